Source: an optimization exercise on an open RTL-to-GDS flow (aim: small area). Production flows keep margins and buffers that such runs may drop. At most, simulation tests tie the RTL to the original design; equivalence was not proved. The runs stand in the order in which they began. Some may have run side by side, so a run need not build on the results above it, and the first need not be the original design. The series may have gaps, and a smaller design here may also do less where the tests do not look. For runs 1 and 9, only the layout was checked, not whether the RTL still works. Power and IR drop assume default switching activity.

### flow/design.v
module vmem_accum_seq #(
  parameter int ADDR_W = 32,
  parameter int DATA_W = 32,
  parameter int LEN_W  = 11
) (
  input  logic              clk,
  input  logic              reset,
  input  logic              start,
  input  logic              op,
  input  logic [ADDR_W-1:0] src_a,
  input  logic [ADDR_W-1:0] src_b,
  input  logic [ADDR_W-1:0] dst,
  input  logic [LEN_W-1:0]  len,
  input  logic              reduce,
  output logic              busy,
  output logic              done,
  output logic [ADDR_W-1:0] vm_addr_a,
  output logic [ADDR_W-1:0] vm_addr_b,
  output logic [ADDR_W-1:0] vm_addr_c,
  output logic [DATA_W-1:0] vm_wd,
  output logic              vm_we,
  input  logic [DATA_W-1:0] vm_rv_a,
  input  logic [DATA_W-1:0] vm_rv_b
);
  logic              mulm, addm, dn_q, red_q;
  logic [LEN_W-1:0]  rem_q;
  logic [29:0]       pa_q, pb_q, pc_q;
  logic run, idle, acc, nz, last, cont;
  assign run  = mulm | addm;
  assign idle = ~run & ~dn_q;
  assign acc  = idle & start;
  assign nz   = (len != '0);
  assign last = (rem_q == LEN_W'(1));
  assign cont = run & ~last;
  logic red_in;
  assign red_in = reduce;
  always_ff @(posedge clk) begin
    if (reset) begin
      mulm <= 1'b0;
      addm <= 1'b0;
      dn_q <= 1'b0;
      pa_q <= '0;
      pb_q <= '0;
      pc_q <= '0;
    end else begin
      mulm <= acc ? (op & nz)  : (mulm & ~last);
      addm <= acc ? (~op & nz) : (addm & ~last);
      dn_q <= acc ? ~nz : (run & last);
      pa_q <= (acc & nz) ? src_a[31:2] : (cont ? pa_q + 30'd1 : '0);
      pb_q <= (acc & nz) ? src_b[31:2] : (cont ? pb_q + 30'd1 : '0);
      pc_q <= (acc & nz) ? dst[31:2]   : (cont ? pc_q + {29'd0, ~red_q} : '0);
    end
  end
  always_ff @(posedge clk) begin
    if (acc) begin
      rem_q <= len;
      red_q <= red_in;
    end else begin
      rem_q <= rem_q - LEN_W'(1);
    end
  end
  assign vm_addr_a = {pa_q, 2'b00};
  assign vm_addr_b = {pb_q, 2'b00};
  assign vm_addr_c = {pc_q, 2'b00};
  assign vm_we     = run;
  assign busy      = run | dn_q;
  assign done      = dn_q;
  logic [31:0] a, b;
  logic [15:0] one, two, neg;
  assign a = vm_rv_a;
  assign b = vm_rv_b;
  always_comb begin
    for (int j = 0; j < 16; j++) begin
      logic bh, bm, bl;
      bh = b[2*j+1];
      bm = b[2*j];
      bl = (j == 0) ? 1'b0 : b[2*j-1];
      one[j] = mulm & (bm ^ bl);
      two[j] = mulm & ((bh & ~bm & ~bl) | (~bh & bm & bl));
      neg[j] = mulm & bh;
    end
    one[0] = (mulm & b[0]) | addm;
  end
  logic pp0_0, pp0_1, pp0_2, pp0_3, pp0_4, pp0_5, pp0_6, pp0_7, pp0_8, pp0_9, pp0_10, pp0_11, pp0_12, pp0_13, pp0_14, pp0_15, pp0_16, pp0_17, pp0_18, pp0_19, pp0_20, pp0_21, pp0_22, pp0_23, pp0_24, pp0_25, pp0_26, pp0_27, pp0_28, pp0_29, pp0_30, pp0_31, pp1_2, pp1_3, pp1_4, pp1_5, pp1_6, pp1_7, pp1_8, pp1_9, pp1_10, pp1_11, pp1_12, pp1_13, pp1_14, pp1_15, pp1_16, pp1_17, pp1_18, pp1_19, pp1_20, pp1_21, pp1_22, pp1_23, pp1_24, pp1_25, pp1_26, pp1_27, pp1_28, pp1_29, pp1_30, pp1_31, pp2_4, pp2_5, pp2_6, pp2_7, pp2_8, pp2_9, pp2_10, pp2_11, pp2_12, pp2_13, pp2_14, pp2_15, pp2_16, pp2_17, pp2_18, pp2_19, pp2_20, pp2_21, pp2_22, pp2_23, pp2_24, pp2_25, pp2_26, pp2_27, pp2_28, pp2_29, pp2_30, pp2_31, pp3_6, pp3_7, pp3_8, pp3_9, pp3_10, pp3_11, pp3_12, pp3_13, pp3_14, pp3_15, pp3_16, pp3_17, pp3_18, pp3_19, pp3_20, pp3_21, pp3_22, pp3_23, pp3_24, pp3_25, pp3_26, pp3_27, pp3_28, pp3_29, pp3_30, pp3_31, pp4_8, pp4_9, pp4_10, pp4_11, pp4_12, pp4_13, pp4_14, pp4_15, pp4_16, pp4_17, pp4_18, pp4_19, pp4_20, pp4_21, pp4_22, pp4_23, pp4_24, pp4_25, pp4_26, pp4_27, pp4_28, pp4_29, pp4_30, pp4_31, pp5_10, pp5_11, pp5_12, pp5_13, pp5_14, pp5_15, pp5_16, pp5_17, pp5_18, pp5_19, pp5_20, pp5_21, pp5_22, pp5_23, pp5_24, pp5_25, pp5_26, pp5_27, pp5_28, pp5_29, pp5_30, pp5_31, pp6_12, pp6_13, pp6_14, pp6_15, pp6_16, pp6_17, pp6_18, pp6_19, pp6_20, pp6_21, pp6_22, pp6_23, pp6_24, pp6_25, pp6_26, pp6_27, pp6_28, pp6_29, pp6_30, pp6_31, pp7_14, pp7_15, pp7_16, pp7_17, pp7_18, pp7_19, pp7_20, pp7_21, pp7_22, pp7_23, pp7_24, pp7_25, pp7_26, pp7_27, pp7_28, pp7_29, pp7_30, pp7_31, pp8_16, pp8_17, pp8_18, pp8_19, pp8_20, pp8_21, pp8_22, pp8_23, pp8_24, pp8_25, pp8_26, pp8_27, pp8_28, pp8_29, pp8_30, pp8_31, pp9_18, pp9_19, pp9_20, pp9_21, pp9_22, pp9_23, pp9_24, pp9_25, pp9_26, pp9_27, pp9_28, pp9_29, pp9_30, pp9_31, pp10_20, pp10_21, pp10_22, pp10_23, pp10_24, pp10_25, pp10_26, pp10_27, pp10_28, pp10_29, pp10_30, pp10_31, pp11_22, pp11_23, pp11_24, pp11_25, pp11_26, pp11_27, pp11_28, pp11_29, pp11_30, pp11_31, pp12_24, pp12_25, pp12_26, pp12_27, pp12_28, pp12_29, pp12_30, pp12_31, pp13_26, pp13_27, pp13_28, pp13_29, pp13_30, pp13_31, pp14_28, pp14_29, pp14_30, pp14_31, pp15_30, pp15_31, addb0, addb1, s0, c0, s1, c1, s2, c2, s3, c3, s4, c4, s5, c5, s6, c6, s7, c7, s8, c8, s9, c9, s10, c10, s11, c11, s12, c12, s13, c13, s14, c14, s15, c15, s16, c16, s17, c17, s18, c18, s19, c19, s20, c20, s21, c21, s22, c22, s23, c23, s24, c24, s25, c25, s26, c26, s27, c27, s28, c28, s29, c29, s30, c30, s31, c31, s32, c32, s33, c33, s34, c34, s35, c35, s36, c36, s37, c37, s38, c38, s39, c39, s40, c40, s41, c41, s42, c42, s43, c43, s44, c44, s45, c45, s46, c46, s47, c47, s48, c48, s49, c49, s50, c50, s51, c51, s52, c52, s53, c53, s54, c54, s55, c55, s56, c56, s57, c57, s58, c58, s59, c59, s60, c60, s61, c61, s62, c62, s63, c63, s64, c64, s65, c65, s66, c66, s67, c67, s68, c68, s69, c69, s70, c70, s71, c71, s72, c72, s73, c73, s74, c74, s75, c75, s76, c76, s77, c77, s78, c78, s79, c79, s80, c80, s81, c81, s82, c82, s83, c83, s84, c84, s85, c85, s86, c86, s87, c87, s88, c88, s89, c89, s90, c90, s91, c91, s92, c92, s93, c93, s94, c94, s95, c95, s96, c96, s97, c97, s98, c98, s99, c99, s100, c100, s101, c101, s102, c102, s103, c103, s104, c104, s105, c105, s106, c106, s107, c107, s108, c108, s109, c109, s110, c110, s111, c111, s112, c112, s113, c113, s114, c114, s115, c115, s116, c116, s117, c117, s118, c118, s119, c119, s120, c120, s121, c121, s122, c122, s123, c123, s124, c124, s125, c125, s126, c126, s127, c127, s128, c128, s129, c129, s130, c130, s131, c131, s132, c132, s133, c133, s134, c134, s135, c135, s136, c136, s137, c137, s138, c138, s139, c139, s140, c140, s141, c141, s142, c142, s143, c143, s144, c144, s145, c145, s146, c146, s147, c147, s148, c148, s149, c149, s150, c150, s151, c151, s152, c152, s153, c153, s154, c154, s155, c155, s156, c156, s157, c157, s158, c158, s159, c159, s160, c160, s161, c161, s162, c162, s163, c163, s164, c164, s165, c165, s166, c166, s167, c167, s168, c168, s169, c169, s170, c170, s171, c171, s172, c172, s173, c173, s174, c174, s175, c175, s176, c176, s177, c177, s178, c178, s179, c179, s180, c180, s181, c181, s182, c182, s183, c183, s184, c184, s185, c185, s186, c186, s187, c187, s188, c188, s189, c189, s190, c190, s191, c191, s192, c192, s193, c193, s194, c194, s195, c195, s196, c196, s197, c197, s198, c198, s199, c199, s200, c200, s201, c201, s202, c202, s203, c203, s204, c204, s205, c205, s206, c206, s207, c207, s208, c208, s209, c209, s210, c210, s211, c211, s212, c212, s213, c213, s214, c214, s215, c215, s216, c216, s217, c217, s218, c218, s219, c219, s220, c220, s221, c221, s222, c222, s223, c223, s224, c224, s225, c225, s226, c226;
  assign pp0_0 = ((one[0] & a[0])) ^ neg[0];
  assign pp0_1 = ((one[0] & a[1]) | (two[0] & a[0])) ^ neg[0];
  assign pp0_2 = ((one[0] & a[2]) | (two[0] & a[1])) ^ neg[0];
  assign pp0_3 = ((one[0] & a[3]) | (two[0] & a[2])) ^ neg[0];
  assign pp0_4 = ((one[0] & a[4]) | (two[0] & a[3])) ^ neg[0];
  assign pp0_5 = ((one[0] & a[5]) | (two[0] & a[4])) ^ neg[0];
  assign pp0_6 = ((one[0] & a[6]) | (two[0] & a[5])) ^ neg[0];
  assign pp0_7 = ((one[0] & a[7]) | (two[0] & a[6])) ^ neg[0];
  assign pp0_8 = ((one[0] & a[8]) | (two[0] & a[7])) ^ neg[0];
  assign pp0_9 = ((one[0] & a[9]) | (two[0] & a[8])) ^ neg[0];
  assign pp0_10 = ((one[0] & a[10]) | (two[0] & a[9])) ^ neg[0];
  assign pp0_11 = ((one[0] & a[11]) | (two[0] & a[10])) ^ neg[0];
  assign pp0_12 = ((one[0] & a[12]) | (two[0] & a[11])) ^ neg[0];
  assign pp0_13 = ((one[0] & a[13]) | (two[0] & a[12])) ^ neg[0];
  assign pp0_14 = ((one[0] & a[14]) | (two[0] & a[13])) ^ neg[0];
  assign pp0_15 = ((one[0] & a[15]) | (two[0] & a[14])) ^ neg[0];
  assign pp0_16 = ((one[0] & a[16]) | (two[0] & a[15])) ^ neg[0];
  assign pp0_17 = ((one[0] & a[17]) | (two[0] & a[16])) ^ neg[0];
  assign pp0_18 = ((one[0] & a[18]) | (two[0] & a[17])) ^ neg[0];
  assign pp0_19 = ((one[0] & a[19]) | (two[0] & a[18])) ^ neg[0];
  assign pp0_20 = ((one[0] & a[20]) | (two[0] & a[19])) ^ neg[0];
  assign pp0_21 = ((one[0] & a[21]) | (two[0] & a[20])) ^ neg[0];
  assign pp0_22 = ((one[0] & a[22]) | (two[0] & a[21])) ^ neg[0];
  assign pp0_23 = ((one[0] & a[23]) | (two[0] & a[22])) ^ neg[0];
  assign pp0_24 = ((one[0] & a[24]) | (two[0] & a[23])) ^ neg[0];
  assign pp0_25 = ((one[0] & a[25]) | (two[0] & a[24])) ^ neg[0];
  assign pp0_26 = ((one[0] & a[26]) | (two[0] & a[25])) ^ neg[0];
  assign pp0_27 = ((one[0] & a[27]) | (two[0] & a[26])) ^ neg[0];
  assign pp0_28 = ((one[0] & a[28]) | (two[0] & a[27])) ^ neg[0];
  assign pp0_29 = ((one[0] & a[29]) | (two[0] & a[28])) ^ neg[0];
  assign pp0_30 = ((one[0] & a[30]) | (two[0] & a[29])) ^ neg[0];
  assign pp0_31 = ((one[0] & a[31]) | (two[0] & a[30])) ^ neg[0];
  assign pp1_2 = ((one[1] & a[0]) | (addm & b[2])) ^ neg[1];
  assign pp1_3 = ((one[1] & a[1]) | (two[1] & a[0]) | (addm & b[3])) ^ neg[1];
  assign pp1_4 = ((one[1] & a[2]) | (two[1] & a[1]) | (addm & b[4])) ^ neg[1];
  assign pp1_5 = ((one[1] & a[3]) | (two[1] & a[2]) | (addm & b[5])) ^ neg[1];
  assign pp1_6 = ((one[1] & a[4]) | (two[1] & a[3]) | (addm & b[6])) ^ neg[1];
  assign pp1_7 = ((one[1] & a[5]) | (two[1] & a[4]) | (addm & b[7])) ^ neg[1];
  assign pp1_8 = ((one[1] & a[6]) | (two[1] & a[5]) | (addm & b[8])) ^ neg[1];
  assign pp1_9 = ((one[1] & a[7]) | (two[1] & a[6]) | (addm & b[9])) ^ neg[1];
  assign pp1_10 = ((one[1] & a[8]) | (two[1] & a[7]) | (addm & b[10])) ^ neg[1];
  assign pp1_11 = ((one[1] & a[9]) | (two[1] & a[8]) | (addm & b[11])) ^ neg[1];
  assign pp1_12 = ((one[1] & a[10]) | (two[1] & a[9]) | (addm & b[12])) ^ neg[1];
  assign pp1_13 = ((one[1] & a[11]) | (two[1] & a[10]) | (addm & b[13])) ^ neg[1];
  assign pp1_14 = ((one[1] & a[12]) | (two[1] & a[11]) | (addm & b[14])) ^ neg[1];
  assign pp1_15 = ((one[1] & a[13]) | (two[1] & a[12]) | (addm & b[15])) ^ neg[1];
  assign pp1_16 = ((one[1] & a[14]) | (two[1] & a[13]) | (addm & b[16])) ^ neg[1];
  assign pp1_17 = ((one[1] & a[15]) | (two[1] & a[14]) | (addm & b[17])) ^ neg[1];
  assign pp1_18 = ((one[1] & a[16]) | (two[1] & a[15]) | (addm & b[18])) ^ neg[1];
  assign pp1_19 = ((one[1] & a[17]) | (two[1] & a[16]) | (addm & b[19])) ^ neg[1];
  assign pp1_20 = ((one[1] & a[18]) | (two[1] & a[17]) | (addm & b[20])) ^ neg[1];
  assign pp1_21 = ((one[1] & a[19]) | (two[1] & a[18]) | (addm & b[21])) ^ neg[1];
  assign pp1_22 = ((one[1] & a[20]) | (two[1] & a[19]) | (addm & b[22])) ^ neg[1];
  assign pp1_23 = ((one[1] & a[21]) | (two[1] & a[20]) | (addm & b[23])) ^ neg[1];
  assign pp1_24 = ((one[1] & a[22]) | (two[1] & a[21]) | (addm & b[24])) ^ neg[1];
  assign pp1_25 = ((one[1] & a[23]) | (two[1] & a[22]) | (addm & b[25])) ^ neg[1];
  assign pp1_26 = ((one[1] & a[24]) | (two[1] & a[23]) | (addm & b[26])) ^ neg[1];
  assign pp1_27 = ((one[1] & a[25]) | (two[1] & a[24]) | (addm & b[27])) ^ neg[1];
  assign pp1_28 = ((one[1] & a[26]) | (two[1] & a[25]) | (addm & b[28])) ^ neg[1];
  assign pp1_29 = ((one[1] & a[27]) | (two[1] & a[26]) | (addm & b[29])) ^ neg[1];
  assign pp1_30 = ((one[1] & a[28]) | (two[1] & a[27]) | (addm & b[30])) ^ neg[1];
  assign pp1_31 = ((one[1] & a[29]) | (two[1] & a[28]) | (addm & b[31])) ^ neg[1];
  assign pp2_4 = ((one[2] & a[0])) ^ neg[2];
  assign pp2_5 = ((one[2] & a[1]) | (two[2] & a[0])) ^ neg[2];
  assign pp2_6 = ((one[2] & a[2]) | (two[2] & a[1])) ^ neg[2];
  assign pp2_7 = ((one[2] & a[3]) | (two[2] & a[2])) ^ neg[2];
  assign pp2_8 = ((one[2] & a[4]) | (two[2] & a[3])) ^ neg[2];
  assign pp2_9 = ((one[2] & a[5]) | (two[2] & a[4])) ^ neg[2];
  assign pp2_10 = ((one[2] & a[6]) | (two[2] & a[5])) ^ neg[2];
  assign pp2_11 = ((one[2] & a[7]) | (two[2] & a[6])) ^ neg[2];
  assign pp2_12 = ((one[2] & a[8]) | (two[2] & a[7])) ^ neg[2];
  assign pp2_13 = ((one[2] & a[9]) | (two[2] & a[8])) ^ neg[2];
  assign pp2_14 = ((one[2] & a[10]) | (two[2] & a[9])) ^ neg[2];
  assign pp2_15 = ((one[2] & a[11]) | (two[2] & a[10])) ^ neg[2];
  assign pp2_16 = ((one[2] & a[12]) | (two[2] & a[11])) ^ neg[2];
  assign pp2_17 = ((one[2] & a[13]) | (two[2] & a[12])) ^ neg[2];
  assign pp2_18 = ((one[2] & a[14]) | (two[2] & a[13])) ^ neg[2];
  assign pp2_19 = ((one[2] & a[15]) | (two[2] & a[14])) ^ neg[2];
  assign pp2_20 = ((one[2] & a[16]) | (two[2] & a[15])) ^ neg[2];
  assign pp2_21 = ((one[2] & a[17]) | (two[2] & a[16])) ^ neg[2];
  assign pp2_22 = ((one[2] & a[18]) | (two[2] & a[17])) ^ neg[2];
  assign pp2_23 = ((one[2] & a[19]) | (two[2] & a[18])) ^ neg[2];
  assign pp2_24 = ((one[2] & a[20]) | (two[2] & a[19])) ^ neg[2];
  assign pp2_25 = ((one[2] & a[21]) | (two[2] & a[20])) ^ neg[2];
  assign pp2_26 = ((one[2] & a[22]) | (two[2] & a[21])) ^ neg[2];
  assign pp2_27 = ((one[2] & a[23]) | (two[2] & a[22])) ^ neg[2];
  assign pp2_28 = ((one[2] & a[24]) | (two[2] & a[23])) ^ neg[2];
  assign pp2_29 = ((one[2] & a[25]) | (two[2] & a[24])) ^ neg[2];
  assign pp2_30 = ((one[2] & a[26]) | (two[2] & a[25])) ^ neg[2];
  assign pp2_31 = ((one[2] & a[27]) | (two[2] & a[26])) ^ neg[2];
  assign pp3_6 = ((one[3] & a[0])) ^ neg[3];
  assign pp3_7 = ((one[3] & a[1]) | (two[3] & a[0])) ^ neg[3];
  assign pp3_8 = ((one[3] & a[2]) | (two[3] & a[1])) ^ neg[3];
  assign pp3_9 = ((one[3] & a[3]) | (two[3] & a[2])) ^ neg[3];
  assign pp3_10 = ((one[3] & a[4]) | (two[3] & a[3])) ^ neg[3];
  assign pp3_11 = ((one[3] & a[5]) | (two[3] & a[4])) ^ neg[3];
  assign pp3_12 = ((one[3] & a[6]) | (two[3] & a[5])) ^ neg[3];
  assign pp3_13 = ((one[3] & a[7]) | (two[3] & a[6])) ^ neg[3];
  assign pp3_14 = ((one[3] & a[8]) | (two[3] & a[7])) ^ neg[3];
  assign pp3_15 = ((one[3] & a[9]) | (two[3] & a[8])) ^ neg[3];
  assign pp3_16 = ((one[3] & a[10]) | (two[3] & a[9])) ^ neg[3];
  assign pp3_17 = ((one[3] & a[11]) | (two[3] & a[10])) ^ neg[3];
  assign pp3_18 = ((one[3] & a[12]) | (two[3] & a[11])) ^ neg[3];
  assign pp3_19 = ((one[3] & a[13]) | (two[3] & a[12])) ^ neg[3];
  assign pp3_20 = ((one[3] & a[14]) | (two[3] & a[13])) ^ neg[3];
  assign pp3_21 = ((one[3] & a[15]) | (two[3] & a[14])) ^ neg[3];
  assign pp3_22 = ((one[3] & a[16]) | (two[3] & a[15])) ^ neg[3];
  assign pp3_23 = ((one[3] & a[17]) | (two[3] & a[16])) ^ neg[3];
  assign pp3_24 = ((one[3] & a[18]) | (two[3] & a[17])) ^ neg[3];
  assign pp3_25 = ((one[3] & a[19]) | (two[3] & a[18])) ^ neg[3];
  assign pp3_26 = ((one[3] & a[20]) | (two[3] & a[19])) ^ neg[3];
  assign pp3_27 = ((one[3] & a[21]) | (two[3] & a[20])) ^ neg[3];
  assign pp3_28 = ((one[3] & a[22]) | (two[3] & a[21])) ^ neg[3];
  assign pp3_29 = ((one[3] & a[23]) | (two[3] & a[22])) ^ neg[3];
  assign pp3_30 = ((one[3] & a[24]) | (two[3] & a[23])) ^ neg[3];
  assign pp3_31 = ((one[3] & a[25]) | (two[3] & a[24])) ^ neg[3];
  assign pp4_8 = ((one[4] & a[0])) ^ neg[4];
  assign pp4_9 = ((one[4] & a[1]) | (two[4] & a[0])) ^ neg[4];
  assign pp4_10 = ((one[4] & a[2]) | (two[4] & a[1])) ^ neg[4];
  assign pp4_11 = ((one[4] & a[3]) | (two[4] & a[2])) ^ neg[4];
  assign pp4_12 = ((one[4] & a[4]) | (two[4] & a[3])) ^ neg[4];
  assign pp4_13 = ((one[4] & a[5]) | (two[4] & a[4])) ^ neg[4];
  assign pp4_14 = ((one[4] & a[6]) | (two[4] & a[5])) ^ neg[4];
  assign pp4_15 = ((one[4] & a[7]) | (two[4] & a[6])) ^ neg[4];
  assign pp4_16 = ((one[4] & a[8]) | (two[4] & a[7])) ^ neg[4];
  assign pp4_17 = ((one[4] & a[9]) | (two[4] & a[8])) ^ neg[4];
  assign pp4_18 = ((one[4] & a[10]) | (two[4] & a[9])) ^ neg[4];
  assign pp4_19 = ((one[4] & a[11]) | (two[4] & a[10])) ^ neg[4];
  assign pp4_20 = ((one[4] & a[12]) | (two[4] & a[11])) ^ neg[4];
  assign pp4_21 = ((one[4] & a[13]) | (two[4] & a[12])) ^ neg[4];
  assign pp4_22 = ((one[4] & a[14]) | (two[4] & a[13])) ^ neg[4];
  assign pp4_23 = ((one[4] & a[15]) | (two[4] & a[14])) ^ neg[4];
  assign pp4_24 = ((one[4] & a[16]) | (two[4] & a[15])) ^ neg[4];
  assign pp4_25 = ((one[4] & a[17]) | (two[4] & a[16])) ^ neg[4];
  assign pp4_26 = ((one[4] & a[18]) | (two[4] & a[17])) ^ neg[4];
  assign pp4_27 = ((one[4] & a[19]) | (two[4] & a[18])) ^ neg[4];
  assign pp4_28 = ((one[4] & a[20]) | (two[4] & a[19])) ^ neg[4];
  assign pp4_29 = ((one[4] & a[21]) | (two[4] & a[20])) ^ neg[4];
  assign pp4_30 = ((one[4] & a[22]) | (two[4] & a[21])) ^ neg[4];
  assign pp4_31 = ((one[4] & a[23]) | (two[4] & a[22])) ^ neg[4];
  assign pp5_10 = ((one[5] & a[0])) ^ neg[5];
  assign pp5_11 = ((one[5] & a[1]) | (two[5] & a[0])) ^ neg[5];
  assign pp5_12 = ((one[5] & a[2]) | (two[5] & a[1])) ^ neg[5];
  assign pp5_13 = ((one[5] & a[3]) | (two[5] & a[2])) ^ neg[5];
  assign pp5_14 = ((one[5] & a[4]) | (two[5] & a[3])) ^ neg[5];
  assign pp5_15 = ((one[5] & a[5]) | (two[5] & a[4])) ^ neg[5];
  assign pp5_16 = ((one[5] & a[6]) | (two[5] & a[5])) ^ neg[5];
  assign pp5_17 = ((one[5] & a[7]) | (two[5] & a[6])) ^ neg[5];
  assign pp5_18 = ((one[5] & a[8]) | (two[5] & a[7])) ^ neg[5];
  assign pp5_19 = ((one[5] & a[9]) | (two[5] & a[8])) ^ neg[5];
  assign pp5_20 = ((one[5] & a[10]) | (two[5] & a[9])) ^ neg[5];
  assign pp5_21 = ((one[5] & a[11]) | (two[5] & a[10])) ^ neg[5];
  assign pp5_22 = ((one[5] & a[12]) | (two[5] & a[11])) ^ neg[5];
  assign pp5_23 = ((one[5] & a[13]) | (two[5] & a[12])) ^ neg[5];
  assign pp5_24 = ((one[5] & a[14]) | (two[5] & a[13])) ^ neg[5];
  assign pp5_25 = ((one[5] & a[15]) | (two[5] & a[14])) ^ neg[5];
  assign pp5_26 = ((one[5] & a[16]) | (two[5] & a[15])) ^ neg[5];
  assign pp5_27 = ((one[5] & a[17]) | (two[5] & a[16])) ^ neg[5];
  assign pp5_28 = ((one[5] & a[18]) | (two[5] & a[17])) ^ neg[5];
  assign pp5_29 = ((one[5] & a[19]) | (two[5] & a[18])) ^ neg[5];
  assign pp5_30 = ((one[5] & a[20]) | (two[5] & a[19])) ^ neg[5];
  assign pp5_31 = ((one[5] & a[21]) | (two[5] & a[20])) ^ neg[5];
  assign pp6_12 = ((one[6] & a[0])) ^ neg[6];
  assign pp6_13 = ((one[6] & a[1]) | (two[6] & a[0])) ^ neg[6];
  assign pp6_14 = ((one[6] & a[2]) | (two[6] & a[1])) ^ neg[6];
  assign pp6_15 = ((one[6] & a[3]) | (two[6] & a[2])) ^ neg[6];
  assign pp6_16 = ((one[6] & a[4]) | (two[6] & a[3])) ^ neg[6];
  assign pp6_17 = ((one[6] & a[5]) | (two[6] & a[4])) ^ neg[6];
  assign pp6_18 = ((one[6] & a[6]) | (two[6] & a[5])) ^ neg[6];
  assign pp6_19 = ((one[6] & a[7]) | (two[6] & a[6])) ^ neg[6];
  assign pp6_20 = ((one[6] & a[8]) | (two[6] & a[7])) ^ neg[6];
  assign pp6_21 = ((one[6] & a[9]) | (two[6] & a[8])) ^ neg[6];
  assign pp6_22 = ((one[6] & a[10]) | (two[6] & a[9])) ^ neg[6];
  assign pp6_23 = ((one[6] & a[11]) | (two[6] & a[10])) ^ neg[6];
  assign pp6_24 = ((one[6] & a[12]) | (two[6] & a[11])) ^ neg[6];
  assign pp6_25 = ((one[6] & a[13]) | (two[6] & a[12])) ^ neg[6];
  assign pp6_26 = ((one[6] & a[14]) | (two[6] & a[13])) ^ neg[6];
  assign pp6_27 = ((one[6] & a[15]) | (two[6] & a[14])) ^ neg[6];
  assign pp6_28 = ((one[6] & a[16]) | (two[6] & a[15])) ^ neg[6];
  assign pp6_29 = ((one[6] & a[17]) | (two[6] & a[16])) ^ neg[6];
  assign pp6_30 = ((one[6] & a[18]) | (two[6] & a[17])) ^ neg[6];
  assign pp6_31 = ((one[6] & a[19]) | (two[6] & a[18])) ^ neg[6];
  assign pp7_14 = ((one[7] & a[0])) ^ neg[7];
  assign pp7_15 = ((one[7] & a[1]) | (two[7] & a[0])) ^ neg[7];
  assign pp7_16 = ((one[7] & a[2]) | (two[7] & a[1])) ^ neg[7];
  assign pp7_17 = ((one[7] & a[3]) | (two[7] & a[2])) ^ neg[7];
  assign pp7_18 = ((one[7] & a[4]) | (two[7] & a[3])) ^ neg[7];
  assign pp7_19 = ((one[7] & a[5]) | (two[7] & a[4])) ^ neg[7];
  assign pp7_20 = ((one[7] & a[6]) | (two[7] & a[5])) ^ neg[7];
  assign pp7_21 = ((one[7] & a[7]) | (two[7] & a[6])) ^ neg[7];
  assign pp7_22 = ((one[7] & a[8]) | (two[7] & a[7])) ^ neg[7];
  assign pp7_23 = ((one[7] & a[9]) | (two[7] & a[8])) ^ neg[7];
  assign pp7_24 = ((one[7] & a[10]) | (two[7] & a[9])) ^ neg[7];
  assign pp7_25 = ((one[7] & a[11]) | (two[7] & a[10])) ^ neg[7];
  assign pp7_26 = ((one[7] & a[12]) | (two[7] & a[11])) ^ neg[7];
  assign pp7_27 = ((one[7] & a[13]) | (two[7] & a[12])) ^ neg[7];
  assign pp7_28 = ((one[7] & a[14]) | (two[7] & a[13])) ^ neg[7];
  assign pp7_29 = ((one[7] & a[15]) | (two[7] & a[14])) ^ neg[7];
  assign pp7_30 = ((one[7] & a[16]) | (two[7] & a[15])) ^ neg[7];
  assign pp7_31 = ((one[7] & a[17]) | (two[7] & a[16])) ^ neg[7];
  assign pp8_16 = ((one[8] & a[0])) ^ neg[8];
  assign pp8_17 = ((one[8] & a[1]) | (two[8] & a[0])) ^ neg[8];
  assign pp8_18 = ((one[8] & a[2]) | (two[8] & a[1])) ^ neg[8];
  assign pp8_19 = ((one[8] & a[3]) | (two[8] & a[2])) ^ neg[8];
  assign pp8_20 = ((one[8] & a[4]) | (two[8] & a[3])) ^ neg[8];
  assign pp8_21 = ((one[8] & a[5]) | (two[8] & a[4])) ^ neg[8];
  assign pp8_22 = ((one[8] & a[6]) | (two[8] & a[5])) ^ neg[8];
  assign pp8_23 = ((one[8] & a[7]) | (two[8] & a[6])) ^ neg[8];
  assign pp8_24 = ((one[8] & a[8]) | (two[8] & a[7])) ^ neg[8];
  assign pp8_25 = ((one[8] & a[9]) | (two[8] & a[8])) ^ neg[8];
  assign pp8_26 = ((one[8] & a[10]) | (two[8] & a[9])) ^ neg[8];
  assign pp8_27 = ((one[8] & a[11]) | (two[8] & a[10])) ^ neg[8];
  assign pp8_28 = ((one[8] & a[12]) | (two[8] & a[11])) ^ neg[8];
  assign pp8_29 = ((one[8] & a[13]) | (two[8] & a[12])) ^ neg[8];
  assign pp8_30 = ((one[8] & a[14]) | (two[8] & a[13])) ^ neg[8];
  assign pp8_31 = ((one[8] & a[15]) | (two[8] & a[14])) ^ neg[8];
  assign pp9_18 = ((one[9] & a[0])) ^ neg[9];
  assign pp9_19 = ((one[9] & a[1]) | (two[9] & a[0])) ^ neg[9];
  assign pp9_20 = ((one[9] & a[2]) | (two[9] & a[1])) ^ neg[9];
  assign pp9_21 = ((one[9] & a[3]) | (two[9] & a[2])) ^ neg[9];
  assign pp9_22 = ((one[9] & a[4]) | (two[9] & a[3])) ^ neg[9];
  assign pp9_23 = ((one[9] & a[5]) | (two[9] & a[4])) ^ neg[9];
  assign pp9_24 = ((one[9] & a[6]) | (two[9] & a[5])) ^ neg[9];
  assign pp9_25 = ((one[9] & a[7]) | (two[9] & a[6])) ^ neg[9];
  assign pp9_26 = ((one[9] & a[8]) | (two[9] & a[7])) ^ neg[9];
  assign pp9_27 = ((one[9] & a[9]) | (two[9] & a[8])) ^ neg[9];
  assign pp9_28 = ((one[9] & a[10]) | (two[9] & a[9])) ^ neg[9];
  assign pp9_29 = ((one[9] & a[11]) | (two[9] & a[10])) ^ neg[9];
  assign pp9_30 = ((one[9] & a[12]) | (two[9] & a[11])) ^ neg[9];
  assign pp9_31 = ((one[9] & a[13]) | (two[9] & a[12])) ^ neg[9];
  assign pp10_20 = ((one[10] & a[0])) ^ neg[10];
  assign pp10_21 = ((one[10] & a[1]) | (two[10] & a[0])) ^ neg[10];
  assign pp10_22 = ((one[10] & a[2]) | (two[10] & a[1])) ^ neg[10];
  assign pp10_23 = ((one[10] & a[3]) | (two[10] & a[2])) ^ neg[10];
  assign pp10_24 = ((one[10] & a[4]) | (two[10] & a[3])) ^ neg[10];
  assign pp10_25 = ((one[10] & a[5]) | (two[10] & a[4])) ^ neg[10];
  assign pp10_26 = ((one[10] & a[6]) | (two[10] & a[5])) ^ neg[10];
  assign pp10_27 = ((one[10] & a[7]) | (two[10] & a[6])) ^ neg[10];
  assign pp10_28 = ((one[10] & a[8]) | (two[10] & a[7])) ^ neg[10];
  assign pp10_29 = ((one[10] & a[9]) | (two[10] & a[8])) ^ neg[10];
  assign pp10_30 = ((one[10] & a[10]) | (two[10] & a[9])) ^ neg[10];
  assign pp10_31 = ((one[10] & a[11]) | (two[10] & a[10])) ^ neg[10];
  assign pp11_22 = ((one[11] & a[0])) ^ neg[11];
  assign pp11_23 = ((one[11] & a[1]) | (two[11] & a[0])) ^ neg[11];
  assign pp11_24 = ((one[11] & a[2]) | (two[11] & a[1])) ^ neg[11];
  assign pp11_25 = ((one[11] & a[3]) | (two[11] & a[2])) ^ neg[11];
  assign pp11_26 = ((one[11] & a[4]) | (two[11] & a[3])) ^ neg[11];
  assign pp11_27 = ((one[11] & a[5]) | (two[11] & a[4])) ^ neg[11];
  assign pp11_28 = ((one[11] & a[6]) | (two[11] & a[5])) ^ neg[11];
  assign pp11_29 = ((one[11] & a[7]) | (two[11] & a[6])) ^ neg[11];
  assign pp11_30 = ((one[11] & a[8]) | (two[11] & a[7])) ^ neg[11];
  assign pp11_31 = ((one[11] & a[9]) | (two[11] & a[8])) ^ neg[11];
  assign pp12_24 = ((one[12] & a[0])) ^ neg[12];
  assign pp12_25 = ((one[12] & a[1]) | (two[12] & a[0])) ^ neg[12];
  assign pp12_26 = ((one[12] & a[2]) | (two[12] & a[1])) ^ neg[12];
  assign pp12_27 = ((one[12] & a[3]) | (two[12] & a[2])) ^ neg[12];
  assign pp12_28 = ((one[12] & a[4]) | (two[12] & a[3])) ^ neg[12];
  assign pp12_29 = ((one[12] & a[5]) | (two[12] & a[4])) ^ neg[12];
  assign pp12_30 = ((one[12] & a[6]) | (two[12] & a[5])) ^ neg[12];
  assign pp12_31 = ((one[12] & a[7]) | (two[12] & a[6])) ^ neg[12];
  assign pp13_26 = ((one[13] & a[0])) ^ neg[13];
  assign pp13_27 = ((one[13] & a[1]) | (two[13] & a[0])) ^ neg[13];
  assign pp13_28 = ((one[13] & a[2]) | (two[13] & a[1])) ^ neg[13];
  assign pp13_29 = ((one[13] & a[3]) | (two[13] & a[2])) ^ neg[13];
  assign pp13_30 = ((one[13] & a[4]) | (two[13] & a[3])) ^ neg[13];
  assign pp13_31 = ((one[13] & a[5]) | (two[13] & a[4])) ^ neg[13];
  assign pp14_28 = ((one[14] & a[0])) ^ neg[14];
  assign pp14_29 = ((one[14] & a[1]) | (two[14] & a[0])) ^ neg[14];
  assign pp14_30 = ((one[14] & a[2]) | (two[14] & a[1])) ^ neg[14];
  assign pp14_31 = ((one[14] & a[3]) | (two[14] & a[2])) ^ neg[14];
  assign pp15_30 = ((one[15] & a[0])) ^ neg[15];
  assign pp15_31 = ((one[15] & a[1]) | (two[15] & a[0])) ^ neg[15];
  assign addb0 = addm & b[0];
  assign addb1 = addm & b[1];
  assign s0 = neg[12] ^ pp0_24;
  assign c0 = neg[12] & pp0_24;
  assign s1 = pp0_25 ^ pp10_25;
  assign c1 = pp0_25 & pp10_25;
  assign s2 = neg[13] ^ pp0_26 ^ pp10_26;
  assign c2 = (neg[13] & pp0_26) | (neg[13] & pp10_26) | (pp0_26 & pp10_26);
  assign s3 = pp11_26 ^ pp12_26;
  assign c3 = pp11_26 & pp12_26;
  assign s4 = pp0_27 ^ pp10_27 ^ pp11_27;
  assign c4 = (pp0_27 & pp10_27) | (pp0_27 & pp11_27) | (pp10_27 & pp11_27);
  assign s5 = pp12_27 ^ pp13_27;
  assign c5 = pp12_27 & pp13_27;
  assign s6 = neg[14] ^ pp0_28 ^ pp10_28;
  assign c6 = (neg[14] & pp0_28) | (neg[14] & pp10_28) | (pp0_28 & pp10_28);
  assign s7 = pp11_28 ^ pp12_28 ^ pp13_28;
  assign c7 = (pp11_28 & pp12_28) | (pp11_28 & pp13_28) | (pp12_28 & pp13_28);
  assign s8 = pp14_28 ^ pp1_28;
  assign c8 = pp14_28 & pp1_28;
  assign s9 = pp0_29 ^ pp10_29 ^ pp11_29;
  assign c9 = (pp0_29 & pp10_29) | (pp0_29 & pp11_29) | (pp10_29 & pp11_29);
  assign s10 = pp12_29 ^ pp13_29 ^ pp14_29;
  assign c10 = (pp12_29 & pp13_29) | (pp12_29 & pp14_29) | (pp13_29 & pp14_29);
  assign s11 = pp1_29 ^ pp2_29;
  assign c11 = pp1_29 & pp2_29;
  assign s12 = neg[15] ^ pp0_30 ^ pp10_30;
  assign c12 = (neg[15] & pp0_30) | (neg[15] & pp10_30) | (pp0_30 & pp10_30);
  assign s13 = pp11_30 ^ pp12_30 ^ pp13_30;
  assign c13 = (pp11_30 & pp12_30) | (pp11_30 & pp13_30) | (pp12_30 & pp13_30);
  assign s14 = pp14_30 ^ pp15_30 ^ pp1_30;
  assign c14 = (pp14_30 & pp15_30) | (pp14_30 & pp1_30) | (pp15_30 & pp1_30);
  assign s15 = pp2_30 ^ pp3_30;
  assign c15 = pp2_30 & pp3_30;
  assign s16 = neg[8] ^ pp0_16;
  assign c16 = neg[8] & pp0_16;
  assign s17 = pp0_17 ^ pp1_17;
  assign c17 = pp0_17 & pp1_17;
  assign s18 = neg[9] ^ pp0_18 ^ pp1_18;
  assign c18 = (neg[9] & pp0_18) | (neg[9] & pp1_18) | (pp0_18 & pp1_18);
  assign s19 = pp2_18 ^ pp3_18;
  assign c19 = pp2_18 & pp3_18;
  assign s20 = pp0_19 ^ pp1_19 ^ pp2_19;
  assign c20 = (pp0_19 & pp1_19) | (pp0_19 & pp2_19) | (pp1_19 & pp2_19);
  assign s21 = pp3_19 ^ pp4_19;
  assign c21 = pp3_19 & pp4_19;
  assign s22 = neg[10] ^ pp0_20 ^ pp10_20;
  assign c22 = (neg[10] & pp0_20) | (neg[10] & pp10_20) | (pp0_20 & pp10_20);
  assign s23 = pp1_20 ^ pp2_20 ^ pp3_20;
  assign c23 = (pp1_20 & pp2_20) | (pp1_20 & pp3_20) | (pp2_20 & pp3_20);
  assign s24 = pp4_20 ^ pp5_20;
  assign c24 = pp4_20 & pp5_20;
  assign s25 = pp0_21 ^ pp10_21 ^ pp1_21;
  assign c25 = (pp0_21 & pp10_21) | (pp0_21 & pp1_21) | (pp10_21 & pp1_21);
  assign s26 = pp2_21 ^ pp3_21 ^ pp4_21;
  assign c26 = (pp2_21 & pp3_21) | (pp2_21 & pp4_21) | (pp3_21 & pp4_21);
  assign s27 = pp5_21 ^ pp6_21;
  assign c27 = pp5_21 & pp6_21;
  assign s28 = neg[11] ^ pp0_22 ^ pp10_22;
  assign c28 = (neg[11] & pp0_22) | (neg[11] & pp10_22) | (pp0_22 & pp10_22);
  assign s29 = pp11_22 ^ pp1_22 ^ pp2_22;
  assign c29 = (pp11_22 & pp1_22) | (pp11_22 & pp2_22) | (pp1_22 & pp2_22);
  assign s30 = pp3_22 ^ pp4_22 ^ pp5_22;
  assign c30 = (pp3_22 & pp4_22) | (pp3_22 & pp5_22) | (pp4_22 & pp5_22);
  assign s31 = pp6_22 ^ pp7_22;
  assign c31 = pp6_22 & pp7_22;
  assign s32 = pp0_23 ^ pp10_23 ^ pp11_23;
  assign c32 = (pp0_23 & pp10_23) | (pp0_23 & pp11_23) | (pp10_23 & pp11_23);
  assign s33 = pp1_23 ^ pp2_23 ^ pp3_23;
  assign c33 = (pp1_23 & pp2_23) | (pp1_23 & pp3_23) | (pp2_23 & pp3_23);
  assign s34 = pp4_23 ^ pp5_23 ^ pp6_23;
  assign c34 = (pp4_23 & pp5_23) | (pp4_23 & pp6_23) | (pp5_23 & pp6_23);
  assign s35 = pp7_23 ^ pp8_23;
  assign c35 = pp7_23 & pp8_23;
  assign s36 = pp10_24 ^ pp11_24 ^ pp12_24;
  assign c36 = (pp10_24 & pp11_24) | (pp10_24 & pp12_24) | (pp11_24 & pp12_24);
  assign s37 = pp1_24 ^ pp2_24 ^ pp3_24;
  assign c37 = (pp1_24 & pp2_24) | (pp1_24 & pp3_24) | (pp2_24 & pp3_24);
  assign s38 = pp4_24 ^ pp5_24 ^ pp6_24;
  assign c38 = (pp4_24 & pp5_24) | (pp4_24 & pp6_24) | (pp5_24 & pp6_24);
  assign s39 = pp7_24 ^ pp8_24 ^ pp9_24;
  assign c39 = (pp7_24 & pp8_24) | (pp7_24 & pp9_24) | (pp8_24 & pp9_24);
  assign s40 = pp11_25 ^ pp12_25 ^ pp1_25;
  assign c40 = (pp11_25 & pp12_25) | (pp11_25 & pp1_25) | (pp12_25 & pp1_25);
  assign s41 = pp2_25 ^ pp3_25 ^ pp4_25;
  assign c41 = (pp2_25 & pp3_25) | (pp2_25 & pp4_25) | (pp3_25 & pp4_25);
  assign s42 = pp5_25 ^ pp6_25 ^ pp7_25;
  assign c42 = (pp5_25 & pp6_25) | (pp5_25 & pp7_25) | (pp6_25 & pp7_25);
  assign s43 = pp8_25 ^ pp9_25 ^ c0;
  assign c43 = (pp8_25 & pp9_25) | (pp8_25 & c0) | (pp9_25 & c0);
  assign s44 = pp13_26 ^ pp1_26 ^ pp2_26;
  assign c44 = (pp13_26 & pp1_26) | (pp13_26 & pp2_26) | (pp1_26 & pp2_26);
  assign s45 = pp3_26 ^ pp4_26 ^ pp5_26;
  assign c45 = (pp3_26 & pp4_26) | (pp3_26 & pp5_26) | (pp4_26 & pp5_26);
  assign s46 = pp6_26 ^ pp7_26 ^ pp8_26;
  assign c46 = (pp6_26 & pp7_26) | (pp6_26 & pp8_26) | (pp7_26 & pp8_26);
  assign s47 = pp9_26 ^ c1 ^ s3;
  assign c47 = (pp9_26 & c1) | (pp9_26 & s3) | (c1 & s3);
  assign s48 = pp1_27 ^ pp2_27 ^ pp3_27;
  assign c48 = (pp1_27 & pp2_27) | (pp1_27 & pp3_27) | (pp2_27 & pp3_27);
  assign s49 = pp4_27 ^ pp5_27 ^ pp6_27;
  assign c49 = (pp4_27 & pp5_27) | (pp4_27 & pp6_27) | (pp5_27 & pp6_27);
  assign s50 = pp7_27 ^ pp8_27 ^ pp9_27;
  assign c50 = (pp7_27 & pp8_27) | (pp7_27 & pp9_27) | (pp8_27 & pp9_27);
  assign s51 = c3 ^ s5 ^ c2;
  assign c51 = (c3 & s5) | (c3 & c2) | (s5 & c2);
  assign s52 = pp2_28 ^ pp3_28 ^ pp4_28;
  assign c52 = (pp2_28 & pp3_28) | (pp2_28 & pp4_28) | (pp3_28 & pp4_28);
  assign s53 = pp5_28 ^ pp6_28 ^ pp7_28;
  assign c53 = (pp5_28 & pp6_28) | (pp5_28 & pp7_28) | (pp6_28 & pp7_28);
  assign s54 = pp8_28 ^ pp9_28 ^ c5;
  assign c54 = (pp8_28 & pp9_28) | (pp8_28 & c5) | (pp9_28 & c5);
  assign s55 = s8 ^ c4 ^ s6;
  assign c55 = (s8 & c4) | (s8 & s6) | (c4 & s6);
  assign s56 = pp3_29 ^ pp4_29 ^ pp5_29;
  assign c56 = (pp3_29 & pp4_29) | (pp3_29 & pp5_29) | (pp4_29 & pp5_29);
  assign s57 = pp6_29 ^ pp7_29 ^ pp8_29;
  assign c57 = (pp6_29 & pp7_29) | (pp6_29 & pp8_29) | (pp7_29 & pp8_29);
  assign s58 = pp9_29 ^ c8 ^ s11;
  assign c58 = (pp9_29 & c8) | (pp9_29 & s11) | (c8 & s11);
  assign s59 = c6 ^ c7 ^ s10;
  assign c59 = (c6 & c7) | (c6 & s10) | (c7 & s10);
  assign s60 = pp4_30 ^ pp5_30 ^ pp6_30;
  assign c60 = (pp4_30 & pp5_30) | (pp4_30 & pp6_30) | (pp5_30 & pp6_30);
  assign s61 = pp7_30 ^ pp8_30 ^ pp9_30;
  assign c61 = (pp7_30 & pp8_30) | (pp7_30 & pp9_30) | (pp8_30 & pp9_30);
  assign s62 = c11 ^ s15 ^ c10;
  assign c62 = (c11 & s15) | (c11 & c10) | (s15 & c10);
  assign s63 = c9 ^ s12 ^ s13;
  assign c63 = (c9 & s12) | (c9 & s13) | (s12 & s13);
  assign s64 = neg[5] ^ pp0_10;
  assign c64 = neg[5] & pp0_10;
  assign s65 = pp0_11 ^ pp1_11;
  assign c65 = pp0_11 & pp1_11;
  assign s66 = neg[6] ^ pp0_12 ^ pp1_12;
  assign c66 = (neg[6] & pp0_12) | (neg[6] & pp1_12) | (pp0_12 & pp1_12);
  assign s67 = pp2_12 ^ pp3_12;
  assign c67 = pp2_12 & pp3_12;
  assign s68 = pp0_13 ^ pp1_13 ^ pp2_13;
  assign c68 = (pp0_13 & pp1_13) | (pp0_13 & pp2_13) | (pp1_13 & pp2_13);
  assign s69 = pp3_13 ^ pp4_13;
  assign c69 = pp3_13 & pp4_13;
  assign s70 = neg[7] ^ pp0_14 ^ pp1_14;
  assign c70 = (neg[7] & pp0_14) | (neg[7] & pp1_14) | (pp0_14 & pp1_14);
  assign s71 = pp2_14 ^ pp3_14 ^ pp4_14;
  assign c71 = (pp2_14 & pp3_14) | (pp2_14 & pp4_14) | (pp3_14 & pp4_14);
  assign s72 = pp5_14 ^ pp6_14;
  assign c72 = pp5_14 & pp6_14;
  assign s73 = pp0_15 ^ pp1_15 ^ pp2_15;
  assign c73 = (pp0_15 & pp1_15) | (pp0_15 & pp2_15) | (pp1_15 & pp2_15);
  assign s74 = pp3_15 ^ pp4_15 ^ pp5_15;
  assign c74 = (pp3_15 & pp4_15) | (pp3_15 & pp5_15) | (pp4_15 & pp5_15);
  assign s75 = pp6_15 ^ pp7_15;
  assign c75 = pp6_15 & pp7_15;
  assign s76 = pp1_16 ^ pp2_16 ^ pp3_16;
  assign c76 = (pp1_16 & pp2_16) | (pp1_16 & pp3_16) | (pp2_16 & pp3_16);
  assign s77 = pp4_16 ^ pp5_16 ^ pp6_16;
  assign c77 = (pp4_16 & pp5_16) | (pp4_16 & pp6_16) | (pp5_16 & pp6_16);
  assign s78 = pp7_16 ^ pp8_16 ^ s16;
  assign c78 = (pp7_16 & pp8_16) | (pp7_16 & s16) | (pp8_16 & s16);
  assign s79 = pp2_17 ^ pp3_17 ^ pp4_17;
  assign c79 = (pp2_17 & pp3_17) | (pp2_17 & pp4_17) | (pp3_17 & pp4_17);
  assign s80 = pp5_17 ^ pp6_17 ^ pp7_17;
  assign c80 = (pp5_17 & pp6_17) | (pp5_17 & pp7_17) | (pp6_17 & pp7_17);
  assign s81 = pp8_17 ^ c16 ^ s17;
  assign c81 = (pp8_17 & c16) | (pp8_17 & s17) | (c16 & s17);
  assign s82 = pp4_18 ^ pp5_18 ^ pp6_18;
  assign c82 = (pp4_18 & pp5_18) | (pp4_18 & pp6_18) | (pp5_18 & pp6_18);
  assign s83 = pp7_18 ^ pp8_18 ^ pp9_18;
  assign c83 = (pp7_18 & pp8_18) | (pp7_18 & pp9_18) | (pp8_18 & pp9_18);
  assign s84 = c17 ^ s19 ^ s18;
  assign c84 = (c17 & s19) | (c17 & s18) | (s19 & s18);
  assign s85 = pp5_19 ^ pp6_19 ^ pp7_19;
  assign c85 = (pp5_19 & pp6_19) | (pp5_19 & pp7_19) | (pp6_19 & pp7_19);
  assign s86 = pp8_19 ^ pp9_19 ^ c19;
  assign c86 = (pp8_19 & pp9_19) | (pp8_19 & c19) | (pp9_19 & c19);
  assign s87 = s21 ^ c18 ^ s20;
  assign c87 = (s21 & c18) | (s21 & s20) | (c18 & s20);
  assign s88 = pp6_20 ^ pp7_20 ^ pp8_20;
  assign c88 = (pp6_20 & pp7_20) | (pp6_20 & pp8_20) | (pp7_20 & pp8_20);
  assign s89 = pp9_20 ^ c21 ^ s24;
  assign c89 = (pp9_20 & c21) | (pp9_20 & s24) | (c21 & s24);
  assign s90 = c20 ^ s22 ^ s23;
  assign c90 = (c20 & s22) | (c20 & s23) | (s22 & s23);
  assign s91 = pp7_21 ^ pp8_21 ^ pp9_21;
  assign c91 = (pp7_21 & pp8_21) | (pp7_21 & pp9_21) | (pp8_21 & pp9_21);
  assign s92 = c24 ^ s27 ^ c22;
  assign c92 = (c24 & s27) | (c24 & c22) | (s27 & c22);
  assign s93 = c23 ^ s25 ^ s26;
  assign c93 = (c23 & s25) | (c23 & s26) | (s25 & s26);
  assign s94 = pp8_22 ^ pp9_22 ^ c27;
  assign c94 = (pp8_22 & pp9_22) | (pp8_22 & c27) | (pp9_22 & c27);
  assign s95 = s31 ^ c25 ^ c26;
  assign c95 = (s31 & c25) | (s31 & c26) | (c25 & c26);
  assign s96 = s28 ^ s29 ^ s30;
  assign c96 = (s28 & s29) | (s28 & s30) | (s29 & s30);
  assign s97 = pp9_23 ^ c31 ^ s35;
  assign c97 = (pp9_23 & c31) | (pp9_23 & s35) | (c31 & s35);
  assign s98 = c28 ^ c29 ^ c30;
  assign c98 = (c28 & c29) | (c28 & c30) | (c29 & c30);
  assign s99 = s32 ^ s33 ^ s34;
  assign c99 = (s32 & s33) | (s32 & s34) | (s33 & s34);
  assign s100 = c35 ^ s0 ^ c32;
  assign c100 = (c35 & s0) | (c35 & c32) | (s0 & c32);
  assign s101 = c33 ^ c34 ^ s36;
  assign c101 = (c33 & c34) | (c33 & s36) | (c34 & s36);
  assign s102 = s37 ^ s38 ^ s39;
  assign c102 = (s37 & s38) | (s37 & s39) | (s38 & s39);
  assign s103 = s1 ^ c36 ^ c37;
  assign c103 = (s1 & c36) | (s1 & c37) | (c36 & c37);
  assign s104 = c38 ^ c39 ^ s40;
  assign c104 = (c38 & c39) | (c38 & s40) | (c39 & s40);
  assign s105 = s41 ^ s42 ^ s43;
  assign c105 = (s41 & s42) | (s41 & s43) | (s42 & s43);
  assign s106 = c40 ^ c41 ^ c42;
  assign c106 = (c40 & c41) | (c40 & c42) | (c41 & c42);
  assign s107 = s2 ^ s44 ^ s45;
  assign c107 = (s2 & s44) | (s2 & s45) | (s44 & s45);
  assign s108 = s46 ^ c43 ^ s47;
  assign c108 = (s46 & c43) | (s46 & s47) | (c43 & s47);
  assign s109 = c44 ^ c45 ^ c46;
  assign c109 = (c44 & c45) | (c44 & c46) | (c45 & c46);
  assign s110 = s4 ^ s48 ^ s49;
  assign c110 = (s4 & s48) | (s4 & s49) | (s48 & s49);
  assign s111 = s50 ^ c47 ^ s51;
  assign c111 = (s50 & c47) | (s50 & s51) | (c47 & s51);
  assign s112 = c48 ^ c49 ^ c50;
  assign c112 = (c48 & c49) | (c48 & c50) | (c49 & c50);
  assign s113 = s52 ^ s53 ^ s7;
  assign c113 = (s52 & s53) | (s52 & s7) | (s53 & s7);
  assign s114 = s54 ^ c51 ^ s55;
  assign c114 = (s54 & c51) | (s54 & s55) | (c51 & s55);
  assign s115 = c52 ^ c53 ^ s56;
  assign c115 = (c52 & c53) | (c52 & s56) | (c53 & s56);
  assign s116 = s57 ^ s9 ^ c54;
  assign c116 = (s57 & s9) | (s57 & c54) | (s9 & c54);
  assign s117 = s58 ^ c55 ^ s59;
  assign c117 = (s58 & c55) | (s58 & s59) | (c55 & s59);
  assign s118 = c56 ^ c57 ^ s14;
  assign c118 = (c56 & c57) | (c56 & s14) | (c57 & s14);
  assign s119 = s60 ^ s61 ^ c58;
  assign c119 = (s60 & s61) | (s60 & c58) | (s61 & c58);
  assign s120 = s62 ^ c59 ^ s63;
  assign c120 = (s62 & c59) | (s62 & s63) | (c59 & s63);
  assign s121 = neg[3] ^ pp0_6;
  assign c121 = neg[3] & pp0_6;
  assign s122 = pp0_7 ^ pp1_7;
  assign c122 = pp0_7 & pp1_7;
  assign s123 = neg[4] ^ pp0_8 ^ pp1_8;
  assign c123 = (neg[4] & pp0_8) | (neg[4] & pp1_8) | (pp0_8 & pp1_8);
  assign s124 = pp2_8 ^ pp3_8;
  assign c124 = pp2_8 & pp3_8;
  assign s125 = pp0_9 ^ pp1_9 ^ pp2_9;
  assign c125 = (pp0_9 & pp1_9) | (pp0_9 & pp2_9) | (pp1_9 & pp2_9);
  assign s126 = pp3_9 ^ pp4_9;
  assign c126 = pp3_9 & pp4_9;
  assign s127 = pp1_10 ^ pp2_10 ^ pp3_10;
  assign c127 = (pp1_10 & pp2_10) | (pp1_10 & pp3_10) | (pp2_10 & pp3_10);
  assign s128 = pp4_10 ^ pp5_10 ^ s64;
  assign c128 = (pp4_10 & pp5_10) | (pp4_10 & s64) | (pp5_10 & s64);
  assign s129 = pp2_11 ^ pp3_11 ^ pp4_11;
  assign c129 = (pp2_11 & pp3_11) | (pp2_11 & pp4_11) | (pp3_11 & pp4_11);
  assign s130 = pp5_11 ^ c64 ^ s65;
  assign c130 = (pp5_11 & c64) | (pp5_11 & s65) | (c64 & s65);
  assign s131 = pp4_12 ^ pp5_12 ^ pp6_12;
  assign c131 = (pp4_12 & pp5_12) | (pp4_12 & pp6_12) | (pp5_12 & pp6_12);
  assign s132 = c65 ^ s67 ^ s66;
  assign c132 = (c65 & s67) | (c65 & s66) | (s67 & s66);
  assign s133 = pp5_13 ^ pp6_13 ^ c67;
  assign c133 = (pp5_13 & pp6_13) | (pp5_13 & c67) | (pp6_13 & c67);
  assign s134 = s69 ^ c66 ^ s68;
  assign c134 = (s69 & c66) | (s69 & s68) | (c66 & s68);
  assign s135 = pp7_14 ^ c69 ^ s72;
  assign c135 = (pp7_14 & c69) | (pp7_14 & s72) | (c69 & s72);
  assign s136 = c68 ^ s70 ^ s71;
  assign c136 = (c68 & s70) | (c68 & s71) | (s70 & s71);
  assign s137 = c72 ^ s75 ^ c70;
  assign c137 = (c72 & s75) | (c72 & c70) | (s75 & c70);
  assign s138 = c71 ^ s73 ^ s74;
  assign c138 = (c71 & s73) | (c71 & s74) | (s73 & s74);
  assign s139 = c75 ^ c73 ^ c74;
  assign c139 = (c75 & c73) | (c75 & c74) | (c73 & c74);
  assign s140 = s76 ^ s77 ^ s78;
  assign c140 = (s76 & s77) | (s76 & s78) | (s77 & s78);
  assign s141 = c76 ^ c77 ^ s79;
  assign c141 = (c76 & c77) | (c76 & s79) | (c77 & s79);
  assign s142 = s80 ^ c78 ^ s81;
  assign c142 = (s80 & c78) | (s80 & s81) | (c78 & s81);
  assign s143 = c79 ^ c80 ^ s82;
  assign c143 = (c79 & c80) | (c79 & s82) | (c80 & s82);
  assign s144 = s83 ^ c81 ^ s84;
  assign c144 = (s83 & c81) | (s83 & s84) | (c81 & s84);
  assign s145 = c82 ^ c83 ^ s85;
  assign c145 = (c82 & c83) | (c82 & s85) | (c83 & s85);
  assign s146 = s86 ^ c84 ^ s87;
  assign c146 = (s86 & c84) | (s86 & s87) | (c84 & s87);
  assign s147 = c85 ^ s88 ^ c86;
  assign c147 = (c85 & s88) | (c85 & c86) | (s88 & c86);
  assign s148 = s89 ^ c87 ^ s90;
  assign c148 = (s89 & c87) | (s89 & s90) | (c87 & s90);
  assign s149 = c88 ^ s91 ^ c89;
  assign c149 = (c88 & s91) | (c88 & c89) | (s91 & c89);
  assign s150 = s92 ^ c90 ^ s93;
  assign c150 = (s92 & c90) | (s92 & s93) | (c90 & s93);
  assign s151 = c91 ^ s94 ^ c92;
  assign c151 = (c91 & s94) | (c91 & c92) | (s94 & c92);
  assign s152 = s95 ^ c93 ^ s96;
  assign c152 = (s95 & c93) | (s95 & s96) | (c93 & s96);
  assign s153 = c94 ^ s97 ^ c95;
  assign c153 = (c94 & s97) | (c94 & c95) | (s97 & c95);
  assign s154 = s98 ^ c96 ^ s99;
  assign c154 = (s98 & c96) | (s98 & s99) | (c96 & s99);
  assign s155 = c97 ^ c98 ^ s100;
  assign c155 = (c97 & c98) | (c97 & s100) | (c98 & s100);
  assign s156 = c99 ^ s101 ^ s102;
  assign c156 = (c99 & s101) | (c99 & s102) | (s101 & s102);
  assign s157 = c100 ^ s103 ^ c101;
  assign c157 = (c100 & s103) | (c100 & c101) | (s103 & c101);
  assign s158 = c102 ^ s104 ^ s105;
  assign c158 = (c102 & s104) | (c102 & s105) | (s104 & s105);
  assign s159 = c103 ^ s106 ^ c104;
  assign c159 = (c103 & s106) | (c103 & c104) | (s106 & c104);
  assign s160 = s107 ^ c105 ^ s108;
  assign c160 = (s107 & c105) | (s107 & s108) | (c105 & s108);
  assign s161 = c106 ^ s109 ^ c107;
  assign c161 = (c106 & s109) | (c106 & c107) | (s109 & c107);
  assign s162 = s110 ^ c108 ^ s111;
  assign c162 = (s110 & c108) | (s110 & s111) | (c108 & s111);
  assign s163 = c109 ^ s112 ^ c110;
  assign c163 = (c109 & s112) | (c109 & c110) | (s112 & c110);
  assign s164 = s113 ^ c111 ^ s114;
  assign c164 = (s113 & c111) | (s113 & s114) | (c111 & s114);
  assign s165 = c112 ^ c113 ^ s115;
  assign c165 = (c112 & c113) | (c112 & s115) | (c113 & s115);
  assign s166 = s116 ^ c114 ^ s117;
  assign c166 = (s116 & c114) | (s116 & s117) | (c114 & s117);
  assign s167 = c115 ^ s118 ^ c116;
  assign c167 = (c115 & s118) | (c115 & c116) | (s118 & c116);
  assign s168 = s119 ^ c117 ^ s120;
  assign c168 = (s119 & c117) | (s119 & s120) | (c117 & s120);
  assign s169 = neg[2] ^ pp0_4;
  assign c169 = neg[2] & pp0_4;
  assign s170 = pp0_5 ^ pp1_5;
  assign c170 = pp0_5 & pp1_5;
  assign s171 = pp1_6 ^ pp2_6 ^ pp3_6;
  assign c171 = (pp1_6 & pp2_6) | (pp1_6 & pp3_6) | (pp2_6 & pp3_6);
  assign s172 = pp2_7 ^ pp3_7 ^ c121;
  assign c172 = (pp2_7 & pp3_7) | (pp2_7 & c121) | (pp3_7 & c121);
  assign s173 = pp4_8 ^ c122 ^ s124;
  assign c173 = (pp4_8 & c122) | (pp4_8 & s124) | (c122 & s124);
  assign s174 = c124 ^ s126 ^ c123;
  assign c174 = (c124 & s126) | (c124 & c123) | (s126 & c123);
  assign s175 = c126 ^ c125 ^ s127;
  assign c175 = (c126 & c125) | (c126 & s127) | (c125 & s127);
  assign s176 = c127 ^ s129 ^ c128;
  assign c176 = (c127 & s129) | (c127 & c128) | (s129 & c128);
  assign s177 = c129 ^ s131 ^ c130;
  assign c177 = (c129 & s131) | (c129 & c130) | (s131 & c130);
  assign s178 = c131 ^ s133 ^ c132;
  assign c178 = (c131 & s133) | (c131 & c132) | (s133 & c132);
  assign s179 = c133 ^ s135 ^ c134;
  assign c179 = (c133 & s135) | (c133 & c134) | (s135 & c134);
  assign s180 = c135 ^ s137 ^ c136;
  assign c180 = (c135 & s137) | (c135 & c136) | (s137 & c136);
  assign s181 = c137 ^ s139 ^ c138;
  assign c181 = (c137 & s139) | (c137 & c138) | (s139 & c138);
  assign s182 = c139 ^ s141 ^ c140;
  assign c182 = (c139 & s141) | (c139 & c140) | (s141 & c140);
  assign s183 = c141 ^ s143 ^ c142;
  assign c183 = (c141 & s143) | (c141 & c142) | (s143 & c142);
  assign s184 = c143 ^ s145 ^ c144;
  assign c184 = (c143 & s145) | (c143 & c144) | (s145 & c144);
  assign s185 = c145 ^ s147 ^ c146;
  assign c185 = (c145 & s147) | (c145 & c146) | (s147 & c146);
  assign s186 = c147 ^ s149 ^ c148;
  assign c186 = (c147 & s149) | (c147 & c148) | (s149 & c148);
  assign s187 = c149 ^ s151 ^ c150;
  assign c187 = (c149 & s151) | (c149 & c150) | (s151 & c150);
  assign s188 = c151 ^ s153 ^ c152;
  assign c188 = (c151 & s153) | (c151 & c152) | (s153 & c152);
  assign s189 = c153 ^ c154 ^ s155;
  assign c189 = (c153 & c154) | (c153 & s155) | (c154 & s155);
  assign s190 = c155 ^ c156 ^ s157;
  assign c190 = (c155 & c156) | (c155 & s157) | (c156 & s157);
  assign s191 = c157 ^ s159 ^ c158;
  assign c191 = (c157 & s159) | (c157 & c158) | (s159 & c158);
  assign s192 = c159 ^ s161 ^ c160;
  assign c192 = (c159 & s161) | (c159 & c160) | (s161 & c160);
  assign s193 = c161 ^ s163 ^ c162;
  assign c193 = (c161 & s163) | (c161 & c162) | (s163 & c162);
  assign s194 = c163 ^ s165 ^ c164;
  assign c194 = (c163 & s165) | (c163 & c164) | (s165 & c164);
  assign s195 = c165 ^ s167 ^ c166;
  assign c195 = (c165 & s167) | (c165 & c166) | (s167 & c166);
  assign s196 = addb0 ^ neg[0];
  assign c196 = addb0 & neg[0];
  assign s197 = addb1 ^ pp0_1;
  assign c197 = addb1 & pp0_1;
  assign s198 = neg[1] ^ pp0_2 ^ pp1_2;
  assign c198 = (neg[1] & pp0_2) | (neg[1] & pp1_2) | (pp0_2 & pp1_2);
  assign s199 = pp0_3 ^ pp1_3;
  assign c199 = pp0_3 & pp1_3;
  assign s200 = pp1_4 ^ pp2_4 ^ s169;
  assign c200 = (pp1_4 & pp2_4) | (pp1_4 & s169) | (pp2_4 & s169);
  assign s201 = pp2_5 ^ c169 ^ s170;
  assign c201 = (pp2_5 & c169) | (pp2_5 & s170) | (c169 & s170);
  assign s202 = c170 ^ s121 ^ s171;
  assign c202 = (c170 & s121) | (c170 & s171) | (s121 & s171);
  assign s203 = s122 ^ c171 ^ s172;
  assign c203 = (s122 & c171) | (s122 & s172) | (c171 & s172);
  assign s204 = s123 ^ c172 ^ s173;
  assign c204 = (s123 & c172) | (s123 & s173) | (c172 & s173);
  assign s205 = s125 ^ c173 ^ s174;
  assign c205 = (s125 & c173) | (s125 & s174) | (c173 & s174);
  assign s206 = s128 ^ c174 ^ s175;
  assign c206 = (s128 & c174) | (s128 & s175) | (c174 & s175);
  assign s207 = s130 ^ c175 ^ s176;
  assign c207 = (s130 & c175) | (s130 & s176) | (c175 & s176);
  assign s208 = s132 ^ c176 ^ s177;
  assign c208 = (s132 & c176) | (s132 & s177) | (c176 & s177);
  assign s209 = s134 ^ c177 ^ s178;
  assign c209 = (s134 & c177) | (s134 & s178) | (c177 & s178);
  assign s210 = s136 ^ c178 ^ s179;
  assign c210 = (s136 & c178) | (s136 & s179) | (c178 & s179);
  assign s211 = s138 ^ c179 ^ s180;
  assign c211 = (s138 & c179) | (s138 & s180) | (c179 & s180);
  assign s212 = s140 ^ c180 ^ s181;
  assign c212 = (s140 & c180) | (s140 & s181) | (c180 & s181);
  assign s213 = s142 ^ c181 ^ s182;
  assign c213 = (s142 & c181) | (s142 & s182) | (c181 & s182);
  assign s214 = s144 ^ c182 ^ s183;
  assign c214 = (s144 & c182) | (s144 & s183) | (c182 & s183);
  assign s215 = s146 ^ c183 ^ s184;
  assign c215 = (s146 & c183) | (s146 & s184) | (c183 & s184);
  assign s216 = s148 ^ c184 ^ s185;
  assign c216 = (s148 & c184) | (s148 & s185) | (c184 & s185);
  assign s217 = s150 ^ c185 ^ s186;
  assign c217 = (s150 & c185) | (s150 & s186) | (c185 & s186);
  assign s218 = s152 ^ c186 ^ s187;
  assign c218 = (s152 & c186) | (s152 & s187) | (c186 & s187);
  assign s219 = s154 ^ c187 ^ s188;
  assign c219 = (s154 & c187) | (s154 & s188) | (c187 & s188);
  assign s220 = s156 ^ c188 ^ s189;
  assign c220 = (s156 & c188) | (s156 & s189) | (c188 & s189);
  assign s221 = s158 ^ c189 ^ s190;
  assign c221 = (s158 & c189) | (s158 & s190) | (c189 & s190);
  assign s222 = s160 ^ c190 ^ s191;
  assign c222 = (s160 & c190) | (s160 & s191) | (c190 & s191);
  assign s223 = s162 ^ c191 ^ s192;
  assign c223 = (s162 & c191) | (s162 & s192) | (c191 & s192);
  assign s224 = s164 ^ c192 ^ s193;
  assign c224 = (s164 & c192) | (s164 & s193) | (c192 & s193);
  assign s225 = s166 ^ c193 ^ s194;
  assign c225 = (s166 & c193) | (s166 & s194) | (c193 & s194);
  assign s226 = s168 ^ c194 ^ s195;
  assign c226 = (s168 & c194) | (s168 & s195) | (c194 & s195);
  logic [30:0] fx, fy;
  assign fx = {s226, s225, s224, s223, s222, s221, s220, s219, s218, s217, s216, s215, s214, s213, s212, s211, s210, s209, s208, s207, s206, s205, s204, s203, s202, s201, s200, s199, s198, s197, pp0_0};
  assign fy = {c225, c224, c223, c222, c221, c220, c219, c218, c217, c216, c215, c214, c213, c212, c211, c210, c209, c208, c207, c206, c205, c204, c203, c202, c201, c200, c199, c198, c197, c196, s196};
  logic [31:0] fsum;
  assign fsum = {1'b0, fx} + {1'b0, fy};
  assign vm_wd = {fsum[31] ^ pp0_31 ^ pp1_31 ^ pp2_31 ^ pp3_31 ^ pp4_31 ^ pp5_31 ^ pp6_31 ^ pp7_31 ^ pp8_31 ^ pp9_31 ^ pp10_31 ^ pp11_31 ^ pp12_31 ^ pp13_31 ^ pp14_31 ^ pp15_31 ^ c12 ^ c13 ^ c14 ^ c15 ^ c60 ^ c61 ^ c62 ^ c63 ^ c118 ^ c119 ^ c120 ^ c167 ^ c168 ^ c195 ^ c226, fsum[30:0]};
endmodule
### flow/run.sh
#!/bin/bash
# synth_recipe.tcl (not shown) runs the flow's synth.tcl, then flattens the netlist and writes it again
# the make line also repeats each setting of config.mk as NAME=value (left out here)
make -C /OpenROAD-flow-scripts/flow DESIGN_CONFIG=/design/flow/config.mk WORK_HOME=/design/flow/orfs CLKGATE_MAP_FILE= SYNTH_SCRIPT=/design/flow/synth_recipe.tcl finish
### flow/config.mk
export PLATFORM = sky130hd
export DESIGN_NAME = vmem_accum_seq
export DESIGN_NICKNAME = vmem_accum_seq
export VERILOG_FILES = /design/flow/design.v
export SDC_FILE = /design/flow/constraint.sdc
export NUM_CORES = 4
export LEC_CHECK = 0
export ABC_AREA = 1
export CAP_MARGIN = 20
export CORE_MARGIN = 2
export CORE_UTILIZATION = 40
export SLEW_MARGIN = 20
### flow/constraint.sdc
create_clock -name core_clock -period 12.5 [get_ports {clk}]
set_input_delay 2.5000 -clock core_clock [delete_from_list [all_inputs] [get_ports {clk}]]
set_output_delay 2.5000 -clock core_clock [all_outputs]
set_load 0.01 [all_outputs]
==> results of run 1 <==
## cell usage in the layout (no fill, tap or decap), types with 3 or more instances in the layout
cell / n
a21o_1: 10
a21oi_1: 153
a221oi_1: 9
a22oi_1: 13
a31oi_1: 22
buf_4: 81
bufinv_16: 3
clkbuf_16: 9
clkdlybuf4s50_1: 293
clkinv_1: 17
conb_1: 6
dfxtp_1: 103
diode_2: 3
fa_1: 196
ha_1: 67
inv_1: 481
inv_2: 13
inv_6: 3
nand2_1: 491
nand2_2: 5
nand2_4: 3
nand2_8: 6
nand3_1: 106
nand3b_1: 3
nand4_1: 33
nor2_1: 150
nor3_1: 34
nor3_2: 4
nor4_1: 22
o211ai_1: 44
o21a_1: 3
o21ai_0: 100
o21bai_1: 5
o221ai_1: 6
o22ai_1: 182
or2_2: 22
xnor2_1: 20
xor2_1: 255
## worst max-delay path: cells and delay by family
| family | cells | cell delay (ps) |
|---|---|---|
| buffers and inverters | 8 | 2080 |
| AO/OA/AOI/OAI | 6 | 960 |
| XOR/XNOR | 1 | 190 |
| AND/OR/NAND/NOR | 7 | 1140 |
| adder cells (fa/ha/maj) | 6 | 2680 |
## through the flow
step / util, % / hold slack (ps) / cells / setup slack, ps / cell area, sq um
final: 49.4 / 472 / 3606 / 441 / 23100
after global routing: 49.4 / 539 / 3604 / 114 / 23100
after CTS: 49.4 / 468 / 3603 / 519 / 23100
after detailed placement: 48.6 / 457 / 3587 / 531 / 22700
after global placement: 48.6 / 454 / 3587 / 565 / 22700
after floorplan: - / 438 / 2740 / 1980 / 19000
## cell families (layout without fill, tap and decap cells)
| family | count (synthesis) | count (layout) | share of synthesized area, % |
|---|---|---|---|
| other | 1 | 9 | 0.0197 |
| AOI/OAI and AO/OA | 553 | 553 | 17.3 |
| and+or+nand+nor | 887 | 887 | 20.5 |
| DFF | 105 | 105 | 11.1 |
| buffers and inverters | 651 | 907 | 13.4 |
| xor gates and xnor gates | 275 | 275 | 12.7 |
| adders and majority gates | 263 | 263 | 25.1 |
## sequential cells by signal, summed over array words and instances (netlist names)
signal / cells
pc_q: 30
red_q: 1
rem_q: 11
addm: 1
mulm: 1
pb_q: 30
pa_q: 30
dn_q: 1
## final timing paths
path,from,endpoint,slack [ps],depth (start not counted)
hold / removal,rem_q[7]$_DFF_P_,rem_q[7]$_DFF_P_,470,2
hold reg to reg,rem_q[7]$_DFF_P_,rem_q[7]$_DFF_P_,470,2
setup reg to reg,addm$_SDFF_PP0_,pb_q[15]$_SDFF_PP0_,9320,9
setup / recovery,vm_rv_b[5],vm_wd[31],440,28
## power breakdown
part	internal, mW	leakage (nW)	switching (mW)
registers	0.363	0.864	0.0298
clock network	0.200	0.174	0.150
logic	1.80	9.41	2.22
## routing by layer
layer / GRT usage [%] / share of wire [%] / vias to the layer above
met5: 0 / 0.024 / -
met4: 11.8 / 3.9 / 4
met3: 6.88 / 8.5 / 130
met2: 47.0 / 45 / 801
met1: 38.7 / 42 / 9319
li1: - / - / 9343
## final cells by class
cell class              count  area [sq um]  share of cell area, %
flip-flops and latches    105          2110                   9.15
clock buffers               9           225                  0.975
multi-input cells        1984         14400                   62.2
well taps                 607           759                   3.29
inverters                 516          1950                   8.45
clock inverters             7           133                  0.574
repair buffers            375          3550                   15.3
diodes                      3          7.51                 0.0325
==> results.json, run 1 <==
{
  "status": "complete, no violations",
  "htree_levels": 3,
  "finalCritPeriodShare_pct": 96.5,
  "tns_ps": 0,
  "relSlewSlack_pct": 27.0,
  "clock_latency_ps": 380,
  "start_util_pct": 40.6,
  "cts_sinks": 105,
  "leakagePower_nw": 10.5,
  "antenna_found_initial": 5,
  "cts_resized": 0,
  "crit_required_ps": 10000,
  "syn_inst": 2735,
  "drt-total-wl_um": 74200,
  "grt_pass1_wl_um": 113000,
  "cp.arrival_ps": 9560,
  "synth_cell_type_count": 52,
  "grt_pass1_vias": 19300,
  "grt_max_degree": 94,
  "synth_area_leader_cell": "fa_1",
  "dr.pass1.iters": 5,
  "synth_flop_cell": "dfxtp_1",
  "place.gp.congestion": 1.01,
  "root_buffer": "clkbuf_16",
  "cp_slowest_cell": "clkdlybuf4s50_1",
  "rsz0062_at_grt": "no",
  "vias": 19600,
  "ys_seq_area_share_pct": 11.1,
  "numPortBuffers": 294,
  "path_clk_slew_ps": 70,
  "rows": 79,
  "synth.most_common_cell": "nand2_1",
  "hp-class": "flop to flop",
  "critPathMaxFanout": 15,
  "worstSetupStartpointType": "input pin",
  "vdd.ir_drop.worst_uv": 306,
  "cts_tree": "done",
  "cp-end-kind": "output port",
  "io_pins": 307,
  "cts_setup_buffers": 0,
  "p_per_area_nw_per_um2": 206,
  "drt_iter0_markers": 1728,
  "wl_per_cell_um": 20.6,
  "drc_errors": 0,
  "n_fill_cell": 4766,
  "worst_pin_slew_ps": 1100,
  "grt-ovfl-total": 0,
  "syn_area_per_cell_sq_um": 6.95,
  "hpwl_um": 60400,
  "die_x_um": 222,
  "synth-edff-count": 1,
  "clk_path_buf_depth": 2,
  "fin_skew_ps": 13.5,
  "ys_ff_latch": 105,
  "setup_viol": 0,
  "die_area_sq_um": 49300,
  "worst-setup-path-type": "input pin to output port",
  "drive_gt1_share_pct": 5.34,
  "synth_area_sq_um": 19000,
  "async_flop_share_pct": 0,
  "grt_usage_pct": 29.5,
  "period_needed_ps": 12060,
  "timing.final.max_slew_violations": 0,
  "synthTopCellsByCount": "nand2_1, inv_1, xor2_1, fa_1, o22ai_1",
  "synthTopCellsByArea": "fa_1, xor2_1, dfxtp_1, nand2_1, inv_1",
  "antenna_left": 0,
  "core_sq_um": 46800,
  "drv_cap": 0,
  "finalHoldViolCount": 0,
  "fmax_mhz": 82.9,
  "yosys_warnings": 1,
  "postCtsHoldBufs": 0,
  "vias_per_cell": 5.43,
  "synth.top_cell.area_share_pct": 20.7,
  "critPathMaxStageDelay_ps": 620,
  "area_growth_pct": 21.6,
  "finalNetCount": 3430,
  "die_h_um": 222,
  "finalPower_mw": 4.76,
  "cts_buffers": 9
}
==> run 2, diff against run 1 <==
--- a/flow/design.v
+++ b/flow/design.v
@@ -35,4 +35,19 @@
   logic red_in;
   assign red_in = reduce;
+  logic [29:0] ia, ib, ic;
+  logic [30:0] ka, kb, kc;
+  assign ka[0] = 1'b1;
+  assign kb[0] = 1'b1;
+  assign kc[0] = ~red_q;
+  always_comb begin
+    for (int i = 0; i < 30; i++) begin
+      ia[i]   = pa_q[i] ^ ka[i];
+      ka[i+1] = pa_q[i] & ka[i];
+      ib[i]   = pb_q[i] ^ kb[i];
+      kb[i+1] = pb_q[i] & kb[i];
+      ic[i]   = pc_q[i] ^ kc[i];
+      kc[i+1] = pc_q[i] & kc[i];
+    end
+  end
   always_ff @(posedge clk) begin
     if (reset) begin
@@ -40,16 +55,27 @@
       addm <= 1'b0;
       dn_q <= 1'b0;
-      pa_q <= '0;
-      pb_q <= '0;
-      pc_q <= '0;
     end else begin
       mulm <= acc ? (op & nz)  : (mulm & ~last);
       addm <= acc ? (~op & nz) : (addm & ~last);
       dn_q <= acc ? ~nz : (run & last);
-      pa_q <= (acc & nz) ? src_a[31:2] : (cont ? pa_q + 30'd1 : '0);
-      pb_q <= (acc & nz) ? src_b[31:2] : (cont ? pb_q + 30'd1 : '0);
-      pc_q <= (acc & nz) ? dst[31:2]   : (cont ? pc_q + {29'd0, ~red_q} : '0);
     end
   end
+  logic [LEN_W-1:0] rd;
+  logic [LEN_W:0]   kr;
+  assign kr[0] = 1'b1;
+  always_comb begin
+    for (int i = 0; i < LEN_W; i++) begin
+      rd[i]   = rem_q[i] ^ kr[i];
+      kr[i+1] = ~rem_q[i] & kr[i];
+    end
+  end
+  logic ldr, cr;
+  assign ldr = ~reset & acc & nz;
+  assign cr  = ~reset & cont;
+  always_ff @(posedge clk) begin
+    pa_q <= ({30{ldr}} & src_a[31:2]) | ({30{cr}} & ia);
+    pb_q <= ({30{ldr}} & src_b[31:2]) | ({30{cr}} & ib);
+    pc_q <= ({30{ldr}} & dst[31:2])   | ({30{cr}} & ic);
+  end
   always_ff @(posedge clk) begin
     if (acc) begin
@@ -57,5 +83,5 @@
       red_q <= red_in;
     end else begin
-      rem_q <= rem_q - LEN_W'(1);
+      rem_q <= rd;
     end
   end
@@ -815,5 +841,251 @@
   assign fy = {c225, c224, c223, c222, c221, c220, c219, c218, c217, c216, c215, c214, c213, c212, c211, c210, c209, c208, c207, c206, c205, c204, c203, c202, c201, c200, c199, c198, c197, c196, s196};
   logic [31:0] fsum;
-  assign fsum = {1'b0, fx} + {1'b0, fy};
-  assign vm_wd = {fsum[31] ^ pp0_31 ^ pp1_31 ^ pp2_31 ^ pp3_31 ^ pp4_31 ^ pp5_31 ^ pp6_31 ^ pp7_31 ^ pp8_31 ^ pp9_31 ^ pp10_31 ^ pp11_31 ^ pp12_31 ^ pp13_31 ^ pp14_31 ^ pp15_31 ^ c12 ^ c13 ^ c14 ^ c15 ^ c60 ^ c61 ^ c62 ^ c63 ^ c118 ^ c119 ^ c120 ^ c167 ^ c168 ^ c195 ^ c226, fsum[30:0]};
+  logic [31:0] fc;    
+  assign fc[0] = 1'b0;
+  assign fsum[0] = fx[0] ^ fy[0] ^ fc[0];
+  assign fc[1] = (fx[0] & fy[0]) | (fx[0] & fc[0]) | (fy[0] & fc[0]);
+  assign fsum[1] = fx[1] ^ fy[1] ^ fc[1];
+  assign fc[2] = (fx[1] & fy[1]) | (fx[1] & fc[1]) | (fy[1] & fc[1]);
+  assign fsum[2] = fx[2] ^ fy[2] ^ fc[2];
+  assign fc[3] = (fx[2] & fy[2]) | (fx[2] & fc[2]) | (fy[2] & fc[2]);
+  assign fsum[3] = fx[3] ^ fy[3] ^ fc[3];
+  assign fc[4] = (fx[3] & fy[3]) | (fx[3] & fc[3]) | (fy[3] & fc[3]);
+  assign fsum[4] = fx[4] ^ fy[4] ^ fc[4];
+  assign fc[5] = (fx[4] & fy[4]) | (fx[4] & fc[4]) | (fy[4] & fc[4]);
+  assign fsum[5] = fx[5] ^ fy[5] ^ fc[5];
+  assign fc[6] = (fx[5] & fy[5]) | (fx[5] & fc[5]) | (fy[5] & fc[5]);
+  logic fg6, fp6, fg7, fp7, fg8, fp8, fg9, fp9, fg10, fp10, fg11, fp11, fg12, fp12, fg13, fp13, fg14, fp14, fg15, fp15, fg16, fp16, fg17, fp17, fg18, fp18, fg19, fp19, fg20, fp20, fg21, fp21, fg22, fp22, fg23, fp23, fg24, fp24, fg25, fp25, fg26, fp26, fg27, fp27, fg28, fp28, fg29, fp29, fg30, fp30;
+  assign fg6 = fx[6] & fy[6];
+  assign fp6 = fx[6] ^ fy[6];
+  assign fg7 = fx[7] & fy[7];
+  assign fp7 = fx[7] ^ fy[7];
+  assign fg8 = fx[8] & fy[8];
+  assign fp8 = fx[8] ^ fy[8];
+  assign fg9 = fx[9] & fy[9];
+  assign fp9 = fx[9] ^ fy[9];
+  assign fg10 = fx[10] & fy[10];
+  assign fp10 = fx[10] ^ fy[10];
+  assign fg11 = fx[11] & fy[11];
+  assign fp11 = fx[11] ^ fy[11];
+  assign fg12 = fx[12] & fy[12];
+  assign fp12 = fx[12] ^ fy[12];
+  assign fg13 = fx[13] & fy[13];
+  assign fp13 = fx[13] ^ fy[13];
+  assign fg14 = fx[14] & fy[14];
+  assign fp14 = fx[14] ^ fy[14];
+  assign fg15 = fx[15] & fy[15];
+  assign fp15 = fx[15] ^ fy[15];
+  assign fg16 = fx[16] & fy[16];
+  assign fp16 = fx[16] ^ fy[16];
+  assign fg17 = fx[17] & fy[17];
+  assign fp17 = fx[17] ^ fy[17];
+  assign fg18 = fx[18] & fy[18];
+  assign fp18 = fx[18] ^ fy[18];
+  assign fg19 = fx[19] & fy[19];
+  assign fp19 = fx[19] ^ fy[19];
+  assign fg20 = fx[20] & fy[20];
+  assign fp20 = fx[20] ^ fy[20];
+  assign fg21 = fx[21] & fy[21];
+  assign fp21 = fx[21] ^ fy[21];
+  assign fg22 = fx[22] & fy[22];
+  assign fp22 = fx[22] ^ fy[22];
+  assign fg23 = fx[23] & fy[23];
+  assign fp23 = fx[23] ^ fy[23];
+  assign fg24 = fx[24] & fy[24];
+  assign fp24 = fx[24] ^ fy[24];
+  assign fg25 = fx[25] & fy[25];
+  assign fp25 = fx[25] ^ fy[25];
+  assign fg26 = fx[26] & fy[26];
+  assign fp26 = fx[26] ^ fy[26];
+  assign fg27 = fx[27] & fy[27];
+  assign fp27 = fx[27] ^ fy[27];
+  assign fg28 = fx[28] & fy[28];
+  assign fp28 = fx[28] ^ fy[28];
+  assign fg29 = fx[29] & fy[29];
+  assign fp29 = fx[29] ^ fy[29];
+  assign fg30 = fx[30] & fy[30];
+  assign fp30 = fx[30] ^ fy[30];
+  logic bg1, bp1;
+  assign bg1 = fg6 | (fp6 & fc[6]);
+  assign bp1 = fp6 & 1'b0;
+  logic bg2, bp2;
+  assign bg2 = fg8 | (fp8 & fg7);
+  assign bp2 = fp8 & fp7;
+  logic bg3, bp3;
+  assign bg3 = fg10 | (fp10 & fg9);
+  assign bp3 = fp10 & fp9;
+  logic bg4, bp4;
+  assign bg4 = fg12 | (fp12 & fg11);
+  assign bp4 = fp12 & fp11;
+  logic bg5, bp5;
+  assign bg5 = fg14 | (fp14 & fg13);
+  assign bp5 = fp14 & fp13;
+  logic bg6, bp6;
+  assign bg6 = fg16 | (fp16 & fg15);
+  assign bp6 = fp16 & fp15;
+  logic bg7, bp7;
+  assign bg7 = fg18 | (fp18 & fg17);
+  assign bp7 = fp18 & fp17;
+  logic bg8, bp8;
+  assign bg8 = fg20 | (fp20 & fg19);
+  assign bp8 = fp20 & fp19;
+  logic bg9, bp9;
+  assign bg9 = fg22 | (fp22 & fg21);
+  assign bp9 = fp22 & fp21;
+  logic bg10, bp10;
+  assign bg10 = fg24 | (fp24 & fg23);
+  assign bp10 = fp24 & fp23;
+  logic bg11, bp11;
+  assign bg11 = fg26 | (fp26 & fg25);
+  assign bp11 = fp26 & fp25;
+  logic bg12, bp12;
+  assign bg12 = fg28 | (fp28 & fg27);
+  assign bp12 = fp28 & fp27;
+  logic bg13, bp13;
+  assign bg13 = fg30 | (fp30 & fg29);
+  assign bp13 = fp30 & fp29;
+  logic bg14, bp14;
+  assign bg14 = bg2 | (bp2 & bg1);
+  assign bp14 = bp2 & bp1;
+  logic bg15, bp15;
+  assign bg15 = bg4 | (bp4 & bg3);
+  assign bp15 = bp4 & bp3;
+  logic bg16, bp16;
+  assign bg16 = bg6 | (bp6 & bg5);
+  assign bp16 = bp6 & bp5;
+  logic bg17, bp17;
+  assign bg17 = bg8 | (bp8 & bg7);
+  assign bp17 = bp8 & bp7;
+  logic bg18, bp18;
+  assign bg18 = bg10 | (bp10 & bg9);
+  assign bp18 = bp10 & bp9;
+  logic bg19, bp19;
+  assign bg19 = bg12 | (bp12 & bg11);
+  assign bp19 = bp12 & bp11;
+  logic bg20, bp20;
+  assign bg20 = bg15 | (bp15 & bg14);
+  assign bp20 = bp15 & bp14;
+  logic bg21, bp21;
+  assign bg21 = bg17 | (bp17 & bg16);
+  assign bp21 = bp17 & bp16;
+  logic bg22, bp22;
+  assign bg22 = bg19 | (bp19 & bg18);
+  assign bp22 = bp19 & bp18;
+  logic bg23, bp23;
+  assign bg23 = bg21 | (bp21 & bg20);
+  assign bp23 = bp21 & bp20;
+  logic bg24, bp24;
+  assign bg24 = bg22 | (bp22 & bg23);
+  assign bp24 = bp22 & bp23;
+  logic bg25, bp25;
+  assign bg25 = bg16 | (bp16 & bg20);
+  assign bp25 = bp16 & bp20;
+  logic bg26, bp26;
+  assign bg26 = bg18 | (bp18 & bg23);
+  assign bp26 = bp18 & bp23;
+  logic bg27, bp27;
+  assign bg27 = bg3 | (bp3 & bg14);
+  assign bp27 = bp3 & bp14;
+  logic bg28, bp28;
+  assign bg28 = bg5 | (bp5 & bg20);
+  assign bp28 = bp5 & bp20;
+  logic bg29, bp29;
+  assign bg29 = bg7 | (bp7 & bg25);
+  assign bp29 = bp7 & bp25;
+  logic bg30, bp30;
+  assign bg30 = bg9 | (bp9 & bg23);
+  assign bp30 = bp9 & bp23;
+  logic bg31, bp31;
+  assign bg31 = bg11 | (bp11 & bg26);
+  assign bp31 = bp11 & bp26;
+  logic bg32, bp32;
+  assign bg32 = bg13 | (bp13 & bg24);
+  assign bp32 = bp13 & bp24;
+  logic bg33, bp33;
+  assign bg33 = fg7 | (fp7 & bg1);
+  assign bp33 = fp7 & bp1;
+  logic bg34, bp34;
+  assign bg34 = fg9 | (fp9 & bg14);
+  assign bp34 = fp9 & bp14;
+  logic bg35, bp35;
+  assign bg35 = fg11 | (fp11 & bg27);
+  assign bp35 = fp11 & bp27;
+  logic bg36, bp36;
+  assign bg36 = fg13 | (fp13 & bg20);
+  assign bp36 = fp13 & bp20;
+  logic bg37, bp37;
+  assign bg37 = fg15 | (fp15 & bg28);
+  assign bp37 = fp15 & bp28;
+  logic bg38, bp38;
+  assign bg38 = fg17 | (fp17 & bg25);
+  assign bp38 = fp17 & bp25;
+  logic bg39, bp39;
+  assign bg39 = fg19 | (fp19 & bg29);
+  assign bp39 = fp19 & bp29;
+  logic bg40, bp40;
+  assign bg40 = fg21 | (fp21 & bg23);
+  assign bp40 = fp21 & bp23;
+  logic bg41, bp41;
+  assign bg41 = fg23 | (fp23 & bg30);
+  assign bp41 = fp23 & bp30;
+  logic bg42, bp42;
+  assign bg42 = fg25 | (fp25 & bg26);
+  assign bp42 = fp25 & bp26;
+  logic bg43, bp43;
+  assign bg43 = fg27 | (fp27 & bg31);
+  assign bp43 = fp27 & bp31;
+  logic bg44, bp44;
+  assign bg44 = fg29 | (fp29 & bg24);
+  assign bp44 = fp29 & bp24;
+  assign fc[7] = bg1;
+  assign fsum[6] = fp6 ^ fc[6];
+  assign fc[8] = bg33;
+  assign fsum[7] = fp7 ^ fc[7];
+  assign fc[9] = bg14;
+  assign fsum[8] = fp8 ^ fc[8];
+  assign fc[10] = bg34;
+  assign fsum[9] = fp9 ^ fc[9];
+  assign fc[11] = bg27;
+  assign fsum[10] = fp10 ^ fc[10];
+  assign fc[12] = bg35;
+  assign fsum[11] = fp11 ^ fc[11];
+  assign fc[13] = bg20;
+  assign fsum[12] = fp12 ^ fc[12];
+  assign fc[14] = bg36;
+  assign fsum[13] = fp13 ^ fc[13];
+  assign fc[15] = bg28;
+  assign fsum[14] = fp14 ^ fc[14];
+  assign fc[16] = bg37;
+  assign fsum[15] = fp15 ^ fc[15];
+  assign fc[17] = bg25;
+  assign fsum[16] = fp16 ^ fc[16];
+  assign fc[18] = bg38;
+  assign fsum[17] = fp17 ^ fc[17];
+  assign fc[19] = bg29;
+  assign fsum[18] = fp18 ^ fc[18];
+  assign fc[20] = bg39;
+  assign fsum[19] = fp19 ^ fc[19];
+  assign fc[21] = bg23;
+  assign fsum[20] = fp20 ^ fc[20];
+  assign fc[22] = bg40;
+  assign fsum[21] = fp21 ^ fc[21];
+  assign fc[23] = bg30;
+  assign fsum[22] = fp22 ^ fc[22];
+  assign fc[24] = bg41;
+  assign fsum[23] = fp23 ^ fc[23];
+  assign fc[25] = bg26;
+  assign fsum[24] = fp24 ^ fc[24];
+  assign fc[26] = bg42;
+  assign fsum[25] = fp25 ^ fc[25];
+  assign fc[27] = bg31;
+  assign fsum[26] = fp26 ^ fc[26];
+  assign fc[28] = bg43;
+  assign fsum[27] = fp27 ^ fc[27];
+  assign fc[29] = bg24;
+  assign fsum[28] = fp28 ^ fc[28];
+  assign fc[30] = bg44;
+  assign fsum[29] = fp29 ^ fc[29];
+  assign fc[31] = bg32;
+  assign fsum[30] = fp30 ^ fc[30];
+  assign vm_wd = {fc[31] ^ pp0_31 ^ pp1_31 ^ pp2_31 ^ pp3_31 ^ pp4_31 ^ pp5_31 ^ pp6_31 ^ pp7_31 ^ pp8_31 ^ pp9_31 ^ pp10_31 ^ pp11_31 ^ pp12_31 ^ pp13_31 ^ pp14_31 ^ pp15_31 ^ c12 ^ c13 ^ c14 ^ c15 ^ c60 ^ c61 ^ c62 ^ c63 ^ c118 ^ c119 ^ c120 ^ c167 ^ c168 ^ c195 ^ c226, fsum[30:0]};
 endmodule
==> run 2 against run 1 <==
Clock skew rose by 3.9 ps. Final cell count fell by 16%. Critical path type unchanged. Core utilization barely moved. Sequential share of layout area rose by 0.80 points. Register-to-register slack got worse by 3000 ps. Total power fell by 7.3%. Global-route usage fell by 2.1 points. Clock power fell by 19%. Wire length fell by 18%.
==> results.json, run 2 <==
{
  "status": "complete, no violations",
  "crit_required_ps": 10000,
  "worst_pin_slew_ps": 989,
  "vias_per_cell": 5.36,
  "htree_levels": 3,
  "wl_per_cell_um": 20.1,
  "cp_slowest_cell": "clkdlybuf4s50_1",
  "grt_usage_pct": 27.4,
  "drive_gt1_share_pct": 4.12,
  "syn_area_per_cell_sq_um": 7.84,
  "synth-compound-area-share_pct": 14.6,
  "root_buffer": "clkbuf_16",
  "clock_latency_ps": 360,
  "drv_cap": 0,
  "grt_pass1_wl_um": 94100,
  "synth_cell_type_count": 42,
  "die_h_um": 212,
  "cp_common_cell": "fa_1",
  "final_cell_mix": "inv_1, clkdlybuf4s50_1, nand2_1",
  "async_flop_share_pct": 0,
  "critPathMaxFanout": 24,
  "cts_resized": 0,
  "n_fill_cell": 4227,
  "synthAdderAreaFrac_pct": 35.3,
  "grt_max_degree": 94,
  "timing.final.max_slew_violations": 0,
  "die_area_sq_um": 45100,
  "fin_area_sq_um": 21200,
  "finalCritPeriodShare_pct": 96.1,
  "clk_path_buf_depth": 2,
  "leakagePower_nw": 9.84,
  "yosys_warnings": 1,
  "area_growth_pct": 22.2,
  "synth_mux_area_share_pct": 0,
  "synth_area_leader_cell": "fa_1",
  "antenna_left": 0,
  "cts_setup_buffers": 0,
  "synth_xor_area_share_pct": 12.6,
  "vias": 16300,
  "synth_area_sq_um": 17400,
  "ys_ff_latch": 105,
  "synthTopCellsByCount": "inv_1, nand2_1, xor2_1, fa_1, o22ai_1",
  "finalNetCount": 2985,
  "synth.top_cell.area_share_pct": 24.5,
  "place.gp.congestion": 0.988,
  "critPathMaxStageDelay_ps": 600,
  "drt-total-wl_um": 61000,
  "die_x_um": 212,
  "core_sq_um": 43000,
  "antenna_found_initial": 4,
  "synth_comb_area_leader": "adder cells",
  "drt_iter0_markers": 1538,
  "hpwl_um": 49300,
  "vdd.ir_drop.worst_uv": 459,
  "synth.most_common_cell": "inv_1",
  "ys_seq_area_share_pct": 12.2,
  "start_util_pct": 40.4,
  "cts_buffers": 9,
  "synthTopCellsByArea": "fa_1, xor2_1, dfxtp_1, ha_1, inv_1",
  "grt_pass1_vias": 16100,
  "placed_cell_area_sq_um": 20900,
  "syn_inst": 2217,
  "cp-end-kind": "output port",
  "cts_sinks": 105,
  "synth-edff-count": 1,
  "io_pins": 307,
  "numPortBuffers": 294,
  "setup_viol": 0,
  "worst-setup-path-type": "input pin to output port",
  "postCtsHoldBufs": 0,
  "yosys.area_share.simple_pct": 12.2,
  "relSlewSlack_pct": 34.1,
  "path_clk_slew_ps": 80,
  "worstSetupStartpointType": "input pin",
  "cp.arrival_ps": 9520,
  "finalHoldViolCount": 0,
  "p_per_area_nw_per_um2": 208,
  "fin_skew_ps": 17.4,
  "fmax_mhz": 83.2,
  "synth_flop_cell": "dfxtp_1",
  "final_common_cell": "inv_1",
  "largestRegisters": "pa_q: 30 flops, pb_q: 30 flops, pc_q: 30 flops",
  "grt-ovfl-total": 0,
  "rows": 76,
  "rsz0062_at_grt": "no",
  "tns_ps": 0,
  "period_needed_ps": 12020,
  "cts_tree": "done",
  "drc_errors": 0,
  "dr.pass1.iters": 6,
  "hp-class": "flop to flop"
}
-- run 2: cell count changes after synthesis, sizes merged, moves of 18 or more --
cell	change
a21oi	-140
ha	+83
inv	-63
nand2	-229
nand3	+27
nand4	-19
nor2	-111
nor3	-26
nor4	-19
o21ai	+54
or2	-18
-- run 2: stage by stage --
| stage | hold WS [ps] | instances | setup WS, ps | total power [mW] | utilization (%) |
|---|---|---|---|---|---|
| final | 499 | 3037 | 482 | 4.41 | 49.4 |
| after global routing | 513 | 3036 | 111 | 4.93 | 49.4 |
| after CTS | 499 | 3034 | 554 | 4.49 | 49.4 |
| after detailed placement | 481 | 3019 | 566 | 4.19 | 48.7 |
| after global placement | 479 | 3019 | 593 | 4.12 | 48.7 |
| after floorplan | 455 | 2222 | 2010 | 2.66 | - |
-- run 2: area by class of cell --
type / count / area [sq um] / share of cell area (%)
multi-input combinational: 1532 / 13000 / 61.4
timing repair buffer: 348 / 3360 / 15.8
sequential: 105 / 2110 / 9.95
tap: 585 / 732 / 3.45
inverter: 450 / 1690 / 7.97
clock buffer: 9 / 225 / 1.06
antenna: 2 / 5.00 / 0.0236
clock inverter: 6 / 62.6 / 0.295
-- run 2: logic make-up (layout without fill, tap and decap cells) --
logic type	count (synthesis)	count (layout)
DFF	105	105
other	1	8
AOI/OAI and AO/OA	425	425
adders and majority gates	363	363
and+or+nand+nor	489	489
buffers and inverters	585	813
xor gates and xnor gates	249	249
-- run 2: critical path, delay by kind of cell --
family                   cells  cell delay, ps
adder cells (fa/ha/maj)      7            3070
buffers and inverters        7            1820
AND/OR/NAND/NOR              8             980
AO/OA/AOI/OAI                3             640
XOR/XNOR                     2             490
-- run 2: path summary, 6_finish.rpt --
| path | slack (ps) | start | endpoint | cells past startpoint |
|---|---|---|---|---|
| max reg2reg | 6360 | red_q$_DFFE_PP_ | pc_q[29]$_DFF_P_ | 33 |
| min | 500 | pb_q[0]$_DFF_P_ | pb_q[0]$_DFF_P_ | 1 |
| max | 480 | vm_rv_b[3] | vm_wd[28] | 27 |
| min reg2reg | 500 | pb_q[0]$_DFF_P_ | pb_q[0]$_DFF_P_ | 1 |
-- run 2: report_power, final --
group          switching (mW)  internal, mW
clock                   0.142         0.140
combinational            1.94          1.80
sequential             0.0217         0.370
-- run 2: layer usage --
layer	GRT usage, %	vias to the layer above	routed length [um]
met1	36.8	7789	25700
met5	0	-	33
met4	9.55	4	2270
met3	6.17	125	5740
li1	-	7595	-
met2	43.4	764	27200
==> run 3, diff against run 2 <==
==> flow/flow/run.sh (new file) <==
#!/bin/bash
# Standard ORFS flow with three changes:
#  - after the standard synthesis, the combinational logic between the registers,
#    full adders and half adders is mapped again by ABC (flow/remap.abc); the
#    registers, full adders and half adders are kept as they are;
#  - flow/fixfa.py then moves inverters off full-adder and XOR pins (full adders
#    are self-dual);
#  - the port buffers that global placement inserts use sky130_fd_sc_hd__buf_1.
set -euo pipefail
R=orfs/results/${FLOW_PLATFORM}/vmem_accum_seq/base
LIB=${FLOW_HOME}/platforms/sky130hd/lib/sky130_fd_sc_hd__tt_025C_1v80.lib
bash standard.sh synth > synth.log 2>&1
cp $R/1_2_yosys.v $R/1_2_yosys.std.v
yosys -l remap.log -p "read_liberty -ignore_miss_func $LIB; read_verilog $R/1_2_yosys.std.v; hierarchy -top $FLOW_TOP; blackbox sky130_fd_sc_hd__fa_* sky130_fd_sc_hd__ha_* sky130_fd_sc_hd__df* sky130_fd_sc_hd__edf* sky130_fd_sc_hd__sdf* sky130_fd_sc_hd__dl* sky130_fd_sc_hd__conb_1; flatten; opt_clean -purge; abc -liberty $LIB -dont_use sky130_fd_sc_hd__probe_p_8 -dont_use sky130_fd_sc_hd__probec_p_8 -dont_use sky130_fd_sc_hd__lpflow_bleeder_1 -dont_use sky130_fd_sc_hd__lpflow_clkbufkapwr_1 -dont_use sky130_fd_sc_hd__lpflow_clkbufkapwr_16 -dont_use sky130_fd_sc_hd__lpflow_clkbufkapwr_2 -dont_use sky130_fd_sc_hd__lpflow_clkbufkapwr_4 -dont_use sky130_fd_sc_hd__lpflow_clkbufkapwr_8 -dont_use sky130_fd_sc_hd__lpflow_clkinvkapwr_1 -dont_use sky130_fd_sc_hd__lpflow_clkinvkapwr_16 -dont_use sky130_fd_sc_hd__lpflow_clkinvkapwr_2 -dont_use sky130_fd_sc_hd__lpflow_clkinvkapwr_4 -dont_use sky130_fd_sc_hd__lpflow_clkinvkapwr_8 -dont_use sky130_fd_sc_hd__lpflow_decapkapwr_12 -dont_use sky130_fd_sc_hd__lpflow_decapkapwr_3 -dont_use sky130_fd_sc_hd__lpflow_decapkapwr_4 -dont_use sky130_fd_sc_hd__lpflow_decapkapwr_6 -dont_use sky130_fd_sc_hd__lpflow_decapkapwr_8 -dont_use sky130_fd_sc_hd__lpflow_inputiso0n_1 -dont_use sky130_fd_sc_hd__lpflow_inputiso0p_1 -dont_use sky130_fd_sc_hd__lpflow_inputiso1n_1 -dont_use sky130_fd_sc_hd__lpflow_inputiso1p_1 -dont_use sky130_fd_sc_hd__lpflow_inputisolatch_1 -dont_use sky130_fd_sc_hd__lpflow_isobufsrc_1 -dont_use sky130_fd_sc_hd__lpflow_isobufsrc_16 -dont_use sky130_fd_sc_hd__lpflow_isobufsrc_2 -dont_use sky130_fd_sc_hd__lpflow_isobufsrc_4 -dont_use sky130_fd_sc_hd__lpflow_isobufsrc_8 -dont_use sky130_fd_sc_hd__lpflow_isobufsrckapwr_16 -dont_use sky130_fd_sc_hd__lpflow_lsbuf_lh_hl_isowell_tap_1 -dont_use sky130_fd_sc_hd__lpflow_lsbuf_lh_hl_isowell_tap_2  -script flow/remap.abc -D 4000; opt_clean -purge; rename -hide w:*.*; opt_clean -purge; hilomap -singleton -hicell sky130_fd_sc_hd__conb_1 HI -locell sky130_fd_sc_hd__conb_1 LO; splitnets; opt_clean -purge; insbuf -buf sky130_fd_sc_hd__buf_1 A X; stat -liberty $LIB; write_verilog -noattr -noexpr -nohex -nodec $R/1_2_yosys.remap.v" > /dev/null
python3 flow/fixfa.py $R/1_2_yosys.remap.v $R/1_2_yosys.v > fixfa.log 2>&1
rm -f $R/1_synth.odb $R/1_synth.sdc
bash standard.sh "BUFFER_PORTS_ARGS=-buffer_cell sky130_fd_sc_hd__buf_1" finish > layout.log 2>&1
==> flow/flow/fixfa.py (new file) <==
#!/usr/bin/env python3
"""Netlist post-pass: moves inverters off full-adder pins.

A full adder is self-dual: FA(~a,~b,~c) = (~sum, ~cout). XOR/XNOR gates can
absorb an inversion on any pin by swapping XOR2<->XNOR2. This pass picks, for
every full adder and XOR/XNOR gate, whether its output net carries the true or
the complemented value, so that as few nets as possible need an inverter, and
rewrites the netlist accordingly. Registers and ports are untouched.
usage: fixfa.py in.v out.v
"""
import re, sys, random

OUTPINS = {"X", "Y", "Q", "Q_N", "SUM", "COUT", "HI", "LO"}
P = "sky130_fd_sc_hd__"
XORT = {"xor2_1": "xnor2_1", "xnor2_1": "xor2_1", "xor2_2": "xnor2_2", "xnor2_2": "xor2_2",
        "xor2_4": "xnor2_4", "xnor2_4": "xor2_4", "xor3_1": "xnor3_1", "xnor3_1": "xor3_1",
        "xor3_2": "xnor3_2", "xnor3_2": "xor3_2", "xor3_4": "xnor3_4", "xnor3_4": "xor3_4"}
INVT = {"inv_1", "inv_2", "inv_4", "inv_6", "inv_8", "inv_12", "inv_16",
        "clkinv_1", "clkinv_2", "clkinv_4", "clkinv_8", "clkinv_16"}

src = open(sys.argv[1]).read()
m_end = src.rindex("endmodule")
cell_re = re.compile(r"^  (" + P + r"(\w+))\s+(\S+)\s*\((.*?)\);\n", re.S | re.M)
pin_re = re.compile(r"\.(\w+)\(\s*(.*?)\s*\)(?:,|\s*$)", re.S)

cells = []
first = None
for m in cell_re.finditer(src):
    if first is None:
        first = m.start()
    typ, name, body = m.group(2), m.group(3), m.group(4)
    pins = [(p, n.strip()) for p, n in pin_re.findall(body)]
    cells.append({"typ": typ, "name": name, "pins": pins})
header = src[:first]
tail = src[cell_re.search(src, 0) and 0:0]
body_end = max(m.end() for m in cell_re.finditer(src))
footer = src[body_end:]
assert footer.strip().startswith("endmodule"), footer[:200]

ports = set()
for m in re.finditer(r"^\s*(input|output)\s+(\[(\d+):(\d+)\]\s+)?(\S+);", header, re.M):
    nm = m.group(5)
    if m.group(2):
        hi, lo = int(m.group(3)), int(m.group(4))
        for i in range(min(hi, lo), max(hi, lo) + 1):
            ports.add(f"{nm}[{i}]")
    else:
        ports.add(nm)

driver = {}
for ci, c in enumerate(cells):
    for p, n in c["pins"]:
        if p in OUTPINS:
            driver[n] = (ci, p)

def is_inv(c):
    return c["typ"] in INVT

# canonical literal of a net: follow inverters back to a non-inverter net
def canon(n):
    q = 0
    seen = 0
    while n in driver and is_inv(cells[driver[n][0]]) and seen < 8:
        c = cells[driver[n][0]]
        n = dict(c["pins"])["A"]
        q ^= 1
        seen += 1
    return n, q

def kind(c):
    if c["typ"].startswith("fa_"):
        return "fa"
    if c["typ"] in XORT:
        return "xor"
    return "other"

# Flippable cells: full adders and xor gates whose outputs are not ports.
flip_ok = []
for ci, c in enumerate(cells):
    k = kind(c)
    ok = k in ("fa", "xor")
    if ok:
        for p, n in c["pins"]:
            if p in OUTPINS and n in ports:
                ok = False
    flip_ok.append(ok)

# consumers: for each non-inverter cell input pin -> (base, q)
cons = {}   # base -> list of (ci, pin, q)
for ci, c in enumerate(cells):
    if is_inv(c):
        continue
    for p, n in c["pins"]:
        if p in OUTPINS or p == "CLK":
            continue
        if re.match(r"^\d+'", n):
            continue
        b, q = canon(n)
        cons.setdefault(b, []).append((ci, p, q))
# inverter outputs that are ports: keep those inverters as they are
keep_inv = set()
for ci, c in enumerate(cells):
    if is_inv(c) and dict(c["pins"])["Y"] in ports:
        keep_inv.add(ci)
        b, q = canon(dict(c["pins"])["A"])
        # its input is a consumer demanding polarity q^... treat as 'other' pin
        cons.setdefault(b, []).append((ci, "A", q))

flip = [0] * len(cells)

def phi(b):
    d = driver.get(b)
    return flip[d[0]] if d else 0

def need(b):
    f = phi(b)
    for ci, p, q in cons.get(b, []):
        k = kind(cells[ci])
        if k == "xor" and ci not in keep_inv:
            continue
        r = q ^ f ^ (flip[ci] if k == "fa" else 0)
        if r:
            return 1
    return 0

def affected(ci):
    s = set()
    for p, n in cells[ci]["pins"]:
        if p in OUTPINS:
            s.add(n)
        elif not re.match(r"^\d+'", n):
            s.add(canon(n)[0])
    return s

before = sum(need(b) for b in cons)
cand = [ci for ci in range(len(cells)) if flip_ok[ci]]
random.seed(1)
import math
affc = {ci: list(affected(ci)) for ci in cand}
cur = before
best = before
best_flip = flip[:]
steps = 60000
for st in range(steps):
    T = 1.5 * (1 - st / steps) + 0.02
    ci = random.choice(cand)
    aff = affc[ci]
    old = sum(need(b) for b in aff)
    flip[ci] ^= 1
    new = sum(need(b) for b in aff)
    d = new - old
    if d <= 0 or random.random() < math.exp(-d / T):
        cur += d
        if cur < best:
            best = cur
            best_flip = flip[:]
    else:
        flip[ci] ^= 1
flip[:] = best_flip
# final greedy clean-up
improved = True
while improved:
    improved = False
    for ci in cand:
        aff = affc[ci]
        old = sum(need(b) for b in aff)
        flip[ci] ^= 1
        if sum(need(b) for b in aff) < old:
            improved = True
        else:
            flip[ci] ^= 1
after = sum(need(b) for b in cons)
sys.stderr.write(f"fixfa: inverted nets {before} -> {after}, flipped {sum(flip)} cells\n")

# Rewrite.
newwires = []
invname = {}
out_cells = []
cnt = 0
def inv_of(b):
    global cnt
    if b not in invname:
        cnt += 1
        nn = f"_fxn{cnt}_"
        invname[b] = nn
        newwires.append(nn)
        out_cells.append(("inv_1", f"_fxi{cnt}_", [("A", b), ("Y", nn)]))
    return invname[b]

for ci, c in enumerate(cells):
    if is_inv(c) and ci not in keep_inv:
        continue
    k = kind(c)
    typ = c["typ"]
    par = flip[ci] if k == "xor" else 0
    pins = []
    for p, n in c["pins"]:
        if p in OUTPINS or p == "CLK" or re.match(r"^\d+'", n):
            pins.append((p, n))
            continue
        b, q = canon(n)
        r = q ^ phi(b) ^ (flip[ci] if k == "fa" else 0)
        if k == "xor" and ci not in keep_inv:
            par ^= r
            pins.append((p, b))
        elif ci in keep_inv and r:
            typ = "buf_1"
            pins.append((p, b))
        else:
            pins.append((p, inv_of(b) if r else b))
    if typ == "buf_1" and ci in keep_inv:
        pins = [("X" if p == "Y" else p, n) for p, n in pins]
    if par:
        ntyp = XORT[typ]
        if ntyp.startswith("xnor2"):
            pins = [("Y" if p == "X" else p, n) for p, n in pins]
        elif ntyp.startswith("xor2"):
            pins = [("X" if p == "Y" else p, n) for p, n in pins]
        typ = ntyp
    out_cells.append((typ, c["name"], pins))

def fmt(typ, name, pins):
    s = f"  {P}{typ} {name} (\n"
    s += ",\n".join(f"    .{p}({n}{' ' if n.startswith(chr(92)) else ''})" for p, n in pins)
    return s + "\n  );\n"

decl = "".join(f"  wire {w};\n" for w in newwires)
out = header + decl + "".join(fmt(*c) for c in out_cells) + footer
open(sys.argv[2], "w").write(out)
ninv_old = sum(1 for c in cells if is_inv(c))
ninv_new = sum(1 for c in out_cells if c[0] in INVT)
sys.stderr.write(f"fixfa: inverter cells {ninv_old} -> {ninv_new}\n")
==> flow/flow/remap.abc (new file) <==
&get -n
&st
&dch
&nf -R 1000
&put
buffer -c
upsize -c
dnsize -c
==> flow/standard.sh (new file) <==
#!/bin/bash
# synth_recipe.tcl (not shown) runs the flow's synth.tcl, then flattens the netlist and writes it again
# the make line also repeats each setting of config.mk as NAME=value (left out here)
make -C /OpenROAD-flow-scripts/flow DESIGN_CONFIG=/design/flow/config.mk WORK_HOME=/design/flow/orfs CLKGATE_MAP_FILE= SYNTH_SCRIPT=/design/flow/synth_recipe.tcl "${@:-finish}"
removed: flow/run.sh
==> run 3 against run 2 <==
Critical path depth rose by 1. Core utilization fell by 3.1 points. Sequential power barely moved. Non-clock buffer count rose by 11. Clock power rose by 5%. Fmax rose by 0.80%. Critical path type unchanged.
==> results.json, run 3 <==
{
  "fmax_mhz": 83.9,
  "area_growth_pct": 14.7,
  "critical_path_buf_inv_count": 5,
  "leakagePower_nw": 7.53,
  "cts_tree": "done",
  "cpLargestDelayFamily": "adder cells",
  "place.gp.congestion": 0.929,
  "r2r_cells": 31,
  "hp-start": "addm$_SDFF_PP0_",
  "fin_skew_ps": 12.7,
  "worstSetupStartpointType": "input pin",
  "cp_slowest_cell": "fa_1",
  "start_util_pct": 40.4,
  "worst_pin_slew_ps": 1060,
  "yosys_warnings": 1,
  "rows": 72,
  "tns_ps": 0,
  "final_util_pct": 46.3,
  "antenna_left": 0,
  "setup_viol": 0,
  "drc_errors": 0,
  "ff_latch_area_sq_um": 2110,
  "clk_path_buf_depth": 2,
  "hold_path_depth": 2,
  "syn_area_per_cell_sq_um": 10.3,
  "finalNetCount": 2335,
  "finalHoldViolCount": 0,
  "final_common_cell": "buf_1",
  "grt_max_degree": 93,
  "multi_input_area_sq_um": 13000,
  "syn_inst": 1512,
  "largestRegisters": "pa_q: 30 flops, pb_q: 30 flops, pc_q: 30 flops",
  "timing.final.max_slew_violations": 0,
  "hp-class": "flop to flop",
  "finalPower_mw": 3.96,
  "cts_buffers": 9,
  "vdd.ir_drop.worst_uv": 212,
  "drive_gt1_share_pct": 6.61,
  "final_cell_mix": "buf_1, xor2_1, fa_1",
  "die_h_um": 201,
  "met3_usage_pct": 6.09,
  "grt-busiest-layer": "met2",
  "p_per_area_nw_per_um2": 222,
  "use_met2_pct": 45.2,
  "wl_per_cell_um": 22.8,
  "worstReg2RegStart": "red_q$_DFFE_PP_",
  "postCtsHoldBufs": 0,
  "grt_pass1_wl_um": 82800,
  "cts_resized": 0,
  "holdWs_ps": 498,
  "cp.arrival_ps": 9420,
  "drt_iter0_markers": 1299,
  "core_sq_um": 38600,
  "critPathMaxFanout": 18,
  "met1_usage_pct": 32.3,
  "critPathMaxStageDelay_ps": 500,
  "cts_sinks": 105,
  "r2r_end": "pc_q[28]$_DFF_P_",
  "die_x_um": 201,
  "die_area_sq_um": 40500,
  "htree_levels": 3,
  "drt-total-wl_um": 53000,
  "reg2reg_slack_ps": 6350,
  "grt-ovfl-total": 0,
  "crit_required_ps": 10000,
  "root_buffer": "clkbuf_16",
  "vias_per_cell": 5.90,
  "grt_pass1_vias": 14100,
  "cp-startpoint": "vm_rv_b[1]",
  "cp_common_cell": "fa_1",
  "synth_area_sq_um": 15600,
  "rsz0062_at_grt": "no",
  "cp-end-kind": "output port",
  "finalCritPeriodShare_pct": 95.4,
  "cts_setup_buffers": 0,
  "vias": 13700,
  "numPortBuffers": 294,
  "dr.pass1.iters": 7,
  "drv_cap": 0,
  "clock_latency_ps": 360,
  "hold_end": "addm$_SDFF_PP0_",
  "n_fill_cell": 3830,
  "antenna_found_initial": 10,
  "io_pins": 307,
  "worst-setup-path-type": "input pin to output port",
  "period_needed_ps": 11920,
  "path_clk_slew_ps": 70,
  "hpwl_um": 41600,
  "relSlewSlack_pct": 29.4,
  "grt_usage_pct": 26.3,
  "status": "complete, no violations"
}
-- run 3: layer usage --
layer | routed length (um) | part of all wire [%]
met5 | 67 | 0.13
met4 | 1780 | 3.4
met3 | 5420 | 10
met2 | 25800 | 49
met1 | 20000 | 38
-- run 3: worst max path at each step --
stage                            to  slack, ps  depth (start not counted)
final                     vm_wd[28]        580                         28
after global routing      vm_wd[28]         10                         29
after CTS                 vm_wd[28]        220                         28
after detailed placement  vm_wd[28]        290                         28
after global placement    vm_wd[28]        280                         28
after floorplan           vm_wd[28]       1040                         27
-- run 3: where the power goes --
part	leakage, nW	switching, mW	internal, mW
Sequential	0.864	0.0245	0.370
Combinational	6.52	1.94	1.34
Clock	0.148	0.135	0.160
Total	7.53	2.10	1.87
-- run 3: metrics by stage --
step           cells  cell area, sq um  worst slack (ps)
6_report        2323             17900               577
5_1_grt         2320             17900              13.3
4_1_cts         2318             17800               220
3_5_place_dp    2302             17500               285
3_3_place_gp    2302             17500               277
2_1_floorplan   1517             15600              1040
-- run 3: layout make-up --
cell class / instances / area share [%]
antenna: 4 / 0.0560
inverter: 45 / 0.946
sequential: 105 / 11.8
clock buffer: 10 / 1.28
tap: 518 / 3.63
timing repair buffer: 359 / 8.92
clock inverter: 6 / 0.462
multi-input combinational: 1276 / 72.9
-- run 3: worst reg2reg max path: cells and delay by family (launching register included) --
family	cells	cell delay (ps)
DFF	1	340
AOI/OAI and AO/OA	1	210
adders and majority gates	29	5450
buffers and inverters	1	40
==> run 4, diff against run 3 <==
--- a/flow/config.mk
+++ b/flow/config.mk
@@ -10,3 +10,4 @@
 export CORE_MARGIN = 2
 export CORE_UTILIZATION = 40
+export GPL_TIMING_DRIVEN = 0
 export SLEW_MARGIN = 20
==> run 4 against run 3 <==
Register-to-register slack better by 60 ps. Design area shrank 0.52%. Synthesized cell count stayed put. Hold slack got worse by 1.3 ps. Flip-flop and latch count did not move. Critical path depth is 2 higher. Highest routed layer unchanged.
==> results.json, run 4 <==
{
  "antenna_found_initial": 12,
  "htree_levels": 3,
  "hold_path_depth": 1,
  "p_per_area_nw_per_um2": 228,
  "vias": 14100,
  "start_util_pct": 40.4,
  "grt_pass1_vias": 14400,
  "dpl_worst_slack_ps": -950,
  "rsz0062_at_grt": "no",
  "worstReg2RegStart": "red_q$_DFFE_PP_",
  "hold_end": "rem_q[0]$_DFF_P_",
  "cts_buffers": 9,
  "die_h_um": 201,
  "status": "complete, no violations",
  "finalCritPeriodShare_pct": 96.5,
  "drt_iter0_markers": 1806,
  "final_util_pct": 46.1,
  "grt_usage_pct": 28.8,
  "worst_pin_slew_ps": 1150,
  "r2r_end": "pc_q[28]$_DFF_P_",
  "rows": 72,
  "cts_tree": "done",
  "numPortBuffers": 294,
  "cp-end-kind": "output port",
  "hp-class": "flop to flop",
  "drt-total-wl_um": 58000,
  "cts_sinks": 105,
  "path_clk_slew_ps": 70,
  "cp.arrival_ps": 9560,
  "timing.final.max_slew_violations": 0,
  "die_x_um": 201,
  "die_area_sq_um": 40500,
  "dr.pass1.iters": 12,
  "wl_per_cell_um": 24.7,
  "crit_required_ps": 10000,
  "drive_gt1_share_pct": 3.93,
  "cp_common_cell": "fa_1",
  "final_cell_mix": "buf_1, xor2_1, fa_1",
  "place.gp.congestion": 0.944,
  "setup_slack_ps": 436,
  "fin_area_sq_um": 17800,
  "largestRegisters": "pa_q: 30 flops, pb_q: 30 flops, pc_q: 30 flops",
  "relSlewSlack_pct": 23.2,
  "r2r_cells": 31,
  "placed_cell_area_sq_um": 17400,
  "holdWs_ps": 497,
  "period_needed_ps": 12060,
  "clock_latency_ps": 370,
  "yosys_warnings": 1,
  "finalPower_mw": 4.05,
  "drc_errors": 0,
  "grt_pass1_wl_um": 88400,
  "antenna_left": 0,
  "critPathMaxFanout": 10,
  "worst-setup-path-type": "input pin to output port",
  "hpwl_um": 45500,
  "syn_area_per_cell_sq_um": 10.3,
  "critPathMaxStageDelay_ps": 510,
  "leakagePower_nw": 7.40,
  "hp-start": "rem_q[0]$_DFF_P_",
  "cp_slowest_cell": "fa_1",
  "final_common_cell": "buf_1",
  "grt_max_degree": 49,
  "setup_viol": 0,
  "synth_area_sq_um": 15600,
  "worstSetupStartpointType": "input pin",
  "vdd.ir_drop.worst_uv": 206,
  "fmax_mhz": 82.9,
  "drv_cap": 0,
  "finalNetCount": 2365,
  "root_buffer": "clkbuf_16",
  "vias_per_cell": 5.99,
  "finalHoldViolCount": 0,
  "fin_skew_ps": 14.8,
  "reg2reg_slack_ps": 6410,
  "syn_inst": 1512,
  "area_growth_pct": 14.1,
  "io_pins": 307,
  "clk_path_buf_depth": 2,
  "core_sq_um": 38600,
  "grt-ovfl-total": 0
}
==> run 4: worst max-delay path by stage <==
stage | start | endpoint | slack (ps) | cells past startpoint
floorplan | vm_rv_b[0] | vm_wd[28] | 1040 | 27
global placement | vm_rv_b[0] | vm_wd[28] | -1060 | 29
detailed placement | vm_rv_b[0] | vm_wd[28] | -950 | 29
CTS | vm_rv_b[1] | vm_wd[28] | 40 | 27
finish | vm_rv_b[0] | vm_wd[28] | 440 | 30
global route | vm_rv_b[0] | vm_wd[28] | 8 | 30
==> run 4: metal layers <==
layer | GRT usage [%] | routed length (um) | vias up
li1 | - | - | 6173
met1 | 35.7 | 21300 | 6913
met2 | 48.5 | 27900 | 837
met3 | 7.03 | 6380 | 160
met4 | 10.7 | 2380 | 16
met5 | 0 | 111 | -
==> run 4: worst max-delay path: cells and delay by family <==
family,cells,cell delay [ps]
AO/OA/AOI/OAI,6,1070
XOR/XNOR,1,140
adder cells (fa/ha/maj),8,3420
buffers and inverters,5,1130
AND/OR/NAND/NOR,10,1300
==> run 4: layout make-up <==
type                       instances  area (sq um)
inverter                          45           169
fill                            3794         20800
multi-input combinational       1275         13000
buffer                            92           358
antenna                            3          7.51
clock buffer                      10           229
timing repair buffer             298          1200
sequential                       105          2120
tap                              518           648
clock inverter                     6          61.3
==> run 4: repair_timing <==
item	in CTS	in global routing
pin swaps	0	1
gates resized for setup	7	10
hold endpoints to repair	0	0
hold buffers	0	0
setup endpoints to repair	11	9
setup buffers	0	2
==> run 4: per-stage QoR <==
| stage | instances | setup TNS, ps |
|---|---|---|
| floorplan | 1517 | 0 |
| global placement | 2329 | -9020 |
| detailed placement | 2331 | -7590 |
| CTS | 2347 | 0 |
| global route | 2351 | 0 |
| finish | 2352 | 0 |
==> run 4: report_power, final <==
| group | total (mW) | switching [mW] | internal (mW) | leakage (nW) |
|---|---|---|---|---|
| combinational | 3.37 | 1.98 | 1.39 | 6.39 |
| sequential | 0.401 | 0.0311 | 0.370 | 0.865 |
| clock | 0.282 | 0.141 | 0.141 | 0.139 |
| total | 4.05 | 2.16 | 1.90 | 7.40 |
==> run 5, diff against run 4 <==
--- a/flow/config.mk
+++ b/flow/config.mk
@@ -9,5 +9,4 @@
 export CAP_MARGIN = 20
 export CORE_MARGIN = 2
-export CORE_UTILIZATION = 40
-export GPL_TIMING_DRIVEN = 0
+export CORE_UTILIZATION = 65
 export SLEW_MARGIN = 20
==> run 5 against run 4 <==
Still clean on timing, DRC and antenna. Die area fell by 38%. Sequential power fell by 2%. Global-route usage rose by 10 points. Via count fell by 0.63%. Hold slack improved by 3.5 ps. Clock-buffer cell count did not move. Non-clock buffer count fell by 32. Critical path depth fell by 1. Area after synthesis did not move. Clock power barely moved. Critical endpoint unchanged. Largest cell class unchanged. Highest routed layer is now met4.
==> results.json, run 5 <==
{
  "status": "complete, no violations",
  "tns_ps": 0,
  "die_h_um": 159,
  "fmax_mhz": 85.5,
  "core_sq_um": 23500,
  "hold_path_depth": 1,
  "clock_latency_ps": 350,
  "fin_skew_ps": 13.4,
  "cts_sinks": 105,
  "r2r_cells": 31,
  "hp-class": "flop to flop",
  "drv_cap": 0,
  "cts_buffers": 9,
  "timing.final.max_slew_violations": 0,
  "hp-start": "pa_q[0]$_DFF_P_",
  "grt_usage_pct": 39.1,
  "final_common_cell": "buf_1",
  "postCtsHoldBufs": 0,
  "die_area_sq_um": 25200,
  "setup_viol": 0,
  "cts_resized": 0,
  "leakagePower_nw": 7.51,
  "vias_per_cell": 6.58,
  "critPathMaxStageDelay_ps": 500,
  "reg2reg_slack_ps": 6380,
  "vias": 14000,
  "worstReg2RegStart": "red_q$_DFFE_PP_",
  "crit_required_ps": 10000,
  "drt-total-wl_um": 49600,
  "syn_area_per_cell_sq_um": 10.3,
  "grt_pass1_wl_um": 77800,
  "relSlewSlack_pct": 23.6,
  "drt_iter0_markers": 1568,
  "critPathMaxFanout": 22,
  "cp_common_cell": "fa_1",
  "p_per_area_nw_per_um2": 231,
  "largestRegisters": "pa_q: 30 flops, pb_q: 30 flops, pc_q: 30 flops",
  "drive_gt1_share_pct": 6.34,
  "cts_tree": "done",
  "grt-ovfl-total": 0,
  "finalCritPeriodShare_pct": 93.6,
  "n_fill_cell": 1785,
  "antenna_found_initial": 9,
  "r2r_end": "pc_q[28]$_DFF_P_",
  "htree_levels": 3,
  "period_needed_ps": 11700,
  "numPortBuffers": 294,
  "cts_setup_buffers": 0,
  "path_clk_slew_ps": 70,
  "ff_latch_area_sq_um": 2110,
  "cp-end-kind": "output port",
  "vdd.ir_drop.worst_uv": 493,
  "clk_path_buf_depth": 2,
  "start_util_pct": 66.3,
  "wl_per_cell_um": 23.3,
  "grt_pass1_vias": 14500,
  "worst_pin_slew_ps": 1150,
  "synth_area_sq_um": 15600,
  "worstSetupStartpointType": "input pin",
  "finalPower_mw": 4.07,
  "dr.pass1.iters": 9,
  "rows": 56,
  "place.gp.congestion": 0.925,
  "hold_end": "pa_q[0]$_DFF_P_",
  "rsz0062_at_grt": "no",
  "multi_input_area_sq_um": 13000,
  "syn_inst": 1512,
  "antenna_left": 0,
  "grt_max_degree": 93,
  "hpwl_um": 37700,
  "finalNetCount": 2333,
  "io_pins": 307,
  "area_growth_pct": 13.1,
  "yosys_warnings": 1,
  "worst-setup-path-type": "input pin to output port",
  "finalHoldViolCount": 0,
  "cp_slowest_cell": "fa_1",
  "final_cell_mix": "buf_1, xor2_1, fa_1",
  "cp.arrival_ps": 9200,
  "drc_errors": 0,
  "root_buffer": "clkbuf_16",
  "die_x_um": 159
}
-- run 5: critical path: cells and delay by family --
| family | cells | cell delay [ps] |
|---|---|---|
| and+or+nand+nor | 8 | 930 |
| adders and majority gates | 8 | 3400 |
| AOI/OAI and AO/OA | 7 | 1280 |
| buffers and inverters | 5 | 940 |
| xor gates and xnor gates | 1 | 130 |
-- run 5: power breakdown --
part	total, mW	switching [mW]	internal, mW
registers	0.392	0.0221	0.370
clock network	0.283	0.128	0.156
logic	3.40	2.02	1.38
-- run 5: area by class of cell --
cell class	count	share of cell area [%]
diodes	11	0.156
clock buffers	10	1.30
clock inverters	5	0.355
inverters	45	0.959
multi-input cells	1275	73.9
flip-flops and latches	105	12.0
well taps	319	2.27
repair buffers	358	9.07
-- run 5: how the worst max path moves through the flow --
stage / slack (ps) / startpoint / cells after the start / to
6_report: 800 / vm_rv_b[0] / 29 / vm_wd[28]
3_5_place_dp: 810 / vm_rv_b[0] / 29 / vm_wd[28]
4_1_cts: 760 / vm_rv_b[0] / 29 / vm_wd[28]
3_3_place_gp: 910 / vm_rv_b[0] / 29 / vm_wd[28]
2_1_floorplan: 1040 / vm_rv_b[0] / 27 / vm_wd[28]
5_1_grt: 290 / vm_rv_b[0] / 28 / vm_wd[28]
-- run 5: metal layers --
layer	global-route usage, %	routed length, um	up-vias
met5	0	0	-
met2	65.0	23700	933
li1	-	-	6116
met4	21.9	2810	0
met1	47.7	17700	6766
met3	7.63	5330	195
-- run 5: stage by stage --
| stage | cells | cell area, sq um | utilization [%] | worst slack (ps) | hold slack (ps) |
|---|---|---|---|---|---|
| floorplan | 1517 | 15600 | - | 1040 | 455 |
| global placement | 2102 | 17300 | 73.6 | 911 | 472 |
| detailed placement | 2102 | 17300 | 73.6 | 809 | 487 |
| CTS | 2117 | 17600 | 74.9 | 757 | 495 |
| global route | 2126 | 17600 | 75.0 | 293 | 524 |
| finish | 2128 | 17600 | 75.0 | 805 | 500 |
==> run 6, diff against run 5 <==
--- a/flow/config.mk
+++ b/flow/config.mk
@@ -9,4 +9,5 @@
 export CAP_MARGIN = 20
 export CORE_MARGIN = 2
-export CORE_UTILIZATION = 65
+export CORE_UTILIZATION = 40
+export CTS_BUF_LIST = sky130_fd_sc_hd__clkbuf_4 sky130_fd_sc_hd__clkbuf_8
 export SLEW_MARGIN = 20
==> run 6 against run 5 <==
Die area rose by 61%. Total power fell by 4.3%. Clock-buffer cell count did not move. Final cell count rose by 9.3%. Sequential power barely moved. Core utilization fell by 29 points. Design area rose by 0.93%. Via count fell by 2.4%. Clock skew rose by 5.6 ps. Sequential share of layout area fell by 0.11 points. Critical path type unchanged. Critical endpoint unchanged. Largest cell class unchanged.
==> results.json, run 6 <==
{
  "leakagePower_nw": 7.49,
  "grt_max_degree": 93,
  "root_buffer": "clkbuf_8",
  "worst-setup-path-type": "input pin to output port",
  "drt_iter0_markers": 1432,
  "drc_errors": 0,
  "period_needed_ps": 11920,
  "crit_required_ps": 10000,
  "cp-end-kind": "output port",
  "p_per_area_nw_per_um2": 219,
  "rsz0062_at_grt": "no",
  "start_util_pct": 40.4,
  "critPathMaxFanout": 18,
  "cts_buffers": 9,
  "cp_slowest_cell": "fa_1",
  "timing.final.max_slew_violations": 0,
  "grt-busiest-layer": "met2",
  "fin_skew_ps": 19.0,
  "syn_inst": 1512,
  "grt-ovfl-total": 0,
  "die_h_um": 201,
  "finalNetCount": 2335,
  "tns_ps": 0,
  "vias": 13700,
  "worstSetupStartpointType": "input pin",
  "hp-class": "flop to flop",
  "final_common_cell": "buf_1",
  "numPortBuffers": 294,
  "met1_usage_pct": 32.3,
  "drive_gt1_share_pct": 6.66,
  "syn_area_per_cell_sq_um": 10.3,
  "relSlewSlack_pct": 30.0,
  "antenna_found_initial": 9,
  "cts_sinks": 105,
  "worst_pin_slew_ps": 1050,
  "grt_usage_pct": 26.3,
  "cts_tree": "done",
  "htree_levels": 3,
  "drt-total-wl_um": 52900,
  "cts_setup_buffers": 0,
  "synth_area_sq_um": 15600,
  "die_area_sq_um": 40500,
  "vias_per_cell": 5.88,
  "setup_viol": 0,
  "core_sq_um": 38600,
  "clock_latency_ps": 400,
  "place.gp.congestion": 0.929,
  "dpl.cell_count": 2302,
  "area_growth_pct": 14.1,
  "antenna_left": 0,
  "io_pins": 307,
  "cp_common_cell": "fa_1",
  "n_fill_cell": 3844,
  "finalCritPeriodShare_pct": 95.4,
  "dpl_worst_slack_ps": 285,
  "cp.arrival_ps": 9420,
  "path_clk_slew_ps": 100,
  "yosys_warnings": 1,
  "fmax_mhz": 83.9,
  "grt_pass1_vias": 14100,
  "drv_cap": 0,
  "critPathMaxStageDelay_ps": 500,
  "post_layout_nonfiller_instances": 2325,
  "largestRegisters": "pa_q: 30 flops, pb_q: 30 flops, pc_q: 30 flops",
  "grt_pass1_wl_um": 82900,
  "final_cell_mix": "buf_1, xor2_1, fa_1",
  "die_x_um": 201,
  "setup_slack_ps": 579,
  "status": "complete, no violations",
  "dr.pass1.iters": 8,
  "clk_path_buf_depth": 2,
  "hpwl_um": 41600,
  "met3_usage_pct": 5.93,
  "finalHoldViolCount": 0,
  "vdd.ir_drop.worst_uv": 212,
  "use_met2_pct": 45.3,
  "wl_per_cell_um": 22.7,
  "rows": 72
}
-- run 6: power breakdown --
group	internal [mW]	switching (mW)
sequential	0.370	0.0244
clock	0.0994	0.128
combinational	1.34	1.93
total	1.81	2.09
-- run 6: critical path: cells and delay by family --
kind                     cells  cell delay, ps
AO/OA/AOI/OAI                5            1020
adder cells (fa/ha/maj)      8            3480
AND/OR/NAND/NOR              9            1170
XOR/XNOR                     1             140
buffers and inverters        5            1100
-- run 6: per-layer routing --
metal	part of all wire, %	vias up
met4	3.5	8
met5	0.10	-
met3	10	99
met2	48	755
met1	38	6696
li1	-	6117
-- run 6: repair_timing --
| item | CTS | global route |
|---|---|---|
| setup endpoints to repair | 0 | 2 |
| hold buffers | 0 | 0 |
| resized for setup | 0 | 1 |
| hold endpoints to repair | 0 | 0 |
-- run 6: path summary, 6_finish.rpt --
path	startpoint	endpoint	slack, ps	cells after the start
worst max register to register	red_q$_DFFE_PP_	pc_q[28]$_DFF_P_	6340	31
worst min-delay path	addm$_SDFF_PP0_	addm$_SDFF_PP0_	500	2
worst min register to register	addm$_SDFF_PP0_	addm$_SDFF_PP0_	500	2
worst max-delay path	vm_rv_b[1]	vm_wd[28]	580	28
-- run 6: layout make-up --
| type | instances | area, sq um | area share [%] |
|---|---|---|---|
| sequential | 105 | 2110 | 11.9 |
| clock buffer | 10 | 131 | 0.739 |
| inverter | 45 | 169 | 0.950 |
| timing repair buffer | 359 | 1590 | 8.96 |
| tap | 518 | 648 | 3.65 |
| antenna | 6 | 15.0 | 0.0845 |
| clock inverter | 6 | 82.6 | 0.465 |
| multi-input combinational | 1276 | 13000 | 73.3 |
-- run 6: stage by stage --
stage	util (%)	area [sq um]	power (mW)	hold slack, ps
after floorplan	-	15600	2.78	455
after global placement	45.5	17500	3.69	477
after detailed placement	45.5	17500	3.73	494
after CTS	46.0	17700	3.98	507
after global routing	46.1	17800	4.38	540
final	46.1	17800	3.90	503
==> run 7, diff against run 6 <==
==> flow/flow/run.sh (replaced) <==
#!/bin/bash
# Standard ORFS flow with three changes:
#  - after the standard synthesis, the combinational logic between the registers,
#    full adders and half adders is mapped again by ABC (flow/remap.abc); the
#    registers, full adders and half adders are kept as they are;
#  - flow/fixfa.py then moves inverters off full-adder and XOR pins (full adders
#    are self-dual);
#  - the port buffers that global placement inserts use sky130_fd_sc_hd__buf_1.
set -euo pipefail
R=orfs/results/${FLOW_PLATFORM}/vmem_accum_seq/base
LIB=${FLOW_HOME}/platforms/sky130hd/lib/sky130_fd_sc_hd__tt_025C_1v80.lib
bash standard.sh synth > synth.log 2>&1
cp $R/1_2_yosys.v $R/1_2_yosys.std.v
yosys -l remap.log -p "read_liberty -ignore_miss_func $LIB; read_verilog $R/1_2_yosys.std.v; hierarchy -top $FLOW_TOP; blackbox sky130_fd_sc_hd__fa_* sky130_fd_sc_hd__ha_* sky130_fd_sc_hd__df* sky130_fd_sc_hd__edf* sky130_fd_sc_hd__sdf* sky130_fd_sc_hd__dl* sky130_fd_sc_hd__conb_1; flatten; opt_clean -purge; abc -liberty $LIB -dont_use sky130_fd_sc_hd__probe_p_8 -dont_use sky130_fd_sc_hd__probec_p_8 -dont_use sky130_fd_sc_hd__lpflow_bleeder_1 -dont_use sky130_fd_sc_hd__lpflow_clkbufkapwr_1 -dont_use sky130_fd_sc_hd__lpflow_clkbufkapwr_16 -dont_use sky130_fd_sc_hd__lpflow_clkbufkapwr_2 -dont_use sky130_fd_sc_hd__lpflow_clkbufkapwr_4 -dont_use sky130_fd_sc_hd__lpflow_clkbufkapwr_8 -dont_use sky130_fd_sc_hd__lpflow_clkinvkapwr_1 -dont_use sky130_fd_sc_hd__lpflow_clkinvkapwr_16 -dont_use sky130_fd_sc_hd__lpflow_clkinvkapwr_2 -dont_use sky130_fd_sc_hd__lpflow_clkinvkapwr_4 -dont_use sky130_fd_sc_hd__lpflow_clkinvkapwr_8 -dont_use sky130_fd_sc_hd__lpflow_decapkapwr_12 -dont_use sky130_fd_sc_hd__lpflow_decapkapwr_3 -dont_use sky130_fd_sc_hd__lpflow_decapkapwr_4 -dont_use sky130_fd_sc_hd__lpflow_decapkapwr_6 -dont_use sky130_fd_sc_hd__lpflow_decapkapwr_8 -dont_use sky130_fd_sc_hd__lpflow_inputiso0n_1 -dont_use sky130_fd_sc_hd__lpflow_inputiso0p_1 -dont_use sky130_fd_sc_hd__lpflow_inputiso1n_1 -dont_use sky130_fd_sc_hd__lpflow_inputiso1p_1 -dont_use sky130_fd_sc_hd__lpflow_inputisolatch_1 -dont_use sky130_fd_sc_hd__lpflow_isobufsrc_1 -dont_use sky130_fd_sc_hd__lpflow_isobufsrc_16 -dont_use sky130_fd_sc_hd__lpflow_isobufsrc_2 -dont_use sky130_fd_sc_hd__lpflow_isobufsrc_4 -dont_use sky130_fd_sc_hd__lpflow_isobufsrc_8 -dont_use sky130_fd_sc_hd__lpflow_isobufsrckapwr_16 -dont_use sky130_fd_sc_hd__lpflow_lsbuf_lh_hl_isowell_tap_1 -dont_use sky130_fd_sc_hd__lpflow_lsbuf_lh_hl_isowell_tap_2  -script flow/remap.abc; opt_clean -purge; rename -hide w:*.*; opt_clean -purge; hilomap -singleton -hicell sky130_fd_sc_hd__conb_1 HI -locell sky130_fd_sc_hd__conb_1 LO; splitnets; opt_clean -purge; insbuf -buf sky130_fd_sc_hd__buf_1 A X; stat -liberty $LIB; write_verilog -noattr -noexpr -nohex -nodec $R/1_2_yosys.remap.v" > /dev/null
python3 flow/fixfa.py $R/1_2_yosys.remap.v $R/1_2_yosys.v > fixfa.log 2>&1
rm -f $R/1_synth.odb $R/1_synth.sdc
bash standard.sh "BUFFER_PORTS_ARGS=-buffer_cell sky130_fd_sc_hd__buf_1" finish > layout.log 2>&1
==> flow/flow/remap.abc (replaced) <==
&get -n
&st
&dch
&nf -R 1000
&put
--- a/flow/config.mk
+++ b/flow/config.mk
@@ -10,4 +10,3 @@
 export CORE_MARGIN = 2
 export CORE_UTILIZATION = 40
-export CTS_BUF_LIST = sky130_fd_sc_hd__clkbuf_4 sky130_fd_sc_hd__clkbuf_8
 export SLEW_MARGIN = 20
==> run 7 against run 6 <==
Still clean on timing, DRC and antenna. Total power increased by 3.3%. Flip-flop and latch count unchanged. Design area about the same. Critical path type unchanged. Highest routed layer unchanged.
==> results.json, run 7 <==
{
  "antenna_found_initial": 5,
  "fmax_mhz": 85.7,
  "vias_per_cell": 5.86,
  "grt_usage_pct": 26.6,
  "setup_viol": 0,
  "start_util_pct": 40.3,
  "crit_required_ps": 10000,
  "fin_area_sq_um": 17800,
  "worst_pin_slew_ps": 1150,
  "worst-setup-path-type": "input pin to output port",
  "fin_skew_ps": 22.0,
  "period_needed_ps": 11660,
  "vdd.ir_drop.worst_uv": 176,
  "cts_sinks": 105,
  "yosys_warnings": 1,
  "die_area_sq_um": 39300,
  "drive_gt1_share_pct": 5.75,
  "finalCritPeriodShare_pct": 93.3,
  "wl_per_cell_um": 22.2,
  "core_sq_um": 37400,
  "cts_resized": 0,
  "hold_path_depth": 1,
  "cts_buffers": 9,
  "timing.final.max_slew_violations": 0,
  "final_common_cell": "buf_1",
  "relSlewSlack_pct": 23.2,
  "final_cell_mix": "buf_1, xor2_1, fa_1",
  "reg2reg_slack_ps": 6450,
  "rows": 71,
  "clk_path_buf_depth": 2,
  "grt_max_degree": 93,
  "finalNetCount": 2342,
  "drv_cap": 0,
  "switching_share_pct": 53.2,
  "cts_tree": "done",
  "p_per_area_nw_per_um2": 227,
  "worstSetupStartpointType": "input pin",
  "grt-ovfl-total": 0,
  "pwr-share-clk_pct": 7.5,
  "dr.pass1.iters": 8,
  "drc_errors": 0,
  "placed_cell_area_sq_um": 17400,
  "numPortBuffers": 294,
  "die_h_um": 198,
  "cts_setup_buffers": 0,
  "antenna_left": 0,
  "hp-class": "flop to flop",
  "rsz0062_at_grt": "no",
  "hp-start": "rem_q[0]$_DFF_P_",
  "hold_end": "rem_q[0]$_DFF_P_",
  "vias": 13600,
  "dpl_worst_slack_ps": 782,
  "critPathMaxFanout": 11,
  "clock_latency_ps": 370,
  "tns_ps": 0,
  "htree_levels": 3,
  "internal_power_mw": 1.88,
  "finalPower_mw": 4.02,
  "status": "complete, no violations",
  "grt_pass1_vias": 13700,
  "p_comb_share_pct": 82.8,
  "io_pins": 307,
  "setup_slack_ps": 835,
  "syn_area_per_cell_sq_um": 10.6,
  "drt-total-wl_um": 51600,
  "cp-end-kind": "output port",
  "grt_pass1_wl_um": 79900,
  "cp-startpoint": "vm_rv_a[0]",
  "postCtsHoldBufs": 0,
  "r2r_end": "pc_q[28]$_DFF_P_",
  "place.gp.congestion": 0.881,
  "path_clk_slew_ps": 80,
  "root_buffer": "clkbuf_16",
  "syn_inst": 1428,
  "hpwl_um": 40200,
  "r2r_cells": 31,
  "leakagePower_nw": 7.47,
  "p_sw_mw": 2.14,
  "worstReg2RegStart": "red_q$_DFFE_PP_",
  "pwr-share-seq_pct": 9.7,
  "die_x_um": 198,
  "final_util_pct": 47.5,
  "drt_iter0_markers": 1431,
  "cp.arrival_ps": 9160,
  "synth_area_sq_um": 15100,
  "finalHoldViolCount": 0,
  "area_growth_pct": 17.8,
  "largestRegisters": "pa_q: 30 flops, pb_q: 30 flops, pc_q: 30 flops"
}
[run 7: worst max-delay path by stage]
stage	slack, ps	endpoint	cells after the start
final	840	vm_wd[28]	27
after global routing	380	vm_wd[28]	28
after CTS	730	vm_wd[28]	27
after detailed placement	780	vm_wd[28]	27
after global placement	800	vm_wd[28]	27
after floorplan	390	vm_wd[30]	17
[run 7: metrics by stage]
stage          instances  hold WS, ps
6_report            2322          485
5_1_grt             2320          525
4_1_cts             2319          496
3_5_place_dp        2303          481
3_3_place_gp        2302          473
2_1_floorplan       1433          455
[run 7: layout make-up]
| cell class | instances | area (sq um) |
|---|---|---|
| fill | 3647 | 19600 |
| clock inverter | 7 | 96.3 |
| tap | 511 | 639 |
| timing repair buffer | 367 | 1660 |
| inverter | 45 | 169 |
| antenna | 3 | 7.51 |
| multi-input combinational | 1275 | 12900 |
| sequential | 105 | 2110 |
| clock buffer | 9 | 225 |
[run 7: power by group through the flow]
stage | clock, mW | sequential (mW) | combinational, mW
after floorplan | 0 | 0.408 | 2.37
after global placement | 0 | 0.397 | 3.31
after detailed placement | 0 | 0.399 | 3.37
after CTS | 0.309 | 0.392 | 3.39
after global routing | 0.322 | 0.396 | 3.83
final | 0.302 | 0.391 | 3.33
[run 7: critical path, cell delays in order]
cell,delay (ps)
buf_1,480
a21oi_1,160
a21oi_1,140
a31oi_1,60
ha_1,310
fa_1,420
fa_1,460
fa_1,470
fa_1,480
fa_1,470
fa_1,500
a21o_1,180
a21oi_1,300
o21ai_0,220
nand3_1,130
nand2_1,120
nand3_1,130
or2_0,160
nor2_1,60
nor3_1,180
buf_4,190
o21ai_0,160
nand3_1,130
nand2_1,70
fa_1,380
xor2_1,140
buf_1,160
[run 7: layer usage]
metal	global-route usage (%)	vias to the layer above	part of all wire, %
li1	-	6128	-
met1	35.3	6747	41
met2	44.0	665	47
met3	6.13	67	9.7
met4	5.96	4	2.0
met5	0	-	0.052
==> run 8, diff against run 7 <==
--- a/flow/design.v
+++ b/flow/design.v
@@ -855,9 +855,9 @@
   assign fsum[5] = fx[5] ^ fy[5] ^ fc[5];
   assign fc[6] = (fx[5] & fy[5]) | (fx[5] & fc[5]) | (fy[5] & fc[5]);
-  logic fg6, fp6, fg7, fp7, fg8, fp8, fg9, fp9, fg10, fp10, fg11, fp11, fg12, fp12, fg13, fp13, fg14, fp14, fg15, fp15, fg16, fp16, fg17, fp17, fg18, fp18, fg19, fp19, fg20, fp20, fg21, fp21, fg22, fp22, fg23, fp23, fg24, fp24, fg25, fp25, fg26, fp26, fg27, fp27, fg28, fp28, fg29, fp29, fg30, fp30;
-  assign fg6 = fx[6] & fy[6];
-  assign fp6 = fx[6] ^ fy[6];
-  assign fg7 = fx[7] & fy[7];
-  assign fp7 = fx[7] ^ fy[7];
+  assign fsum[6] = fx[6] ^ fy[6] ^ fc[6];
+  assign fc[7] = (fx[6] & fy[6]) | (fx[6] & fc[6]) | (fy[6] & fc[6]);
+  assign fsum[7] = fx[7] ^ fy[7] ^ fc[7];
+  assign fc[8] = (fx[7] & fy[7]) | (fx[7] & fc[7]) | (fy[7] & fc[7]);
+  logic fg8, fp8, fg9, fp9, fg10, fp10, fg11, fp11, fg12, fp12, fg13, fp13, fg14, fp14, fg15, fp15, fg16, fp16, fg17, fp17, fg18, fp18, fg19, fp19, fg20, fp20, fg21, fp21, fg22, fp22, fg23, fp23, fg24, fp24, fg25, fp25, fg26, fp26, fg27, fp27, fg28, fp28, fg29, fp29, fg30, fp30;
   assign fg8 = fx[8] & fy[8];
   assign fp8 = fx[8] ^ fy[8];
@@ -907,184 +907,171 @@
   assign fp30 = fx[30] ^ fy[30];
   logic bg1, bp1;
-  assign bg1 = fg6 | (fp6 & fc[6]);
-  assign bp1 = fp6 & 1'b0;
+  assign bg1 = fg8 | (fp8 & fc[8]);
+  assign bp1 = fp8 & 1'b0;
   logic bg2, bp2;
-  assign bg2 = fg8 | (fp8 & fg7);
-  assign bp2 = fp8 & fp7;
+  assign bg2 = fg10 | (fp10 & fg9);
+  assign bp2 = fp10 & fp9;
   logic bg3, bp3;
-  assign bg3 = fg10 | (fp10 & fg9);
-  assign bp3 = fp10 & fp9;
+  assign bg3 = fg12 | (fp12 & fg11);
+  assign bp3 = fp12 & fp11;
   logic bg4, bp4;
-  assign bg4 = fg12 | (fp12 & fg11);
-  assign bp4 = fp12 & fp11;
+  assign bg4 = fg14 | (fp14 & fg13);
+  assign bp4 = fp14 & fp13;
   logic bg5, bp5;
-  assign bg5 = fg14 | (fp14 & fg13);
-  assign bp5 = fp14 & fp13;
+  assign bg5 = fg16 | (fp16 & fg15);
+  assign bp5 = fp16 & fp15;
   logic bg6, bp6;
-  assign bg6 = fg16 | (fp16 & fg15);
-  assign bp6 = fp16 & fp15;
+  assign bg6 = fg18 | (fp18 & fg17);
+  assign bp6 = fp18 & fp17;
   logic bg7, bp7;
-  assign bg7 = fg18 | (fp18 & fg17);
-  assign bp7 = fp18 & fp17;
+  assign bg7 = fg20 | (fp20 & fg19);
+  assign bp7 = fp20 & fp19;
   logic bg8, bp8;
-  assign bg8 = fg20 | (fp20 & fg19);
-  assign bp8 = fp20 & fp19;
+  assign bg8 = fg22 | (fp22 & fg21);
+  assign bp8 = fp22 & fp21;
   logic bg9, bp9;
-  assign bg9 = fg22 | (fp22 & fg21);
-  assign bp9 = fp22 & fp21;
+  assign bg9 = fg24 | (fp24 & fg23);
+  assign bp9 = fp24 & fp23;
   logic bg10, bp10;
-  assign bg10 = fg24 | (fp24 & fg23);
-  assign bp10 = fp24 & fp23;
+  assign bg10 = fg26 | (fp26 & fg25);
+  assign bp10 = fp26 & fp25;
   logic bg11, bp11;
-  assign bg11 = fg26 | (fp26 & fg25);
-  assign bp11 = fp26 & fp25;
+  assign bg11 = fg28 | (fp28 & fg27);
+  assign bp11 = fp28 & fp27;
   logic bg12, bp12;
-  assign bg12 = fg28 | (fp28 & fg27);
-  assign bp12 = fp28 & fp27;
+  assign bg12 = fg30 | (fp30 & fg29);
+  assign bp12 = fp30 & fp29;
   logic bg13, bp13;
-  assign bg13 = fg30 | (fp30 & fg29);
-  assign bp13 = fp30 & fp29;
+  assign bg13 = bg2 | (bp2 & bg1);
+  assign bp13 = bp2 & bp1;
   logic bg14, bp14;
-  assign bg14 = bg2 | (bp2 & bg1);
-  assign bp14 = bp2 & bp1;
+  assign bg14 = bg4 | (bp4 & bg3);
+  assign bp14 = bp4 & bp3;
   logic bg15, bp15;
-  assign bg15 = bg4 | (bp4 & bg3);
-  assign bp15 = bp4 & bp3;
+  assign bg15 = bg6 | (bp6 & bg5);
+  assign bp15 = bp6 & bp5;
   logic bg16, bp16;
-  assign bg16 = bg6 | (bp6 & bg5);
-  assign bp16 = bp6 & bp5;
+  assign bg16 = bg8 | (bp8 & bg7);
+  assign bp16 = bp8 & bp7;
   logic bg17, bp17;
-  assign bg17 = bg8 | (bp8 & bg7);
-  assign bp17 = bp8 & bp7;
+  assign bg17 = bg10 | (bp10 & bg9);
+  assign bp17 = bp10 & bp9;
   logic bg18, bp18;
-  assign bg18 = bg10 | (bp10 & bg9);
-  assign bp18 = bp10 & bp9;
+  assign bg18 = bg12 | (bp12 & bg11);
+  assign bp18 = bp12 & bp11;
   logic bg19, bp19;
-  assign bg19 = bg12 | (bp12 & bg11);
-  assign bp19 = bp12 & bp11;
+  assign bg19 = bg14 | (bp14 & bg13);
+  assign bp19 = bp14 & bp13;
   logic bg20, bp20;
-  assign bg20 = bg15 | (bp15 & bg14);
-  assign bp20 = bp15 & bp14;
+  assign bg20 = bg16 | (bp16 & bg15);
+  assign bp20 = bp16 & bp15;
   logic bg21, bp21;
-  assign bg21 = bg17 | (bp17 & bg16);
-  assign bp21 = bp17 & bp16;
+  assign bg21 = bg18 | (bp18 & bg17);
+  assign bp21 = bp18 & bp17;
   logic bg22, bp22;
-  assign bg22 = bg19 | (bp19 & bg18);
-  assign bp22 = bp19 & bp18;
+  assign bg22 = bg20 | (bp20 & bg19);
+  assign bp22 = bp20 & bp19;
   logic bg23, bp23;
-  assign bg23 = bg21 | (bp21 & bg20);
-  assign bp23 = bp21 & bp20;
+  assign bg23 = bg21 | (bp21 & bg22);
+  assign bp23 = bp21 & bp22;
   logic bg24, bp24;
-  assign bg24 = bg22 | (bp22 & bg23);
-  assign bp24 = bp22 & bp23;
+  assign bg24 = bg15 | (bp15 & bg19);
+  assign bp24 = bp15 & bp19;
   logic bg25, bp25;
-  assign bg25 = bg16 | (bp16 & bg20);
-  assign bp25 = bp16 & bp20;
+  assign bg25 = bg17 | (bp17 & bg22);
+  assign bp25 = bp17 & bp22;
   logic bg26, bp26;
-  assign bg26 = bg18 | (bp18 & bg23);
-  assign bp26 = bp18 & bp23;
+  assign bg26 = bg3 | (bp3 & bg13);
+  assign bp26 = bp3 & bp13;
   logic bg27, bp27;
-  assign bg27 = bg3 | (bp3 & bg14);
-  assign bp27 = bp3 & bp14;
+  assign bg27 = bg5 | (bp5 & bg19);
+  assign bp27 = bp5 & bp19;
   logic bg28, bp28;
-  assign bg28 = bg5 | (bp5 & bg20);
-  assign bp28 = bp5 & bp20;
+  assign bg28 = bg7 | (bp7 & bg24);
+  assign bp28 = bp7 & bp24;
   logic bg29, bp29;
-  assign bg29 = bg7 | (bp7 & bg25);
-  assign bp29 = bp7 & bp25;
+  assign bg29 = bg9 | (bp9 & bg22);
+  assign bp29 = bp9 & bp22;
   logic bg30, bp30;
-  assign bg30 = bg9 | (bp9 & bg23);
-  assign bp30 = bp9 & bp23;
+  assign bg30 = bg11 | (bp11 & bg25);
+  assign bp30 = bp11 & bp25;
   logic bg31, bp31;
-  assign bg31 = bg11 | (bp11 & bg26);
-  assign bp31 = bp11 & bp26;
+  assign bg31 = fg9 | (fp9 & bg1);
+  assign bp31 = fp9 & bp1;
   logic bg32, bp32;
-  assign bg32 = bg13 | (bp13 & bg24);
-  assign bp32 = bp13 & bp24;
+  assign bg32 = fg11 | (fp11 & bg13);
+  assign bp32 = fp11 & bp13;
   logic bg33, bp33;
-  assign bg33 = fg7 | (fp7 & bg1);
-  assign bp33 = fp7 & bp1;
+  assign bg33 = fg13 | (fp13 & bg26);
+  assign bp33 = fp13 & bp26;
   logic bg34, bp34;
-  assign bg34 = fg9 | (fp9 & bg14);
-  assign bp34 = fp9 & bp14;
+  assign bg34 = fg15 | (fp15 & bg19);
+  assign bp34 = fp15 & bp19;
   logic bg35, bp35;
-  assign bg35 = fg11 | (fp11 & bg27);
-  assign bp35 = fp11 & bp27;
+  assign bg35 = fg17 | (fp17 & bg27);
+  assign bp35 = fp17 & bp27;
   logic bg36, bp36;
-  assign bg36 = fg13 | (fp13 & bg20);
-  assign bp36 = fp13 & bp20;
+  assign bg36 = fg19 | (fp19 & bg24);
+  assign bp36 = fp19 & bp24;
   logic bg37, bp37;
-  assign bg37 = fg15 | (fp15 & bg28);
-  assign bp37 = fp15 & bp28;
+  assign bg37 = fg21 | (fp21 & bg28);
+  assign bp37 = fp21 & bp28;
   logic bg38, bp38;
-  assign bg38 = fg17 | (fp17 & bg25);
-  assign bp38 = fp17 & bp25;
+  assign bg38 = fg23 | (fp23 & bg22);
+  assign bp38 = fp23 & bp22;
   logic bg39, bp39;
-  assign bg39 = fg19 | (fp19 & bg29);
-  assign bp39 = fp19 & bp29;
+  assign bg39 = fg25 | (fp25 & bg29);
+  assign bp39 = fp25 & bp29;
   logic bg40, bp40;
-  assign bg40 = fg21 | (fp21 & bg23);
-  assign bp40 = fp21 & bp23;
+  assign bg40 = fg27 | (fp27 & bg25);
+  assign bp40 = fp27 & bp25;
   logic bg41, bp41;
-  assign bg41 = fg23 | (fp23 & bg30);
-  assign bp41 = fp23 & bp30;
-  logic bg42, bp42;
-  assign bg42 = fg25 | (fp25 & bg26);
-  assign bp42 = fp25 & bp26;
-  logic bg43, bp43;
-  assign bg43 = fg27 | (fp27 & bg31);
-  assign bp43 = fp27 & bp31;
-  logic bg44, bp44;
-  assign bg44 = fg29 | (fp29 & bg24);
-  assign bp44 = fp29 & bp24;
-  assign fc[7] = bg1;
-  assign fsum[6] = fp6 ^ fc[6];
-  assign fc[8] = bg33;
-  assign fsum[7] = fp7 ^ fc[7];
-  assign fc[9] = bg14;
+  assign bg41 = fg29 | (fp29 & bg30);
+  assign bp41 = fp29 & bp30;
+  assign fc[9] = bg1;
   assign fsum[8] = fp8 ^ fc[8];
-  assign fc[10] = bg34;
+  assign fc[10] = bg31;
   assign fsum[9] = fp9 ^ fc[9];
-  assign fc[11] = bg27;
+  assign fc[11] = bg13;
   assign fsum[10] = fp10 ^ fc[10];
-  assign fc[12] = bg35;
+  assign fc[12] = bg32;
   assign fsum[11] = fp11 ^ fc[11];
-  assign fc[13] = bg20;
+  assign fc[13] = bg26;
   assign fsum[12] = fp12 ^ fc[12];
-  assign fc[14] = bg36;
+  assign fc[14] = bg33;
   assign fsum[13] = fp13 ^ fc[13];
-  assign fc[15] = bg28;
+  assign fc[15] = bg19;
   assign fsum[14] = fp14 ^ fc[14];
-  assign fc[16] = bg37;
+  assign fc[16] = bg34;
   assign fsum[15] = fp15 ^ fc[15];
-  assign fc[17] = bg25;
+  assign fc[17] = bg27;
   assign fsum[16] = fp16 ^ fc[16];
-  assign fc[18] = bg38;
+  assign fc[18] = bg35;
   assign fsum[17] = fp17 ^ fc[17];
-  assign fc[19] = bg29;
+  assign fc[19] = bg24;
   assign fsum[18] = fp18 ^ fc[18];
-  assign fc[20] = bg39;
+  assign fc[20] = bg36;
   assign fsum[19] = fp19 ^ fc[19];
-  assign fc[21] = bg23;
+  assign fc[21] = bg28;
   assign fsum[20] = fp20 ^ fc[20];
-  assign fc[22] = bg40;
+  assign fc[22] = bg37;
   assign fsum[21] = fp21 ^ fc[21];
-  assign fc[23] = bg30;
+  assign fc[23] = bg22;
   assign fsum[22] = fp22 ^ fc[22];
-  assign fc[24] = bg41;
+  assign fc[24] = bg38;
   assign fsum[23] = fp23 ^ fc[23];
-  assign fc[25] = bg26;
+  assign fc[25] = bg29;
   assign fsum[24] = fp24 ^ fc[24];
-  assign fc[26] = bg42;
+  assign fc[26] = bg39;
   assign fsum[25] = fp25 ^ fc[25];
-  assign fc[27] = bg31;
+  assign fc[27] = bg25;
   assign fsum[26] = fp26 ^ fc[26];
-  assign fc[28] = bg43;
+  assign fc[28] = bg40;
   assign fsum[27] = fp27 ^ fc[27];
-  assign fc[29] = bg24;
+  assign fc[29] = bg30;
   assign fsum[28] = fp28 ^ fc[28];
-  assign fc[30] = bg44;
+  assign fc[30] = bg41;
   assign fsum[29] = fp29 ^ fc[29];
-  assign fc[31] = bg32;
+  assign fc[31] = bg23;
   assign fsum[30] = fp30 ^ fc[30];
   assign vm_wd = {fc[31] ^ pp0_31 ^ pp1_31 ^ pp2_31 ^ pp3_31 ^ pp4_31 ^ pp5_31 ^ pp6_31 ^ pp7_31 ^ pp8_31 ^ pp9_31 ^ pp10_31 ^ pp11_31 ^ pp12_31 ^ pp13_31 ^ pp14_31 ^ pp15_31 ^ c12 ^ c13 ^ c14 ^ c15 ^ c60 ^ c61 ^ c62 ^ c63 ^ c118 ^ c119 ^ c120 ^ c167 ^ c168 ^ c195 ^ c226, fsum[30:0]};
--- a/flow/config.mk
+++ b/flow/config.mk
@@ -10,3 +10,4 @@
 export CORE_MARGIN = 2
 export CORE_UTILIZATION = 40
+export CTS_BUF_LIST = sky130_fd_sc_hd__clkbuf_4 sky130_fd_sc_hd__clkbuf_8
 export SLEW_MARGIN = 20
==> run 8 against run 7 <==
Still clean on timing, DRC and antenna. Register-to-register slack worse by 40 ps. Clock-buffer cell count is the same. Area after synthesis increased by 0.12%. Fmax down 3.1%. Die area grew 0.12%. Combinational power down 6%. Clock power fell by 26%. Wire length is 3.2% higher. Non-clock buffer count grew 4. Critical path depth shrank 1. Total power shrank 6.6%. Design area is 0.20% lower. Highest routed layer unchanged.
==> results.json, run 8 <==
{
  "status": "complete, no violations",
  "rsz0062_at_grt": "no",
  "largestRegisters": "pa_q: 30 flops, pb_q: 30 flops, pc_q: 30 flops",
  "numPortBuffers": 294,
  "leakagePower_nw": 7.52,
  "dr.pass1.iters": 10,
  "cp-end-kind": "output port",
  "vias": 13700,
  "drive_gt1_share_pct": 6.37,
  "syn_area_per_cell_sq_um": 10.6,
  "ff_latch_area_sq_um": 2110,
  "tns_ps": 0,
  "rows": 71,
  "p_comb_share_pct": 83.6,
  "holdWs_ps": 500,
  "finalHoldViolCount": 0,
  "antenna_found_initial": 4,
  "p_per_area_nw_per_um2": 212,
  "cts_sinks": 105,
  "critPathMaxStageDelay_ps": 500,
  "vias_per_cell": 5.90,
  "wl_per_cell_um": 23.0,
  "n_fill_cell": 3656,
  "grt_usage_pct": 27.4,
  "worstSetupStartpointType": "input pin",
  "die_h_um": 198,
  "grt-ovfl-total": 0,
  "finalCritPeriodShare_pct": 96.3,
  "final_common_cell": "buf_1",
  "dpl_worst_slack_ps": 23.9,
  "place.gp.congestion": 0.891,
  "clk_path_buf_depth": 2,
  "setup_slack_ps": 465,
  "clock_latency_ps": 380,
  "p_sw_mw": 2.02,
  "drt-total-wl_um": 53300,
  "die_area_sq_um": 39300,
  "fin_skew_ps": 25.0,
  "worst-setup-path-type": "input pin to output port",
  "drc_errors": 0,
  "hpwl_um": 41200,
  "area_growth_pct": 17.4,
  "grt_pass1_wl_um": 81800,
  "grt_max_degree": 91,
  "die_x_um": 198,
  "pwr-share-seq_pct": 10.4,
  "start_util_pct": 40.4,
  "htree_levels": 3,
  "setup_viol": 0,
  "drt_iter0_markers": 1560,
  "root_buffer": "clkbuf_8",
  "internal_power_mw": 1.74,
  "relSlewSlack_pct": 29.2,
  "yosys_warnings": 1,
  "multi_input_area_sq_um": 12900,
  "core_sq_um": 37400,
  "hp-class": "flop to flop",
  "cp_common_cell": "fa_1",
  "cp_slowest_cell": "fa_1",
  "worst_pin_slew_ps": 1060,
  "drv_cap": 0,
  "io_pins": 307,
  "path_clk_slew_ps": 110,
  "switching_share_pct": 53.8,
  "grt_pass1_vias": 14000,
  "synth_area_sq_um": 15100,
  "antenna_left": 0,
  "timing.final.max_slew_violations": 0,
  "vdd.ir_drop.worst_uv": 235,
  "period_needed_ps": 12030,
  "cts_buffers": 9,
  "final_cell_mix": "buf_1, xor2_1, fa_1",
  "finalNetCount": 2339,
  "pwr-share-clk_pct": 5.9,
  "crit_required_ps": 10000,
  "cts_setup_buffers": 0,
  "cp.arrival_ps": 9530,
  "critPathMaxFanout": 12,
  "cts_tree": "done",
  "fmax_mhz": 83.1,
  "syn_inst": 1425
}
==> run 8: repair_timing <==
action | 4_1_cts | 5_1_grt
setup endpoints to repair | 3 | 10
hold buffers | 0 | 0
resized for setup | 1 | 5
==> run 8: power by group through the flow <==
stage                     Clock, mW  Sequential [mW]  Combinational, mW
after floorplan                   0            0.408               2.19
after global placement            0            0.398               3.08
after detailed placement          0            0.399               3.14
after CTS                     0.232            0.392               3.16
after global routing          0.244            0.396               3.58
final                         0.223            0.391               3.14
==> run 8: final timing paths <==
path | startpoint | endpoint | slack, ps | cells past startpoint
hold / removal | pa_q[0]$_DFF_P_ | pa_q[0]$_DFF_P_ | 500 | 1
hold reg to reg | pa_q[0]$_DFF_P_ | pa_q[0]$_DFF_P_ | 500 | 1
setup reg to reg | pb_q[0]$_DFF_P_ | pb_q[28]$_DFF_P_ | 6410 | 29
setup / recovery | vm_rv_b[1] | vm_wd[26] | 470 | 26
==> run 8: layer usage <==
metal,global-route usage [%],wire length [um],up-vias
met5,0,16,-
met4,9.33,1600,2
met3,9.03,6520,89
met2,44.1,24600,756
met1,34.4,20500,6728
li1,-,-,6104
==> run 8: layout make-up <==
type / count / share of cell area (%)
Antenna cell: 2 / 0.0282
Clock buffer: 9 / 0.699
Clock inverter: 6 / 0.487
Inverter: 46 / 0.974
Multi-Input combinational cell: 1268 / 72.8
Sequential cell: 105 / 11.9
Tap cell: 511 / 3.61
Timing Repair Buffer: 371 / 9.50
==> run 8: critical path, delay by kind of cell <==
kind,cells,cell delay [ps]
adders and majority gates,10,4520
buffers and inverters,7,1140
AOI/OAI and AO/OA,7,1070
and+or+nand+nor,1,160
xor gates and xnor gates,1,130
==> run 8: per-stage QoR <==
stage	cells	utilization, %	instance area, sq um	power [mW]
2_1_floorplan	1430	-	15100	2.60
3_3_place_gp	2301	46.8	17500	3.47
3_5_place_dp	2301	46.8	17500	3.54
4_1_cts	2316	47.3	17700	3.78
5_1_grt	2317	47.4	17700	4.22
6_report	2318	47.4	17700	3.76
==> run 9, diff against run 8 <==
--- a/flow/design.v
+++ b/flow/design.v
@@ -859,9 +859,9 @@
   assign fsum[7] = fx[7] ^ fy[7] ^ fc[7];
   assign fc[8] = (fx[7] & fy[7]) | (fx[7] & fc[7]) | (fy[7] & fc[7]);
-  logic fg8, fp8, fg9, fp9, fg10, fp10, fg11, fp11, fg12, fp12, fg13, fp13, fg14, fp14, fg15, fp15, fg16, fp16, fg17, fp17, fg18, fp18, fg19, fp19, fg20, fp20, fg21, fp21, fg22, fp22, fg23, fp23, fg24, fp24, fg25, fp25, fg26, fp26, fg27, fp27, fg28, fp28, fg29, fp29, fg30, fp30;
-  assign fg8 = fx[8] & fy[8];
-  assign fp8 = fx[8] ^ fy[8];
-  assign fg9 = fx[9] & fy[9];
-  assign fp9 = fx[9] ^ fy[9];
+  assign fsum[8] = fx[8] ^ fy[8] ^ fc[8];
+  assign fc[9] = (fx[8] & fy[8]) | (fx[8] & fc[8]) | (fy[8] & fc[8]);
+  assign fsum[9] = fx[9] ^ fy[9] ^ fc[9];
+  assign fc[10] = (fx[9] & fy[9]) | (fx[9] & fc[9]) | (fy[9] & fc[9]);
+  logic fg10, fp10, fg11, fp11, fg12, fp12, fg13, fp13, fg14, fp14, fg15, fp15, fg16, fp16, fg17, fp17, fg18, fp18, fg19, fp19, fg20, fp20, fg21, fp21, fg22, fp22, fg23, fp23, fg24, fp24, fg25, fp25, fg26, fp26, fg27, fp27, fg28, fp28, fg29, fp29, fg30, fp30;
   assign fg10 = fx[10] & fy[10];
   assign fp10 = fx[10] ^ fy[10];
@@ -907,171 +907,152 @@
   assign fp30 = fx[30] ^ fy[30];
   logic bg1, bp1;
-  assign bg1 = fg8 | (fp8 & fc[8]);
-  assign bp1 = fp8 & 1'b0;
+  assign bg1 = fg10 | (fp10 & fc[10]);
+  assign bp1 = fp10 & 1'b0;
   logic bg2, bp2;
-  assign bg2 = fg10 | (fp10 & fg9);
-  assign bp2 = fp10 & fp9;
+  assign bg2 = fg12 | (fp12 & fg11);
+  assign bp2 = fp12 & fp11;
   logic bg3, bp3;
-  assign bg3 = fg12 | (fp12 & fg11);
-  assign bp3 = fp12 & fp11;
+  assign bg3 = fg14 | (fp14 & fg13);
+  assign bp3 = fp14 & fp13;
   logic bg4, bp4;
-  assign bg4 = fg14 | (fp14 & fg13);
-  assign bp4 = fp14 & fp13;
+  assign bg4 = fg16 | (fp16 & fg15);
+  assign bp4 = fp16 & fp15;
   logic bg5, bp5;
-  assign bg5 = fg16 | (fp16 & fg15);
-  assign bp5 = fp16 & fp15;
+  assign bg5 = fg18 | (fp18 & fg17);
+  assign bp5 = fp18 & fp17;
   logic bg6, bp6;
-  assign bg6 = fg18 | (fp18 & fg17);
-  assign bp6 = fp18 & fp17;
+  assign bg6 = fg20 | (fp20 & fg19);
+  assign bp6 = fp20 & fp19;
   logic bg7, bp7;
-  assign bg7 = fg20 | (fp20 & fg19);
-  assign bp7 = fp20 & fp19;
+  assign bg7 = fg22 | (fp22 & fg21);
+  assign bp7 = fp22 & fp21;
   logic bg8, bp8;
-  assign bg8 = fg22 | (fp22 & fg21);
-  assign bp8 = fp22 & fp21;
+  assign bg8 = fg24 | (fp24 & fg23);
+  assign bp8 = fp24 & fp23;
   logic bg9, bp9;
-  assign bg9 = fg24 | (fp24 & fg23);
-  assign bp9 = fp24 & fp23;
+  assign bg9 = fg26 | (fp26 & fg25);
+  assign bp9 = fp26 & fp25;
   logic bg10, bp10;
-  assign bg10 = fg26 | (fp26 & fg25);
-  assign bp10 = fp26 & fp25;
+  assign bg10 = fg28 | (fp28 & fg27);
+  assign bp10 = fp28 & fp27;
   logic bg11, bp11;
-  assign bg11 = fg28 | (fp28 & fg27);
-  assign bp11 = fp28 & fp27;
+  assign bg11 = fg30 | (fp30 & fg29);
+  assign bp11 = fp30 & fp29;
   logic bg12, bp12;
-  assign bg12 = fg30 | (fp30 & fg29);
-  assign bp12 = fp30 & fp29;
+  assign bg12 = bg2 | (bp2 & bg1);
+  assign bp12 = bp2 & bp1;
   logic bg13, bp13;
-  assign bg13 = bg2 | (bp2 & bg1);
-  assign bp13 = bp2 & bp1;
+  assign bg13 = bg4 | (bp4 & bg3);
+  assign bp13 = bp4 & bp3;
   logic bg14, bp14;
-  assign bg14 = bg4 | (bp4 & bg3);
-  assign bp14 = bp4 & bp3;
+  assign bg14 = bg6 | (bp6 & bg5);
+  assign bp14 = bp6 & bp5;
   logic bg15, bp15;
-  assign bg15 = bg6 | (bp6 & bg5);
-  assign bp15 = bp6 & bp5;
+  assign bg15 = bg8 | (bp8 & bg7);
+  assign bp15 = bp8 & bp7;
   logic bg16, bp16;
-  assign bg16 = bg8 | (bp8 & bg7);
-  assign bp16 = bp8 & bp7;
+  assign bg16 = bg10 | (bp10 & bg9);
+  assign bp16 = bp10 & bp9;
   logic bg17, bp17;
-  assign bg17 = bg10 | (bp10 & bg9);
-  assign bp17 = bp10 & bp9;
+  assign bg17 = bg13 | (bp13 & bg12);
+  assign bp17 = bp13 & bp12;
   logic bg18, bp18;
-  assign bg18 = bg12 | (bp12 & bg11);
-  assign bp18 = bp12 & bp11;
+  assign bg18 = bg15 | (bp15 & bg14);
+  assign bp18 = bp15 & bp14;
   logic bg19, bp19;
-  assign bg19 = bg14 | (bp14 & bg13);
-  assign bp19 = bp14 & bp13;
+  assign bg19 = bg18 | (bp18 & bg17);
+  assign bp19 = bp18 & bp17;
   logic bg20, bp20;
-  assign bg20 = bg16 | (bp16 & bg15);
-  assign bp20 = bp16 & bp15;
+  assign bg20 = bg14 | (bp14 & bg17);
+  assign bp20 = bp14 & bp17;
   logic bg21, bp21;
-  assign bg21 = bg18 | (bp18 & bg17);
-  assign bp21 = bp18 & bp17;
+  assign bg21 = bg16 | (bp16 & bg19);
+  assign bp21 = bp16 & bp19;
   logic bg22, bp22;
-  assign bg22 = bg20 | (bp20 & bg19);
-  assign bp22 = bp20 & bp19;
+  assign bg22 = bg3 | (bp3 & bg12);
+  assign bp22 = bp3 & bp12;
   logic bg23, bp23;
-  assign bg23 = bg21 | (bp21 & bg22);
-  assign bp23 = bp21 & bp22;
+  assign bg23 = bg5 | (bp5 & bg17);
+  assign bp23 = bp5 & bp17;
   logic bg24, bp24;
-  assign bg24 = bg15 | (bp15 & bg19);
-  assign bp24 = bp15 & bp19;
+  assign bg24 = bg7 | (bp7 & bg20);
+  assign bp24 = bp7 & bp20;
   logic bg25, bp25;
-  assign bg25 = bg17 | (bp17 & bg22);
-  assign bp25 = bp17 & bp22;
+  assign bg25 = bg9 | (bp9 & bg19);
+  assign bp25 = bp9 & bp19;
   logic bg26, bp26;
-  assign bg26 = bg3 | (bp3 & bg13);
-  assign bp26 = bp3 & bp13;
+  assign bg26 = bg11 | (bp11 & bg21);
+  assign bp26 = bp11 & bp21;
   logic bg27, bp27;
-  assign bg27 = bg5 | (bp5 & bg19);
-  assign bp27 = bp5 & bp19;
+  assign bg27 = fg11 | (fp11 & bg1);
+  assign bp27 = fp11 & bp1;
   logic bg28, bp28;
-  assign bg28 = bg7 | (bp7 & bg24);
-  assign bp28 = bp7 & bp24;
+  assign bg28 = fg13 | (fp13 & bg12);
+  assign bp28 = fp13 & bp12;
   logic bg29, bp29;
-  assign bg29 = bg9 | (bp9 & bg22);
-  assign bp29 = bp9 & bp22;
+  assign bg29 = fg15 | (fp15 & bg22);
+  assign bp29 = fp15 & bp22;
   logic bg30, bp30;
-  assign bg30 = bg11 | (bp11 & bg25);
-  assign bp30 = bp11 & bp25;
+  assign bg30 = fg17 | (fp17 & bg17);
+  assign bp30 = fp17 & bp17;
   logic bg31, bp31;
-  assign bg31 = fg9 | (fp9 & bg1);
-  assign bp31 = fp9 & bp1;
+  assign bg31 = fg19 | (fp19 & bg23);
+  assign bp31 = fp19 & bp23;
   logic bg32, bp32;
-  assign bg32 = fg11 | (fp11 & bg13);
-  assign bp32 = fp11 & bp13;
+  assign bg32 = fg21 | (fp21 & bg20);
+  assign bp32 = fp21 & bp20;
   logic bg33, bp33;
-  assign bg33 = fg13 | (fp13 & bg26);
-  assign bp33 = fp13 & bp26;
+  assign bg33 = fg23 | (fp23 & bg24);
+  assign bp33 = fp23 & bp24;
   logic bg34, bp34;
-  assign bg34 = fg15 | (fp15 & bg19);
-  assign bp34 = fp15 & bp19;
+  assign bg34 = fg25 | (fp25 & bg19);
+  assign bp34 = fp25 & bp19;
   logic bg35, bp35;
-  assign bg35 = fg17 | (fp17 & bg27);
-  assign bp35 = fp17 & bp27;
+  assign bg35 = fg27 | (fp27 & bg25);
+  assign bp35 = fp27 & bp25;
   logic bg36, bp36;
-  assign bg36 = fg19 | (fp19 & bg24);
-  assign bp36 = fp19 & bp24;
-  logic bg37, bp37;
-  assign bg37 = fg21 | (fp21 & bg28);
-  assign bp37 = fp21 & bp28;
-  logic bg38, bp38;
-  assign bg38 = fg23 | (fp23 & bg22);
-  assign bp38 = fp23 & bp22;
-  logic bg39, bp39;
-  assign bg39 = fg25 | (fp25 & bg29);
-  assign bp39 = fp25 & bp29;
-  logic bg40, bp40;
-  assign bg40 = fg27 | (fp27 & bg25);
-  assign bp40 = fp27 & bp25;
-  logic bg41, bp41;
-  assign bg41 = fg29 | (fp29 & bg30);
-  assign bp41 = fp29 & bp30;
-  assign fc[9] = bg1;
-  assign fsum[8] = fp8 ^ fc[8];
-  assign fc[10] = bg31;
-  assign fsum[9] = fp9 ^ fc[9];
-  assign fc[11] = bg13;
+  assign bg36 = fg29 | (fp29 & bg21);
+  assign bp36 = fp29 & bp21;
+  assign fc[11] = bg1;
   assign fsum[10] = fp10 ^ fc[10];
-  assign fc[12] = bg32;
+  assign fc[12] = bg27;
   assign fsum[11] = fp11 ^ fc[11];
-  assign fc[13] = bg26;
+  assign fc[13] = bg12;
   assign fsum[12] = fp12 ^ fc[12];
-  assign fc[14] = bg33;
+  assign fc[14] = bg28;
   assign fsum[13] = fp13 ^ fc[13];
-  assign fc[15] = bg19;
+  assign fc[15] = bg22;
   assign fsum[14] = fp14 ^ fc[14];
-  assign fc[16] = bg34;
+  assign fc[16] = bg29;
   assign fsum[15] = fp15 ^ fc[15];
-  assign fc[17] = bg27;
+  assign fc[17] = bg17;
   assign fsum[16] = fp16 ^ fc[16];
-  assign fc[18] = bg35;
+  assign fc[18] = bg30;
   assign fsum[17] = fp17 ^ fc[17];
-  assign fc[19] = bg24;
+  assign fc[19] = bg23;
   assign fsum[18] = fp18 ^ fc[18];
-  assign fc[20] = bg36;
+  assign fc[20] = bg31;
   assign fsum[19] = fp19 ^ fc[19];
-  assign fc[21] = bg28;
+  assign fc[21] = bg20;
   assign fsum[20] = fp20 ^ fc[20];
-  assign fc[22] = bg37;
+  assign fc[22] = bg32;
   assign fsum[21] = fp21 ^ fc[21];
-  assign fc[23] = bg22;
+  assign fc[23] = bg24;
   assign fsum[22] = fp22 ^ fc[22];
-  assign fc[24] = bg38;
+  assign fc[24] = bg33;
   assign fsum[23] = fp23 ^ fc[23];
-  assign fc[25] = bg29;
+  assign fc[25] = bg19;
   assign fsum[24] = fp24 ^ fc[24];
-  assign fc[26] = bg39;
+  assign fc[26] = bg34;
   assign fsum[25] = fp25 ^ fc[25];
   assign fc[27] = bg25;
   assign fsum[26] = fp26 ^ fc[26];
-  assign fc[28] = bg40;
+  assign fc[28] = bg35;
   assign fsum[27] = fp27 ^ fc[27];
-  assign fc[29] = bg30;
+  assign fc[29] = bg21;
   assign fsum[28] = fp28 ^ fc[28];
-  assign fc[30] = bg41;
+  assign fc[30] = bg36;
   assign fsum[29] = fp29 ^ fc[29];
-  assign fc[31] = bg23;
+  assign fc[31] = bg26;
   assign fsum[30] = fp30 ^ fc[30];
   assign vm_wd = {fc[31] ^ pp0_31 ^ pp1_31 ^ pp2_31 ^ pp3_31 ^ pp4_31 ^ pp5_31 ^ pp6_31 ^ pp7_31 ^ pp8_31 ^ pp9_31 ^ pp10_31 ^ pp11_31 ^ pp12_31 ^ pp13_31 ^ pp14_31 ^ pp15_31 ^ c12 ^ c13 ^ c14 ^ c15 ^ c60 ^ c61 ^ c62 ^ c63 ^ c118 ^ c119 ^ c120 ^ c167 ^ c168 ^ c195 ^ c226, fsum[30:0]};
--- a/flow/config.mk
+++ b/flow/config.mk
@@ -10,4 +10,3 @@
 export CORE_MARGIN = 2
 export CORE_UTILIZATION = 40
-export CTS_BUF_LIST = sky130_fd_sc_hd__clkbuf_4 sky130_fd_sc_hd__clkbuf_8
 export SLEW_MARGIN = 20
==> run 9 against run 8 <==
Still clean. Final cell count down 2.7%. Setup slack worse by 52 ps. Register-to-register slack worse by 320 ps. Sequential power about the same. Flip-flop and latch count unchanged. Wire length down 0.33%. Hold slack better by 6.7 ps. Synthesized cell count down 1.5%. Critical path type unchanged. Critical endpoint is now vm_wd[29]. Highest routed layer is now met4.
==> results.json, run 9 <==
{
  "status": "complete, no violations",
  "antenna_left": 0,
  "die_x_um": 198,
  "cts_buffers": 9,
  "crit_required_ps": 10000,
  "vias_per_cell": 6.01,
  "drv_cap": 0,
  "dpl_worst_slack_ps": -141,
  "clk_path_buf_depth": 2,
  "dpl.cell_count": 2233,
  "grt_pass1_vias": 13900,
  "antenna_found_initial": 4,
  "path_clk_slew_ps": 80,
  "timing.final.max_slew_violations": 0,
  "rsz0062_at_grt": "no",
  "root_buffer": "clkbuf_16",
  "drt-total-wl_um": 53100,
  "p_per_area_nw_per_um2": 218,
  "final_cell_mix": "buf_1, xor2_1, fa_1",
  "cp.arrival_ps": 9590,
  "hold_path_depth": 1,
  "worstSetupStartpointType": "input pin",
  "clock_latency_ps": 350,
  "io_pins": 307,
  "grt-ovfl-total": 0,
  "final_common_cell": "buf_1",
  "start_util_pct": 40.7,
  "reg2reg_slack_ps": 6090,
  "dr.pass1.iters": 9,
  "grt_max_degree": 93,
  "n_fill_cell": 3503,
  "syn_inst": 1403,
  "vias": 13600,
  "leakagePower_nw": 7.46,
  "yosys_warnings": 1,
  "fmax_mhz": 82.7,
  "fin_skew_ps": 11.7,
  "relSlewSlack_pct": 26.3,
  "finalPower_mw": 3.86,
  "worst_pin_slew_ps": 1110,
  "syn_area_per_cell_sq_um": 10.7,
  "htree_levels": 3,
  "drc_errors": 0,
  "vdd.ir_drop.worst_uv": 603,
  "cp-endpoint": "vm_wd[29]",
  "die_h_um": 198,
  "finalCritPeriodShare_pct": 96.7,
  "cts_tree": "done",
  "cp-end-kind": "output port",
  "largestRegisters": "pa_q: 30 flops, pb_q: 30 flops, pc_q: 30 flops",
  "cp-startpoint": "vm_rv_b[0]",
  "worst-setup-path-type": "input pin to output port",
  "area_growth_pct": 18.4,
  "hp-class": "flop to flop",
  "setup_slack_ps": 414,
  "finalHoldViolCount": 0,
  "final_util_pct": 48.2,
  "grt_usage_pct": 27.4,
  "place.gp.congestion": 0.903,
  "r2r_end": "pc_q[28]$_DFF_P_",
  "post_layout_nonfiller_instances": 2256,
  "numPortBuffers": 294,
  "r2r_cells": 31,
  "worstReg2RegStart": "red_q$_DFFE_PP_",
  "rows": 70,
  "tns_ps": 0,
  "period_needed_ps": 12090,
  "drt_iter0_markers": 1167,
  "grt_pass1_wl_um": 81600,
  "finalNetCount": 2315,
  "hpwl_um": 40300,
  "drive_gt1_share_pct": 7.01,
  "synth_area_sq_um": 15000,
  "cts_sinks": 105,
  "wl_per_cell_um": 23.5,
  "setup_viol": 0,
  "core_sq_um": 36800,
  "ff_latch_area_sq_um": 2110,
  "multi_input_area_sq_um": 12800,
  "critPathMaxFanout": 5,
  "die_area_sq_um": 39000
}
[run 9: per-stage QoR]
step | cell area (sq um) | hold slack [ps]
2_1_floorplan | 15100 | 455
4_1_cts | 17700 | 503
5_1_grt | 17700 | 553
3_5_place_dp | 17400 | 477
6_report | 17700 | 507
3_3_place_gp | 17400 | 479
[run 9: timing repair]
| item | CTS | global route |
|---|---|---|
| hold buffers | 0 | 0 |
| gates resized for setup | 8 | 6 |
| setup buffers | 1 | 0 |
| setup endpoints to repair | 7 | 12 |
| pin swaps | 3 | 4 |
[run 9: final cells by class]
cell class | instances | share of cell area, %
multi-input combinational | 1239 | 72.4
inverter | 55 | 1.16
sequential | 105 | 11.9
antenna | 5 | 0.0706
clock inverter | 6 | 0.339
tap | 468 | 3.30
clock buffer | 10 | 1.35
timing repair buffer | 368 | 9.48
[run 9: worst max-delay path: stages]
cell and delay, ps:
buf_1 130, nor2_1 80, nor2_4 200, a21oi_1 90, a31oi_1 160, ha_1 270, fa_2 370, fa_2 410
fa_2 410, fa_2 410, fa_2 420, fa_2 420, fa_1 480, fa_2 410, fa_1 460, fa_1 460
a21o_1 180, a21oi_2 150, nor2_1 100, a31oi_4 260, o41ai_4 160, nand4_1 120, o211ai_1 190, fa_2 580
buf_1 150
[run 9: worst min path at each step]
stage	from	endpoint	slack (ps)
global placement	rem_q[0]$_DFF_P_	rem_q[0]$_DFF_P_	480
detailed placement	pa_q[0]$_DFF_P_	pa_q[0]$_DFF_P_	480
CTS	pa_q[0]$_DFF_P_	pa_q[0]$_DFF_P_	500
floorplan	rem_q[0]$_DFF_P_	rem_q[0]$_DFF_P_	450
finish	pa_q[0]$_DFF_P_	pa_q[0]$_DFF_P_	510
global route	rem_q[0]$_DFF_P_	rem_q[0]$_DFF_P_	550
[run 9: power breakdown]
part           total, mW  switching (mW)  leakage [nW]  internal (mW)
Clock              0.285           0.139         0.149          0.146
Combinational       3.19            1.86          6.44           1.33
Sequential         0.390          0.0201         0.864          0.370
[run 9: per-layer routing]
layer  vias up  track usage [%]  wire [um]
li1       6027                -          -
met4         0             11.4       2210
met1      6682             35.7      21000
met3       130             5.91       5070
met2       715             44.2      24800
met5         -                0          0
==> run 10, diff against run 9 <==
==> flow/design.v: back to that of run 8 <==
--- a/flow/config.mk
+++ b/flow/config.mk
@@ -7,6 +7,7 @@
 export LEC_CHECK = 0
 export ABC_AREA = 1
-export CAP_MARGIN = 20
+export CAP_MARGIN = 5
 export CORE_MARGIN = 2
 export CORE_UTILIZATION = 40
-export SLEW_MARGIN = 20
+export CTS_BUF_LIST = sky130_fd_sc_hd__clkbuf_4 sky130_fd_sc_hd__clkbuf_8
+export SLEW_MARGIN = 5
==> run 10 against run 9 <==
Largest power group unchanged. Critical endpoint is now vm_wd[26]. Wire length rose by 0.40%. Still clean. Clock-buffer cell count fell by 1. Critical path type unchanged. Flip-flop and latch count did not move. Design area barely moved. Register-to-register slack improved by 320 ps.
==> results.json, run 10 <==
{
  "status": "complete, no violations",
  "timing.final.max_slew_violations": 0,
  "worst-setup-path-type": "input pin to output port",
  "clk_path_buf_depth": 2,
  "leakagePower_nw": 7.52,
  "cts_setup_buffers": 0,
  "n_fill_cell": 3657,
  "final_common_cell": "buf_1",
  "cts_buffers": 9,
  "fin_skew_ps": 25.0,
  "die_area_sq_um": 39300,
  "drv_cap": 0,
  "vdd.ir_drop.worst_uv": 235,
  "cp-end-kind": "output port",
  "grt-ovfl-total": 0,
  "tns_ps": 0,
  "final_cell_mix": "buf_1, xor2_1, fa_1",
  "vias": 13600,
  "cts_sinks": 105,
  "antenna_found_initial": 4,
  "vias_per_cell": 5.89,
  "area_growth_pct": 17.4,
  "wl_per_cell_um": 23.0,
  "htree_levels": 3,
  "crit_required_ps": 10000,
  "dpl.cell_count": 2301,
  "drt_iter0_markers": 1557,
  "dr.pass1.iters": 7,
  "drive_gt1_share_pct": 6.26,
  "syn_area_per_cell_sq_um": 10.6,
  "finalHoldViolCount": 0,
  "grt_pass1_wl_um": 81800,
  "grt_pass1_vias": 14000,
  "critPathMaxFanout": 12,
  "rsz0062_at_grt": "no",
  "die_h_um": 198,
  "cp.arrival_ps": 9530,
  "worstSetupStartpointType": "input pin",
  "p_per_area_nw_per_um2": 212,
  "hold_path_depth": 1,
  "io_pins": 307,
  "finalCritPeriodShare_pct": 96.2,
  "start_util_pct": 40.4,
  "largestRegisters": "pa_q: 30 flops, pb_q: 30 flops, pc_q: 30 flops",
  "die_x_um": 198,
  "grt_usage_pct": 27.4,
  "place.gp.congestion": 0.891,
  "yosys_warnings": 1,
  "period_needed_ps": 12030,
  "syn_inst": 1425,
  "fmax_mhz": 83.1,
  "finalNetCount": 2339,
  "drt-total-wl_um": 53300,
  "cts_resized": 1,
  "setup_viol": 0,
  "root_buffer": "clkbuf_8",
  "worst_pin_slew_ps": 1200,
  "drc_errors": 0,
  "post_layout_nonfiller_instances": 2318,
  "rows": 71,
  "clock_latency_ps": 380,
  "postCtsHoldBufs": 0,
  "relSlewSlack_pct": 19.6,
  "hp-class": "flop to flop",
  "antenna_left": 0,
  "core_sq_um": 37400,
  "r2r_cells": 29,
  "path_clk_slew_ps": 110,
  "cts_tree": "done",
  "hpwl_um": 41200,
  "numPortBuffers": 294,
  "synth_area_sq_um": 15100,
  "grt_max_degree": 91
}
==> run 10: area by class of cell <==
type	count	area, sq um	area share, %
Antenna cell	2	5.00	0.0282
Clock buffer	9	124	0.699
Clock inverter	6	86.3	0.487
Inverter	46	173	0.974
Multi-Input combinational cell	1268	12900	72.8
Sequential cell	105	2110	11.9
Tap cell	511	639	3.61
Timing Repair Buffer	371	1680	9.50
==> run 10: report_power, final <==
part	leakage [nW]	switching [mW]	internal, mW
combinational	6.55	1.87	1.27
sequential	0.864	0.0213	0.370
clock	0.106	0.127	0.0968
==> run 10: layer usage <==
layer	GRT usage [%]	part of all wire, %	vias up
met5	0	0.030	-
met4	9.33	3.1	2
met3	9.03	12	99
met2	44.1	46	721
met1	34.4	39	6723
li1	-	-	6104
==> run 10: worst max-delay path, stage by stage <==
cell and delay [ps]:
clkbuf_2 160, nand2_1 160, inv_1 170, buf_4 210, a31oi_1 120, ha_1 340, fa_1 410, fa_1 470
fa_1 470, fa_1 470, fa_1 470, fa_1 460, fa_1 470, fa_1 500, a21o_1 210, a21oi_2 180
o21ai_2 120, a31oi_1 190, buf_4 170, o31ai_2 150, buf_4 220, inv_1 50, o21ai_0 100, fa_1 460
xor2_1 130, buf_1 160
==> run 10: final timing paths <==
kind,slack (ps),to,start
worst min-delay path,500,pa_q[0]$_DFF_P_,pa_q[0]$_DFF_P_
worst max-delay path,470,vm_wd[26],vm_rv_b[1]
worst min register to register,500,pa_q[0]$_DFF_P_,pa_q[0]$_DFF_P_
worst max register to register,6410,pb_q[28]$_DFF_P_,pb_q[0]$_DFF_P_
==> run 10: per-stage QoR <==
step	utilization (%)	power [mW]	worst slack (ps)	hold slack, ps	instance area, sq um
5_1_grt	47.4	4.22	47.4	546	17700
4_1_cts	47.3	3.78	13.8	504	17700
3_5_place_dp	46.8	3.54	23.9	485	17500
2_1_floorplan	-	2.60	61.6	455	15100
6_report	47.4	3.76	469	500	17700
3_3_place_gp	46.8	3.47	19.0	474	17500
==> run 11, diff against run 10 <==
==> flow/design.v (replaced) <==
module vmem_accum_seq #(
  parameter int ADDR_W = 32,
  parameter int DATA_W = 32,
  parameter int LEN_W  = 11
) (
  input  logic              clk,
  input  logic              reset,
  input  logic              start,
  input  logic              op,
  input  logic [ADDR_W-1:0] src_a,
  input  logic [ADDR_W-1:0] src_b,
  input  logic [ADDR_W-1:0] dst,
  input  logic [LEN_W-1:0]  len,
  input  logic              reduce,
  output logic              busy,
  output logic              done,
  output logic [ADDR_W-1:0] vm_addr_a,
  output logic [ADDR_W-1:0] vm_addr_b,
  output logic [ADDR_W-1:0] vm_addr_c,
  output logic [DATA_W-1:0] vm_wd,
  output logic              vm_we,
  input  logic [DATA_W-1:0] vm_rv_a,
  input  logic [DATA_W-1:0] vm_rv_b
);
  logic              mulm, addm, dn_q, red_q;
  logic [LEN_W-1:0]  nrem_q;
  logic [29:0]       pa_q, pb_q, pc_q;
  logic run, idle, acc, nz, last, cont;
  assign run  = mulm | addm;
  assign idle = ~run & ~dn_q;
  assign acc  = idle & start;
  assign nz   = (len != '0);
  assign last = (nrem_q == {{(LEN_W-1){1'b1}}, 1'b0});
  assign cont = run & ~last;
  logic red_in;
  assign red_in = reduce;
  logic [29:0] ia, ib, ic;
  logic [30:0] ka, kb, kc;
  assign ka[0] = 1'b1;
  assign kb[0] = 1'b1;
  assign kc[0] = ~red_q;
  always_comb begin
    for (int i = 0; i < 30; i++) begin
      ia[i]   = pa_q[i] ^ ka[i];
      ka[i+1] = pa_q[i] & ka[i];
      ib[i]   = pb_q[i] ^ kb[i];
      kb[i+1] = pb_q[i] & kb[i];
      ic[i]   = pc_q[i] ^ kc[i];
      kc[i+1] = pc_q[i] & kc[i];
    end
  end
  always_ff @(posedge clk) begin
    if (reset) begin
      mulm <= 1'b0;
      addm <= 1'b0;
      dn_q <= 1'b0;
    end else begin
      mulm <= acc ? (op & nz)  : (mulm & ~last);
      addm <= acc ? (~op & nz) : (addm & ~last);
      dn_q <= acc ? ~nz : (run & last);
    end
  end
  logic [LEN_W-1:0] ni;
  logic [LEN_W:0]   kn;
  assign kn[0] = 1'b1;
  always_comb begin
    for (int i = 0; i < LEN_W; i++) begin
      ni[i]   = nrem_q[i] ^ kn[i];
      kn[i+1] = nrem_q[i] & kn[i];
    end
  end
  logic ldr, cr;
  assign ldr = ~reset & acc & nz;
  assign cr  = ~reset & cont;
  always_ff @(posedge clk) begin
    pa_q <= ({30{ldr}} & src_a[31:2]) | ({30{cr}} & ia);
    pb_q <= ({30{ldr}} & src_b[31:2]) | ({30{cr}} & ib);
    pc_q <= ({30{ldr}} & dst[31:2])   | ({30{cr}} & ic);
  end
  always_ff @(posedge clk) begin
    if (acc) begin
      nrem_q <= ~len;
      red_q <= red_in;
    end else begin
      nrem_q <= ni;
    end
  end
  assign vm_addr_a = {pa_q, 2'b00};
  assign vm_addr_b = {pb_q, 2'b00};
  assign vm_addr_c = {pc_q, 2'b00};
  assign vm_we     = run;
  assign busy      = run | dn_q;
  assign done      = dn_q;
  logic [31:0] a, b;
  logic [15:0] one, two, neg;
  assign a = vm_rv_a;
  assign b = vm_rv_b;
  always_comb begin
    for (int j = 0; j < 16; j++) begin
      logic bh, bm, bl;
      bh = b[2*j+1];
      bm = b[2*j];
      bl = (j == 0) ? 1'b0 : b[2*j-1];
      one[j] = mulm & (bm ^ bl);
      two[j] = mulm & ((bh & ~bm & ~bl) | (~bh & bm & bl));
      neg[j] = mulm & bh;
    end
    one[0] = (mulm & b[0]) | addm;
  end
  logic pp0_0, pp0_1, pp0_2, pp0_3, pp0_4, pp0_5, pp0_6, pp0_7, pp0_8, pp0_9, pp0_10, pp0_11, pp0_12, pp0_13, pp0_14, pp0_15, pp0_16, pp0_17, pp0_18, pp0_19, pp0_20, pp0_21, pp0_22, pp0_23, pp0_24, pp0_25, pp0_26, pp0_27, pp0_28, pp0_29, pp0_30, pp0_31, ny0, pp1_2, pp1_3, pp1_4, pp1_5, pp1_6, pp1_7, pp1_8, pp1_9, pp1_10, pp1_11, pp1_12, pp1_13, pp1_14, pp1_15, pp1_16, pp1_17, pp1_18, pp1_19, pp1_20, pp1_21, pp1_22, pp1_23, pp1_24, pp1_25, pp1_26, pp1_27, pp1_28, pp1_29, pp1_30, pp1_31, ny1, pp2_4, pp2_5, pp2_6, pp2_7, pp2_8, pp2_9, pp2_10, pp2_11, pp2_12, pp2_13, pp2_14, pp2_15, pp2_16, pp2_17, pp2_18, pp2_19, pp2_20, pp2_21, pp2_22, pp2_23, pp2_24, pp2_25, pp2_26, pp2_27, pp2_28, pp2_29, pp2_30, pp2_31, ny2, pp3_6, pp3_7, pp3_8, pp3_9, pp3_10, pp3_11, pp3_12, pp3_13, pp3_14, pp3_15, pp3_16, pp3_17, pp3_18, pp3_19, pp3_20, pp3_21, pp3_22, pp3_23, pp3_24, pp3_25, pp3_26, pp3_27, pp3_28, pp3_29, pp3_30, pp3_31, ny3, pp4_8, pp4_9, pp4_10, pp4_11, pp4_12, pp4_13, pp4_14, pp4_15, pp4_16, pp4_17, pp4_18, pp4_19, pp4_20, pp4_21, pp4_22, pp4_23, pp4_24, pp4_25, pp4_26, pp4_27, pp4_28, pp4_29, pp4_30, pp4_31, ny4, pp5_10, pp5_11, pp5_12, pp5_13, pp5_14, pp5_15, pp5_16, pp5_17, pp5_18, pp5_19, pp5_20, pp5_21, pp5_22, pp5_23, pp5_24, pp5_25, pp5_26, pp5_27, pp5_28, pp5_29, pp5_30, pp5_31, ny5, pp6_12, pp6_13, pp6_14, pp6_15, pp6_16, pp6_17, pp6_18, pp6_19, pp6_20, pp6_21, pp6_22, pp6_23, pp6_24, pp6_25, pp6_26, pp6_27, pp6_28, pp6_29, pp6_30, pp6_31, ny6, pp7_14, pp7_15, pp7_16, pp7_17, pp7_18, pp7_19, pp7_20, pp7_21, pp7_22, pp7_23, pp7_24, pp7_25, pp7_26, pp7_27, pp7_28, pp7_29, pp7_30, pp7_31, ny7, pp8_16, pp8_17, pp8_18, pp8_19, pp8_20, pp8_21, pp8_22, pp8_23, pp8_24, pp8_25, pp8_26, pp8_27, pp8_28, pp8_29, pp8_30, pp8_31, ny8, pp9_18, pp9_19, pp9_20, pp9_21, pp9_22, pp9_23, pp9_24, pp9_25, pp9_26, pp9_27, pp9_28, pp9_29, pp9_30, pp9_31, ny9, pp10_20, pp10_21, pp10_22, pp10_23, pp10_24, pp10_25, pp10_26, pp10_27, pp10_28, pp10_29, pp10_30, pp10_31, ny10, pp11_22, pp11_23, pp11_24, pp11_25, pp11_26, pp11_27, pp11_28, pp11_29, pp11_30, pp11_31, ny11, pp12_24, pp12_25, pp12_26, pp12_27, pp12_28, pp12_29, pp12_30, pp12_31, ny12, pp13_26, pp13_27, pp13_28, pp13_29, pp13_30, pp13_31, ny13, pp14_28, pp14_29, pp14_30, pp14_31, ny14, pp15_30, pp15_31, ny15, addb0, s0, c0, s1, c1, s2, c2, s3, c3, s4, c4, s5, c5, s6, c6, s7, c7, s8, c8, s9, c9, s10, c10, s11, c11, s12, c12, s13, c13, s14, c14, s15, c15, s16, c16, s17, c17, s18, c18, s19, c19, s20, c20, s21, c21, s22, c22, s23, c23, s24, c24, s25, c25, s26, c26, s27, c27, s28, c28, s29, c29, s30, c30, s31, c31, s32, c32, s33, c33, s34, c34, s35, c35, s36, c36, s37, c37, s38, c38, s39, c39, s40, c40, s41, c41, s42, c42, s43, c43, s44, c44, s45, c45, s46, c46, s47, c47, s48, c48, s49, c49, s50, c50, s51, c51, s52, c52, s53, c53, s54, c54, s55, c55, s56, c56, s57, c57, s58, c58, s59, c59, s60, c60, s61, c61, s62, c62, s63, c63, s64, c64, s65, c65, s66, c66, s67, c67, s68, c68, s69, c69, s70, c70, s71, c71, s72, c72, s73, c73, s74, c74, s75, c75, s76, c76, s77, c77, s78, c78, s79, c79, s80, c80, s81, c81, s82, c82, s83, c83, s84, c84, s85, c85, s86, c86, s87, c87, s88, c88, s89, c89, s90, c90, s91, c91, s92, c92, s93, c93, s94, c94, s95, c95, s96, c96, s97, c97, s98, c98, s99, c99, s100, c100, s101, c101, s102, c102, s103, c103, s104, c104, s105, c105, s106, c106, s107, c107, s108, c108, s109, c109, s110, c110, s111, c111, s112, c112, s113, c113, s114, c114, s115, c115, s116, c116, s117, c117, s118, c118, s119, c119, s120, c120, s121, c121, s122, c122, s123, c123, s124, c124, s125, c125, s126, c126, s127, c127, s128, c128, s129, c129, s130, c130, s131, c131, s132, c132, s133, c133, s134, c134, s135, c135, s136, c136, s137, c137, s138, c138, s139, c139, s140, c140, s141, c141, s142, c142, s143, c143, s144, c144, s145, c145, s146, c146, s147, c147, s148, c148, s149, c149, s150, c150, s151, c151, s152, c152, s153, c153, s154, c154, s155, c155, s156, c156, s157, c157, s158, c158, s159, c159, s160, c160, s161, c161, s162, c162, s163, c163, s164, c164, s165, c165, s166, c166, s167, c167, s168, c168, s169, c169, s170, c170, s171, c171, s172, c172, s173, c173, s174, c174, s175, c175, s176, c176, s177, c177, s178, c178, s179, c179, s180, c180, s181, c181, s182, c182, s183, c183, s184, c184, s185, c185, s186, c186, s187, c187, s188, c188, s189, c189, s190, c190, s191, c191, s192, c192, s193, c193, s194, c194, s195, c195, s196, c196, s197, c197, s198, c198, s199, c199, s200, c200, s201, c201, s202, c202, s203, c203, s204, c204, s205, c205, s206, c206, s207, c207, s208, c208, s209, c209;
  assign pp0_0 = (one[0] & a[0]);
  assign pp0_1 = ((one[0] & a[1]) | (two[0] & a[0])) ^ neg[0];
  assign pp0_2 = ((one[0] & a[2]) | (two[0] & a[1])) ^ neg[0];
  assign pp0_3 = ((one[0] & a[3]) | (two[0] & a[2])) ^ neg[0];
  assign pp0_4 = ((one[0] & a[4]) | (two[0] & a[3])) ^ neg[0];
  assign pp0_5 = ((one[0] & a[5]) | (two[0] & a[4])) ^ neg[0];
  assign pp0_6 = ((one[0] & a[6]) | (two[0] & a[5])) ^ neg[0];
  assign pp0_7 = ((one[0] & a[7]) | (two[0] & a[6])) ^ neg[0];
  assign pp0_8 = ((one[0] & a[8]) | (two[0] & a[7])) ^ neg[0];
  assign pp0_9 = ((one[0] & a[9]) | (two[0] & a[8])) ^ neg[0];
  assign pp0_10 = ((one[0] & a[10]) | (two[0] & a[9])) ^ neg[0];
  assign pp0_11 = ((one[0] & a[11]) | (two[0] & a[10])) ^ neg[0];
  assign pp0_12 = ((one[0] & a[12]) | (two[0] & a[11])) ^ neg[0];
  assign pp0_13 = ((one[0] & a[13]) | (two[0] & a[12])) ^ neg[0];
  assign pp0_14 = ((one[0] & a[14]) | (two[0] & a[13])) ^ neg[0];
  assign pp0_15 = ((one[0] & a[15]) | (two[0] & a[14])) ^ neg[0];
  assign pp0_16 = ((one[0] & a[16]) | (two[0] & a[15])) ^ neg[0];
  assign pp0_17 = ((one[0] & a[17]) | (two[0] & a[16])) ^ neg[0];
  assign pp0_18 = ((one[0] & a[18]) | (two[0] & a[17])) ^ neg[0];
  assign pp0_19 = ((one[0] & a[19]) | (two[0] & a[18])) ^ neg[0];
  assign pp0_20 = ((one[0] & a[20]) | (two[0] & a[19])) ^ neg[0];
  assign pp0_21 = ((one[0] & a[21]) | (two[0] & a[20])) ^ neg[0];
  assign pp0_22 = ((one[0] & a[22]) | (two[0] & a[21])) ^ neg[0];
  assign pp0_23 = ((one[0] & a[23]) | (two[0] & a[22])) ^ neg[0];
  assign pp0_24 = ((one[0] & a[24]) | (two[0] & a[23])) ^ neg[0];
  assign pp0_25 = ((one[0] & a[25]) | (two[0] & a[24])) ^ neg[0];
  assign pp0_26 = ((one[0] & a[26]) | (two[0] & a[25])) ^ neg[0];
  assign pp0_27 = ((one[0] & a[27]) | (two[0] & a[26])) ^ neg[0];
  assign pp0_28 = ((one[0] & a[28]) | (two[0] & a[27])) ^ neg[0];
  assign pp0_29 = ((one[0] & a[29]) | (two[0] & a[28])) ^ neg[0];
  assign pp0_30 = ((one[0] & a[30]) | (two[0] & a[29])) ^ neg[0];
  assign pp0_31 = ((one[0] & a[31]) | (two[0] & a[30])) ^ neg[0];
  assign ny0 = (neg[0] & ~pp0_0) | (addm & b[1]);
  assign pp1_2 = (one[1] & a[0]) | (addm & b[2]);
  assign pp1_3 = ((one[1] & a[1]) | (two[1] & a[0]) | (addm & b[3])) ^ neg[1];
  assign pp1_4 = ((one[1] & a[2]) | (two[1] & a[1]) | (addm & b[4])) ^ neg[1];
  assign pp1_5 = ((one[1] & a[3]) | (two[1] & a[2]) | (addm & b[5])) ^ neg[1];
  assign pp1_6 = ((one[1] & a[4]) | (two[1] & a[3]) | (addm & b[6])) ^ neg[1];
  assign pp1_7 = ((one[1] & a[5]) | (two[1] & a[4]) | (addm & b[7])) ^ neg[1];
  assign pp1_8 = ((one[1] & a[6]) | (two[1] & a[5]) | (addm & b[8])) ^ neg[1];
  assign pp1_9 = ((one[1] & a[7]) | (two[1] & a[6]) | (addm & b[9])) ^ neg[1];
  assign pp1_10 = ((one[1] & a[8]) | (two[1] & a[7]) | (addm & b[10])) ^ neg[1];
  assign pp1_11 = ((one[1] & a[9]) | (two[1] & a[8]) | (addm & b[11])) ^ neg[1];
  assign pp1_12 = ((one[1] & a[10]) | (two[1] & a[9]) | (addm & b[12])) ^ neg[1];
  assign pp1_13 = ((one[1] & a[11]) | (two[1] & a[10]) | (addm & b[13])) ^ neg[1];
  assign pp1_14 = ((one[1] & a[12]) | (two[1] & a[11]) | (addm & b[14])) ^ neg[1];
  assign pp1_15 = ((one[1] & a[13]) | (two[1] & a[12]) | (addm & b[15])) ^ neg[1];
  assign pp1_16 = ((one[1] & a[14]) | (two[1] & a[13]) | (addm & b[16])) ^ neg[1];
  assign pp1_17 = ((one[1] & a[15]) | (two[1] & a[14]) | (addm & b[17])) ^ neg[1];
  assign pp1_18 = ((one[1] & a[16]) | (two[1] & a[15]) | (addm & b[18])) ^ neg[1];
  assign pp1_19 = ((one[1] & a[17]) | (two[1] & a[16]) | (addm & b[19])) ^ neg[1];
  assign pp1_20 = ((one[1] & a[18]) | (two[1] & a[17]) | (addm & b[20])) ^ neg[1];
  assign pp1_21 = ((one[1] & a[19]) | (two[1] & a[18]) | (addm & b[21])) ^ neg[1];
  assign pp1_22 = ((one[1] & a[20]) | (two[1] & a[19]) | (addm & b[22])) ^ neg[1];
  assign pp1_23 = ((one[1] & a[21]) | (two[1] & a[20]) | (addm & b[23])) ^ neg[1];
  assign pp1_24 = ((one[1] & a[22]) | (two[1] & a[21]) | (addm & b[24])) ^ neg[1];
  assign pp1_25 = ((one[1] & a[23]) | (two[1] & a[22]) | (addm & b[25])) ^ neg[1];
  assign pp1_26 = ((one[1] & a[24]) | (two[1] & a[23]) | (addm & b[26])) ^ neg[1];
  assign pp1_27 = ((one[1] & a[25]) | (two[1] & a[24]) | (addm & b[27])) ^ neg[1];
  assign pp1_28 = ((one[1] & a[26]) | (two[1] & a[25]) | (addm & b[28])) ^ neg[1];
  assign pp1_29 = ((one[1] & a[27]) | (two[1] & a[26]) | (addm & b[29])) ^ neg[1];
  assign pp1_30 = ((one[1] & a[28]) | (two[1] & a[27]) | (addm & b[30])) ^ neg[1];
  assign pp1_31 = ((one[1] & a[29]) | (two[1] & a[28]) | (addm & b[31])) ^ neg[1];
  assign ny1 = neg[1] & ~pp1_2;
  assign pp2_4 = (one[2] & a[0]);
  assign pp2_5 = ((one[2] & a[1]) | (two[2] & a[0])) ^ neg[2];
  assign pp2_6 = ((one[2] & a[2]) | (two[2] & a[1])) ^ neg[2];
  assign pp2_7 = ((one[2] & a[3]) | (two[2] & a[2])) ^ neg[2];
  assign pp2_8 = ((one[2] & a[4]) | (two[2] & a[3])) ^ neg[2];
  assign pp2_9 = ((one[2] & a[5]) | (two[2] & a[4])) ^ neg[2];
  assign pp2_10 = ((one[2] & a[6]) | (two[2] & a[5])) ^ neg[2];
  assign pp2_11 = ((one[2] & a[7]) | (two[2] & a[6])) ^ neg[2];
  assign pp2_12 = ((one[2] & a[8]) | (two[2] & a[7])) ^ neg[2];
  assign pp2_13 = ((one[2] & a[9]) | (two[2] & a[8])) ^ neg[2];
  assign pp2_14 = ((one[2] & a[10]) | (two[2] & a[9])) ^ neg[2];
  assign pp2_15 = ((one[2] & a[11]) | (two[2] & a[10])) ^ neg[2];
  assign pp2_16 = ((one[2] & a[12]) | (two[2] & a[11])) ^ neg[2];
  assign pp2_17 = ((one[2] & a[13]) | (two[2] & a[12])) ^ neg[2];
  assign pp2_18 = ((one[2] & a[14]) | (two[2] & a[13])) ^ neg[2];
  assign pp2_19 = ((one[2] & a[15]) | (two[2] & a[14])) ^ neg[2];
  assign pp2_20 = ((one[2] & a[16]) | (two[2] & a[15])) ^ neg[2];
  assign pp2_21 = ((one[2] & a[17]) | (two[2] & a[16])) ^ neg[2];
  assign pp2_22 = ((one[2] & a[18]) | (two[2] & a[17])) ^ neg[2];
  assign pp2_23 = ((one[2] & a[19]) | (two[2] & a[18])) ^ neg[2];
  assign pp2_24 = ((one[2] & a[20]) | (two[2] & a[19])) ^ neg[2];
  assign pp2_25 = ((one[2] & a[21]) | (two[2] & a[20])) ^ neg[2];
  assign pp2_26 = ((one[2] & a[22]) | (two[2] & a[21])) ^ neg[2];
  assign pp2_27 = ((one[2] & a[23]) | (two[2] & a[22])) ^ neg[2];
  assign pp2_28 = ((one[2] & a[24]) | (two[2] & a[23])) ^ neg[2];
  assign pp2_29 = ((one[2] & a[25]) | (two[2] & a[24])) ^ neg[2];
  assign pp2_30 = ((one[2] & a[26]) | (two[2] & a[25])) ^ neg[2];
  assign pp2_31 = ((one[2] & a[27]) | (two[2] & a[26])) ^ neg[2];
  assign ny2 = neg[2] & ~pp2_4;
  assign pp3_6 = (one[3] & a[0]);
  assign pp3_7 = ((one[3] & a[1]) | (two[3] & a[0])) ^ neg[3];
  assign pp3_8 = ((one[3] & a[2]) | (two[3] & a[1])) ^ neg[3];
  assign pp3_9 = ((one[3] & a[3]) | (two[3] & a[2])) ^ neg[3];
  assign pp3_10 = ((one[3] & a[4]) | (two[3] & a[3])) ^ neg[3];
  assign pp3_11 = ((one[3] & a[5]) | (two[3] & a[4])) ^ neg[3];
  assign pp3_12 = ((one[3] & a[6]) | (two[3] & a[5])) ^ neg[3];
  assign pp3_13 = ((one[3] & a[7]) | (two[3] & a[6])) ^ neg[3];
  assign pp3_14 = ((one[3] & a[8]) | (two[3] & a[7])) ^ neg[3];
  assign pp3_15 = ((one[3] & a[9]) | (two[3] & a[8])) ^ neg[3];
  assign pp3_16 = ((one[3] & a[10]) | (two[3] & a[9])) ^ neg[3];
  assign pp3_17 = ((one[3] & a[11]) | (two[3] & a[10])) ^ neg[3];
  assign pp3_18 = ((one[3] & a[12]) | (two[3] & a[11])) ^ neg[3];
  assign pp3_19 = ((one[3] & a[13]) | (two[3] & a[12])) ^ neg[3];
  assign pp3_20 = ((one[3] & a[14]) | (two[3] & a[13])) ^ neg[3];
  assign pp3_21 = ((one[3] & a[15]) | (two[3] & a[14])) ^ neg[3];
  assign pp3_22 = ((one[3] & a[16]) | (two[3] & a[15])) ^ neg[3];
  assign pp3_23 = ((one[3] & a[17]) | (two[3] & a[16])) ^ neg[3];
  assign pp3_24 = ((one[3] & a[18]) | (two[3] & a[17])) ^ neg[3];
  assign pp3_25 = ((one[3] & a[19]) | (two[3] & a[18])) ^ neg[3];
  assign pp3_26 = ((one[3] & a[20]) | (two[3] & a[19])) ^ neg[3];
  assign pp3_27 = ((one[3] & a[21]) | (two[3] & a[20])) ^ neg[3];
  assign pp3_28 = ((one[3] & a[22]) | (two[3] & a[21])) ^ neg[3];
  assign pp3_29 = ((one[3] & a[23]) | (two[3] & a[22])) ^ neg[3];
  assign pp3_30 = ((one[3] & a[24]) | (two[3] & a[23])) ^ neg[3];
  assign pp3_31 = ((one[3] & a[25]) | (two[3] & a[24])) ^ neg[3];
  assign ny3 = neg[3] & ~pp3_6;
  assign pp4_8 = (one[4] & a[0]);
  assign pp4_9 = ((one[4] & a[1]) | (two[4] & a[0])) ^ neg[4];
  assign pp4_10 = ((one[4] & a[2]) | (two[4] & a[1])) ^ neg[4];
  assign pp4_11 = ((one[4] & a[3]) | (two[4] & a[2])) ^ neg[4];
  assign pp4_12 = ((one[4] & a[4]) | (two[4] & a[3])) ^ neg[4];
  assign pp4_13 = ((one[4] & a[5]) | (two[4] & a[4])) ^ neg[4];
  assign pp4_14 = ((one[4] & a[6]) | (two[4] & a[5])) ^ neg[4];
  assign pp4_15 = ((one[4] & a[7]) | (two[4] & a[6])) ^ neg[4];
  assign pp4_16 = ((one[4] & a[8]) | (two[4] & a[7])) ^ neg[4];
  assign pp4_17 = ((one[4] & a[9]) | (two[4] & a[8])) ^ neg[4];
  assign pp4_18 = ((one[4] & a[10]) | (two[4] & a[9])) ^ neg[4];
  assign pp4_19 = ((one[4] & a[11]) | (two[4] & a[10])) ^ neg[4];
  assign pp4_20 = ((one[4] & a[12]) | (two[4] & a[11])) ^ neg[4];
  assign pp4_21 = ((one[4] & a[13]) | (two[4] & a[12])) ^ neg[4];
  assign pp4_22 = ((one[4] & a[14]) | (two[4] & a[13])) ^ neg[4];
  assign pp4_23 = ((one[4] & a[15]) | (two[4] & a[14])) ^ neg[4];
  assign pp4_24 = ((one[4] & a[16]) | (two[4] & a[15])) ^ neg[4];
  assign pp4_25 = ((one[4] & a[17]) | (two[4] & a[16])) ^ neg[4];
  assign pp4_26 = ((one[4] & a[18]) | (two[4] & a[17])) ^ neg[4];
  assign pp4_27 = ((one[4] & a[19]) | (two[4] & a[18])) ^ neg[4];
  assign pp4_28 = ((one[4] & a[20]) | (two[4] & a[19])) ^ neg[4];
  assign pp4_29 = ((one[4] & a[21]) | (two[4] & a[20])) ^ neg[4];
  assign pp4_30 = ((one[4] & a[22]) | (two[4] & a[21])) ^ neg[4];
  assign pp4_31 = ((one[4] & a[23]) | (two[4] & a[22])) ^ neg[4];
  assign ny4 = neg[4] & ~pp4_8;
  assign pp5_10 = (one[5] & a[0]);
  assign pp5_11 = ((one[5] & a[1]) | (two[5] & a[0])) ^ neg[5];
  assign pp5_12 = ((one[5] & a[2]) | (two[5] & a[1])) ^ neg[5];
  assign pp5_13 = ((one[5] & a[3]) | (two[5] & a[2])) ^ neg[5];
  assign pp5_14 = ((one[5] & a[4]) | (two[5] & a[3])) ^ neg[5];
  assign pp5_15 = ((one[5] & a[5]) | (two[5] & a[4])) ^ neg[5];
  assign pp5_16 = ((one[5] & a[6]) | (two[5] & a[5])) ^ neg[5];
  assign pp5_17 = ((one[5] & a[7]) | (two[5] & a[6])) ^ neg[5];
  assign pp5_18 = ((one[5] & a[8]) | (two[5] & a[7])) ^ neg[5];
  assign pp5_19 = ((one[5] & a[9]) | (two[5] & a[8])) ^ neg[5];
  assign pp5_20 = ((one[5] & a[10]) | (two[5] & a[9])) ^ neg[5];
  assign pp5_21 = ((one[5] & a[11]) | (two[5] & a[10])) ^ neg[5];
  assign pp5_22 = ((one[5] & a[12]) | (two[5] & a[11])) ^ neg[5];
  assign pp5_23 = ((one[5] & a[13]) | (two[5] & a[12])) ^ neg[5];
  assign pp5_24 = ((one[5] & a[14]) | (two[5] & a[13])) ^ neg[5];
  assign pp5_25 = ((one[5] & a[15]) | (two[5] & a[14])) ^ neg[5];
  assign pp5_26 = ((one[5] & a[16]) | (two[5] & a[15])) ^ neg[5];
  assign pp5_27 = ((one[5] & a[17]) | (two[5] & a[16])) ^ neg[5];
  assign pp5_28 = ((one[5] & a[18]) | (two[5] & a[17])) ^ neg[5];
  assign pp5_29 = ((one[5] & a[19]) | (two[5] & a[18])) ^ neg[5];
  assign pp5_30 = ((one[5] & a[20]) | (two[5] & a[19])) ^ neg[5];
  assign pp5_31 = ((one[5] & a[21]) | (two[5] & a[20])) ^ neg[5];
  assign ny5 = neg[5] & ~pp5_10;
  assign pp6_12 = (one[6] & a[0]);
  assign pp6_13 = ((one[6] & a[1]) | (two[6] & a[0])) ^ neg[6];
  assign pp6_14 = ((one[6] & a[2]) | (two[6] & a[1])) ^ neg[6];
  assign pp6_15 = ((one[6] & a[3]) | (two[6] & a[2])) ^ neg[6];
  assign pp6_16 = ((one[6] & a[4]) | (two[6] & a[3])) ^ neg[6];
  assign pp6_17 = ((one[6] & a[5]) | (two[6] & a[4])) ^ neg[6];
  assign pp6_18 = ((one[6] & a[6]) | (two[6] & a[5])) ^ neg[6];
  assign pp6_19 = ((one[6] & a[7]) | (two[6] & a[6])) ^ neg[6];
  assign pp6_20 = ((one[6] & a[8]) | (two[6] & a[7])) ^ neg[6];
  assign pp6_21 = ((one[6] & a[9]) | (two[6] & a[8])) ^ neg[6];
  assign pp6_22 = ((one[6] & a[10]) | (two[6] & a[9])) ^ neg[6];
  assign pp6_23 = ((one[6] & a[11]) | (two[6] & a[10])) ^ neg[6];
  assign pp6_24 = ((one[6] & a[12]) | (two[6] & a[11])) ^ neg[6];
  assign pp6_25 = ((one[6] & a[13]) | (two[6] & a[12])) ^ neg[6];
  assign pp6_26 = ((one[6] & a[14]) | (two[6] & a[13])) ^ neg[6];
  assign pp6_27 = ((one[6] & a[15]) | (two[6] & a[14])) ^ neg[6];
  assign pp6_28 = ((one[6] & a[16]) | (two[6] & a[15])) ^ neg[6];
  assign pp6_29 = ((one[6] & a[17]) | (two[6] & a[16])) ^ neg[6];
  assign pp6_30 = ((one[6] & a[18]) | (two[6] & a[17])) ^ neg[6];
  assign pp6_31 = ((one[6] & a[19]) | (two[6] & a[18])) ^ neg[6];
  assign ny6 = neg[6] & ~pp6_12;
  assign pp7_14 = (one[7] & a[0]);
  assign pp7_15 = ((one[7] & a[1]) | (two[7] & a[0])) ^ neg[7];
  assign pp7_16 = ((one[7] & a[2]) | (two[7] & a[1])) ^ neg[7];
  assign pp7_17 = ((one[7] & a[3]) | (two[7] & a[2])) ^ neg[7];
  assign pp7_18 = ((one[7] & a[4]) | (two[7] & a[3])) ^ neg[7];
  assign pp7_19 = ((one[7] & a[5]) | (two[7] & a[4])) ^ neg[7];
  assign pp7_20 = ((one[7] & a[6]) | (two[7] & a[5])) ^ neg[7];
  assign pp7_21 = ((one[7] & a[7]) | (two[7] & a[6])) ^ neg[7];
  assign pp7_22 = ((one[7] & a[8]) | (two[7] & a[7])) ^ neg[7];
  assign pp7_23 = ((one[7] & a[9]) | (two[7] & a[8])) ^ neg[7];
  assign pp7_24 = ((one[7] & a[10]) | (two[7] & a[9])) ^ neg[7];
  assign pp7_25 = ((one[7] & a[11]) | (two[7] & a[10])) ^ neg[7];
  assign pp7_26 = ((one[7] & a[12]) | (two[7] & a[11])) ^ neg[7];
  assign pp7_27 = ((one[7] & a[13]) | (two[7] & a[12])) ^ neg[7];
  assign pp7_28 = ((one[7] & a[14]) | (two[7] & a[13])) ^ neg[7];
  assign pp7_29 = ((one[7] & a[15]) | (two[7] & a[14])) ^ neg[7];
  assign pp7_30 = ((one[7] & a[16]) | (two[7] & a[15])) ^ neg[7];
  assign pp7_31 = ((one[7] & a[17]) | (two[7] & a[16])) ^ neg[7];
  assign ny7 = neg[7] & ~pp7_14;
  assign pp8_16 = (one[8] & a[0]);
  assign pp8_17 = ((one[8] & a[1]) | (two[8] & a[0])) ^ neg[8];
  assign pp8_18 = ((one[8] & a[2]) | (two[8] & a[1])) ^ neg[8];
  assign pp8_19 = ((one[8] & a[3]) | (two[8] & a[2])) ^ neg[8];
  assign pp8_20 = ((one[8] & a[4]) | (two[8] & a[3])) ^ neg[8];
  assign pp8_21 = ((one[8] & a[5]) | (two[8] & a[4])) ^ neg[8];
  assign pp8_22 = ((one[8] & a[6]) | (two[8] & a[5])) ^ neg[8];
  assign pp8_23 = ((one[8] & a[7]) | (two[8] & a[6])) ^ neg[8];
  assign pp8_24 = ((one[8] & a[8]) | (two[8] & a[7])) ^ neg[8];
  assign pp8_25 = ((one[8] & a[9]) | (two[8] & a[8])) ^ neg[8];
  assign pp8_26 = ((one[8] & a[10]) | (two[8] & a[9])) ^ neg[8];
  assign pp8_27 = ((one[8] & a[11]) | (two[8] & a[10])) ^ neg[8];
  assign pp8_28 = ((one[8] & a[12]) | (two[8] & a[11])) ^ neg[8];
  assign pp8_29 = ((one[8] & a[13]) | (two[8] & a[12])) ^ neg[8];
  assign pp8_30 = ((one[8] & a[14]) | (two[8] & a[13])) ^ neg[8];
  assign pp8_31 = ((one[8] & a[15]) | (two[8] & a[14])) ^ neg[8];
  assign ny8 = neg[8] & ~pp8_16;
  assign pp9_18 = (one[9] & a[0]);
  assign pp9_19 = ((one[9] & a[1]) | (two[9] & a[0])) ^ neg[9];
  assign pp9_20 = ((one[9] & a[2]) | (two[9] & a[1])) ^ neg[9];
  assign pp9_21 = ((one[9] & a[3]) | (two[9] & a[2])) ^ neg[9];
  assign pp9_22 = ((one[9] & a[4]) | (two[9] & a[3])) ^ neg[9];
  assign pp9_23 = ((one[9] & a[5]) | (two[9] & a[4])) ^ neg[9];
  assign pp9_24 = ((one[9] & a[6]) | (two[9] & a[5])) ^ neg[9];
  assign pp9_25 = ((one[9] & a[7]) | (two[9] & a[6])) ^ neg[9];
  assign pp9_26 = ((one[9] & a[8]) | (two[9] & a[7])) ^ neg[9];
  assign pp9_27 = ((one[9] & a[9]) | (two[9] & a[8])) ^ neg[9];
  assign pp9_28 = ((one[9] & a[10]) | (two[9] & a[9])) ^ neg[9];
  assign pp9_29 = ((one[9] & a[11]) | (two[9] & a[10])) ^ neg[9];
  assign pp9_30 = ((one[9] & a[12]) | (two[9] & a[11])) ^ neg[9];
  assign pp9_31 = ((one[9] & a[13]) | (two[9] & a[12])) ^ neg[9];
  assign ny9 = neg[9] & ~pp9_18;
  assign pp10_20 = (one[10] & a[0]);
  assign pp10_21 = ((one[10] & a[1]) | (two[10] & a[0])) ^ neg[10];
  assign pp10_22 = ((one[10] & a[2]) | (two[10] & a[1])) ^ neg[10];
  assign pp10_23 = ((one[10] & a[3]) | (two[10] & a[2])) ^ neg[10];
  assign pp10_24 = ((one[10] & a[4]) | (two[10] & a[3])) ^ neg[10];
  assign pp10_25 = ((one[10] & a[5]) | (two[10] & a[4])) ^ neg[10];
  assign pp10_26 = ((one[10] & a[6]) | (two[10] & a[5])) ^ neg[10];
  assign pp10_27 = ((one[10] & a[7]) | (two[10] & a[6])) ^ neg[10];
  assign pp10_28 = ((one[10] & a[8]) | (two[10] & a[7])) ^ neg[10];
  assign pp10_29 = ((one[10] & a[9]) | (two[10] & a[8])) ^ neg[10];
  assign pp10_30 = ((one[10] & a[10]) | (two[10] & a[9])) ^ neg[10];
  assign pp10_31 = ((one[10] & a[11]) | (two[10] & a[10])) ^ neg[10];
  assign ny10 = neg[10] & ~pp10_20;
  assign pp11_22 = (one[11] & a[0]);
  assign pp11_23 = ((one[11] & a[1]) | (two[11] & a[0])) ^ neg[11];
  assign pp11_24 = ((one[11] & a[2]) | (two[11] & a[1])) ^ neg[11];
  assign pp11_25 = ((one[11] & a[3]) | (two[11] & a[2])) ^ neg[11];
  assign pp11_26 = ((one[11] & a[4]) | (two[11] & a[3])) ^ neg[11];
  assign pp11_27 = ((one[11] & a[5]) | (two[11] & a[4])) ^ neg[11];
  assign pp11_28 = ((one[11] & a[6]) | (two[11] & a[5])) ^ neg[11];
  assign pp11_29 = ((one[11] & a[7]) | (two[11] & a[6])) ^ neg[11];
  assign pp11_30 = ((one[11] & a[8]) | (two[11] & a[7])) ^ neg[11];
  assign pp11_31 = ((one[11] & a[9]) | (two[11] & a[8])) ^ neg[11];
  assign ny11 = neg[11] & ~pp11_22;
  assign pp12_24 = (one[12] & a[0]);
  assign pp12_25 = ((one[12] & a[1]) | (two[12] & a[0])) ^ neg[12];
  assign pp12_26 = ((one[12] & a[2]) | (two[12] & a[1])) ^ neg[12];
  assign pp12_27 = ((one[12] & a[3]) | (two[12] & a[2])) ^ neg[12];
  assign pp12_28 = ((one[12] & a[4]) | (two[12] & a[3])) ^ neg[12];
  assign pp12_29 = ((one[12] & a[5]) | (two[12] & a[4])) ^ neg[12];
  assign pp12_30 = ((one[12] & a[6]) | (two[12] & a[5])) ^ neg[12];
  assign pp12_31 = ((one[12] & a[7]) | (two[12] & a[6])) ^ neg[12];
  assign ny12 = neg[12] & ~pp12_24;
  assign pp13_26 = (one[13] & a[0]);
  assign pp13_27 = ((one[13] & a[1]) | (two[13] & a[0])) ^ neg[13];
  assign pp13_28 = ((one[13] & a[2]) | (two[13] & a[1])) ^ neg[13];
  assign pp13_29 = ((one[13] & a[3]) | (two[13] & a[2])) ^ neg[13];
  assign pp13_30 = ((one[13] & a[4]) | (two[13] & a[3])) ^ neg[13];
  assign pp13_31 = ((one[13] & a[5]) | (two[13] & a[4])) ^ neg[13];
  assign ny13 = neg[13] & ~pp13_26;
  assign pp14_28 = (one[14] & a[0]);
  assign pp14_29 = ((one[14] & a[1]) | (two[14] & a[0])) ^ neg[14];
  assign pp14_30 = ((one[14] & a[2]) | (two[14] & a[1])) ^ neg[14];
  assign pp14_31 = ((one[14] & a[3]) | (two[14] & a[2])) ^ neg[14];
  assign ny14 = neg[14] & ~pp14_28;
  assign pp15_30 = (one[15] & a[0]);
  assign pp15_31 = ((one[15] & a[1]) | (two[15] & a[0])) ^ neg[15];
  assign ny15 = neg[15] & ~pp15_30;
  assign addb0 = addm & b[0];
  assign s0 = ny12 ^ pp0_25;
  assign c0 = ny12 & pp0_25;
  assign s1 = pp0_26 ^ pp10_26 ^ pp11_26;
  assign c1 = (pp0_26 & pp10_26) | (pp0_26 & pp11_26) | (pp10_26 & pp11_26);
  assign s2 = ny13 ^ pp0_27 ^ pp10_27;
  assign c2 = (ny13 & pp0_27) | (ny13 & pp10_27) | (pp0_27 & pp10_27);
  assign s3 = pp11_27 ^ pp12_27;
  assign c3 = pp11_27 & pp12_27;
  assign s4 = pp0_28 ^ pp10_28 ^ pp11_28;
  assign c4 = (pp0_28 & pp10_28) | (pp0_28 & pp11_28) | (pp10_28 & pp11_28);
  assign s5 = pp12_28 ^ pp13_28 ^ pp14_28;
  assign c5 = (pp12_28 & pp13_28) | (pp12_28 & pp14_28) | (pp13_28 & pp14_28);
  assign s6 = ny14 ^ pp0_29 ^ pp10_29;
  assign c6 = (ny14 & pp0_29) | (ny14 & pp10_29) | (pp0_29 & pp10_29);
  assign s7 = pp11_29 ^ pp12_29 ^ pp13_29;
  assign c7 = (pp11_29 & pp12_29) | (pp11_29 & pp13_29) | (pp12_29 & pp13_29);
  assign s8 = pp14_29 ^ pp1_29;
  assign c8 = pp14_29 & pp1_29;
  assign s9 = pp0_30 ^ pp10_30 ^ pp11_30;
  assign c9 = (pp0_30 & pp10_30) | (pp0_30 & pp11_30) | (pp10_30 & pp11_30);
  assign s10 = pp12_30 ^ pp13_30 ^ pp14_30;
  assign c10 = (pp12_30 & pp13_30) | (pp12_30 & pp14_30) | (pp13_30 & pp14_30);
  assign s11 = pp15_30 ^ pp1_30 ^ pp2_30;
  assign c11 = (pp15_30 & pp1_30) | (pp15_30 & pp2_30) | (pp1_30 & pp2_30);
  assign s12 = ny8 ^ pp0_17;
  assign c12 = ny8 & pp0_17;
  assign s13 = pp0_18 ^ pp1_18 ^ pp2_18;
  assign c13 = (pp0_18 & pp1_18) | (pp0_18 & pp2_18) | (pp1_18 & pp2_18);
  assign s14 = ny9 ^ pp0_19 ^ pp1_19;
  assign c14 = (ny9 & pp0_19) | (ny9 & pp1_19) | (pp0_19 & pp1_19);
  assign s15 = pp2_19 ^ pp3_19;
  assign c15 = pp2_19 & pp3_19;
  assign s16 = pp0_20 ^ pp10_20 ^ pp1_20;
  assign c16 = (pp0_20 & pp10_20) | (pp0_20 & pp1_20) | (pp10_20 & pp1_20);
  assign s17 = pp2_20 ^ pp3_20 ^ pp4_20;
  assign c17 = (pp2_20 & pp3_20) | (pp2_20 & pp4_20) | (pp3_20 & pp4_20);
  assign s18 = ny10 ^ pp0_21 ^ pp10_21;
  assign c18 = (ny10 & pp0_21) | (ny10 & pp10_21) | (pp0_21 & pp10_21);
  assign s19 = pp1_21 ^ pp2_21 ^ pp3_21;
  assign c19 = (pp1_21 & pp2_21) | (pp1_21 & pp3_21) | (pp2_21 & pp3_21);
  assign s20 = pp4_21 ^ pp5_21;
  assign c20 = pp4_21 & pp5_21;
  assign s21 = pp0_22 ^ pp10_22 ^ pp11_22;
  assign c21 = (pp0_22 & pp10_22) | (pp0_22 & pp11_22) | (pp10_22 & pp11_22);
  assign s22 = pp1_22 ^ pp2_22 ^ pp3_22;
  assign c22 = (pp1_22 & pp2_22) | (pp1_22 & pp3_22) | (pp2_22 & pp3_22);
  assign s23 = pp4_22 ^ pp5_22 ^ pp6_22;
  assign c23 = (pp4_22 & pp5_22) | (pp4_22 & pp6_22) | (pp5_22 & pp6_22);
  assign s24 = ny11 ^ pp0_23 ^ pp10_23;
  assign c24 = (ny11 & pp0_23) | (ny11 & pp10_23) | (pp0_23 & pp10_23);
  assign s25 = pp11_23 ^ pp1_23 ^ pp2_23;
  assign c25 = (pp11_23 & pp1_23) | (pp11_23 & pp2_23) | (pp1_23 & pp2_23);
  assign s26 = pp3_23 ^ pp4_23 ^ pp5_23;
  assign c26 = (pp3_23 & pp4_23) | (pp3_23 & pp5_23) | (pp4_23 & pp5_23);
  assign s27 = pp6_23 ^ pp7_23;
  assign c27 = pp6_23 & pp7_23;
  assign s28 = pp0_24 ^ pp10_24 ^ pp11_24;
  assign c28 = (pp0_24 & pp10_24) | (pp0_24 & pp11_24) | (pp10_24 & pp11_24);
  assign s29 = pp12_24 ^ pp1_24 ^ pp2_24;
  assign c29 = (pp12_24 & pp1_24) | (pp12_24 & pp2_24) | (pp1_24 & pp2_24);
  assign s30 = pp3_24 ^ pp4_24 ^ pp5_24;
  assign c30 = (pp3_24 & pp4_24) | (pp3_24 & pp5_24) | (pp4_24 & pp5_24);
  assign s31 = pp6_24 ^ pp7_24 ^ pp8_24;
  assign c31 = (pp6_24 & pp7_24) | (pp6_24 & pp8_24) | (pp7_24 & pp8_24);
  assign s32 = pp10_25 ^ pp11_25 ^ pp12_25;
  assign c32 = (pp10_25 & pp11_25) | (pp10_25 & pp12_25) | (pp11_25 & pp12_25);
  assign s33 = pp1_25 ^ pp2_25 ^ pp3_25;
  assign c33 = (pp1_25 & pp2_25) | (pp1_25 & pp3_25) | (pp2_25 & pp3_25);
  assign s34 = pp4_25 ^ pp5_25 ^ pp6_25;
  assign c34 = (pp4_25 & pp5_25) | (pp4_25 & pp6_25) | (pp5_25 & pp6_25);
  assign s35 = pp7_25 ^ pp8_25 ^ pp9_25;
  assign c35 = (pp7_25 & pp8_25) | (pp7_25 & pp9_25) | (pp8_25 & pp9_25);
  assign s36 = pp12_26 ^ pp13_26 ^ pp1_26;
  assign c36 = (pp12_26 & pp13_26) | (pp12_26 & pp1_26) | (pp13_26 & pp1_26);
  assign s37 = pp2_26 ^ pp3_26 ^ pp4_26;
  assign c37 = (pp2_26 & pp3_26) | (pp2_26 & pp4_26) | (pp3_26 & pp4_26);
  assign s38 = pp5_26 ^ pp6_26 ^ pp7_26;
  assign c38 = (pp5_26 & pp6_26) | (pp5_26 & pp7_26) | (pp6_26 & pp7_26);
  assign s39 = pp8_26 ^ pp9_26 ^ c0;
  assign c39 = (pp8_26 & pp9_26) | (pp8_26 & c0) | (pp9_26 & c0);
  assign s40 = pp13_27 ^ pp1_27 ^ pp2_27;
  assign c40 = (pp13_27 & pp1_27) | (pp13_27 & pp2_27) | (pp1_27 & pp2_27);
  assign s41 = pp3_27 ^ pp4_27 ^ pp5_27;
  assign c41 = (pp3_27 & pp4_27) | (pp3_27 & pp5_27) | (pp4_27 & pp5_27);
  assign s42 = pp6_27 ^ pp7_27 ^ pp8_27;
  assign c42 = (pp6_27 & pp7_27) | (pp6_27 & pp8_27) | (pp7_27 & pp8_27);
  assign s43 = pp9_27 ^ s3 ^ c1;
  assign c43 = (pp9_27 & s3) | (pp9_27 & c1) | (s3 & c1);
  assign s44 = pp1_28 ^ pp2_28 ^ pp3_28;
  assign c44 = (pp1_28 & pp2_28) | (pp1_28 & pp3_28) | (pp2_28 & pp3_28);
  assign s45 = pp4_28 ^ pp5_28 ^ pp6_28;
  assign c45 = (pp4_28 & pp5_28) | (pp4_28 & pp6_28) | (pp5_28 & pp6_28);
  assign s46 = pp7_28 ^ pp8_28 ^ pp9_28;
  assign c46 = (pp7_28 & pp8_28) | (pp7_28 & pp9_28) | (pp8_28 & pp9_28);
  assign s47 = c3 ^ c2 ^ s4;
  assign c47 = (c3 & c2) | (c3 & s4) | (c2 & s4);
  assign s48 = pp2_29 ^ pp3_29 ^ pp4_29;
  assign c48 = (pp2_29 & pp3_29) | (pp2_29 & pp4_29) | (pp3_29 & pp4_29);
  assign s49 = pp5_29 ^ pp6_29 ^ pp7_29;
  assign c49 = (pp5_29 & pp6_29) | (pp5_29 & pp7_29) | (pp6_29 & pp7_29);
  assign s50 = pp8_29 ^ pp9_29 ^ s8;
  assign c50 = (pp8_29 & pp9_29) | (pp8_29 & s8) | (pp9_29 & s8);
  assign s51 = c4 ^ c5 ^ s6;
  assign c51 = (c4 & c5) | (c4 & s6) | (c5 & s6);
  assign s52 = pp3_30 ^ pp4_30 ^ pp5_30;
  assign c52 = (pp3_30 & pp4_30) | (pp3_30 & pp5_30) | (pp4_30 & pp5_30);
  assign s53 = pp6_30 ^ pp7_30 ^ pp8_30;
  assign c53 = (pp6_30 & pp7_30) | (pp6_30 & pp8_30) | (pp7_30 & pp8_30);
  assign s54 = pp9_30 ^ c8 ^ c6;
  assign c54 = (pp9_30 & c8) | (pp9_30 & c6) | (c8 & c6);
  assign s55 = c7 ^ s10 ^ s11;
  assign c55 = (c7 & s10) | (c7 & s11) | (s10 & s11);
  assign s56 = ny5 ^ pp0_11;
  assign c56 = ny5 & pp0_11;
  assign s57 = pp0_12 ^ pp1_12 ^ pp2_12;
  assign c57 = (pp0_12 & pp1_12) | (pp0_12 & pp2_12) | (pp1_12 & pp2_12);
  assign s58 = ny6 ^ pp0_13 ^ pp1_13;
  assign c58 = (ny6 & pp0_13) | (ny6 & pp1_13) | (pp0_13 & pp1_13);
  assign s59 = pp2_13 ^ pp3_13;
  assign c59 = pp2_13 & pp3_13;
  assign s60 = pp0_14 ^ pp1_14 ^ pp2_14;
  assign c60 = (pp0_14 & pp1_14) | (pp0_14 & pp2_14) | (pp1_14 & pp2_14);
  assign s61 = pp3_14 ^ pp4_14 ^ pp5_14;
  assign c61 = (pp3_14 & pp4_14) | (pp3_14 & pp5_14) | (pp4_14 & pp5_14);
  assign s62 = ny7 ^ pp0_15 ^ pp1_15;
  assign c62 = (ny7 & pp0_15) | (ny7 & pp1_15) | (pp0_15 & pp1_15);
  assign s63 = pp2_15 ^ pp3_15 ^ pp4_15;
  assign c63 = (pp2_15 & pp3_15) | (pp2_15 & pp4_15) | (pp3_15 & pp4_15);
  assign s64 = pp5_15 ^ pp6_15;
  assign c64 = pp5_15 & pp6_15;
  assign s65 = pp0_16 ^ pp1_16 ^ pp2_16;
  assign c65 = (pp0_16 & pp1_16) | (pp0_16 & pp2_16) | (pp1_16 & pp2_16);
  assign s66 = pp3_16 ^ pp4_16 ^ pp5_16;
  assign c66 = (pp3_16 & pp4_16) | (pp3_16 & pp5_16) | (pp4_16 & pp5_16);
  assign s67 = pp6_16 ^ pp7_16 ^ pp8_16;
  assign c67 = (pp6_16 & pp7_16) | (pp6_16 & pp8_16) | (pp7_16 & pp8_16);
  assign s68 = pp1_17 ^ pp2_17 ^ pp3_17;
  assign c68 = (pp1_17 & pp2_17) | (pp1_17 & pp3_17) | (pp2_17 & pp3_17);
  assign s69 = pp4_17 ^ pp5_17 ^ pp6_17;
  assign c69 = (pp4_17 & pp5_17) | (pp4_17 & pp6_17) | (pp5_17 & pp6_17);
  assign s70 = pp7_17 ^ pp8_17 ^ s12;
  assign c70 = (pp7_17 & pp8_17) | (pp7_17 & s12) | (pp8_17 & s12);
  assign s71 = pp3_18 ^ pp4_18 ^ pp5_18;
  assign c71 = (pp3_18 & pp4_18) | (pp3_18 & pp5_18) | (pp4_18 & pp5_18);
  assign s72 = pp6_18 ^ pp7_18 ^ pp8_18;
  assign c72 = (pp6_18 & pp7_18) | (pp6_18 & pp8_18) | (pp7_18 & pp8_18);
  assign s73 = pp9_18 ^ c12 ^ s13;
  assign c73 = (pp9_18 & c12) | (pp9_18 & s13) | (c12 & s13);
  assign s74 = pp4_19 ^ pp5_19 ^ pp6_19;
  assign c74 = (pp4_19 & pp5_19) | (pp4_19 & pp6_19) | (pp5_19 & pp6_19);
  assign s75 = pp7_19 ^ pp8_19 ^ pp9_19;
  assign c75 = (pp7_19 & pp8_19) | (pp7_19 & pp9_19) | (pp8_19 & pp9_19);
  assign s76 = s15 ^ c13 ^ s14;
  assign c76 = (s15 & c13) | (s15 & s14) | (c13 & s14);
  assign s77 = pp5_20 ^ pp6_20 ^ pp7_20;
  assign c77 = (pp5_20 & pp6_20) | (pp5_20 & pp7_20) | (pp6_20 & pp7_20);
  assign s78 = pp8_20 ^ pp9_20 ^ c15;
  assign c78 = (pp8_20 & pp9_20) | (pp8_20 & c15) | (pp9_20 & c15);
  assign s79 = c14 ^ s16 ^ s17;
  assign c79 = (c14 & s16) | (c14 & s17) | (s16 & s17);
  assign s80 = pp6_21 ^ pp7_21 ^ pp8_21;
  assign c80 = (pp6_21 & pp7_21) | (pp6_21 & pp8_21) | (pp7_21 & pp8_21);
  assign s81 = pp9_21 ^ s20 ^ c16;
  assign c81 = (pp9_21 & s20) | (pp9_21 & c16) | (s20 & c16);
  assign s82 = c17 ^ s18 ^ s19;
  assign c82 = (c17 & s18) | (c17 & s19) | (s18 & s19);
  assign s83 = pp7_22 ^ pp8_22 ^ pp9_22;
  assign c83 = (pp7_22 & pp8_22) | (pp7_22 & pp9_22) | (pp8_22 & pp9_22);
  assign s84 = c20 ^ c18 ^ c19;
  assign c84 = (c20 & c18) | (c20 & c19) | (c18 & c19);
  assign s85 = s21 ^ s22 ^ s23;
  assign c85 = (s21 & s22) | (s21 & s23) | (s22 & s23);
  assign s86 = pp8_23 ^ pp9_23 ^ s27;
  assign c86 = (pp8_23 & pp9_23) | (pp8_23 & s27) | (pp9_23 & s27);
  assign s87 = c21 ^ c22 ^ c23;
  assign c87 = (c21 & c22) | (c21 & c23) | (c22 & c23);
  assign s88 = s24 ^ s25 ^ s26;
  assign c88 = (s24 & s25) | (s24 & s26) | (s25 & s26);
  assign s89 = pp9_24 ^ c27 ^ c24;
  assign c89 = (pp9_24 & c27) | (pp9_24 & c24) | (c27 & c24);
  assign s90 = c25 ^ c26 ^ s28;
  assign c90 = (c25 & c26) | (c25 & s28) | (c26 & s28);
  assign s91 = s29 ^ s30 ^ s31;
  assign c91 = (s29 & s30) | (s29 & s31) | (s30 & s31);
  assign s92 = s0 ^ c28 ^ c29;
  assign c92 = (s0 & c28) | (s0 & c29) | (c28 & c29);
  assign s93 = c30 ^ c31 ^ s32;
  assign c93 = (c30 & c31) | (c30 & s32) | (c31 & s32);
  assign s94 = s33 ^ s34 ^ s35;
  assign c94 = (s33 & s34) | (s33 & s35) | (s34 & s35);
  assign s95 = c32 ^ c33 ^ c34;
  assign c95 = (c32 & c33) | (c32 & c34) | (c33 & c34);
  assign s96 = c35 ^ s1 ^ s36;
  assign c96 = (c35 & s1) | (c35 & s36) | (s1 & s36);
  assign s97 = s37 ^ s38 ^ s39;
  assign c97 = (s37 & s38) | (s37 & s39) | (s38 & s39);
  assign s98 = c36 ^ c37 ^ c38;
  assign c98 = (c36 & c37) | (c36 & c38) | (c37 & c38);
  assign s99 = s2 ^ s40 ^ s41;
  assign c99 = (s2 & s40) | (s2 & s41) | (s40 & s41);
  assign s100 = s42 ^ c39 ^ s43;
  assign c100 = (s42 & c39) | (s42 & s43) | (c39 & s43);
  assign s101 = c40 ^ c41 ^ c42;
  assign c101 = (c40 & c41) | (c40 & c42) | (c41 & c42);
  assign s102 = s44 ^ s45 ^ s46;
  assign c102 = (s44 & s45) | (s44 & s46) | (s45 & s46);
  assign s103 = s5 ^ c43 ^ s47;
  assign c103 = (s5 & c43) | (s5 & s47) | (c43 & s47);
  assign s104 = c44 ^ c45 ^ c46;
  assign c104 = (c44 & c45) | (c44 & c46) | (c45 & c46);
  assign s105 = s48 ^ s49 ^ s7;
  assign c105 = (s48 & s49) | (s48 & s7) | (s49 & s7);
  assign s106 = s50 ^ c47 ^ s51;
  assign c106 = (s50 & c47) | (s50 & s51) | (c47 & s51);
  assign s107 = c48 ^ c49 ^ s52;
  assign c107 = (c48 & c49) | (c48 & s52) | (c49 & s52);
  assign s108 = s53 ^ s9 ^ c50;
  assign c108 = (s53 & s9) | (s53 & c50) | (s9 & c50);
  assign s109 = s54 ^ c51 ^ s55;
  assign c109 = (s54 & c51) | (s54 & s55) | (c51 & s55);
  assign s110 = ny3 ^ pp0_7;
  assign c110 = ny3 & pp0_7;
  assign s111 = pp0_8 ^ pp1_8 ^ pp2_8;
  assign c111 = (pp0_8 & pp1_8) | (pp0_8 & pp2_8) | (pp1_8 & pp2_8);
  assign s112 = ny4 ^ pp0_9 ^ pp1_9;
  assign c112 = (ny4 & pp0_9) | (ny4 & pp1_9) | (pp0_9 & pp1_9);
  assign s113 = pp2_9 ^ pp3_9;
  assign c113 = pp2_9 & pp3_9;
  assign s114 = pp0_10 ^ pp1_10 ^ pp2_10;
  assign c114 = (pp0_10 & pp1_10) | (pp0_10 & pp2_10) | (pp1_10 & pp2_10);
  assign s115 = pp3_10 ^ pp4_10 ^ pp5_10;
  assign c115 = (pp3_10 & pp4_10) | (pp3_10 & pp5_10) | (pp4_10 & pp5_10);
  assign s116 = pp1_11 ^ pp2_11 ^ pp3_11;
  assign c116 = (pp1_11 & pp2_11) | (pp1_11 & pp3_11) | (pp2_11 & pp3_11);
  assign s117 = pp4_11 ^ pp5_11 ^ s56;
  assign c117 = (pp4_11 & pp5_11) | (pp4_11 & s56) | (pp5_11 & s56);
  assign s118 = pp3_12 ^ pp4_12 ^ pp5_12;
  assign c118 = (pp3_12 & pp4_12) | (pp3_12 & pp5_12) | (pp4_12 & pp5_12);
  assign s119 = pp6_12 ^ c56 ^ s57;
  assign c119 = (pp6_12 & c56) | (pp6_12 & s57) | (c56 & s57);
  assign s120 = pp4_13 ^ pp5_13 ^ pp6_13;
  assign c120 = (pp4_13 & pp5_13) | (pp4_13 & pp6_13) | (pp5_13 & pp6_13);
  assign s121 = s59 ^ c57 ^ s58;
  assign c121 = (s59 & c57) | (s59 & s58) | (c57 & s58);
  assign s122 = pp6_14 ^ pp7_14 ^ c59;
  assign c122 = (pp6_14 & pp7_14) | (pp6_14 & c59) | (pp7_14 & c59);
  assign s123 = c58 ^ s60 ^ s61;
  assign c123 = (c58 & s60) | (c58 & s61) | (s60 & s61);
  assign s124 = pp7_15 ^ s64 ^ c60;
  assign c124 = (pp7_15 & s64) | (pp7_15 & c60) | (s64 & c60);
  assign s125 = c61 ^ s62 ^ s63;
  assign c125 = (c61 & s62) | (c61 & s63) | (s62 & s63);
  assign s126 = c64 ^ c62 ^ c63;
  assign c126 = (c64 & c62) | (c64 & c63) | (c62 & c63);
  assign s127 = s65 ^ s66 ^ s67;
  assign c127 = (s65 & s66) | (s65 & s67) | (s66 & s67);
  assign s128 = c65 ^ c66 ^ c67;
  assign c128 = (c65 & c66) | (c65 & c67) | (c66 & c67);
  assign s129 = s68 ^ s69 ^ s70;
  assign c129 = (s68 & s69) | (s68 & s70) | (s69 & s70);
  assign s130 = c68 ^ c69 ^ s71;
  assign c130 = (c68 & c69) | (c68 & s71) | (c69 & s71);
  assign s131 = s72 ^ c70 ^ s73;
  assign c131 = (s72 & c70) | (s72 & s73) | (c70 & s73);
  assign s132 = c71 ^ c72 ^ s74;
  assign c132 = (c71 & c72) | (c71 & s74) | (c72 & s74);
  assign s133 = s75 ^ c73 ^ s76;
  assign c133 = (s75 & c73) | (s75 & s76) | (c73 & s76);
  assign s134 = c74 ^ c75 ^ s77;
  assign c134 = (c74 & c75) | (c74 & s77) | (c75 & s77);
  assign s135 = s78 ^ c76 ^ s79;
  assign c135 = (s78 & c76) | (s78 & s79) | (c76 & s79);
  assign s136 = c77 ^ s80 ^ c78;
  assign c136 = (c77 & s80) | (c77 & c78) | (s80 & c78);
  assign s137 = s81 ^ c79 ^ s82;
  assign c137 = (s81 & c79) | (s81 & s82) | (c79 & s82);
  assign s138 = c80 ^ s83 ^ c81;
  assign c138 = (c80 & s83) | (c80 & c81) | (s83 & c81);
  assign s139 = s84 ^ c82 ^ s85;
  assign c139 = (s84 & c82) | (s84 & s85) | (c82 & s85);
  assign s140 = c83 ^ s86 ^ c84;
  assign c140 = (c83 & s86) | (c83 & c84) | (s86 & c84);
  assign s141 = s87 ^ c85 ^ s88;
  assign c141 = (s87 & c85) | (s87 & s88) | (c85 & s88);
  assign s142 = c86 ^ c87 ^ s89;
  assign c142 = (c86 & c87) | (c86 & s89) | (c87 & s89);
  assign s143 = c88 ^ s90 ^ s91;
  assign c143 = (c88 & s90) | (c88 & s91) | (s90 & s91);
  assign s144 = c89 ^ s92 ^ c90;
  assign c144 = (c89 & s92) | (c89 & c90) | (s92 & c90);
  assign s145 = c91 ^ s93 ^ s94;
  assign c145 = (c91 & s93) | (c91 & s94) | (s93 & s94);
  assign s146 = c92 ^ s95 ^ c93;
  assign c146 = (c92 & s95) | (c92 & c93) | (s95 & c93);
  assign s147 = c94 ^ s96 ^ s97;
  assign c147 = (c94 & s96) | (c94 & s97) | (s96 & s97);
  assign s148 = c95 ^ s98 ^ c96;
  assign c148 = (c95 & s98) | (c95 & c96) | (s98 & c96);
  assign s149 = s99 ^ c97 ^ s100;
  assign c149 = (s99 & c97) | (s99 & s100) | (c97 & s100);
  assign s150 = c98 ^ s101 ^ c99;
  assign c150 = (c98 & s101) | (c98 & c99) | (s101 & c99);
  assign s151 = s102 ^ c100 ^ s103;
  assign c151 = (s102 & c100) | (s102 & s103) | (c100 & s103);
  assign s152 = c101 ^ s104 ^ c102;
  assign c152 = (c101 & s104) | (c101 & c102) | (s104 & c102);
  assign s153 = s105 ^ c103 ^ s106;
  assign c153 = (s105 & c103) | (s105 & s106) | (c103 & s106);
  assign s154 = c104 ^ c105 ^ s107;
  assign c154 = (c104 & c105) | (c104 & s107) | (c105 & s107);
  assign s155 = s108 ^ c106 ^ s109;
  assign c155 = (s108 & c106) | (s108 & s109) | (c106 & s109);
  assign s156 = ny2 ^ pp0_5;
  assign c156 = ny2 & pp0_5;
  assign s157 = pp0_6 ^ pp1_6 ^ pp2_6;
  assign c157 = (pp0_6 & pp1_6) | (pp0_6 & pp2_6) | (pp1_6 & pp2_6);
  assign s158 = pp1_7 ^ pp2_7 ^ pp3_7;
  assign c158 = (pp1_7 & pp2_7) | (pp1_7 & pp3_7) | (pp2_7 & pp3_7);
  assign s159 = pp3_8 ^ pp4_8 ^ c110;
  assign c159 = (pp3_8 & pp4_8) | (pp3_8 & c110) | (pp4_8 & c110);
  assign s160 = pp4_9 ^ s113 ^ c111;
  assign c160 = (pp4_9 & s113) | (pp4_9 & c111) | (s113 & c111);
  assign s161 = c113 ^ c112 ^ s114;
  assign c161 = (c113 & c112) | (c113 & s114) | (c112 & s114);
  assign s162 = c114 ^ c115 ^ s116;
  assign c162 = (c114 & c115) | (c114 & s116) | (c115 & s116);
  assign s163 = c116 ^ s118 ^ c117;
  assign c163 = (c116 & s118) | (c116 & c117) | (s118 & c117);
  assign s164 = c118 ^ s120 ^ c119;
  assign c164 = (c118 & s120) | (c118 & c119) | (s120 & c119);
  assign s165 = c120 ^ s122 ^ c121;
  assign c165 = (c120 & s122) | (c120 & c121) | (s122 & c121);
  assign s166 = c122 ^ s124 ^ c123;
  assign c166 = (c122 & s124) | (c122 & c123) | (s124 & c123);
  assign s167 = c124 ^ s126 ^ c125;
  assign c167 = (c124 & s126) | (c124 & c125) | (s126 & c125);
  assign s168 = c126 ^ s128 ^ c127;
  assign c168 = (c126 & s128) | (c126 & c127) | (s128 & c127);
  assign s169 = c128 ^ s130 ^ c129;
  assign c169 = (c128 & s130) | (c128 & c129) | (s130 & c129);
  assign s170 = c130 ^ s132 ^ c131;
  assign c170 = (c130 & s132) | (c130 & c131) | (s132 & c131);
  assign s171 = c132 ^ s134 ^ c133;
  assign c171 = (c132 & s134) | (c132 & c133) | (s134 & c133);
  assign s172 = c134 ^ s136 ^ c135;
  assign c172 = (c134 & s136) | (c134 & c135) | (s136 & c135);
  assign s173 = c136 ^ s138 ^ c137;
  assign c173 = (c136 & s138) | (c136 & c137) | (s138 & c137);
  assign s174 = c138 ^ s140 ^ c139;
  assign c174 = (c138 & s140) | (c138 & c139) | (s140 & c139);
  assign s175 = c140 ^ c141 ^ s142;
  assign c175 = (c140 & c141) | (c140 & s142) | (c141 & s142);
  assign s176 = c142 ^ c143 ^ s144;
  assign c176 = (c142 & c143) | (c142 & s144) | (c143 & s144);
  assign s177 = c144 ^ c145 ^ s146;
  assign c177 = (c144 & c145) | (c144 & s146) | (c145 & s146);
  assign s178 = c146 ^ s148 ^ c147;
  assign c178 = (c146 & s148) | (c146 & c147) | (s148 & c147);
  assign s179 = c148 ^ s150 ^ c149;
  assign c179 = (c148 & s150) | (c148 & c149) | (s150 & c149);
  assign s180 = c150 ^ s152 ^ c151;
  assign c180 = (c150 & s152) | (c150 & c151) | (s152 & c151);
  assign s181 = c152 ^ s154 ^ c153;
  assign c181 = (c152 & s154) | (c152 & c153) | (s154 & c153);
  assign s182 = ny1 ^ pp0_3;
  assign c182 = ny1 & pp0_3;
  assign s183 = pp0_4 ^ pp1_4 ^ pp2_4;
  assign c183 = (pp0_4 & pp1_4) | (pp0_4 & pp2_4) | (pp1_4 & pp2_4);
  assign s184 = pp1_5 ^ pp2_5 ^ s156;
  assign c184 = (pp1_5 & pp2_5) | (pp1_5 & s156) | (pp2_5 & s156);
  assign s185 = pp3_6 ^ c156 ^ s157;
  assign c185 = (pp3_6 & c156) | (pp3_6 & s157) | (c156 & s157);
  assign s186 = s110 ^ c157 ^ s158;
  assign c186 = (s110 & c157) | (s110 & s158) | (c157 & s158);
  assign s187 = c158 ^ s111 ^ s159;
  assign c187 = (c158 & s111) | (c158 & s159) | (s111 & s159);
  assign s188 = s112 ^ c159 ^ s160;
  assign c188 = (s112 & c159) | (s112 & s160) | (c159 & s160);
  assign s189 = s115 ^ c160 ^ s161;
  assign c189 = (s115 & c160) | (s115 & s161) | (c160 & s161);
  assign s190 = s117 ^ c161 ^ s162;
  assign c190 = (s117 & c161) | (s117 & s162) | (c161 & s162);
  assign s191 = c162 ^ s119 ^ s163;
  assign c191 = (c162 & s119) | (c162 & s163) | (s119 & s163);
  assign s192 = s121 ^ c163 ^ s164;
  assign c192 = (s121 & c163) | (s121 & s164) | (c163 & s164);
  assign s193 = s123 ^ c164 ^ s165;
  assign c193 = (s123 & c164) | (s123 & s165) | (c164 & s165);
  assign s194 = s125 ^ c165 ^ s166;
  assign c194 = (s125 & c165) | (s125 & s166) | (c165 & s166);
  assign s195 = s127 ^ c166 ^ s167;
  assign c195 = (s127 & c166) | (s127 & s167) | (c166 & s167);
  assign s196 = s129 ^ c167 ^ s168;
  assign c196 = (s129 & c167) | (s129 & s168) | (c167 & s168);
  assign s197 = c168 ^ s131 ^ s169;
  assign c197 = (c168 & s131) | (c168 & s169) | (s131 & s169);
  assign s198 = s133 ^ c169 ^ s170;
  assign c198 = (s133 & c169) | (s133 & s170) | (c169 & s170);
  assign s199 = s135 ^ c170 ^ s171;
  assign c199 = (s135 & c170) | (s135 & s171) | (c170 & s171);
  assign s200 = s137 ^ c171 ^ s172;
  assign c200 = (s137 & c171) | (s137 & s172) | (c171 & s172);
  assign s201 = s139 ^ c172 ^ s173;
  assign c201 = (s139 & c172) | (s139 & s173) | (c172 & s173);
  assign s202 = s141 ^ c173 ^ s174;
  assign c202 = (s141 & c173) | (s141 & s174) | (c173 & s174);
  assign s203 = s143 ^ c174 ^ s175;
  assign c203 = (s143 & c174) | (s143 & s175) | (c174 & s175);
  assign s204 = s145 ^ c175 ^ s176;
  assign c204 = (s145 & c175) | (s145 & s176) | (c175 & s176);
  assign s205 = s147 ^ c176 ^ s177;
  assign c205 = (s147 & c176) | (s147 & s177) | (c176 & s177);
  assign s206 = c177 ^ s149 ^ s178;
  assign c206 = (c177 & s149) | (c177 & s178) | (s149 & s178);
  assign s207 = s151 ^ c178 ^ s179;
  assign c207 = (s151 & c178) | (s151 & s179) | (c178 & s179);
  assign s208 = s153 ^ c179 ^ s180;
  assign c208 = (s153 & c179) | (s153 & s180) | (c179 & s180);
  assign s209 = s155 ^ c180 ^ s181;
  assign c209 = (s155 & c180) | (s155 & s181) | (c180 & s181);
  logic [30:0] fx, fy;
  assign fx = {s209, s208, s207, s206, s205, s204, s203, s202, s201, s200, s199, s198, s197, s196, s195, s194, s193, s192, s191, s190, s189, s188, s187, s186, s185, s184, s183, pp1_3, pp0_2, ny0, addb0};
  assign fy = {c208, c207, c206, c205, c204, c203, c202, c201, c200, c199, c198, c197, c196, c195, c194, c193, c192, c191, c190, c189, c188, c187, c186, c185, c184, c183, c182, s182, pp1_2, pp0_1, pp0_0};
  logic [31:0] fsum;
  logic [31:0] fc;    
  assign fc[0] = 1'b0;
  assign fsum[0] = fx[0] ^ fy[0] ^ fc[0];
  assign fc[1] = (fx[0] & fy[0]) | (fx[0] & fc[0]) | (fy[0] & fc[0]);
  assign fsum[1] = fx[1] ^ fy[1] ^ fc[1];
  assign fc[2] = (fx[1] & fy[1]) | (fx[1] & fc[1]) | (fy[1] & fc[1]);
  assign fsum[2] = fx[2] ^ fy[2] ^ fc[2];
  assign fc[3] = (fx[2] & fy[2]) | (fx[2] & fc[2]) | (fy[2] & fc[2]);
  assign fsum[3] = fx[3] ^ fy[3] ^ fc[3];
  assign fc[4] = (fx[3] & fy[3]) | (fx[3] & fc[3]) | (fy[3] & fc[3]);
  assign fsum[4] = fx[4] ^ fy[4] ^ fc[4];
  assign fc[5] = (fx[4] & fy[4]) | (fx[4] & fc[4]) | (fy[4] & fc[4]);
  assign fsum[5] = fx[5] ^ fy[5] ^ fc[5];
  assign fc[6] = (fx[5] & fy[5]) | (fx[5] & fc[5]) | (fy[5] & fc[5]);
  assign fsum[6] = fx[6] ^ fy[6] ^ fc[6];
  assign fc[7] = (fx[6] & fy[6]) | (fx[6] & fc[6]) | (fy[6] & fc[6]);
  assign fsum[7] = fx[7] ^ fy[7] ^ fc[7];
  assign fc[8] = (fx[7] & fy[7]) | (fx[7] & fc[7]) | (fy[7] & fc[7]);
  logic fg8, fp8, fg9, fp9, fg10, fp10, fg11, fp11, fg12, fp12, fg13, fp13, fg14, fp14, fg15, fp15, fg16, fp16, fg17, fp17, fg18, fp18, fg19, fp19, fg20, fp20, fg21, fp21, fg22, fp22, fg23, fp23, fg24, fp24, fg25, fp25, fg26, fp26, fg27, fp27, fg28, fp28, fg29, fp29, fg30, fp30;
  assign fg8 = fx[8] & fy[8];
  assign fp8 = fx[8] ^ fy[8];
  assign fg9 = fx[9] & fy[9];
  assign fp9 = fx[9] ^ fy[9];
  assign fg10 = fx[10] & fy[10];
  assign fp10 = fx[10] ^ fy[10];
  assign fg11 = fx[11] & fy[11];
  assign fp11 = fx[11] ^ fy[11];
  assign fg12 = fx[12] & fy[12];
  assign fp12 = fx[12] ^ fy[12];
  assign fg13 = fx[13] & fy[13];
  assign fp13 = fx[13] ^ fy[13];
  assign fg14 = fx[14] & fy[14];
  assign fp14 = fx[14] ^ fy[14];
  assign fg15 = fx[15] & fy[15];
  assign fp15 = fx[15] ^ fy[15];
  assign fg16 = fx[16] & fy[16];
  assign fp16 = fx[16] ^ fy[16];
  assign fg17 = fx[17] & fy[17];
  assign fp17 = fx[17] ^ fy[17];
  assign fg18 = fx[18] & fy[18];
  assign fp18 = fx[18] ^ fy[18];
  assign fg19 = fx[19] & fy[19];
  assign fp19 = fx[19] ^ fy[19];
  assign fg20 = fx[20] & fy[20];
  assign fp20 = fx[20] ^ fy[20];
  assign fg21 = fx[21] & fy[21];
  assign fp21 = fx[21] ^ fy[21];
  assign fg22 = fx[22] & fy[22];
  assign fp22 = fx[22] ^ fy[22];
  assign fg23 = fx[23] & fy[23];
  assign fp23 = fx[23] ^ fy[23];
  assign fg24 = fx[24] & fy[24];
  assign fp24 = fx[24] ^ fy[24];
  assign fg25 = fx[25] & fy[25];
  assign fp25 = fx[25] ^ fy[25];
  assign fg26 = fx[26] & fy[26];
  assign fp26 = fx[26] ^ fy[26];
  assign fg27 = fx[27] & fy[27];
  assign fp27 = fx[27] ^ fy[27];
  assign fg28 = fx[28] & fy[28];
  assign fp28 = fx[28] ^ fy[28];
  assign fg29 = fx[29] & fy[29];
  assign fp29 = fx[29] ^ fy[29];
  assign fg30 = fx[30] & fy[30];
  assign fp30 = fx[30] ^ fy[30];
  logic bg1, bp1;
  assign bg1 = fg8 | (fp8 & fc[8]);
  assign bp1 = fp8 & 1'b0;
  logic bg2, bp2;
  assign bg2 = fg10 | (fp10 & fg9);
  assign bp2 = fp10 & fp9;
  logic bg3, bp3;
  assign bg3 = fg12 | (fp12 & fg11);
  assign bp3 = fp12 & fp11;
  logic bg4, bp4;
  assign bg4 = fg14 | (fp14 & fg13);
  assign bp4 = fp14 & fp13;
  logic bg5, bp5;
  assign bg5 = fg16 | (fp16 & fg15);
  assign bp5 = fp16 & fp15;
  logic bg6, bp6;
  assign bg6 = fg18 | (fp18 & fg17);
  assign bp6 = fp18 & fp17;
  logic bg7, bp7;
  assign bg7 = fg20 | (fp20 & fg19);
  assign bp7 = fp20 & fp19;
  logic bg8, bp8;
  assign bg8 = fg22 | (fp22 & fg21);
  assign bp8 = fp22 & fp21;
  logic bg9, bp9;
  assign bg9 = fg24 | (fp24 & fg23);
  assign bp9 = fp24 & fp23;
  logic bg10, bp10;
  assign bg10 = fg26 | (fp26 & fg25);
  assign bp10 = fp26 & fp25;
  logic bg11, bp11;
  assign bg11 = fg28 | (fp28 & fg27);
  assign bp11 = fp28 & fp27;
  logic bg12, bp12;
  assign bg12 = fg30 | (fp30 & fg29);
  assign bp12 = fp30 & fp29;
  logic bg13, bp13;
  assign bg13 = bg2 | (bp2 & bg1);
  assign bp13 = bp2 & bp1;
  logic bg14, bp14;
  assign bg14 = bg4 | (bp4 & bg3);
  assign bp14 = bp4 & bp3;
  logic bg15, bp15;
  assign bg15 = bg6 | (bp6 & bg5);
  assign bp15 = bp6 & bp5;
  logic bg16, bp16;
  assign bg16 = bg8 | (bp8 & bg7);
  assign bp16 = bp8 & bp7;
  logic bg17, bp17;
  assign bg17 = bg10 | (bp10 & bg9);
  assign bp17 = bp10 & bp9;
  logic bg18, bp18;
  assign bg18 = bg12 | (bp12 & bg11);
  assign bp18 = bp12 & bp11;
  logic bg19, bp19;
  assign bg19 = bg14 | (bp14 & bg13);
  assign bp19 = bp14 & bp13;
  logic bg20, bp20;
  assign bg20 = bg16 | (bp16 & bg15);
  assign bp20 = bp16 & bp15;
  logic bg21, bp21;
  assign bg21 = bg18 | (bp18 & bg17);
  assign bp21 = bp18 & bp17;
  logic bg22, bp22;
  assign bg22 = bg20 | (bp20 & bg19);
  assign bp22 = bp20 & bp19;
  logic bg23, bp23;
  assign bg23 = bg21 | (bp21 & bg22);
  assign bp23 = bp21 & bp22;
  logic bg24, bp24;
  assign bg24 = bg15 | (bp15 & bg19);
  assign bp24 = bp15 & bp19;
  logic bg25, bp25;
  assign bg25 = bg17 | (bp17 & bg22);
  assign bp25 = bp17 & bp22;
  logic bg26, bp26;
  assign bg26 = bg3 | (bp3 & bg13);
  assign bp26 = bp3 & bp13;
  logic bg27, bp27;
  assign bg27 = bg5 | (bp5 & bg19);
  assign bp27 = bp5 & bp19;
  logic bg28, bp28;
  assign bg28 = bg7 | (bp7 & bg24);
  assign bp28 = bp7 & bp24;
  logic bg29, bp29;
  assign bg29 = bg9 | (bp9 & bg22);
  assign bp29 = bp9 & bp22;
  logic bg30, bp30;
  assign bg30 = bg11 | (bp11 & bg25);
  assign bp30 = bp11 & bp25;
  logic bg31, bp31;
  assign bg31 = fg9 | (fp9 & bg1);
  assign bp31 = fp9 & bp1;
  logic bg32, bp32;
  assign bg32 = fg11 | (fp11 & bg13);
  assign bp32 = fp11 & bp13;
  logic bg33, bp33;
  assign bg33 = fg13 | (fp13 & bg26);
  assign bp33 = fp13 & bp26;
  logic bg34, bp34;
  assign bg34 = fg15 | (fp15 & bg19);
  assign bp34 = fp15 & bp19;
  logic bg35, bp35;
  assign bg35 = fg17 | (fp17 & bg27);
  assign bp35 = fp17 & bp27;
  logic bg36, bp36;
  assign bg36 = fg19 | (fp19 & bg24);
  assign bp36 = fp19 & bp24;
  logic bg37, bp37;
  assign bg37 = fg21 | (fp21 & bg28);
  assign bp37 = fp21 & bp28;
  logic bg38, bp38;
  assign bg38 = fg23 | (fp23 & bg22);
  assign bp38 = fp23 & bp22;
  logic bg39, bp39;
  assign bg39 = fg25 | (fp25 & bg29);
  assign bp39 = fp25 & bp29;
  logic bg40, bp40;
  assign bg40 = fg27 | (fp27 & bg25);
  assign bp40 = fp27 & bp25;
  logic bg41, bp41;
  assign bg41 = fg29 | (fp29 & bg30);
  assign bp41 = fp29 & bp30;
  assign fc[9] = bg1;
  assign fsum[8] = fp8 ^ fc[8];
  assign fc[10] = bg31;
  assign fsum[9] = fp9 ^ fc[9];
  assign fc[11] = bg13;
  assign fsum[10] = fp10 ^ fc[10];
  assign fc[12] = bg32;
  assign fsum[11] = fp11 ^ fc[11];
  assign fc[13] = bg26;
  assign fsum[12] = fp12 ^ fc[12];
  assign fc[14] = bg33;
  assign fsum[13] = fp13 ^ fc[13];
  assign fc[15] = bg19;
  assign fsum[14] = fp14 ^ fc[14];
  assign fc[16] = bg34;
  assign fsum[15] = fp15 ^ fc[15];
  assign fc[17] = bg27;
  assign fsum[16] = fp16 ^ fc[16];
  assign fc[18] = bg35;
  assign fsum[17] = fp17 ^ fc[17];
  assign fc[19] = bg24;
  assign fsum[18] = fp18 ^ fc[18];
  assign fc[20] = bg36;
  assign fsum[19] = fp19 ^ fc[19];
  assign fc[21] = bg28;
  assign fsum[20] = fp20 ^ fc[20];
  assign fc[22] = bg37;
  assign fsum[21] = fp21 ^ fc[21];
  assign fc[23] = bg22;
  assign fsum[22] = fp22 ^ fc[22];
  assign fc[24] = bg38;
  assign fsum[23] = fp23 ^ fc[23];
  assign fc[25] = bg29;
  assign fsum[24] = fp24 ^ fc[24];
  assign fc[26] = bg39;
  assign fsum[25] = fp25 ^ fc[25];
  assign fc[27] = bg25;
  assign fsum[26] = fp26 ^ fc[26];
  assign fc[28] = bg40;
  assign fsum[27] = fp27 ^ fc[27];
  assign fc[29] = bg30;
  assign fsum[28] = fp28 ^ fc[28];
  assign fc[30] = bg41;
  assign fsum[29] = fp29 ^ fc[29];
  assign fc[31] = bg23;
  assign fsum[30] = fp30 ^ fc[30];
  assign vm_wd = {fc[31] ^ pp0_31 ^ pp1_31 ^ pp2_31 ^ pp3_31 ^ pp4_31 ^ pp5_31 ^ pp6_31 ^ pp7_31 ^ pp8_31 ^ pp9_31 ^ pp10_31 ^ pp11_31 ^ pp12_31 ^ pp13_31 ^ pp14_31 ^ pp15_31 ^ ny15 ^ c9 ^ c10 ^ c11 ^ c52 ^ c53 ^ c54 ^ c55 ^ c107 ^ c108 ^ c109 ^ c154 ^ c155 ^ c181 ^ c209, fsum[30:0]};
endmodule
--- a/flow/config.mk
+++ b/flow/config.mk
@@ -7,7 +7,7 @@
 export LEC_CHECK = 0
 export ABC_AREA = 1
-export CAP_MARGIN = 5
+export CAP_MARGIN = 20
 export CORE_MARGIN = 2
 export CORE_UTILIZATION = 40
 export CTS_BUF_LIST = sky130_fd_sc_hd__clkbuf_4 sky130_fd_sc_hd__clkbuf_8
-export SLEW_MARGIN = 5
+export SLEW_MARGIN = 20
==> run 11 against run 10 <==
Global-route usage shrank 0.58 points. Register-to-register slack worse by 120 ps. Design area shrank 2.6%. Synthesized cell count decreased by 4.8%. Clock-buffer cell count rose by 1. Setup slack improved by 1.5 ps. Clock power fell by 8%. Die area shrank 2.4%. Area after synthesis is 2.5% lower. Highest routed layer unchanged. Non-clock buffer count is 6 lower. Via count is 2.9% lower. Still clean.
==> results.json, run 11 <==
{
  "cts_sinks": 105,
  "reg2reg_slack_ps": 6290,
  "timing.final.max_slew_violations": 0,
  "largestRegisters": "pa_q: 30 flops, pb_q: 30 flops, pc_q: 30 flops",
  "place.gp.congestion": 0.893,
  "numPortBuffers": 294,
  "drive_gt1_share_pct": 6.22,
  "fmax_mhz": 83.1,
  "fin_area_sq_um": 17300,
  "final_common_cell": "buf_1",
  "p_per_area_nw_per_um2": 211,
  "rows": 70,
  "final_cell_mix": "buf_1, xor2_1, fa_1",
  "clk_path_buf_depth": 2,
  "cp_num_cells": 25,
  "crit_required_ps": 10000,
  "grt-ovfl-total": 0,
  "worstSetupStartpointType": "input pin",
  "wl_per_cell_um": 23.2,
  "synth_area_sq_um": 14700,
  "critical_path_buf_inv_count": 3,
  "drv_cap": 0,
  "yosys_warnings": 1,
  "worstReg2RegStart": "pc_q[0]$_DFF_P_",
  "grt_usage_pct": 26.8,
  "cp-startpoint": "vm_rv_b[0]",
  "area_growth_pct": 17.2,
  "wl_met2_um": 23900,
  "root_buffer": "clkbuf_8",
  "grt_pass1_wl_um": 79900,
  "drc_errors": 0,
  "fin_skew_ps": 27.1,
  "postCtsHoldBufs": 0,
  "cpLargestDelayFamily": "adder cells",
  "start_util_pct": 40.4,
  "worst_pin_slew_ps": 1190,
  "io_pins": 307,
  "grt_max_degree": 93,
  "grt_pass1_vias": 13600,
  "cp_slowest_cell": "fa_1",
  "r2r_cells": 30,
  "hpwl_um": 38900,
  "critPathMaxStageDelay_ps": 490,
  "finalHoldViolCount": 0,
  "die_h_um": 196,
  "status": "complete, no violations",
  "drt-total-wl_um": 51200,
  "vias_per_cell": 6.00,
  "finalNetCount": 2253,
  "holdWs_ps": 491,
  "finalCritPeriodShare_pct": 96.2,
  "cts_buffers": 9,
  "cp_common_cell": "fa_1",
  "cts_tree": "done",
  "cp-end-kind": "output port",
  "clock_latency_ps": 390,
  "htree_levels": 3,
  "critPathMaxFanout": 4,
  "top_layer_used": "met5",
  "relSlewSlack_pct": 20.7,
  "antenna_found_initial": 4,
  "cp.arrival_ps": 9530,
  "worst-setup-path-type": "input pin to output port",
  "syn_inst": 1357,
  "leakagePower_nw": 7.11,
  "tns_ps": 0,
  "vias": 13200,
  "core_sq_um": 36400,
  "wl_met3_um": 5770,
  "vdd.ir_drop.worst_uv": 229,
  "cp-endpoint": "vm_wd[30]",
  "setup_viol": 0,
  "r2r_end": "pc_q[28]$_DFF_P_",
  "placed_cell_area_sq_um": 17000,
  "path_clk_slew_ps": 110,
  "syn_area_per_cell_sq_um": 10.9,
  "dr.pass1.iters": 9,
  "die_x_um": 196,
  "rsz0062_at_grt": "no",
  "antenna_left": 0,
  "period_needed_ps": 12030,
  "hp-class": "flop to flop",
  "die_area_sq_um": 38400,
  "drt_iter0_markers": 1478,
  "met1_length_um": 20500
}
## run 11: cell count changes in the layout (fill, tap and decap cells not counted), sizes merged, moves of 12 or more
cell,delta
a22oi,+15
ha,-16
inv,-17
a21oi,-22
a31oi,-12
nand2,-27
## run 11: worst min-delay path by stage
stage / cells past startpoint / start / end
after global placement: 1 / nrem_q[0]$_DFF_P_ / nrem_q[0]$_DFF_P_
after detailed placement: 1 / nrem_q[0]$_DFF_P_ / nrem_q[0]$_DFF_P_
final: 1 / nrem_q[0]$_DFF_P_ / nrem_q[0]$_DFF_P_
after CTS: 1 / nrem_q[0]$_DFF_P_ / nrem_q[0]$_DFF_P_
after floorplan: 1 / nrem_q[0]$_DFF_P_ / nrem_q[0]$_DFF_P_
after global routing: 1 / nrem_q[0]$_DFF_P_ / nrem_q[0]$_DFF_P_
## run 11: final cells by class
cell class	count	area, sq um
diodes	3	7.51
clock buffers	10	131
inverters	31	116
repair buffers	365	1640
clock inverters	6	60.1
multi-input cells	1218	12600
fillers	3518	19200
well taps	468	586
flip-flops and latches	105	2110
## run 11: per-layer routing
metal | vias to the layer above | GRT usage, %
met1 | 6552 | 35.5
met3 | 82 | 7.56
met5 | - | 0
li1 | 5891 | -
met2 | 718 | 43.2
met4 | 4 | 6.62
## run 11: where the power goes
| part | internal, mW | total (mW) | switching [mW] |
|---|---|---|---|
| clock | 0.0789 | 0.206 | 0.127 |
| combinational | 1.24 | 3.05 | 1.81 |
| sequential | 0.370 | 0.393 | 0.0230 |
## run 11: metrics by stage
stage	util (%)	total power [mW]	std cells	setup slack, ps
2_1_floorplan	-	2.55	1362	232
3_3_place_gp	46.8	3.40	2187	91.3
3_5_place_dp	46.8	3.45	2187	119
4_1_cts	47.3	3.67	2203	69.0
5_1_grt	47.3	4.10	2204	70.6
6_report	47.4	3.65	2206	471
## run 11: what timing repair did
action | in CTS | in global routing
gates resized for setup | 0 | 6
hold endpoints to repair | 0 | 0
endpoints found under the setup margin | 0 | 8
setup buffers | 0 | 0
==> run 12, diff against run 11 <==
--- a/flow/config.mk
+++ b/flow/config.mk
@@ -10,4 +10,3 @@
 export CORE_MARGIN = 2
 export CORE_UTILIZATION = 40
-export CTS_BUF_LIST = sky130_fd_sc_hd__clkbuf_4 sky130_fd_sc_hd__clkbuf_8
 export SLEW_MARGIN = 20
==> run 12 against run 11 <==
Clock skew is 11 ps lower. Highest routed layer unchanged. Clock power is 33% higher. Register-to-register slack hardly changed. Final cell count hardly changed. Largest cell class unchanged. Global-route usage is 0.060 points higher. Combinational power hardly changed. Design area is 0.58% higher. Synthesized cell count stayed put. Fmax hardly changed. Critical path type unchanged.
==> results.json, run 12 <==
{
  "cts_buffers": 9,
  "die_x_um": 196,
  "status": "complete, no violations",
  "period_needed_ps": 12040,
  "worstSetupStartpointType": "input pin",
  "grt_max_degree": 93,
  "synth_area_sq_um": 14700,
  "root_buffer": "clkbuf_16",
  "drt-total-wl_um": 51300,
  "switching_share_pct": 52.8,
  "fin_skew_ps": 16.3,
  "cp.arrival_ps": 9540,
  "vias_per_cell": 6.00,
  "final_cell_mix": "buf_1, xor2_1, fa_1",
  "vias": 13200,
  "yosys_warnings": 1,
  "final_common_cell": "buf_1",
  "syn_inst": 1357,
  "die_area_sq_um": 38400,
  "cts_tree": "done",
  "p_comb_share_pct": 82.0,
  "leakagePower_nw": 7.16,
  "timing.final.max_slew_violations": 0,
  "rows": 70,
  "drt_iter0_markers": 1514,
  "die_h_um": 196,
  "antenna_left": 0,
  "hpwl_um": 38900,
  "htree_levels": 3,
  "dr.pass1.iters": 7,
  "finalNetCount": 2253,
  "path_clk_slew_ps": 70,
  "p_per_area_nw_per_um2": 214,
  "internal_power_mw": 1.76,
  "critPathMaxStageDelay_ps": 490,
  "cts_setup_buffers": 0,
  "start_util_pct": 40.4,
  "drive_gt1_share_pct": 6.17,
  "postCtsHoldBufs": 0,
  "drc_errors": 0,
  "place.gp.congestion": 0.893,
  "grt_usage_pct": 26.8,
  "clk_path_buf_depth": 2,
  "antenna_found_initial": 4,
  "pwr-share-seq_pct": 10.6,
  "tns_ps": 0,
  "met1_length_um": 20500,
  "area_growth_pct": 17.9,
  "cp-end-kind": "output port",
  "finalCritPeriodShare_pct": 96.3,
  "grt-ovfl-total": 0,
  "wl_met3_um": 5760,
  "fmax_mhz": 83.1,
  "setup_viol": 0,
  "grt_pass1_wl_um": 80000,
  "worst-setup-path-type": "input pin to output port",
  "wl_met2_um": 24100,
  "cp_common_cell": "fa_1",
  "cts_sinks": 105,
  "worst_pin_slew_ps": 1170,
  "grt_pass1_vias": 13600,
  "cp_slowest_cell": "fa_1",
  "relSlewSlack_pct": 21.7,
  "wl_per_cell_um": 23.3,
  "final_util_pct": 47.6,
  "syn_area_per_cell_sq_um": 10.9,
  "core_sq_um": 36400,
  "largestRegisters": "pa_q: 30 flops, pb_q: 30 flops, pc_q: 30 flops",
  "top_layer_used": "met5",
  "drv_cap": 0,
  "p_sw_mw": 1.96,
  "rsz0062_at_grt": "no",
  "clock_latency_ps": 350,
  "finalHoldViolCount": 0,
  "critPathMaxFanout": 4,
  "n_fill_cell": 3496,
  "numPortBuffers": 294,
  "hp-class": "flop to flop",
  "vdd.ir_drop.worst_uv": 228,
  "pwr-share-clk_pct": 7.4,
  "crit_required_ps": 10000,
  "io_pins": 307
}
==> run 12: stage by stage <==
| stage | area [sq um] | worst slack (ps) | hold slack [ps] | cells | power [mW] |
|---|---|---|---|---|---|
| floorplan | 14800 | 232 | 438 | 1362 | 2.55 |
| global placement | 17000 | 91.3 | 454 | 2187 | 3.40 |
| global route | 17300 | 71.7 | 523 | 2204 | 4.17 |
| CTS | 17300 | 71.4 | 486 | 2203 | 3.74 |
| finish | 17400 | 462 | 486 | 2207 | 3.72 |
| detailed placement | 17000 | 119 | 475 | 2187 | 3.45 |
==> run 12: area by class of cell <==
class | instances | area [sq um] | share of cell area [%]
Clock buffer | 10 | 229 | 1.32
Tap cell | 468 | 586 | 3.37
Multi-Input combinational cell | 1218 | 12600 | 72.6
Timing Repair Buffer | 365 | 1640 | 9.45
Clock inverter | 6 | 60.1 | 0.346
Sequential cell | 105 | 2110 | 12.2
Inverter | 31 | 116 | 0.670
Antenna cell | 4 | 10.0 | 0.0577
==> run 12: path summary, 6_finish.rpt <==
| path | startpoint | endpoint | slack [ps] | depth (start not counted) |
|---|---|---|---|---|
| worst min-delay path | nrem_q[0]$_DFF_P_ | nrem_q[0]$_DFF_P_ | 490 | 1 |
| worst min register to register | nrem_q[0]$_DFF_P_ | nrem_q[0]$_DFF_P_ | 490 | 1 |
| worst max register to register | pc_q[0]$_DFF_P_ | pc_q[28]$_DFF_P_ | 6290 | 30 |
| worst max-delay path | vm_rv_b[0] | vm_wd[30] | 460 | 25 |
==> run 12: repair_timing <==
| item | CTS | global route |
|---|---|---|
| endpoints found under the setup margin | 0 | 8 |
| resized for setup | 0 | 6 |
| hold endpoints to repair | 0 | 0 |
==> run 12: worst max-delay path: cells and delay by family <==
family          cells  cell delay (ps)
buf+inv             3              420
compound gates      6             1180
xor+xnor            1              150
fa+ha+maj          10             4330
simple gates        5              940
==> run 12: power by group through the flow <==
stage	logic, mW	registers (mW)	clock network [mW]
global placement	3.01	0.399	0
floorplan	2.14	0.411	0
finish	3.05	0.394	0.274
global route	3.47	0.399	0.299
CTS	3.06	0.394	0.285
detailed placement	3.05	0.401	0
==> run 12: layer usage <==
layer  vias up  global-route usage, %
li1       5896                      -
met1      6549                   35.6
met2       705                   43.4
met3        79                   7.67
met4         4                   6.45
met5         -                      0
==> run 13, diff against run 12 <==
--- a/flow/config.mk
+++ b/flow/config.mk
@@ -10,3 +10,5 @@
 export CORE_MARGIN = 2
 export CORE_UTILIZATION = 40
+export CTS_BUF_LIST = sky130_fd_sc_hd__clkbuf_8
+export CTS_CLUSTER_SIZE = 10
 export SLEW_MARGIN = 20
==> run 13 against run 12 <==
First-iteration DRC count is 2.6% lower. Critical path type unchanged. Sequential power barely moved. Total power fell by 1.9%. Global-route usage shrank 0.060 points. Hold slack improved by 5.6 ps. Area after synthesis unchanged. Core utilization decreased by 0.28 points.
==> results.json, run 13 <==
{
  "p_per_area_nw_per_um2": 211,
  "rows": 70,
  "r2r_cells": 30,
  "place.gp.congestion": 0.893,
  "dr.pass1.iters": 12,
  "n_fill_cell": 3517,
  "rsz0062_at_grt": "no",
  "p_sw_mw": 1.96,
  "drive_gt1_share_pct": 6.17,
  "cts_sinks": 105,
  "antenna_found_initial": 4,
  "hp-class": "flop to flop",
  "wl_per_cell_um": 23.2,
  "area_growth_pct": 17.2,
  "ff_latch_area_sq_um": 2110,
  "drv_cap": 0,
  "critPathMaxFanout": 4,
  "die_x_um": 196,
  "drt-total-wl_um": 51200,
  "vias_per_cell": 6.01,
  "die_h_um": 196,
  "pwr-share-seq_pct": 10.8,
  "internal_power_mw": 1.69,
  "leakagePower_nw": 7.12,
  "worst_pin_slew_ps": 1190,
  "yosys_warnings": 1,
  "grt_max_degree": 93,
  "pwr-share-clk_pct": 5.6,
  "finalNetCount": 2253,
  "numPortBuffers": 294,
  "final_cell_mix": "buf_1, xor2_1, fa_1",
  "status": "complete, no violations",
  "core_sq_um": 36400,
  "finalCritPeriodShare_pct": 96.3,
  "final_util_pct": 47.4,
  "grt_pass1_wl_um": 79900,
  "fmax_mhz": 83.1,
  "finalPower_mw": 3.65,
  "finalHoldViolCount": 0,
  "vdd.ir_drop.worst_uv": 228,
  "switching_share_pct": 53.6,
  "grt_usage_pct": 26.8,
  "final_common_cell": "buf_1",
  "drc_errors": 0,
  "path_clk_slew_ps": 110,
  "grt-ovfl-total": 0,
  "p_comb_share_pct": 83.6,
  "clk_path_buf_depth": 2,
  "hold_path_depth": 1,
  "vias": 13300,
  "reg2reg_slack_ps": 6290,
  "fin_skew_ps": 26.8,
  "crit_required_ps": 10000,
  "hpwl_um": 38900,
  "syn_inst": 1357,
  "cts_tree": "done",
  "antenna_left": 0,
  "tns_ps": 0,
  "start_util_pct": 40.4,
  "syn_area_per_cell_sq_um": 10.9,
  "setup_viol": 0,
  "timing.final.max_slew_violations": 0,
  "io_pins": 307,
  "htree_levels": 3,
  "largestRegisters": "pa_q: 30 flops, pb_q: 30 flops, pc_q: 30 flops",
  "period_needed_ps": 12030,
  "cp.arrival_ps": 9530,
  "root_buffer": "clkbuf_8",
  "cp-end-kind": "output port",
  "drt_iter0_markers": 1475,
  "multi_input_area_sq_um": 12600,
  "cts_buffers": 9,
  "worst-setup-path-type": "input pin to output port",
  "relSlewSlack_pct": 20.6,
  "synth_area_sq_um": 14700,
  "worstSetupStartpointType": "input pin",
  "clock_latency_ps": 390,
  "die_area_sq_um": 38400,
  "grt_pass1_vias": 13600
}
## run 13: through the flow
step           hold slack, ps  setup slack, ps  cells  cell area, sq um
2_1_floorplan             438              232   1362             14800
3_3_place_gp              454             91.3   2187             17000
3_5_place_dp              475              119   2187             17000
4_1_cts                   491             69.0   2203             17200
5_1_grt                   528             70.6   2204             17200
6_report                  491              466   2207             17300
## run 13: power by group through the flow
stage                     clock network [mW]  logic [mW]  registers, mW
after CTS                              0.213        3.06          0.393
after floorplan                            0        2.14          0.411
after detailed placement                   0        3.05          0.401
after global routing                   0.225        3.47          0.398
after global placement                     0        3.01          0.399
final                                  0.203        3.05          0.393
## run 13: area by class of cell
type                    instances  area share (%)
multi-input cells            1218            73.0
inverters                      31           0.674
diodes                          4          0.0580
well taps                     468            3.39
repair buffers                365            9.51
clock buffers                   9           0.718
flip-flops and latches        105            12.2
clock inverters                 7           0.370
## run 13: timing repair
item,in CTS,in global routing
resized for setup,0,6
hold buffers,0,0
endpoints found under the hold margin,0,0
setup endpoints to repair,0,8
setup buffers,0,0
## run 13: critical path, stage by stage
cell	delay [ps]
buf_1	90
inv_1	160
a21oi_4	90
and2_0	220
ha_1	210
fa_1	450
fa_1	460
fa_1	470
fa_1	460
fa_1	460
fa_1	490
fa_1	470
fa_1	490
a211o_1	270
o21ai_0	130
o21ai_1	160
a31oi_2	330
nor3_1	110
or3_4	460
a21o_1	200
nand3_1	90
nand2_1	60
fa_1	370
xor2_1	150
buf_1	160
## run 13: path summary, 6_finish.rpt
check / start / to
max reg2reg: pc_q[0]$_DFF_P_ / pc_q[28]$_DFF_P_
min reg2reg: nrem_q[0]$_DFF_P_ / nrem_q[0]$_DFF_P_
min: nrem_q[0]$_DFF_P_ / nrem_q[0]$_DFF_P_
max: vm_rv_b[0] / vm_wd[30]
## run 13: routing by layer
metal  vias up  wire [um]  global-route usage, %
met5         -         30                      0
met2       701      23900                   43.2
met4         4       1040                   6.62
met3        90       5770                   7.56
li1       5890          -                      -
met1      6576      20500                   35.5

-- static timing again, ports no longer ideal --
In the flow no input, the clock included, has a driving cell. The finished layouts below were timed again as built, in two steps. Step 1: set_driving_cell puts a clkbuf_16 on clk and a buf_2 on each other input, an assumption about the parent block. Step 2 adds t to the input delays and takes it off the output delays; t is the mean of the earliest and latest rising clock arrival at the registers after step 1. Input paths then give back, and output paths get back, about the clock's delay inside the block. Three values: no drivers, after step 1, after step 2; two values: the first two.
run	shift t [ns]	setup slack, ns	worst setup path after step 2	latest minus earliest clock arrival (ns)	cell pins on the clock port's net
run 1	0.431	0.441 / 0.395 / 0.395	input to output	0.014 / 0.015	1
run 2	0.398	0.482 / 0.424 / 0.424	input to output	0.017 / 0.017	1
run 3	0.400	0.577 / 0.519 / 0.519	input to output	0.017 / 0.017	1
run 4	0.410	0.436 / 0.363 / 0.363	input to output	0.015 / 0.015	1
run 5	0.383	0.805 / 0.778 / 0.778	input to output	0.013 / 0.013	1
run 6	0.427	0.579 / 0.524 / 0.524	input to output	0.026 / 0.027	1
run 7	0.404	0.835 / 0.720 / 0.720	input to output	0.022 / 0.022	1
run 8	0.410	0.465 / 0.395 / 0.395	input to output	0.025 / 0.025	1
run 9	0.393	0.414 / 0.334 / 0.334	input to output	0.014 / 0.014	1
run 10	0.410	0.469 / 0.399 / 0.399	input to output	0.025 / 0.025	1
run 11	0.418	0.471 / 0.449 / 0.449	input to output	0.027 / 0.028	1
run 12	0.393	0.462 / 0.439 / 0.439	input to output	0.017 / 0.018	1
run 13	0.418	0.466 / 0.444 / 0.444	input to output	0.027 / 0.028	1
After both steps every run listed still meets setup and hold. The setup slack of run 7, which loses most, moves by -0.115 ns with the drivers and by -0.115 ns with both steps.
